What follows belongs to an exercise in optimizing a design on an open flow for small area, a short achievable clock period and few clock cycles per item; a production flow would make more cautious choices. At most, simulation tests tie the RTL to the original design; equivalence was not proved. Order is by start time. A run may have started before the one above it ended, and the first run may already hold edits. Not every run is shown, and edits may drop behaviour that the tests do not exercise. The RTL of runs 3 to 5, 7, 8, 10 to 12, 16, 18, 22 and 30 was laid out without a check of its function. Power and IR drop assume default switching activity.

## flow/run.sh

```bash
#!/bin/bash
# synth_recipe.tcl (not shown) runs the flow's synth.tcl, then flattens the netlist and writes it again
# the make line also repeats each setting of config.mk as NAME=value (left out here)
make -C /OpenROAD-flow-scripts/flow DESIGN_CONFIG=/design/flow/config.mk WORK_HOME=/design/flow/orfs CLKGATE_MAP_FILE= SYNTH_SCRIPT=/design/flow/synth_recipe.tcl finish
```

## flow/config.mk

```make
export PLATFORM = sky130hd
export DESIGN_NAME = mp_mul_sched
export DESIGN_NICKNAME = mp_mul_sched
export VERILOG_FILES = /design/flow/design.v
export SDC_FILE = /design/flow/constraint.sdc
export NUM_CORES = 4
export LEC_CHECK = 0
export CAP_MARGIN = 20
export CORE_MARGIN = 2
export CORE_UTILIZATION = 40
export SETUP_SLACK_MARGIN = 0.2
export SLEW_MARGIN = 20
```

## flow/constraint.sdc

```tcl
create_clock -name core_clock -period 7.0 [get_ports {clk}]
set_input_delay 1.4000 -clock core_clock [delete_from_list [all_inputs] [get_ports {clk}]]
set_output_delay 1.4000 -clock core_clock [all_outputs]
set_load 0.01 [all_outputs]
```

## flow/design.v

```verilog
package rsa_pkg;
    localparam int DEF_WIDTH = 32;
    localparam int DEF_LIMBS = 4;
    localparam int MAX_OPW = 4096;
    typedef enum logic [1:0] {
        ST_IDLE,
        ST_ISSUE,
        ST_DRAIN,
        ST_DONE
    } state_t;
    function automatic logic [MAX_OPW-1:0] limb_sel(
        input logic [MAX_OPW-1:0] vec,
        input logic [31:0]        idx,
        input logic [31:0]        width
    );
        limb_sel = vec >> (idx * width);
    endfunction
endpackage
module mp_mul_retire_pipe #(
    parameter int TW = 3
) (
    input  logic          clk_i,
    input  logic          rst_i,
    input  logic          in_vld_i,
    input  logic [TW-1:0] in_tag_i,
    output logic          out_vld_o,
    output logic [TW-1:0] out_tag_o
);
    logic [1:0]    vld_q;
    logic [TW-1:0] tag0_q;
    logic [TW-1:0] tag1_q;
    always_ff @(posedge clk_i) begin
        if (rst_i) begin
            vld_q  <= '0;
            tag0_q <= '0;
            tag1_q <= '0;
        end else begin
            vld_q  <= {vld_q[0], in_vld_i};
            tag0_q <= in_tag_i;
            tag1_q <= tag0_q;
        end
    end
    assign out_vld_o = vld_q[1];
    assign out_tag_o = tag1_q;
endmodule
module mp_mul_sched #(
    parameter int WIDTH = rsa_pkg::DEF_WIDTH,
    parameter int LIMBS = rsa_pkg::DEF_LIMBS
) (
    input  logic                     clk,
    input  logic                     rst,
    input  logic                     start,
    input  logic [LIMBS*WIDTH-1:0]   op_a,
    input  logic [LIMBS*WIDTH-1:0]   op_b,
    output logic                     busy,
    output logic                     done,
    output logic [2*LIMBS*WIDTH-1:0] result,
    output logic [WIDTH-1:0]         mul_a,
    output logic [WIDTH-1:0]         mul_b,
    input  logic [WIDTH-1:0]         mul_lo,
    input  logic [WIDTH-1:0]         mul_hi
);
    localparam int OPW   = LIMBS * WIDTH;
    localparam int RW    = 2 * OPW;
    localparam int NPAIR = LIMBS * LIMBS;
    localparam int KW    = $clog2(NPAIR + 1);
    localparam int TW    = $clog2(2 * LIMBS);
    rsa_pkg::state_t           state_q, state_d;
    logic [OPW-1:0]   a_q, a_d;
    logic [OPW-1:0]   b_q, b_d;
    logic [KW-1:0]    k_q, k_d;
    logic [KW-1:0]    r_q, r_d;
    logic [RW-1:0]    acc_q, acc_d;
    logic [WIDTH-1:0] mul_a_q, mul_a_d;
    logic [WIDTH-1:0] mul_b_q, mul_b_d;
    logic             iss_vld_q, iss_vld_d;
    logic [TW-1:0]    iss_tag_q, iss_tag_d;
    logic             ret_vld;
    logic [TW-1:0]    ret_tag;
    logic [rsa_pkg::MAX_OPW-1:0] src_a, src_b;
    logic [31:0]        kk, ii, jj;
    logic [WIDTH-1:0]   pair_a, pair_b;
    logic [TW-1:0]      pair_tag;
    logic [RW-1:0]      prod_ext;
    logic [31:0]        shamt;
    mp_mul_retire_pipe #(
        .TW (TW)
    ) u_retire (
        .clk_i     (clk),
        .rst_i     (rst),
        .in_vld_i  (iss_vld_q),
        .in_tag_i  (iss_tag_q),
        .out_vld_o (ret_vld),
        .out_tag_o (ret_tag)
    );
    always_comb begin
        src_a = '0;
        src_b = '0;
        if (state_q == rsa_pkg::ST_ISSUE) begin
            src_a[OPW-1:0] = a_q;
            src_b[OPW-1:0] = b_q;
            kk             = 32'(k_q);
        end else begin
            src_a[OPW-1:0] = op_a;
            src_b[OPW-1:0] = op_b;
            kk             = '0;
        end
        ii       = kk / LIMBS;
        jj       = kk % LIMBS;
        pair_a   = WIDTH'(rsa_pkg::limb_sel(src_a, jj, WIDTH));
        pair_b   = WIDTH'(rsa_pkg::limb_sel(src_b, ii, WIDTH));
        pair_tag = TW'(ii + jj);
    end
    always_comb begin
        prod_ext              = '0;
        prod_ext[2*WIDTH-1:0] = {mul_hi, mul_lo};
        shamt                 = 32'(ret_tag) * WIDTH;
    end
    always_comb begin
        state_d   = state_q;
        a_d       = a_q;
        b_d       = b_q;
        k_d       = k_q;
        r_d       = r_q;
        acc_d     = acc_q;
        mul_a_d   = '0;
        mul_b_d   = '0;
        iss_vld_d = 1'b0;
        iss_tag_d = '0;
        if (ret_vld) begin
            acc_d = acc_q + (prod_ext << shamt);
            r_d   = r_q + KW'(1);
        end
        case (state_q)
            rsa_pkg::ST_IDLE, rsa_pkg::ST_DONE: begin
                if (start) begin
                    a_d       = op_a;
                    b_d       = op_b;
                    acc_d     = '0;
                    r_d       = '0;
                    k_d       = KW'(1);
                    mul_a_d   = pair_a;
                    mul_b_d   = pair_b;
                    iss_vld_d = 1'b1;
                    iss_tag_d = pair_tag;
                    state_d   = rsa_pkg::ST_ISSUE;
                end else begin
                    state_d = rsa_pkg::ST_IDLE;
                end
            end
            rsa_pkg::ST_ISSUE: begin
                if (k_q == KW'(NPAIR)) begin
                    state_d = rsa_pkg::ST_DRAIN;
                end else begin
                    mul_a_d   = pair_a;
                    mul_b_d   = pair_b;
                    iss_vld_d = 1'b1;
                    iss_tag_d = pair_tag;
                    k_d       = k_q + KW'(1);
                end
            end
            rsa_pkg::ST_DRAIN: begin
                if (ret_vld && (r_q == KW'(NPAIR - 1))) begin
                    state_d = rsa_pkg::ST_DONE;
                end
            end
            default: state_d = rsa_pkg::ST_IDLE;
        endcase
    end
    always_ff @(posedge clk) begin
        if (rst) begin
            state_q   <= rsa_pkg::ST_IDLE;
            a_q       <= '0;
            b_q       <= '0;
            k_q       <= '0;
            r_q       <= '0;
            acc_q     <= '0;
            mul_a_q   <= '0;
            mul_b_q   <= '0;
            iss_vld_q <= 1'b0;
            iss_tag_q <= '0;
        end else begin
            state_q   <= state_d;
            a_q       <= a_d;
            b_q       <= b_d;
            k_q       <= k_d;
            r_q       <= r_d;
            acc_q     <= acc_d;
            mul_a_q   <= mul_a_d;
            mul_b_q   <= mul_b_d;
            iss_vld_q <= iss_vld_d;
            iss_tag_q <= iss_tag_d;
        end
    end
    assign busy   = (state_q == rsa_pkg::ST_ISSUE) || (state_q == rsa_pkg::ST_DRAIN);
    assign done   = (state_q == rsa_pkg::ST_DONE);
    assign result = acc_q;
    assign mul_a  = mul_a_q;
    assign mul_b  = mul_b_q;
endmodule
```

==> results_dict.tcl, run 1 <==
set metrics [dict create \
    run_status "no timing/DRC/antenna violations" \
    worst_slew_margin_rel 0.268 \
    tightestPinTransition_ns 1.09 \
    globalRouteTotalUtil 0.420 \
    grt_pass1_wl_um 354000 \
    cts_tree "done" \
    fp.coreArea_um2 111000 \
    placed_area_um2 54500 \
    place.gp.congestion 1.17 \
    numCtsBuffers 72 \
    slowest_stage "sky130_fd_sc_hd__nor4_1" \
    min_path_cells 1 \
    postCtsSetupBuffers 0 \
    syn2layout_area_growth_pct 27.6 \
    antenna_left 0 \
    fin_crit_sh 0.954 \
    clk_pin_slew_worst_paths_ns 0.06 \
    clock_tree.buffer_depth 3 \
    post_drt_via_cell_ratio 6.22 \
    drc 0 \
    synth_edf_count 0 \
    numPortBuffers 644 \
    dp_hpwl_um 206000 \
    synth.distinct_cells 85 \
    worst_ir_drop_vdd_mv 0.298 \
    slowest_delay_ns 0.93 \
    synth.net_count 6855 \
    setup_viol 0 \
    cts.sinks 600 \
    worstPathRequired_ns 7.56 \
    worst_hold_check_slack_ns 0.398 \
    synth-async-reset-ratio 0 \
    yosys_warnings 2 \
    synth.cell_area_um2 44800 \
    max_cap_violations 0 \
    wl_per_cell_um 29.8 \
    cells_after_synth 6267 \
    critical_path_class "in -> reg" \
    dieWidth_um 339 \
    grt.overflow.total 0 \
    detail_route.iter0.violations 6417 \
    hold_viol 0 \
    grt_max_degree 258 \
    dp_cells 8353 \
    worst_path_most_repeated_cell "sky130_fd_sc_hd__buf_4" \
    p_leak_uw 0.0214 \
    timing.critical_path.max_delay_family "simple AND/OR/NAND/NOR gates" \
    reg2regPathDepth 20 \
    antenna_found_initial 23 \
    hp-class "reg -> reg" \
    path_buf_inv 4 \
    die-area_um2 115000 \
    synth_top_flop_cell "sky130_fd_sc_hd__dfxtp_1" \
    drv_slew 0 \
    vias 52851 \
    cp.depth 18 \
    pin_count 645 \
    clock_insertion_delay_worst_skew_ns 0.71 \
    layout.cell_area.non_filler_um2 57200 \
    crit_path_cell_trace "clkdlybuf4s50_1 -> a22oi_1 -> nor2_1 -> ha_1 -> nand2_1 -> nor4_1 -> nand4_1 -> buf_4 -> or3_1 -> o32ai_1 -> buf_4 -> nor4_1 -> a21oi_1 -> buf_4 -> a31o_2 -> a41oi_1 -> xor2_1 -> o21ai_0" \
    number_of_cell_rows 122 \
    detail_route.wirelength_um 253000 \
    finalClockSkew_ns 0.0699 \
    unrepaired_setup_endpoints_after_global_routing "false" \
    pwr_density_cell_nw_per_um2 196 \
    final_standard_cell_count_with_taps_included_and_fillers_excluded 8498 \
    cp.arrival_ns 7.23 \
    mean_instance_size_in_the_synthesized_netlist_um2 7.15 \
    die_h_um 339 \
    initial_standard_cell_utilization_of_the_core 0.404 \
    first_global_vias 49177 \
    period_needed_ns 6.68 \
    cp_max_fo 6 \
    synth_seq_cells 600 \
    crit_path_end_kind "flop" \
    cts_root_buffer "sky130_fd_sc_hd__clkbuf_16" \
    fmax_mhz 150 \
    setup.worst_path.start_class "input port" \
    finish.net_count 7528 \
    final_layout_size_suffix_gt1_frac 0.0843 \
    seq_area_frac_synth 0.268 \
    dr.pass1.iters 9 \
    filler_cell_count 11115 \
    cts_htree_levels 3 \
]
==> per-layer routing <==
| metal | global-route usage | wire, µm |
|---|---|---|
| met1 | 0.529 | 100000 |
| met5 | 0 | 147 |
| met3 | 0.119 | 27200 |
| met4 | 0.253 | 18300 |
| met2 | 0.637 | 107000 |
==> Yosys cell counts, types with 73 or more instances <==
cell,number,area share
sky130_fd_sc_hd__xor2_1,122,0.024
sky130_fd_sc_hd__nor2_1,751,0.063
sky130_fd_sc_hd__xnor2_1,107,0.021
sky130_fd_sc_hd__a21o_1,83,0.014
sky130_fd_sc_hd__a21oi_1,835,0.093
sky130_fd_sc_hd__o21ai_0,457,0.051
sky130_fd_sc_hd__nand2_1,1045,0.088
sky130_fd_sc_hd__nor3_1,94,0.010
sky130_fd_sc_hd__clkbuf_1,360,0.030
sky130_fd_sc_hd__dfxtp_1,600,0.27
sky130_fd_sc_hd__o21bai_1,73,0.012
sky130_fd_sc_hd__mux2i_1,252,0.056
sky130_fd_sc_hd__nand4_1,194,0.027
sky130_fd_sc_hd__ha_1,263,0.073
sky130_fd_sc_hd__inv_1,97,0.0081
==> worst paths after layout <==
path                            from            endpoint  slack, ns
setup reg to reg  u_retire.tag1_q[1]          acc_q[229]       0.43
hold reg to reg   u_retire.tag0_q[1]  u_retire.tag1_q[1]       0.40
hold / removal    u_retire.tag0_q[1]  u_retire.tag1_q[1]       0.40
setup / recovery          mul_lo[13]          acc_q[161]       0.32
==> registers in the layout, indices dropped and copies added, names as in the netlist <==
name and count:
u_retire.tag0_q 3, mul_b_q 32, u_retire.tag1_q 3, b_q 128
r_q 5, iss_tag_q 3, state_q 2, iss_vld_q 1
acc_q 256, k_q 5, mul_a_q 32, a_q 128
u_retire.vld_q 2
==> per-stage QoR <==
step           utilization  worst slack, ns  power, µW  TNS (ns)
6_report             0.516            0.323      11200         0
5_1_grt              0.516            0.266      11700         0
4_1_cts              0.515            0.339      11200         0
3_5_place_dp         0.491           -0.328       7060    -0.965
3_3_place_gp         0.491           -0.742       7010     -3.62
2_1_floorplan            -             2.30       5890         0
==> logic make-up after synthesis <==
logic type      after synthesis  synth area share
mux                         285            0.0726
buf+inv                     500            0.0426
xor+xnor                    229            0.0448
compound gates             1932             0.257
fa+ha+maj                   265            0.0743
simple gates               2456             0.241
flops                       600             0.268
==> layout by cell type, fill, tap and decap left out, types with 42 or more instances in the layout <==
cell / n
sky130_fd_sc_hd__ha_1: 262
sky130_fd_sc_hd__a21o_1: 83
sky130_fd_sc_hd__nor2_1: 746
sky130_fd_sc_hd__o21bai_1: 73
sky130_fd_sc_hd__nand2_1: 1041
sky130_fd_sc_hd__a211oi_1: 57
sky130_fd_sc_hd__clkdlybuf4s50_1: 643
sky130_fd_sc_hd__mux2i_1: 251
sky130_fd_sc_hd__a21oi_1: 835
sky130_fd_sc_hd__o21ai_0: 456
sky130_fd_sc_hd__clkbuf_16: 72
sky130_fd_sc_hd__nand3_1: 67
sky130_fd_sc_hd__nor3_1: 94
sky130_fd_sc_hd__nor4_1: 49
sky130_fd_sc_hd__inv_1: 97
sky130_fd_sc_hd__nand4_1: 194
sky130_fd_sc_hd__dfxtp_1: 594
sky130_fd_sc_hd__a31oi_1: 42
sky130_fd_sc_hd__xor2_1: 122
sky130_fd_sc_hd__o21a_1: 47
sky130_fd_sc_hd__and2_1: 49
sky130_fd_sc_hd__nor2b_1: 49
sky130_fd_sc_hd__buf_4: 348
sky130_fd_sc_hd__xnor2_1: 107
==> what timing repair did <==
| action | in CTS | in global routing |
|---|---|---|
| setup endpoints to repair | 0 | 5 |
| resized for setup | 0 | 3 |
| hold buffers | 0 | 0 |
==> final cells by class <==
class,count,area [µm²],share of cell area
Multi-Input combinational cell,5167,31000,0.542
Inverter,97,364,0.00637
Antenna cell,13,32.5,0.000569
Sequential cell,600,12000,0.210
Clock inverter,32,543,0.00950
Tap cell,1488,1860,0.0326
Clock buffer,99,2080,0.0364
Timing Repair Buffer,1002,9260,0.162
==> where the power goes <==
| part | switching, µW | leakage, µW | internal, µW |
|---|---|---|---|
| sequential | 204 | 0.00488 | 3810 |
| clock | 1700 | 0.00127 | 2450 |
| combinational | 1940 | 0.0153 | 1100 |
| total | 3840 | 0.0214 | 7360 |
Testbench counts, summed over its fixed seeds: cycles 18,240, items 960.
==> run 2, diff against run 1 <==
==> flow/design.v (replaced) <==
package rsa_pkg;
    localparam int DEF_WIDTH = 32;
    localparam int DEF_LIMBS = 4;
    localparam int MAX_OPW = 4096;
    typedef enum logic [1:0] {
        ST_IDLE,
        ST_ISSUE,
        ST_DRAIN,
        ST_DONE
    } state_t;
    function automatic logic [MAX_OPW-1:0] limb_sel(
        input logic [MAX_OPW-1:0] vec,
        input logic [31:0]        idx,
        input logic [31:0]        width
    );
        limb_sel = vec >> (idx * width);
    endfunction
endpackage
module mp_mul_retire_pipe #(
    parameter int TW = 3
) (
    input  logic          clk_i,
    input  logic          rst_i,
    input  logic          in_vld_i,
    input  logic [TW-1:0] in_tag_i,
    output logic          out_vld_o,
    output logic [TW-1:0] out_tag_o
);
    logic [1:0]    vld_q;
    logic [TW-1:0] tag0_q;
    logic [TW-1:0] tag1_q;
    always_ff @(posedge clk_i) begin
        if (rst_i) begin
            vld_q  <= '0;
            tag0_q <= '0;
            tag1_q <= '0;
        end else begin
            vld_q  <= {vld_q[0], in_vld_i};
            tag0_q <= in_tag_i;
            tag1_q <= tag0_q;
        end
    end
    assign out_vld_o = vld_q[1];
    assign out_tag_o = tag1_q;
endmodule
module mp_mul_sched #(
    parameter int WIDTH = rsa_pkg::DEF_WIDTH,
    parameter int LIMBS = rsa_pkg::DEF_LIMBS
) (
    input  logic                     clk,
    input  logic                     rst,
    input  logic                     start,
    input  logic [LIMBS*WIDTH-1:0]   op_a,
    input  logic [LIMBS*WIDTH-1:0]   op_b,
    output logic                     busy,
    output logic                     done,
    output logic [2*LIMBS*WIDTH-1:0] result,
    output logic [WIDTH-1:0]         mul_a,
    output logic [WIDTH-1:0]         mul_b,
    input  logic [WIDTH-1:0]         mul_lo,
    input  logic [WIDTH-1:0]         mul_hi
);
    localparam int OPW   = LIMBS * WIDTH;
    localparam int NPAIR = LIMBS * LIMBS;
    localparam int FIRST = 4;                  
    localparam int LAST  = NPAIR + FIRST - 1;  
    localparam int CW    = $clog2(LAST + 2);
    logic                     busy_q, done_q;
    logic [CW-1:0]            cnt_q;
    logic [OPW-1:0]           ar_q;
    logic [OPW-1:0]           b_q;
    logic [(LIMBS-1)*WIDTH-1:0] fifo_q;
    logic [WIDTH-1:0]         cy_q;
    logic [2*WIDTH-1:0]       prod_q;
    logic                     load, acc_en, first_col, first_row;
    logic [CW-1:0]            rel;
    logic [WIDTH-1:0]         pop, cin, push;
    logic [2*WIDTH-1:0]       sum;
    always_ff @(posedge clk) begin
        if (rst) begin
            busy_q <= 1'b0;
            done_q <= 1'b0;
            cnt_q  <= '0;
        end else if (start && !busy_q) begin
            busy_q <= 1'b1;
            done_q <= 1'b0;
            cnt_q  <= CW'(1);
        end else if (busy_q) begin
            cnt_q <= cnt_q + CW'(1);
            if (cnt_q == CW'(LAST)) begin
                busy_q <= 1'b0;
                done_q <= 1'b1;
            end
        end else begin
            done_q <= 1'b0;
        end
    end
    assign load      = start && !busy_q;
    assign rel       = cnt_q - CW'(FIRST);
    assign acc_en    = busy_q && (cnt_q >= CW'(FIRST));
    assign first_col = (rel % LIMBS) == 0;
    assign first_row = (rel / LIMBS) == 0;
    always_comb begin
        pop  = first_row ? '0 : fifo_q[WIDTH-1:0];
        cin  = first_col ? '0 : cy_q;
        sum  = prod_q + (2*WIDTH)'(pop) + (2*WIDTH)'(cin);
        push = first_col ? (first_row ? '0 : cy_q) : sum[WIDTH-1:0];
    end
    always_ff @(posedge clk) begin
        prod_q <= {mul_hi, mul_lo};
        if (!busy_q) b_q <= op_b;
        else         b_q <= {b_q[WIDTH-1:0], b_q[OPW-1:WIDTH]};
        if (load)                       ar_q <= op_a;
        else if (acc_en && first_col)   ar_q <= {sum[WIDTH-1:0], ar_q[OPW-1:WIDTH]};
        if (acc_en) begin
            fifo_q <= {push, fifo_q[(LIMBS-1)*WIDTH-1:WIDTH]};
            cy_q   <= sum[2*WIDTH-1:WIDTH];
        end
    end
    assign busy   = busy_q;
    assign done   = done_q;
    assign result = {cy_q, fifo_q, ar_q};
    assign mul_a  = ar_q[WIDTH-1:0];
    assign mul_b  = b_q[WIDTH-1:0];
endmodule
==> results_dict.tcl, run 2 <==
set metrics [dict create \
    run_status "no timing/DRC/antenna violations" \
    max_cap_violations 0 \
    dp_cells 2559 \
    total_power_uw 6740 \
    cts_tree "done" \
    postCtsHoldBufs 0 \
    seq_area_frac_synth 0.607 \
    synth-async-reset-ratio 0 \
    antenna_left 0 \
    finish.net_count 2385 \
    setup.worst_path.start_class "flop" \
    die_h_um 223 \
    fin_crit_sh 0.722 \
    synth.cell_area_um2 19200 \
    most_frequent_cells_in_the_layout "sky130_fd_sc_hd__clkdlybuf4s50_1 (644), sky130_fd_sc_hd__edfxtp_1 (256), sky130_fd_sc_hd__mux2_2 (224)" \
    grt_max_degree 98 \
    dp_hpwl_um 51800 \
    post_synth_most_frequent_cells "sky130_fd_sc_hd__edfxtp_1 (256), sky130_fd_sc_hd__mux2_2 (224), sky130_fd_sc_hd__dfxtp_1 (199), sky130_fd_sc_hd__nand2_1 (111), sky130_fd_sc_hd__nor2b_1 (66)" \
    critical_path_class "reg -> reg" \
    yosys.cell_count.top_type "sky130_fd_sc_hd__edfxtp_1" \
    detail_route.wirelength_um 65600 \
    final_layout_size_suffix_gt1_frac 0.157 \
    slowest_delay_ns 0.77 \
    hold_viol 0 \
    grt.overflow.total 0 \
    initial_standard_cell_utilization_of_the_core 0.404 \
    slowest_stage "sky130_fd_sc_hd__ha_4" \
    tightestPinTransition_ns 1.04 \
    cts_repair_resize_count 0 \
    globalRouteTotalUtil 0.258 \
    synth_seq_cells 455 \
    synth_top_flop_cell "sky130_fd_sc_hd__edfxtp_1" \
    numCtsBuffers 49 \
    number_of_cell_rows 80 \
    clock_insertion_delay_worst_skew_ns 0.59 \
    cells_after_synth 1421 \
    grt_pass1_wl_um 93100 \
    finalClockSkew_ns 0.0341 \
    cts_htree_levels 2 \
    layout.cell_area.non_filler_um2 27300 \
    antenna_found_initial 3 \
    synth.distinct_cells 55 \
    dr.pass1.iters 5 \
    clk_pin_slew_worst_paths_ns 0.06 \
    yosys_warnings 1 \
    post_drt_via_cell_ratio 5.01 \
    numPortBuffers 644 \
    drv_slew 0 \
    final_standard_cell_count_with_taps_included_and_fillers_excluded 2645 \
    dieWidth_um 223 \
    tns_ns 0 \
    detail_route.iter0.violations 758 \
    layout_commonest_cell "sky130_fd_sc_hd__clkdlybuf4s50_1" \
    pwr_density_cell_nw_per_um2 247 \
    drc 0 \
    mean_instance_size_in_the_synthesized_netlist_um2 13.5 \
    worst_slew_margin_rel 0.304 \
    cp_max_fo 97 \
    synth_largest_type_area_fraction 0.400 \
    period_needed_ns 5.05 \
    cts.sinks 455 \
    cp.arrival_ns 5.34 \
    synthTopCellsByArea "sky130_fd_sc_hd__edfxtp_1 (40%), sky130_fd_sc_hd__dfxtp_1 (21%), sky130_fd_sc_hd__mux2_2 (13%), sky130_fd_sc_hd__fa_1 (3.4%), sky130_fd_sc_hd__buf_4 (2.5%)" \
    placed_area_um2 25800 \
    synth_top_area_cell "sky130_fd_sc_hd__edfxtp_1" \
    p_leak_uw 0.00997 \
    fmax_mhz 198 \
    pin_count 645 \
    postCtsSetupBuffers 0 \
    setup_viol 0 \
    place.gp.congestion 0.914 \
    clock_tree.buffer_depth 3 \
    die-area_um2 49800 \
    fp.coreArea_um2 47500 \
    filler_cell_count 3907 \
    synth.net_count 1811 \
    synth_edf_count 256 \
    crit_path_end_kind "flop" \
    unrepaired_setup_endpoints_after_global_routing "false" \
    crit_path_cell_trace "inv_1 -> ha_4 -> nor2b_1 -> fa_1 -> ha_1 -> fa_1 -> a211oi_1 -> o21ai_0 -> a311oi_1 -> a21oi_1 -> o21ai_0 -> nand2b_1 -> xnor2_1 -> o22ai_1" \
    cts_root_buffer "sky130_fd_sc_hd__clkbuf_16" \
    area_occupied_by_multi_input_gates_um2 6820 \
    hp-class "reg -> reg" \
    worst_ir_drop_vdd_mv 0.157 \
    wl_per_cell_um 24.8 \
    worstPathRequired_ns 7.29 \
    vias 13260 \
    registers_with_the_most_flip_flops "ar_q x128, b_q x128, fifo_q x96" \
    syn2layout_area_growth_pct 42.1 \
    first_global_vias 13270 \
    area.sequential_um2 11700 \
]
[run 2: final timing paths]
kind | from | depth (start not counted) | end | slack, ns
worst max-delay path | cnt_q[0] | 14 | fifo_q[93] | 1.95
worst min-delay path | fifo_q[70] | 0 | fifo_q[38] | 0.42
worst min register to register | fifo_q[70] | 0 | fifo_q[38] | 0.42
worst max register to register | cnt_q[0] | 14 | fifo_q[93] | 1.95
[run 2: power by group]
part | switching (µW) | internal (µW) | total [µW]
Combinational | 542 | 597 | 1140
Sequential | 92.7 | 3020 | 3120
Clock | 1060 | 1420 | 2480
[run 2: final cells by class]
class	instances	area share
timing repair buffer	652	0.238
inverter	11	0.00151
multi-input combinational	826	0.250
tap	615	0.0282
sequential	455	0.427
clock inverter	14	0.00367
clock buffer	71	0.0513
antenna	1	0.0000916
[run 2: cells by family after synthesis]
| group | count (synthesis) | share of synthesized area |
|---|---|---|
| flip-flops | 455 | 0.607 |
| AO/OA/AOI/OAI | 181 | 0.0581 |
| AND/OR/NAND/NOR | 288 | 0.0763 |
| buffers and inverters | 140 | 0.0402 |
| adder cells (fa/ha/maj) | 67 | 0.0565 |
| XOR/XNOR | 64 | 0.0292 |
| multiplexers | 226 | 0.132 |
[run 2: layer usage]
metal,vias up,wire length [µm],share of wire,global-route usage
met5,-,22,0.00034,0
met4,4,1340,0.020,0.0669
met3,76,4430,0.068,0.0645
met2,448,33100,0.50,0.449
met1,6516,26800,0.41,0.319
li1,6216,-,-,-
[run 2: critical path: cells and delay by family (launching register included)]
| kind | cells | cell delay (ns) |
|---|---|---|
| buffers and inverters | 1 | 0.11 |
| XOR/XNOR | 1 | 0.37 |
| adder cells (fa/ha/maj) | 4 | 1.93 |
| AO/OA/AOI/OAI | 6 | 1.77 |
| flip-flops | 1 | 0.34 |
| AND/OR/NAND/NOR | 2 | 0.25 |
[run 2: per-stage QoR]
step	utilization	hold WS, ns	worst slack, ns
3_5_place_dp	0.543	0.432	1.94
6_report	0.574	0.423	1.95
3_3_place_gp	0.543	0.433	1.82
5_1_grt	0.574	0.439	1.55
4_1_cts	0.574	0.430	1.95
2_1_floorplan	-	0.433	1.21
Testbench counts for the RTL of run 2, summed over its fixed seeds: cycles 19,200, items 960.
==> run 3, diff against run 2 <==
--- a/flow/design.v
+++ b/flow/design.v
@@ -67,54 +67,72 @@
     localparam int CW    = $clog2(LAST + 2);
     logic                     busy_q, done_q;
     logic [CW-1:0]            cnt_q;
+    logic                     acc_q, col0_q, row0_q;
     logic [OPW-1:0]           ar_q;
     logic [OPW-1:0]           b_q;
     logic [(LIMBS-1)*WIDTH-1:0] fifo_q;
     logic [WIDTH-1:0]         cy_q;
     logic [2*WIDTH-1:0]       prod_q;
-    logic                     load, acc_en, first_col, first_row;
-    logic [CW-1:0]            rel;
-    logic [WIDTH-1:0]         pop, cin, push;
-    logic [2*WIDTH-1:0]       sum;
+    logic                     load;
+    logic [WIDTH-1:0]         pop, cin, push, lo, hi;
+    logic [WIDTH+1:0]         lsum;
+    logic [WIDTH-1:0]         hi1, hi2;
     always_ff @(posedge clk) begin
         if (rst) begin
             busy_q <= 1'b0;
             done_q <= 1'b0;
             cnt_q  <= '0;
+            acc_q  <= 1'b0;
+            col0_q <= 1'b0;
+            row0_q <= 1'b0;
         end else if (start && !busy_q) begin
             busy_q <= 1'b1;
             done_q <= 1'b0;
             cnt_q  <= CW'(1);
+            acc_q  <= 1'b0;
+            col0_q <= 1'b0;
+            row0_q <= 1'b0;
         end else if (busy_q) begin
-            cnt_q <= cnt_q + CW'(1);
+            cnt_q  <= cnt_q + CW'(1);
+            acc_q  <= (cnt_q >= CW'(FIRST - 1)) && (cnt_q != CW'(LAST));
+            col0_q <= ((cnt_q + CW'(1) - CW'(FIRST)) % LIMBS) == 0;
+            row0_q <= (cnt_q >= CW'(FIRST - 1)) && (cnt_q < CW'(FIRST - 1 + LIMBS));
             if (cnt_q == CW'(LAST)) begin
                 busy_q <= 1'b0;
                 done_q <= 1'b1;
             end
         end else begin
             done_q <= 1'b0;
+            acc_q  <= 1'b0;
         end
     end
-    assign load      = start && !busy_q;
-    assign rel       = cnt_q - CW'(FIRST);
-    assign acc_en    = busy_q && (cnt_q >= CW'(FIRST));
-    assign first_col = (rel % LIMBS) == 0;
-    assign first_row = (rel / LIMBS) == 0;
+    assign load = start && !busy_q;
     always_comb begin
-        pop  = first_row ? '0 : fifo_q[WIDTH-1:0];
-        cin  = first_col ? '0 : cy_q;
-        sum  = prod_q + (2*WIDTH)'(pop) + (2*WIDTH)'(cin);
-        push = first_col ? (first_row ? '0 : cy_q) : sum[WIDTH-1:0];
+        pop  = row0_q ? '0 : fifo_q[WIDTH-1:0];
+        cin  = col0_q ? '0 : cy_q;
+        lsum = (WIDTH+2)'(prod_q[WIDTH-1:0]) + (WIDTH+2)'(pop) + (WIDTH+2)'(cin);
+        lo   = lsum[WIDTH-1:0];
+        hi1  = prod_q[2*WIDTH-1:WIDTH] + WIDTH'(1);
+        hi2  = prod_q[2*WIDTH-1:WIDTH] + WIDTH'(2);
+        case (lsum[WIDTH+1:WIDTH])
+            2'd0:    hi = prod_q[2*WIDTH-1:WIDTH];
+            2'd1:    hi = hi1;
+            default: hi = hi2;
+        endcase
+        push = col0_q ? (row0_q ? '0 : cy_q) : lo;
     end
     always_ff @(posedge clk) begin
         prod_q <= {mul_hi, mul_lo};
         if (!busy_q) b_q <= op_b;
         else         b_q <= {b_q[WIDTH-1:0], b_q[OPW-1:WIDTH]};
-        if (load)                       ar_q <= op_a;
-        else if (acc_en && first_col)   ar_q <= {sum[WIDTH-1:0], ar_q[OPW-1:WIDTH]};
-        if (acc_en) begin
+        if (!busy_q) begin
+            if (start) ar_q <= op_a;
+        end else if (acc_q && col0_q) begin
+            ar_q <= {lo, ar_q[OPW-1:WIDTH]};
+        end
+        if (acc_q) begin
             fifo_q <= {push, fifo_q[(LIMBS-1)*WIDTH-1:WIDTH]};
-            cy_q   <= sum[2*WIDTH-1:WIDTH];
+            cy_q   <= hi;
         end
     end
     assign busy   = busy_q;
--- a/flow/config.mk
+++ b/flow/config.mk
@@ -5,8 +5,9 @@
 export SDC_FILE = /design/flow/constraint.sdc
 export NUM_CORES = 4
 export LEC_CHECK = 0
+export ABC_CLOCK_PERIOD_IN_PS = 2000
 export CAP_MARGIN = 20
 export CORE_MARGIN = 2
-export CORE_UTILIZATION = 40
-export SETUP_SLACK_MARGIN = 0.2
+export CORE_UTILIZATION = 55
+export SETUP_SLACK_MARGIN = 4.6
 export SLEW_MARGIN = 20
==> results_dict.tcl, run 3 <==
set metrics [dict create \
    numCtsBuffers 47 \
    p_leak_uw 0.0120 \
    setup_viol 0 \
    period_needed_ns 4.02 \
    mean_instance_size_in_the_synthesized_netlist_um2 13.9 \
    yosys.cell_count.top_type "sky130_fd_sc_hd__edfxtp_1" \
    r2r-end "cy_q[12]" \
    holdCritStartpoint "fifo_q[40]" \
    finish.net_count 2604 \
    die-area_um2 37200 \
    synth_seq_cells 458 \
    vias 16045 \
    tightestPinTransition_ns 1.09 \
    numPortBuffers 644 \
    max_cap_violations 0 \
    fp.coreArea_um2 35300 \
    capture_endpoint_of_the_worst_hold_path "fifo_q[8]" \
    clock_insertion_delay_worst_skew_ns 0.57 \
    cts_htree_levels 2 \
    globalRouteTotalUtil 0.393 \
    drv_slew 0 \
    unrepaired_setup_endpoints_after_global_routing "true" \
    worst_ir_drop_vdd_mv 0.302 \
    pin_count 645 \
    hp-class "reg -> reg" \
    first_global_vias 15426 \
    grt.overflow.total 0 \
    fin_crit_sh 0.575 \
    worstPathRequired_ns 7.38 \
    reg2reg_setup_slack_ns 2.98 \
    pwr_density_cell_nw_per_um2 232 \
    antenna_found_initial 10 \
    hold_viol 0 \
    path_buf_inv 3 \
    clk_pin_slew_worst_paths_ns 0.06 \
    cts_root_buffer "sky130_fd_sc_hd__clkbuf_16" \
    die_h_um 193 \
    final_layout_size_suffix_gt1_frac 0.476 \
    wl_per_cell_um 29.8 \
    dieWidth_um 193 \
    synth_edf_count 256 \
    cts_tree "done" \
    yosys_warnings 1 \
    dr.pass1.iters 7 \
    grt_max_degree 86 \
    dp_cells 2391 \
    rr_startpoint "col0_q" \
    antenna_left 0 \
    reg2regPathDepth 14 \
    critical_path_class "reg -> reg" \
    crit_path_end_kind "flop" \
    fmax_mhz 248 \
    synth_top_flop_cell "sky130_fd_sc_hd__edfxtp_1" \
    seq_area_frac_synth 0.598 \
    timing.critical_path.max_delay_family "compound AO/OA/AOI/OAI gates" \
    drc 0 \
    synth-async-reset-ratio 0 \
    worst_slew_margin_rel 0.274 \
    grt_pass1_wl_um 104000 \
    cts.sinks 458 \
    post-route-util 0.860 \
    tns_ns 0 \
    synth_largest_type_area_fraction 0.392 \
    setup.worst_path.start_class "flop" \
    final_standard_cell_count_with_taps_included_and_fillers_excluded 2721 \
    synth.distinct_cells 63 \
    layout_commonest_cell "sky130_fd_sc_hd__clkdlybuf4s50_1" \
    syn2layout_area_growth_pct 54.8 \
    post_drt_via_cell_ratio 5.90 \
    min_path_cells 0 \
    cp_max_fo 7 \
    initial_standard_cell_utilization_of_the_core 0.555 \
    detail_route.iter0.violations 1213 \
    synth.cell_area_um2 19600 \
    place.gp.congestion 0.984 \
    dp_hpwl_um 51600 \
    number_of_cell_rows 69 \
    most_frequent_cells_in_the_layout "sky130_fd_sc_hd__clkdlybuf4s50_1 (323), sky130_fd_sc_hd__edfxtp_1 (256), sky130_fd_sc_hd__buf_6 (252)" \
    synth_top_area_cell "sky130_fd_sc_hd__edfxtp_1" \
    run_status "no timing/DRC/antenna violations" \
    slowest_stage "sky130_fd_sc_hd__fa_1" \
    cp.arrival_ns 4.41 \
    synthTopCellsByArea "sky130_fd_sc_hd__edfxtp_1 (39%), sky130_fd_sc_hd__dfxtp_1 (21%), sky130_fd_sc_hd__mux2_2 (14%), sky130_fd_sc_hd__fa_1 (3.4%), sky130_fd_sc_hd__buf_4 (2.5%)" \
    post_synth_most_frequent_cells "sky130_fd_sc_hd__edfxtp_1 (256), sky130_fd_sc_hd__mux2_2 (250), sky130_fd_sc_hd__dfxtp_1 (202), sky130_fd_sc_hd__buf_4 (65), sky130_fd_sc_hd__nor2b_1 (65)" \
    registers_with_the_most_flip_flops "ar_q x128, b_q x128, fifo_q x96" \
    crit_path_cell_trace "buf_8 -> nor2b_2 -> fa_1 -> ha_1 -> a211oi_1 -> o21a_2 -> a2111o_1 -> and4_4 -> nor3_4 -> buf_12 -> buf_4 -> nand3_4 -> a311oi_2 -> xor2_1" \
    clock_tree.buffer_depth 3 \
    slowest_delay_ns 0.46 \
    synth.net_count 1798 \
    cells_after_synth 1408 \
    detail_route.wirelength_um 81000 \
    finalClockSkew_ns 0.0194 \
]
==> run 3: cell count changes after synthesis, sizes merged, moves of 11 or more <==
cell / previous run / this run
nand2: 111 / 46
a311oi: 1 / 13
nand3: 13 / 24
o21ai: 53 / 24
a22o: 0 / 26
o22ai: 34 / 2
mux2: 224 / 250
==> run 3: worst max-delay path by stage <==
stage / cells past startpoint / end / startpoint / slack [ns]
global placement: 11 / cy_q[10] / col0_q / 2.31
finish: 14 / cy_q[12] / col0_q / 2.98
detailed placement: 11 / cy_q[18] / col0_q / 2.13
CTS: 12 / cy_q[7] / cy_q[5] / 3.20
global route: 14 / cy_q[12] / col0_q / 2.94
floorplan: 14 / cy_q[22] / cy_q[10] / 3.35
==> run 3: cell families (layout without fill, tap and decap cells) <==
family / Yosys count / in the layout / share of synthesized area
buffers and inverters: 151 / 990 / 0.0421
adders and majority gates: 67 / 67 / 0.0554
muxes: 251 / 251 / 0.144
other: 0 / 8 / 0
DFF: 458 / 458 / 0.598
AOI/OAI and AO/OA: 187 / 187 / 0.0696
and+or+nand+nor: 233 / 238 / 0.0631
xor gates and xnor gates: 61 / 61 / 0.0273
==> run 3: worst reg2reg max path, stage by stage (launching register included) <==
cell,delay (ns)
sky130_fd_sc_hd__dfxtp_4,0.39
sky130_fd_sc_hd__buf_8,0.17
sky130_fd_sc_hd__nor2b_2,0.14
sky130_fd_sc_hd__fa_1,0.46
sky130_fd_sc_hd__ha_1,0.35
sky130_fd_sc_hd__a211oi_1,0.09
sky130_fd_sc_hd__o21a_2,0.22
sky130_fd_sc_hd__a2111o_1,0.46
sky130_fd_sc_hd__and4_4,0.23
sky130_fd_sc_hd__nor3_4,0.22
sky130_fd_sc_hd__buf_12,0.15
sky130_fd_sc_hd__buf_4,0.12
sky130_fd_sc_hd__nand3_4,0.21
sky130_fd_sc_hd__a311oi_2,0.37
sky130_fd_sc_hd__xor2_1,0.27
==> run 3: per-layer routing <==
layer  wire, µm  global-route usage
met5         60                   0
met4       5090               0.214
met3       9580               0.127
met2      38300               0.615
met1      28000               0.485
==> run 3: report_power, final <==
part / switching [µW] / internal [µW] / leakage [µW]
logic: 574 / 678 / 0.00713
registers: 101 / 3030 / 0.00408
clock network: 1110 / 1560 / 0.000786
==> run 3: area by class of cell <==
class	instances	area (µm²)
Sequential cell	458	11800
Timing Repair Buffer	882	8200
Multi-Input combinational cell	804	8080
Fill cell	1630	4960
Clock buffer	59	1280
Tap cell	461	577
Clock inverter	28	319
Inverter	21	78.8
Antenna cell	8	20.0
==> run 3: timing repair <==
action / in CTS / in global routing
setup buffers: 168 / 60
resized for setup: 1686 / 160
hold buffers: 0 / 0
pin swaps: 39 / 31
setup endpoints to repair: 604 / 524
cloned: 4 / 3
==> run 3: stage by stage <==
| stage | cell area (µm²) | power, µW | worst slack (ns) | hold slack (ns) |
|---|---|---|---|---|
| 2_1_floorplan | 19900 | 3690 | 3.35 | 0.433 |
| 3_3_place_gp | 26200 | 4180 | 2.31 | 0.430 |
| 3_5_place_dp | 26200 | 4200 | 2.13 | 0.431 |
| 5_1_grt | 30300 | 7210 | 2.94 | 0.446 |
| 6_report | 30300 | 7050 | 2.98 | 0.447 |
| 4_1_cts | 29300 | 6890 | 3.20 | 0.441 |
==> run 4, diff against run 3 <==
==> flow/flow/run.sh (new file) <==
#!/bin/bash
# Standard layout, with every port buffered by the smallest buffer cell.
set -euo pipefail
bash standard.sh 'BUFFER_PORTS_ARGS=-buffer_cell sky130_fd_sc_hd__buf_1' finish > layout.log 2>&1
==> flow/standard.sh (new file) <==
#!/bin/bash
# synth_recipe.tcl (not shown) runs the flow's synth.tcl, then flattens the netlist and writes it again
# the make line also repeats each setting of config.mk as NAME=value (left out here)
make -C /OpenROAD-flow-scripts/flow DESIGN_CONFIG=/design/flow/config.mk WORK_HOME=/design/flow/orfs CLKGATE_MAP_FILE= SYNTH_SCRIPT=/design/flow/synth_recipe.tcl "${@:-finish}"
removed: flow/run.sh
==> results_dict.tcl, run 4 <==
set metrics [dict create \
    antenna_left 0 \
    dr.pass1.iters 6 \
    worst_slew_margin_rel 0.335 \
    slowest_delay_ns 0.57 \
    worst_ir_drop_vdd_mv 0.276 \
    grt_pass1_wl_um 92200 \
    tightestPinTransition_ns 0.997 \
    registers_with_the_most_flip_flops "ar_q x128, b_q x128, fifo_q x96" \
    timing.critical_path.max_delay_family "compound AO/OA/AOI/OAI gates" \
    drc 0 \
    syn2layout_area_growth_pct 40.5 \
    pwr_density_cell_nw_per_um2 242 \
    hp-class "reg -> reg" \
    numPortBuffers 644 \
    globalRouteTotalUtil 0.350 \
    post_drt_via_cell_ratio 5.62 \
    cells_after_synth 1408 \
    worstPathRequired_ns 7.32 \
    tns_ns 0 \
    clock_insertion_delay_worst_skew_ns 0.58 \
    number_of_cell_rows 69 \
    synth_edf_count 256 \
    fp.coreArea_um2 35300 \
    crit_path_end_kind "flop" \
    drv_slew 0 \
    p_leak_uw 0.0106 \
    unrepaired_setup_endpoints_after_global_routing "true" \
    mean_instance_size_in_the_synthesized_netlist_um2 13.9 \
    cp_max_fo 8 \
    yosys.cell_count.top_type "sky130_fd_sc_hd__edfxtp_1" \
    most_frequent_cells_in_the_layout "sky130_fd_sc_hd__buf_1 (376), sky130_fd_sc_hd__edfxtp_1 (256), sky130_fd_sc_hd__mux2_2 (238)" \
    post-route-util 0.780 \
    synth_top_flop_cell "sky130_fd_sc_hd__edfxtp_1" \
    hold_viol 0 \
    final_layout_size_suffix_gt1_frac 0.447 \
    run_status "no timing/DRC/antenna violations" \
    total_power_uw 6670 \
    period_needed_ns 3.91 \
    synth_seq_cells 458 \
    max_cap_violations 0 \
    dp_hpwl_um 50000 \
    cts_root_buffer "sky130_fd_sc_hd__clkbuf_16" \
    antenna_found_initial 8 \
    vias 14934 \
    wl_per_cell_um 26.2 \
    finalClockSkew_ns 0.0133 \
    cp.arrival_ns 4.23 \
    initial_standard_cell_utilization_of_the_core 0.555 \
    synth.net_count 1798 \
    path_buf_inv 1 \
    detail_route.iter0.violations 958 \
    synth-async-reset-ratio 0 \
    layout_commonest_cell "sky130_fd_sc_hd__buf_1" \
    detail_route.wirelength_um 69700 \
    cts_htree_levels 2 \
    synth_largest_type_area_fraction 0.392 \
    die-area_um2 37200 \
    setup.worst_path.start_class "flop" \
    slowest_stage "sky130_fd_sc_hd__fa_2" \
    critical_path_class "reg -> reg" \
    finish.net_count 2539 \
    first_global_vias 13892 \
    setup_viol 0 \
    seq_area_frac_synth 0.598 \
    synth.cell_area_um2 19600 \
    synth.distinct_cells 63 \
    grt_max_degree 129 \
    cts.sinks 458 \
    clock_tree.buffer_depth 3 \
    fmax_mhz 256 \
    fin_crit_sh 0.559 \
    cts_tree "done" \
    numCtsBuffers 46 \
    synthTopCellsByArea "sky130_fd_sc_hd__edfxtp_1 (39%), sky130_fd_sc_hd__dfxtp_1 (21%), sky130_fd_sc_hd__mux2_2 (14%), sky130_fd_sc_hd__fa_1 (3.4%), sky130_fd_sc_hd__buf_4 (2.5%)" \
    pin_count 645 \
    post_synth_most_frequent_cells "sky130_fd_sc_hd__edfxtp_1 (256), sky130_fd_sc_hd__mux2_2 (250), sky130_fd_sc_hd__dfxtp_1 (202), sky130_fd_sc_hd__buf_4 (65), sky130_fd_sc_hd__nor2b_1 (65)" \
    yosys_warnings 1 \
    synth_top_area_cell "sky130_fd_sc_hd__edfxtp_1" \
    clk_pin_slew_worst_paths_ns 0.06 \
    grt.overflow.total 0 \
    die_h_um 193 \
    crit_path_cell_trace "buf_12 -> nor2b_4 -> fa_2 -> ha_4 -> a21o_1 -> a221o_1 -> a211o_1 -> o21ai_4 -> a21oi_4 -> or3_4 -> a311oi_2 -> xor2_1" \
    place.gp.congestion 0.987 \
    dieWidth_um 193 \
]
## run 4: changes by cell type in the layout (fill, tap and decap cells not counted), moves of 33 or more
cell / delta
sky130_fd_sc_hd__buf_4: -33
sky130_fd_sc_hd__buf_1: +376
sky130_fd_sc_hd__buf_2: -82
sky130_fd_sc_hd__clkdlybuf4s50_1: -323
sky130_fd_sc_hd__buf_6: -84
sky130_fd_sc_hd__clkbuf_2: +86
## run 4: where the power goes
group | internal (µW) | switching [µW]
Clock | 1370 | 1040
Combinational | 569 | 562
Sequential | 3030 | 93.6
Total | 4970 | 1690
## run 4: layout make-up
type	count	area, µm²
tap	461	577
sequential	458	11800
inverter	21	82.6
antenna	9	22.5
timing repair buffer	821	5220
clock inverter	15	124
multi-input combinational	801	8390
clock buffer	71	1350
fill	2196	7760
## run 4: metrics by stage
stage / worst slack [ns] / hold slack, ns / instances / cell area, µm²
after global placement: 2.47 / 0.430 / 2392 / 22200
final: 3.09 / 0.437 / 2657 / 27500
after detailed placement: 2.37 / 0.431 / 2392 / 22200
after global routing: 3.01 / 0.453 / 2654 / 27500
after CTS: 3.18 / 0.437 / 2568 / 25900
after floorplan: 3.35 / 0.433 / 1408 / 19900
## run 4: logic make-up after synthesis
logic type	Yosys count	share of synthesized area
AO/OA/AOI/OAI	187	0.0696
XOR/XNOR	61	0.0273
adder cells (fa/ha/maj)	67	0.0554
buffers and inverters	151	0.0421
flip-flops	458	0.598
multiplexers	251	0.144
AND/OR/NAND/NOR	233	0.0631
## run 4: worst paths after layout
| path | endpoint | depth (start not counted) | from | slack [ns] |
|---|---|---|---|---|
| worst min-delay path | fifo_q[29] | 0 | fifo_q[61] | 0.44 |
| worst max register to register | cy_q[26] | 12 | row0_q | 3.09 |
| worst max-delay path | cy_q[26] | 12 | row0_q | 3.09 |
| worst min register to register | fifo_q[29] | 0 | fifo_q[61] | 0.44 |
## run 4: repair_timing
action,CTS,global route
gates cloned,2,4
hold buffers,0,0
endpoints found under the setup margin,546,515
resized for setup,500,278
setup buffers,88,76
pin swaps,29,101
## run 4: layer usage
layer / part of all wire / GRT usage / up-vias
met3: 0.098 / 0.0973 / 149
met4: 0.045 / 0.148 / 2
met5: 0.00014 / 0 / -
li1: - / - / 6597
met2: 0.47 / 0.547 / 782
met1: 0.38 / 0.460 / 7404
==> run 5, diff against run 4 <==
--- a/flow/design.v
+++ b/flow/design.v
@@ -67,16 +67,39 @@
     localparam int CW    = $clog2(LAST + 2);
     logic                     busy_q, done_q;
     logic [CW-1:0]            cnt_q;
-    logic                     acc_q, col0_q, row0_q;
+    logic                     acc_q, col0_q, row0_q, row0_n;
     logic [OPW-1:0]           ar_q;
     logic [OPW-1:0]           b_q;
     logic [(LIMBS-1)*WIDTH-1:0] fifo_q;
     logic [WIDTH-1:0]         cy_q;
-    logic [2*WIDTH-1:0]       prod_q;
+    logic [WIDTH:0]           u_q;
+    logic [WIDTH-1:0]         h_q;
     logic                     load;
-    logic [WIDTH-1:0]         pop, cin, push, lo, hi;
-    logic [WIDTH+1:0]         lsum;
-    logic [WIDTH-1:0]         hi1, hi2;
+    logic [WIDTH-1:0]         pop_n, cin, push, lo, hi, h1, h2, h2t, hs0, hs1;
+    logic [WIDTH:0]           u_n, lsum;
+    function automatic logic [WIDTH:0] pp_add(input logic [WIDTH-1:0] a,
+                                              input logic [WIDTH-1:0] b);
+        logic [WIDTH-1:0] g, p, gn, pn;
+        g = a & b;
+        p = a ^ b;
+        for (int d = 1; d < WIDTH; d = d * 2) begin
+            gn = g;
+            pn = p;
+            for (int i = d; i < WIDTH; i++) begin
+                gn[i] = g[i] | (p[i] & g[i-d]);
+                pn[i] = p[i] & p[i-d];
+            end
+            g = gn;
+            p = pn;
+        end
+        pp_add = {g[WIDTH-1], (a ^ b) ^ {g[WIDTH-2:0], 1'b0}};
+    endfunction
+    function automatic logic [WIDTH-1:0] pp_inc(input logic [WIDTH-1:0] a);
+        logic [WIDTH-1:0] c;
+        c[0] = 1'b1;
+        for (int i = 1; i < WIDTH; i++) c[i] = c[i-1] & a[i-1];
+        pp_inc = a ^ c;
+    endfunction
     always_ff @(posedge clk) begin
         if (rst) begin
             busy_q <= 1'b0;
@@ -96,7 +119,7 @@
             cnt_q  <= cnt_q + CW'(1);
             acc_q  <= (cnt_q >= CW'(FIRST - 1)) && (cnt_q != CW'(LAST));
             col0_q <= ((cnt_q + CW'(1) - CW'(FIRST)) % LIMBS) == 0;
-            row0_q <= (cnt_q >= CW'(FIRST - 1)) && (cnt_q < CW'(FIRST - 1 + LIMBS));
+            row0_q <= row0_n;
             if (cnt_q == CW'(LAST)) begin
                 busy_q <= 1'b0;
                 done_q <= 1'b1;
@@ -106,29 +129,31 @@
             acc_q  <= 1'b0;
         end
     end
-    assign load = start && !busy_q;
+    assign load   = start && !busy_q;
+    assign row0_n = (cnt_q >= CW'(FIRST - 1)) && (cnt_q < CW'(FIRST - 1 + LIMBS));
     always_comb begin
-        pop  = row0_q ? '0 : fifo_q[WIDTH-1:0];
-        cin  = col0_q ? '0 : cy_q;
-        lsum = (WIDTH+2)'(prod_q[WIDTH-1:0]) + (WIDTH+2)'(pop) + (WIDTH+2)'(cin);
-        lo   = lsum[WIDTH-1:0];
-        hi1  = prod_q[2*WIDTH-1:WIDTH] + WIDTH'(1);
-        hi2  = prod_q[2*WIDTH-1:WIDTH] + WIDTH'(2);
-        case (lsum[WIDTH+1:WIDTH])
-            2'd0:    hi = prod_q[2*WIDTH-1:WIDTH];
-            2'd1:    hi = hi1;
-            default: hi = hi2;
-        endcase
-        push = col0_q ? (row0_q ? '0 : cy_q) : lo;
+        pop_n = row0_n ? '0 : fifo_q[2*WIDTH-1:WIDTH];
+        u_n   = pp_add(mul_lo, pop_n);
+        cin   = col0_q ? '0 : cy_q;
+        lsum  = pp_add(u_q[WIDTH-1:0], cin);
+        lo    = lsum[WIDTH-1:0];
+        h1    = pp_inc(h_q);
+        h2t   = pp_inc({1'b0, h_q[WIDTH-1:1]});
+        h2    = {h2t[WIDTH-2:0], h_q[0]};
+        hs0   = u_q[WIDTH] ? h1 : h_q;
+        hs1   = u_q[WIDTH] ? h2 : h1;
+        hi    = lsum[WIDTH] ? hs1 : hs0;
+        push  = col0_q ? (row0_q ? '0 : cy_q) : lo;
     end
     always_ff @(posedge clk) begin
-        prod_q <= {mul_hi, mul_lo};
+        u_q <= u_n;
+        h_q <= mul_hi;
         if (!busy_q) b_q <= op_b;
         else         b_q <= {b_q[WIDTH-1:0], b_q[OPW-1:WIDTH]};
         if (!busy_q) begin
             if (start) ar_q <= op_a;
         end else if (acc_q && col0_q) begin
-            ar_q <= {lo, ar_q[OPW-1:WIDTH]};
+            ar_q <= {u_q[WIDTH-1:0], ar_q[OPW-1:WIDTH]};
         end
         if (acc_q) begin
             fifo_q <= {push, fifo_q[(LIMBS-1)*WIDTH-1:WIDTH]};
--- a/flow/config.mk
+++ b/flow/config.mk
@@ -9,5 +9,5 @@
 export CAP_MARGIN = 20
 export CORE_MARGIN = 2
 export CORE_UTILIZATION = 55
-export SETUP_SLACK_MARGIN = 4.6
+export SETUP_SLACK_MARGIN = 4.5
 export SLEW_MARGIN = 20
==> results_dict.tcl, run 5 <==
set metrics [dict create \
    p_leak_uw 0.0122 \
    layout.cell_area.non_filler_um2 30700 \
    cp.arrival_ns 6.04 \
    number_of_cell_rows 71 \
    clock_insertion_delay_worst_skew_ns 0.61 \
    period_needed_ns 5.69 \
    layout_commonest_cell "sky130_fd_sc_hd__buf_1" \
    hold_viol 0 \
    dp_cells 2641 \
    post_drt_via_cell_ratio 5.86 \
    registers_with_the_most_flip_flops "ar_q x128, b_q x128, fifo_q x96" \
    clk_pin_slew_worst_paths_ns 0.06 \
    final_standard_cell_count_with_taps_included_and_fillers_excluded 2981 \
    finalClockSkew_ns 0.0188 \
    synth_seq_cells 459 \
    syn2layout_area_growth_pct 44.8 \
    crit_path_end_kind "flop" \
    synthTopCellsByArea "sky130_fd_sc_hd__edfxtp_1 (36%), sky130_fd_sc_hd__dfxtp_1 (19%), sky130_fd_sc_hd__mux2_2 (14%), sky130_fd_sc_hd__ha_1 (7.3%), sky130_fd_sc_hd__mux2i_1 (4.2%)" \
    worst_slew_margin_rel 0.239 \
    tns_ns 0 \
    fin_crit_sh 0.813 \
    detail_route.iter0.violations 1590 \
    fp.coreArea_um2 37800 \
    most_frequent_cells_in_the_layout "sky130_fd_sc_hd__buf_1 (362), sky130_fd_sc_hd__mux2_2 (256), sky130_fd_sc_hd__edfxtp_1 (256)" \
    synth.cell_area_um2 21200 \
    worst_hold_check_slack_ns 0.447 \
    clock_tree.buffer_depth 3 \
    tightestPinTransition_ns 1.14 \
    drv_slew 0 \
    synth_largest_type_area_fraction 0.363 \
    setup.worst_path.start_class "flop" \
    yosys_warnings 1 \
    vias 17456 \
    cts.sinks 459 \
    numCtsBuffers 48 \
    globalRouteTotalUtil 0.394 \
    antenna_found_initial 18 \
    reg2reg_setup_slack_ns 1.31 \
    cts_htree_levels 2 \
    hp-class "reg -> reg" \
    postCtsHoldBufs 0 \
    synth.distinct_cells 64 \
    cp_max_fo 3 \
    post-route-util 0.811 \
    final_layout_size_suffix_gt1_frac 0.463 \
    antenna_left 0 \
    cts_tree "done" \
    initial_standard_cell_utilization_of_the_core 0.560 \
    numPortBuffers 644 \
    grt_pass1_wl_um 114000 \
    slowest_stage "sky130_fd_sc_hd__dfxtp_4" \
    post_synth_most_frequent_cells "sky130_fd_sc_hd__edfxtp_1 (256), sky130_fd_sc_hd__mux2_2 (256), sky130_fd_sc_hd__dfxtp_1 (203), sky130_fd_sc_hd__ha_1 (124), sky130_fd_sc_hd__mux2i_1 (88)" \
    finish.net_count 2866 \
    placed_area_um2 24600 \
    worst_path_most_repeated_cell "sky130_fd_sc_hd__ha_4" \
    grt_max_degree 129 \
    setup_viol 0 \
    max_cap_violations 0 \
    drc 0 \
    seq_area_frac_synth 0.555 \
    pwr_density_cell_nw_per_um2 249 \
    slowest_delay_ns 0.36 \
    place.gp.congestion 0.972 \
    synth.net_count 2049 \
    mean_instance_size_in_the_synthesized_netlist_um2 13.2 \
    synth-async-reset-ratio 0 \
    cts_root_buffer "sky130_fd_sc_hd__clkbuf_16" \
    die_h_um 200 \
    grt.overflow.total 0 \
    fmax_mhz 176 \
    wl_per_cell_um 28.7 \
    detail_route.wirelength_um 85600 \
    cells_after_synth 1600 \
    dp_hpwl_um 59900 \
    die-area_um2 40100 \
    synth_top_flop_cell "sky130_fd_sc_hd__edfxtp_1" \
    first_global_vias 16719 \
    worst_ir_drop_vdd_mv 0.234 \
    pin_count 645 \
    critical_path_class "reg -> reg" \
    dieWidth_um 200 \
    dr.pass1.iters 5 \
    unrepaired_setup_endpoints_after_global_routing "true" \
    synth_edf_count 256 \
    synth_top_area_cell "sky130_fd_sc_hd__edfxtp_1" \
    run_status "no timing/DRC/antenna violations" \
    worstPathRequired_ns 7.36 \
]
[run 5: cell families (layout without fill, tap and decap cells)]
family / Yosys count / after routing / share of synthesized area
other: 0 / 13 / 0
muxes: 344 / 344 / 0.178
buffers and inverters: 140 / 994 / 0.0387
DFF: 459 / 459 / 0.555
and+or+nand+nor: 237 / 240 / 0.0594
adders and majority gates: 126 / 126 / 0.0751
AOI/OAI and AO/OA: 236 / 236 / 0.0705
xor gates and xnor gates: 58 / 58 / 0.0240
[run 5: final timing paths]
| kind | startpoint | endpoint | cells past startpoint |
|---|---|---|---|
| max | h_q[2] | cy_q[30] | 32 |
| min | fifo_q[84] | fifo_q[52] | 0 |
| max reg2reg | h_q[2] | cy_q[30] | 32 |
| min reg2reg | fifo_q[84] | fifo_q[52] | 0 |
[run 5: cell type report]
type	count	area, µm²
Sequential cell	459	11800
Antenna cell	13	32.5
Multi-Input combinational cell	1004	10500
Clock inverter	30	390
Timing Repair Buffer	885	5830
Clock buffer	60	1340
Tap cell	511	639
Inverter	19	86.3
Fill cell	2146	7160
[run 5: power by group]
group / switching (µW) / total [µW] / internal [µW]
registers: 167 / 3240 / 3080
clock network: 1150 / 2780 / 1630
logic: 791 / 1630 / 837
total: 2110 / 7650 / 5550
[run 5: per-stage QoR]
step | setup slack, ns | total power, µW
floorplan | 1.53 | 4050
global placement | 1.38 | 4370
detailed placement | 1.29 | 4400
CTS | 1.30 | 7430
global route | 1.14 | 7860
finish | 1.31 | 7650
[run 5: repair_timing]
item / in CTS / in global routing
resized for setup: 504 / 281
endpoints found under the setup margin: 624 / 503
gates cloned: 7 / 1
pin swaps: 59 / 74
setup buffers: 153 / 75
[run 5: worst max-delay path, delay by kind of cell, from the launching register on]
kind / cells / cell delay (ns)
AO/OA/AOI/OAI: 1 / 0.27
adder cells (fa/ha/maj): 29 / 4.66
flip-flops: 1 / 0.36
AND/OR/NAND/NOR: 2 / 0.12
[run 5: layer usage]
layer  GRT usage  routed length [µm]
met4       0.136                3710
met2       0.618               39700
met1       0.517               32300
met5           0                  56
met3       0.128                9910
==> run 6, diff against run 5 <==
--- a/flow/design.v
+++ b/flow/design.v
@@ -75,7 +75,7 @@
     logic [WIDTH:0]           u_q;
     logic [WIDTH-1:0]         h_q;
     logic                     load;
-    logic [WIDTH-1:0]         pop_n, cin, push, lo, hi, h1, h2, h2t, hs0, hs1;
+    logic [WIDTH-1:0]         pop_n, ua, cin, push, hi, h1, h2, h2t, hs0, hs1;
     logic [WIDTH:0]           u_n, lsum;
     function automatic logic [WIDTH:0] pp_add(input logic [WIDTH-1:0] a,
                                               input logic [WIDTH-1:0] b);
@@ -95,9 +95,13 @@
         pp_add = {g[WIDTH-1], (a ^ b) ^ {g[WIDTH-2:0], 1'b0}};
     endfunction
     function automatic logic [WIDTH-1:0] pp_inc(input logic [WIDTH-1:0] a);
-        logic [WIDTH-1:0] c;
-        c[0] = 1'b1;
-        for (int i = 1; i < WIDTH; i++) c[i] = c[i-1] & a[i-1];
+        logic [WIDTH-1:0] c, cn;
+        c = {a[WIDTH-2:0], 1'b1};
+        for (int d = 1; d < WIDTH; d = d * 2) begin
+            cn = c;
+            for (int i = d; i < WIDTH; i++) cn[i] = c[i] & c[i-d];
+            c = cn;
+        end
         pp_inc = a ^ c;
     endfunction
     always_ff @(posedge clk) begin
@@ -134,16 +138,16 @@
     always_comb begin
         pop_n = row0_n ? '0 : fifo_q[2*WIDTH-1:WIDTH];
         u_n   = pp_add(mul_lo, pop_n);
-        cin   = col0_q ? '0 : cy_q;
-        lsum  = pp_add(u_q[WIDTH-1:0], cin);
-        lo    = lsum[WIDTH-1:0];
+        ua    = col0_q ? '0 : u_q[WIDTH-1:0];
+        cin   = (col0_q && row0_q) ? '0 : cy_q;
+        lsum  = pp_add(ua, cin);
+        push  = lsum[WIDTH-1:0];
         h1    = pp_inc(h_q);
         h2t   = pp_inc({1'b0, h_q[WIDTH-1:1]});
         h2    = {h2t[WIDTH-2:0], h_q[0]};
         hs0   = u_q[WIDTH] ? h1 : h_q;
         hs1   = u_q[WIDTH] ? h2 : h1;
         hi    = lsum[WIDTH] ? hs1 : hs0;
-        push  = col0_q ? (row0_q ? '0 : cy_q) : lo;
     end
     always_ff @(posedge clk) begin
         u_q <= u_n;
--- a/flow/config.mk
+++ b/flow/config.mk
@@ -9,5 +9,5 @@
 export CAP_MARGIN = 20
 export CORE_MARGIN = 2
 export CORE_UTILIZATION = 55
-export SETUP_SLACK_MARGIN = 4.5
+export SETUP_SLACK_MARGIN = 4.6
 export SLEW_MARGIN = 20
==> results_dict.tcl, run 6 <==
set metrics [dict create \
    critical_path_class "reg -> reg" \
    power.share.switching 0.260 \
    worstPathRequired_ns 7.34 \
    synth.distinct_cells 63 \
    die-area_um2 37700 \
    fmax_mhz 288 \
    tightestPinTransition_ns 0.928 \
    detail_route.wirelength_um 71400 \
    dp_cells 2483 \
    fp.coreArea_um2 35600 \
    initial_standard_cell_utilization_of_the_core 0.559 \
    tns_ns 0 \
    cells_after_synth 1488 \
    dr.pass1.iters 7 \
    pin_count 645 \
    finalClockSkew_ns 0.0202 \
    yosys.cell_count.top_type "sky130_fd_sc_hd__mux2_2" \
    synth_top_flop_cell "sky130_fd_sc_hd__edfxtp_1" \
    grt_pass1_wl_um 97200 \
    most_frequent_cells_in_the_layout "sky130_fd_sc_hd__buf_1 (374), sky130_fd_sc_hd__mux2_2 (257), sky130_fd_sc_hd__edfxtp_1 (256)" \
    synth.net_count 1880 \
    fin_crit_sh 0.496 \
    unrepaired_setup_endpoints_after_global_routing "true" \
    globalRouteTotalUtil 0.353 \
    hold_viol 0 \
    hp-class "reg -> reg" \
    dp_hpwl_um 50600 \
    synth-async-reset-ratio 0 \
    cts.sinks 459 \
    synth_largest_type_area_fraction 0.387 \
    switchingPower_uw 1830 \
    p_leak_uw 0.0111 \
    pwr_density_cell_nw_per_um2 249 \
    grt.overflow.total 0 \
    crit_path_end_kind "flop" \
    run_status "no timing/DRC/antenna violations" \
    postCtsHoldBufs 0 \
    worst_ir_drop_vdd_mv 0.245 \
    detail_route.iter0.violations 977 \
    internal_power_uw 5200 \
    final_layout_size_suffix_gt1_frac 0.456 \
    numCtsBuffers 47 \
    synth_top_area_cell "sky130_fd_sc_hd__edfxtp_1" \
    cts_root_buffer "sky130_fd_sc_hd__clkbuf_16" \
    slowest_delay_ns 0.42 \
    power.share.sequential 0.453 \
    slowest_stage "sky130_fd_sc_hd__dfxtp_4" \
    mean_instance_size_in_the_synthesized_netlist_um2 13.4 \
    seq_area_frac_synth 0.591 \
    worst_slew_margin_rel 0.381 \
    cp.arrival_ns 3.81 \
    antenna_left 0 \
    registers_with_the_most_flip_flops "ar_q x128, b_q x128, fifo_q x96" \
    syn2layout_area_growth_pct 42.3 \
    post_drt_via_cell_ratio 5.56 \
    cts_htree_levels 2 \
    drv_slew 0 \
    drc 0 \
    final_standard_cell_count_with_taps_included_and_fillers_excluded 2796 \
    clock_insertion_delay_worst_skew_ns 0.59 \
    worst_path_most_repeated_cell "sky130_fd_sc_hd__o311a_4" \
    post_synth_most_frequent_cells "sky130_fd_sc_hd__mux2_2 (258), sky130_fd_sc_hd__edfxtp_1 (256), sky130_fd_sc_hd__dfxtp_1 (203), sky130_fd_sc_hd__ha_1 (67)" \
    antenna_found_initial 16 \
    cp_max_fo 8 \
    wl_per_cell_um 25.5 \
    period_needed_ns 3.48 \
    dieWidth_um 194 \
    path_buf_inv 3 \
    place.gp.congestion 1.03 \
    post-route-util 0.796 \
    timing.critical_path.max_delay_family "compound AO/OA/AOI/OAI gates" \
    setup.worst_path.start_class "flop" \
    clock_tree.buffer_depth 3 \
    worst_hold_check_slack_ns 0.440 \
    vias 15534 \
    cts_tree "done" \
    synth_edf_count 256 \
    grt_max_degree 91 \
    first_global_vias 14689 \
    yosys_warnings 1 \
    clk_pin_slew_worst_paths_ns 0.06 \
    synth.cell_area_um2 19900 \
    setup_viol 0 \
    crit_path_cell_trace "nand2_8 -> and2_4 -> ha_4 -> fa_2 -> a211oi_2 -> o21ai_2 -> o311a_4 -> a31oi_4 -> o311a_4 -> buf_6 -> nor2_4 -> a22oi_2 -> buf_4 -> clkbuf_16 -> nor3_4 -> xor2_1" \
    layout_commonest_cell "sky130_fd_sc_hd__buf_1" \
    die_h_um 194 \
    synth_seq_cells 459 \
    clock_power_frac 0.357 \
    number_of_cell_rows 69 \
    numPortBuffers 644 \
    finish.net_count 2677 \
    max_cap_violations 0 \
    share_comb_of_total_power 0.190 \
    synthTopCellsByArea "sky130_fd_sc_hd__edfxtp_1 (39%), sky130_fd_sc_hd__dfxtp_1 (20%), sky130_fd_sc_hd__mux2_2 (15%), sky130_fd_sc_hd__ha_1 (4.2%), sky130_fd_sc_hd__xnor2_1 (2.6%)" \
]
[run 6: layout make-up]
class / instances / area [µm²]
Sequential cell: 459 / 11800
Antenna cell: 13 / 32.5
Fill cell: 2180 / 7260
Timing Repair Buffer: 853 / 5480
Tap cell: 461 / 577
Multi-Input combinational cell: 908 / 8780
Inverter: 16 / 60.1
Clock inverter: 18 / 136
Clock buffer: 68 / 1420
[run 6: logic make-up (layout without fill, tap and decap cells)]
group / count (synthesis) / in the layout / synth area share
AOI/OAI and AO/OA: 187 / 188 / 0.0636
xor gates and xnor gates: 89 / 89 / 0.0392
adders and majority gates: 71 / 71 / 0.0452
buffers and inverters: 129 / 955 / 0.0370
DFF: 459 / 459 / 0.591
muxes: 259 / 259 / 0.147
other: 0 / 13 / 0
and+or+nand+nor: 294 / 301 / 0.0776
[run 6: worst paths after layout]
check / from / endpoint / slack (ns) / depth (start not counted)
setup / recovery: col0_q / cy_q[25] / 3.52 / 16
hold / removal: fifo_q[67] / fifo_q[35] / 0.44 / 0
setup reg to reg: col0_q / cy_q[25] / 3.52 / 16
hold reg to reg: fifo_q[67] / fifo_q[35] / 0.44 / 0
[run 6: repair_timing]
| item | CTS | global route |
|---|---|---|
| gates resized for setup | 559 | 204 |
| setup buffers | 137 | 66 |
| pin swaps | 77 | 66 |
| cloned | 8 | 3 |
| endpoints found under the hold margin | 0 | 0 |
| endpoints found under the setup margin | 541 | 530 |
[run 6: worst reg2reg max path: stages, from the launching register on]
cell and delay, ns:
sky130_fd_sc_hd__dfxtp_4 0.42, sky130_fd_sc_hd__nand2_8 0.09, sky130_fd_sc_hd__and2_4 0.15, sky130_fd_sc_hd__ha_4 0.15, sky130_fd_sc_hd__fa_2 0.35, sky130_fd_sc_hd__a211oi_2 0.26, sky130_fd_sc_hd__o21ai_2 0.12, sky130_fd_sc_hd__o311a_4 0.38
sky130_fd_sc_hd__a31oi_4 0.22, sky130_fd_sc_hd__o311a_4 0.23, sky130_fd_sc_hd__buf_6 0.11, sky130_fd_sc_hd__nor2_4 0.03, sky130_fd_sc_hd__a22oi_2 0.17, sky130_fd_sc_hd__buf_4 0.16, sky130_fd_sc_hd__clkbuf_16 0.18, sky130_fd_sc_hd__nor3_4 0.06
sky130_fd_sc_hd__xor2_1 0.14
[run 6: layer usage]
metal	vias to the layer above	GRT usage	part of all wire
met5	-	0	0.00039
met4	4	0.109	0.036
met3	144	0.128	0.11
met2	746	0.570	0.48
met1	7660	0.445	0.38
li1	6980	-	-
[run 6: stage by stage]
stage / instance area (µm²) / setup WS, ns / power [µW]
floorplan: 20300 / 3.64 / 3880
global placement: 22700 / 2.61 / 4180
detailed placement: 22700 / 2.53 / 4190
CTS: 27100 / 3.60 / 6910
global route: 28300 / 3.45 / 7260
finish: 28300 / 3.52 / 7040
[run 6: power groups by stage]
stage | Sequential, µW | Combinational (µW) | Clock (µW)
2_1_floorplan | 3200 | 679 | 0
3_3_place_gp | 3220 | 951 | 0
3_5_place_dp | 3230 | 964 | 0
4_1_cts | 3180 | 1200 | 2540
5_1_grt | 3200 | 1420 | 2650
6_report | 3190 | 1330 | 2510
Testbench counts for the RTL of run 6, summed over its fixed seeds: cycles 19,200, items 960.
==> run 7, diff against run 6 <==
--- a/flow/design.v
+++ b/flow/design.v
@@ -67,15 +67,14 @@
     localparam int CW    = $clog2(LAST + 2);
     logic                     busy_q, done_q;
     logic [CW-1:0]            cnt_q;
-    logic                     acc_q, col0_q, row0_q, row0_n;
+    logic                     acc_q, sh_q, m_q, pm_q;
     logic [OPW-1:0]           ar_q;
     logic [OPW-1:0]           b_q;
     logic [(LIMBS-1)*WIDTH-1:0] fifo_q;
     logic [WIDTH-1:0]         cy_q;
     logic [WIDTH:0]           u_q;
     logic [WIDTH-1:0]         h_q;
-    logic                     load;
-    logic [WIDTH-1:0]         pop_n, ua, cin, push, hi, h1, h2, h2t, hs0, hs1;
+    logic [WIDTH-1:0]         pop_n, ua, push, hi, h1, h2, h2t, hs0, hs1;
     logic [WIDTH:0]           u_n, lsum;
     function automatic logic [WIDTH:0] pp_add(input logic [WIDTH-1:0] a,
                                               input logic [WIDTH-1:0] b);
@@ -110,20 +109,24 @@
             done_q <= 1'b0;
             cnt_q  <= '0;
             acc_q  <= 1'b0;
-            col0_q <= 1'b0;
-            row0_q <= 1'b0;
+            sh_q   <= 1'b0;
+            m_q    <= 1'b0;
+            pm_q   <= 1'b0;
         end else if (start && !busy_q) begin
             busy_q <= 1'b1;
             done_q <= 1'b0;
             cnt_q  <= CW'(1);
             acc_q  <= 1'b0;
-            col0_q <= 1'b0;
-            row0_q <= 1'b0;
+            sh_q   <= 1'b0;
+            m_q    <= 1'b0;
+            pm_q   <= 1'b1;
         end else if (busy_q) begin
             cnt_q  <= cnt_q + CW'(1);
-            acc_q  <= (cnt_q >= CW'(FIRST - 1)) && (cnt_q != CW'(LAST));
-            col0_q <= ((cnt_q + CW'(1) - CW'(FIRST)) % LIMBS) == 0;
-            row0_q <= row0_n;
+            acc_q  <= (cnt_q >= CW'(FIRST - 1)) && (cnt_q < CW'(LAST));
+            sh_q   <= (cnt_q >= CW'(FIRST - 1)) && (cnt_q < CW'(LAST - LIMBS + 1)) &&
+                      (((cnt_q + CW'(1) - CW'(FIRST)) % LIMBS) == 0);
+            m_q    <= ((cnt_q + CW'(1) - CW'(FIRST)) % LIMBS) == 0;
+            pm_q   <= cnt_q < CW'(FIRST - 2 + LIMBS);
             if (cnt_q == CW'(LAST)) begin
                 busy_q <= 1'b0;
                 done_q <= 1'b1;
@@ -133,14 +136,11 @@
             acc_q  <= 1'b0;
         end
     end
-    assign load   = start && !busy_q;
-    assign row0_n = (cnt_q >= CW'(FIRST - 1)) && (cnt_q < CW'(FIRST - 1 + LIMBS));
     always_comb begin
-        pop_n = row0_n ? '0 : fifo_q[2*WIDTH-1:WIDTH];
+        pop_n = pm_q ? '0 : fifo_q[2*WIDTH-1:WIDTH];
         u_n   = pp_add(mul_lo, pop_n);
-        ua    = col0_q ? '0 : u_q[WIDTH-1:0];
-        cin   = (col0_q && row0_q) ? '0 : cy_q;
-        lsum  = pp_add(ua, cin);
+        ua    = m_q ? '0 : u_q[WIDTH-1:0];
+        lsum  = pp_add(ua, cy_q);
         push  = lsum[WIDTH-1:0];
         h1    = pp_inc(h_q);
         h2t   = pp_inc({1'b0, h_q[WIDTH-1:1]});
@@ -155,13 +155,16 @@
         if (!busy_q) b_q <= op_b;
         else         b_q <= {b_q[WIDTH-1:0], b_q[OPW-1:WIDTH]};
         if (!busy_q) begin
-            if (start) ar_q <= op_a;
-        end else if (acc_q && col0_q) begin
-            ar_q <= {u_q[WIDTH-1:0], ar_q[OPW-1:WIDTH]};
-        end
-        if (acc_q) begin
-            fifo_q <= {push, fifo_q[(LIMBS-1)*WIDTH-1:WIDTH]};
-            cy_q   <= hi;
+            if (start) begin
+                ar_q <= op_a;
+                cy_q <= '0;
+            end
+        end else begin
+            if (sh_q) ar_q <= {u_q[WIDTH-1:0], ar_q[OPW-1:WIDTH]};
+            if (acc_q) begin
+                fifo_q <= {push, fifo_q[(LIMBS-1)*WIDTH-1:WIDTH]};
+                cy_q   <= hi;
+            end
         end
     end
     assign busy   = busy_q;
--- a/flow/config.mk
+++ b/flow/config.mk
@@ -9,5 +9,5 @@
 export CAP_MARGIN = 20
 export CORE_MARGIN = 2
 export CORE_UTILIZATION = 55
-export SETUP_SLACK_MARGIN = 4.6
+export SETUP_SLACK_MARGIN = 4.3
 export SLEW_MARGIN = 20
==> results_dict.tcl, run 7 <==
set metrics [dict create \
    syn2layout_area_growth_pct 28.7 \
    wl_met2_um 32000 \
    slowest_delay_ns 0.39 \
    clk_pin_slew_worst_paths_ns 0.07 \
    registers_with_the_most_flip_flops "ar_q x128, b_q x128, fifo_q x96" \
    synth_top_flop_cell "sky130_fd_sc_hd__edfxtp_1" \
    synth.distinct_cells 68 \
    fp.coreArea_um2 35700 \
    slowest_stage "sky130_fd_sc_hd__maj3_4" \
    layout.cell_area.non_filler_um2 25800 \
    tns_ns 0 \
    synth_seq_cells 460 \
    wl_per_cell_um 26.1 \
    number_of_cell_rows 69 \
    detail_route.iter0.violations 1039 \
    pwr_density_cell_nw_per_um2 279 \
    vias 15043 \
    clock_power_frac 0.345 \
    cp.depth 16 \
    setup.worst_path.start_class "flop" \
    r2r-end "cy_q[9]" \
    internal_power_uw 5250 \
    met1Wirelength_um 27000 \
    antenna_left 0 \
    grt_pass1_wl_um 95000 \
    synth_top_area_cell "sky130_fd_sc_hd__edfxtp_1" \
    detail_route.wirelength_um 69700 \
    holdCritStartpoint "fifo_q[68]" \
    initial_standard_cell_utilization_of_the_core 0.561 \
    power.share.switching 0.271 \
    seq_area_frac_synth 0.587 \
    worst_slew_margin_rel 0.288 \
    yosys_warnings 1 \
    power.share.sequential 0.451 \
    tightestPinTransition_ns 1.07 \
    capture_endpoint_of_the_worst_hold_path "fifo_q[36]" \
    dp_hpwl_um 52700 \
    top_layer "met5" \
    numPortBuffers 644 \
    min_path_cells 0 \
    cts.sinks 460 \
    grt_max_degree 129 \
    share_comb_of_total_power 0.203 \
    fin_crit_sh 0.503 \
    die-area_um2 38000 \
    post_drt_via_cell_ratio 5.64 \
    routed-wl-met3_um 7890 \
    clock_tree.buffer_depth 3 \
    worst_ir_drop_vdd_mv 0.227 \
    cp.arrival_ns 3.85 \
    globalRouteTotalUtil 0.350 \
    worst_hold_check_slack_ns 0.443 \
    rr_startpoint "m_q" \
    numCtsBuffers 47 \
    p_leak_uw 0.00961 \
    synth-async-reset-ratio 0 \
    switchingPower_uw 1950 \
    hold_viol 0 \
    setup_viol 0 \
    placed_area_um2 22700 \
    die_h_um 195 \
    final_standard_cell_count_with_taps_included_and_fillers_excluded 2667 \
    place.gp.congestion 0.992 \
    most_frequent_cells_in_the_layout "sky130_fd_sc_hd__buf_1 (604), sky130_fd_sc_hd__mux2_2 (257), sky130_fd_sc_hd__edfxtp_1 (256)" \
    synthTopCellsByArea "sky130_fd_sc_hd__edfxtp_1 (38%), sky130_fd_sc_hd__dfxtp_1 (20%), sky130_fd_sc_hd__mux2_2 (14%), sky130_fd_sc_hd__ha_1 (4.2%), sky130_fd_sc_hd__buf_4 (2.4%)" \
    synth_edf_count 256 \
    final_layout_size_suffix_gt1_frac 0.271 \
    path_buf_inv 5 \
    drv_slew 0 \
    clock_insertion_delay_worst_skew_ns 0.58 \
    synth.cell_area_um2 20100 \
    synth.net_count 1888 \
    cts_tree "done" \
    period_needed_ns 3.52 \
    timing.critical_path.max_delay_family "compound AO/OA/AOI/OAI gates" \
    mean_instance_size_in_the_synthesized_netlist_um2 13.4 \
    run_status "no timing/DRC/antenna violations" \
    post_synth_most_frequent_cells "sky130_fd_sc_hd__mux2_2 (257), sky130_fd_sc_hd__edfxtp_1 (256), sky130_fd_sc_hd__dfxtp_1 (204), sky130_fd_sc_hd__nor2b_1 (74), sky130_fd_sc_hd__ha_1 (67)" \
    hp-class "reg -> reg" \
    cts_root_buffer "sky130_fd_sc_hd__clkbuf_16" \
    max_cap_violations 0 \
    worst_path_most_repeated_cell "sky130_fd_sc_hd__buf_6" \
    worstPathRequired_ns 7.33 \
    synth_largest_type_area_fraction 0.383 \
    critical_path_class "reg -> reg" \
    dr.pass1.iters 5 \
    reg2regPathDepth 16 \
    post-route-util 0.722 \
    dieWidth_um 195 \
    cells_after_synth 1496 \
    crit_path_end_kind "flop" \
    drc 0 \
    antenna_found_initial 10 \
    layout_commonest_cell "sky130_fd_sc_hd__buf_1" \
    finish.net_count 2554 \
    fmax_mhz 284 \
    first_global_vias 14137 \
    grt.overflow.total 0 \
    yosys.cell_count.top_type "sky130_fd_sc_hd__mux2_2" \
    reg2reg_setup_slack_ns 3.48 \
    cp_max_fo 6 \
    cts_htree_levels 2 \
    finalClockSkew_ns 0.0219 \
    crit_path_cell_trace "buf_12 -> buf_8 -> nor2b_1 -> ha_2 -> o21ai_2 -> o211ai_1 -> a31oi_2 -> o2111ai_2 -> a41oi_4 -> buf_6 -> buf_6 -> maj3_4 -> buf_6 -> nor3b_2 -> xor2_1 -> and2_1" \
    unrepaired_setup_endpoints_after_global_routing "true" \
    pin_count 645 \
    dp_cells 2493 \
]
## run 7: worst max path at each step
stage                    from        to
floorplan           mul_lo[0]   u_q[28]
global placement          m_q  cy_q[30]
detailed placement        m_q  cy_q[30]
CTS                       m_q   cy_q[6]
global route              m_q   cy_q[9]
finish                    m_q   cy_q[9]
## run 7: what timing repair did
action	CTS	global route
setup buffers	47	28
endpoints found under the setup margin	307	73
pin swaps	52	85
cloned	6	0
hold buffers	0	0
gates resized for setup	108	78
## run 7: power groups by stage
stage	registers (µW)	clock network, µW	logic, µW
2_1_floorplan	3270	0	814
3_3_place_gp	3300	0	1140
3_5_place_dp	3310	0	1150
4_1_cts	3250	2500	1320
5_1_grt	3260	2610	1560
6_report	3250	2490	1470
## run 7: logic make-up (layout without fill, tap and decap cells)
kind of cell | after synthesis | count (layout) | share of synthesized area
muxes | 263 | 263 | 0.148
DFF | 460 | 460 | 0.587
and+or+nand+nor | 293 | 293 | 0.0821
other | 0 | 9 | 0
xor gates and xnor gates | 85 | 85 | 0.0371
AOI/OAI and AO/OA | 196 | 196 | 0.0646
adders and majority gates | 70 | 72 | 0.0445
buffers and inverters | 129 | 828 | 0.0366
## run 7: area by class of cell
type | count | area (µm²)
fillers | 2556 | 9940
repair buffers | 727 | 3340
inverters | 17 | 63.8
clock inverters | 12 | 88.8
flip-flops and latches | 460 | 11800
multi-input cells | 909 | 8480
clock buffers | 72 | 1450
well taps | 461 | 577
diodes | 9 | 22.5
## run 7: routing by layer
metal / global-route usage / vias up
met2: 0.544 / 760
met4: 0.140 / 2
li1: - / 6782
met1: 0.456 / 7354
met5: 0 / -
met3: 0.111 / 145
## run 7: metrics by stage
step           setup WS (ns)  power (µW)
2_1_floorplan           3.36        4080
4_1_cts                 3.55        7070
3_5_place_dp            2.85        4460
6_report                3.48        7200
5_1_grt                 3.40        7440
3_3_place_gp            2.88        4440
==> run 8, diff against run 7 <==
--- a/flow/config.mk
+++ b/flow/config.mk
@@ -9,5 +9,6 @@
 export CAP_MARGIN = 20
 export CORE_MARGIN = 2
 export CORE_UTILIZATION = 55
+export CTS_BUF_LIST = sky130_fd_sc_hd__clkbuf_8
 export SETUP_SLACK_MARGIN = 4.3
 export SLEW_MARGIN = 20
==> results_dict.tcl, run 8 <==
set metrics [dict create \
    r2r-end "cy_q[15]" \
    tightestPinTransition_ns 1.07 \
    cts_tree "done" \
    yosys_warnings 1 \
    post_drt_via_cell_ratio 5.60 \
    clock_insertion_delay_worst_skew_ns 0.63 \
    rr_startpoint "u_q[0]" \
    slowest_stage "sky130_fd_sc_hd__dfxtp_1" \
    post_synth_most_frequent_cells "sky130_fd_sc_hd__mux2_2 (257), sky130_fd_sc_hd__edfxtp_1 (256), sky130_fd_sc_hd__dfxtp_1 (204), sky130_fd_sc_hd__nor2b_1 (74), sky130_fd_sc_hd__ha_1 (67)" \
    filler_cell_count 2578 \
    min_path_cells 0 \
    path_buf_inv 2 \
    synth-async-reset-ratio 0 \
    max_cap_violations 0 \
    unrepaired_setup_endpoints_after_global_routing "true" \
    dp_hpwl_um 52700 \
    grt.overflow.total 0 \
    area.sequential_um2 11800 \
    layout.cell_area.non_filler_um2 25800 \
    total_power_uw 6910 \
    synth_top_flop_cell "sky130_fd_sc_hd__edfxtp_1" \
    detail_route.wirelength_um 70700 \
    final_layout_size_suffix_gt1_frac 0.290 \
    drv_slew 0 \
    die-area_um2 38000 \
    die_h_um 195 \
    number_of_cell_rows 69 \
    grt_max_degree 129 \
    crit_path_cell_trace "nor2b_4 -> ha_4 -> fa_2 -> a211oi_2 -> o211ai_1 -> a31oi_2 -> o2111ai_2 -> a41oi_4 -> buf_4 -> buf_6 -> maj3_4 -> nor3_4 -> xor2_1 -> and2_1" \
    period_needed_ns 3.46 \
    synth.distinct_cells 68 \
    worst_ir_drop_vdd_mv 0.189 \
    run_status "no timing/DRC/antenna violations" \
    timing.critical_path.max_delay_family "compound AO/OA/AOI/OAI gates" \
    first_global_vias 14446 \
    setup.worst_path.start_class "flop" \
    finalClockSkew_ns 0.0234 \
    worst_slew_margin_rel 0.289 \
    synthTopCellsByArea "sky130_fd_sc_hd__edfxtp_1 (38%), sky130_fd_sc_hd__dfxtp_1 (20%), sky130_fd_sc_hd__mux2_2 (14%), sky130_fd_sc_hd__ha_1 (4.2%), sky130_fd_sc_hd__buf_4 (2.4%)" \
    p_leak_uw 0.00978 \
    dp_cells 2493 \
    detail_route.iter0.violations 1130 \
    synth.net_count 1888 \
    globalRouteTotalUtil 0.355 \
    finish.net_count 2581 \
    reg2regPathDepth 14 \
    capture_endpoint_of_the_worst_hold_path "fifo_q[36]" \
    cp.arrival_ns 3.84 \
    slowest_delay_ns 0.46 \
    drc 0 \
    syn2layout_area_growth_pct 28.7 \
    seq_area_frac_synth 0.587 \
    worstPathRequired_ns 7.38 \
    postCtsHoldBufs 0 \
    cts.sinks 460 \
    synth.cell_area_um2 20100 \
    area_occupied_by_multi_input_gates_um2 8510 \
    reg2reg_setup_slack_ns 3.54 \
    wl_per_cell_um 26.1 \
    cp_max_fo 8 \
    numCtsBuffers 75 \
    holdCritStartpoint "fifo_q[68]" \
    fp.coreArea_um2 35700 \
    placed_area_um2 22700 \
    clk_pin_slew_worst_paths_ns 0.07 \
    layout_commonest_cell "sky130_fd_sc_hd__buf_1" \
    synth_edf_count 256 \
    clock_tree.buffer_depth 3 \
    fmax_mhz 289 \
    numPortBuffers 644 \
    worst_hold_check_slack_ns 0.444 \
    initial_standard_cell_utilization_of_the_core 0.561 \
    synth_top_area_cell "sky130_fd_sc_hd__edfxtp_1" \
    setup_viol 0 \
    tns_ns 0 \
    fin_crit_sh 0.494 \
    hold_viol 0 \
    dieWidth_um 195 \
    dr.pass1.iters 5 \
    vias 15175 \
    most_frequent_cells_in_the_layout "sky130_fd_sc_hd__buf_1 (586), sky130_fd_sc_hd__mux2_2 (257), sky130_fd_sc_hd__edfxtp_1 (256)" \
    antenna_found_initial 8 \
    critical_path_class "reg -> reg" \
    pin_count 645 \
    yosys.cell_count.top_type "sky130_fd_sc_hd__mux2_2" \
    place.gp.congestion 0.992 \
    grt_pass1_wl_um 96200 \
    cts_root_buffer "sky130_fd_sc_hd__clkbuf_8" \
    mean_instance_size_in_the_synthesized_netlist_um2 13.4 \
    pwr_density_cell_nw_per_um2 268 \
    synth_largest_type_area_fraction 0.383 \
    antenna_left 0 \
    final_standard_cell_count_with_taps_included_and_fillers_excluded 2712 \
    hp-class "reg -> reg" \
    crit_path_end_kind "flop" \
    registers_with_the_most_flip_flops "ar_q x128, b_q x128, fifo_q x96" \
    cts_htree_levels 3 \
    synth_seq_cells 460 \
    cells_after_synth 1496 \
]
[run 8: cells by family after synthesis]
logic type      after synthesis  share of synthesized area
xor+xnor                     85                     0.0371
buf+inv                     129                     0.0366
fa+ha+maj                    70                     0.0445
flops                       460                      0.587
mux                         263                      0.148
simple gates                293                     0.0821
compound gates              196                     0.0646
[run 8: cell type report]
cell class	instances	area share
Tap cell	461	0.0224
Clock inverter	46	0.00839
Clock buffer	87	0.0464
Inverter	17	0.00247
Timing Repair Buffer	726	0.133
Sequential cell	460	0.457
Multi-Input combinational cell	909	0.330
Antenna cell	6	0.000582
[run 8: power by group]
part / total (µW) / leakage [µW] / internal, µW / switching [µW]
registers: 3250 / 0.00413 / 3110 / 143
clock network: 2220 / 0.000818 / 1140 / 1080
logic: 1440 / 0.00484 / 669 / 767
[run 8: worst max path at each step]
stage          startpoint       end  slack, ns  cells past startpoint
6_report           u_q[0]  cy_q[15]       3.54                     14
5_1_grt               m_q  cy_q[30]       3.44                     13
4_1_cts               m_q   cy_q[6]       3.52                     14
3_5_place_dp          m_q  cy_q[30]       2.85                     12
3_3_place_gp          m_q  cy_q[30]       2.88                     12
2_1_floorplan   mul_lo[0]   u_q[28]       3.36                     11
[run 8: timing repair]
item / 4_1_cts / 5_1_grt
setup endpoints to repair: 331 / 113
setup buffers: 51 / 23
gates resized for setup: 125 / 111
cloned: 6 / 0
pin swaps: 53 / 53
[run 8: routing by layer]
metal | vias up | track usage | part of all wire
met5 | - | 0 | 0.00057
met4 | 2 | 0.143 | 0.041
met2 | 738 | 0.548 | 0.46
met1 | 7436 | 0.456 | 0.39
li1 | 6853 | - | -
met3 | 146 | 0.126 | 0.11
[run 8: stage by stage]
step | worst slack [ns] | utilization
floorplan | 3.36 | -
global placement | 2.88 | 0.636
detailed placement | 2.85 | 0.636
CTS | 3.52 | 0.702
global route | 3.44 | 0.722
finish | 3.54 | 0.722
==> run 9, diff against run 8 <==
==> flow/design.v: back to that of run 6 <==
==> flow/config.mk (replaced) <==
export PLATFORM = sky130hd
export DESIGN_NAME = mp_mul_sched
export DESIGN_NICKNAME = mp_mul_sched
export VERILOG_FILES = /design/flow/design.v
export SDC_FILE = /design/flow/constraint.sdc
export NUM_CORES = 4
export LEC_CHECK = 0
export ABC_CLOCK_PERIOD_IN_PS = 2500
export CAP_MARGIN = 20
export CORE_MARGIN = 2
export CORE_UTILIZATION = 55
export SETUP_SLACK_MARGIN = 4.2
export SLEW_MARGIN = 20
==> results_dict.tcl, run 9 <==
set metrics [dict create \
    layout_commonest_cell "sky130_fd_sc_hd__buf_1" \
    cts_tree "done" \
    fin_crit_sh 0.487 \
    vias 14599 \
    layout.cell_area.non_filler_um2 25900 \
    synth_edf_count 256 \
    grt.overflow.total 0 \
    timing.critical_path.max_delay_family "compound AO/OA/AOI/OAI gates" \
    synth.distinct_cells 63 \
    cts_root_buffer "sky130_fd_sc_hd__clkbuf_16" \
    tightestPinTransition_ns 1.04 \
    syn2layout_area_growth_pct 30.2 \
    synthTopCellsByArea "sky130_fd_sc_hd__edfxtp_1 (39%), sky130_fd_sc_hd__dfxtp_1 (20%), sky130_fd_sc_hd__mux2_2 (15%), sky130_fd_sc_hd__ha_1 (4.2%), sky130_fd_sc_hd__xnor2_1 (2.6%)" \
    finalClockSkew_ns 0.0249 \
    synth-async-reset-ratio 0 \
    most_frequent_cells_in_the_layout "sky130_fd_sc_hd__buf_1 (641), sky130_fd_sc_hd__mux2_2 (257), sky130_fd_sc_hd__edfxtp_1 (256)" \
    drv_slew 0 \
    crit_path_end_kind "flop" \
    hp-class "reg -> reg" \
    seq_area_frac_synth 0.591 \
    setup_viol 0 \
    first_global_vias 14130 \
    dieWidth_um 194 \
    crit_path_cell_trace "buf_12 -> buf_4 -> nor2b_1 -> ha_1 -> a21o_1 -> a21o_1 -> a21oi_2 -> inv_1 -> maj3_1 -> a22oi_2 -> buf_4 -> buf_12 -> buf_12 -> nor2_2 -> xnor2_1" \
    synth_top_area_cell "sky130_fd_sc_hd__edfxtp_1" \
    final_standard_cell_count_with_taps_included_and_fillers_excluded 2668 \
    dp_hpwl_um 49700 \
    detail_route.wirelength_um 66600 \
    post_drt_via_cell_ratio 5.47 \
    setup.worst_path.start_class "flop" \
    fp.coreArea_um2 35600 \
    period_needed_ns 3.41 \
    grt_pass1_wl_um 92100 \
    dp_cells 2484 \
    slowest_stage "sky130_fd_sc_hd__maj3_1" \
    total_power_uw 6840 \
    worst_slew_margin_rel 0.304 \
    hold_viol 0 \
    path_buf_inv 6 \
    clk_pin_slew_worst_paths_ns 0.06 \
    synth.cell_area_um2 19900 \
    initial_standard_cell_utilization_of_the_core 0.559 \
    clock_insertion_delay_worst_skew_ns 0.58 \
    wl_per_cell_um 25.0 \
    critical_path_class "reg -> reg" \
    numCtsBuffers 48 \
    die-area_um2 37700 \
    fmax_mhz 293 \
    cp.arrival_ns 3.74 \
    postCtsHoldBufs 0 \
    grt_max_degree 129 \
    post-route-util 0.728 \
    worst_ir_drop_vdd_mv 0.235 \
    post_synth_most_frequent_cells "sky130_fd_sc_hd__mux2_2 (258), sky130_fd_sc_hd__edfxtp_1 (256), sky130_fd_sc_hd__dfxtp_1 (203), sky130_fd_sc_hd__ha_1 (67)" \
    cells_after_synth 1488 \
    synth_seq_cells 459 \
    max_cap_violations 0 \
    die_h_um 194 \
    pin_count 645 \
    registers_with_the_most_flip_flops "ar_q x128, b_q x128, fifo_q x96" \
    worst_path_most_repeated_cell "sky130_fd_sc_hd__buf_12" \
    antenna_found_initial 7 \
    mean_instance_size_in_the_synthesized_netlist_um2 13.4 \
    run_status "no timing/DRC/antenna violations" \
    place.gp.congestion 0.993 \
    pwr_density_cell_nw_per_um2 264 \
    final_layout_size_suffix_gt1_frac 0.279 \
    yosys.cell_count.top_type "sky130_fd_sc_hd__mux2_2" \
    slowest_delay_ns 0.39 \
    worstPathRequired_ns 7.33 \
    synth_largest_type_area_fraction 0.387 \
    synth_top_flop_cell "sky130_fd_sc_hd__edfxtp_1" \
    cp_max_fo 9 \
    synth.net_count 1880 \
    yosys_warnings 1 \
    tns_ns 0 \
    numPortBuffers 644 \
    dr.pass1.iters 6 \
    detail_route.iter0.violations 1056 \
    placed_area_um2 22500 \
    cts_htree_levels 2 \
    clock_tree.buffer_depth 3 \
    globalRouteTotalUtil 0.334 \
    cts.sinks 459 \
    finish.net_count 2554 \
    number_of_cell_rows 69 \
    p_leak_uw 0.00936 \
    unrepaired_setup_endpoints_after_global_routing "true" \
    antenna_left 0 \
    drc 0 \
]
## run 9: what timing repair did
item,in CTS,in global routing
gates cloned,6,1
gates resized for setup,143,74
setup buffers,53,28
setup endpoints to repair,85,74
pin swaps,68,88
## run 9: path summary, 6_finish.rpt
path	from	to	slack, ns	depth (start not counted)
worst max-delay path	col0_q	cy_q[9]	3.59	15
worst min-delay path	fifo_q[83]	fifo_q[51]	0.44	0
worst max register to register	col0_q	cy_q[9]	3.59	15
worst min register to register	fifo_q[83]	fifo_q[51]	0.44	0
## run 9: stage by stage
step / setup WS [ns] / hold slack (ns)
after detailed placement: 2.51 / 0.437
after global placement: 2.57 / 0.434
final: 3.59 / 0.443
after CTS: 3.60 / 0.447
after global routing: 3.46 / 0.453
after floorplan: 3.63 / 0.433
## run 9: layer usage
layer  track usage  wire [µm]  vias to the layer above
li1              -          -                     6718
met5             0          0                        -
met4         0.120       2330                        0
met3         0.111       6790                      120
met1         0.423      25900                     7123
met2         0.536      31600                      638
## run 9: where the power goes
part           total [µW]  internal, µW  switching, µW
Sequential           3170          3060            112
Clock                2530          1490           1050
Combinational        1140           541            595
Total                6840          5090           1750
## run 9: kinds of logic after synthesis
logic type | synth area share
buffers and inverters | 0.0370
DFF | 0.591
AOI/OAI and AO/OA | 0.0636
and+or+nand+nor | 0.0776
xor gates and xnor gates | 0.0392
muxes | 0.147
adders and majority gates | 0.0452
## run 9: final cells by class
type	instances	area [µm²]
diodes	5	12.5
clock buffers	77	1440
clock inverters	13	121
fillers	2577	9680
inverters	16	60.1
multi-input cells	905	8610
flip-flops and latches	459	11800
well taps	461	577
repair buffers	732	3300
## run 9: worst register-to-register path, stage by stage, from the launching register on
cell and delay, ns:
sky130_fd_sc_hd__dfxtp_4 0.38, sky130_fd_sc_hd__buf_12 0.15, sky130_fd_sc_hd__buf_4 0.13, sky130_fd_sc_hd__nor2b_1 0.18, sky130_fd_sc_hd__ha_1 0.34, sky130_fd_sc_hd__a21o_1 0.22
sky130_fd_sc_hd__a21o_1 0.19, sky130_fd_sc_hd__a21oi_2 0.34, sky130_fd_sc_hd__inv_1 0.10, sky130_fd_sc_hd__maj3_1 0.39, sky130_fd_sc_hd__a22oi_2 0.17, sky130_fd_sc_hd__buf_4 0.15
sky130_fd_sc_hd__buf_12 0.12, sky130_fd_sc_hd__buf_12 0.12, sky130_fd_sc_hd__nor2_2 0.03, sky130_fd_sc_hd__xnor2_1 0.14
Testbench counts for the RTL of run 9, summed over its fixed seeds: cycles 19,200, items 960.
==> run 10, diff against run 9 <==
==> flow/design.v: back to that of run 7 <==
==> flow/config.mk (replaced) <==
export PLATFORM = sky130hd
export DESIGN_NAME = mp_mul_sched
export DESIGN_NICKNAME = mp_mul_sched
export VERILOG_FILES = /design/flow/design.v
export SDC_FILE = /design/flow/constraint.sdc
export NUM_CORES = 4
export LEC_CHECK = 0
export ABC_CLOCK_PERIOD_IN_PS = 2000
export CAP_MARGIN = 20
export CORE_MARGIN = 2
export CORE_UTILIZATION = 60
export CTS_BUF_LIST = sky130_fd_sc_hd__clkbuf_4 sky130_fd_sc_hd__clkbuf_8
export SETUP_SLACK_MARGIN = 3.6
export SLEW_MARGIN = 20
==> results_dict.tcl, run 10 <==
set metrics [dict create \
    run_status "no timing/DRC/antenna violations" \
    dp_hpwl_um 52800 \
    pwr_density_cell_nw_per_um2 280 \
    die_h_um 187 \
    number_of_cell_rows 66 \
    post_synth_most_frequent_cells "sky130_fd_sc_hd__mux2_2 (257), sky130_fd_sc_hd__edfxtp_1 (256), sky130_fd_sc_hd__dfxtp_1 (204), sky130_fd_sc_hd__nor2b_1 (74), sky130_fd_sc_hd__ha_1 (67)" \
    dp_cells 2475 \
    cts.sinks 460 \
    worst_slew_margin_rel 0.293 \
    setup.worst_path.start_class "flop" \
    place.gp.congestion 1.02 \
    synth.cell_area_um2 20100 \
    setup_viol 0 \
    finish.net_count 2539 \
    pin_count 645 \
    filler_cell_count 2296 \
    hold_viol 0 \
    worstPathRequired_ns 7.37 \
    worst_ir_drop_vdd_mv 0.189 \
    timing.critical_path.max_delay_family "compound AO/OA/AOI/OAI gates" \
    hp-class "reg -> reg" \
    total_power_uw 6900 \
    cts_root_buffer "sky130_fd_sc_hd__clkbuf_8" \
    mean_instance_size_in_the_synthesized_netlist_um2 13.4 \
    antenna_left 0 \
    final_layout_size_suffix_gt1_frac 0.226 \
    synth_seq_cells 460 \
    max_cap_violations 0 \
    groute.layer.met2.usage 0.559 \
    synth.distinct_cells 68 \
    finalClockSkew_ns 0.0341 \
    registers_with_the_most_flip_flops "ar_q x128, b_q x128, fifo_q x96" \
    cts_htree_levels 3 \
    clock_insertion_delay_worst_skew_ns 0.64 \
    critical_path_class "reg -> reg" \
    tns_ns 0 \
    r2r-end "cy_q[6]" \
    unrepaired_setup_endpoints_after_global_routing "true" \
    period_needed_ns 3.46 \
    synth_largest_type_area_fraction 0.383 \
    die-area_um2 34900 \
    drc 0 \
    detail_route.iter0.violations 1339 \
    yosys.cell_count.top_type "sky130_fd_sc_hd__mux2_2" \
    post-route-util 0.754 \
    final_standard_cell_count_with_taps_included_and_fillers_excluded 2652 \
    rr_startpoint "m_q" \
    post_drt_via_cell_ratio 5.64 \
    yosys_warnings 1 \
    synth_top_area_cell "sky130_fd_sc_hd__edfxtp_1" \
    fin_crit_sh 0.495 \
    globalRouteTotalUtil 0.375 \
    clk_pin_slew_worst_paths_ns 0.06 \
    grt.overflow.total 0 \
    cells_after_synth 1496 \
    postCtsHoldBufs 0 \
    grtUsageMet3 0.185 \
    dp_worst_setup_slack_ns 2.77 \
    path_buf_inv 2 \
    holdCritStartpoint "fifo_q[70]" \
    detail_route.wirelength_um 67000 \
    min_path_cells 0 \
    globalRoute.busiestLayer "met2" \
    initial_standard_cell_utilization_of_the_core 0.613 \
    numCtsBuffers 74 \
    vias 14960 \
    first_global_vias 14384 \
    grt_max_degree 197 \
    slowest_delay_ns 0.40 \
    cp_max_fo 6 \
    layout_commonest_cell "sky130_fd_sc_hd__buf_1" \
    fmax_mhz 289 \
    tightestPinTransition_ns 1.06 \
    synth_edf_count 256 \
    cts_tree "done" \
    synth_top_flop_cell "sky130_fd_sc_hd__edfxtp_1" \
    synth.net_count 1888 \
    slowest_stage "sky130_fd_sc_hd__mux2i_4" \
    capture_endpoint_of_the_worst_hold_path "fifo_q[38]" \
    syn2layout_area_growth_pct 23.1 \
    clock_tree.buffer_depth 3 \
    crit_path_end_kind "flop" \
    numPortBuffers 644 \
    global_route.usage.met1 0.471 \
    most_frequent_cells_in_the_layout "sky130_fd_sc_hd__buf_1 (643), sky130_fd_sc_hd__mux2_2 (257), sky130_fd_sc_hd__edfxtp_1 (256)" \
    dr.pass1.iters 5 \
    p_leak_uw 0.00916 \
    synth-async-reset-ratio 0 \
    dieWidth_um 187 \
    post-route-worst-setup-slack_ns 3.54 \
    synthTopCellsByArea "sky130_fd_sc_hd__edfxtp_1 (38%), sky130_fd_sc_hd__dfxtp_1 (20%), sky130_fd_sc_hd__mux2_2 (14%), sky130_fd_sc_hd__ha_1 (4.2%), sky130_fd_sc_hd__buf_4 (2.4%)" \
    crit_path_cell_trace "buf_4 -> nor2b_1 -> ha_2 -> a211oi_4 -> o211ai_1 -> a31oi_2 -> o2111ai_2 -> a41oi_4 -> mux2i_4 -> buf_12 -> or2b_1 -> xnor2_1 -> and2_1" \
    cp.arrival_ns 3.84 \
    wl_per_cell_um 25.3 \
    reg2regPathDepth 13 \
    fp.coreArea_um2 32700 \
    seq_area_frac_synth 0.587 \
    drv_slew 0 \
    antenna_found_initial 5 \
    grt_pass1_wl_um 93900 \
    reg2reg_setup_slack_ns 3.54 \
]
==> run 10: cell count changes in the layout (fill, tap and decap cells not counted), sizes merged, moves of 6 or more <==
| cell | previous run | this run |
|---|---|---|
| a211oi | 14 | 6 |
| clkinv | 8 | 17 |
| clkbuf | 80 | 115 |
| o21a | 11 | 5 |
| nor2b | 36 | 74 |
| nand2b | 6 | 12 |
| nor3 | 10 | 16 |
| buf | 729 | 684 |
| a21o | 27 | 34 |
| xnor2 | 59 | 53 |
| nor2 | 54 | 42 |
| nand2 | 63 | 54 |
| and2 | 65 | 26 |
==> run 10: worst max path at each step <==
stage               from       end  cells after the start
4_1_cts           u_q[0]   cy_q[6]                     13
3_3_place_gp         m_q  cy_q[18]                     12
6_report             m_q   cy_q[6]                     13
5_1_grt              m_q   cy_q[6]                     13
3_5_place_dp         m_q  cy_q[18]                     12
2_1_floorplan  mul_lo[0]   u_q[28]                     11
==> run 10: report_power, final <==
part / switching, µW / internal, µW / leakage (µW)
logic: 708 / 569 / 0.00420
clock network: 1060 / 1300 / 0.000840
registers: 144 / 3110 / 0.00412
==> run 10: layout make-up <==
cell class / count / area (µm²) / area share
antenna: 2 / 5.00 / 0.000203
clock buffer: 115 / 1410 / 0.0573
clock inverter: 22 / 139 / 0.00563
inverter: 17 / 63.8 / 0.00259
multi-input combinational: 910 / 7930 / 0.321
sequential: 460 / 11800 / 0.477
tap: 442 / 553 / 0.0224
timing repair buffer: 684 / 2790 / 0.113
==> run 10: what timing repair did <==
action	4_1_cts	5_1_grt
pin swaps	11	27
gates resized for setup	20	44
setup endpoints to repair	43	39
gates cloned	2	1
setup buffers	17	18
endpoints found under the hold margin	0	0
==> run 10: kinds of logic (layout without fill, tap and decap cells) <==
family	Yosys count	in the layout	share of synthesized area
flops	460	460	0.587
simple gates	293	294	0.0821
mux	263	263	0.148
compound gates	196	196	0.0646
buf+inv	129	838	0.0366
xor+xnor	85	85	0.0371
fa+ha+maj	70	72	0.0445
other cells	0	2	0
==> run 10: worst reg2reg max path, stage by stage, from the launching register on <==
cell                        delay (ns)
sky130_fd_sc_hd__dfxtp_4          0.39
sky130_fd_sc_hd__buf_4            0.16
sky130_fd_sc_hd__nor2b_1          0.14
sky130_fd_sc_hd__ha_2             0.34
sky130_fd_sc_hd__a211oi_4         0.27
sky130_fd_sc_hd__o211ai_1         0.16
sky130_fd_sc_hd__a31oi_2          0.24
sky130_fd_sc_hd__o2111ai_2        0.17
sky130_fd_sc_hd__a41oi_4          0.26
sky130_fd_sc_hd__mux2i_4          0.40
sky130_fd_sc_hd__buf_12           0.16
sky130_fd_sc_hd__or2b_1           0.24
sky130_fd_sc_hd__xnor2_1          0.12
sky130_fd_sc_hd__and2_1           0.15
==> run 10: through the flow <==
stage	hold WS [ns]	area [µm²]
2_1_floorplan	0.433	20100
3_3_place_gp	0.431	22500
3_5_place_dp	0.432	22500
4_1_cts	0.445	24300
5_1_grt	0.457	24700
6_report	0.444	24700
==> run 10: per-layer routing <==
layer  vias to the layer above  part of all wire
met5                         -           0.00019
met4                         2             0.035
met3                       123              0.15
met2                       818              0.44
met1                      7273              0.37
li1                       6744                 -
==> run 11, diff against run 10 <==
--- a/flow/design.v
+++ b/flow/design.v
@@ -65,6 +65,8 @@
     localparam int FIRST = 4;                  
     localparam int LAST  = NPAIR + FIRST - 1;  
     localparam int CW    = $clog2(LAST + 2);
+    localparam int CH    = 8;                  
+    localparam int NCH   = WIDTH / CH;
     logic                     busy_q, done_q;
     logic [CW-1:0]            cnt_q;
     logic                     acc_q, sh_q, m_q, pm_q;
@@ -72,10 +74,14 @@
     logic [OPW-1:0]           b_q;
     logic [(LIMBS-1)*WIDTH-1:0] fifo_q;
     logic [WIDTH-1:0]         cy_q;
-    logic [WIDTH:0]           u_q;
-    logic [WIDTH-1:0]         h_q;
-    logic [WIDTH-1:0]         pop_n, ua, push, hi, h1, h2, h2t, hs0, hs1;
-    logic [WIDTH:0]           u_n, lsum;
+    logic [WIDTH-1:0]         u_q;
+    logic [NCH-1:0]           uk_q;
+    logic [WIDTH-1:0]         h_q, h1_q;
+    logic [WIDTH-1:0]         pop_n, u_n, cz, spr, cs, cc, push, hi, h2, hs0, hs1;
+    logic [NCH-1:0]           uk_n;
+    logic [WIDTH:0]           lsum;
+    logic                     cc32;
+    logic [1:0]               e;
     function automatic logic [WIDTH:0] pp_add(input logic [WIDTH-1:0] a,
                                               input logic [WIDTH-1:0] b);
         logic [WIDTH-1:0] g, p, gn, pn;
@@ -138,29 +144,34 @@
     end
     always_comb begin
         pop_n = pm_q ? '0 : fifo_q[2*WIDTH-1:WIDTH];
-        u_n   = pp_add(mul_lo, pop_n);
-        ua    = m_q ? '0 : u_q[WIDTH-1:0];
-        lsum  = pp_add(ua, cy_q);
-        push  = lsum[WIDTH-1:0];
-        h1    = pp_inc(h_q);
-        h2t   = pp_inc({1'b0, h_q[WIDTH-1:1]});
-        h2    = {h2t[WIDTH-2:0], h_q[0]};
-        hs0   = u_q[WIDTH] ? h1 : h_q;
-        hs1   = u_q[WIDTH] ? h2 : h1;
-        hi    = lsum[WIDTH] ? hs1 : hs0;
+        for (int k = 0; k < NCH; k++)
+            {uk_n[k], u_n[k*CH +: CH]} = (CH+1)'(mul_lo[k*CH +: CH]) + (CH+1)'(pop_n[k*CH +: CH]);
+        cz   = m_q ? '0 : cy_q;
+        spr  = '0;
+        for (int k = 1; k < NCH; k++) spr[k*CH] = uk_q[k-1];
+        cs   = u_q ^ cz ^ spr;
+        cc   = {(u_q[WIDTH-2:0] & cz[WIDTH-2:0]) | (u_q[WIDTH-2:0] & spr[WIDTH-2:0]) |
+                (cz[WIDTH-2:0] & spr[WIDTH-2:0]), 1'b0};
+        cc32 = u_q[WIDTH-1] & cz[WIDTH-1];
+        lsum = pp_add(cs, cc);
+        push = m_q ? cy_q : lsum[WIDTH-1:0];
+        e    = 2'(uk_q[NCH-1]) + 2'(cc32);
+        h2   = pp_inc(h1_q);
+        hs0  = (e == 2'd0) ? h_q : (e == 2'd1) ? h1_q : h2;
+        hs1  = (e == 2'd0) ? h1_q : h2;
+        hi   = lsum[WIDTH] ? hs1 : hs0;
     end
     always_ff @(posedge clk) begin
-        u_q <= u_n;
-        h_q <= mul_hi;
+        u_q  <= u_n;
+        uk_q <= uk_n;
+        h_q  <= mul_hi;
+        h1_q <= pp_inc(mul_hi);
         if (!busy_q) b_q <= op_b;
         else         b_q <= {b_q[WIDTH-1:0], b_q[OPW-1:WIDTH]};
         if (!busy_q) begin
-            if (start) begin
-                ar_q <= op_a;
-                cy_q <= '0;
-            end
+            if (start) ar_q <= op_a;
         end else begin
-            if (sh_q) ar_q <= {u_q[WIDTH-1:0], ar_q[OPW-1:WIDTH]};
+            if (sh_q) ar_q <= {lsum[WIDTH-1:0], ar_q[OPW-1:WIDTH]};
             if (acc_q) begin
                 fifo_q <= {push, fifo_q[(LIMBS-1)*WIDTH-1:WIDTH]};
                 cy_q   <= hi;
--- a/flow/config.mk
+++ b/flow/config.mk
@@ -10,5 +10,5 @@
 export CORE_MARGIN = 2
 export CORE_UTILIZATION = 60
 export CTS_BUF_LIST = sky130_fd_sc_hd__clkbuf_4 sky130_fd_sc_hd__clkbuf_8
-export SETUP_SLACK_MARGIN = 3.6
+export SETUP_SLACK_MARGIN = 4.0
 export SLEW_MARGIN = 20
==> results_dict.tcl, run 11 <==
set metrics [dict create \
    drv_slew 0 \
    hp-class "reg -> reg" \
    synth.cell_area_um2 22000 \
    global_route.usage.met1 0.470 \
    synthTopCellsByArea "sky130_fd_sc_hd__edfxtp_1 (35%), sky130_fd_sc_hd__dfxtp_1 (22%), sky130_fd_sc_hd__mux2_2 (14%), sky130_fd_sc_hd__ha_1 (5.5%), sky130_fd_sc_hd__xnor2_1 (2.5%)" \
    yosys.cell_count.top_type "sky130_fd_sc_hd__mux2_2" \
    grtUsageMet3 0.162 \
    grt_max_degree 129 \
    finish.net_count 2799 \
    cts_htree_levels 3 \
    antenna_found_initial 9 \
    number_of_cell_rows 70 \
    fp.coreArea_um2 36300 \
    fin_crit_sh 0.496 \
    detail_route.iter0.violations 1410 \
    layout_commonest_cell "sky130_fd_sc_hd__buf_1" \
    cells_after_synth 1685 \
    setup_viol 0 \
    max_cap_violations 0 \
    seq_area_frac_synth 0.566 \
    final_standard_cell_count_with_taps_included_and_fillers_excluded 2907 \
    tns_ns 0 \
    clock_insertion_delay_worst_skew_ns 0.66 \
    first_global_vias 16067 \
    cts_root_buffer "sky130_fd_sc_hd__clkbuf_8" \
    critical_path_class "reg -> reg" \
    cp_max_fo 6 \
    groute.layer.met2.usage 0.563 \
    slowest_stage "sky130_fd_sc_hd__fa_2" \
    registers_with_the_most_flip_flops "ar_q x128, b_q x128, fifo_q x96" \
    antenna_left 0 \
    worstPathRequired_ns 7.37 \
    vias 16604 \
    detail_route.wirelength_um 74500 \
    unrepaired_setup_endpoints_after_global_routing "true" \
    numCtsBuffers 80 \
    dp_cells 2679 \
    path_buf_inv 3 \
    mean_instance_size_in_the_synthesized_netlist_um2 13.1 \
    tightestPinTransition_ns 1.03 \
    globalRouteTotalUtil 0.373 \
    dieWidth_um 196 \
    dr.pass1.iters 5 \
    pwr_density_cell_nw_per_um2 275 \
    initial_standard_cell_utilization_of_the_core 0.606 \
    synth.net_count 2112 \
    setup.worst_path.start_class "flop" \
    die_h_um 196 \
    synth_edf_count 256 \
    grt.overflow.total 0 \
    period_needed_ns 3.47 \
    pin_count 645 \
    fmax_mhz 288 \
    grt_pass1_wl_um 103000 \
    synth_largest_type_area_fraction 0.349 \
    synth_top_flop_cell "sky130_fd_sc_hd__edfxtp_1" \
    synth-async-reset-ratio 0 \
    p_leak_uw 0.0105 \
    place.gp.congestion 0.998 \
    run_status "no timing/DRC/antenna violations" \
    cts.sinks 495 \
    synth.distinct_cells 71 \
    cp.arrival_ns 3.84 \
    most_frequent_cells_in_the_layout "sky130_fd_sc_hd__buf_1 (644), sky130_fd_sc_hd__mux2_2 (265), sky130_fd_sc_hd__edfxtp_1 (256)" \
    slowest_delay_ns 0.47 \
    clk_pin_slew_worst_paths_ns 0.06 \
    worst_slew_margin_rel 0.313 \
    dp_hpwl_um 54700 \
    synth_seq_cells 495 \
    syn2layout_area_growth_pct 27.9 \
    wl_per_cell_um 25.6 \
    finalClockSkew_ns 0.0381 \
    die-area_um2 38300 \
    drc 0 \
    numPortBuffers 644 \
    crit_path_end_kind "flop" \
    crit_path_cell_trace "clkbuf_16 -> nor2b_4 -> fa_2 -> ha_4 -> a21o_1 -> nand2_2 -> a31oi_4 -> or4_4 -> o21bai_4 -> buf_6 -> buf_4 -> nand2_4 -> a32oi_1 -> nand2_1" \
    final_layout_size_suffix_gt1_frac 0.277 \
    globalRoute.busiestLayer "met2" \
    hold_viol 0 \
    post_synth_most_frequent_cells "sky130_fd_sc_hd__mux2_2 (281), sky130_fd_sc_hd__edfxtp_1 (256), sky130_fd_sc_hd__dfxtp_1 (239), sky130_fd_sc_hd__ha_1 (96), sky130_fd_sc_hd__nor2b_1 (67)" \
    post-route-util 0.775 \
    clock_tree.buffer_depth 3 \
    yosys_warnings 1 \
    post_drt_via_cell_ratio 5.71 \
    cts_tree "done" \
    timing.critical_path.max_delay_family "simple AND/OR/NAND/NOR gates" \
    worst_ir_drop_vdd_mv 0.201 \
    synth_top_area_cell "sky130_fd_sc_hd__edfxtp_1" \
]
## run 11: metal layers
layer | vias up | part of all wire
met5 | - | 0.00054
met4 | 6 | 0.043
met1 | 8059 | 0.38
met3 | 173 | 0.13
met2 | 908 | 0.45
li1 | 7458 | -
## run 11: worst reg2reg max path, cell delays in order, from the launching register on
cell                        delay [ns]
sky130_fd_sc_hd__dfxtp_4          0.39
sky130_fd_sc_hd__clkbuf_16        0.19
sky130_fd_sc_hd__nor2b_4          0.11
sky130_fd_sc_hd__fa_2             0.47
sky130_fd_sc_hd__ha_4             0.19
sky130_fd_sc_hd__a21o_1           0.19
sky130_fd_sc_hd__nand2_2          0.10
sky130_fd_sc_hd__a31oi_4          0.09
sky130_fd_sc_hd__or4_4            0.47
sky130_fd_sc_hd__o21bai_4         0.29
sky130_fd_sc_hd__buf_6            0.19
sky130_fd_sc_hd__buf_4            0.13
sky130_fd_sc_hd__nand2_4          0.08
sky130_fd_sc_hd__a32oi_1          0.23
sky130_fd_sc_hd__nand2_1          0.08
## run 11: area by class of cell
class	count	area, µm²
antenna	2	5.00
clock buffer	130	1590
clock inverter	17	150
fill	2356	8170
inverter	53	201
multi-input combinational	1017	9890
sequential	495	12500
tap	468	586
timing repair buffer	725	3280
## run 11: path summary, 6_finish.rpt
| path | startpoint | end | slack (ns) | depth (start not counted) |
|---|---|---|---|---|
| min | b_q[79] | b_q[47] | 0.45 | 1 |
| min reg2reg | b_q[79] | b_q[47] | 0.45 | 1 |
| max | m_q | cy_q[17] | 3.53 | 14 |
| max reg2reg | m_q | cy_q[17] | 3.53 | 14 |
## run 11: kinds of logic after synthesis
group	share of synthesized area
AO/OA/AOI/OAI	0.0639
buffers and inverters	0.0431
XOR/XNOR	0.0386
flip-flops	0.566
multiplexers	0.156
AND/OR/NAND/NOR	0.0704
adder cells (fa/ha/maj)	0.0618
## run 11: metrics by stage
stage	worst slack, ns	area, µm²	hold WS (ns)	power [µW]
after floorplan	3.73	22300	0.433	4350
after global placement	2.48	24600	0.431	4710
after detailed placement	2.47	24600	0.431	4740
after CTS	3.64	27500	0.449	7600
after global routing	3.45	28200	0.462	8010
final	3.53	28200	0.447	7750
## run 11: report_power, final
| group | switching (µW) | total, µW | internal (µW) |
|---|---|---|---|
| combinational | 900 | 1670 | 765 |
| clock | 1170 | 2680 | 1520 |
| sequential | 104 | 3410 | 3300 |
| total | 2170 | 7750 | 5590 |
## run 11: what timing repair did
action / 4_1_cts / 5_1_grt
pin swaps: 48 / 35
resized for setup: 145 / 84
hold buffers: 0 / 0
endpoints found under the setup margin: 157 / 78
setup buffers: 41 / 28
gates cloned: 8 / 2
endpoints found under the hold margin: 0 / 0
==> run 12, diff against run 11 <==
--- a/flow/config.mk
+++ b/flow/config.mk
@@ -10,5 +10,5 @@
 export CORE_MARGIN = 2
 export CORE_UTILIZATION = 60
 export CTS_BUF_LIST = sky130_fd_sc_hd__clkbuf_4 sky130_fd_sc_hd__clkbuf_8
-export SETUP_SLACK_MARGIN = 4.0
+export SETUP_SLACK_MARGIN = 4.3
 export SLEW_MARGIN = 20
==> results_dict.tcl, run 12 <==
set metrics [dict create \
    number_of_cell_rows 70 \
    pwr_density_cell_nw_per_um2 270 \
    worst_slew_margin_rel 0.327 \
    dp_hpwl_um 55000 \
    cp.arrival_ns 3.94 \
    post-route-util 0.794 \
    cp_max_fo 14 \
    cts_htree_levels 3 \
    globalRouteTotalUtil 0.376 \
    clock_tree.buffer_depth 3 \
    clock_insertion_delay_worst_skew_ns 0.66 \
    final_layout_size_suffix_gt1_frac 0.331 \
    place.gp.congestion 0.960 \
    grt_pass1_wl_um 104000 \
    top_layer "met5" \
    critical_path_class "reg -> reg" \
    post_drt_via_cell_ratio 5.74 \
    yosys.cell_count.top_type "sky130_fd_sc_hd__mux2_2" \
    total_power_uw 7780 \
    drv_slew 0 \
    crit_path_end_kind "flop" \
    critical_path.startpoint "cy_q[3]" \
    synth_edf_count 256 \
    yosys_warnings 1 \
    synth.distinct_cells 71 \
    finalClockSkew_ns 0.0278 \
    post_synth_most_frequent_cells "sky130_fd_sc_hd__mux2_2 (281), sky130_fd_sc_hd__edfxtp_1 (256), sky130_fd_sc_hd__dfxtp_1 (239), sky130_fd_sc_hd__ha_1 (96), sky130_fd_sc_hd__nor2b_1 (67)" \
    final_standard_cell_count_with_taps_included_and_fillers_excluded 2951 \
    dp_worst_setup_slack_ns 2.36 \
    routed-wl-met3_um 9250 \
    antenna_left 0 \
    synth-async-reset-ratio 0 \
    mean_instance_size_in_the_synthesized_netlist_um2 13.1 \
    unrepaired_setup_endpoints_after_global_routing "true" \
    max_cap_violations 0 \
    setup_viol 0 \
    antenna_found_initial 14 \
    synth.net_count 2112 \
    met1Wirelength_um 28800 \
    detail_route.iter0.violations 1161 \
    synth_seq_cells 495 \
    layout_commonest_cell "sky130_fd_sc_hd__buf_1" \
    wl_met2_um 33700 \
    synth_top_flop_cell "sky130_fd_sc_hd__edfxtp_1" \
    cells_after_synth 1685 \
    tns_ns 0 \
    syn2layout_area_growth_pct 31.0 \
    die-area_um2 38300 \
    period_needed_ns 3.45 \
    wl_per_cell_um 25.5 \
    dr.pass1.iters 5 \
    detail_route.wirelength_um 75200 \
    clk_pin_slew_worst_paths_ns 0.06 \
    dp_cells 2679 \
    pin_count 645 \
    drc 0 \
    initial_standard_cell_utilization_of_the_core 0.606 \
    dieWidth_um 196 \
    seq_area_frac_synth 0.566 \
    die_h_um 196 \
    grt_max_degree 129 \
    numPortBuffers 644 \
    post-route-worst-setup-slack_ns 3.55 \
    first_global_vias 16097 \
    rr_startpoint "cy_q[3]" \
    setup.worst_path.start_class "flop" \
    worst_ir_drop_vdd_mv 0.200 \
    cts_tree "done" \
    holdCritStartpoint "fifo_q[64]" \
    hp-class "reg -> reg" \
    cts_root_buffer "sky130_fd_sc_hd__clkbuf_8" \
    most_frequent_cells_in_the_layout "sky130_fd_sc_hd__buf_1 (555), sky130_fd_sc_hd__mux2_2 (267), sky130_fd_sc_hd__edfxtp_1 (256)" \
    tightestPinTransition_ns 1.01 \
    fmax_mhz 290 \
    synthTopCellsByArea "sky130_fd_sc_hd__edfxtp_1 (35%), sky130_fd_sc_hd__dfxtp_1 (22%), sky130_fd_sc_hd__mux2_2 (14%), sky130_fd_sc_hd__ha_1 (5.5%), sky130_fd_sc_hd__xnor2_1 (2.5%)" \
    numCtsBuffers 80 \
    registers_with_the_most_flip_flops "ar_q x128, b_q x128, fifo_q x96" \
    synth_largest_type_area_fraction 0.349 \
    run_status "no timing/DRC/antenna violations" \
    cts.sinks 495 \
    finish.net_count 2841 \
    synth.cell_area_um2 22000 \
    synth_top_area_cell "sky130_fd_sc_hd__edfxtp_1" \
    fin_crit_sh 0.493 \
    hold_viol 0 \
    p_leak_uw 0.0110 \
    grt.overflow.total 0 \
    vias 16928 \
    worstPathRequired_ns 7.49 \
    fp.coreArea_um2 36300 \
]
## run 12: cell counts after synthesis
No cell type changed its count.
## run 12: routing by layer
metal / track usage / vias up
met5: 0 / -
met4: 0.161 / 10
met3: 0.145 / 189
met2: 0.569 / 905
met1: 0.485 / 8280
li1: - / 7544
## run 12: cells by family after synthesis
kind of cell,Yosys count,share of synthesized area
flip-flops,495,0.566
adder cells (fa/ha/maj),104,0.0618
XOR/XNOR,97,0.0386
AO/OA/AOI/OAI,205,0.0639
multiplexers,308,0.156
AND/OR/NAND/NOR,298,0.0704
buffers and inverters,178,0.0431
## run 12: worst max-delay path, stage by stage (launching register included)
cell	delay, ns
sky130_fd_sc_hd__edfxtp_1	0.51
sky130_fd_sc_hd__nor2b_1	0.18
sky130_fd_sc_hd__ha_1	0.30
sky130_fd_sc_hd__ha_4	0.29
sky130_fd_sc_hd__o211ai_2	0.11
sky130_fd_sc_hd__o211ai_2	0.25
sky130_fd_sc_hd__nand4_4	0.17
sky130_fd_sc_hd__a211oi_4	0.35
sky130_fd_sc_hd__o21bai_4	0.13
sky130_fd_sc_hd__buf_12	0.18
sky130_fd_sc_hd__a2111oi_0	0.45
sky130_fd_sc_hd__o21ai_0	0.18
sky130_fd_sc_hd__a21oi_1	0.18
## run 12: final timing paths
path           endpoint  slack (ns)  depth (start not counted)
max reg2reg    cy_q[14]        3.55                         12
min reg2reg  fifo_q[32]        0.45                          0
min          fifo_q[32]        0.45                          0
max            cy_q[14]        3.55                         12
## run 12: final cells by class
type	instances	area, µm²
sequential	495	12500
multi-input combinational	1013	9930
fill	2215	7490
timing repair buffer	771	3910
clock buffer	124	1520
tap	468	586
clock inverter	23	223
inverter	53	201
antenna	4	10.0
## run 12: what timing repair did
action / 4_1_cts / 5_1_grt
resized for setup: 252 / 141
setup buffers: 77 / 42
pin swaps: 63 / 36
gates cloned: 1 / 1
setup endpoints to repair: 437 / 156
hold buffers: 0 / 0
## run 12: through the flow
stage	cell area [µm²]	hold WS [ns]
global route	28900	0.453
finish	28900	0.450
global placement	24600	0.433
detailed placement	24600	0.433
CTS	28000	0.444
floorplan	22300	0.433
## run 12: power breakdown
group          switching [µW]  total [µW]  internal, µW
Clock                    1180        2690          1510
Combinational             904        1690           786
Sequential                103        3410          3300
==> run 13, diff against run 12 <==
--- a/flow/design.v
+++ b/flow/design.v
@@ -65,23 +65,17 @@
     localparam int FIRST = 4;                  
     localparam int LAST  = NPAIR + FIRST - 1;  
     localparam int CW    = $clog2(LAST + 2);
-    localparam int CH    = 8;                  
-    localparam int NCH   = WIDTH / CH;
     logic                     busy_q, done_q;
     logic [CW-1:0]            cnt_q;
-    logic                     acc_q, sh_q, m_q, pm_q;
+    logic                     acc_q, sh_q, m_q, pm_q, z_q;
     logic [OPW-1:0]           ar_q;
     logic [OPW-1:0]           b_q;
     logic [(LIMBS-1)*WIDTH-1:0] fifo_q;
     logic [WIDTH-1:0]         cy_q;
-    logic [WIDTH-1:0]         u_q;
-    logic [NCH-1:0]           uk_q;
-    logic [WIDTH-1:0]         h_q, h1_q;
-    logic [WIDTH-1:0]         pop_n, u_n, cz, spr, cs, cc, push, hi, h2, hs0, hs1;
-    logic [NCH-1:0]           uk_n;
-    logic [WIDTH:0]           lsum;
-    logic                     cc32;
-    logic [1:0]               e;
+    logic [WIDTH:0]           u_q;
+    logic [WIDTH-1:0]         h_q;
+    logic [WIDTH-1:0]         pop_n, ua, cz, push, hi, h1, h2, h2t, hs0, hs1;
+    logic [WIDTH:0]           u_n, lsum;
     function automatic logic [WIDTH:0] pp_add(input logic [WIDTH-1:0] a,
                                               input logic [WIDTH-1:0] b);
         logic [WIDTH-1:0] g, p, gn, pn;
@@ -118,6 +112,7 @@
             sh_q   <= 1'b0;
             m_q    <= 1'b0;
             pm_q   <= 1'b0;
+            z_q    <= 1'b0;
         end else if (start && !busy_q) begin
             busy_q <= 1'b1;
             done_q <= 1'b0;
@@ -126,6 +121,7 @@
             sh_q   <= 1'b0;
             m_q    <= 1'b0;
             pm_q   <= 1'b1;
+            z_q    <= 1'b0;
         end else if (busy_q) begin
             cnt_q  <= cnt_q + CW'(1);
             acc_q  <= (cnt_q >= CW'(FIRST - 1)) && (cnt_q < CW'(LAST));
@@ -133,6 +129,7 @@
                       (((cnt_q + CW'(1) - CW'(FIRST)) % LIMBS) == 0);
             m_q    <= ((cnt_q + CW'(1) - CW'(FIRST)) % LIMBS) == 0;
             pm_q   <= cnt_q < CW'(FIRST - 2 + LIMBS);
+            z_q    <= cnt_q == CW'(FIRST - 1);
             if (cnt_q == CW'(LAST)) begin
                 busy_q <= 1'b0;
                 done_q <= 1'b1;
@@ -144,34 +141,27 @@
     end
     always_comb begin
         pop_n = pm_q ? '0 : fifo_q[2*WIDTH-1:WIDTH];
-        for (int k = 0; k < NCH; k++)
-            {uk_n[k], u_n[k*CH +: CH]} = (CH+1)'(mul_lo[k*CH +: CH]) + (CH+1)'(pop_n[k*CH +: CH]);
-        cz   = m_q ? '0 : cy_q;
-        spr  = '0;
-        for (int k = 1; k < NCH; k++) spr[k*CH] = uk_q[k-1];
-        cs   = u_q ^ cz ^ spr;
-        cc   = {(u_q[WIDTH-2:0] & cz[WIDTH-2:0]) | (u_q[WIDTH-2:0] & spr[WIDTH-2:0]) |
-                (cz[WIDTH-2:0] & spr[WIDTH-2:0]), 1'b0};
-        cc32 = u_q[WIDTH-1] & cz[WIDTH-1];
-        lsum = pp_add(cs, cc);
-        push = m_q ? cy_q : lsum[WIDTH-1:0];
-        e    = 2'(uk_q[NCH-1]) + 2'(cc32);
-        h2   = pp_inc(h1_q);
-        hs0  = (e == 2'd0) ? h_q : (e == 2'd1) ? h1_q : h2;
-        hs1  = (e == 2'd0) ? h1_q : h2;
-        hi   = lsum[WIDTH] ? hs1 : hs0;
+        u_n   = pp_add(mul_lo, pop_n);
+        ua    = m_q ? '0 : u_q[WIDTH-1:0];
+        cz    = z_q ? '0 : cy_q;
+        lsum  = pp_add(ua, cz);
+        push  = lsum[WIDTH-1:0];
+        h1    = pp_inc(h_q);
+        h2t   = pp_inc({1'b0, h_q[WIDTH-1:1]});
+        h2    = {h2t[WIDTH-2:0], h_q[0]};
+        hs0   = u_q[WIDTH] ? h1 : h_q;
+        hs1   = u_q[WIDTH] ? h2 : h1;
+        hi    = lsum[WIDTH] ? hs1 : hs0;
     end
     always_ff @(posedge clk) begin
-        u_q  <= u_n;
-        uk_q <= uk_n;
-        h_q  <= mul_hi;
-        h1_q <= pp_inc(mul_hi);
+        u_q <= u_n;
+        h_q <= mul_hi;
         if (!busy_q) b_q <= op_b;
         else         b_q <= {b_q[WIDTH-1:0], b_q[OPW-1:WIDTH]};
         if (!busy_q) begin
             if (start) ar_q <= op_a;
         end else begin
-            if (sh_q) ar_q <= {lsum[WIDTH-1:0], ar_q[OPW-1:WIDTH]};
+            if (sh_q) ar_q <= {u_q[WIDTH-1:0], ar_q[OPW-1:WIDTH]};
             if (acc_q) begin
                 fifo_q <= {push, fifo_q[(LIMBS-1)*WIDTH-1:WIDTH]};
                 cy_q   <= hi;
--- a/flow/config.mk
+++ b/flow/config.mk
@@ -5,10 +5,10 @@
 export SDC_FILE = /design/flow/constraint.sdc
 export NUM_CORES = 4
 export LEC_CHECK = 0
-export ABC_CLOCK_PERIOD_IN_PS = 2000
+export ABC_AREA = 1
 export CAP_MARGIN = 20
 export CORE_MARGIN = 2
 export CORE_UTILIZATION = 60
 export CTS_BUF_LIST = sky130_fd_sc_hd__clkbuf_4 sky130_fd_sc_hd__clkbuf_8
-export SETUP_SLACK_MARGIN = 4.3
+export SETUP_SLACK_MARGIN = 3.6
 export SLEW_MARGIN = 20
==> results_dict.tcl, run 13 <==
set metrics [dict create \
    vias 23215 \
    synth-async-reset-ratio 0 \
    cts_tree "done" \
    post_synth_most_frequent_cells "sky130_fd_sc_hd__nand2_1 (1420), sky130_fd_sc_hd__inv_1 (305), sky130_fd_sc_hd__edfxtp_1 (256), sky130_fd_sc_hd__nor2_1 (233), sky130_fd_sc_hd__dfxtp_1 (205)" \
    synth_top_flop_cell "sky130_fd_sc_hd__edfxtp_1" \
    setup_viol 0 \
    dp_hpwl_um 73200 \
    die_h_um 201 \
    numPortBuffers 644 \
    detail_route.wirelength_um 94300 \
    initial_standard_cell_utilization_of_the_core 0.605 \
    postCtsHoldBufs 0 \
    dr.pass1.iters 6 \
    yosys_warnings 1 \
    post_drt_via_cell_ratio 5.52 \
    synth.cell_area_um2 23300 \
    path_buf_inv 1 \
    synthTopCellsByArea "sky130_fd_sc_hd__edfxtp_1 (33%), sky130_fd_sc_hd__nand2_1 (23%), sky130_fd_sc_hd__dfxtp_1 (18%), sky130_fd_sc_hd__inv_1 (4.9%), sky130_fd_sc_hd__nor2_1 (3.8%)" \
    wl_per_cell_um 22.4 \
    grt_pass1_wl_um 134000 \
    fp.coreArea_um2 38500 \
    detail_route.iter0.violations 2987 \
    number_of_cell_rows 72 \
    synth_seq_cells 461 \
    grt_max_degree 170 \
    unrepaired_setup_endpoints_after_global_routing "false" \
    antenna_found_initial 13 \
    timing.critical_path.max_delay_family "simple AND/OR/NAND/NOR gates" \
    run_status "no timing/DRC/antenna violations" \
    final_layout_size_suffix_gt1_frac 0.0516 \
    worstPathRequired_ns 7.26 \
    most_frequent_cells_in_the_layout "sky130_fd_sc_hd__nand2_1 (1419), sky130_fd_sc_hd__buf_1 (644), sky130_fd_sc_hd__inv_1 (303)" \
    cp_max_fo 128 \
    registers_with_the_most_flip_flops "ar_q x128, b_q x128, fifo_q x96" \
    die-area_um2 40400 \
    synth_largest_type_area_fraction 0.330 \
    grt.overflow.total 0 \
    cts_repair_resize_count 0 \
    hp-class "reg -> reg" \
    place.gp.congestion 1.11 \
    setup.worst_path.start_class "flop" \
    synth.net_count 3434 \
    numCtsBuffers 75 \
    synth_edf_count 256 \
    worst_slew_margin_rel 0.235 \
    layout_commonest_cell "sky130_fd_sc_hd__nand2_1" \
    slowest_delay_ns 0.82 \
    cells_after_synth 3042 \
    max_cap_violations 0 \
    cts.sinks 461 \
    tightestPinTransition_ns 1.15 \
    crit_path_cell_trace "buf_4 -> nand2_1 -> nand2_8" \
    globalRouteTotalUtil 0.453 \
    period_needed_ns 3.14 \
    synth_top_area_cell "sky130_fd_sc_hd__edfxtp_1" \
    drv_slew 0 \
    pin_count 645 \
    dp_cells 4061 \
    worst_ir_drop_vdd_mv 0.169 \
    drc 0 \
    seq_area_frac_synth 0.506 \
    mean_instance_size_in_the_synthesized_netlist_um2 7.65 \
    fmax_mhz 319 \
    clock_tree.buffer_depth 3 \
    dieWidth_um 201 \
    crit_path_end_kind "flop" \
    cts_root_buffer "sky130_fd_sc_hd__clkbuf_8" \
    tns_ns 0 \
    finish.net_count 4013 \
    synth.distinct_cells 42 \
    cts_htree_levels 3 \
    yosys.cell_count.top_type "sky130_fd_sc_hd__nand2_1" \
    slowest_stage "sky130_fd_sc_hd__buf_4" \
    final_standard_cell_count_with_taps_included_and_fillers_excluded 4207 \
    p_leak_uw 0.0130 \
    clock_insertion_delay_worst_skew_ns 0.66 \
    postCtsSetupBuffers 0 \
    antenna_left 0 \
    first_global_vias 21117 \
    cp.arrival_ns 3.40 \
    pwr_density_cell_nw_per_um2 260 \
    critical_path_class "reg -> reg" \
    finalClockSkew_ns 0.0174 \
    fin_crit_sh 0.448 \
    syn2layout_area_growth_pct 17.2 \
    clk_pin_slew_worst_paths_ns 0.06 \
    hold_viol 0 \
]
## run 13: cell type report
cell class,count,area [µm²]
well taps,518,648
fillers,3041,11200
clock inverters,31,323
repair buffers,654,2510
diodes,8,20.0
multi-input cells,2119,9480
flip-flops and latches,461,11800
clock buffers,106,1330
inverters,310,1170
## run 13: per-stage QoR
| stage | util | total power, µW | setup slack [ns] | instance area [µm²] | hold slack (ns) |
|---|---|---|---|---|---|
| 2_1_floorplan | - | 4000 | 3.93 | 23300 | 0.403 |
| 3_3_place_gp | 0.665 | 4450 | 3.89 | 25600 | 0.407 |
| 3_5_place_dp | 0.665 | 4480 | 3.87 | 25600 | 0.407 |
| 4_1_cts | 0.708 | 7040 | 3.88 | 27200 | 0.413 |
| 5_1_grt | 0.709 | 7310 | 3.66 | 27300 | 0.440 |
| 6_report | 0.709 | 7090 | 3.86 | 27300 | 0.422 |
## run 13: worst register-to-register path, cell delays in order, from the launching register on
cell                      delay (ns)
sky130_fd_sc_hd__dfxtp_4        0.74
sky130_fd_sc_hd__buf_4          0.82
sky130_fd_sc_hd__nand2_1        0.33
sky130_fd_sc_hd__nand2_8        0.76
## run 13: power by group
part	leakage (µW)	internal [µW]	switching, µW
Sequential	0.00411	3080	114
Clock	0.000874	1430	1160
Combinational	0.00802	364	936
Total	0.0130	4870	2210
## run 13: metal layers
| layer | global-route usage | vias up | wire, µm |
|---|---|---|---|
| met5 | 0 | - | 26 |
| li1 | - | 10569 | - |
| met4 | 0.288 | 4 | 6580 |
| met2 | 0.650 | 1672 | 39400 |
| met3 | 0.168 | 343 | 13500 |
| met1 | 0.577 | 10627 | 34800 |
## run 13: logic make-up (layout without fill, tap and decap cells)
family,Yosys count,after routing,synth area share
AO/OA/AOI/OAI,160,160,0.0367
XOR/XNOR,54,54,0.0203
adder cells (fa/ha/maj),69,69,0.0377
buffers and inverters,462,1101,0.0870
flip-flops,461,461,0.506
multiplexers,1,1,0.000430
other,0,8,0
AND/OR/NAND/NOR,1835,1835,0.311
## run 13: worst paths after layout
check,cells past startpoint,end,startpoint,slack (ns)
worst max-delay path,3,ar_q[8],busy_q,3.86
worst min-delay path,2,b_q[5],b_q[37],0.42
worst max register to register,3,ar_q[8],busy_q,3.86
worst min register to register,2,b_q[5],b_q[37],0.42
Testbench counts for the RTL of run 13, summed over its fixed seeds: cycles 19,200, items 960.
==> run 14, diff against run 13 <==
--- a/flow/config.mk
+++ b/flow/config.mk
@@ -5,7 +5,7 @@
 export SDC_FILE = /design/flow/constraint.sdc
 export NUM_CORES = 4
 export LEC_CHECK = 0
-export ABC_AREA = 1
+export ABC_CLOCK_PERIOD_IN_PS = 2000
 export CAP_MARGIN = 20
 export CORE_MARGIN = 2
 export CORE_UTILIZATION = 60
==> results_dict.tcl, run 14 <==
set metrics [dict create \
    share_comb_of_total_power 0.162 \
    cp_max_fo 18 \
    finalClockSkew_ns 0.0293 \
    cts_tree "done" \
    power.share.sequential 0.481 \
    clock_power_frac 0.357 \
    clock_insertion_delay_worst_skew_ns 0.63 \
    fmax_mhz 307 \
    pin_count 645 \
    hold_viol 0 \
    internal_power_uw 4870 \
    worst_hold_check_slack_ns 0.447 \
    synth_top_area_cell "sky130_fd_sc_hd__edfxtp_1" \
    cells_after_synth 1591 \
    globalRouteTotalUtil 0.371 \
    worst_ir_drop_vdd_mv 0.169 \
    syn2layout_area_growth_pct 19.6 \
    antenna_found_initial 7 \
    post_synth_most_frequent_cells "sky130_fd_sc_hd__mux2_2 (257), sky130_fd_sc_hd__edfxtp_1 (256), sky130_fd_sc_hd__dfxtp_1 (205), sky130_fd_sc_hd__nor2b_1 (100), sky130_fd_sc_hd__a21oi_1 (87)" \
    crit_path_end_kind "flop" \
    synthTopCellsByArea "sky130_fd_sc_hd__edfxtp_1 (37%), sky130_fd_sc_hd__dfxtp_1 (20%), sky130_fd_sc_hd__mux2_2 (14%), sky130_fd_sc_hd__ha_1 (4.1%), sky130_fd_sc_hd__nor2b_1 (3.1%)" \
    tightestPinTransition_ns 1.01 \
    synth_seq_cells 461 \
    seq_area_frac_synth 0.575 \
    run_status "no timing/DRC/antenna violations" \
    synth_largest_type_area_fraction 0.375 \
    detail_route.wirelength_um 68200 \
    final_layout_size_suffix_gt1_frac 0.190 \
    synth.net_count 1983 \
    max_cap_violations 0 \
    clk_pin_slew_worst_paths_ns 0.06 \
    yosys.cell_count.top_type "sky130_fd_sc_hd__mux2_2" \
    setup_viol 0 \
    drc 0 \
    die-area_um2 35700 \
    fin_crit_sh 0.465 \
    critical_path_class "reg -> reg" \
    initial_standard_cell_utilization_of_the_core 0.610 \
    dp_hpwl_um 54100 \
    postCtsHoldBufs 0 \
    switchingPower_uw 1820 \
    hp-class "reg -> reg" \
    detail_route.iter0.violations 1263 \
    cts.sinks 461 \
    area.sequential_um2 11800 \
    antenna_left 0 \
    cp.arrival_ns 3.61 \
    yosys_warnings 1 \
    synth.cell_area_um2 20500 \
    dp_worst_setup_slack_ns 2.94 \
    layout_commonest_cell "sky130_fd_sc_hd__buf_1" \
    cts_root_buffer "sky130_fd_sc_hd__clkbuf_8" \
    area_occupied_by_multi_input_gates_um2 8040 \
    numPortBuffers 644 \
    p_leak_uw 0.00902 \
    worstPathRequired_ns 7.36 \
    tns_ns 0 \
    power.share.switching 0.272 \
    most_frequent_cells_in_the_layout "sky130_fd_sc_hd__buf_1 (644), sky130_fd_sc_hd__mux2_2 (257), sky130_fd_sc_hd__edfxtp_1 (256)" \
    numCtsBuffers 73 \
    dp_cells 2571 \
    mean_instance_size_in_the_synthesized_netlist_um2 12.9 \
    fp.coreArea_um2 33600 \
    filler_cell_count 2363 \
    period_needed_ns 3.25 \
    grt_max_degree 129 \
    grt_pass1_wl_um 95200 \
    number_of_cell_rows 67 \
    post_drt_via_cell_ratio 5.77 \
    cts_htree_levels 3 \
    dieWidth_um 189 \
    dr.pass1.iters 6 \
    unrepaired_setup_endpoints_after_global_routing "false" \
    grt.overflow.total 0 \
    synth-async-reset-ratio 0 \
    synth.distinct_cells 72 \
    drv_slew 0 \
    clock_tree.buffer_depth 3 \
    finish.net_count 2593 \
    registers_with_the_most_flip_flops "ar_q x128, b_q x128, fifo_q x96" \
    first_global_vias 14800 \
    wl_per_cell_um 25.1 \
    setup.worst_path.start_class "flop" \
    post-route-worst-setup-slack_ns 3.75 \
    vias 15658 \
    synth_top_flop_cell "sky130_fd_sc_hd__edfxtp_1" \
    placed_area_um2 22900 \
    layout.cell_area.non_filler_um2 24500 \
    worst_slew_margin_rel 0.328 \
    reg2reg_setup_slack_ns 3.75 \
    die_h_um 189 \
    synth_edf_count 256 \
    final_standard_cell_count_with_taps_included_and_fillers_excluded 2716 \
    place.gp.congestion 0.998 \
    pwr_density_cell_nw_per_um2 273 \
]
run 14: changes by cell type after synthesis, moves of 68 or more:
cell and delta:
sky130_fd_sc_hd__nand2_1 -1349, sky130_fd_sc_hd__inv_1 -293, sky130_fd_sc_hd__mux2_2 +257, sky130_fd_sc_hd__nor2_1 -183
sky130_fd_sc_hd__nor2b_1 +100, sky130_fd_sc_hd__nand3_1 -68
run 14: through the flow:
stage / total power (µW) / util
final: 6690 / 0.730
after global routing: 6920 / 0.729
after CTS: 6680 / 0.728
after detailed placement: 4310 / 0.680
after global placement: 4290 / 0.680
after floorplan: 3950 / -
run 14: power groups by stage:
stage	Combinational (µW)	Clock (µW)	Sequential, µW
after global placement	1030	0	3260
after floorplan	715	0	3240
after global routing	1160	2520	3230
final	1080	2390	3220
after detailed placement	1040	0	3270
after CTS	1060	2410	3210
run 14: final cells by class:
cell class                      count  area share
Sequential cell                   461       0.481
Multi-Input combinational cell    999       0.328
Timing Repair Buffer              654       0.102
Clock buffer                      117      0.0590
Tap cell                          448      0.0229
Clock inverter                     19     0.00439
Inverter                           12     0.00184
Antenna cell                        6    0.000612
run 14: path summary, 6_finish.rpt:
kind | startpoint | endpoint | cells after the start
max | z_q | cy_q[0] | 10
min | fifo_q[67] | fifo_q[35] | 0
max reg2reg | z_q | cy_q[0] | 10
min reg2reg | fifo_q[67] | fifo_q[35] | 0
run 14: timing repair:
item | CTS | global route
setup buffers | 1 | 2
pin swaps | 1 | 2
endpoints found under the setup margin | 42 | 117
resized for setup | 5 | 11
run 14: per-layer routing:
metal | vias up | part of all wire | track usage
li1 | 7039 | - | -
met1 | 7595 | 0.38 | 0.470
met2 | 898 | 0.46 | 0.568
met3 | 124 | 0.13 | 0.157
met4 | 2 | 0.034 | 0.139
met5 | - | 0.00019 | 0
run 14: logic make-up (layout without fill, tap and decap cells):
group | Yosys count | after routing | share of synthesized area
DFF | 461 | 461 | 0.575
xor gates and xnor gates | 85 | 85 | 0.0363
muxes | 262 | 262 | 0.144
adders and majority gates | 69 | 69 | 0.0428
buffers and inverters | 131 | 802 | 0.0365
other | 0 | 6 | 0
and+or+nand+nor | 344 | 344 | 0.0901
AOI/OAI and AO/OA | 239 | 239 | 0.0756
run 14: worst max-delay path: stages (launching register included):
cell                       delay (ns)
sky130_fd_sc_hd__dfxtp_4         0.45
sky130_fd_sc_hd__buf_4           0.28
sky130_fd_sc_hd__nor2b_1         0.08
sky130_fd_sc_hd__ha_1            0.41
sky130_fd_sc_hd__a21o_1          0.21
sky130_fd_sc_hd__a211o_1         0.32
sky130_fd_sc_hd__a311oi_2        0.35
sky130_fd_sc_hd__a21oi_1         0.19
sky130_fd_sc_hd__nor3_1          0.40
sky130_fd_sc_hd__nand2b_1        0.18
sky130_fd_sc_hd__xnor2_1         0.10
==> run 15, diff against run 14 <==
--- a/flow/config.mk
+++ b/flow/config.mk
@@ -10,5 +10,5 @@
 export CORE_MARGIN = 2
 export CORE_UTILIZATION = 60
 export CTS_BUF_LIST = sky130_fd_sc_hd__clkbuf_4 sky130_fd_sc_hd__clkbuf_8
-export SETUP_SLACK_MARGIN = 3.6
+export SETUP_SLACK_MARGIN = 3.9
 export SLEW_MARGIN = 20
==> results_dict.tcl, run 15 <==
set metrics [dict create \
    worstPathRequired_ns 7.49 \
    clk_pin_slew_worst_paths_ns 0.06 \
    numCtsBuffers 75 \
    tns_ns 0 \
    post_drt_via_cell_ratio 5.70 \
    syn2layout_area_growth_pct 22.5 \
    cts.sinks 461 \
    hold_viol 0 \
    cp.arrival_ns 3.58 \
    antenna_found_initial 7 \
    detail_route.wirelength_um 67600 \
    globalRoute.busiestLayer "met2" \
    layout.cell_area.non_filler_um2 25100 \
    grt_pass1_wl_um 94000 \
    fp.coreArea_um2 33600 \
    global_route.usage.met1 0.467 \
    p_leak_uw 0.00921 \
    finalClockSkew_ns 0.0324 \
    cts_root_buffer "sky130_fd_sc_hd__clkbuf_8" \
    clock_tree.buffer_depth 3 \
    globalRouteTotalUtil 0.363 \
    synth.net_count 1983 \
    detail_route.iter0.violations 1068 \
    unrepaired_setup_endpoints_after_global_routing "true" \
    crit_path_cell_trace "buf_1 -> ha_4 -> fa_2 -> a211oi_4 -> o21ai_2 -> a211o_1 -> and3_1 -> and4bb_1 -> nor2_1 -> xor2_1" \
    groute.layer.met2.usage 0.552 \
    synth_largest_type_area_fraction 0.375 \
    worst_hold_check_slack_ns 0.437 \
    worst_ir_drop_vdd_mv 0.189 \
    fin_crit_sh 0.442 \
    synthTopCellsByArea "sky130_fd_sc_hd__edfxtp_1 (37%), sky130_fd_sc_hd__dfxtp_1 (20%), sky130_fd_sc_hd__mux2_2 (14%), sky130_fd_sc_hd__ha_1 (4.1%), sky130_fd_sc_hd__nor2b_1 (3.1%)" \
    first_global_vias 14923 \
    synth_edf_count 256 \
    worst_slew_margin_rel 0.294 \
    dp_hpwl_um 52000 \
    synth_seq_cells 461 \
    synth_top_area_cell "sky130_fd_sc_hd__edfxtp_1" \
    cts_htree_levels 3 \
    cts_tree "done" \
    numPortBuffers 644 \
    grtUsageMet3 0.158 \
    yosys.cell_count.top_type "sky130_fd_sc_hd__mux2_2" \
    synth.distinct_cells 72 \
    yosys_warnings 1 \
    dp_worst_setup_slack_ns 2.56 \
    antenna_left 0 \
    registers_with_the_most_flip_flops "ar_q x128, b_q x128, fifo_q x96" \
    initial_standard_cell_utilization_of_the_core 0.610 \
    seq_area_frac_synth 0.575 \
    final_layout_size_suffix_gt1_frac 0.217 \
    synth-async-reset-ratio 0 \
    pwr_density_cell_nw_per_um2 272 \
    number_of_cell_rows 67 \
    finish.net_count 2618 \
    drv_slew 0 \
    drc 0 \
    slowest_delay_ns 0.41 \
    setup.worst_path.start_class "input port" \
    synth.cell_area_um2 20500 \
    tightestPinTransition_ns 1.06 \
    die-area_um2 35700 \
    slowest_stage "sky130_fd_sc_hd__fa_2" \
    cp_max_fo 5 \
    path_buf_inv 1 \
    place.gp.congestion 0.971 \
    setup_viol 0 \
    period_needed_ns 3.09 \
    postCtsHoldBufs 0 \
    wl_per_cell_um 24.7 \
    grt.overflow.total 0 \
    critical_path_class "in -> reg" \
    die_h_um 189 \
    mean_instance_size_in_the_synthesized_netlist_um2 12.9 \
    synth_top_flop_cell "sky130_fd_sc_hd__edfxtp_1" \
    grt_max_degree 156 \
    pin_count 645 \
    run_status "no timing/DRC/antenna violations" \
    most_frequent_cells_in_the_layout "sky130_fd_sc_hd__buf_1 (644), sky130_fd_sc_hd__mux2_2 (257), sky130_fd_sc_hd__edfxtp_1 (256)" \
    cells_after_synth 1591 \
    hp-class "reg -> reg" \
    post_synth_most_frequent_cells "sky130_fd_sc_hd__mux2_2 (257), sky130_fd_sc_hd__edfxtp_1 (256), sky130_fd_sc_hd__dfxtp_1 (205), sky130_fd_sc_hd__nor2b_1 (100), sky130_fd_sc_hd__a21oi_1 (87)" \
    dr.pass1.iters 5 \
    layout_commonest_cell "sky130_fd_sc_hd__buf_1" \
    placed_area_um2 22900 \
    timing.critical_path.max_delay_family "compound AO/OA/AOI/OAI gates" \
    crit_path_end_kind "flop" \
    clock_insertion_delay_worst_skew_ns 0.63 \
    post-route-worst-setup-slack_ns 3.91 \
    fmax_mhz 323 \
    dieWidth_um 189 \
    vias 15604 \
    max_cap_violations 0 \
]
## run 15: cell counts after synthesis
No cell type changed its count.
## run 15: logic make-up (layout without fill, tap and decap cells)
logic type      Yosys count  count (layout)  share of synthesized area
mux                     262             262                      0.144
other cells               0               4                          0
fa+ha+maj                69              69                     0.0428
compound gates          239             239                     0.0756
xor+xnor                 85              85                     0.0363
flops                   461             461                      0.575
simple gates            344             344                     0.0901
buf+inv                 131             826                     0.0365
## run 15: final timing paths
kind	from	end	slack [ns]	cells past startpoint
min	fifo_q[71]	fifo_q[39]	0.44	0
min reg2reg	fifo_q[71]	fifo_q[39]	0.44	0
max	mul_lo[0]	u_q[26]	3.91	10
max reg2reg	cy_q[0]	cy_q[29]	3.95	14
## run 15: what timing repair did
item,CTS,global route
setup buffers,8,20
resized for setup,12,53
endpoints found under the setup margin,56,162
pin swaps,4,19
gates cloned,0,1
## run 15: area by class of cell
cell class / instances / area, µm²
fillers: 2412 / 8510
clock buffers: 117 / 1440
inverters: 12 / 45.0
flip-flops and latches: 461 / 11800
multi-input cells: 999 / 8310
clock inverters: 20 / 188
repair buffers: 677 / 2760
well taps: 448 / 561
diodes: 4 / 10.0
## run 15: routing by layer
metal,up-vias,share of wire
li1,7076,-
met1,7583,0.39
met2,836,0.45
met3,109,0.13
met4,0,0.030
met5,-,0
## run 15: where the power goes
group	internal (µW)	switching (µW)	total (µW)
clock network	1420	1070	2490
registers	3090	137	3230
logic	491	619	1110
## run 15: through the flow
stage | cells | utilization | total power (µW)
global placement | 2568 | 0.682 | 4280
global route | 2736 | 0.747 | 7070
floorplan | 1591 | - | 3960
CTS | 2713 | 0.734 | 6800
finish | 2738 | 0.747 | 6830
detailed placement | 2568 | 0.682 | 4300
==> run 16, diff against run 15 <==
--- a/flow/design.v
+++ b/flow/design.v
@@ -67,7 +67,7 @@
     localparam int CW    = $clog2(LAST + 2);
     logic                     busy_q, done_q;
     logic [CW-1:0]            cnt_q;
-    logic                     acc_q, sh_q, m_q, pm_q, z_q;
+    logic                     sh_q, m_q, z_q;
     logic [OPW-1:0]           ar_q;
     logic [OPW-1:0]           b_q;
     logic [(LIMBS-1)*WIDTH-1:0] fifo_q;
@@ -108,39 +108,33 @@
             busy_q <= 1'b0;
             done_q <= 1'b0;
             cnt_q  <= '0;
-            acc_q  <= 1'b0;
             sh_q   <= 1'b0;
             m_q    <= 1'b0;
-            pm_q   <= 1'b0;
             z_q    <= 1'b0;
         end else if (start && !busy_q) begin
             busy_q <= 1'b1;
             done_q <= 1'b0;
             cnt_q  <= CW'(1);
-            acc_q  <= 1'b0;
             sh_q   <= 1'b0;
-            m_q    <= 1'b0;
-            pm_q   <= 1'b1;
-            z_q    <= 1'b0;
+            m_q    <= 1'b1;
+            z_q    <= 1'b1;
         end else if (busy_q) begin
             cnt_q  <= cnt_q + CW'(1);
-            acc_q  <= (cnt_q >= CW'(FIRST - 1)) && (cnt_q < CW'(LAST));
             sh_q   <= (cnt_q >= CW'(FIRST - 1)) && (cnt_q < CW'(LAST - LIMBS + 1)) &&
                       (((cnt_q + CW'(1) - CW'(FIRST)) % LIMBS) == 0);
-            m_q    <= ((cnt_q + CW'(1) - CW'(FIRST)) % LIMBS) == 0;
-            pm_q   <= cnt_q < CW'(FIRST - 2 + LIMBS);
-            z_q    <= cnt_q == CW'(FIRST - 1);
+            m_q    <= (cnt_q < CW'(FIRST - 1)) ||
+                      (((cnt_q + CW'(1) - CW'(FIRST)) % LIMBS) == 0);
+            z_q    <= cnt_q < CW'(FIRST);
             if (cnt_q == CW'(LAST)) begin
                 busy_q <= 1'b0;
                 done_q <= 1'b1;
             end
         end else begin
             done_q <= 1'b0;
-            acc_q  <= 1'b0;
         end
     end
     always_comb begin
-        pop_n = pm_q ? '0 : fifo_q[2*WIDTH-1:WIDTH];
+        pop_n = fifo_q[2*WIDTH-1:WIDTH];
         u_n   = pp_add(mul_lo, pop_n);
         ua    = m_q ? '0 : u_q[WIDTH-1:0];
         cz    = z_q ? '0 : cy_q;
@@ -162,7 +156,7 @@
             if (start) ar_q <= op_a;
         end else begin
             if (sh_q) ar_q <= {u_q[WIDTH-1:0], ar_q[OPW-1:WIDTH]};
-            if (acc_q) begin
+            begin
                 fifo_q <= {push, fifo_q[(LIMBS-1)*WIDTH-1:WIDTH]};
                 cy_q   <= hi;
             end
--- a/flow/config.mk
+++ b/flow/config.mk
@@ -10,5 +10,5 @@
 export CORE_MARGIN = 2
 export CORE_UTILIZATION = 60
 export CTS_BUF_LIST = sky130_fd_sc_hd__clkbuf_4 sky130_fd_sc_hd__clkbuf_8
-export SETUP_SLACK_MARGIN = 3.9
+export SETUP_SLACK_MARGIN = 4.1
 export SLEW_MARGIN = 20
==> results_dict.tcl, run 16 <==
set metrics [dict create \
    run_status "no timing/DRC/antenna violations" \
    mean_instance_size_in_the_synthesized_netlist_um2 13.2 \
    synth_top_flop_cell "sky130_fd_sc_hd__edfxtp_1" \
    cp.depth 14 \
    worst_ir_drop_vdd_mv 0.218 \
    final_layout_size_suffix_gt1_frac 0.300 \
    hp-class "reg -> reg" \
    fin_crit_sh 0.466 \
    worst_slew_margin_rel 0.336 \
    number_of_cell_rows 66 \
    reg2regPathDepth 13 \
    first_global_vias 15286 \
    numPortBuffers 644 \
    synth_edf_count 256 \
    synth.cell_area_um2 20000 \
    vias 16152 \
    synth-async-reset-ratio 0 \
    cp_max_fo 3 \
    top_layer "met5" \
    routed-wl-met3_um 10400 \
    grt_max_degree 129 \
    dieWidth_um 187 \
    seq_area_frac_synth 0.588 \
    place.gp.congestion 1.01 \
    synthTopCellsByArea "sky130_fd_sc_hd__edfxtp_1 (38%), sky130_fd_sc_hd__dfxtp_1 (20%), sky130_fd_sc_hd__mux2_2 (14%), sky130_fd_sc_hd__ha_1 (4.2%), sky130_fd_sc_hd__xnor2_1 (2.8%)" \
    crit_path_end_kind "flop" \
    pin_count 645 \
    worstPathRequired_ns 7.54 \
    max_cap_violations 0 \
    drv_slew 0 \
    p_leak_uw 0.00968 \
    die_h_um 187 \
    unrepaired_setup_endpoints_after_global_routing "true" \
    wl_met2_um 34100 \
    finalClockSkew_ns 0.0292 \
    dr.pass1.iters 6 \
    met1Wirelength_um 27700 \
    synth_seq_cells 459 \
    initial_standard_cell_utilization_of_the_core 0.611 \
    critical_path_class "in -> reg" \
    cts_root_buffer "sky130_fd_sc_hd__clkbuf_8" \
    cts.sinks 459 \
    detail_route.iter0.violations 2001 \
    path_buf_inv 3 \
    cts_tree "done" \
    post_drt_via_cell_ratio 5.88 \
    setup.worst_path.start_class "input port" \
    cells_after_synth 1514 \
    setup_viol 0 \
    tns_ns 0 \
    clk_pin_slew_worst_paths_ns 0.06 \
    fmax_mhz 307 \
    synth.net_count 1906 \
    globalRouteTotalUtil 0.405 \
    grt_pass1_wl_um 102000 \
    layout_commonest_cell "sky130_fd_sc_hd__buf_1" \
    min_path_cells 0 \
    grt.overflow.total 0 \
    finish.net_count 2621 \
    antenna_left 0 \
    period_needed_ns 3.26 \
    synth_top_area_cell "sky130_fd_sc_hd__edfxtp_1" \
    cp.arrival_ns 3.80 \
    die-area_um2 34800 \
    post_synth_most_frequent_cells "sky130_fd_sc_hd__edfxtp_1 (256), sky130_fd_sc_hd__mux2_2 (256), sky130_fd_sc_hd__dfxtp_1 (203), sky130_fd_sc_hd__nor2b_1 (75), sky130_fd_sc_hd__ha_1 (67)" \
    total_power_uw 7720 \
    syn2layout_area_growth_pct 31.3 \
    cts_htree_levels 3 \
    antenna_found_initial 18 \
    most_frequent_cells_in_the_layout "sky130_fd_sc_hd__buf_1 (639), sky130_fd_sc_hd__mux2_2 (256), sky130_fd_sc_hd__edfxtp_1 (256)" \
    slowest_stage "sky130_fd_sc_hd__fa_2" \
    slowest_delay_ns 0.33 \
    timing.critical_path.max_delay_family "compound AO/OA/AOI/OAI gates" \
    reg2reg_setup_slack_ns 3.79 \
    detail_route.wirelength_um 74700 \
    clock_insertion_delay_worst_skew_ns 0.62 \
    tightestPinTransition_ns 0.995 \
    numCtsBuffers 73 \
    dp_hpwl_um 54200 \
    synth_largest_type_area_fraction 0.385 \
    drc 0 \
    wl_per_cell_um 27.2 \
    synth.distinct_cells 61 \
    fp.coreArea_um2 32700 \
    pwr_density_cell_nw_per_um2 294 \
    hold_viol 0 \
    yosys_warnings 1 \
    registers_with_the_most_flip_flops "ar_q x128, b_q x128, fifo_q x96" \
    clock_tree.buffer_depth 3 \
    crit_path_cell_trace "buf_8 -> ha_4 -> inv_2 -> fa_2 -> nor2b_1 -> o21a_1 -> o21ai_2 -> a221oi_2 -> a211oi_2 -> buf_4 -> a21o_1 -> o211ai_1 -> o31ai_1 -> a211oi_1" \
]
-- run 16: cell types whose count changed after synthesis, sizes merged, moves of 12 or more --
cell / previous run / this run
xor2: 49 / 26
nand2: 71 / 47
xnor2: 36 / 63
a21oi: 87 / 57
nand3: 37 / 22
nor2b: 100 / 75
inv: 12 / 24
-- run 16: cell families after synthesis --
logic type	synth area share
adder cells (fa/ha/maj)	0.0444
multiplexers	0.145
AO/OA/AOI/OAI	0.0678
flip-flops	0.588
XOR/XNOR	0.0390
AND/OR/NAND/NOR	0.0763
buffers and inverters	0.0394
-- run 16: timing repair --
item	in CTS	in global routing
gates cloned	4	1
setup buffers	69	36
pin swaps	66	82
endpoints found under the setup margin	268	84
gates resized for setup	144	117
hold buffers	0	0
-- run 16: final timing paths --
path              start          to
min          fifo_q[71]  fifo_q[39]
min reg2reg  fifo_q[71]  fifo_q[39]
max reg2reg         z_q    cy_q[24]
max           mul_lo[0]     u_q[30]
-- run 16: cell type report --
class	count	area, µm²
Tap cell	442	553
Fill cell	1983	6450
Timing Repair Buffer	760	3580
Sequential cell	459	11800
Inverter	24	90.1
Clock buffer	110	1330
Multi-Input combinational cell	911	8660
Antenna cell	13	32.5
Clock inverter	26	236
-- run 16: routing by layer --
| metal | vias up | track usage |
|---|---|---|
| met5 | - | 0 |
| met1 | 7923 | 0.526 |
| met2 | 1098 | 0.617 |
| li1 | 6941 | - |
| met3 | 186 | 0.171 |
| met4 | 4 | 0.132 |
-- run 16: power breakdown --
part / internal (µW) / total (µW) / switching, µW
Combinational: 838 / 1830 / 996
Clock: 1340 / 2430 / 1090
Sequential: 3220 / 3450 / 230
Total: 5400 / 7720 / 2320
-- run 16: through the flow --
stage               hold slack (ns)  setup slack, ns  utilization  cells  area, µm²
floorplan                     0.433             3.36            -   1514      20200
global placement              0.432             2.92        0.689   2486      22500
detailed placement            0.436             2.86        0.689   2486      22500
CTS                           0.446             3.77        0.775   2695      25300
global route                  0.447             3.67        0.802   2740      26200
finish                        0.438             3.74        0.803   2745      26200
==> run 17, diff against run 16 <==
--- a/flow/design.v
+++ b/flow/design.v
@@ -67,7 +67,7 @@
     localparam int CW    = $clog2(LAST + 2);
     logic                     busy_q, done_q;
     logic [CW-1:0]            cnt_q;
-    logic                     sh_q, m_q, z_q;
+    logic                     acc_q, sh_q, m_q, pm_q, z_q;
     logic [OPW-1:0]           ar_q;
     logic [OPW-1:0]           b_q;
     logic [(LIMBS-1)*WIDTH-1:0] fifo_q;
@@ -108,33 +108,39 @@
             busy_q <= 1'b0;
             done_q <= 1'b0;
             cnt_q  <= '0;
+            acc_q  <= 1'b0;
             sh_q   <= 1'b0;
             m_q    <= 1'b0;
+            pm_q   <= 1'b0;
             z_q    <= 1'b0;
         end else if (start && !busy_q) begin
             busy_q <= 1'b1;
             done_q <= 1'b0;
             cnt_q  <= CW'(1);
+            acc_q  <= 1'b0;
             sh_q   <= 1'b0;
-            m_q    <= 1'b1;
-            z_q    <= 1'b1;
+            m_q    <= 1'b0;
+            pm_q   <= 1'b1;
+            z_q    <= 1'b0;
         end else if (busy_q) begin
             cnt_q  <= cnt_q + CW'(1);
+            acc_q  <= (cnt_q >= CW'(FIRST - 1)) && (cnt_q < CW'(LAST));
             sh_q   <= (cnt_q >= CW'(FIRST - 1)) && (cnt_q < CW'(LAST - LIMBS + 1)) &&
                       (((cnt_q + CW'(1) - CW'(FIRST)) % LIMBS) == 0);
-            m_q    <= (cnt_q < CW'(FIRST - 1)) ||
-                      (((cnt_q + CW'(1) - CW'(FIRST)) % LIMBS) == 0);
-            z_q    <= cnt_q < CW'(FIRST);
+            m_q    <= ((cnt_q + CW'(1) - CW'(FIRST)) % LIMBS) == 0;
+            pm_q   <= cnt_q < CW'(FIRST - 2 + LIMBS);
+            z_q    <= cnt_q == CW'(FIRST - 1);
             if (cnt_q == CW'(LAST)) begin
                 busy_q <= 1'b0;
                 done_q <= 1'b1;
             end
         end else begin
             done_q <= 1'b0;
+            acc_q  <= 1'b0;
         end
     end
     always_comb begin
-        pop_n = fifo_q[2*WIDTH-1:WIDTH];
+        pop_n = pm_q ? '0 : fifo_q[2*WIDTH-1:WIDTH];
         u_n   = pp_add(mul_lo, pop_n);
         ua    = m_q ? '0 : u_q[WIDTH-1:0];
         cz    = z_q ? '0 : cy_q;
@@ -156,7 +162,7 @@
             if (start) ar_q <= op_a;
         end else begin
             if (sh_q) ar_q <= {u_q[WIDTH-1:0], ar_q[OPW-1:WIDTH]};
-            begin
+            if (acc_q) begin
                 fifo_q <= {push, fifo_q[(LIMBS-1)*WIDTH-1:WIDTH]};
                 cy_q   <= hi;
             end
==> flow/flow/run.sh (replaced) <==
#!/bin/bash
# Standard layout, with every port buffered by the smallest buffer cell and a
# clock tree of fewer, larger sink clusters without dummy loads.
set -euo pipefail
bash standard.sh 'BUFFER_PORTS_ARGS=-buffer_cell sky130_fd_sc_hd__buf_1' \
  'CTS_ARGS=-sink_clustering_enable -repair_clock_nets -buf_list {sky130_fd_sc_hd__clkbuf_8 sky130_fd_sc_hd__clkbuf_16} -sink_clustering_size 20 -sink_clustering_max_diameter 60 -dont_use_dummy_load' \
  finish > layout.log 2>&1
--- a/flow/config.mk
+++ b/flow/config.mk
@@ -9,6 +9,5 @@
 export CAP_MARGIN = 20
 export CORE_MARGIN = 2
 export CORE_UTILIZATION = 60
-export CTS_BUF_LIST = sky130_fd_sc_hd__clkbuf_4 sky130_fd_sc_hd__clkbuf_8
-export SETUP_SLACK_MARGIN = 4.1
+export SETUP_SLACK_MARGIN = 3.6
 export SLEW_MARGIN = 20
==> results_dict.tcl, run 17 <==
set metrics [dict create \
    place.gp.congestion 0.998 \
    synthXorXnorAreaFrac 0.0363 \
    synth_comb_area_leader "multiplexers" \
    fp.coreArea_um2 33600 \
    die-area_um2 35700 \
    seq_area_frac_synth 0.575 \
    dieWidth_um 189 \
    p_leak_uw 0.00863 \
    numPortBuffers 644 \
    synth_compound_gate_area_share 0.0756 \
    vias 15200 \
    layout_commonest_cell "sky130_fd_sc_hd__buf_1" \
    pwr_density_cell_nw_per_um2 256 \
    synthTopCellsByArea "sky130_fd_sc_hd__edfxtp_1 (37%), sky130_fd_sc_hd__dfxtp_1 (20%), sky130_fd_sc_hd__mux2_2 (14%), sky130_fd_sc_hd__ha_1 (4.1%), sky130_fd_sc_hd__nor2b_1 (3.1%)" \
    drv_slew 0 \
    cts_tree "done" \
    globalRouteTotalUtil 0.361 \
    unrepaired_setup_endpoints_after_global_routing "false" \
    dp_worst_setup_slack_ns 2.94 \
    synth_seq_cells 461 \
    cp_max_fo 5 \
    synth.cell_area_um2 20500 \
    fin_crit_sh 0.473 \
    run_status "no timing/DRC/antenna violations" \
    final_layout_size_suffix_gt1_frac 0.155 \
    pin_count 645 \
    numCtsBuffers 37 \
    synthAdderAreaFrac 0.0428 \
    cts_htree_levels 2 \
    dp_hpwl_um 54100 \
    die_h_um 189 \
    synth_edf_count 256 \
    tns_ns 0 \
    cp.arrival_ns 3.70 \
    setup_viol 0 \
    timing.critical_path.max_delay_family "compound AO/OA/AOI/OAI gates" \
    worstPathRequired_ns 7.39 \
    hold_viol 0 \
    period_needed_ns 3.31 \
    synth_largest_type_area_fraction 0.375 \
    antenna_found_initial 7 \
    clk_pin_slew_worst_paths_ns 0.08 \
    finalClockSkew_ns 0.0657 \
    clock_tree.buffer_depth 3 \
    synth-simple-area-share 0.0901 \
    fmax_mhz 302 \
    synth-async-reset-ratio 0 \
    synth_top_flop_cell "sky130_fd_sc_hd__edfxtp_1" \
    synth.distinct_cells 72 \
    antenna_left 0 \
    grt_max_degree 129 \
    drc 0 \
    finish.net_count 2555 \
    critical_path_class "in -> reg" \
    most_frequent_cells_in_the_layout "sky130_fd_sc_hd__buf_1 (644), sky130_fd_sc_hd__mux2_2 (257), sky130_fd_sc_hd__edfxtp_1 (256)" \
    post_synth_most_frequent_cells "sky130_fd_sc_hd__mux2_2 (257), sky130_fd_sc_hd__edfxtp_1 (256), sky130_fd_sc_hd__dfxtp_1 (205), sky130_fd_sc_hd__nor2b_1 (100), sky130_fd_sc_hd__a21oi_1 (87)" \
    tightestPinTransition_ns 0.991 \
    registers_with_the_most_flip_flops "ar_q x128, b_q x128, fifo_q x96" \
    slowest_delay_ns 0.58 \
    dr.pass1.iters 6 \
    crit_path_cell_trace "buf_1 -> ha_1 -> o211ai_1 -> a21oi_1 -> a21oi_2 -> or4_1 -> a21boi_2 -> nor4_1 -> a311oi_1" \
    cts.sinks 461 \
    cts_root_buffer "sky130_fd_sc_hd__clkbuf_16" \
    met1Wirelength_um 25400 \
    hp-class "reg -> reg" \
    wl_per_cell_um 25.6 \
    worst_slew_margin_rel 0.339 \
    crit_path_end_kind "flop" \
    syn2layout_area_growth_pct 16.5 \
    wl_met2_um 30600 \
    mean_instance_size_in_the_synthesized_netlist_um2 12.9 \
    worst_ir_drop_vdd_mv 0.211 \
    number_of_cell_rows 67 \
    grt_pass1_wl_um 93400 \
    detail_route.wirelength_um 66900 \
    post-route-worst-setup-slack_ns 3.69 \
    detail_route.iter0.violations 1273 \
    max_cap_violations 0 \
    first_global_vias 14378 \
    path_buf_inv 1 \
    top_layer "met5" \
    slowest_stage "sky130_fd_sc_hd__or4_1" \
    initial_standard_cell_utilization_of_the_core 0.610 \
    grt.overflow.total 0 \
    synth.net_count 1983 \
    yosys_warnings 1 \
    setup.worst_path.start_class "input port" \
    yosys-mux-area-fraction 0.144 \
    cells_after_synth 1591 \
    post_drt_via_cell_ratio 5.82 \
    clock_insertion_delay_worst_skew_ns 0.54 \
    yosys.cell_count.top_type "sky130_fd_sc_hd__mux2_2" \
    synth_top_area_cell "sky130_fd_sc_hd__edfxtp_1" \
    routed-wl-met3_um 8810 \
]
## run 17: changes by cell type in the layout (fill, tap and decap cells not counted), sizes merged, moves of 16 or more
cell	previous run	this run
buf	758	652
clkbuf	112	37
a21oi	57	87
xnor2	63	36
nor2b	75	100
nand2	47	71
xor2	26	49
inv	29	12
clkinv	16	0
## run 17: logic make-up after synthesis
kind of cell | count (synthesis)
flops | 461
simple gates | 344
mux | 262
compound gates | 239
buf+inv | 131
xor+xnor | 85
fa+ha+maj | 69
## run 17: path summary, 6_finish.rpt
kind / endpoint / cells past startpoint / from / slack, ns
worst min register to register: b_q[84] / 1 / b_q[116] / 0.43
worst max register to register: cy_q[23] / 11 / cy_q[0] / 3.78
worst min-delay path: b_q[84] / 1 / b_q[116] / 0.43
worst max-delay path: u_q[25] / 9 / mul_lo[6] / 3.69
## run 17: cell type report
class / instances / area, µm²
Antenna cell: 3 / 7.51
Multi-Input combinational cell: 999 / 8050
Timing Repair Buffer: 652 / 2500
Tap cell: 448 / 561
Sequential cell: 461 / 11800
Clock buffer: 37 / 926
Inverter: 12 / 45.0
Fill cell: 2471 / 9730
## run 17: metrics by stage
stage / total power, µW / util / cell area (µm²) / hold slack, ns / instances
after floorplan: 3950 / - / 20500 / 0.433 / 1591
after global placement: 4290 / 0.680 / 22900 / 0.434 / 2571
after detailed placement: 4310 / 0.680 / 22900 / 0.434 / 2571
after CTS: 6090 / 0.709 / 23800 / 0.441 / 2609
after global routing: 6310 / 0.711 / 23900 / 0.447 / 2611
final: 6110 / 0.711 / 23900 / 0.435 / 2612
## run 17: timing repair
action | CTS | global route
setup endpoints to repair | 42 | 121
resized for setup | 6 | 14
hold buffers | 0 | 0
pin swaps | 1 | 1
setup buffers | 1 | 0
gates cloned | 0 | 0
## run 17: power breakdown
group | internal (µW) | total, µW | switching (µW)
combinational | 457 | 1080 | 625
sequential | 3090 | 3210 | 126
clock | 933 | 1810 | 876
## run 17: layer usage
| metal | vias to the layer above | GRT usage |
|---|---|---|
| met4 | 2 | 0.111 |
| met2 | 810 | 0.564 |
| met5 | - | 0 |
| li1 | 6898 | - |
| met1 | 7377 | 0.468 |
| met3 | 113 | 0.140 |
## run 17: worst register-to-register path: stages, from the launching register on
cell and delay (ns):
sky130_fd_sc_hd__edfxtp_1 0.39, sky130_fd_sc_hd__nor2b_1 0.15, sky130_fd_sc_hd__ha_1 0.25, sky130_fd_sc_hd__fa_1 0.49
sky130_fd_sc_hd__a211oi_1 0.31, sky130_fd_sc_hd__o211ai_1 0.24, sky130_fd_sc_hd__nand3_1 0.23, sky130_fd_sc_hd__a21oi_1 0.14
sky130_fd_sc_hd__nor4_4 0.33, sky130_fd_sc_hd__buf_12 0.19, sky130_fd_sc_hd__nor3_1 0.08, sky130_fd_sc_hd__xor2_1 0.15
Testbench counts for the RTL of run 17, summed over its fixed seeds: cycles 19,200, items 960.
==> run 18, diff against run 17 <==
--- a/flow/design.v
+++ b/flow/design.v
@@ -67,7 +67,7 @@
     localparam int CW    = $clog2(LAST + 2);
     logic                     busy_q, done_q;
     logic [CW-1:0]            cnt_q;
-    logic                     acc_q, sh_q, m_q, pm_q, z_q;
+    logic                     sh_q, m_q, z_q;
     logic [OPW-1:0]           ar_q;
     logic [OPW-1:0]           b_q;
     logic [(LIMBS-1)*WIDTH-1:0] fifo_q;
@@ -108,39 +108,33 @@
             busy_q <= 1'b0;
             done_q <= 1'b0;
             cnt_q  <= '0;
-            acc_q  <= 1'b0;
             sh_q   <= 1'b0;
             m_q    <= 1'b0;
-            pm_q   <= 1'b0;
             z_q    <= 1'b0;
         end else if (start && !busy_q) begin
             busy_q <= 1'b1;
             done_q <= 1'b0;
             cnt_q  <= CW'(1);
-            acc_q  <= 1'b0;
             sh_q   <= 1'b0;
-            m_q    <= 1'b0;
-            pm_q   <= 1'b1;
-            z_q    <= 1'b0;
+            m_q    <= 1'b1;
+            z_q    <= 1'b1;
         end else if (busy_q) begin
             cnt_q  <= cnt_q + CW'(1);
-            acc_q  <= (cnt_q >= CW'(FIRST - 1)) && (cnt_q < CW'(LAST));
             sh_q   <= (cnt_q >= CW'(FIRST - 1)) && (cnt_q < CW'(LAST - LIMBS + 1)) &&
                       (((cnt_q + CW'(1) - CW'(FIRST)) % LIMBS) == 0);
-            m_q    <= ((cnt_q + CW'(1) - CW'(FIRST)) % LIMBS) == 0;
-            pm_q   <= cnt_q < CW'(FIRST - 2 + LIMBS);
-            z_q    <= cnt_q == CW'(FIRST - 1);
+            m_q    <= (cnt_q < CW'(FIRST - 1)) ||
+                      (((cnt_q + CW'(1) - CW'(FIRST)) % LIMBS) == 0);
+            z_q    <= cnt_q < CW'(FIRST);
             if (cnt_q == CW'(LAST)) begin
                 busy_q <= 1'b0;
                 done_q <= 1'b1;
             end
         end else begin
             done_q <= 1'b0;
-            acc_q  <= 1'b0;
         end
     end
     always_comb begin
-        pop_n = pm_q ? '0 : fifo_q[2*WIDTH-1:WIDTH];
+        pop_n = fifo_q[2*WIDTH-1:WIDTH];
         u_n   = pp_add(mul_lo, pop_n);
         ua    = m_q ? '0 : u_q[WIDTH-1:0];
         cz    = z_q ? '0 : cy_q;
@@ -162,7 +156,7 @@
             if (start) ar_q <= op_a;
         end else begin
             if (sh_q) ar_q <= {u_q[WIDTH-1:0], ar_q[OPW-1:WIDTH]};
-            if (acc_q) begin
+            begin
                 fifo_q <= {push, fifo_q[(LIMBS-1)*WIDTH-1:WIDTH]};
                 cy_q   <= hi;
             end
==> flow/flow/run.sh (replaced) <==
#!/bin/bash
# Standard layout, with every port buffered by the smallest buffer cell and a
# clock tree of fewer, larger sink clusters without dummy loads.
set -euo pipefail
bash standard.sh 'BUFFER_PORTS_ARGS=-buffer_cell sky130_fd_sc_hd__buf_1' \
  'CTS_ARGS=-sink_clustering_enable -repair_clock_nets -buf_list {sky130_fd_sc_hd__clkbuf_8} -sink_clustering_size 16 -sink_clustering_max_diameter 60 -dont_use_dummy_load' \
  finish > layout.log 2>&1
--- a/flow/config.mk
+++ b/flow/config.mk
@@ -9,5 +9,5 @@
 export CAP_MARGIN = 20
 export CORE_MARGIN = 2
 export CORE_UTILIZATION = 60
-export SETUP_SLACK_MARGIN = 3.6
+export SETUP_SLACK_MARGIN = 4.1
 export SLEW_MARGIN = 20
==> results_dict.tcl, run 18 <==
set metrics [dict create \
    fmax_mhz 306 \
    most_frequent_cells_in_the_layout "sky130_fd_sc_hd__buf_1 (639), sky130_fd_sc_hd__mux2_2 (256), sky130_fd_sc_hd__edfxtp_1 (256)" \
    r2r-end "cy_q[11]" \
    drc 0 \
    cts.sinks 459 \
    globalRouteTotalUtil 0.394 \
    unrepaired_setup_endpoints_after_global_routing "true" \
    run_status "no timing/DRC/antenna violations" \
    tns_ns 0 \
    min_path_cells 0 \
    dieWidth_um 187 \
    seq_area_frac_synth 0.588 \
    grt.overflow.total 0 \
    reg2regPathDepth 16 \
    timing.critical_path.to "u_q[28]" \
    layout.cell_area.non_filler_um2 25200 \
    registers_with_the_most_flip_flops "ar_q x128, b_q x128, fifo_q x96" \
    max_cap_violations 0 \
    worst_slew_margin_rel 0.321 \
    finish.net_count 2586 \
    hp-class "reg -> reg" \
    finalClockSkew_ns 0.0378 \
    critical_path.startpoint "mul_lo[0]" \
    fin_crit_sh 0.467 \
    clock_insertion_delay_worst_skew_ns 0.57 \
    setup_viol 0 \
    worstPathRequired_ns 7.44 \
    cp.arrival_ns 3.72 \
    numPortBuffers 644 \
    initial_standard_cell_utilization_of_the_core 0.611 \
    final_layout_size_suffix_gt1_frac 0.271 \
    tightestPinTransition_ns 1.02 \
    dp_cells 2486 \
    post_synth_most_frequent_cells "sky130_fd_sc_hd__edfxtp_1 (256), sky130_fd_sc_hd__mux2_2 (256), sky130_fd_sc_hd__dfxtp_1 (203), sky130_fd_sc_hd__nor2b_1 (75), sky130_fd_sc_hd__ha_1 (67)" \
    cp_max_fo 3 \
    rr_startpoint "m_q" \
    setup.worst_path.start_class "input port" \
    synth.cell_area_um2 20000 \
    place.gp.congestion 1.01 \
    final_standard_cell_count_with_taps_included_and_fillers_excluded 2645 \
    fp.coreArea_um2 32700 \
    placed_area_um2 22500 \
    drv_slew 0 \
    synthTopCellsByArea "sky130_fd_sc_hd__edfxtp_1 (38%), sky130_fd_sc_hd__dfxtp_1 (20%), sky130_fd_sc_hd__mux2_2 (14%), sky130_fd_sc_hd__ha_1 (4.2%), sky130_fd_sc_hd__xnor2_1 (2.8%)" \
    cells_after_synth 1514 \
    vias 15572 \
    post-route-util 0.771 \
    cts_root_buffer "sky130_fd_sc_hd__clkbuf_8" \
    post_drt_via_cell_ratio 5.89 \
    grt_pass1_wl_um 99300 \
    die-area_um2 34800 \
    cts_tree "done" \
    wl_per_cell_um 27.2 \
    mean_instance_size_in_the_synthesized_netlist_um2 13.2 \
    synth_largest_type_area_fraction 0.385 \
    critical_path_class "in -> reg" \
    syn2layout_area_growth_pct 26.1 \
    antenna_left 0 \
    crit_path_end_kind "flop" \
    synth-async-reset-ratio 0 \
    layout_commonest_cell "sky130_fd_sc_hd__buf_1" \
    hold_viol 0 \
    dp_hpwl_um 54200 \
    detail_route.iter0.violations 1972 \
    clock_tree.buffer_depth 3 \
    detail_route.wirelength_um 71900 \
    synth_top_flop_cell "sky130_fd_sc_hd__edfxtp_1" \
    pwr_density_cell_nw_per_um2 260 \
    grt_max_degree 129 \
    p_leak_uw 0.00911 \
    number_of_cell_rows 66 \
    reg2reg_setup_slack_ns 3.81 \
    cts_htree_levels 2 \
    dr.pass1.iters 5 \
    synth.distinct_cells 61 \
    worst_ir_drop_vdd_mv 0.231 \
    yosys_warnings 1 \
    clk_pin_slew_worst_paths_ns 0.10 \
    numCtsBuffers 37 \
    synth_top_area_cell "sky130_fd_sc_hd__edfxtp_1" \
    period_needed_ns 3.27 \
    first_global_vias 14758 \
    pin_count 645 \
    die_h_um 187 \
    synth_edf_count 256 \
    synth.net_count 1906 \
    antenna_found_initial 16 \
    synth_seq_cells 459 \
]
[run 18: layer usage]
metal / track usage / wire [µm] / vias up
met5: 0 / 27 / -
met4: 0.115 / 2240 / 4
met3: 0.163 / 10500 / 143
met2: 0.597 / 32100 / 971
met1: 0.521 / 27000 / 7655
li1: - / - / 6799
[run 18: worst min-delay path by stage]
stage,to,startpoint,slack (ns)
2_1_floorplan,b_q[0],b_q[32],0.43
3_3_place_gp,fifo_q[34],fifo_q[66],0.43
3_5_place_dp,fifo_q[34],fifo_q[66],0.44
4_1_cts,fifo_q[58],fifo_q[90],0.43
5_1_grt,fifo_q[58],fifo_q[90],0.44
6_report,fifo_q[58],fifo_q[90],0.43
[run 18: cell type report]
type	instances	area [µm²]
clock buffers	37	509
repair buffers	761	3580
inverters	24	92.6
well taps	442	553
flip-flops and latches	459	11800
fillers	2162	7490
multi-input cells	911	8680
diodes	11	27.5
[run 18: through the flow]
stage          hold slack [ns]  total power (µW)  setup WS (ns)
2_1_floorplan            0.433              4340           3.36
5_1_grt                  0.442              6780           3.66
6_report                 0.431              6560           3.73
4_1_cts                  0.427              6320           3.72
3_5_place_dp             0.436              4830           2.86
3_3_place_gp             0.432              4820           2.92
[run 18: cells by family (layout without fill, tap and decap cells)]
logic type | count (synthesis) | count (layout) | synth area share
buf+inv | 145 | 822 | 0.0394
flops | 459 | 459 | 0.588
fa+ha+maj | 70 | 70 | 0.0444
simple gates | 290 | 290 | 0.0763
mux | 258 | 258 | 0.145
other cells | 0 | 11 | 0
compound gates | 203 | 204 | 0.0678
xor+xnor | 89 | 89 | 0.0390
[run 18: worst max-delay path: stages]
cell and delay [ns]:
sky130_fd_sc_hd__buf_8 0.09, sky130_fd_sc_hd__ha_4 0.13, sky130_fd_sc_hd__inv_2 0.04, sky130_fd_sc_hd__fa_2 0.33
sky130_fd_sc_hd__nor2b_1 0.12, sky130_fd_sc_hd__o21a_1 0.15, sky130_fd_sc_hd__o21ai_2 0.08, sky130_fd_sc_hd__a221oi_2 0.31
sky130_fd_sc_hd__a211oi_2 0.15, sky130_fd_sc_hd__a211o_1 0.33, sky130_fd_sc_hd__a2111oi_4 0.34, sky130_fd_sc_hd__nor2_1 0.11
sky130_fd_sc_hd__xnor2_1 0.14
[run 18: report_power, final]
| group | total, µW | switching (µW) | internal (µW) |
|---|---|---|---|
| sequential | 3440 | 226 | 3210 |
| clock | 1300 | 821 | 477 |
| combinational | 1830 | 977 | 850 |
[run 18: timing repair]
action / 4_1_cts / 5_1_grt
endpoints found under the hold margin: 0 / 0
resized for setup: 136 / 127
setup buffers: 75 / 32
endpoints found under the setup margin: 269 / 61
pin swaps: 54 / 68
hold buffers: 0 / 0
gates cloned: 4 / 0
==> run 19, diff against run 18 <==
--- a/flow/design.v
+++ b/flow/design.v
@@ -67,7 +67,7 @@
     localparam int CW    = $clog2(LAST + 2);
     logic                     busy_q, done_q;
     logic [CW-1:0]            cnt_q;
-    logic                     sh_q, m_q, z_q;
+    logic                     acc_q, sh_q, m_q, pm_q, z_q;
     logic [OPW-1:0]           ar_q;
     logic [OPW-1:0]           b_q;
     logic [(LIMBS-1)*WIDTH-1:0] fifo_q;
@@ -108,33 +108,39 @@
             busy_q <= 1'b0;
             done_q <= 1'b0;
             cnt_q  <= '0;
+            acc_q  <= 1'b0;
             sh_q   <= 1'b0;
             m_q    <= 1'b0;
+            pm_q   <= 1'b0;
             z_q    <= 1'b0;
         end else if (start && !busy_q) begin
             busy_q <= 1'b1;
             done_q <= 1'b0;
             cnt_q  <= CW'(1);
+            acc_q  <= 1'b0;
             sh_q   <= 1'b0;
-            m_q    <= 1'b1;
-            z_q    <= 1'b1;
+            m_q    <= 1'b0;
+            pm_q   <= 1'b1;
+            z_q    <= 1'b0;
         end else if (busy_q) begin
             cnt_q  <= cnt_q + CW'(1);
+            acc_q  <= (cnt_q >= CW'(FIRST - 1)) && (cnt_q < CW'(LAST));
             sh_q   <= (cnt_q >= CW'(FIRST - 1)) && (cnt_q < CW'(LAST - LIMBS + 1)) &&
                       (((cnt_q + CW'(1) - CW'(FIRST)) % LIMBS) == 0);
-            m_q    <= (cnt_q < CW'(FIRST - 1)) ||
-                      (((cnt_q + CW'(1) - CW'(FIRST)) % LIMBS) == 0);
-            z_q    <= cnt_q < CW'(FIRST);
+            m_q    <= ((cnt_q + CW'(1) - CW'(FIRST)) % LIMBS) == 0;
+            pm_q   <= cnt_q < CW'(FIRST - 2 + LIMBS);
+            z_q    <= cnt_q == CW'(FIRST - 1);
             if (cnt_q == CW'(LAST)) begin
                 busy_q <= 1'b0;
                 done_q <= 1'b1;
             end
         end else begin
             done_q <= 1'b0;
+            acc_q  <= 1'b0;
         end
     end
     always_comb begin
-        pop_n = fifo_q[2*WIDTH-1:WIDTH];
+        pop_n = pm_q ? '0 : fifo_q[2*WIDTH-1:WIDTH];
         u_n   = pp_add(mul_lo, pop_n);
         ua    = m_q ? '0 : u_q[WIDTH-1:0];
         cz    = z_q ? '0 : cy_q;
@@ -156,7 +162,7 @@
             if (start) ar_q <= op_a;
         end else begin
             if (sh_q) ar_q <= {u_q[WIDTH-1:0], ar_q[OPW-1:WIDTH]};
-            begin
+            if (acc_q) begin
                 fifo_q <= {push, fifo_q[(LIMBS-1)*WIDTH-1:WIDTH]};
                 cy_q   <= hi;
             end
--- a/flow/config.mk
+++ b/flow/config.mk
@@ -9,5 +9,5 @@
 export CAP_MARGIN = 20
 export CORE_MARGIN = 2
 export CORE_UTILIZATION = 60
-export SETUP_SLACK_MARGIN = 4.1
+export SETUP_SLACK_MARGIN = 3.9
 export SLEW_MARGIN = 20
==> results_dict.tcl, run 19 <==
set metrics [dict create \
    run_status "no timing/DRC/antenna violations" \
    number_of_cell_rows 67 \
    globalRouteTotalUtil 0.353 \
    cts_htree_levels 2 \
    finalClockSkew_ns 0.0652 \
    grt_pass1_wl_um 91500 \
    path_buf_inv 4 \
    crit_path_cell_trace "buf_12 -> buf_4 -> nor2b_1 -> ha_1 -> o211ai_1 -> o211ai_1 -> nand3_2 -> a21oi_2 -> nor4_4 -> buf_4 -> buf_12 -> nor3_1 -> xor2_1" \
    most_frequent_cells_in_the_layout "sky130_fd_sc_hd__buf_1 (644), sky130_fd_sc_hd__mux2_2 (257), sky130_fd_sc_hd__edfxtp_1 (256)" \
    clk_pin_slew_worst_paths_ns 0.10 \
    seq_area_frac_synth 0.575 \
    yosys_warnings 1 \
    synth-async-reset-ratio 0 \
    detail_route.iter0.violations 1102 \
    yosys.cell_count.top_type "sky130_fd_sc_hd__mux2_2" \
    first_global_vias 14332 \
    drv_slew 0 \
    die_h_um 189 \
    dieWidth_um 189 \
    tns_ns 0 \
    synth_edf_count 256 \
    final_layout_size_suffix_gt1_frac 0.195 \
    cells_after_synth 1591 \
    vias 15282 \
    detail_route.wirelength_um 66500 \
    antenna_found_initial 8 \
    clock_insertion_delay_worst_skew_ns 0.60 \
    tightestPinTransition_ns 1.06 \
    synth.distinct_cells 72 \
    min_path_cells 0 \
    pin_count 645 \
    fin_crit_sh 0.449 \
    worst_ir_drop_vdd_mv 0.209 \
    drc 0 \
    cp.arrival_ns 3.49 \
    antenna_left 0 \
    fmax_mhz 318 \
    post_synth_most_frequent_cells "sky130_fd_sc_hd__mux2_2 (257), sky130_fd_sc_hd__edfxtp_1 (256), sky130_fd_sc_hd__dfxtp_1 (205), sky130_fd_sc_hd__nor2b_1 (100), sky130_fd_sc_hd__a21oi_1 (87)" \
    synth.cell_area_um2 20500 \
    synthTopCellsByArea "sky130_fd_sc_hd__edfxtp_1 (37%), sky130_fd_sc_hd__dfxtp_1 (20%), sky130_fd_sc_hd__mux2_2 (14%), sky130_fd_sc_hd__ha_1 (4.1%), sky130_fd_sc_hd__nor2b_1 (3.1%)" \
    worstPathRequired_ns 7.34 \
    pwr_density_cell_nw_per_um2 234 \
    cts_root_buffer "sky130_fd_sc_hd__clkbuf_8" \
    period_needed_ns 3.14 \
    numCtsBuffers 37 \
    cts_tree "done" \
    clock_tree.buffer_depth 3 \
    finish.net_count 2587 \
    hp-class "reg -> reg" \
    p_leak_uw 0.00868 \
    worst_slew_margin_rel 0.290 \
    hold_viol 0 \
    setup_viol 0 \
    wl_per_cell_um 25.1 \
    post_drt_via_cell_ratio 5.78 \
    critical_path_class "reg -> reg" \
    mean_instance_size_in_the_synthesized_netlist_um2 12.9 \
    layout_commonest_cell "sky130_fd_sc_hd__buf_1" \
    synth_top_area_cell "sky130_fd_sc_hd__edfxtp_1" \
    timing.critical_path.max_delay_family "compound AO/OA/AOI/OAI gates" \
    unrepaired_setup_endpoints_after_global_routing "false" \
    slowest_delay_ns 0.47 \
    setup.worst_path.start_class "flop" \
    synth.net_count 1983 \
    synth_seq_cells 461 \
    grt_max_degree 156 \
    syn2layout_area_growth_pct 18.0 \
    dr.pass1.iters 7 \
    crit_path_end_kind "flop" \
    die-area_um2 35700 \
    synth_top_flop_cell "sky130_fd_sc_hd__edfxtp_1" \
    synth_largest_type_area_fraction 0.375 \
    max_cap_violations 0 \
    dp_hpwl_um 52000 \
    cp_max_fo 8 \
    fp.coreArea_um2 33600 \
    place.gp.congestion 0.971 \
    initial_standard_cell_utilization_of_the_core 0.610 \
    cts.sinks 461 \
    post-route-util 0.720 \
    reg2regPathDepth 13 \
    slowest_stage "sky130_fd_sc_hd__o211ai_1" \
    registers_with_the_most_flip_flops "ar_q x128, b_q x128, fifo_q x96" \
    numPortBuffers 644 \
    grt.overflow.total 0 \
    cp.depth 13 \
]
==> run 19: logic make-up after synthesis <==
family / after synthesis / share of synthesized area
AOI/OAI and AO/OA: 239 / 0.0756
xor gates and xnor gates: 85 / 0.0363
buffers and inverters: 131 / 0.0365
adders and majority gates: 69 / 0.0428
DFF: 461 / 0.575
and+or+nand+nor: 344 / 0.0901
muxes: 262 / 0.144
==> run 19: what timing repair did <==
action | 4_1_cts | 5_1_grt
gates cloned | 0 | 2
endpoints found under the hold margin | 0 | 0
gates resized for setup | 11 | 78
endpoints found under the setup margin | 55 | 176
hold buffers | 0 | 0
pin swaps | 4 | 25
setup buffers | 11 | 23
==> run 19: final cells by class <==
| type | count | area, µm² |
|---|---|---|
| inverters | 12 | 45.0 |
| repair buffers | 684 | 2830 |
| clock buffers | 37 | 509 |
| diodes | 3 | 7.51 |
| flip-flops and latches | 461 | 11800 |
| well taps | 448 | 561 |
| fillers | 2550 | 9420 |
| multi-input cells | 999 | 8430 |
==> run 19: path summary, 6_finish.rpt <==
kind / startpoint / endpoint / slack, ns
worst min-delay path: fifo_q[90] / fifo_q[58] / 0.43
worst max register to register: z_q / cy_q[19] / 3.86
worst min register to register: fifo_q[90] / fifo_q[58] / 0.43
worst max-delay path: z_q / cy_q[19] / 3.86
==> run 19: metal layers <==
metal | wire length [µm] | global-route usage
met4 | 2030 | 0.0992
met5 | 0 | 0
met1 | 25300 | 0.470
met2 | 30000 | 0.537
met3 | 9110 | 0.142
==> run 19: metrics by stage <==
| step | cells | hold slack, ns | setup slack (ns) | total power, µW | instance area (µm²) |
|---|---|---|---|---|---|
| global placement | 2568 | 0.432 | 2.66 | 4280 | 22900 |
| floorplan | 1591 | 0.433 | 3.69 | 3960 | 20600 |
| CTS | 2616 | 0.437 | 3.92 | 5580 | 23600 |
| finish | 2644 | 0.431 | 3.86 | 5650 | 24200 |
| global route | 2642 | 0.443 | 3.84 | 5860 | 24200 |
| detailed placement | 2568 | 0.433 | 2.56 | 4300 | 22900 |
==> run 19: where the power goes <==
group	total, µW	leakage, µW	internal [µW]	switching, µW
registers	3220	0.00410	3080	135
clock network	1300	0.000266	476	829
logic	1130	0.00431	503	623
total	5650	0.00868	4060	1590
Testbench counts for the RTL of run 19, summed over its fixed seeds: cycles 19,200, items 960.
==> run 20, diff against run 19 <==
--- a/flow/config.mk
+++ b/flow/config.mk
@@ -8,6 +8,6 @@
 export ABC_CLOCK_PERIOD_IN_PS = 2000
 export CAP_MARGIN = 20
 export CORE_MARGIN = 2
-export CORE_UTILIZATION = 60
-export SETUP_SLACK_MARGIN = 3.9
+export CORE_UTILIZATION = 65
+export SETUP_SLACK_MARGIN = 4.15
 export SLEW_MARGIN = 20
==> results_dict.tcl, run 20 <==
set metrics [dict create \
    final_layout_size_suffix_gt1_frac 0.250 \
    grt.overflow.total 0 \
    fin_crit_sh 0.436 \
    layout_commonest_cell "sky130_fd_sc_hd__buf_1" \
    synth.net_count 1983 \
    vias 16176 \
    drc 0 \
    initial_standard_cell_utilization_of_the_core 0.655 \
    fmax_mhz 328 \
    final_standard_cell_count_with_taps_included_and_fillers_excluded 2629 \
    worstPathRequired_ns 7.33 \
    grt_pass1_wl_um 99400 \
    finish.net_count 2617 \
    syn2layout_area_growth_pct 22.8 \
    detail_route.iter0.violations 1529 \
    synth_top_area_cell "sky130_fd_sc_hd__edfxtp_1" \
    number_of_cell_rows 65 \
    power.share.switching 0.290 \
    clock_insertion_delay_worst_skew_ns 0.58 \
    yosys_warnings 1 \
    synth_top_flop_cell "sky130_fd_sc_hd__edfxtp_1" \
    detail_route.wirelength_um 72400 \
    hp-class "reg -> reg" \
    dp_cells 2524 \
    wl_per_cell_um 27.5 \
    cts_tree "done" \
    share_comb_of_total_power 0.229 \
    antenna_left 0 \
    dr.pass1.iters 5 \
    synth_seq_cells 461 \
    worst_hold_check_slack_ns 0.416 \
    period_needed_ns 3.05 \
    power.share.sequential 0.547 \
    pin_count 645 \
    globalRoute.busiestLayer "met2" \
    dp_hpwl_um 55700 \
    cts_htree_levels 2 \
    numPortBuffers 644 \
    numCtsBuffers 38 \
    place.gp.congestion 1.02 \
    die_h_um 182 \
    first_global_vias 15394 \
    postCtsHoldBufs 0 \
    crit_path_end_kind "flop" \
    synth_edf_count 256 \
    max_cap_violations 0 \
    seq_area_frac_synth 0.575 \
    mean_instance_size_in_the_synthesized_netlist_um2 12.9 \
    clock_power_frac 0.224 \
    synth.distinct_cells 72 \
    worst_ir_drop_vdd_mv 0.225 \
    critical_path_class "reg -> reg" \
    p_leak_uw 0.00898 \
    synthTopCellsByArea "sky130_fd_sc_hd__edfxtp_1 (37%), sky130_fd_sc_hd__dfxtp_1 (20%), sky130_fd_sc_hd__mux2_2 (14%), sky130_fd_sc_hd__ha_1 (4.1%), sky130_fd_sc_hd__nor2b_1 (3.1%)" \
    cp.arrival_ns 3.38 \
    post-route-util 0.804 \
    setup_viol 0 \
    cells_after_synth 1591 \
    synth.cell_area_um2 20500 \
    run_status "no timing/DRC/antenna violations" \
    setup.worst_path.start_class "flop" \
    clk_pin_slew_worst_paths_ns 0.10 \
    clock_tree.buffer_depth 3 \
    groute.layer.met2.usage 0.630 \
    antenna_found_initial 5 \
    internal_power_uw 4170 \
    cp_max_fo 8 \
    switchingPower_uw 1710 \
    synth_largest_type_area_fraction 0.375 \
    drv_slew 0 \
    unrepaired_setup_endpoints_after_global_routing "true" \
    tightestPinTransition_ns 1.05 \
    registers_with_the_most_flip_flops "ar_q x128, b_q x128, fifo_q x96" \
    finalClockSkew_ns 0.0603 \
    post_drt_via_cell_ratio 6.15 \
    filler_cell_count 1880 \
    cts.sinks 461 \
    die-area_um2 33000 \
    pwr_density_cell_nw_per_um2 233 \
    most_frequent_cells_in_the_layout "sky130_fd_sc_hd__buf_1 (636), sky130_fd_sc_hd__mux2_2 (257), sky130_fd_sc_hd__edfxtp_1 (256)" \
    yosys.cell_count.top_type "sky130_fd_sc_hd__mux2_2" \
    post_synth_most_frequent_cells "sky130_fd_sc_hd__mux2_2 (257), sky130_fd_sc_hd__edfxtp_1 (256), sky130_fd_sc_hd__dfxtp_1 (205), sky130_fd_sc_hd__nor2b_1 (100), sky130_fd_sc_hd__a21oi_1 (87)" \
    worst_slew_margin_rel 0.297 \
    global_route.usage.met1 0.523 \
    cts_root_buffer "sky130_fd_sc_hd__clkbuf_8" \
    fp.coreArea_um2 31300 \
    hold_viol 0 \
    dieWidth_um 182 \
    globalRouteTotalUtil 0.419 \
    synth-async-reset-ratio 0 \
    total_power_uw 5880 \
    tns_ns 0 \
    grtUsageMet3 0.200 \
    grt_max_degree 129 \
]
==> run 20: cell counts after synthesis <==
No cell type changed its count.
==> run 20: per-layer routing <==
| layer | wire (µm) | part of all wire | vias up |
|---|---|---|---|
| li1 | - | - | 7028 |
| met4 | 3400 | 0.047 | 0 |
| met1 | 25700 | 0.35 | 7853 |
| met5 | 0 | 0 | - |
| met3 | 11300 | 0.16 | 206 |
| met2 | 32000 | 0.44 | 1089 |
==> run 20: path summary, 6_finish.rpt <==
kind	start	end	slack (ns)	cells past startpoint
max	m_q	cy_q[13]	3.95	15
min reg2reg	fifo_q[69]	fifo_q[37]	0.42	0
max reg2reg	m_q	cy_q[13]	3.95	15
min	fifo_q[69]	fifo_q[37]	0.42	0
==> run 20: worst max-delay path, cell delays in order (launching register included) <==
cell and delay (ns):
sky130_fd_sc_hd__dfxtp_4 0.43, sky130_fd_sc_hd__buf_6 0.14, sky130_fd_sc_hd__buf_16 0.14, sky130_fd_sc_hd__nor2b_4 0.05, sky130_fd_sc_hd__fa_2 0.40, sky130_fd_sc_hd__a211oi_2 0.25, sky130_fd_sc_hd__o211ai_1 0.13, sky130_fd_sc_hd__buf_4 0.18
sky130_fd_sc_hd__nand3_4 0.09, sky130_fd_sc_hd__a21oi_4 0.07, sky130_fd_sc_hd__nor4_4 0.31, sky130_fd_sc_hd__buf_4 0.17, sky130_fd_sc_hd__buf_12 0.12, sky130_fd_sc_hd__buf_4 0.12, sky130_fd_sc_hd__nor2_1 0.04, sky130_fd_sc_hd__xor2_1 0.14
==> run 20: power groups by stage <==
stage / Combinational (µW) / Clock [µW] / Sequential, µW
floorplan: 726 / 0 / 3240
global placement: 1060 / 0 / 3260
detailed placement: 1080 / 0 / 3270
CTS: 1210 / 1310 / 3210
global route: 1420 / 1400 / 3230
finish: 1350 / 1320 / 3210
==> run 20: cells by family after synthesis <==
family | synth area share
AO/OA/AOI/OAI | 0.0756
AND/OR/NAND/NOR | 0.0901
buffers and inverters | 0.0365
multiplexers | 0.144
XOR/XNOR | 0.0363
flip-flops | 0.575
adder cells (fa/ha/maj) | 0.0428
==> run 20: per-stage QoR <==
| step | setup WS [ns] | cell area, µm² |
|---|---|---|
| 3_5_place_dp | 3.24 | 22900 |
| 2_1_floorplan | 3.69 | 20700 |
| 3_3_place_gp | 3.31 | 22900 |
| 6_report | 3.95 | 25200 |
| 5_1_grt | 3.85 | 25200 |
| 4_1_cts | 4.00 | 24600 |
==> run 20: repair_timing <==
| item | in CTS | in global routing |
|---|---|---|
| pin swaps | 38 | 33 |
| gates cloned | 3 | 1 |
| setup buffers | 45 | 14 |
| resized for setup | 135 | 109 |
| endpoints found under the setup margin | 154 | 115 |
==> run 20: cell type report <==
class	count	area (µm²)	area share
sequential	461	11800	0.469
multi-input combinational	999	9170	0.364
timing repair buffer	713	3130	0.124
clock buffer	38	523	0.0208
tap	402	503	0.0200
inverter	12	45.0	0.00179
antenna	4	10.0	0.000397
==> run 21, diff against run 20 <==
--- a/flow/design.v
+++ b/flow/design.v
@@ -74,7 +74,8 @@
     logic [WIDTH-1:0]         cy_q;
     logic [WIDTH:0]           u_q;
     logic [WIDTH-1:0]         h_q;
-    logic [WIDTH-1:0]         pop_n, ua, cz, push, hi, h1, h2, h2t, hs0, hs1;
+    logic [WIDTH-1:0]         pop_n, ua, cz, push, hi, h1, h2, hs0, hs1;
+    logic [WIDTH-2:0]         hc;
     logic [WIDTH:0]           u_n, lsum;
     function automatic logic [WIDTH:0] pp_add(input logic [WIDTH-1:0] a,
                                               input logic [WIDTH-1:0] b);
@@ -93,15 +94,13 @@
         end
         pp_add = {g[WIDTH-1], (a ^ b) ^ {g[WIDTH-2:0], 1'b0}};
     endfunction
-    function automatic logic [WIDTH-1:0] pp_inc(input logic [WIDTH-1:0] a);
-        logic [WIDTH-1:0] c, cn;
-        c = {a[WIDTH-2:0], 1'b1};
-        for (int d = 1; d < WIDTH; d = d * 2) begin
-            cn = c;
-            for (int i = d; i < WIDTH; i++) cn[i] = c[i] & c[i-d];
-            c = cn;
-        end
-        pp_inc = a ^ c;
+    function automatic logic [WIDTH-1:0] pp_and(input logic [WIDTH-1:0] a);
+        logic [WIDTH-1:0] c;
+        c = a;
+        for (int l = 0; (1 << l) < WIDTH; l++)
+            for (int i = 0; i < WIDTH; i++)
+                if ((i >> l) & 1) c[i] = c[i] & c[((i >> l) << l) - 1];
+        pp_and = c;
     endfunction
     always_ff @(posedge clk) begin
         if (rst) begin
@@ -146,9 +145,9 @@
         cz    = z_q ? '0 : cy_q;
         lsum  = pp_add(ua, cz);
         push  = lsum[WIDTH-1:0];
-        h1    = pp_inc(h_q);
-        h2t   = pp_inc({1'b0, h_q[WIDTH-1:1]});
-        h2    = {h2t[WIDTH-2:0], h_q[0]};
+        hc    = pp_and({h_q[WIDTH-2:1], 1'b1});
+        h1    = h_q ^ {hc & {(WIDTH-1){h_q[0]}}, 1'b1};
+        h2    = h_q ^ {hc, 1'b0};
         hs0   = u_q[WIDTH] ? h1 : h_q;
         hs1   = u_q[WIDTH] ? h2 : h1;
         hi    = lsum[WIDTH] ? hs1 : hs0;
--- a/flow/config.mk
+++ b/flow/config.mk
@@ -8,6 +8,6 @@
 export ABC_CLOCK_PERIOD_IN_PS = 2000
 export CAP_MARGIN = 20
 export CORE_MARGIN = 2
-export CORE_UTILIZATION = 65
-export SETUP_SLACK_MARGIN = 4.15
+export CORE_UTILIZATION = 60
+export SETUP_SLACK_MARGIN = 3.9
 export SLEW_MARGIN = 20
==> results_dict.tcl, run 21 <==
set metrics [dict create \
    run_status "no timing/DRC/antenna violations" \
    tns_ns 0 \
    finalClockSkew_ns 0.104 \
    drc 0 \
    synth-simple-area-share 0.0827 \
    most_frequent_cells_in_the_layout "sky130_fd_sc_hd__buf_1 (643), sky130_fd_sc_hd__mux2_2 (256), sky130_fd_sc_hd__edfxtp_1 (256)" \
    synth.cell_area_um2 20100 \
    synth_edf_count 256 \
    pwr_density_cell_nw_per_um2 235 \
    fmax_mhz 312 \
    first_global_vias 14005 \
    final_layout_size_suffix_gt1_frac 0.211 \
    critical_path.startpoint "z_q" \
    finish.net_count 2537 \
    mean_instance_size_in_the_synthesized_netlist_um2 13.2 \
    numPortBuffers 644 \
    synth_top_flop_cell "sky130_fd_sc_hd__edfxtp_1" \
    dr.pass1.iters 5 \
    detail_route.wirelength_um 66100 \
    setup_viol 0 \
    syn2layout_area_growth_pct 20.3 \
    postCtsHoldBufs 0 \
    worst_ir_drop_vdd_mv 0.184 \
    period_needed_ns 3.20 \
    slowest_stage "sky130_fd_sc_hd__or4_4" \
    tightestPinTransition_ns 0.920 \
    placed_area_um2 22600 \
    fp.coreArea_um2 33300 \
    number_of_cell_rows 67 \
    setup.worst_path.start_class "flop" \
    synth.distinct_cells 61 \
    yosys-mux-area-fraction 0.144 \
    registers_with_the_most_flip_flops "ar_q x128, b_q x128, fifo_q x96" \
    reg2reg_setup_slack_ns 3.80 \
    drv_slew 0 \
    synthAdderAreaFrac 0.0477 \
    final_standard_cell_count_with_taps_included_and_fillers_excluded 2596 \
    synth_largest_type_area_fraction 0.382 \
    post_synth_most_frequent_cells "sky130_fd_sc_hd__edfxtp_1 (256), sky130_fd_sc_hd__mux2_2 (256), sky130_fd_sc_hd__dfxtp_1 (205), sky130_fd_sc_hd__nor2b_1 (101), sky130_fd_sc_hd__ha_1 (70)" \
    die_h_um 187 \
    numCtsBuffers 38 \
    synth_seq_cells 461 \
    synth.net_count 1913 \
    detail_route.iter0.violations 1369 \
    globalRouteTotalUtil 0.357 \
    slowest_delay_ns 0.51 \
    place.gp.congestion 1.02 \
    post_drt_via_cell_ratio 5.73 \
    cp.depth 14 \
    hold_viol 0 \
    layout.cell_area.non_filler_um2 24200 \
    unrepaired_setup_endpoints_after_global_routing "true" \
    timing.critical_path.to "fifo_q[94]" \
    grt.overflow.total 0 \
    worstPathRequired_ns 7.32 \
    grt_max_degree 185 \
    crit_path_end_kind "flop" \
    p_leak_uw 0.00866 \
    synth_top_area_cell "sky130_fd_sc_hd__edfxtp_1" \
    die-area_um2 35000 \
    antenna_found_initial 10 \
    cts_root_buffer "sky130_fd_sc_hd__clkbuf_8" \
    wl_per_cell_um 25.5 \
    synthTopCellsByArea "sky130_fd_sc_hd__edfxtp_1 (38%), sky130_fd_sc_hd__dfxtp_1 (20%), sky130_fd_sc_hd__mux2_2 (14%), sky130_fd_sc_hd__ha_1 (4.4%), sky130_fd_sc_hd__nor2b_1 (3.1%)" \
    layout_commonest_cell "sky130_fd_sc_hd__buf_1" \
    cts_htree_levels 2 \
    antenna_left 0 \
    critical_path_class "reg -> reg" \
    synth_comb_area_leader "multiplexers" \
    dp_cells 2500 \
    pin_count 645 \
    dieWidth_um 187 \
    clk_pin_slew_worst_paths_ns 0.10 \
    rr_startpoint "z_q" \
    grt_pass1_wl_um 91300 \
    clock_tree.buffer_depth 3 \
    clock_insertion_delay_worst_skew_ns 0.59 \
    cts_tree "done" \
    yosys_warnings 1 \
    initial_standard_cell_utilization_of_the_core 0.604 \
    crit_path_cell_trace "buf_12 -> buf_8 -> nor2b_2 -> ha_2 -> o21a_1 -> o21ai_4 -> or4_4 -> a21o_1 -> buf_4 -> buf_4 -> a21oi_1 -> nand2b_1 -> a21oi_1 -> xnor2_1" \
    reg2regPathDepth 14 \
    dp_hpwl_um 50900 \
    worst_slew_margin_rel 0.386 \
    synthXorXnorAreaFrac 0.0374 \
    cells_after_synth 1518 \
    r2r-end "fifo_q[94]" \
    vias 14877 \
    seq_area_frac_synth 0.587 \
    cts.sinks 461 \
    max_cap_violations 0 \
    fin_crit_sh 0.457 \
    path_buf_inv 4 \
    timing.critical_path.max_delay_family "compound AO/OA/AOI/OAI gates" \
    synth-async-reset-ratio 0 \
    cp_max_fo 6 \
    hp-class "reg -> reg" \
    cp.arrival_ns 3.52 \
    synth_compound_gate_area_share 0.0626 \
]
-- run 21: how the worst min path moves through the flow --
stage / startpoint / end / slack [ns] / cells past startpoint
after floorplan: b_q[32] / b_q[0] / 0.43 / 1
after CTS: fifo_q[90] / fifo_q[58] / 0.43 / 0
after detailed placement: fifo_q[90] / fifo_q[58] / 0.44 / 0
final: fifo_q[89] / fifo_q[57] / 0.42 / 0
after global routing: fifo_q[89] / fifo_q[57] / 0.43 / 0
after global placement: fifo_q[74] / fifo_q[42] / 0.43 / 0
-- run 21: layout make-up --
cell class / count / area [µm²]
flip-flops and latches: 461 / 11800
fillers: 2414 / 9100
multi-input cells: 924 / 8210
repair buffers: 697 / 2990
well taps: 448 / 561
clock buffers: 38 / 523
inverters: 20 / 75.1
diodes: 8 / 20.0
-- run 21: per-stage QoR --
stage                     setup WS, ns  utilization  hold WS [ns]  power, µW
final                             3.80        0.727         0.423       5690
after global routing              3.74        0.726         0.429       5880
after CTS                         3.87        0.704         0.427       5570
after detailed placement          3.21        0.679         0.436       4260
after global placement            3.22        0.679         0.430       4240
after floorplan                   3.73            -         0.433       3940
-- run 21: cell families after synthesis --
kind of cell    Yosys count
fa+ha+maj                76
compound gates          196
simple gates            305
mux                     258
flops                   461
xor+xnor                 85
buf+inv                 137
-- run 21: worst register-to-register path: stages (launching register included) --
cell                       delay [ns]
sky130_fd_sc_hd__dfxtp_2         0.36
sky130_fd_sc_hd__buf_12          0.14
sky130_fd_sc_hd__buf_8           0.14
sky130_fd_sc_hd__nor2b_2         0.05
sky130_fd_sc_hd__ha_2            0.34
sky130_fd_sc_hd__o21a_1          0.16
sky130_fd_sc_hd__o21ai_4         0.06
sky130_fd_sc_hd__or4_4           0.51
sky130_fd_sc_hd__a21o_1          0.23
sky130_fd_sc_hd__buf_4           0.15
sky130_fd_sc_hd__buf_4           0.13
sky130_fd_sc_hd__a21oi_1         0.26
sky130_fd_sc_hd__nand2b_1        0.20
sky130_fd_sc_hd__a21oi_1         0.09
sky130_fd_sc_hd__xnor2_1         0.13
-- run 21: layer usage --
metal | global-route usage | up-vias | routed length (µm)
met5 | 0 | - | 0
met4 | 0.0907 | 0 | 1780
met3 | 0.128 | 109 | 8400
met2 | 0.560 | 808 | 30300
met1 | 0.474 | 7247 | 25600
li1 | - | 6713 | -
-- run 21: power by group --
part	total [µW]	internal [µW]	switching (µW)
combinational	1160	536	625
sequential	3220	3080	131
clock	1310	488	827
total	5690	4110	1580
-- run 21: repair_timing --
action                                 CTS  global route
pin swaps                               19            57
setup buffers                           17            26
resized for setup                       37            99
cloned                                   5             2
setup endpoints to repair              182           113
endpoints found under the hold margin    0             0
Testbench counts for the RTL of run 21, summed over its fixed seeds: cycles 19,200, items 960.
==> run 22, diff against run 21 <==
--- a/flow/design.v
+++ b/flow/design.v
@@ -67,7 +67,7 @@
     localparam int CW    = $clog2(LAST + 2);
     logic                     busy_q, done_q;
     logic [CW-1:0]            cnt_q;
-    logic                     acc_q, sh_q, m_q, pm_q, z_q;
+    logic                     sh_q, m_q, z_q;
     logic [OPW-1:0]           ar_q;
     logic [OPW-1:0]           b_q;
     logic [(LIMBS-1)*WIDTH-1:0] fifo_q;
@@ -107,39 +107,33 @@
             busy_q <= 1'b0;
             done_q <= 1'b0;
             cnt_q  <= '0;
-            acc_q  <= 1'b0;
             sh_q   <= 1'b0;
             m_q    <= 1'b0;
-            pm_q   <= 1'b0;
             z_q    <= 1'b0;
         end else if (start && !busy_q) begin
             busy_q <= 1'b1;
             done_q <= 1'b0;
             cnt_q  <= CW'(1);
-            acc_q  <= 1'b0;
             sh_q   <= 1'b0;
-            m_q    <= 1'b0;
-            pm_q   <= 1'b1;
-            z_q    <= 1'b0;
+            m_q    <= 1'b1;
+            z_q    <= 1'b1;
         end else if (busy_q) begin
             cnt_q  <= cnt_q + CW'(1);
-            acc_q  <= (cnt_q >= CW'(FIRST - 1)) && (cnt_q < CW'(LAST));
             sh_q   <= (cnt_q >= CW'(FIRST - 1)) && (cnt_q < CW'(LAST - LIMBS + 1)) &&
                       (((cnt_q + CW'(1) - CW'(FIRST)) % LIMBS) == 0);
-            m_q    <= ((cnt_q + CW'(1) - CW'(FIRST)) % LIMBS) == 0;
-            pm_q   <= cnt_q < CW'(FIRST - 2 + LIMBS);
-            z_q    <= cnt_q == CW'(FIRST - 1);
+            m_q    <= (cnt_q < CW'(FIRST - 1)) ||
+                      (((cnt_q + CW'(1) - CW'(FIRST)) % LIMBS) == 0);
+            z_q    <= cnt_q < CW'(FIRST);
             if (cnt_q == CW'(LAST)) begin
                 busy_q <= 1'b0;
                 done_q <= 1'b1;
             end
         end else begin
             done_q <= 1'b0;
-            acc_q  <= 1'b0;
         end
     end
     always_comb begin
-        pop_n = pm_q ? '0 : fifo_q[2*WIDTH-1:WIDTH];
+        pop_n = fifo_q[2*WIDTH-1:WIDTH];
         u_n   = pp_add(mul_lo, pop_n);
         ua    = m_q ? '0 : u_q[WIDTH-1:0];
         cz    = z_q ? '0 : cy_q;
@@ -161,7 +155,7 @@
             if (start) ar_q <= op_a;
         end else begin
             if (sh_q) ar_q <= {u_q[WIDTH-1:0], ar_q[OPW-1:WIDTH]};
-            if (acc_q) begin
+            begin
                 fifo_q <= {push, fifo_q[(LIMBS-1)*WIDTH-1:WIDTH]};
                 cy_q   <= hi;
             end
==> results_dict.tcl, run 22 <==
set metrics [dict create \
    setup.worst_path.start_class "flop" \
    detail_route.iter0.violations 1541 \
    critical_path.startpoint "m_q" \
    initial_standard_cell_utilization_of_the_core 0.610 \
    synth_top_area_cell "sky130_fd_sc_hd__edfxtp_1" \
    synth-async-reset-ratio 0 \
    r2r-end "cy_q[8]" \
    rr_startpoint "m_q" \
    layout_commonest_cell "sky130_fd_sc_hd__buf_1" \
    worst_slew_margin_rel 0.325 \
    timing.critical_path.to "cy_q[8]" \
    clock_tree.buffer_depth 3 \
    period_needed_ns 3.26 \
    critical_path_class "reg -> reg" \
    synth.net_count 1862 \
    first_global_vias 13938 \
    yosys_warnings 1 \
    globalRouteTotalUtil 0.373 \
    synth_seq_cells 459 \
    antenna_found_initial 17 \
    synthTopCellsByArea "sky130_fd_sc_hd__edfxtp_1 (39%), sky130_fd_sc_hd__dfxtp_1 (20%), sky130_fd_sc_hd__mux2_2 (14%), sky130_fd_sc_hd__ha_1 (4.4%), sky130_fd_sc_hd__xnor2_1 (2.7%)" \
    fin_crit_sh 0.465 \
    seq_area_frac_synth 0.591 \
    setup_viol 0 \
    grt.overflow.total 0 \
    pin_count 645 \
    p_leak_uw 0.00875 \
    cp.arrival_ns 3.58 \
    antenna_left 0 \
    pwr_density_cell_nw_per_um2 263 \
    cp_max_fo 8 \
    cells_after_synth 1467 \
    post_synth_most_frequent_cells "sky130_fd_sc_hd__edfxtp_1 (256), sky130_fd_sc_hd__mux2_2 (256), sky130_fd_sc_hd__dfxtp_1 (203), sky130_fd_sc_hd__nor2b_1 (73), sky130_fd_sc_hd__ha_1 (70)" \
    numPortBuffers 644 \
    fp.coreArea_um2 32600 \
    cts_htree_levels 2 \
    reg2regPathDepth 13 \
    post-route-util 0.745 \
    detail_route.wirelength_um 68200 \
    dr.pass1.iters 5 \
    tightestPinTransition_ns 1.01 \
    mean_instance_size_in_the_synthesized_netlist_um2 13.6 \
    tns_ns 0 \
    drc 0 \
    crit_path_end_kind "flop" \
    number_of_cell_rows 66 \
    finish.net_count 2505 \
    synth_edf_count 256 \
    synth_top_flop_cell "sky130_fd_sc_hd__edfxtp_1" \
    final_layout_size_suffix_gt1_frac 0.247 \
    drv_slew 0 \
    worstPathRequired_ns 7.32 \
    numCtsBuffers 38 \
    die-area_um2 34600 \
    vias 14815 \
    die_h_um 186 \
    clock_insertion_delay_worst_skew_ns 0.58 \
    registers_with_the_most_flip_flops "ar_q x128, b_q x128, fifo_q x96" \
    clk_pin_slew_worst_paths_ns 0.10 \
    wl_per_cell_um 26.6 \
    dp_hpwl_um 52400 \
    synth.cell_area_um2 19900 \
    reg2reg_setup_slack_ns 3.74 \
    synth.distinct_cells 70 \
    postCtsHoldBufs 0 \
    worst_ir_drop_vdd_mv 0.231 \
    hp-class "reg -> reg" \
    unrepaired_setup_endpoints_after_global_routing "true" \
    post_drt_via_cell_ratio 5.78 \
    max_cap_violations 0 \
    grt_max_degree 171 \
    synth_largest_type_area_fraction 0.387 \
    place.gp.congestion 1.02 \
    finalClockSkew_ns 0.0773 \
    fmax_mhz 307 \
    syn2layout_area_growth_pct 22.2 \
    cts_root_buffer "sky130_fd_sc_hd__clkbuf_8" \
    dieWidth_um 186 \
    cts_tree "done" \
    run_status "no timing/DRC/antenna violations" \
    cts.sinks 459 \
    grt_pass1_wl_um 91200 \
    most_frequent_cells_in_the_layout "sky130_fd_sc_hd__buf_1 (635), sky130_fd_sc_hd__mux2_2 (256), sky130_fd_sc_hd__edfxtp_1 (256)" \
    hold_viol 0 \
]
-- run 22: changes by cell type after synthesis, sizes merged, moves of 4 or more --
cell,delta
nand4,-7
a21oi,-4
nor2b,-28
a31oi,-5
xor2,+5
o211ai,+4
o21ai,-6
nand3,-4
nor3,+4
a41o,+4
and3,-9
and2,-4
or4,-4
-- run 22: kinds of logic (layout without fill, tap and decap cells) --
kind of cell               count (synthesis)  in the layout  share of synthesized area
DFF                                      459            459                      0.591
and+or+nand+nor                          261            261                     0.0702
muxes                                    257            257                      0.145
AOI/OAI and AO/OA                        196            196                     0.0693
buffers and inverters                    130            770                     0.0370
xor gates and xnor gates                  88             88                     0.0388
adders and majority gates                 76             77                     0.0483
other                                      0             13                          0
-- run 22: how the worst min path moves through the flow --
| stage | startpoint | endpoint | slack [ns] | depth (start not counted) |
|---|---|---|---|---|
| after floorplan | b_q[32] | b_q[0] | 0.43 | 1 |
| after global placement | fifo_q[90] | fifo_q[58] | 0.43 | 0 |
| after detailed placement | fifo_q[78] | fifo_q[46] | 0.44 | 0 |
| after CTS | fifo_q[78] | fifo_q[46] | 0.39 | 0 |
| after global routing | fifo_q[78] | fifo_q[46] | 0.39 | 0 |
| final | fifo_q[78] | fifo_q[46] | 0.39 | 0 |
-- run 22: critical path, stage by stage, from the launching register on --
cell                       delay [ns]
sky130_fd_sc_hd__dfxtp_4         0.41
sky130_fd_sc_hd__buf_12          0.14
sky130_fd_sc_hd__nor2b_4         0.05
sky130_fd_sc_hd__ha_4            0.15
sky130_fd_sc_hd__fa_2            0.36
sky130_fd_sc_hd__a211oi_4        0.28
sky130_fd_sc_hd__nor4_2          0.09
sky130_fd_sc_hd__nor2_2          0.18
sky130_fd_sc_hd__nand2_2         0.11
sky130_fd_sc_hd__a21oi_4         0.23
sky130_fd_sc_hd__o211ai_4        0.18
sky130_fd_sc_hd__or2_1           0.30
sky130_fd_sc_hd__a311o_1         0.39
sky130_fd_sc_hd__o221a_2         0.13
-- run 22: metal layers --
metal | vias up | share of wire | global-route usage
met2 | 939 | 0.44 | 0.542
li1 | 6597 | - | -
met5 | - | 0.00019 | 0
met3 | 153 | 0.14 | 0.153
met4 | 2 | 0.036 | 0.141
met1 | 7124 | 0.38 | 0.501
-- run 22: power breakdown --
group / internal, µW / switching [µW]
sequential: 3210 / 226
combinational: 746 / 901
clock: 489 / 814
-- run 22: cell type report --
| cell class | instances | area, µm² |
|---|---|---|
| antenna | 13 | 32.5 |
| clock buffer | 38 | 523 |
| fill | 2321 | 8310 |
| inverter | 19 | 71.3 |
| multi-input combinational | 879 | 8200 |
| sequential | 459 | 11800 |
| tap | 442 | 553 |
| timing repair buffer | 713 | 3170 |
-- run 22: per-stage QoR --
| step | hold WS (ns) | area (µm²) | std cells | total power (µW) | worst slack, ns |
|---|---|---|---|---|---|
| 6_report | 0.393 | 24300 | 2563 | 6390 | 3.74 |
| 5_1_grt | 0.393 | 24300 | 2562 | 6620 | 3.65 |
| 4_1_cts | 0.390 | 23700 | 2525 | 6230 | 3.83 |
| 3_5_place_dp | 0.438 | 22400 | 2448 | 4820 | 2.87 |
| 3_3_place_gp | 0.434 | 22400 | 2448 | 4800 | 2.93 |
| 2_1_floorplan | 0.433 | 20000 | 1467 | 4330 | 3.38 |
-- run 22: timing repair --
action                     in CTS  in global routing
pin swaps                      38                 64
cloned                          5                  0
setup buffers                  34                 25
setup endpoints to repair      52                 50
gates resized for setup        80                 92
==> run 23, diff against run 22 <==
--- a/flow/design.v
+++ b/flow/design.v
@@ -67,7 +67,7 @@
     localparam int CW    = $clog2(LAST + 2);
     logic                     busy_q, done_q;
     logic [CW-1:0]            cnt_q;
-    logic                     sh_q, m_q, z_q;
+    logic                     acc_q, sh_q, m_q, pm_q, z_q;
     logic [OPW-1:0]           ar_q;
     logic [OPW-1:0]           b_q;
     logic [(LIMBS-1)*WIDTH-1:0] fifo_q;
@@ -107,33 +107,39 @@
             busy_q <= 1'b0;
             done_q <= 1'b0;
             cnt_q  <= '0;
+            acc_q  <= 1'b0;
             sh_q   <= 1'b0;
             m_q    <= 1'b0;
+            pm_q   <= 1'b0;
             z_q    <= 1'b0;
         end else if (start && !busy_q) begin
             busy_q <= 1'b1;
             done_q <= 1'b0;
             cnt_q  <= CW'(1);
+            acc_q  <= 1'b0;
             sh_q   <= 1'b0;
-            m_q    <= 1'b1;
-            z_q    <= 1'b1;
+            m_q    <= 1'b0;
+            pm_q   <= 1'b1;
+            z_q    <= 1'b0;
         end else if (busy_q) begin
             cnt_q  <= cnt_q + CW'(1);
+            acc_q  <= (cnt_q >= CW'(FIRST - 1)) && (cnt_q < CW'(LAST));
             sh_q   <= (cnt_q >= CW'(FIRST - 1)) && (cnt_q < CW'(LAST - LIMBS + 1)) &&
                       (((cnt_q + CW'(1) - CW'(FIRST)) % LIMBS) == 0);
-            m_q    <= (cnt_q < CW'(FIRST - 1)) ||
-                      (((cnt_q + CW'(1) - CW'(FIRST)) % LIMBS) == 0);
-            z_q    <= cnt_q < CW'(FIRST);
+            m_q    <= ((cnt_q + CW'(1) - CW'(FIRST)) % LIMBS) == 0;
+            pm_q   <= cnt_q < CW'(FIRST - 2 + LIMBS);
+            z_q    <= cnt_q == CW'(FIRST - 1);
             if (cnt_q == CW'(LAST)) begin
                 busy_q <= 1'b0;
                 done_q <= 1'b1;
             end
         end else begin
             done_q <= 1'b0;
+            acc_q  <= 1'b0;
         end
     end
     always_comb begin
-        pop_n = fifo_q[2*WIDTH-1:WIDTH];
+        pop_n = pm_q ? '0 : fifo_q[2*WIDTH-1:WIDTH];
         u_n   = pp_add(mul_lo, pop_n);
         ua    = m_q ? '0 : u_q[WIDTH-1:0];
         cz    = z_q ? '0 : cy_q;
@@ -155,7 +161,7 @@
             if (start) ar_q <= op_a;
         end else begin
             if (sh_q) ar_q <= {u_q[WIDTH-1:0], ar_q[OPW-1:WIDTH]};
-            begin
+            if (acc_q) begin
                 fifo_q <= {push, fifo_q[(LIMBS-1)*WIDTH-1:WIDTH]};
                 cy_q   <= hi;
             end
--- a/flow/config.mk
+++ b/flow/config.mk
@@ -8,6 +8,6 @@
 export ABC_CLOCK_PERIOD_IN_PS = 2000
 export CAP_MARGIN = 20
 export CORE_MARGIN = 2
-export CORE_UTILIZATION = 60
-export SETUP_SLACK_MARGIN = 3.9
+export CORE_UTILIZATION = 65
+export SETUP_SLACK_MARGIN = 4.1
 export SLEW_MARGIN = 20
==> results_dict.tcl, run 23 <==
set metrics [dict create \
    run_status "aborted with a tool error" \
    exit_stage "3_2_place_iop" \
    run.stop_error "[ERROR PPL-0024] Number of IO pins (645) exceeds maximum number of available positions (644). Increase the die perimeter from 719.38um to 877.20um." \
    mean_instance_size_in_the_synthesized_netlist_um2 13.2 \
    synth_edf_count 256 \
    synthTopCellsByArea "sky130_fd_sc_hd__edfxtp_1 (38%), sky130_fd_sc_hd__dfxtp_1 (20%), sky130_fd_sc_hd__mux2_2 (14%), sky130_fd_sc_hd__ha_1 (4.4%), sky130_fd_sc_hd__nor2b_1 (3.1%)" \
    synth-async-reset-ratio 0 \
    synth.distinct_cells 61 \
    cells_after_synth 1518 \
    initial_standard_cell_utilization_of_the_core 0.659 \
    synth.cell_area_um2 20100 \
    synth_seq_cells 461 \
    synth.net_count 1913 \
    seq_area_frac_synth 0.587 \
    dieWidth_um 180 \
    die_h_um 180 \
    synth_largest_type_area_fraction 0.382 \
    post_synth_most_frequent_cells "sky130_fd_sc_hd__edfxtp_1 (256), sky130_fd_sc_hd__mux2_2 (256), sky130_fd_sc_hd__dfxtp_1 (205), sky130_fd_sc_hd__nor2b_1 (101), sky130_fd_sc_hd__ha_1 (70)" \
    synth_top_flop_cell "sky130_fd_sc_hd__edfxtp_1" \
    synth_top_area_cell "sky130_fd_sc_hd__edfxtp_1" \
    yosys_warnings 1 \
    number_of_cell_rows 64 \
]
-- run 23: changes by cell type after synthesis, sizes merged, moves of 5 or more --
| cell | delta |
|---|---|
| xor2 | -5 |
| a31oi | +5 |
| and3 | +9 |
| nand4 | +7 |
| o21ai | +6 |
| nor2b | +28 |
-- run 23: logic make-up after synthesis --
kind of cell,count (synthesis),synth area share
fa+ha+maj,76,0.0477
mux,258,0.144
xor+xnor,85,0.0374
flops,461,0.587
compound gates,196,0.0626
simple gates,305,0.0827
buf+inv,137,0.0385
Testbench counts for the RTL of run 23, summed over its fixed seeds: cycles 19,200, items 960.
==> run 24, diff against run 23 <==
--- a/flow/config.mk
+++ b/flow/config.mk
@@ -8,6 +8,6 @@
 export ABC_CLOCK_PERIOD_IN_PS = 2000
 export CAP_MARGIN = 20
 export CORE_MARGIN = 2
-export CORE_UTILIZATION = 65
+export CORE_UTILIZATION = 60
 export SETUP_SLACK_MARGIN = 4.1
 export SLEW_MARGIN = 20
==> results_dict.tcl, run 24 <==
set metrics [dict create \
    run_status "no timing/DRC/antenna violations" \
    globalRouteTotalUtil 0.366 \
    dp_hpwl_um 51800 \
    yosys_warnings 1 \
    reg2regPathDepth 11 \
    pwr_density_cell_nw_per_um2 233 \
    first_global_vias 14031 \
    cp_max_fo 8 \
    tightestPinTransition_ns 1.06 \
    most_frequent_cells_in_the_layout "sky130_fd_sc_hd__buf_1 (635), sky130_fd_sc_hd__mux2_2 (256), sky130_fd_sc_hd__edfxtp_1 (256)" \
    setup.worst_path.start_class "flop" \
    drc 0 \
    unrepaired_setup_endpoints_after_global_routing "true" \
    reg2reg_setup_slack_ns 3.79 \
    p_leak_uw 0.00878 \
    worstPathRequired_ns 7.33 \
    pin_count 645 \
    synth.cell_area_um2 20100 \
    synth_top_flop_cell "sky130_fd_sc_hd__edfxtp_1" \
    hp-class "reg -> reg" \
    synth.net_count 1913 \
    final_layout_size_suffix_gt1_frac 0.239 \
    tns_ns 0 \
    cts.sinks 461 \
    crit_path_end_kind "flop" \
    seq_area_frac_synth 0.587 \
    cp.arrival_ns 3.54 \
    synthTopCellsByArea "sky130_fd_sc_hd__edfxtp_1 (38%), sky130_fd_sc_hd__dfxtp_1 (20%), sky130_fd_sc_hd__mux2_2 (14%), sky130_fd_sc_hd__ha_1 (4.4%), sky130_fd_sc_hd__nor2b_1 (3.1%)" \
    cts_htree_levels 2 \
    drv_slew 0 \
    synth.distinct_cells 61 \
    synth_top_area_cell "sky130_fd_sc_hd__edfxtp_1" \
    number_of_cell_rows 67 \
    setup_viol 0 \
    mean_instance_size_in_the_synthesized_netlist_um2 13.2 \
    synth_largest_type_area_fraction 0.382 \
    detail_route.wirelength_um 67300 \
    post_synth_most_frequent_cells "sky130_fd_sc_hd__edfxtp_1 (256), sky130_fd_sc_hd__mux2_2 (256), sky130_fd_sc_hd__dfxtp_1 (205), sky130_fd_sc_hd__nor2b_1 (101), sky130_fd_sc_hd__ha_1 (70)" \
    period_needed_ns 3.21 \
    worst_slew_margin_rel 0.293 \
    critical_path_class "reg -> reg" \
    postCtsHoldBufs 0 \
    post_drt_via_cell_ratio 5.82 \
    detail_route.iter0.violations 1289 \
    antenna_found_initial 13 \
    syn2layout_area_growth_pct 21.9 \
    registers_with_the_most_flip_flops "ar_q x128, b_q x128, fifo_q x96" \
    total_power_uw 5700 \
    fmax_mhz 311 \
    holdCritStartpoint "fifo_q[89]" \
    placed_area_um2 22600 \
    synth-async-reset-ratio 0 \
    max_cap_violations 0 \
    clk_pin_slew_worst_paths_ns 0.10 \
    hold_viol 0 \
    clock_tree.buffer_depth 3 \
    finish.net_count 2550 \
    finalClockSkew_ns 0.0491 \
    grt_pass1_wl_um 92900 \
    fp.coreArea_um2 33300 \
    initial_standard_cell_utilization_of_the_core 0.604 \
    r2r-end "cy_q[14]" \
    rr_startpoint "z_q" \
    clock_insertion_delay_worst_skew_ns 0.57 \
    cts_root_buffer "sky130_fd_sc_hd__clkbuf_8" \
    cells_after_synth 1518 \
    dp_worst_setup_slack_ns 3.23 \
    numPortBuffers 644 \
    layout_commonest_cell "sky130_fd_sc_hd__buf_1" \
    vias 15179 \
    die-area_um2 35000 \
    synth_edf_count 256 \
    dieWidth_um 187 \
    post-route-worst-setup-slack_ns 3.79 \
    grt_max_degree 216 \
    wl_per_cell_um 25.8 \
    dr.pass1.iters 6 \
    numCtsBuffers 37 \
    place.gp.congestion 1.00 \
    capture_endpoint_of_the_worst_hold_path "fifo_q[57]" \
    cts_tree "done" \
    worst_hold_check_slack_ns 0.419 \
    critical_path.startpoint "z_q" \
    die_h_um 187 \
    worst_ir_drop_vdd_mv 0.170 \
    synth_seq_cells 461 \
    layout.cell_area.non_filler_um2 24500 \
    antenna_left 0 \
    fin_crit_sh 0.459 \
    min_path_cells 0 \
    grt.overflow.total 0 \
]
==> run 24: cell counts after synthesis <==
No cell type changed its count.
==> run 24: logic make-up (layout without fill, tap and decap cells) <==
logic type / Yosys count / after routing / share of synthesized area
adders and majority gates: 76 / 78 / 0.0477
muxes: 258 / 258 / 0.144
DFF: 461 / 461 / 0.587
AOI/OAI and AO/OA: 196 / 196 / 0.0626
and+or+nand+nor: 305 / 305 / 0.0827
buffers and inverters: 137 / 770 / 0.0385
xor gates and xnor gates: 85 / 85 / 0.0374
other: 0 / 7 / 0
==> run 24: worst max path at each step <==
stage                    end  slack [ns]  cells after the start
CTS                  cy_q[4]        3.89                     12
detailed placement   u_q[29]        3.23                      9
floorplan            u_q[29]        3.73                     10
finish              cy_q[14]        3.79                     11
global route        cy_q[14]        3.74                     11
global placement     u_q[30]        3.28                     11
==> run 24: timing repair <==
action / CTS / global route
setup endpoints to repair: 110 / 53
cloned: 3 / 0
setup buffers: 34 / 30
gates resized for setup: 51 / 115
pin swaps: 39 / 71
==> run 24: stage by stage <==
stage           util  std cells
6_report       0.736       2608
3_3_place_gp   0.680       2496
5_1_grt        0.736       2604
3_5_place_dp   0.680       2496
2_1_floorplan      -       1518
4_1_cts        0.713       2570
==> run 24: worst max-delay path, stage by stage, from the launching register on <==
cell	delay, ns
sky130_fd_sc_hd__dfxtp_4	0.49
sky130_fd_sc_hd__buf_6	0.14
sky130_fd_sc_hd__nor2b_1	0.04
sky130_fd_sc_hd__ha_1	0.33
sky130_fd_sc_hd__and3_4	0.23
sky130_fd_sc_hd__nand2_2	0.05
sky130_fd_sc_hd__or4_4	0.49
sky130_fd_sc_hd__a21o_1	0.22
sky130_fd_sc_hd__a21oi_4	0.31
sky130_fd_sc_hd__maj3_2	0.40
sky130_fd_sc_hd__nand4_1	0.14
sky130_fd_sc_hd__xnor2_1	0.15
==> run 24: routing by layer <==
layer,global-route usage,wire (µm)
met1,0.502,26100
met2,0.551,29700
met3,0.127,9100
met4,0.108,2390
met5,0,48
==> run 24: layout make-up <==
cell class / instances / area [µm²]
flip-flops and latches: 461 / 11800
repair buffers: 713 / 3110
fillers: 2403 / 8780
inverters: 20 / 75.1
clock buffers: 37 / 509
well taps: 448 / 561
diodes: 7 / 17.5
multi-input cells: 922 / 8430
==> run 24: power by group <==
part | switching (µW) | internal, µW
Sequential | 126 | 3090
Combinational | 650 | 545
Clock | 818 | 477
Total | 1590 | 4110
==> run 25, diff against run 24 <==
--- a/flow/config.mk
+++ b/flow/config.mk
@@ -6,8 +6,8 @@
 export NUM_CORES = 4
 export LEC_CHECK = 0
 export ABC_CLOCK_PERIOD_IN_PS = 2000
-export CAP_MARGIN = 20
+export CAP_MARGIN = 5
 export CORE_MARGIN = 2
 export CORE_UTILIZATION = 60
-export SETUP_SLACK_MARGIN = 4.1
-export SLEW_MARGIN = 20
+export SETUP_SLACK_MARGIN = 3.9
+export SLEW_MARGIN = 5
==> results_dict.tcl, run 25 <==
set metrics [dict create \
    run_status "no timing/DRC/antenna violations" \
    antenna_left 0 \
    synth_top_area_cell "sky130_fd_sc_hd__edfxtp_1" \
    drc 0 \
    finish.net_count 2537 \
    dr.pass1.iters 5 \
    grt.overflow.total 0 \
    cp_max_fo 6 \
    pin_count 645 \
    registers_with_the_most_flip_flops "ar_q x128, b_q x128, fifo_q x96" \
    unrepaired_setup_endpoints_after_global_routing "true" \
    die-area_um2 35000 \
    first_global_vias 14005 \
    hold_viol 0 \
    max_cap_violations 0 \
    hp-class "reg -> reg" \
    seq_area_frac_synth 0.587 \
    worst_ir_drop_vdd_mv 0.184 \
    synth_seq_cells 461 \
    pwr_density_cell_nw_per_um2 235 \
    wl_per_cell_um 25.5 \
    period_needed_ns 3.20 \
    setup_viol 0 \
    reg2reg_setup_slack_ns 3.80 \
    setup.worst_path.start_class "flop" \
    synth-async-reset-ratio 0 \
    cells_after_synth 1518 \
    tns_ns 0 \
    synth_edf_count 256 \
    most_frequent_cells_in_the_layout "sky130_fd_sc_hd__buf_1 (643), sky130_fd_sc_hd__mux2_2 (256), sky130_fd_sc_hd__edfxtp_1 (256)" \
    slowest_stage "sky130_fd_sc_hd__or4_4" \
    initial_standard_cell_utilization_of_the_core 0.604 \
    synthTopCellsByArea "sky130_fd_sc_hd__edfxtp_1 (38%), sky130_fd_sc_hd__dfxtp_1 (20%), sky130_fd_sc_hd__mux2_2 (14%), sky130_fd_sc_hd__ha_1 (4.4%), sky130_fd_sc_hd__nor2b_1 (3.1%)" \
    number_of_cell_rows 67 \
    fp.coreArea_um2 33300 \
    synth.distinct_cells 61 \
    syn2layout_area_growth_pct 20.3 \
    tightestPinTransition_ns 0.920 \
    cts_tree "done" \
    detail_route.iter0.violations 1369 \
    crit_path_cell_trace "buf_12 -> buf_8 -> nor2b_2 -> ha_2 -> o21a_1 -> o21ai_4 -> or4_4 -> a21o_1 -> buf_4 -> buf_4 -> a21oi_1 -> nand2b_1 -> a21oi_1 -> xnor2_1" \
    numPortBuffers 644 \
    globalRouteTotalUtil 0.357 \
    place.gp.congestion 1.02 \
    cts.sinks 461 \
    final_layout_size_suffix_gt1_frac 0.211 \
    slowest_delay_ns 0.51 \
    postCtsHoldBufs 0 \
    filler_cell_count 2414 \
    fin_crit_sh 0.457 \
    grt_max_degree 185 \
    post_synth_most_frequent_cells "sky130_fd_sc_hd__edfxtp_1 (256), sky130_fd_sc_hd__mux2_2 (256), sky130_fd_sc_hd__dfxtp_1 (205), sky130_fd_sc_hd__nor2b_1 (101), sky130_fd_sc_hd__ha_1 (70)" \
    synth_top_flop_cell "sky130_fd_sc_hd__edfxtp_1" \
    critical_path.startpoint "z_q" \
    post_drt_via_cell_ratio 5.73 \
    numCtsBuffers 38 \
    synth_largest_type_area_fraction 0.382 \
    rr_startpoint "z_q" \
    clk_pin_slew_worst_paths_ns 0.10 \
    p_leak_uw 0.00866 \
    worstPathRequired_ns 7.32 \
    clock_tree.buffer_depth 3 \
    die_h_um 187 \
    drv_slew 0 \
    clock_insertion_delay_worst_skew_ns 0.59 \
    worst_slew_margin_rel 0.386 \
    detail_route.wirelength_um 66100 \
    crit_path_end_kind "flop" \
    synth.cell_area_um2 20100 \
    finalClockSkew_ns 0.104 \
    cts_htree_levels 2 \
    holdCritStartpoint "fifo_q[89]" \
    synth.net_count 1913 \
    area_occupied_by_multi_input_gates_um2 8210 \
    antenna_found_initial 10 \
    mean_instance_size_in_the_synthesized_netlist_um2 13.2 \
    dp_hpwl_um 50900 \
    critical_path_class "reg -> reg" \
    area.sequential_um2 11800 \
    yosys_warnings 1 \
    vias 14877 \
    fmax_mhz 312 \
    cts_root_buffer "sky130_fd_sc_hd__clkbuf_8" \
    cp.arrival_ns 3.52 \
    grt_pass1_wl_um 91300 \
    dieWidth_um 187 \
    total_power_uw 5690 \
    layout_commonest_cell "sky130_fd_sc_hd__buf_1" \
]
## run 25: cell counts after synthesis
No cell type changed its count.
## run 25: power breakdown
part	switching, µW	internal (µW)	leakage [µW]
registers	131	3080	0.00410
clock network	827	488	0.000273
logic	625	536	0.00429
total	1580	4110	0.00866
## run 25: logic make-up (layout without fill, tap and decap cells)
family / after synthesis / in the layout / synth area share
AO/OA/AOI/OAI: 196 / 196 / 0.0626
XOR/XNOR: 85 / 85 / 0.0374
adder cells (fa/ha/maj): 76 / 79 / 0.0477
buffers and inverters: 137 / 755 / 0.0385
flip-flops: 461 / 461 / 0.587
multiplexers: 258 / 258 / 0.144
other: 0 / 8 / 0
AND/OR/NAND/NOR: 305 / 306 / 0.0827
## run 25: what timing repair did
| item | CTS | global route |
|---|---|---|
| setup endpoints to repair | 182 | 113 |
| gates resized for setup | 37 | 99 |
| pin swaps | 19 | 57 |
| setup buffers | 17 | 26 |
| cloned | 5 | 2 |
## run 25: cell type report
| cell class | count | area share |
|---|---|---|
| sequential | 461 | 0.488 |
| tap | 448 | 0.0232 |
| antenna | 8 | 0.000828 |
| clock buffer | 38 | 0.0216 |
| inverter | 20 | 0.00310 |
| multi-input combinational | 924 | 0.340 |
| timing repair buffer | 697 | 0.123 |
## run 25: per-layer routing
layer  vias up  share of wire  global-route usage
met4         0          0.027              0.0907
met1      7247           0.39               0.474
met2       808           0.46               0.560
li1       6713              -                   -
met5         -              0                   0
met3       109           0.13               0.128
## run 25: path summary, 6_finish.rpt
path,end,cells after the start
hold reg to reg,fifo_q[57],0
setup / recovery,fifo_q[94],14
setup reg to reg,fifo_q[94],14
hold / removal,fifo_q[57],0
## run 25: worst max-delay path, delay by kind of cell (launching register included)
kind            cells  cell delay [ns]
compound gates      5             0.80
simple gates        3             0.76
buf+inv             4             0.56
flops               1             0.36
fa+ha+maj           1             0.34
xor+xnor            1             0.13
## run 25: through the flow
step | cell area (µm²) | util | hold slack, ns | setup WS (ns) | instances
3_5_place_dp | 22600 | 0.679 | 0.436 | 3.21 | 2500
3_3_place_gp | 22600 | 0.679 | 0.430 | 3.22 | 2500
5_1_grt | 24200 | 0.726 | 0.429 | 3.74 | 2594
6_report | 24200 | 0.727 | 0.423 | 3.80 | 2596
2_1_floorplan | 20200 | - | 0.433 | 3.73 | 1518
4_1_cts | 23400 | 0.704 | 0.427 | 3.87 | 2560
==> run 26, diff against run 25 <==
--- a/flow/config.mk
+++ b/flow/config.mk
@@ -6,8 +6,9 @@
 export NUM_CORES = 4
 export LEC_CHECK = 0
 export ABC_CLOCK_PERIOD_IN_PS = 2000
-export CAP_MARGIN = 5
+export CAP_MARGIN = 20
 export CORE_MARGIN = 2
 export CORE_UTILIZATION = 60
+export PLACE_DENSITY = 0.75
 export SETUP_SLACK_MARGIN = 3.9
-export SLEW_MARGIN = 5
+export SLEW_MARGIN = 20
==> results_dict.tcl, run 26 <==
set metrics [dict create \
    run_status "no timing/DRC/antenna violations" \
    post_synth_most_frequent_cells "sky130_fd_sc_hd__edfxtp_1 (256), sky130_fd_sc_hd__mux2_2 (256), sky130_fd_sc_hd__dfxtp_1 (205), sky130_fd_sc_hd__nor2b_1 (101), sky130_fd_sc_hd__ha_1 (70)" \
    worst_ir_drop_vdd_mv 0.248 \
    p_leak_uw 0.00860 \
    tns_ns 0 \
    numPortBuffers 644 \
    detail_route.iter0.violations 1648 \
    filler_cell_count 2452 \
    synth_compound_gate_area_share 0.0626 \
    clock_tree.buffer_depth 3 \
    finish.net_count 2525 \
    mean_instance_size_in_the_synthesized_netlist_um2 13.2 \
    clock_insertion_delay_worst_skew_ns 0.58 \
    post_drt_via_cell_ratio 5.79 \
    layout_commonest_cell "sky130_fd_sc_hd__buf_1" \
    synth_largest_type_area_fraction 0.382 \
    fin_crit_sh 0.455 \
    hp-class "reg -> reg" \
    die-area_um2 35000 \
    synthTopCellsByArea "sky130_fd_sc_hd__edfxtp_1 (38%), sky130_fd_sc_hd__dfxtp_1 (20%), sky130_fd_sc_hd__mux2_2 (14%), sky130_fd_sc_hd__ha_1 (4.4%), sky130_fd_sc_hd__nor2b_1 (3.1%)" \
    drc 0 \
    dp_worst_setup_slack_ns 3.21 \
    synth-async-reset-ratio 0 \
    dr.pass1.iters 6 \
    dp_hpwl_um 51800 \
    synthAdderAreaFrac 0.0477 \
    slowest_stage "sky130_fd_sc_hd__or4_4" \
    synth-simple-area-share 0.0827 \
    grt.overflow.total 0 \
    synth_top_area_cell "sky130_fd_sc_hd__edfxtp_1" \
    max_cap_violations 0 \
    layout.cell_area.non_filler_um2 23900 \
    unrepaired_setup_endpoints_after_global_routing "true" \
    clock_power_frac 0.229 \
    most_frequent_cells_in_the_layout "sky130_fd_sc_hd__buf_1 (642), sky130_fd_sc_hd__mux2_2 (256), sky130_fd_sc_hd__edfxtp_1 (256)" \
    synth_edf_count 256 \
    number_of_cell_rows 67 \
    synth.distinct_cells 61 \
    post-route-util 0.720 \
    first_global_vias 14120 \
    power.share.switching 0.279 \
    synth_top_flop_cell "sky130_fd_sc_hd__edfxtp_1" \
    dieWidth_um 187 \
    post-route-worst-setup-slack_ns 3.82 \
    tightestPinTransition_ns 1.04 \
    die_h_um 187 \
    synthXorXnorAreaFrac 0.0374 \
    finalClockSkew_ns 0.0451 \
    synth.net_count 1913 \
    antenna_left 0 \
    share_comb_of_total_power 0.204 \
    vias 14964 \
    worstPathRequired_ns 7.33 \
    final_layout_size_suffix_gt1_frac 0.206 \
    antenna_found_initial 12 \
    syn2layout_area_growth_pct 19.2 \
    setup.worst_path.start_class "flop" \
    numCtsBuffers 37 \
    crit_path_cell_trace "buf_12 -> nor2b_2 -> ha_4 -> and4_4 -> nand2_1 -> or4_4 -> a21o_4 -> a21oi_4 -> maj3_2 -> nand3_2 -> xnor2_2" \
    switchingPower_uw 1580 \
    cells_after_synth 1518 \
    detail_route.wirelength_um 66700 \
    placed_area_um2 22600 \
    internal_power_uw 4070 \
    postCtsHoldBufs 0 \
    fp.coreArea_um2 33300 \
    cp_max_fo 6 \
    initial_standard_cell_utilization_of_the_core 0.604 \
    registers_with_the_most_flip_flops "ar_q x128, b_q x128, fifo_q x96" \
    wl_per_cell_um 25.8 \
    synth_seq_cells 461 \
    hold_viol 0 \
    grt_pass1_wl_um 92700 \
    slowest_delay_ns 0.49 \
    grt_max_degree 129 \
    power.share.sequential 0.567 \
    cts_root_buffer "sky130_fd_sc_hd__clkbuf_8" \
    synth_comb_area_leader "multiplexers" \
    cp.arrival_ns 3.52 \
    drv_slew 0 \
    setup_viol 0 \
    cts_tree "done" \
    crit_path_end_kind "flop" \
    place.gp.congestion 1.02 \
    worst_slew_margin_rel 0.308 \
    clk_pin_slew_worst_paths_ns 0.10 \
    seq_area_frac_synth 0.587 \
    yosys-mux-area-fraction 0.144 \
    globalRouteTotalUtil 0.367 \
    pin_count 645 \
    critical_path_class "reg -> reg" \
    period_needed_ns 3.18 \
    yosys_warnings 1 \
    cts.sinks 461 \
    cts_htree_levels 2 \
    synth.cell_area_um2 20100 \
    pwr_density_cell_nw_per_um2 236 \
    fmax_mhz 314 \
]
[run 26: cell count changes in the layout (fill, tap and decap cells not counted), sizes merged]
cell	previous run	this run
clkbuf	40	38
buf	694	685
maj3	7	6
nand2	55	56
diode	8	9
and2	12	11
[run 26: cells by family after synthesis]
| family | Yosys count |
|---|---|
| flip-flops | 461 |
| AND/OR/NAND/NOR | 305 |
| multiplexers | 258 |
| AO/OA/AOI/OAI | 196 |
| buffers and inverters | 137 |
| XOR/XNOR | 85 |
| adder cells (fa/ha/maj) | 76 |
[run 26: final timing paths]
check / from / to / slack, ns / depth (start not counted)
worst max register to register: z_q / cy_q[12] / 3.82 / 11
worst max-delay path: z_q / cy_q[12] / 3.82 / 11
worst min register to register: fifo_q[67] / fifo_q[35] / 0.45 / 0
worst min-delay path: fifo_q[67] / fifo_q[35] / 0.45 / 0
[run 26: worst max-delay path: cells and delay by family (launching register included)]
kind,cells,cell delay (ns)
buffers and inverters,1,0.16
AO/OA/AOI/OAI,2,0.47
adder cells (fa/ha/maj),2,0.69
XOR/XNOR,1,0.15
flip-flops,1,0.48
AND/OR/NAND/NOR,5,0.98
[run 26: layout make-up]
cell class / instances / area [µm²] / share of cell area
well taps: 448 / 561 / 0.0234
inverters: 20 / 75.1 / 0.00313
repair buffers: 687 / 2890 / 0.121
multi-input cells: 923 / 8090 / 0.338
diodes: 9 / 22.5 / 0.000940
flip-flops and latches: 461 / 11800 / 0.493
clock buffers: 37 / 509 / 0.0213
[run 26: through the flow]
stage          hold slack, ns  total power (µW)  cells
3_5_place_dp            0.433              4280   2500
4_1_cts                 0.448              5580   2555
3_3_place_gp            0.434              4250   2500
6_report                0.450              5650   2585
2_1_floorplan           0.433              3940   1518
5_1_grt                 0.451              5840   2583
[run 26: per-layer routing]
layer / vias up / global-route usage / share of wire
met5: - / 0 / 0.00019
met4: 2 / 0.103 / 0.029
met3: 114 / 0.177 / 0.15
met2: 831 / 0.552 / 0.44
met1: 7333 / 0.474 / 0.38
li1: 6684 / - / -
[run 26: power by group through the flow]
stage	Combinational (µW)	Clock (µW)	Sequential [µW]
after floorplan	703	0	3240
after global placement	1000	0	3250
after detailed placement	1020	0	3260
after CTS	1080	1300	3200
after global routing	1230	1380	3220
final	1150	1290	3200
[run 26: timing repair]
action / in CTS / in global routing
cloned: 6 / 1
pin swaps: 28 / 35
setup buffers: 12 / 20
endpoints found under the setup margin: 42 / 240
gates resized for setup: 57 / 51
==> run 27, diff against run 26 <==
--- a/flow/config.mk
+++ b/flow/config.mk
@@ -9,6 +9,6 @@
 export CAP_MARGIN = 20
 export CORE_MARGIN = 2
 export CORE_UTILIZATION = 60
-export PLACE_DENSITY = 0.75
+export PLACE_DENSITY = 0.85
 export SETUP_SLACK_MARGIN = 3.9
 export SLEW_MARGIN = 20
==> results_dict.tcl, run 27 <==
set metrics [dict create \
    number_of_cell_rows 67 \
    post_synth_most_frequent_cells "sky130_fd_sc_hd__edfxtp_1 (256), sky130_fd_sc_hd__mux2_2 (256), sky130_fd_sc_hd__dfxtp_1 (205), sky130_fd_sc_hd__nor2b_1 (101), sky130_fd_sc_hd__ha_1 (70)" \
    die_h_um 187 \
    postCtsHoldBufs 0 \
    layout_commonest_cell "sky130_fd_sc_hd__buf_1" \
    finish.net_count 2534 \
    most_frequent_cells_in_the_layout "sky130_fd_sc_hd__buf_1 (642), sky130_fd_sc_hd__mux2_2 (256), sky130_fd_sc_hd__edfxtp_1 (256)" \
    pwr_density_cell_nw_per_um2 236 \
    cts_root_buffer "sky130_fd_sc_hd__clkbuf_8" \
    p_leak_uw 0.00875 \
    synth_edf_count 256 \
    synth.net_count 1913 \
    wl_per_cell_um 27.2 \
    drc 0 \
    layout.cell_area.non_filler_um2 24300 \
    post-route-util 0.729 \
    dp_hpwl_um 54400 \
    cts.sinks 461 \
    cp.arrival_ns 3.43 \
    synth_top_flop_cell "sky130_fd_sc_hd__edfxtp_1" \
    worst_hold_check_slack_ns 0.457 \
    tightestPinTransition_ns 1.04 \
    mean_instance_size_in_the_synthesized_netlist_um2 13.2 \
    grt_max_degree 129 \
    globalRouteTotalUtil 0.387 \
    groute.layer.met2.usage 0.588 \
    critical_path_class "reg -> reg" \
    tns_ns 0 \
    drv_slew 0 \
    r2r-end "cy_q[4]" \
    detail_route.iter0.violations 1793 \
    setup.worst_path.start_class "flop" \
    worst_slew_margin_rel 0.309 \
    numCtsBuffers 38 \
    vias 15293 \
    antenna_found_initial 15 \
    global_route.usage.met1 0.518 \
    grt.overflow.total 0 \
    placed_area_um2 22600 \
    period_needed_ns 3.18 \
    synth.cell_area_um2 20100 \
    hp-class "reg -> reg" \
    yosys_warnings 1 \
    unrepaired_setup_endpoints_after_global_routing "true" \
    synth_seq_cells 461 \
    dieWidth_um 187 \
    registers_with_the_most_flip_flops "ar_q x128, b_q x128, fifo_q x96" \
    reg2regPathDepth 15 \
    rr_startpoint "m_q" \
    first_global_vias 14524 \
    grt_pass1_wl_um 97400 \
    hold_viol 0 \
    numPortBuffers 644 \
    synthTopCellsByArea "sky130_fd_sc_hd__edfxtp_1 (38%), sky130_fd_sc_hd__dfxtp_1 (20%), sky130_fd_sc_hd__mux2_2 (14%), sky130_fd_sc_hd__ha_1 (4.4%), sky130_fd_sc_hd__nor2b_1 (3.1%)" \
    antenna_left 0 \
    cts_tree "done" \
    holdCritStartpoint "fifo_q[90]" \
    die-area_um2 35000 \
    setup_viol 0 \
    grtUsageMet3 0.126 \
    crit_path_end_kind "flop" \
    fmax_mhz 315 \
    final_standard_cell_count_with_taps_included_and_fillers_excluded 2593 \
    max_cap_violations 0 \
    initial_standard_cell_utilization_of_the_core 0.604 \
    synth.distinct_cells 61 \
    run_status "no timing/DRC/antenna violations" \
    final_layout_size_suffix_gt1_frac 0.220 \
    filler_cell_count 2383 \
    clock_tree.buffer_depth 3 \
    synth-async-reset-ratio 0 \
    syn2layout_area_growth_pct 20.7 \
    cts_htree_levels 2 \
    reg2reg_setup_slack_ns 3.82 \
    place.gp.congestion 0.979 \
    finalClockSkew_ns 0.0433 \
    fin_crit_sh 0.454 \
    clock_insertion_delay_worst_skew_ns 0.58 \
    synth_top_area_cell "sky130_fd_sc_hd__edfxtp_1" \
    synth_largest_type_area_fraction 0.382 \
    pin_count 645 \
    worstPathRequired_ns 7.25 \
    min_path_cells 0 \
    capture_endpoint_of_the_worst_hold_path "fifo_q[58]" \
    dr.pass1.iters 5 \
    cp_max_fo 8 \
    dp_cells 2501 \
    fp.coreArea_um2 33300 \
    clk_pin_slew_worst_paths_ns 0.09 \
    worst_ir_drop_vdd_mv 0.205 \
    detail_route.wirelength_um 70400 \
    cells_after_synth 1518 \
    seq_area_frac_synth 0.587 \
    globalRoute.busiestLayer "met2" \
    post_drt_via_cell_ratio 5.90 \
]
-- run 27: cell counts after synthesis --
Identical to the previous run, type by type.
-- run 27: cell type report --
type / instances / area, µm² / share of cell area
antenna: 8 / 20.0 / 0.000825
inverter: 20 / 75.1 / 0.00309
sequential: 461 / 11800 / 0.487
timing repair buffer: 695 / 3000 / 0.124
multi-input combinational: 923 / 8280 / 0.341
clock buffer: 38 / 523 / 0.0216
tap: 448 / 561 / 0.0231
-- run 27: cells by family after synthesis --
family,Yosys count,synth area share
flip-flops,461,0.587
AND/OR/NAND/NOR,305,0.0827
multiplexers,258,0.144
AO/OA/AOI/OAI,196,0.0626
buffers and inverters,137,0.0385
XOR/XNOR,85,0.0374
adder cells (fa/ha/maj),76,0.0477
-- run 27: routing by layer --
metal	up-vias	part of all wire	routed length (µm)
met5	-	0.00070	49
met4	8	0.043	3050
met3	158	0.13	9070
met2	933	0.45	31500
met1	7495	0.38	26700
li1	6699	-	-
-- run 27: worst max-delay path by stage --
stage | start | to | slack (ns) | depth (start not counted)
after global placement | mul_lo[9] | u_q[29] | 3.22 | 9
after floorplan | mul_lo[11] | u_q[29] | 3.73 | 10
after CTS | m_q | cy_q[27] | 3.85 | 12
final | m_q | cy_q[4] | 3.82 | 15
after global routing | m_q | cy_q[29] | 3.75 | 11
after detailed placement | mul_lo[9] | u_q[29] | 3.17 | 9
-- run 27: what timing repair did --
| item | in CTS | in global routing |
|---|---|---|
| endpoints found under the setup margin | 238 | 171 |
| endpoints found under the hold margin | 0 | 0 |
| cloned | 7 | 1 |
| gates resized for setup | 77 | 71 |
| pin swaps | 41 | 49 |
| setup buffers | 25 | 13 |
-- run 27: worst max-delay path: stages (launching register included) --
cell and delay [ns]:
sky130_fd_sc_hd__dfxtp_4 0.45, sky130_fd_sc_hd__buf_6 0.15, sky130_fd_sc_hd__buf_12 0.10, sky130_fd_sc_hd__buf_16 0.13, sky130_fd_sc_hd__nor2b_4 0.05, sky130_fd_sc_hd__ha_2 0.19, sky130_fd_sc_hd__a21o_1 0.19, sky130_fd_sc_hd__a21o_1 0.21
sky130_fd_sc_hd__a221oi_2 0.27, sky130_fd_sc_hd__o21a_1 0.25, sky130_fd_sc_hd__a21oi_4 0.08, sky130_fd_sc_hd__buf_4 0.15, sky130_fd_sc_hd__buf_12 0.12, sky130_fd_sc_hd__maj3_2 0.30, sky130_fd_sc_hd__o22ai_2 0.13, sky130_fd_sc_hd__a41oi_2 0.06
-- run 27: per-stage QoR --
step,total power [µW],worst slack (ns)
finish,5730,3.82
global route,5920,3.75
CTS,5640,3.85
detailed placement,4280,3.17
global placement,4260,3.22
floorplan,3940,3.73
-- run 27: where the power goes --
part           internal [µW]  leakage (µW)  switching [µW]  total, µW
Clock                    489      0.000273             829       1320
Combinational            542       0.00438             651       1190
Sequential              3080       0.00410             131       3220
Total                   4120       0.00875            1610       5730
==> run 28, diff against run 27 <==
--- a/flow/config.mk
+++ b/flow/config.mk
@@ -9,6 +9,6 @@
 export CAP_MARGIN = 20
 export CORE_MARGIN = 2
 export CORE_UTILIZATION = 60
-export PLACE_DENSITY = 0.85
-export SETUP_SLACK_MARGIN = 3.9
+export PLACE_DENSITY = 0.75
+export SETUP_SLACK_MARGIN = 3.75
 export SLEW_MARGIN = 20
==> results_dict.tcl, run 28 <==
set metrics [dict create \
    run_status "no timing/DRC/antenna violations" \
    clock_tree.buffer_depth 3 \
    detail_route.wirelength_um 66200 \
    worst_hold_check_slack_ns 0.452 \
    r2r-end "cy_q[30]" \
    synth_compound_gate_area_share 0.0626 \
    final_standard_cell_count_with_taps_included_and_fillers_excluded 2562 \
    crit_path_cell_trace "buf_1 -> ha_1 -> and4_1 -> and3_1 -> a32oi_1 -> o41ai_4 -> a22oi_2 -> nand2_1 -> a211oi_1 -> nor2_1" \
    die-area_um2 35000 \
    layout_commonest_cell "sky130_fd_sc_hd__buf_1" \
    setup.worst_path.start_class "input port" \
    finalClockSkew_ns 0.0413 \
    synth-simple-area-share 0.0827 \
    cp_max_fo 6 \
    tightestPinTransition_ns 1.06 \
    mean_instance_size_in_the_synthesized_netlist_um2 13.2 \
    final_layout_size_suffix_gt1_frac 0.178 \
    synth_edf_count 256 \
    fin_crit_sh 0.461 \
    dp_hpwl_um 52900 \
    synth.net_count 1913 \
    hp-class "reg -> reg" \
    synth.cell_area_um2 20100 \
    cts_htree_levels 2 \
    wl_per_cell_um 25.8 \
    p_leak_uw 0.00840 \
    hold_viol 0 \
    detail_route.iter0.violations 1158 \
    syn2layout_area_growth_pct 16.9 \
    dp_cells 2498 \
    worst_ir_drop_vdd_mv 0.202 \
    clock_insertion_delay_worst_skew_ns 0.57 \
    synth_comb_area_leader "multiplexers" \
    total_power_uw 5580 \
    yosys-mux-area-fraction 0.144 \
    worst_slew_margin_rel 0.291 \
    initial_standard_cell_utilization_of_the_core 0.604 \
    pin_count 645 \
    cells_after_synth 1518 \
    numCtsBuffers 37 \
    fp.coreArea_um2 33300 \
    pwr_density_cell_nw_per_um2 237 \
    globalRouteTotalUtil 0.368 \
    drc 0 \
    dieWidth_um 187 \
    antenna_left 0 \
    numPortBuffers 644 \
    registers_with_the_most_flip_flops "ar_q x128, b_q x128, fifo_q x96" \
    number_of_cell_rows 67 \
    clock_power_frac 0.230 \
    critical_path_class "in -> reg" \
    yosys_warnings 1 \
    synth-async-reset-ratio 0 \
    setup_viol 0 \
    fmax_mhz 310 \
    dp_worst_setup_slack_ns 3.22 \
    clk_pin_slew_worst_paths_ns 0.09 \
    slowest_stage "sky130_fd_sc_hd__ha_1" \
    place.gp.congestion 1.02 \
    share_comb_of_total_power 0.194 \
    power.share.switching 0.277 \
    cts.sinks 461 \
    power.share.sequential 0.576 \
    worstPathRequired_ns 7.44 \
    crit_path_end_kind "flop" \
    drv_slew 0 \
    synth.distinct_cells 61 \
    post-route-worst-setup-slack_ns 3.78 \
    critical_path.startpoint "mul_lo[10]" \
    finish.net_count 2503 \
    timing.critical_path.to "u_q[27]" \
    most_frequent_cells_in_the_layout "sky130_fd_sc_hd__buf_1 (644), sky130_fd_sc_hd__mux2_2 (256), sky130_fd_sc_hd__edfxtp_1 (256)" \
    tns_ns 0 \
    synth_largest_type_area_fraction 0.382 \
    post_synth_most_frequent_cells "sky130_fd_sc_hd__edfxtp_1 (256), sky130_fd_sc_hd__mux2_2 (256), sky130_fd_sc_hd__dfxtp_1 (205), sky130_fd_sc_hd__nor2b_1 (101), sky130_fd_sc_hd__ha_1 (70)" \
    max_cap_violations 0 \
    cts_tree "done" \
    synth_seq_cells 461 \
    die_h_um 187 \
    synthXorXnorAreaFrac 0.0374 \
    synthAdderAreaFrac 0.0477 \
    switchingPower_uw 1550 \
    synthTopCellsByArea "sky130_fd_sc_hd__edfxtp_1 (38%), sky130_fd_sc_hd__dfxtp_1 (20%), sky130_fd_sc_hd__mux2_2 (14%), sky130_fd_sc_hd__ha_1 (4.4%), sky130_fd_sc_hd__nor2b_1 (3.1%)" \
    cts_root_buffer "sky130_fd_sc_hd__clkbuf_8" \
    vias 14497 \
    seq_area_frac_synth 0.587 \
    dr.pass1.iters 5 \
    slowest_delay_ns 0.36 \
    cp.arrival_ns 3.66 \
    antenna_found_initial 9 \
    filler_cell_count 2547 \
    reg2reg_setup_slack_ns 3.78 \
    synth_top_flop_cell "sky130_fd_sc_hd__edfxtp_1" \
    grt.overflow.total 0 \
    reg2regPathDepth 11 \
    unrepaired_setup_endpoints_after_global_routing "true" \
    internal_power_uw 4030 \
    period_needed_ns 3.22 \
    rr_startpoint "z_q" \
    grt_pass1_wl_um 92700 \
    first_global_vias 14026 \
    grt_max_degree 184 \
    synth_top_area_cell "sky130_fd_sc_hd__edfxtp_1" \
    post_drt_via_cell_ratio 5.66 \
]
[run 28: changes by cell type in the layout (fill, tap and decap cells not counted), sizes merged]
cell and delta:
nand2 -1, buf -29, clkbuf -1
[run 28: stage by stage]
step | utilization | area (µm²)
6_report | 0.706 | 23500
5_1_grt | 0.706 | 23500
4_1_cts | 0.697 | 23200
3_5_place_dp | 0.678 | 22600
3_3_place_gp | 0.678 | 22600
2_1_floorplan | - | 20200
[run 28: kinds of logic (layout without fill, tap and decap cells)]
kind of cell             after synthesis  count (layout)
flip-flops                           461             461
AND/OR/NAND/NOR                      305             305
multiplexers                         258             258
AO/OA/AOI/OAI                        196             196
buffers and inverters                137             723
XOR/XNOR                              85              85
adder cells (fa/ha/maj)               76              78
other                                  0               8
[run 28: worst min path at each step]
stage / start / end / slack [ns] / depth (start not counted)
6_report: b_q[117] / b_q[85] / 0.45 / 1
5_1_grt: fifo_q[64] / fifo_q[32] / 0.47 / 0
4_1_cts: b_q[117] / b_q[85] / 0.44 / 1
3_5_place_dp: fifo_q[80] / fifo_q[48] / 0.43 / 0
3_3_place_gp: fifo_q[66] / fifo_q[34] / 0.43 / 0
2_1_floorplan: b_q[32] / b_q[0] / 0.43 / 1
[run 28: cell type report]
type / instances / area [µm²] / area share
sequential: 461 / 11800 / 0.502
clock buffer: 37 / 509 / 0.0217
antenna: 8 / 20.0 / 0.000852
timing repair buffer: 666 / 2690 / 0.114
inverter: 20 / 75.1 / 0.00319
multi-input combinational: 922 / 7850 / 0.334
tap: 448 / 561 / 0.0239
[run 28: what timing repair did]
action | CTS | global route
hold endpoints to repair | 0 | 0
pin swaps | 2 | 18
hold buffers | 0 | 0
gates resized for setup | 10 | 36
setup buffers | 2 | 13
cloned | 3 | 1
setup endpoints to repair | 36 | 35
[run 28: critical path, delay by kind of cell]
kind | cells | cell delay, ns
adders and majority gates | 1 | 0.36
AOI/OAI and AO/OA | 4 | 1.04
buffers and inverters | 1 | 0.24
and+or+nand+nor | 4 | 0.61
[run 28: per-layer routing]
layer	routed length, µm	vias up	global-route usage
li1	-	6628	-
met1	24800	7060	0.450
met2	29300	693	0.555
met3	10100	110	0.211
met4	1920	6	0.106
met5	39	-	0
[run 28: power groups by stage]
| stage | Clock, µW | Combinational, µW | Sequential (µW) |
|---|---|---|---|
| after global routing | 1380 | 1170 | 3230 |
| after detailed placement | 0 | 1010 | 3270 |
| after global placement | 0 | 993 | 3270 |
| after floorplan | 0 | 702 | 3240 |
| final | 1290 | 1080 | 3210 |
| after CTS | 1290 | 1030 | 3210 |
==> run 29, diff against run 28 <==
--- a/flow/config.mk
+++ b/flow/config.mk
@@ -10,5 +10,5 @@
 export CORE_MARGIN = 2
 export CORE_UTILIZATION = 60
 export PLACE_DENSITY = 0.75
-export SETUP_SLACK_MARGIN = 3.75
+export SETUP_SLACK_MARGIN = 4.0
 export SLEW_MARGIN = 20
==> results_dict.tcl, run 29 <==
set metrics [dict create \
    detail_route.wirelength_um 66100 \
    number_of_cell_rows 67 \
    setup_viol 0 \
    hp-class "reg -> reg" \
    place.gp.congestion 1.03 \
    timing.critical_path.max_delay_family "simple AND/OR/NAND/NOR gates" \
    max_cap_violations 0 \
    worst_slew_margin_rel 0.314 \
    cts_root_buffer "sky130_fd_sc_hd__clkbuf_8" \
    initial_standard_cell_utilization_of_the_core 0.604 \
    worst_path_most_repeated_cell "sky130_fd_sc_hd__buf_12" \
    unrepaired_setup_endpoints_after_global_routing "true" \
    fp.coreArea_um2 33300 \
    synth_seq_cells 461 \
    synth_largest_type_area_fraction 0.382 \
    p_leak_uw 0.00864 \
    synth.distinct_cells 61 \
    synth.net_count 1913 \
    first_global_vias 14005 \
    syn2layout_area_growth_pct 20.2 \
    run_status "no timing/DRC/antenna violations" \
    post-route-util 0.726 \
    postCtsHoldBufs 0 \
    antenna_left 0 \
    worstPathRequired_ns 7.34 \
    crit_path_cell_trace "buf_12 -> buf_16 -> nor2b_4 -> ha_4 -> o21a_1 -> o21ai_2 -> or4_4 -> a21o_4 -> a21oi_4 -> buf_12 -> buf_4 -> maj3_4 -> nand3_2 -> xnor2_1" \
    dr.pass1.iters 5 \
    timing.critical_path.to "cy_q[19]" \
    drv_slew 0 \
    slowest_delay_ns 0.54 \
    grt_max_degree 129 \
    rr_startpoint "m_q" \
    cp.depth 14 \
    synth_top_area_cell "sky130_fd_sc_hd__edfxtp_1" \
    slowest_stage "sky130_fd_sc_hd__or4_4" \
    synthTopCellsByArea "sky130_fd_sc_hd__edfxtp_1 (38%), sky130_fd_sc_hd__dfxtp_1 (20%), sky130_fd_sc_hd__mux2_2 (14%), sky130_fd_sc_hd__ha_1 (4.4%), sky130_fd_sc_hd__nor2b_1 (3.1%)" \
    crit_path_end_kind "flop" \
    cts_tree "done" \
    drc 0 \
    clock_tree.buffer_depth 3 \
    reg2regPathDepth 14 \
    wl_per_cell_um 25.6 \
    post_drt_via_cell_ratio 5.74 \
    final_layout_size_suffix_gt1_frac 0.213 \
    post_synth_most_frequent_cells "sky130_fd_sc_hd__edfxtp_1 (256), sky130_fd_sc_hd__mux2_2 (256), sky130_fd_sc_hd__dfxtp_1 (205), sky130_fd_sc_hd__nor2b_1 (101), sky130_fd_sc_hd__ha_1 (70)" \
    synth_top_flop_cell "sky130_fd_sc_hd__edfxtp_1" \
    mean_instance_size_in_the_synthesized_netlist_um2 13.2 \
    detail_route.iter0.violations 1485 \
    synth-async-reset-ratio 0 \
    cts_htree_levels 2 \
    worst_hold_check_slack_ns 0.402 \
    numCtsBuffers 36 \
    dieWidth_um 187 \
    critical_path_class "reg -> reg" \
    tightestPinTransition_ns 1.03 \
    worst_ir_drop_vdd_mv 0.220 \
    critical_path.startpoint "m_q" \
    cp.arrival_ns 3.56 \
    seq_area_frac_synth 0.587 \
    antenna_found_initial 13 \
    finalClockSkew_ns 0.0617 \
    path_buf_inv 4 \
    registers_with_the_most_flip_flops "ar_q x128, b_q x128, fifo_q x96" \
    fin_crit_sh 0.460 \
    layout_commonest_cell "sky130_fd_sc_hd__buf_1" \
    pwr_density_cell_nw_per_um2 235 \
    cts.sinks 461 \
    synth_edf_count 256 \
    clock_insertion_delay_worst_skew_ns 0.59 \
    numPortBuffers 644 \
    dp_hpwl_um 52200 \
    period_needed_ns 3.22 \
    filler_cell_count 2419 \
    hold_viol 0 \
    pin_count 645 \
    clk_pin_slew_worst_paths_ns 0.10 \
    r2r-end "cy_q[19]" \
    tns_ns 0 \
    cp_max_fo 7 \
    vias 14820 \
    die-area_um2 35000 \
    setup.worst_path.start_class "flop" \
    grt_pass1_wl_um 92600 \
    grt.overflow.total 0 \
    cells_after_synth 1518 \
    yosys_warnings 1 \
    reg2reg_setup_slack_ns 3.78 \
    fmax_mhz 311 \
    die_h_um 187 \
    synth.cell_area_um2 20100 \
    most_frequent_cells_in_the_layout "sky130_fd_sc_hd__buf_1 (641), sky130_fd_sc_hd__mux2_2 (256), sky130_fd_sc_hd__edfxtp_1 (256)" \
    globalRouteTotalUtil 0.367 \
    finish.net_count 2524 \
]
run 29: area by class of cell:
cell class	count	area (µm²)	share of cell area
multi-input combinational	923	8260	0.342
tap	448	561	0.0232
sequential	461	11800	0.488
antenna	9	22.5	0.000932
clock buffer	36	495	0.0205
inverter	20	75.1	0.00311
timing repair buffer	687	2950	0.122
run 29: how the worst min path moves through the flow:
stage | from | end | slack (ns) | cells after the start
3_3_place_gp | fifo_q[76] | fifo_q[44] | 0.43 | 0
5_1_grt | fifo_q[90] | fifo_q[58] | 0.40 | 0
6_report | fifo_q[90] | fifo_q[58] | 0.40 | 0
4_1_cts | fifo_q[90] | fifo_q[58] | 0.41 | 0
2_1_floorplan | b_q[32] | b_q[0] | 0.43 | 1
3_5_place_dp | fifo_q[92] | fifo_q[60] | 0.43 | 0
run 29: what timing repair did:
item                                    in CTS  in global routing
endpoints found under the setup margin      46                 44
pin swaps                                   28                 42
resized for setup                           77                 60
setup buffers                               20                 11
gates cloned                                 7                  1
run 29: cell families (layout without fill, tap and decap cells):
logic type               count (synthesis)  count (layout)  synth area share
AO/OA/AOI/OAI                          196             196            0.0626
XOR/XNOR                                85              85            0.0374
adder cells (fa/ha/maj)                 76              79            0.0477
buffers and inverters                  137             743            0.0385
flip-flops                             461             461             0.587
multiplexers                           258             258             0.144
other                                    0               9                 0
AND/OR/NAND/NOR                        305             305            0.0827
run 29: power breakdown:
group / total, µW / switching (µW) / internal [µW]
registers: 3200 / 117 / 3090
logic: 1190 / 649 / 536
clock network: 1280 / 816 / 464
total: 5670 / 1580 / 4090
run 29: per-stage QoR:
step	power [µW]	std cells	worst slack, ns	cell area [µm²]
6_report	5670	2584	3.78	24200
5_1_grt	5860	2583	3.74	24200
4_1_cts	5610	2563	3.85	23800
3_5_place_dp	4280	2500	3.18	22600
3_3_place_gp	4260	2500	3.25	22600
2_1_floorplan	3940	1518	3.73	20300
run 29: metal layers:
metal | up-vias | track usage | part of all wire
met5 | - | 0 | 0.00056
met4 | 6 | 0.118 | 0.037
met3 | 133 | 0.174 | 0.15
met2 | 787 | 0.543 | 0.43
met1 | 7218 | 0.480 | 0.38
li1 | 6676 | - | -
==> run 30, diff against run 29 <==
--- a/flow/design.v
+++ b/flow/design.v
@@ -67,7 +67,7 @@
     localparam int CW    = $clog2(LAST + 2);
     logic                     busy_q, done_q;
     logic [CW-1:0]            cnt_q;
-    logic                     acc_q, sh_q, m_q, pm_q, z_q;
+    logic                     sh_q, m_q, z_q;
     logic [OPW-1:0]           ar_q;
     logic [OPW-1:0]           b_q;
     logic [(LIMBS-1)*WIDTH-1:0] fifo_q;
@@ -107,39 +107,33 @@
             busy_q <= 1'b0;
             done_q <= 1'b0;
             cnt_q  <= '0;
-            acc_q  <= 1'b0;
             sh_q   <= 1'b0;
             m_q    <= 1'b0;
-            pm_q   <= 1'b0;
             z_q    <= 1'b0;
         end else if (start && !busy_q) begin
             busy_q <= 1'b1;
             done_q <= 1'b0;
             cnt_q  <= CW'(1);
-            acc_q  <= 1'b0;
             sh_q   <= 1'b0;
-            m_q    <= 1'b0;
-            pm_q   <= 1'b1;
-            z_q    <= 1'b0;
+            m_q    <= 1'b1;
+            z_q    <= 1'b1;
         end else if (busy_q) begin
             cnt_q  <= cnt_q + CW'(1);
-            acc_q  <= (cnt_q >= CW'(FIRST - 1)) && (cnt_q < CW'(LAST));
             sh_q   <= (cnt_q >= CW'(FIRST - 1)) && (cnt_q < CW'(LAST - LIMBS + 1)) &&
                       (((cnt_q + CW'(1) - CW'(FIRST)) % LIMBS) == 0);
-            m_q    <= ((cnt_q + CW'(1) - CW'(FIRST)) % LIMBS) == 0;
-            pm_q   <= cnt_q < CW'(FIRST - 2 + LIMBS);
-            z_q    <= cnt_q == CW'(FIRST - 1);
+            m_q    <= (cnt_q < CW'(FIRST - 1)) ||
+                      (((cnt_q + CW'(1) - CW'(FIRST)) % LIMBS) == 0);
+            z_q    <= cnt_q < CW'(FIRST);
             if (cnt_q == CW'(LAST)) begin
                 busy_q <= 1'b0;
                 done_q <= 1'b1;
             end
         end else begin
             done_q <= 1'b0;
-            acc_q  <= 1'b0;
         end
     end
     always_comb begin
-        pop_n = pm_q ? '0 : fifo_q[2*WIDTH-1:WIDTH];
+        pop_n = fifo_q[2*WIDTH-1:WIDTH];
         u_n   = pp_add(mul_lo, pop_n);
         ua    = m_q ? '0 : u_q[WIDTH-1:0];
         cz    = z_q ? '0 : cy_q;
@@ -161,7 +155,7 @@
             if (start) ar_q <= op_a;
         end else begin
             if (sh_q) ar_q <= {u_q[WIDTH-1:0], ar_q[OPW-1:WIDTH]};
-            if (acc_q) begin
+            begin
                 fifo_q <= {push, fifo_q[(LIMBS-1)*WIDTH-1:WIDTH]};
                 cy_q   <= hi;
             end
--- a/flow/config.mk
+++ b/flow/config.mk
@@ -10,5 +10,5 @@
 export CORE_MARGIN = 2
 export CORE_UTILIZATION = 60
 export PLACE_DENSITY = 0.75
-export SETUP_SLACK_MARGIN = 4.0
+export SETUP_SLACK_MARGIN = 3.9
 export SLEW_MARGIN = 20
==> results_dict.tcl, run 30 <==
set metrics [dict create \
    run_status "no timing/DRC/antenna violations" \
    finalClockSkew_ns 0.0532 \
    pwr_density_cell_nw_per_um2 263 \
    tns_ns 0 \
    setup_viol 0 \
    tightestPinTransition_ns 0.982 \
    dieWidth_um 186 \
    die_h_um 186 \
    final_standard_cell_count_with_taps_included_and_fillers_excluded 2545 \
    mean_instance_size_in_the_synthesized_netlist_um2 13.6 \
    cp.arrival_ns 3.80 \
    area_occupied_by_multi_input_gates_um2 8210 \
    cts.sinks 459 \
    first_global_vias 13583 \
    cells_after_synth 1467 \
    drc 0 \
    cp_max_fo 6 \
    post_synth_most_frequent_cells "sky130_fd_sc_hd__edfxtp_1 (256), sky130_fd_sc_hd__mux2_2 (256), sky130_fd_sc_hd__dfxtp_1 (203), sky130_fd_sc_hd__nor2b_1 (73), sky130_fd_sc_hd__ha_1 (70)" \
    area.sequential_um2 11800 \
    synthTopCellsByArea "sky130_fd_sc_hd__edfxtp_1 (39%), sky130_fd_sc_hd__dfxtp_1 (20%), sky130_fd_sc_hd__mux2_2 (14%), sky130_fd_sc_hd__ha_1 (4.4%), sky130_fd_sc_hd__xnor2_1 (2.7%)" \
    worstPathRequired_ns 7.47 \
    period_needed_ns 3.33 \
    synth.net_count 1862 \
    detail_route.wirelength_um 66900 \
    drv_slew 0 \
    clk_pin_slew_worst_paths_ns 0.10 \
    grt_max_degree 228 \
    unrepaired_setup_endpoints_after_global_routing "true" \
    numCtsBuffers 38 \
    cts_root_buffer "sky130_fd_sc_hd__clkbuf_8" \
    synth_edf_count 256 \
    most_frequent_cells_in_the_layout "sky130_fd_sc_hd__buf_1 (638), sky130_fd_sc_hd__mux2_2 (256), sky130_fd_sc_hd__edfxtp_1 (256)" \
    synth.cell_area_um2 19900 \
    worst_ir_drop_vdd_mv 0.200 \
    synth_seq_cells 459 \
    die-area_um2 34600 \
    layout_commonest_cell "sky130_fd_sc_hd__buf_1" \
    dp_hpwl_um 52500 \
    detail_route.iter0.violations 1658 \
    grt_pass1_wl_um 90200 \
    layout.cell_area.non_filler_um2 24100 \
    synth.distinct_cells 70 \
    synth-async-reset-ratio 0 \
    dp_cells 2448 \
    clock_insertion_delay_worst_skew_ns 0.58 \
    critical_path_class "in -> reg" \
    hp-class "reg -> reg" \
    seq_area_frac_synth 0.591 \
    dp_worst_setup_slack_ns 2.88 \
    final_layout_size_suffix_gt1_frac 0.241 \
    post_drt_via_cell_ratio 5.77 \
    post-route-worst-setup-slack_ns 3.67 \
    finish.net_count 2489 \
    filler_cell_count 2289 \
    fp.coreArea_um2 32600 \
    vias 14673 \
    total_power_uw 6350 \
    crit_path_end_kind "flop" \
    fin_crit_sh 0.476 \
    initial_standard_cell_utilization_of_the_core 0.610 \
    placed_area_um2 22400 \
    fmax_mhz 300 \
    synth_largest_type_area_fraction 0.387 \
    numPortBuffers 644 \
    reg2reg_setup_slack_ns 3.73 \
    syn2layout_area_growth_pct 21.3 \
    globalRouteTotalUtil 0.370 \
    yosys_warnings 1 \
    antenna_left 0 \
    wl_per_cell_um 26.3 \
    antenna_found_initial 12 \
    number_of_cell_rows 66 \
    worst_slew_margin_rel 0.346 \
    place.gp.congestion 1.04 \
    synth_top_flop_cell "sky130_fd_sc_hd__edfxtp_1" \
    registers_with_the_most_flip_flops "ar_q x128, b_q x128, fifo_q x96" \
    dr.pass1.iters 5 \
    max_cap_violations 0 \
    pin_count 645 \
    cts_htree_levels 2 \
    setup.worst_path.start_class "input port" \
    p_leak_uw 0.00864 \
    clock_tree.buffer_depth 3 \
    cts_tree "done" \
    hold_viol 0 \
    grt.overflow.total 0 \
    synth_top_area_cell "sky130_fd_sc_hd__edfxtp_1" \
]
-- run 30: cell types whose count changed after synthesis, moves of 5 or more --
cell | before | now
sky130_fd_sc_hd__o21ai_0 | 32 | 24
sky130_fd_sc_hd__a31oi_1 | 10 | 4
sky130_fd_sc_hd__clkbuf_1 | 48 | 43
sky130_fd_sc_hd__a21oi_1 | 64 | 59
sky130_fd_sc_hd__nand4_1 | 21 | 14
sky130_fd_sc_hd__nor2b_1 | 101 | 73
sky130_fd_sc_hd__and3_1 | 22 | 13
sky130_fd_sc_hd__xor2_1 | 21 | 26
-- run 30: metrics by stage --
stage               utilization  hold WS [ns]
global placement          0.687         0.433
detailed placement        0.687         0.437
CTS                       0.722         0.429
finish                    0.739         0.444
floorplan                     -         0.433
global route              0.739         0.438
-- run 30: worst paths after layout --
path / from / end / cells after the start
hold reg to reg: fifo_q[81] / fifo_q[49] / 0
setup reg to reg: cy_q[0] / cy_q[16] / 12
hold / removal: fifo_q[81] / fifo_q[49] / 0
setup / recovery: mul_lo[13] / u_q[30] / 11
-- run 30: critical path, cell delays in order --
cell                       delay, ns
sky130_fd_sc_hd__buf_1          0.14
sky130_fd_sc_hd__ha_4           0.24
sky130_fd_sc_hd__a21o_1         0.17
sky130_fd_sc_hd__a311oi_1       0.29
sky130_fd_sc_hd__o21bai_1       0.16
sky130_fd_sc_hd__a311oi_2       0.33
sky130_fd_sc_hd__nand2_4        0.11
sky130_fd_sc_hd__a311oi_4       0.35
sky130_fd_sc_hd__a21oi_2        0.11
sky130_fd_sc_hd__a221oi_2       0.33
sky130_fd_sc_hd__xnor2_1        0.17
-- run 30: final cells by class --
| type | count | area share |
|---|---|---|
| Multi-Input combinational cell | 879 | 0.341 |
| Antenna cell | 11 | 0.00114 |
| Tap cell | 442 | 0.0229 |
| Inverter | 19 | 0.00296 |
| Clock buffer | 38 | 0.0217 |
| Timing Repair Buffer | 697 | 0.123 |
| Sequential cell | 459 | 0.488 |
-- run 30: routing by layer --
layer  wire (µm)  vias to the layer above  global-route usage
met5          27                        -                   0
met4        2110                        4               0.133
met3       10100                      131               0.159
met2       29100                      843               0.524
met1       25600                     7127               0.506
li1            -                     6568                   -
-- run 30: where the power goes --
part	internal [µW]	leakage [µW]	switching [µW]
sequential	3210	0.00414	209
clock	489	0.000273	824
combinational	710	0.00423	906
total	4410	0.00864	1940
-- run 30: logic make-up after synthesis --
| family | synth area share |
|---|---|
| flip-flops | 0.591 |
| AND/OR/NAND/NOR | 0.0702 |
| multiplexers | 0.145 |
| AO/OA/AOI/OAI | 0.0693 |
| buffers and inverters | 0.0370 |
| XOR/XNOR | 0.0388 |
| adder cells (fa/ha/maj) | 0.0483 |
-- run 30: timing repair --
action,in CTS,in global routing
pin swaps,36,44
hold buffers,0,0
cloned,3,0
setup buffers,23,21
setup endpoints to repair,53,49
resized for setup,88,75
==> run 31, diff against run 30 <==
--- a/flow/design.v
+++ b/flow/design.v
@@ -67,7 +67,7 @@
     localparam int CW    = $clog2(LAST + 2);
     logic                     busy_q, done_q;
     logic [CW-1:0]            cnt_q;
-    logic                     sh_q, m_q, z_q;
+    logic                     acc_q, sh_q, m_q, pm_q, z_q;
     logic [OPW-1:0]           ar_q;
     logic [OPW-1:0]           b_q;
     logic [(LIMBS-1)*WIDTH-1:0] fifo_q;
@@ -107,33 +107,39 @@
             busy_q <= 1'b0;
             done_q <= 1'b0;
             cnt_q  <= '0;
+            acc_q  <= 1'b0;
             sh_q   <= 1'b0;
             m_q    <= 1'b0;
+            pm_q   <= 1'b0;
             z_q    <= 1'b0;
         end else if (start && !busy_q) begin
             busy_q <= 1'b1;
             done_q <= 1'b0;
             cnt_q  <= CW'(1);
+            acc_q  <= 1'b0;
             sh_q   <= 1'b0;
-            m_q    <= 1'b1;
-            z_q    <= 1'b1;
+            m_q    <= 1'b0;
+            pm_q   <= 1'b1;
+            z_q    <= 1'b0;
         end else if (busy_q) begin
             cnt_q  <= cnt_q + CW'(1);
+            acc_q  <= (cnt_q >= CW'(FIRST - 1)) && (cnt_q < CW'(LAST));
             sh_q   <= (cnt_q >= CW'(FIRST - 1)) && (cnt_q < CW'(LAST - LIMBS + 1)) &&
                       (((cnt_q + CW'(1) - CW'(FIRST)) % LIMBS) == 0);
-            m_q    <= (cnt_q < CW'(FIRST - 1)) ||
-                      (((cnt_q + CW'(1) - CW'(FIRST)) % LIMBS) == 0);
-            z_q    <= cnt_q < CW'(FIRST);
+            m_q    <= ((cnt_q + CW'(1) - CW'(FIRST)) % LIMBS) == 0;
+            pm_q   <= cnt_q < CW'(FIRST - 2 + LIMBS);
+            z_q    <= cnt_q == CW'(FIRST - 1);
             if (cnt_q == CW'(LAST)) begin
                 busy_q <= 1'b0;
                 done_q <= 1'b1;
             end
         end else begin
             done_q <= 1'b0;
+            acc_q  <= 1'b0;
         end
     end
     always_comb begin
-        pop_n = fifo_q[2*WIDTH-1:WIDTH];
+        pop_n = pm_q ? '0 : fifo_q[2*WIDTH-1:WIDTH];
         u_n   = pp_add(mul_lo, pop_n);
         ua    = m_q ? '0 : u_q[WIDTH-1:0];
         cz    = z_q ? '0 : cy_q;
@@ -155,7 +161,7 @@
             if (start) ar_q <= op_a;
         end else begin
             if (sh_q) ar_q <= {u_q[WIDTH-1:0], ar_q[OPW-1:WIDTH]};
-            begin
+            if (acc_q) begin
                 fifo_q <= {push, fifo_q[(LIMBS-1)*WIDTH-1:WIDTH]};
                 cy_q   <= hi;
             end
--- a/flow/config.mk
+++ b/flow/config.mk
@@ -8,7 +8,7 @@
 export ABC_CLOCK_PERIOD_IN_PS = 2000
 export CAP_MARGIN = 20
 export CORE_MARGIN = 2
-export CORE_UTILIZATION = 60
+export CORE_UTILIZATION = 55
 export PLACE_DENSITY = 0.75
 export SETUP_SLACK_MARGIN = 3.9
 export SLEW_MARGIN = 20
==> results_dict.tcl, run 31 <==
set metrics [dict create \
    synth.net_count 1913 \
    max_cap_violations 0 \
    first_global_vias 14162 \
    clk_pin_slew_worst_paths_ns 0.10 \
    postCtsHoldBufs 0 \
    antenna_found_initial 18 \
    cp.arrival_ns 3.59 \
    post_drt_via_cell_ratio 5.74 \
    synth_top_flop_cell "sky130_fd_sc_hd__edfxtp_1" \
    final_layout_size_suffix_gt1_frac 0.196 \
    dp_worst_setup_slack_ns 3.18 \
    dp_hpwl_um 53600 \
    drv_slew 0 \
    dr.pass1.iters 6 \
    die-area_um2 38100 \
    number_of_cell_rows 70 \
    holdCritStartpoint "b_q[83]" \
    fmax_mhz 312 \
    cts_tree "done" \
    reg2reg_setup_slack_ns 3.79 \
    pwr_density_cell_nw_per_um2 238 \
    critical_path.startpoint "cy_q[10]" \
    place.gp.congestion 1.03 \
    synth-async-reset-ratio 0 \
    grt.overflow.total 0 \
    most_frequent_cells_in_the_layout "sky130_fd_sc_hd__buf_1 (643), sky130_fd_sc_hd__mux2_2 (256), sky130_fd_sc_hd__edfxtp_1 (256)" \
    synthAdderAreaFrac 0.0477 \
    antenna_left 0 \
    cts_root_buffer "sky130_fd_sc_hd__clkbuf_8" \
    finalClockSkew_ns 0.0426 \
    setup.worst_path.start_class "flop" \
    synth-simple-area-share 0.0827 \
    synth.cell_area_um2 20100 \
    tns_ns 0 \
    period_needed_ns 3.21 \
    numPortBuffers 644 \
    fin_crit_sh 0.458 \
    finish.net_count 2523 \
    worst_hold_check_slack_ns 0.453 \
    registers_with_the_most_flip_flops "ar_q x128, b_q x128, fifo_q x96" \
    worstPathRequired_ns 7.38 \
    post_synth_most_frequent_cells "sky130_fd_sc_hd__edfxtp_1 (256), sky130_fd_sc_hd__mux2_2 (256), sky130_fd_sc_hd__dfxtp_1 (205), sky130_fd_sc_hd__nor2b_1 (101), sky130_fd_sc_hd__ha_1 (70)" \
    synth_top_area_cell "sky130_fd_sc_hd__edfxtp_1" \
    detail_route.iter0.violations 1448 \
    synth.distinct_cells 61 \
    worst_ir_drop_vdd_mv 0.193 \
    placed_area_um2 22600 \
    p_leak_uw 0.00853 \
    clock_insertion_delay_worst_skew_ns 0.63 \
    vias 14930 \
    min_path_cells 1 \
    tightestPinTransition_ns 1.05 \
    worst_slew_margin_rel 0.297 \
    wl_per_cell_um 26.4 \
    reg2regPathDepth 11 \
    synth_largest_type_area_fraction 0.382 \
    critical_path_class "reg -> reg" \
    cts.sinks 461 \
    grt_pass1_wl_um 95300 \
    pin_count 645 \
    synth_comb_area_leader "multiplexers" \
    yosys-mux-area-fraction 0.144 \
    cts_htree_levels 2 \
    cp_max_fo 7 \
    post-route-worst-setup-slack_ns 3.79 \
    numCtsBuffers 39 \
    drc 0 \
    layout.cell_area.non_filler_um2 23800 \
    initial_standard_cell_utilization_of_the_core 0.554 \
    die_h_um 195 \
    syn2layout_area_growth_pct 18.5 \
    run_status "no timing/DRC/antenna violations" \
    dieWidth_um 195 \
    setup_viol 0 \
    hp-class "reg -> reg" \
    seq_area_frac_synth 0.587 \
    cells_after_synth 1518 \
    hold_viol 0 \
    grt_max_degree 129 \
    rr_startpoint "cy_q[10]" \
    fp.coreArea_um2 36300 \
    synthXorXnorAreaFrac 0.0374 \
    yosys_warnings 1 \
    unrepaired_setup_endpoints_after_global_routing "true" \
    clock_tree.buffer_depth 3 \
    crit_path_end_kind "flop" \
    layout_commonest_cell "sky130_fd_sc_hd__buf_1" \
    synth_edf_count 256 \
    synth_seq_cells 461 \
    synthTopCellsByArea "sky130_fd_sc_hd__edfxtp_1 (38%), sky130_fd_sc_hd__dfxtp_1 (20%), sky130_fd_sc_hd__mux2_2 (14%), sky130_fd_sc_hd__ha_1 (4.4%), sky130_fd_sc_hd__nor2b_1 (3.1%)" \
    detail_route.wirelength_um 68700 \
    mean_instance_size_in_the_synthesized_netlist_um2 13.2 \
    synth_compound_gate_area_share 0.0626 \
    globalRouteTotalUtil 0.349 \
]
[run 31: cell types whose count changed after synthesis, moves of 5 or more]
cell	change
sky130_fd_sc_hd__nor2b_1	+28
sky130_fd_sc_hd__and3_1	+9
sky130_fd_sc_hd__o21ai_0	+8
sky130_fd_sc_hd__nand4_1	+7
sky130_fd_sc_hd__a31oi_1	+6
sky130_fd_sc_hd__a21oi_1	+5
sky130_fd_sc_hd__clkbuf_1	+5
sky130_fd_sc_hd__xor2_1	-5
[run 31: final timing paths]
check,to
setup / recovery,cy_q[23]
hold / removal,b_q[51]
setup reg to reg,cy_q[23]
hold reg to reg,b_q[51]
[run 31: critical path, cell delays in order (launching register included)]
cell and delay [ns]:
sky130_fd_sc_hd__edfxtp_1 0.51, sky130_fd_sc_hd__nor2b_4 0.19, sky130_fd_sc_hd__ha_4 0.27, sky130_fd_sc_hd__and4_4 0.26, sky130_fd_sc_hd__nand2_2 0.06, sky130_fd_sc_hd__or4_4 0.49
sky130_fd_sc_hd__a21o_4 0.24, sky130_fd_sc_hd__a21oi_4 0.28, sky130_fd_sc_hd__maj3_2 0.32, sky130_fd_sc_hd__buf_4 0.16, sky130_fd_sc_hd__nand3_2 0.07, sky130_fd_sc_hd__xnor2_1 0.13
[run 31: cell families (layout without fill, tap and decap cells)]
logic type / Yosys count / count (layout)
other: 0 / 9
multiplexers: 258 / 258
buffers and inverters: 137 / 743
flip-flops: 461 / 461
AND/OR/NAND/NOR: 305 / 305
adder cells (fa/ha/maj): 76 / 78
XOR/XNOR: 85 / 85
AO/OA/AOI/OAI: 196 / 196
[run 31: repair_timing]
action                                  4_1_cts  5_1_grt
gates cloned                                  4        0
pin swaps                                    30       19
endpoints found under the setup margin      182      103
setup buffers                                20       11
resized for setup                            55       25
[run 31: stage by stage]
step | power, µW | std cells | util
finish | 5670 | 2603 | 0.657
CTS | 5640 | 2583 | 0.650
floorplan | 3940 | 1518 | -
detailed placement | 4270 | 2520 | 0.623
global route | 5870 | 2597 | 0.656
global placement | 4250 | 2520 | 0.623
[run 31: layer usage]
| metal | GRT usage | share of wire |
|---|---|---|
| met1 | 0.466 | 0.40 |
| met2 | 0.556 | 0.46 |
| met3 | 0.0786 | 0.097 |
| met4 | 0.137 | 0.042 |
| met5 | 0 | 0.00017 |
[run 31: cell type report]
class	count	area [µm²]
antenna	9	22.5
clock buffer	39	537
fill	2864	12400
inverter	20	75.1
multi-input combinational	922	7970
sequential	461	11800
tap	468	586
timing repair buffer	684	2820
[run 31: power by group]
part	switching, µW	leakage (µW)	internal [µW]
logic	610	0.00414	495
clock network	855	0.000280	501
registers	127	0.00410	3090
Testbench counts for the RTL of run 31, summed over its fixed seeds: cycles 19,200, items 960.

afterwards: timing with drivers on the ports:
How much do the figures lean on ideal ports? The routed layouts below were timed once more, with nothing changed but the port constraints.
Step 1, drivers: a clkbuf_16 drives clk and a buf_2 each remaining input, both assumed.
Step 2, shift: input delay + t, output delay - t, t = (earliest + latest rising clock arrival at the registers) / 2. This alone moves slack from input paths to output paths.
Three values: no drivers, after step 1, after step 2; two values: the first two.
| run | t, ns | setup WS [ns] | hold slack, ns | worst data-port slew with drivers (ns) | cell pins on the clock port's net |
|---|---|---|---|---|---|
| run 1 | 0.757 | 0.323 / 0.383 / -0.374 | 0.398 / 0.398 / 0.398 | 0.16 | 1 |
| run 2 | 0.635 | 1.946 / 1.946 / 1.946 | 0.423 / 0.423 / 0.423 | 0.13 | 1 |
| run 3 | 0.621 | 2.976 / 2.976 / 2.976 | 0.447 / 0.447 / 0.447 | 0.15 | 1 |
| run 4 | 0.631 | 3.089 / 3.089 / 3.089 | 0.437 / 0.437 / 0.437 | 0.15 | 1 |
| run 5 | 0.661 | 1.312 / 1.312 / 1.312 | 0.447 / 0.447 / 0.447 | 0.15 | 1 |
| run 6 | 0.632 | 3.525 / 3.525 / 3.166 | 0.440 / 0.440 / 0.440 | 0.17 | 1 |
| run 7 | 0.626 | 3.476 / 3.476 / 3.030 | 0.443 / 0.443 / 0.443 | 0.16 | 1 |
| run 8 | 0.673 | 3.543 / 3.543 / 3.065 | 0.444 / 0.444 / 0.444 | 0.14 | 1 |
| run 9 | 0.627 | 3.590 / 3.590 / 3.272 | 0.443 / 0.443 / 0.443 | 0.15 | 1 |
| run 10 | 0.673 | 3.535 / 3.535 / 2.911 | 0.444 / 0.444 / 0.444 | 0.15 | 1 |
| run 11 | 0.695 | 3.531 / 3.531 / 3.384 | 0.447 / 0.447 / 0.447 | 0.16 | 1 |
| run 12 | 0.702 | 3.546 / 3.546 / 3.546 | 0.450 / 0.450 / 0.450 | 0.14 | 1 |
| run 13 | 0.702 | 3.865 / 3.865 / 3.765 | 0.422 / 0.422 / 0.422 | 0.17 | 1 |
| run 14 | 0.665 | 3.746 / 3.746 / 3.101 | 0.447 / 0.447 / 0.447 | 0.15 | 1 |
| run 15 | 0.663 | 3.905 / 3.869 / 3.206 | 0.437 / 0.437 / 0.437 | 0.15 | 1 |
| run 16 | 0.662 | 3.739 / 3.714 / 3.052 | 0.438 / 0.438 / 0.438 | 0.23 | 1 |
| run 17 | 0.567 | 3.687 / 3.706 / 3.139 | 0.435 / 0.435 / 0.435 | 0.14 | 1 |
| run 18 | 0.607 | 3.728 / 3.712 / 3.105 | 0.431 / 0.431 / 0.431 | 0.22 | 1 |
| run 19 | 0.615 | 3.855 / 3.855 / 3.241 | 0.431 / 0.431 / 0.431 | 0.14 | 1 |
| run 20 | 0.605 | 3.950 / 3.950 / 3.387 | 0.416 / 0.416 / 0.416 | 0.15 | 1 |
| run 21 | 0.589 | 3.800 / 3.800 / 3.386 | 0.423 / 0.423 / 0.423 | 0.16 | 1 |
| run 22 | 0.589 | 3.742 / 3.742 / 3.221 | 0.393 / 0.393 / 0.393 | 0.18 | 1 |
| run 24 | 0.599 | 3.789 / 3.789 / 3.528 | 0.419 / 0.419 / 0.419 | 0.22 | 1 |
| run 25 | 0.589 | 3.800 / 3.800 / 3.386 | 0.423 / 0.423 / 0.423 | 0.16 | 1 |
| run 26 | 0.604 | 3.817 / 3.817 / 3.342 | 0.450 / 0.450 / 0.450 | 0.15 | 1 |
| run 27 | 0.609 | 3.821 / 3.821 / 3.256 | 0.457 / 0.457 / 0.457 | 0.15 | 1 |
| run 28 | 0.602 | 3.776 / 3.783 / 3.191 | 0.452 / 0.452 / 0.452 | 0.16 | 1 |
| run 29 | 0.612 | 3.782 / 3.782 / 3.352 | 0.402 / 0.402 / 0.402 | 0.13 | 1 |
| run 30 | 0.609 | 3.668 / 3.646 / 3.038 | 0.444 / 0.444 / 0.444 | 0.17 | 1 |
| run 31 | 0.661 | 3.791 / 3.791 / 3.317 | 0.453 / 0.453 / 0.453 | 0.19 | 1 |
With both steps, setup timing fails in run 1, where it was met with ideal ports. The setup slack of run 15, which loses most, moves by -0.036 ns with the drivers and by -0.699 ns with both steps.
